This design comes from an exercise in tuning for small area, a short achievable clock period and few clock cycles per item on the open sky130 flow, not from production work.
RTL that was checked went through simulation tests only; none was proved equivalent to the original.
Runs are listed by start time; runs that overlapped did not see each other's results, and the first one shown may already differ from the original design.
Not every run is shown, and edits may drop behaviour that the tests do not exercise.
The RTL of runs 5 to 9, 15 to 18, 20 to 29 and 31 was laid out without a check of its function.
Power and IR drop assume default switching activity.

## flow/config.mk

```make
export PLATFORM = sky130hd
export DESIGN_NAME = bson_field_locator
export DESIGN_NICKNAME = bson_field_locator
export VERILOG_FILES = /design/flow/design.v
export SDC_FILE = /design/flow/constraint.sdc
export NUM_CORES = 4
export LEC_CHECK = 0
export CAP_MARGIN = 20
export CORE_MARGIN = 2
export CORE_UTILIZATION = 40
export SLEW_MARGIN = 20
```

## flow/constraint.sdc

```tcl
create_clock -name core_clock -period 5.0 [get_ports {clk}]
set_input_delay 1.0000 -clock core_clock [delete_from_list [all_inputs] [get_ports {clk}]]
set_output_delay 1.0000 -clock core_clock [all_outputs]
set_load 0.01 [all_outputs]
```

## flow/design.v

```verilog
package bfl_pkg;
  localparam int unsigned MAX_NAME_BYTES_DEF = 16;
  localparam int unsigned OFFSET_BITS_DEF    = 24;
  localparam int unsigned OUT_OFS_W  = 24;
  localparam int unsigned NAME_IDX_W = 5;
  localparam logic [1:0] REG_NAME_LOW  = 2'd0;
  localparam logic [1:0] REG_NAME_HIGH = 2'd1;
  localparam logic [1:0] REG_NAME_LEN  = 2'd2;
  localparam logic [1:0] ST_FOUND     = 2'd0;
  localparam logic [1:0] ST_NOT_FOUND = 2'd1;
  localparam logic [1:0] ST_BAD_TYPE  = 2'd2;
  localparam logic [1:0] ST_TRUNCATED = 2'd3;
  localparam logic [7:0] SZ_LEN  = 8'h80;
  localparam logic [7:0] SZ_LEN4 = 8'h84;
  localparam logic [7:0] SZ_LEN5 = 8'h85;
  localparam logic [7:0] SZ_NONE = 8'hff;
  localparam logic [7:0] TYPE_STRING  = 8'd2;
  localparam logic [7:0] TYPE_BINDATA = 8'd5;
  localparam logic [7:0] TYPE_REGEX   = 8'd11;
  localparam logic [7:0] TYPE_DBREF   = 8'd12;
  localparam logic [7:0] TYPE_CODE    = 8'd13;
  localparam logic [7:0] TYPE_SYMBOL  = 8'd14;
  localparam logic [7:0] TYPE_CWS     = 8'd15;
  typedef enum logic [3:0] {
    PH_HEADER = 4'd0,
    PH_TYPE   = 4'd1,
    PH_NAME   = 4'd2,
    PH_LENGTH = 4'd3,
    PH_SKIP   = 4'd4,
    PH_REGEX1 = 4'd5,
    PH_REGEX2 = 4'd6,
    PH_IDLE   = 4'd7
  } phase_t;
  function automatic logic [7:0] size_code(input logic [7:0] t);
    logic [7:0] z;
    case (t)
      8'd0, 8'd6, 8'd10, 8'd127, 8'd255: z = 8'd0;
      8'd1, 8'd9, 8'd17, 8'd18:          z = 8'd8;
      8'd2:                              z = SZ_LEN4;
      8'd3, 8'd4:                        z = SZ_LEN;
      8'd5:                              z = SZ_LEN5;
      8'd7:                              z = 8'd12;
      8'd8:                              z = 8'd1;
      8'd16:                             z = 8'd4;
      default:                           z = SZ_NONE;
    endcase
    size_code = z;
  endfunction
  function automatic logic signed [5:0] length_adjust(input logic [7:0] t);
    logic signed [5:0] a;
    case (t)
      TYPE_STRING, TYPE_CODE, TYPE_SYMBOL: a = 6'sd0;
      TYPE_BINDATA:                        a = 6'sd1;
      TYPE_DBREF:                          a = 6'sd12;
      default:                             a = -6'sd4;
    endcase
    length_adjust = a;
  endfunction
endpackage
module bson_field_locator #(
  parameter int unsigned MAX_NAME_BYTES = bfl_pkg::MAX_NAME_BYTES_DEF,
  parameter int unsigned OFFSET_BITS    = bfl_pkg::OFFSET_BITS_DEF
) (
  input  logic                 clk,
  input  logic                 rst,
  input  logic                 in_valid,
  output logic                 in_ready,
  input  logic [7:0]           doc_byte,
  input  logic                 doc_last,
  output logic                 out_valid,
  input  logic                 out_ready,
  output logic [1:0]           status,
  output logic [bfl_pkg::OUT_OFS_W-1:0] element_offset,
  output logic [7:0]           element_type,
  output logic [bfl_pkg::OUT_OFS_W-1:0] value_offset,
  input  logic                 cfg_valid,
  output logic                 cfg_ready,
  input  logic [1:0]           cfg_index,
  input  logic [63:0]          cfg_data
);
  localparam logic [bfl_pkg::NAME_IDX_W-1:0] MAX_IDX = bfl_pkg::NAME_IDX_W'(MAX_NAME_BYTES);
  logic [63:0]           target_name_low;
  logic [63:0]           target_name_high;
  logic [bfl_pkg::NAME_IDX_W-1:0] target_name_length;
  bfl_pkg::phase_t                 phase, phase_next;
  logic [OFFSET_BITS-1:0] byte_position;
  logic [OFFSET_BITS-1:0] element_start, element_start_next;
  logic [7:0]             current_type, current_type_next;
  logic [bfl_pkg::NAME_IDX_W-1:0]  name_index, name_index_next;
  logic                   name_mismatch, name_mismatch_next;
  logic [3:0][7:0]        length_accumulator, length_accumulator_next;
  logic [31:0]            skip_remaining, skip_remaining_next;
  logic                   result_sent;
  logic                   in_fire;
  logic [OFFSET_BITS-1:0] pos_inc;
  logic [bfl_pkg::NAME_IDX_W-1:0]  len_eff;
  logic [15:0][7:0]       tgt_arr;
  logic                   name_match;
  logic [7:0]             code;
  logic                   len_type;
  logic [31:0]            len_val;
  logic signed [5:0]      len_adj;
  logic [33:0]            len_sum;
  logic [31:0]            skip_len;
  logic                   emit;
  logic [1:0]             emit_status;
  logic                   emit_found;
  logic [OFFSET_BITS+bfl_pkg::OUT_OFS_W-1:0] start_ext;
  logic [OFFSET_BITS+bfl_pkg::OUT_OFS_W-1:0] value_ext;
  assign in_fire   = in_valid && in_ready;
  assign in_ready  = !out_valid || out_ready;
  assign cfg_ready = 1'b1;
  assign pos_inc   = byte_position + OFFSET_BITS'(1);
  always_ff @(posedge clk) begin
    if (rst) begin
      target_name_low    <= '0;
      target_name_high   <= '0;
      target_name_length <= bfl_pkg::NAME_IDX_W'(1);
    end else if (cfg_valid && cfg_ready) begin
      case (cfg_index)
        bfl_pkg::REG_NAME_LOW:  target_name_low    <= cfg_data;
        bfl_pkg::REG_NAME_HIGH: target_name_high   <= cfg_data;
        bfl_pkg::REG_NAME_LEN:  target_name_length <= cfg_data[bfl_pkg::NAME_IDX_W-1:0];
        default: ;
      endcase
    end
  end
  assign len_eff    = (target_name_length > MAX_IDX) ? MAX_IDX : target_name_length;
  assign tgt_arr    = {target_name_high, target_name_low};
  assign name_match = !name_mismatch && (name_index == len_eff);
  assign code       = bfl_pkg::size_code(current_type);
  assign len_type   = (code != bfl_pkg::SZ_NONE) ||
                      (current_type >= bfl_pkg::TYPE_DBREF && current_type <= bfl_pkg::TYPE_CWS);
  assign len_val    = {doc_byte, length_accumulator[2], length_accumulator[1],
                       length_accumulator[0]};
  assign len_adj    = bfl_pkg::length_adjust(current_type);
  assign len_sum    = {{2{len_val[31]}}, len_val} + {{28{len_adj[5]}}, len_adj};
  assign skip_len   = len_sum[33] ? 32'd0 : (len_sum[32] ? 32'hffff_ffff : len_sum[31:0]);
  always_comb begin
    phase_next = phase;
    if (!result_sent) begin
      case (phase)
        bfl_pkg::PH_HEADER: if (byte_position >= OFFSET_BITS'(3)) phase_next = bfl_pkg::PH_TYPE;
        bfl_pkg::PH_TYPE:   phase_next = (doc_byte == 8'd0) ? bfl_pkg::PH_IDLE : bfl_pkg::PH_NAME;
        bfl_pkg::PH_NAME: begin
          if (doc_byte == 8'd0 && !doc_last) begin
            if (name_match) phase_next = bfl_pkg::PH_IDLE;
            else if (!code[7]) phase_next = (code == 8'd0) ? bfl_pkg::PH_TYPE : bfl_pkg::PH_SKIP;
            else if (len_type) phase_next = bfl_pkg::PH_LENGTH;
            else if (current_type == bfl_pkg::TYPE_REGEX) phase_next = bfl_pkg::PH_REGEX1;
            else phase_next = bfl_pkg::PH_IDLE;
          end
        end
        bfl_pkg::PH_LENGTH: begin
          if (name_index[1:0] == 2'd3) phase_next = (skip_len == 32'd0) ? bfl_pkg::PH_TYPE : bfl_pkg::PH_SKIP;
        end
        bfl_pkg::PH_SKIP:   if (skip_remaining <= 32'd1) phase_next = bfl_pkg::PH_TYPE;
        bfl_pkg::PH_REGEX1: if (doc_byte == 8'd0) phase_next = bfl_pkg::PH_REGEX2;
        bfl_pkg::PH_REGEX2: if (doc_byte == 8'd0) phase_next = bfl_pkg::PH_TYPE;
        default: ;
      endcase
    end
    if (doc_last) phase_next = bfl_pkg::PH_HEADER;
  end
  always_comb begin
    emit        = 1'b0;
    emit_status = bfl_pkg::ST_NOT_FOUND;
    emit_found  = 1'b0;
    if (!result_sent) begin
      if (phase == bfl_pkg::PH_TYPE && doc_byte == 8'd0) begin
        emit = 1'b1;
      end else if (phase == bfl_pkg::PH_NAME && doc_byte == 8'd0 && !doc_last) begin
        if (name_match) begin
          emit        = 1'b1;
          emit_status = bfl_pkg::ST_FOUND;
          emit_found  = 1'b1;
        end else if (code[7] && !len_type && current_type != bfl_pkg::TYPE_REGEX) begin
          emit        = 1'b1;
          emit_status = bfl_pkg::ST_BAD_TYPE;
        end
      end
      if (!emit && doc_last) begin
        emit        = 1'b1;
        emit_status = (phase == bfl_pkg::PH_TYPE) ? bfl_pkg::ST_NOT_FOUND : bfl_pkg::ST_TRUNCATED;
      end
    end
  end
  always_comb begin
    element_start_next      = element_start;
    current_type_next       = current_type;
    name_index_next         = name_index;
    name_mismatch_next      = name_mismatch;
    length_accumulator_next = length_accumulator;
    skip_remaining_next     = skip_remaining;
    if (!result_sent) begin
      case (phase)
        bfl_pkg::PH_TYPE: begin
          if (doc_byte != 8'd0) begin
            element_start_next = byte_position;
            current_type_next  = doc_byte;
            name_index_next    = '0;
            name_mismatch_next = 1'b0;
          end
        end
        bfl_pkg::PH_NAME: begin
          if (doc_byte != 8'd0) begin
            if (name_index >= len_eff || doc_byte != tgt_arr[name_index[3:0]]) begin
              name_mismatch_next = 1'b1;
            end
            if (name_index <= MAX_IDX) name_index_next = name_index + bfl_pkg::NAME_IDX_W'(1);
          end else if (!doc_last && !name_match) begin
            if (!code[7]) begin
              skip_remaining_next = {24'd0, code};
            end else if (len_type) begin
              length_accumulator_next = '0;
              name_index_next         = '0;
            end
          end
        end
        bfl_pkg::PH_LENGTH: begin
          length_accumulator_next[name_index[1:0]] = doc_byte;
          if (name_index[1:0] == 2'd3) begin
            name_index_next     = '0;
            skip_remaining_next = skip_len;
          end else begin
            name_index_next = name_index + bfl_pkg::NAME_IDX_W'(1);
          end
        end
        bfl_pkg::PH_SKIP: begin
          if (skip_remaining != 32'd0) skip_remaining_next = skip_remaining - 32'd1;
        end
        default: ;
      endcase
    end
  end
  always_ff @(posedge clk) begin
    if (rst) begin
      phase              <= bfl_pkg::PH_HEADER;
      byte_position      <= '0;
      element_start      <= '0;
      current_type       <= '0;
      name_index         <= '0;
      name_mismatch      <= 1'b0;
      length_accumulator <= '0;
      skip_remaining     <= '0;
      result_sent        <= 1'b0;
    end else if (in_fire) begin
      phase <= phase_next;
      if (doc_last) begin
        byte_position      <= '0;
        element_start      <= '0;
        current_type       <= '0;
        name_index         <= '0;
        name_mismatch      <= 1'b0;
        length_accumulator <= '0;
        skip_remaining     <= '0;
        result_sent        <= 1'b0;
      end else begin
        byte_position      <= pos_inc;
        element_start      <= element_start_next;
        current_type       <= current_type_next;
        name_index         <= name_index_next;
        name_mismatch      <= name_mismatch_next;
        length_accumulator <= length_accumulator_next;
        skip_remaining     <= skip_remaining_next;
        result_sent        <= result_sent || emit;
      end
    end
  end
  assign start_ext = {{bfl_pkg::OUT_OFS_W{1'b0}}, element_start};
  assign value_ext = {{bfl_pkg::OUT_OFS_W{1'b0}}, pos_inc};
  always_ff @(posedge clk) begin
    if (rst) begin
      out_valid <= 1'b0;
    end else if (in_fire && emit) begin
      out_valid <= 1'b1;
    end else if (out_ready) begin
      out_valid <= 1'b0;
    end
  end
  always_ff @(posedge clk) begin
    if (in_fire && emit) begin
      status         <= emit_status;
      element_offset <= emit_found ? start_ext[bfl_pkg::OUT_OFS_W-1:0] : '0;
      element_type   <= emit_found ? current_type : 8'd0;
      value_offset   <= emit_found ? value_ext[bfl_pkg::OUT_OFS_W-1:0] : '0;
    end
  end
endmodule
```

## flow/run.sh

```bash
#!/bin/bash
# synth_recipe.tcl (not shown) runs the flow's synth.tcl, then flattens the netlist and writes it again
# the make line also repeats each setting of config.mk as NAME=value (left out here)
make -C /OpenROAD-flow-scripts/flow DESIGN_CONFIG=/design/flow/config.mk WORK_HOME=/design/flow/orfs CLKGATE_MAP_FILE= SYNTH_SCRIPT=/design/flow/synth_recipe.tcl finish
```

==> results.txt, run 1 <==
number of global-route vias before repair 14400; worst skew pair latency 560 ps; sequential share of the synthesized area 41.1%; dpl hpwl 34700 um; total track usage 22.6%; Max Cap Viol 0; Multi-input gate area 0.00921 mm^2; Util after Layout 48.9%; IO Count 141; CP endpoint kind flip-flop; Power Internal 4.65 mW; IO buf count 139; clk buf depth 3; Clock Skews 35.3 ps; Wirelength per Cell 18.8 um; met3 wire length 2490 um; Mapped Nets 2118; drt drc 0; DP Cell Count 2587; Clk pin slew, worst setup/hold paths 60 ps; Max Fclk 214 MHz; Num CTS Buffers 38; final WL 49800 um; asr flop ratio synth 0%; most common cell after layout, fill and taps aside nand2_1; Rel. slew slack 27.4%; Die Height 208 um; run status no timing/DRC/antenna violations; WP data required 5390 ps; post-route clock period utilization 93.3%; fin cells 2655; top-area cell type share of the netlist area 30.7%; part of the power in registers 42.8%; WL met2 23800 um; first-pass GRT wire length 79400 um; FF+latch area 0.00687 mm^2; Ys Warns 1; leakage 7.21 nW; Mapped Cells 1993; Post-Syn Area 0.0167 mm^2; FILL cells 3959; Die Wd 208 um; largest net degree at the start of global routing 167; CTS tree built; DR vias 15200; PwrDens 311 mW/mm^2; sw frac 25.4%; Hold Fails Final Rpt 0; top_reg_cell synth dfxtp_1; Syn Area/Cell 8.38 um^2; top cells by area, synth dfxtp_1, edfxtp_1, nand2_1; post-route ant nets 0; Max VDD drop 0.221 mV; drt first pass iters 7; slew of the pin with the lowest slew margin 1090 ps; Layout area overhead 20.0%; fin nets 2220; share of post-route cells with drive strength above 1 9.14%; die area 0.0434 mm^2; total power 6.23 mW; Worst Hold Class flip-flop to flip-flop; Core Region 0.0410 mm^2; combinational share of power 11.4%; RSZ-0062 raised after global routing no; GP Congestion 0.910; Yosys cell types 82; grt total ovfl 0; crit path launch type flip-flop; Ant. Diodes 0; NetSw 1.58 mW; max layer used met4; M1 WL 22400 um; critical path data arrival time 5060 ps; Root Driver clkbuf_16; kind of critical path flip-flop to flip-flop; final setup TNS 0 ps; number of synthesized flops with an enable pin 58; initial antenna violation count 0; Iter 0 DRT Violations 1346; Vias/cell 5.72; most frequent cells in the layout nand2_1, a21oi_1, dfxtp_1; H-Tree Depth 2; Yosys top cell by area dfxtp_1; Min Clock Period, post-route 4660 ps; Clock power frac 45.8%; Setup-failing EPs final 0; Worst Path Max Fanout 28; FP Rows 74; CTS sink cnt 314; initial core utilization 40.7%; Seq cells post-synth 314; Final Max Tran Viols 0
-- worst max-delay path, cell delays in order, from the launching register on --
cell and delay [ps]:
dfxtp_1 330, or3_1 430, nor2_1 170, nand2_1 120, buf_12 180, ha_1 390, and2_1 260, and3_1 200
a221o_1 350, or3_1 340, a21oi_1 140, or4b_1 430, or4_4 550, nor4b_2 280, o22a_1 230, a31oi_1 100
-- cell type report --
cell class / instances / share of cell area (%)
timing repair buffer: 202 / 9.50
multi-input combinational: 1513 / 45.9
clock buffer: 47 / 5.16
clock inverter: 21 / 1.32
sequential: 314 / 34.3
inverter: 26 / 0.487
tap: 532 / 3.32
-- cell families (layout without fill, tap and decap cells) --
group | Yosys count | after routing | share of synthesized area, %
AO/OA/AOI/OAI | 537 | 537 | 19.8
flip-flops | 314 | 314 | 41.1
other | 1 | 1 | 0.0225
XOR/XNOR | 70 | 70 | 3.67
adder cells (fa/ha/maj) | 45 | 45 | 3.37
buffers and inverters | 166 | 296 | 3.99
multiplexers | 55 | 55 | 5.93
AND/OR/NAND/NOR | 805 | 805 | 22.1
-- synthesized netlist by cell type (4+ instances only) --
| cell | number |
|---|---|
| buf_2 | 7 |
| xor2_1 | 37 |
| mux4_2 | 35 |
| and3_1 | 25 |
| dfxtp_1 | 256 |
| nand2b_1 | 7 |
| nor3b_1 | 4 |
| nand3b_1 | 4 |
| o32ai_1 | 4 |
| o21a_1 | 7 |
| a22oi_1 | 16 |
| nor2b_1 | 10 |
| nor4_1 | 20 |
| nor2_1 | 139 |
| a211oi_1 | 11 |
| o21bai_1 | 7 |
| or4_1 | 7 |
| mux2i_1 | 18 |
| o211ai_1 | 8 |
| xnor2_1 | 33 |
| clkbuf_1 | 115 |
| or3_1 | 18 |
| inv_1 | 25 |
| a41oi_1 | 4 |
| or2_2 | 5 |
| o21ai_0 | 87 |
| nand3_1 | 28 |
| buf_1 | 13 |
| a21oi_1 | 261 |
| a32oi_1 | 4 |
| nor3_1 | 31 |
| a31oi_1 | 16 |
| edfxtp_1 | 58 |
| ha_1 | 45 |
| and2_1 | 41 |
| and4_1 | 4 |
| o31ai_1 | 9 |
| nand2_1 | 402 |
| a21o_1 | 13 |
| nand4_1 | 44 |
| o211a_1 | 4 |
| o22ai_1 | 7 |
| a211o_1 | 5 |
| a22o_1 | 36 |
-- power groups by stage --
| stage | Combinational [mW] | Clock [mW] | Sequential [mW] |
|---|---|---|---|
| floorplan | 0.412 | 0 | 2.72 |
| global placement | 0.699 | 0 | 2.72 |
| detailed placement | 0.701 | 0 | 2.72 |
| CTS | 0.705 | 2.90 | 2.67 |
| global route | 0.774 | 3.00 | 2.67 |
| finish | 0.710 | 2.85 | 2.67 |
-- timing repair --
| action | in CTS | in global routing |
|---|---|---|
| hold buffers | 0 | 0 |
| gates resized for setup | 0 | 6 |
| setup endpoints to repair | 0 | 17 |
| setup buffers | 0 | 0 |
-- through the flow --
| step | instance area (um^2) | setup WS (ps) | hold slack, ps |
|---|---|---|---|
| after floorplan | 16700 | 153 | 427 |
| after global placement | 18700 | 350 | 438 |
| after detailed placement | 18700 | 285 | 439 |
| after CTS | 20000 | 257 | 447 |
| after global routing | 20000 | 45.4 | 463 |
| final | 20000 | 335 | 446 |
-- flip-flops by register name, indices dropped and copies added (netlist names) --
register,cells
target_name_length,5
out_valid,1
result_sent,1
target_name_high,64
element_start,24
skip_remaining,32
current_type,8
byte_position,24
element_type,8
name_mismatch,1
target_name_low,64
status,2
element_offset,24
value_offset,24
length_accumulator,24
phase,3
name_index,5
-- final timing paths --
path | end | slack (ps) | start | cells after the start
setup / recovery | phase[2]$_SDFFE_PP0P_ | 340 | current_type[5]$_SDFFE_PP0P_ | 15
hold / removal | element_start[1]$_SDFFE_PP0P_ | 450 | element_start[1]$_SDFFE_PP0P_ | 2
setup reg to reg | phase[2]$_SDFFE_PP0P_ | 340 | current_type[5]$_SDFFE_PP0P_ | 15
hold reg to reg | element_start[1]$_SDFFE_PP0P_ | 450 | element_start[1]$_SDFFE_PP0P_ | 2
-- routing by layer --
layer / GRT usage, % / vias to the layer above
met4: 6.38 / 0
li1: - / 7350
met3: 3.02 / 73
met5: 0 / -
met2: 37.5 / 444
met1: 30.7 / 7311
Testbench counts, summed over its fixed seeds: cycles 48,411, items 48,258.
==> inputs of run 2 (changes only) <==
==> flow/design.v (replaced) <==
package bfl_pkg;
  localparam int unsigned MAX_NAME_BYTES_DEF = 16;
  localparam int unsigned OFFSET_BITS_DEF    = 24;
  localparam int unsigned OUT_OFS_W  = 24;
  localparam int unsigned NAME_IDX_W = 5;
  localparam logic [1:0] REG_NAME_LOW  = 2'd0;
  localparam logic [1:0] REG_NAME_HIGH = 2'd1;
  localparam logic [1:0] REG_NAME_LEN  = 2'd2;
  localparam logic [1:0] ST_FOUND     = 2'd0;
  localparam logic [1:0] ST_NOT_FOUND = 2'd1;
  localparam logic [1:0] ST_BAD_TYPE  = 2'd2;
  localparam logic [1:0] ST_TRUNCATED = 2'd3;
  localparam logic [7:0] SZ_LEN  = 8'h80;
  localparam logic [7:0] SZ_LEN4 = 8'h84;
  localparam logic [7:0] SZ_LEN5 = 8'h85;
  localparam logic [7:0] SZ_NONE = 8'hff;
  localparam logic [7:0] TYPE_STRING  = 8'd2;
  localparam logic [7:0] TYPE_BINDATA = 8'd5;
  localparam logic [7:0] TYPE_REGEX   = 8'd11;
  localparam logic [7:0] TYPE_DBREF   = 8'd12;
  localparam logic [7:0] TYPE_CODE    = 8'd13;
  localparam logic [7:0] TYPE_SYMBOL  = 8'd14;
  localparam logic [7:0] TYPE_CWS     = 8'd15;
  typedef enum logic [3:0] {
    PH_HEADER = 4'd0,
    PH_TYPE   = 4'd1,
    PH_NAME   = 4'd2,
    PH_LENGTH = 4'd3,
    PH_SKIP   = 4'd4,
    PH_REGEX1 = 4'd5,
    PH_REGEX2 = 4'd6,
    PH_IDLE   = 4'd7
  } phase_t;
  function automatic logic [7:0] size_code(input logic [7:0] t);
    logic [7:0] z;
    case (t)
      8'd0, 8'd6, 8'd10, 8'd127, 8'd255: z = 8'd0;
      8'd1, 8'd9, 8'd17, 8'd18:          z = 8'd8;
      8'd2:                              z = SZ_LEN4;
      8'd3, 8'd4:                        z = SZ_LEN;
      8'd5:                              z = SZ_LEN5;
      8'd7:                              z = 8'd12;
      8'd8:                              z = 8'd1;
      8'd16:                             z = 8'd4;
      default:                           z = SZ_NONE;
    endcase
    size_code = z;
  endfunction
  function automatic logic signed [5:0] length_adjust(input logic [7:0] t);
    logic signed [5:0] a;
    case (t)
      TYPE_STRING, TYPE_CODE, TYPE_SYMBOL: a = 6'sd0;
      TYPE_BINDATA:                        a = 6'sd1;
      TYPE_DBREF:                          a = 6'sd12;
      default:                             a = -6'sd4;
    endcase
    length_adjust = a;
  endfunction
endpackage
module bson_field_locator (
  input  logic                 clk,
  input  logic                 rst,
  input  logic                 in_valid,
  output logic                 in_ready,
  input  logic [7:0]           doc_byte,
  input  logic                 doc_last,
  output logic                 out_valid,
  input  logic                 out_ready,
  output logic [1:0]           status,
  output logic [bfl_pkg::OUT_OFS_W-1:0] element_offset,
  output logic [7:0]           element_type,
  output logic [bfl_pkg::OUT_OFS_W-1:0] value_offset,
  input  logic                 cfg_valid,
  output logic                 cfg_ready,
  input  logic [1:0]           cfg_index,
  input  logic [63:0]          cfg_data
);
  localparam logic [2:0] S_HEADER = 3'd0;
  localparam logic [2:0] S_TYPE   = 3'd1;
  localparam logic [2:0] S_NAME   = 3'd2;
  localparam logic [2:0] S_LENGTH = 3'd3;
  localparam logic [2:0] S_SKIP   = 3'd4;
  localparam logic [2:0] S_REGEX1 = 3'd5;
  localparam logic [2:0] S_REGEX2 = 3'd6;
  localparam logic [2:0] S_IDLE   = 3'd7;
  logic [63:0] name_lo, name_hi;
  logic        lo_set, hi_set;
  logic [4:0]  len_eff;             
  logic [2:0]  phase, phase_next;
  logic [4:0]  cnt;                 
  logic        aux;                 
  logic [31:0] skip;                
  logic [23:0] pos;                 
  logic [23:0] estart;              
  logic [7:0]  etype;               
  logic [1:0]  st;
  logic        in_fire;
  logic        in_rdy;
  logic        zero_byte;
  logic [7:0]  tgt_byte;
  logic        tgt_set;
  logic        at_len;
  logic        name_match;
  logic        emit;
  logic [1:0]  emit_status;
  logic        clear_res;
  logic        out_valid_next;
  logic        t_zero, t_fixed, t_len, t_regex;
  logic [3:0]  t_size;
  logic [7:0]  adj_lo;              
  logic        adj_neg;
  logic [8:0]  lsum;
  logic        lneg, lzero;
  assign in_ready  = in_rdy;
  assign cfg_ready = 1'b1;
  assign in_fire   = in_valid && in_rdy;
  assign zero_byte = (doc_byte == 8'd0);
  always_ff @(posedge clk) begin
    if (cfg_valid && !rst && cfg_index == bfl_pkg::REG_NAME_LOW)  name_lo <= cfg_data;
    if (cfg_valid && !rst && cfg_index == bfl_pkg::REG_NAME_HIGH) name_hi <= cfg_data;
  end
  always_ff @(posedge clk) begin
    if (rst) begin
      lo_set  <= 1'b0;
      hi_set  <= 1'b0;
      len_eff <= 5'd1;
    end else if (cfg_valid) begin
      case (cfg_index)
        bfl_pkg::REG_NAME_LOW:  lo_set <= 1'b1;
        bfl_pkg::REG_NAME_HIGH: hi_set <= 1'b1;
        bfl_pkg::REG_NAME_LEN:  len_eff <= cfg_data[4] ? 5'd16 : {1'b0, cfg_data[3:0]};
        default: ;
      endcase
    end
  end
  always_comb begin
    case (cnt[2:0])
      3'd0: tgt_byte = cnt[3] ? name_hi[7:0]   : name_lo[7:0];
      3'd1: tgt_byte = cnt[3] ? name_hi[15:8]  : name_lo[15:8];
      3'd2: tgt_byte = cnt[3] ? name_hi[23:16] : name_lo[23:16];
      3'd3: tgt_byte = cnt[3] ? name_hi[31:24] : name_lo[31:24];
      3'd4: tgt_byte = cnt[3] ? name_hi[39:32] : name_lo[39:32];
      3'd5: tgt_byte = cnt[3] ? name_hi[47:40] : name_lo[47:40];
      3'd6: tgt_byte = cnt[3] ? name_hi[55:48] : name_lo[55:48];
      default: tgt_byte = cnt[3] ? name_hi[63:56] : name_lo[63:56];
    endcase
  end
  assign tgt_set    = cnt[3] ? hi_set : lo_set;
  assign at_len     = (cnt == len_eff);
  assign name_match = !aux && at_len;
  always_comb begin
    t_zero  = 1'b0;
    t_fixed = 1'b0;
    t_len   = 1'b0;
    t_regex = 1'b0;
    t_size  = 4'd0;
    adj_lo  = 8'd0;
    adj_neg = 1'b0;
    case (etype)
      8'd6, 8'd10, 8'd127, 8'd255: t_zero = 1'b1;
      8'd1, 8'd9, 8'd17, 8'd18: begin t_fixed = 1'b1; t_size = 4'd8; end
      8'd7:  begin t_fixed = 1'b1; t_size = 4'd12; end
      8'd8:  begin t_fixed = 1'b1; t_size = 4'd1; end
      8'd16: begin t_fixed = 1'b1; t_size = 4'd4; end
      8'd2, 8'd13, 8'd14: t_len = 1'b1;
      8'd5:  begin t_len = 1'b1; adj_lo = 8'd1; end
      8'd12: begin t_len = 1'b1; adj_lo = 8'd12; end
      8'd3, 8'd4, 8'd15: begin t_len = 1'b1; adj_lo = 8'hfc; adj_neg = 1'b1; end
      8'd11: t_regex = 1'b1;
      default: ;
    endcase
  end
  assign lsum  = {doc_byte[7], doc_byte}
               + ((cnt[1:0] == 2'd0) ? {adj_lo[7], adj_lo} : {9{adj_neg}})
               + {8'd0, (cnt[1:0] != 2'd0) && aux};
  assign lneg  = lsum[8];
  assign lzero = (lsum[7:0] == 8'd0) && (skip[31:8] == 24'd0);
  always_comb begin
    phase_next  = phase;
    emit        = 1'b0;
    emit_status = bfl_pkg::ST_NOT_FOUND;
    case (phase)
      S_HEADER: if (cnt[1:0] == 2'd3) phase_next = S_TYPE;
      S_TYPE: begin
        if (zero_byte) begin
          phase_next = S_IDLE;
          emit       = 1'b1;
        end else begin
          phase_next = S_NAME;
        end
      end
      S_NAME: begin
        if (zero_byte && !doc_last) begin
          if (name_match) begin
            phase_next  = S_IDLE;
            emit        = 1'b1;
            emit_status = bfl_pkg::ST_FOUND;
          end else if (t_zero) phase_next = S_TYPE;
          else if (t_fixed) phase_next = S_SKIP;
          else if (t_len) phase_next = S_LENGTH;
          else if (t_regex) phase_next = S_REGEX1;
          else begin
            phase_next  = S_IDLE;
            emit        = 1'b1;
            emit_status = bfl_pkg::ST_BAD_TYPE;
          end
        end
      end
      S_LENGTH: if (cnt[1:0] == 2'd3) phase_next = (lneg || lzero) ? S_TYPE : S_SKIP;
      S_SKIP:   if (skip[31:1] == 31'd0) phase_next = S_TYPE;
      S_REGEX1: if (zero_byte) phase_next = S_REGEX2;
      S_REGEX2: if (zero_byte) phase_next = S_TYPE;
      default: ;
    endcase
    if (doc_last) begin
      phase_next = S_HEADER;
      if (phase != S_IDLE) begin
        emit        = 1'b1;
        emit_status = (phase == S_TYPE) ? bfl_pkg::ST_NOT_FOUND : bfl_pkg::ST_TRUNCATED;
      end
    end
  end
  assign clear_res = emit && (emit_status != bfl_pkg::ST_FOUND);
  always_ff @(posedge clk) begin
    if (rst) begin
      phase <= S_HEADER;
      cnt   <= 5'd0;
    end else if (in_fire) begin
      phase <= phase_next;
      if (doc_last) cnt <= 5'd0;
      else begin
        case (phase)
          S_HEADER, S_NAME, S_LENGTH: cnt <= cnt + 5'd1;
          S_TYPE: cnt <= 5'd0;
          default: ;
        endcase
        if (phase == S_NAME && zero_byte) cnt <= 5'd0;
      end
    end
  end
  always_ff @(posedge clk) begin
    if (in_fire) begin
      case (phase)
        S_TYPE: aux <= 1'b0;
        S_NAME: if (!zero_byte && (at_len || !tgt_set || doc_byte != tgt_byte)) aux <= 1'b1;
        S_LENGTH: aux <= lsum[8] ^ doc_byte[7] ^ ((cnt[1:0] == 2'd0) ? adj_lo[7] : adj_neg);
        default: ;
      endcase
    end
  end
  always_ff @(posedge clk) begin
    if (in_fire) begin
      case (phase)
        S_NAME: if (zero_byte) skip <= {28'd0, t_size};
        S_LENGTH: skip <= {lsum[7:0], skip[31:8]};
        S_SKIP: skip <= skip - 32'd1;
        default: ;
      endcase
    end
  end
  always_ff @(posedge clk) begin
    if (in_fire) begin
      if (clear_res) begin
        pos    <= 24'd0;
        estart <= 24'd0;
        etype  <= 8'd0;
      end else begin
        case (phase)
          S_HEADER: if (cnt[1:0] == 2'd3) pos <= 24'd4;
          S_IDLE: ;
          default: pos <= pos + 24'd1;
        endcase
        if (phase == S_TYPE) begin
          estart <= pos;
          etype  <= doc_byte;
        end
      end
      if (emit) st <= emit_status;
    end
  end
  assign out_valid_next = (in_fire && emit) || (out_valid && !out_ready);
  always_ff @(posedge clk) begin
    if (rst) begin
      out_valid <= 1'b0;
      in_rdy    <= 1'b1;
    end else begin
      out_valid <= out_valid_next;
      in_rdy    <= !out_valid_next || ((in_fire ? phase_next : phase) == S_IDLE);
    end
  end
  assign status         = st;
  assign element_offset = estart;
  assign element_type   = etype;
  assign value_offset   = pos;
endmodule
==> results.txt, run 2 <==
top_reg_cell synth edfxtp_1 (was dfxtp_1); Root Driver clkbuf_16 (unchanged); Core Region 0.0276 mm^2 (was 0.0410 mm^2); Max Cap Viol 0 (unchanged); Mapped Cells 872 (was 1993); Yosys top cell by area edfxtp_1 (was dfxtp_1); Clock Skews 20.1 ps (was 35.3 ps); drt first pass iters 5 (was 7); largest net degree at the start of global routing 66 (was 167); critical path data arrival time 4060 ps (was 5060 ps); Max VDD drop 0.276 mV (was 0.221 mV); Max Fclk 258 MHz (was 214 MHz); count leader, synth edfxtp_1 (was nand2_1); Final Max Tran Viols 0 (unchanged); FP Rows 61 (was 74); IO Count 141 (unchanged); dpl cell area 0.0130 mm^2 (was 0.0187 mm^2); most frequent cells in the layout edfxtp_1, clkdlybuf4s50_1, nand2_1 (was nand2_1, a21oi_1, dfxtp_1); post-route ant nets 0 (unchanged); initial core utilization 40.4% (was 40.7%); flop-to-flop setup slack 1130 ps (was 340 ps); FILL cells 2419 (was 3959); initial antenna violation count 2 (was 0); CTS tree built (unchanged); final instance area 0.0138 mm^2 (was 0.0200 mm^2); dpl hpwl 17800 um (was 34700 um); cts repair resizes 0 (unchanged); Die Wd 171 um (was 208 um); top-area cell type share of the netlist area 59.1% (was 30.7%); grt total ovfl 0 (unchanged); CP endpoint kind flip-flop (unchanged); Worst Path Max Fanout 32 (was 28); PwrDens 319 mW/mm^2 (was 311 mW/mm^2); Rel. slew slack 34.1% (was 27.4%); first-pass GRT wire length 40100 um (was 79400 um); CTS sink cnt 236 (was 314); asr flop ratio synth 0% (unchanged); total track usage 17.6% (was 22.6%); Synth top cells by count edfxtp_1, nand2_1, nor2_1, nor2b_1, o21ai_0 (was nand2_1, a21oi_1, dfxtp_1, nor2_1, clkbuf_1); post-route clock period utilization 77.6% (was 93.3%); Worst Setup EP estart[19]$_SDFFCE_PP0P_ (was phase[2]$_SDFFE_PP0P_); setup ws final 1120 ps (was 335 ps); clk buf depth 3 (unchanged); number of synthesized flops with an enable pin 219 (was 58); top cells by area, synth edfxtp_1, xnor2_1, dfxtp_1 (was dfxtp_1, edfxtp_1, nand2_1); Ys Warns 1 (unchanged); largest registers name_hi (64), name_lo (64), skip (32) (was target_name_high (64), target_name_low (64), skip_remaining (32)); Post-Syn Area 0.0111 mm^2 (was 0.0167 mm^2); met3 GRT Util 3.08% (was 3.02%); Yosys cell types 73 (was 82); most common cell after layout, fill and taps aside edfxtp_1 (was nand2_1); Hold Fails Final Rpt 0 (unchanged); Iter 0 DRT Violations 520 (was 1346); share of post-route cells with drive strength above 1 7.95% (was 9.14%); crit path launch type primary input (was flip-flop); IO buf count 139 (unchanged); DR vias 7415 (was 15200); number of global-route vias before repair 7303 (was 14400); RR Startpoint etype[4]$_SDFFCE_PP0P_ (was current_type[5]$_SDFFE_PP0P_); RSZ-0062 raised after global routing no (unchanged); Mapped Nets 968 (was 2118); drt drc 0 (unchanged); WP data required 5180 ps (was 5390 ps); leakage 4.45 nW (was 7.21 nW); Seq cells post-synth 236 (was 314); final WL 25700 um (was 49800 um); depth of the most critical reg-to-reg path 12 (was 15); final setup TNS 0 ps (unchanged); Worst Hold Class flip-flop to flip-flop (unchanged); GP Congestion 0.883 (was 0.910); fin nets 1108 (was 2220); Num CTS Buffers 26 (was 38); Syn Area/Cell 12.8 um^2 (was 8.38 um^2); slew of the pin with the lowest slew margin 985 ps (was 1090 ps); Crit Reg-Reg Endpoint in_rdy$_SDFF_PP1_ (was phase[2]$_SDFFE_PP0P_); Vias/cell 5.26 (was 5.72); Die Height 171 um (was 208 um); Clk pin slew, worst setup/hold paths 60 ps (about the same); run status no timing/DRC/antenna violations (unchanged); kind of critical path primary input to flip-flop (was flip-flop to flip-flop); postcts setup bufs 0 (unchanged); met1 Use GR 23.1% (was 30.7%); crit path from doc_byte[1] (was current_type[5]$_SDFFE_PP0P_); Min Clock Period, post-route 3880 ps (was 4660 ps); die area 0.0292 mm^2 (was 0.0434 mm^2); M2 GR Usage 30.0% (was 37.5%); Setup-failing EPs final 0 (unchanged); Layout area overhead 23.9% (was 20.0%); Hold Buf Count CTS 0 (unchanged); pre-CTS WS 633 ps (was 285 ps); sequential share of the synthesized area 62.1% (was 41.1%); Wirelength per Cell 18.2 um (was 18.8 um); grt peak-use layer met2 (unchanged); H-Tree Depth 1 (was 2); worst skew pair latency 540 ps (was 560 ps)
-- run 2: cell count changes in the layout (fill, tap and decap cells not counted), sizes merged, moves of 36 or more --
cell	delta
nand4	-36
buf	-51
dfxtp	-239
nand2	-336
and2	-36
o21ai	-45
edfxtp	+161
nor2	-73
a21oi	-226
-- run 2: where the power goes --
| group | internal (mW) | switching (mW) | total, mW |
|---|---|---|---|
| clock network | 1.06 | 0.750 | 1.81 |
| registers | 2.22 | 0.0401 | 2.27 |
| logic | 0.161 | 0.163 | 0.325 |
| total | 3.45 | 0.953 | 4.40 |
-- run 2: kinds of logic after synthesis --
| logic type | count (synthesis) | synth area share, % |
|---|---|---|
| buf+inv | 61 | 2.24 |
| fa+ha+maj | 16 | 1.93 |
| other cells | 1 | 0.0337 |
| mux | 38 | 5.17 |
| simple gates | 295 | 13.8 |
| compound gates | 155 | 9.18 |
| xor+xnor | 70 | 5.51 |
| flops | 236 | 62.1 |
-- run 2: cell type report --
type | instances | area, um^2 | area share, %
Tap cell | 378 | 473 | 3.43
Multi-Input combinational cell | 575 | 4010 | 29.1
Timing Repair Buffer | 152 | 1490 | 10.8
Sequential cell | 236 | 6920 | 50.2
Inverter | 21 | 78.8 | 0.572
Clock inverter | 12 | 130 | 0.944
Clock buffer | 35 | 684 | 4.96
Antenna cell | 1 | 2.50 | 0.0182
-- run 2: layer usage --
| layer | up-vias | wire length, um |
|---|---|---|
| li1 | 3598 | - |
| met1 | 3567 | 11100 |
| met2 | 208 | 12500 |
| met3 | 40 | 1330 |
| met4 | 2 | 725 |
| met5 | - | 13 |
-- run 2: worst min-delay path by stage --
stage | to | cells past startpoint | slack [ps] | startpoint
global placement | hi_set$_SDFFE_PP0P_ | 1 | 430 | hi_set$_SDFFE_PP0P_
detailed placement | lo_set$_SDFFE_PP0P_ | 1 | 450 | lo_set$_SDFFE_PP0P_
global route | lo_set$_SDFFE_PP0P_ | 1 | 480 | lo_set$_SDFFE_PP0P_
floorplan | lo_set$_SDFFE_PP0P_ | 1 | 430 | lo_set$_SDFFE_PP0P_
finish | lo_set$_SDFFE_PP0P_ | 1 | 460 | lo_set$_SDFFE_PP0P_
CTS | lo_set$_SDFFE_PP0P_ | 1 | 460 | lo_set$_SDFFE_PP0P_
-- run 2: critical path, cell delays in order --
cell	delay (ps)
clkdlybuf4s50_1	570
nor4_1	380
nand2_1	190
nor4_1	580
nand2_1	110
o2111a_1	190
a21oi_2	420
nor2_1	110
nor2_2	100
buf_4	400
-- run 2: stage by stage --
| step | power (mW) | hold slack, ps | util (%) | cells |
|---|---|---|---|---|
| after floorplan | 2.45 | 426 | - | 872 |
| after global placement | 2.63 | 434 | 47.1 | 1362 |
| after detailed placement | 2.63 | 448 | 47.1 | 1362 |
| after CTS | 4.45 | 462 | 50.0 | 1409 |
| after global routing | 4.56 | 476 | 50.0 | 1410 |
| final | 4.40 | 459 | 50.0 | 1410 |
Testbench counts for the RTL of run 2, summed over its fixed seeds: cycles 48,568, items 48,258.
==> inputs of run 3 (changes only) <==
--- a/flow/config.mk
+++ b/flow/config.mk
@@ -6,6 +6,9 @@
 export NUM_CORES = 4
 export LEC_CHECK = 0
+export ABC_CLOCK_PERIOD_IN_PS = 2500
 export CAP_MARGIN = 20
 export CORE_MARGIN = 2
-export CORE_UTILIZATION = 40
+export CORE_UTILIZATION = 60
+export PLACE_DENSITY = 0.75
+export SETUP_SLACK_MARGIN = 2.5
 export SLEW_MARGIN = 20
==> results.txt, run 3 <==
Yosys top cell by area edfxtp_1 (unchanged); Min Clock Period, post-route 3550 ps (was 3880 ps); sequential share of the synthesized area 62.1% (unchanged); RR Startpoint etype[2]$_SDFFCE_PP0P_ (was etype[4]$_SDFFCE_PP0P_); DP Cell Count 1207 (was 1362); slew of the pin with the lowest slew margin 799 ps (was 985 ps); largest net degree at the start of global routing 66 (unchanged); Vias/cell 6.40 (was 5.26); GP Congestion 0.882 (was 0.883); final instance area 0.0157 mm^2 (was 0.0138 mm^2); clk buf depth 3 (unchanged); count leader, synth edfxtp_1 (unchanged); leakage 5.39 nW (was 4.45 nW); asr flop ratio synth 0% (unchanged); worst skew pair latency 510 ps (was 540 ps); grt total ovfl 0 (unchanged); Yosys cell types 73 (unchanged); Max Fclk 281 MHz (was 258 MHz); Ys Warns 1 (unchanged); Max VDD drop 0.452 mV (was 0.276 mV); Seq cells post-synth 236 (unchanged); CTS sink cnt 236 (unchanged); CTS tree built (unchanged); crit path buf inv count 1 (was 2); dpl hpwl 17100 um (was 17800 um); Critical Path Max Stage Delay 480 ps (was 580 ps); die area 0.0197 mm^2 (was 0.0292 mm^2); drt first pass iters 5 (unchanged); H-Tree Depth 1 (unchanged); initial core utilization 61.5% (was 40.4%); top cells by area, synth edfxtp_1, xnor2_1, dfxtp_1 (unchanged); Iter 0 DRT Violations 763 (was 520); slowest CP cell edfxtp_1 (was nor4_1); post-route clock period utilization 71.1% (was 77.6%); number of synthesized flops with an enable pin 219 (unchanged); FP Rows 49 (was 61); hold path depth 1 (unchanged); Wirelength per Cell 23.4 um (was 18.2 um); setup ws final 1450 ps (was 1120 ps); Rel. slew slack 46.2% (was 34.1%); crit path launch type flip-flop (was primary input); fin nets 1234 (was 1108); Largest delay share family, worst path compound AO/OA/AOI/OAI gates (was simple AND/OR/NAND/NOR gates); depth of the most critical reg-to-reg path 16 (was 12); dpl cell area 0.0130 mm^2 (about the same); Max Cap Viol 0 (unchanged); DR vias 8863 (was 7415); flop-to-flop setup slack 1450 ps (was 1130 ps); kind of critical path flip-flop to flip-flop (was primary input to flip-flop); most frequent cells in the layout edfxtp_1, clkdlybuf4s50_1, buf_4 (was edfxtp_1, clkdlybuf4s50_1, nand2_1); fin cells 1384 (was 1410); Worst path depth 16 (was 10); share of post-route cells with drive strength above 1 28.7% (was 7.95%); final setup TNS 0 ps (unchanged); RSZ-0062 raised after global routing yes (was no); IO buf count 139 (unchanged); WP data required 5390 ps (was 5180 ps); PwrDens 293 mW/mm^2 (was 319 mW/mm^2); total track usage 30.8% (was 17.6%); run status no timing/DRC/antenna violations (unchanged); post-route ant nets 0 (unchanged); Final Max Tran Viols 0 (unchanged); hold path startpoint hi_set$_SDFFE_PP0P_ (was lo_set$_SDFFE_PP0P_); Die Height 140 um (was 171 um); most common cell after layout, fill and taps aside edfxtp_1 (unchanged); Worst Path Max Fanout 5 (was 32); Clock Skews 6.96 ps (was 20.1 ps); Crit Reg-Reg Endpoint in_rdy$_SDFF_PP1_ (unchanged); Core Region 0.0181 mm^2 (was 0.0276 mm^2); number of global-route vias before repair 8880 (was 7303); Synth top cells by count edfxtp_1, nand2_1, nor2_1, nor2b_1, o21ai_0 (unchanged); Mapped Nets 968 (unchanged); Clk pin slew, worst setup/hold paths 60 ps (about the same); Layout area overhead 41.3% (was 23.9%); final WL 32400 um (was 25700 um); critical path data arrival time 3950 ps (was 4060 ps); IO Count 141 (unchanged); Num CTS Buffers 24 (was 26); Post-Syn Area 0.0111 mm^2 (unchanged); hold endpoint hi_set$_SDFFE_PP0P_ (was lo_set$_SDFFE_PP0P_); Worst Hold Class flip-flop to flip-flop (unchanged); Hold Buf Count CTS 0 (unchanged); top-area cell type share of the netlist area 59.1% (unchanged); pre-CTS WS 730 ps (was 633 ps); CP endpoint kind flip-flop (unchanged); drt drc 0 (unchanged); largest registers name_hi (64), name_lo (64), skip (32) (unchanged); first-pass GRT wire length 47600 um (was 40100 um); Root Driver clkbuf_16 (unchanged); Setup-failing EPs final 0 (unchanged); top_reg_cell synth edfxtp_1 (unchanged); worst path cell trace nor2b_4, and3_4, o21ai_2, o21ai_2, nand2_2, fa_2, inv_2, fa_2, a21o_1, a21oi_2, xor2_2, o2111ai_2, and4b_1, nor2_1, a21o_1, a311o_1 (was clkdlybuf4s50_1, nor4_1, nand2_1, nor4_1, nand2_1, o2111a_1, a21oi_2, nor2_1, nor2_2, buf_4); Ant. Diodes 0 (was 1); WHS 462 ps (was 459 ps); Hold Fails Final Rpt 0 (unchanged); Die Wd 140 um (was 171 um); initial antenna violation count 0 (was 2); Syn Area/Cell 12.8 um^2 (unchanged); Mapped Cells 872 (unchanged)
-- run 3: cell counts after synthesis --
No cell type changed its count.
-- run 3: power by group --
group	switching (mW)	internal, mW	total [mW]
clock network	0.728	1.11	1.84
logic	0.250	0.266	0.515
registers	0.0347	2.22	2.26
-- run 3: worst max-delay path by stage --
stage                                  to  slack, ps                   start
global route            in_rdy$_SDFF_PP1_       1350  etype[2]$_SDFFCE_PP0P_
global placement    pos[21]$_SDFFCE_PP0P_        850             doc_byte[5]
finish                  in_rdy$_SDFF_PP1_       1450  etype[2]$_SDFFCE_PP0P_
CTS                     in_rdy$_SDFF_PP1_       1610  etype[2]$_SDFFCE_PP0P_
detailed placement  pos[13]$_SDFFCE_PP0P_        730             doc_byte[5]
floorplan            name_hi[0]$_DFFE_PP_       1370               cfg_valid
-- run 3: repair_timing --
action,in CTS,in global routing
cloned,11,0
pin swaps,37,25
setup endpoints to repair,328,261
setup buffers,88,35
gates resized for setup,184,58
-- run 3: metrics by stage --
| stage | total power, mW | utilization [%] |
|---|---|---|
| after global routing | 4.73 | 86.9 |
| after CTS | 4.56 | 84.1 |
| after floorplan | 2.47 | - |
| after global placement | 2.63 | 72.1 |
| after detailed placement | 2.65 | 72.1 |
| final | 4.61 | 86.9 |
-- run 3: cell families after synthesis --
group | synth area share, %
other | 0.0337
adder cells (fa/ha/maj) | 1.93
AO/OA/AOI/OAI | 9.18
flip-flops | 62.1
multiplexers | 5.17
XOR/XNOR | 5.51
buffers and inverters | 2.24
AND/OR/NAND/NOR | 13.8
-- run 3: final cells by class --
cell class / count / area [um^2]
clock buffers: 29 / 641
clock inverters: 14 / 166
fillers: 785 / 2360
inverters: 21 / 91.3
multi-input cells: 580 / 4810
flip-flops and latches: 236 / 6930
well taps: 229 / 287
repair buffers: 275 / 2800
-- run 3: per-layer routing --
layer	vias to the layer above	global-route usage, %	routed length (um)
met3	127	5.13	2510
li1	3857	-	-
met4	0	12.7	1420
met5	-	0	0
met1	4372	38.4	11900
met2	507	53.9	16500
==> inputs of run 4 (changes only) <==
--- a/flow/config.mk
+++ b/flow/config.mk
@@ -9,6 +9,5 @@
 export CAP_MARGIN = 20
 export CORE_MARGIN = 2
-export CORE_UTILIZATION = 60
-export PLACE_DENSITY = 0.75
+export CORE_UTILIZATION = 40
 export SETUP_SLACK_MARGIN = 2.5
 export SLEW_MARGIN = 20
==> results.txt, run 4 <==
run status no timing/DRC/antenna violations (unchanged); kind of critical path flip-flop to flip-flop (unchanged); Synth top cells by count edfxtp_1, nand2_1, nor2_1, nor2b_1, o21ai_0 (unchanged); post-route ant nets 0 (unchanged); count leader, synth edfxtp_1 (unchanged); CTS tree built (unchanged); Die Wd 171 um (was 140 um); Core Region 0.0276 mm^2 (was 0.0181 mm^2); GP Congestion 0.829 (was 0.882); RSZ-0062 raised after global routing yes (unchanged); asr flop ratio synth 0% (unchanged); Seq cells post-synth 236 (unchanged); CTS sink cnt 236 (unchanged); top-area cell type share of the netlist area 59.1% (unchanged); IO Count 141 (unchanged); slowest CP cell fa_2 (was edfxtp_1); Setup-failing EPs final 0 (unchanged); worst skew pair latency 540 ps (was 510 ps); FF+latch area 0.00693 mm^2 (about the same); pre-CTS WS 728 ps (was 730 ps); combinational share of power 10.6% (was 11.2%); Ant. Diodes 0 (unchanged); part of the power in registers 49.2% (was 48.9%); Clock Skews 17.2 ps (was 6.96 ps); largest registers name_hi (64), name_lo (64), skip (32) (unchanged); H-Tree Depth 1 (unchanged); Iter 0 DRT Violations 698 (was 763); setup ws final 1590 ps (was 1450 ps); drt drc 0 (unchanged); number of synthesized flops with an enable pin 219 (unchanged); Max Fclk 293 MHz (was 281 MHz); total track usage 19.4% (was 30.8%); total power 4.58 mW (was 4.61 mW); Max VDD drop 0.203 mV (was 0.452 mV); fin nets 1228 (was 1234); Hold Fails Final Rpt 0 (unchanged); number of global-route vias before repair 7963 (was 8880); most frequent cells in the layout edfxtp_1, clkdlybuf4s50_1, buf_4 (unchanged); FILL cells 2246 (was 785); Clk pin slew, worst setup/hold paths 60 ps (about the same); Die Height 171 um (was 140 um); final setup TNS 0 ps (unchanged); post-route clock period utilization 68.2% (was 71.1%); Power Internal 3.54 mW (was 3.60 mW); dpl cell area 0.0133 mm^2 (was 0.0130 mm^2); worst path cell trace buf_6, nor2b_4, and3_1, o21ai_1, o21ai_1, nand2_2, fa_2, inv_2, fa_2, and3b_1, o2111ai_1, and4b_1, nor2_1, a21o_1, a311o_1 (was nor2b_4, and3_4, o21ai_2, o21ai_2, nand2_2, fa_2, inv_2, fa_2, a21o_1, a21oi_2, xor2_2, o2111ai_2, and4b_1, nor2_1, a21o_1, a311o_1); crit path launch type flip-flop (unchanged); Final Max Tran Viols 0 (unchanged); WP data required 5410 ps (was 5390 ps); Mapped Nets 968 (unchanged); top_reg_cell synth edfxtp_1 (unchanged); clk buf depth 3 (unchanged); top cells by area, synth edfxtp_1, xnor2_1, dfxtp_1 (unchanged); PwrDens 291 mW/mm^2 (was 293 mW/mm^2); Num CTS Buffers 26 (was 24); largest net degree at the start of global routing 66 (unchanged); grt total ovfl 0 (unchanged); Max Cap Viol 0 (unchanged); final instance area 0.0157 mm^2 (about the same); critical path data arrival time 3820 ps (was 3950 ps); IO buf count 139 (unchanged); Util after Layout 57.1% (was 86.9%); Root Driver clkbuf_16 (unchanged); leakage 5.37 nW (was 5.39 nW); Yosys top cell by area edfxtp_1 (unchanged); Yosys cell types 73 (unchanged); initial core utilization 40.4% (was 61.5%); CP endpoint kind flip-flop (unchanged); FP Rows 61 (was 49); Layout area overhead 41.5% (was 41.3%); first-pass GRT wire length 44000 um (was 47600 um); Syn Area/Cell 12.8 um^2 (unchanged); slew of the pin with the lowest slew margin 746 ps (was 799 ps); final WL 29200 um (was 32400 um); Mapped Cells 872 (unchanged); Ys Warns 1 (unchanged); Min Clock Period, post-route 3410 ps (was 3550 ps); Hold Buf Count CTS 0 (unchanged); die area 0.0292 mm^2 (was 0.0197 mm^2); Worst Path Max Fanout 5 (unchanged); DR vias 8107 (was 8863); Post-Syn Area 0.0111 mm^2 (unchanged); DP Cell Count 1360 (was 1207); NetSw 1.04 mW (was 1.01 mW); Multi-input gate area 0.00472 mm^2 (was 0.00481 mm^2); sequential share of the synthesized area 62.1% (unchanged); share of post-route cells with drive strength above 1 28.1% (was 28.7%); Rel. slew slack 50.3% (was 46.2%); Clock power frac 40.2% (was 39.9%); Vias/cell 5.30 (was 6.40); fin cells 1529 (was 1384); Worst Hold Class flip-flop to flip-flop (unchanged); WHS 454 ps (was 462 ps); most common cell after layout, fill and taps aside edfxtp_1 (unchanged); dpl hpwl 17300 um (was 17100 um); drt first pass iters 6 (was 5); Critical Path Max Stage Delay 440 ps (was 480 ps); Wirelength per Cell 19.1 um (was 23.4 um); initial antenna violation count 0 (unchanged); sw frac 22.6% (was 21.9%)
==> run 4: cell counts after synthesis <==
Identical to the previous run, type by type.
==> run 4: routing by layer <==
layer / GRT usage (%) / up-vias / wire length, um
met3: 3.28 / 48 / 1540
met5: 0 / - / 0
met4: 5.12 / 0 / 737
met2: 32.5 / 239 / 14000
met1: 26.4 / 3990 / 12900
li1: - / 3830 / -
==> run 4: area by class of cell <==
cell class	count	area share (%)
flip-flops and latches	236	44.0
multi-input cells	578	30.0
repair buffers	269	17.3
clock buffers	31	4.25
well taps	378	3.00
clock inverters	16	0.922
inverters	21	0.580
==> run 4: worst max-delay path: cells and delay by family (launching register included) <==
family / cells / cell delay, ps
compound gates: 5 / 750
fa+ha+maj: 2 / 810
simple gates: 6 / 1090
buf+inv: 2 / 220
flops: 1 / 410
==> run 4: power groups by stage <==
stage | logic (mW) | registers, mW | clock network, mW
after global routing | 0.517 | 2.26 | 1.96
after global placement | 0.340 | 2.31 | 0
final | 0.484 | 2.25 | 1.84
after floorplan | 0.169 | 2.30 | 0
after CTS | 0.445 | 2.25 | 1.88
after detailed placement | 0.343 | 2.31 | 0
==> run 4: cell families after synthesis <==
logic type | after synthesis | synth area share [%]
multiplexers | 38 | 5.17
other | 1 | 0.0337
AO/OA/AOI/OAI | 155 | 9.18
flip-flops | 236 | 62.1
XOR/XNOR | 70 | 5.51
AND/OR/NAND/NOR | 295 | 13.8
buffers and inverters | 61 | 2.24
adder cells (fa/ha/maj) | 16 | 1.93
==> run 4: path summary, 6_finish.rpt <==
kind,start,endpoint,slack [ps],cells after the start
max,etype[3]$_SDFFCE_PP0P_,in_rdy$_SDFF_PP1_,1590,15
min,lo_set$_SDFFE_PP0P_,lo_set$_SDFFE_PP0P_,450,1
max reg2reg,etype[3]$_SDFFCE_PP0P_,in_rdy$_SDFF_PP1_,1590,15
min reg2reg,lo_set$_SDFFE_PP0P_,lo_set$_SDFFE_PP0P_,450,1
==> run 4: repair_timing <==
| item | CTS | global route |
|---|---|---|
| setup buffers | 82 | 29 |
| endpoints found under the setup margin | 330 | 206 |
| gates resized for setup | 161 | 71 |
| pin swaps | 25 | 26 |
| gates cloned | 9 | 2 |
==> inputs of run 5 (changes only) <==
--- a/flow/design.v
+++ b/flow/design.v
@@ -95,7 +95,13 @@
   logic [7:0]  etype;               
   logic [1:0]  st;
+  logic [7:0]  b_r;
+  logic        z_r, l_r, v_r;
   logic        in_fire;
   logic        in_rdy;
+  logic        proc;
+  logic        can_proc;
   logic        zero_byte;
+  logic [7:0]  cur;
+  logic        last;
   logic [7:0]  tgt_byte;
   logic        tgt_set;
@@ -115,5 +121,14 @@
   assign cfg_ready = 1'b1;
   assign in_fire   = in_valid && in_rdy;
-  assign zero_byte = (doc_byte == 8'd0);
+  assign cur       = b_r;
+  assign zero_byte = z_r;
+  assign last      = l_r;
+  always_ff @(posedge clk) begin
+    if (in_fire) begin
+      b_r <= doc_byte;
+      z_r <= (doc_byte == 8'd0);
+      l_r <= doc_last;
+    end
+  end
   always_ff @(posedge clk) begin
     if (cfg_valid && !rst && cfg_index == bfl_pkg::REG_NAME_LOW)  name_lo <= cfg_data;
@@ -171,5 +186,5 @@
     endcase
   end
-  assign lsum  = {doc_byte[7], doc_byte}
+  assign lsum  = {cur[7], cur}
                + ((cnt[1:0] == 2'd0) ? {adj_lo[7], adj_lo} : {9{adj_neg}})
                + {8'd0, (cnt[1:0] != 2'd0) && aux};
@@ -191,5 +206,5 @@
       end
       S_NAME: begin
-        if (zero_byte && !doc_last) begin
+        if (zero_byte && !last) begin
           if (name_match) begin
             phase_next  = S_IDLE;
@@ -213,5 +228,5 @@
       default: ;
     endcase
-    if (doc_last) begin
+    if (last) begin
       phase_next = S_HEADER;
       if (phase != S_IDLE) begin
@@ -226,7 +241,7 @@
       phase <= S_HEADER;
       cnt   <= 5'd0;
-    end else if (in_fire) begin
+    end else if (proc) begin
       phase <= phase_next;
-      if (doc_last) cnt <= 5'd0;
+      if (last) cnt <= 5'd0;
       else begin
         case (phase)
@@ -240,9 +255,9 @@
   end
   always_ff @(posedge clk) begin
-    if (in_fire) begin
+    if (proc) begin
       case (phase)
         S_TYPE: aux <= 1'b0;
-        S_NAME: if (!zero_byte && (at_len || !tgt_set || doc_byte != tgt_byte)) aux <= 1'b1;
-        S_LENGTH: aux <= lsum[8] ^ doc_byte[7] ^ ((cnt[1:0] == 2'd0) ? adj_lo[7] : adj_neg);
+        S_NAME: if (!zero_byte && (at_len || !tgt_set || cur != tgt_byte)) aux <= 1'b1;
+        S_LENGTH: aux <= lsum[8] ^ cur[7] ^ ((cnt[1:0] == 2'd0) ? adj_lo[7] : adj_neg);
         default: ;
       endcase
@@ -250,5 +265,5 @@
   end
   always_ff @(posedge clk) begin
-    if (in_fire) begin
+    if (proc) begin
       case (phase)
         S_NAME: if (zero_byte) skip <= {28'd0, t_size};
@@ -260,5 +275,5 @@
   end
   always_ff @(posedge clk) begin
-    if (in_fire) begin
+    if (proc) begin
       if (clear_res) begin
         pos    <= 24'd0;
@@ -273,5 +288,5 @@
         if (phase == S_TYPE) begin
           estart <= pos;
-          etype  <= doc_byte;
+          etype  <= cur;
         end
       end
@@ -279,12 +294,27 @@
     end
   end
-  assign out_valid_next = (in_fire && emit) || (out_valid && !out_ready);
+  function automatic logic may_walk(input logic [2:0] ph, input logic [1:0] c, input logic l);
+    may_walk = (ph == S_IDLE) || (ph == S_HEADER && c != 2'd3 && !l);
+  endfunction
+  logic [2:0] ph_n;
+  logic [4:0] cnt_n;
+  logic       v_n, l_n;
+  assign can_proc       = !out_valid || may_walk(phase, cnt[1:0], last);
+  assign proc           = v_r && can_proc;
+  assign out_valid_next = (proc && emit) || (out_valid && !out_ready);
+  assign ph_n           = proc ? phase_next : phase;
+  assign cnt_n          = !proc ? cnt : (last || phase == S_TYPE || (phase == S_NAME && zero_byte)) ? 5'd0 :
+                          (phase == S_HEADER || phase == S_NAME || phase == S_LENGTH) ? cnt + 5'd1 : cnt;
+  assign v_n            = in_fire || (v_r && !proc);
+  assign l_n            = in_fire ? doc_last : last;
   always_ff @(posedge clk) begin
     if (rst) begin
       out_valid <= 1'b0;
       in_rdy    <= 1'b1;
+      v_r       <= 1'b0;
     end else begin
       out_valid <= out_valid_next;
-      in_rdy    <= !out_valid_next || ((in_fire ? phase_next : phase) == S_IDLE);
+      v_r       <= v_n;
+      in_rdy    <= !v_n || !out_valid_next || may_walk(ph_n, cnt_n[1:0], l_n);
     end
   end
--- a/flow/config.mk
+++ b/flow/config.mk
@@ -6,8 +6,6 @@
 export NUM_CORES = 4
 export LEC_CHECK = 0
-export ABC_CLOCK_PERIOD_IN_PS = 2500
 export CAP_MARGIN = 20
 export CORE_MARGIN = 2
 export CORE_UTILIZATION = 40
-export SETUP_SLACK_MARGIN = 2.5
 export SLEW_MARGIN = 20
==> results.txt, run 5 <==
run status no timing/DRC/antenna violations (unchanged); Ys Warns 1 (unchanged); largest registers name_hi (64), name_lo (64), skip (32) (unchanged); initial antenna violation count 0 (unchanged); kind of critical path flip-flop to flip-flop (unchanged); first-pass GRT wire length 41900 um (was 44000 um); Synth top cells by count edfxtp_1, nor2_1, nand2_1, o21ai_0, xnor2_1 (was edfxtp_1, nand2_1, nor2_1, nor2b_1, o21ai_0); Worst Hold Class flip-flop to flip-flop (unchanged); Min Clock Period, post-route 4130 ps (was 3410 ps); post-route clock period utilization 82.6% (was 68.2%); PwrDens 325 mW/mm^2 (was 291 mW/mm^2); Hold Fails Final Rpt 0 (unchanged); crit path launch type flip-flop (unchanged); DP Cell Count 1431 (was 1360); Max Cap Viol 0 (unchanged); IO Count 141 (unchanged); postcts setup bufs 0 (was 82); Rel. slew slack 40.0% (was 50.3%); Mapped Nets 1034 (was 968); Wirelength per Cell 18.1 um (was 19.1 um); Root Driver clkbuf_16 (unchanged); fin cells 1479 (was 1529); drt first pass iters 5 (was 6); pre-CTS WS 959 ps (was 728 ps); critical path data arrival time 4550 ps (was 3820 ps); GP Congestion 0.878 (was 0.829); top_reg_cell synth edfxtp_1 (unchanged); Yosys top cell by area edfxtp_1 (unchanged); Mapped Cells 938 (was 872); fin nets 1171 (was 1228); met3 wire length 1320 um (was 1540 um); die area 0.0307 mm^2 (was 0.0292 mm^2); total track usage 17.2% (was 19.4%); Iter 0 DRT Violations 593 (was 698); cts repair resizes 0 (was 161); dpl hpwl 18500 um (was 17300 um); top cells by area, synth edfxtp_1, dfxtp_1, xnor2_1 (was edfxtp_1, xnor2_1, dfxtp_1); M1 WL 11900 um (was 12900 um); DR vias 7863 (was 8107); asr flop ratio synth 0% (unchanged); share of post-route cells with drive strength above 1 8.86% (was 28.1%); final WL 26700 um (was 29200 um); Layout area overhead 22.2% (was 41.5%); most frequent cells in the layout edfxtp_1, clkdlybuf4s50_1, nor2_1 (was edfxtp_1, clkdlybuf4s50_1, buf_4); worst skew pair latency 530 ps (was 540 ps); FP Rows 62 (was 61); Setup-failing EPs final 0 (unchanged); Worst Path Max Fanout 18 (was 5); FILL cells 2568 (was 2246); WHS 453 ps (was 454 ps); final setup TNS 0 ps (unchanged); most common cell after layout, fill and taps aside edfxtp_1 (unchanged); WL met2 12700 um (was 14000 um); Core Region 0.0288 mm^2 (was 0.0276 mm^2); number of global-route vias before repair 7679 (was 7963); H-Tree Depth 1 (unchanged); Max VDD drop 0.264 mV (was 0.203 mV); Clk pin slew, worst setup/hold paths 60 ps (about the same); clk buf depth 3 (unchanged); grt total ovfl 0 (unchanged); Syn Area/Cell 12.5 um^2 (was 12.8 um^2); IO buf count 139 (unchanged); CP endpoint kind flip-flop (unchanged); Clock Skews 8.58 ps (was 17.2 ps); Ant. Diodes 0 (unchanged); number of synthesized flops with an enable pin 228 (was 219); drt drc 0 (unchanged); count leader, synth edfxtp_1 (unchanged); total power 4.66 mW (was 4.58 mW); Max Fclk 242 MHz (was 293 MHz); CTS tree built (unchanged); Final Max Tran Viols 0 (unchanged); Vias/cell 5.32 (was 5.30); RSZ-0062 raised after global routing no (was yes); Seq cells post-synth 247 (was 236); post-route ant nets 0 (unchanged); initial core utilization 40.8% (was 40.4%); Num CTS Buffers 26 (unchanged); setup ws final 872 ps (was 1590 ps); slew of the pin with the lowest slew margin 900 ps (was 746 ps); Yosys cell types 84 (was 73); Hold Buf Count CTS 0 (unchanged); sequential share of the synthesized area 61.6% (was 62.1%); top-area cell type share of the netlist area 58.3% (was 59.1%); max layer used met4 (unchanged); Die Wd 175 um (was 171 um); largest net degree at the start of global routing 66 (unchanged); Die Height 175 um (was 171 um); Post-Syn Area 0.0117 mm^2 (was 0.0111 mm^2); leakage 4.59 nW (was 5.37 nW); CTS sink cnt 247 (was 236); WP data required 5420 ps (was 5410 ps)
## run 5: worst paths after layout
kind	endpoint	start	slack (ps)	cells after the start
max	in_rdy$_SDFF_PP1_	etype[2]$_SDFFCE_PP0P_	870	15
min	hi_set$_SDFFE_PP0P_	hi_set$_SDFFE_PP0P_	450	1
max reg2reg	in_rdy$_SDFF_PP1_	etype[2]$_SDFFCE_PP0P_	870	15
min reg2reg	hi_set$_SDFFE_PP0P_	hi_set$_SDFFE_PP0P_	450	1
## run 5: area by class of cell
type	count	area [um^2]	share of cell area, %
multi-input combinational	626	4290	29.9
clock buffer	32	673	4.69
sequential	247	7230	50.4
clock inverter	16	104	0.724
inverter	22	82.6	0.576
tap	384	480	3.35
timing repair buffer	152	1490	10.4
## run 5: where the power goes
part	leakage [nW]	internal [mW]	total (mW)	switching, mW
logic	1.95	0.225	0.477	0.252
registers	2.26	2.35	2.42	0.0654
clock network	0.380	1.00	1.77	0.769
total	4.59	3.58	4.66	1.09
## run 5: worst max-delay path: stages (launching register included)
cell      delay (ps)
edfxtp_1         620
xnor2_1          310
and3b_1          210
o21ai_0           80
o21ai_0          100
nand2_1           90
fa_1             460
fa_1             410
nand2b_1         180
a21oi_1          160
xnor2_1          100
and3_1           160
and4_1           230
o31a_2           320
o311a_1          290
a211o_1          280
## run 5: cells by family (layout without fill, tap and decap cells)
| family | after synthesis | count (layout) | synth area share [%] |
|---|---|---|---|
| other | 1 | 1 | 0.0319 |
| adders and majority gates | 16 | 16 | 1.83 |
| DFF | 247 | 247 | 61.6 |
| AOI/OAI and AO/OA | 164 | 164 | 9.52 |
| xor gates and xnor gates | 76 | 76 | 5.67 |
| buffers and inverters | 65 | 222 | 2.25 |
| muxes | 43 | 43 | 4.82 |
| and+or+nand+nor | 326 | 326 | 14.3 |
## run 5: routing by layer
metal	vias up	GRT usage, %
met3	51	2.71
met1	3814	23.6
met5	-	0
met2	213	28.1
li1	3785	-
met4	0	5.17
## run 5: through the flow
| stage | area (um^2) | util (%) |
|---|---|---|
| floorplan | 11800 | - |
| global placement | 13600 | 47.1 |
| detailed placement | 13600 | 47.1 |
| CTS | 14300 | 49.8 |
| global route | 14300 | 49.8 |
| finish | 14300 | 49.8 |
==> inputs of run 6 (changes only) <==
--- a/flow/design.v
+++ b/flow/design.v
@@ -87,7 +87,10 @@
   logic        lo_set, hi_set;
   logic [4:0]  len_eff;             
+  logic [7:0]  cur;
+  logic        zero_byte, last, v_r;
   logic [2:0]  phase, phase_next;
   logic [4:0]  cnt;                 
-  logic        aux;                 
+  logic        mism;                
+  logic [7:0]  tgt_r;               
   logic [31:0] skip;                
   logic [23:0] pos;                 
@@ -95,40 +98,15 @@
   logic [7:0]  etype;               
   logic [1:0]  st;
-  logic [7:0]  b_r;
-  logic        z_r, l_r, v_r;
-  logic        in_fire;
   logic        in_rdy;
-  logic        proc;
-  logic        can_proc;
-  logic        zero_byte;
-  logic [7:0]  cur;
-  logic        last;
-  logic [7:0]  tgt_byte;
-  logic        tgt_set;
-  logic        at_len;
-  logic        name_match;
-  logic        emit;
+  logic        in_fire, proc, emit, emit_fire, clear_res, ov_next;
   logic [1:0]  emit_status;
-  logic        clear_res;
-  logic        out_valid_next;
+  logic        at_len, name_match;
+  logic [7:0]  tgt_next;
   logic        t_zero, t_fixed, t_len, t_regex;
   logic [3:0]  t_size;
-  logic [7:0]  adj_lo;              
-  logic        adj_neg;
-  logic [8:0]  lsum;
-  logic        lneg, lzero;
+  logic        a_p1, a_p12, a_m4;   
   assign in_ready  = in_rdy;
   assign cfg_ready = 1'b1;
   assign in_fire   = in_valid && in_rdy;
-  assign cur       = b_r;
-  assign zero_byte = z_r;
-  assign last      = l_r;
-  always_ff @(posedge clk) begin
-    if (in_fire) begin
-      b_r <= doc_byte;
-      z_r <= (doc_byte == 8'd0);
-      l_r <= doc_last;
-    end
-  end
   always_ff @(posedge clk) begin
     if (cfg_valid && !rst && cfg_index == bfl_pkg::REG_NAME_LOW)  name_lo <= cfg_data;
@@ -149,19 +127,36 @@
     end
   end
+  always_ff @(posedge clk) begin
+    if (in_fire) begin
+      cur       <= doc_byte;
+      zero_byte <= (doc_byte == 8'd0);
+      last      <= doc_last;
+    end
+  end
   always_comb begin
-    case (cnt[2:0])
-      3'd0: tgt_byte = cnt[3] ? name_hi[7:0]   : name_lo[7:0];
-      3'd1: tgt_byte = cnt[3] ? name_hi[15:8]  : name_lo[15:8];
-      3'd2: tgt_byte = cnt[3] ? name_hi[23:16] : name_lo[23:16];
-      3'd3: tgt_byte = cnt[3] ? name_hi[31:24] : name_lo[31:24];
-      3'd4: tgt_byte = cnt[3] ? name_hi[39:32] : name_lo[39:32];
-      3'd5: tgt_byte = cnt[3] ? name_hi[47:40] : name_lo[47:40];
-      3'd6: tgt_byte = cnt[3] ? name_hi[55:48] : name_lo[55:48];
-      default: tgt_byte = cnt[3] ? name_hi[63:56] : name_lo[63:56];
-    endcase
+    if (phase == S_TYPE) tgt_next = lo_set ? name_lo[7:0] : 8'd0;
+    else begin
+      case (cnt[3:0])
+        4'd0:  tgt_next = lo_set ? name_lo[15:8]  : 8'd0;
+        4'd1:  tgt_next = lo_set ? name_lo[23:16] : 8'd0;
+        4'd2:  tgt_next = lo_set ? name_lo[31:24] : 8'd0;
+        4'd3:  tgt_next = lo_set ? name_lo[39:32] : 8'd0;
+        4'd4:  tgt_next = lo_set ? name_lo[47:40] : 8'd0;
+        4'd5:  tgt_next = lo_set ? name_lo[55:48] : 8'd0;
+        4'd6:  tgt_next = lo_set ? name_lo[63:56] : 8'd0;
+        4'd7:  tgt_next = hi_set ? name_hi[7:0]   : 8'd0;
+        4'd8:  tgt_next = hi_set ? name_hi[15:8]  : 8'd0;
+        4'd9:  tgt_next = hi_set ? name_hi[23:16] : 8'd0;
+        4'd10: tgt_next = hi_set ? name_hi[31:24] : 8'd0;
+        4'd11: tgt_next = hi_set ? name_hi[39:32] : 8'd0;
+        4'd12: tgt_next = hi_set ? name_hi[47:40] : 8'd0;
+        4'd13: tgt_next = hi_set ? name_hi[55:48] : 8'd0;
+        4'd14: tgt_next = hi_set ? name_hi[63:56] : 8'd0;
+        default: tgt_next = 8'd0;
+      endcase
+    end
   end
-  assign tgt_set    = cnt[3] ? hi_set : lo_set;
   assign at_len     = (cnt == len_eff);
-  assign name_match = !aux && at_len;
+  assign name_match = !mism && at_len;
   always_comb begin
     t_zero  = 1'b0;
@@ -170,6 +165,7 @@
     t_regex = 1'b0;
     t_size  = 4'd0;
-    adj_lo  = 8'd0;
-    adj_neg = 1'b0;
+    a_p1    = 1'b0;
+    a_p12   = 1'b0;
+    a_m4    = 1'b0;
     case (etype)
       8'd6, 8'd10, 8'd127, 8'd255: t_zero = 1'b1;
@@ -179,16 +175,31 @@
       8'd16: begin t_fixed = 1'b1; t_size = 4'd4; end
       8'd2, 8'd13, 8'd14: t_len = 1'b1;
-      8'd5:  begin t_len = 1'b1; adj_lo = 8'd1; end
-      8'd12: begin t_len = 1'b1; adj_lo = 8'd12; end
-      8'd3, 8'd4, 8'd15: begin t_len = 1'b1; adj_lo = 8'hfc; adj_neg = 1'b1; end
+      8'd5:  begin t_len = 1'b1; a_p1 = 1'b1; end
+      8'd12: begin t_len = 1'b1; a_p12 = 1'b1; end
+      8'd3, 8'd4, 8'd15: begin t_len = 1'b1; a_m4 = 1'b1; end
       8'd11: t_regex = 1'b1;
       default: ;
     endcase
   end
-  assign lsum  = {cur[7], cur}
-               + ((cnt[1:0] == 2'd0) ? {adj_lo[7], adj_lo} : {9{adj_neg}})
-               + {8'd0, (cnt[1:0] != 2'd0) && aux};
-  assign lneg  = lsum[8];
-  assign lzero = (lsum[7:0] == 8'd0) && (skip[31:8] == 24'd0);
+  logic [31:0] nlen;
+  logic        n_hi_zero, n_hi_ones, n_short;
+  logic        s_hi_zero, s_hi_ones, s_end;
+  assign nlen      = {cur, skip[31:8]};
+  assign n_hi_zero = (nlen[30:4] == 27'd0);
+  assign n_hi_ones = (nlen[30:4] == {27{1'b1}});
+  always_comb begin
+    if (a_m4)       n_short = nlen[31] || (n_hi_zero && !(nlen[3] || (nlen[2] && (nlen[1] || nlen[0]))));
+    else if (a_p1)  n_short = nlen[31];
+    else if (a_p12) n_short = nlen[31] && !(n_hi_ones && (nlen[3] || (nlen[2] && (nlen[1] || nlen[0]))));
+    else            n_short = nlen[31] || (n_hi_zero && nlen[3:0] == 4'd0);
+  end
+  assign s_hi_zero = (skip[31:4] == 28'd0);
+  assign s_hi_ones = (skip[31:4] == {28{1'b1}});
+  always_comb begin
+    if (a_m4)       s_end = s_hi_zero && skip[3:0] == 4'd5;
+    else if (a_p1)  s_end = s_hi_zero && skip[3:0] == 4'd0;
+    else if (a_p12) s_end = s_hi_ones && skip[3:0] == 4'd5;
+    else            s_end = s_hi_zero && skip[3:0] == 4'd1;
+  end
   always_comb begin
     phase_next  = phase;
@@ -222,6 +233,6 @@
         end
       end
-      S_LENGTH: if (cnt[1:0] == 2'd3) phase_next = (lneg || lzero) ? S_TYPE : S_SKIP;
-      S_SKIP:   if (skip[31:1] == 31'd0) phase_next = S_TYPE;
+      S_LENGTH: if (cnt[1:0] == 2'd3) phase_next = n_short ? S_TYPE : S_SKIP;
+      S_SKIP:   if (s_end) phase_next = S_TYPE;
       S_REGEX1: if (zero_byte) phase_next = S_REGEX2;
       S_REGEX2: if (zero_byte) phase_next = S_TYPE;
@@ -236,5 +247,9 @@
     end
   end
+  assign proc      = v_r && (!out_valid || phase == S_IDLE ||
+                             (phase == S_HEADER && cnt[1:0] != 2'd3 && !last));
+  assign emit_fire = proc && emit;
   assign clear_res = emit && (emit_status != bfl_pkg::ST_FOUND);
+  assign ov_next   = emit_fire || (out_valid && !out_ready);
   always_ff @(posedge clk) begin
     if (rst) begin
@@ -243,13 +258,6 @@
     end else if (proc) begin
       phase <= phase_next;
-      if (last) cnt <= 5'd0;
-      else begin
-        case (phase)
-          S_HEADER, S_NAME, S_LENGTH: cnt <= cnt + 5'd1;
-          S_TYPE: cnt <= 5'd0;
-          default: ;
-        endcase
-        if (phase == S_NAME && zero_byte) cnt <= 5'd0;
-      end
+      if (last || phase == S_TYPE || (phase == S_NAME && zero_byte)) cnt <= 5'd0;
+      else if (phase == S_HEADER || phase == S_NAME || phase == S_LENGTH) cnt <= cnt + 5'd1;
     end
   end
@@ -257,7 +265,12 @@
     if (proc) begin
       case (phase)
-        S_TYPE: aux <= 1'b0;
-        S_NAME: if (!zero_byte && (at_len || !tgt_set || cur != tgt_byte)) aux <= 1'b1;
-        S_LENGTH: aux <= lsum[8] ^ cur[7] ^ ((cnt[1:0] == 2'd0) ? adj_lo[7] : adj_neg);
+        S_TYPE: begin
+          mism  <= 1'b0;
+          tgt_r <= tgt_next;
+        end
+        S_NAME: if (!zero_byte) begin
+          if (at_len || cur != tgt_r) mism <= 1'b1;
+          tgt_r <= tgt_next;
+        end
         default: ;
       endcase
@@ -268,5 +281,5 @@
       case (phase)
         S_NAME: if (zero_byte) skip <= {28'd0, t_size};
-        S_LENGTH: skip <= {lsum[7:0], skip[31:8]};
+        S_LENGTH: skip <= nlen;
         S_SKIP: skip <= skip - 32'd1;
         default: ;
@@ -294,18 +307,7 @@
     end
   end
-  function automatic logic may_walk(input logic [2:0] ph, input logic [1:0] c, input logic l);
-    may_walk = (ph == S_IDLE) || (ph == S_HEADER && c != 2'd3 && !l);
-  endfunction
-  logic [2:0] ph_n;
-  logic [4:0] cnt_n;
-  logic       v_n, l_n;
-  assign can_proc       = !out_valid || may_walk(phase, cnt[1:0], last);
-  assign proc           = v_r && can_proc;
-  assign out_valid_next = (proc && emit) || (out_valid && !out_ready);
-  assign ph_n           = proc ? phase_next : phase;
-  assign cnt_n          = !proc ? cnt : (last || phase == S_TYPE || (phase == S_NAME && zero_byte)) ? 5'd0 :
-                          (phase == S_HEADER || phase == S_NAME || phase == S_LENGTH) ? cnt + 5'd1 : cnt;
-  assign v_n            = in_fire || (v_r && !proc);
-  assign l_n            = in_fire ? doc_last : last;
+  logic v_n, l_n;
+  assign v_n = in_fire || (v_r && !proc);
+  assign l_n = in_fire ? doc_last : last;
   always_ff @(posedge clk) begin
     if (rst) begin
@@ -314,7 +316,7 @@
       v_r       <= 1'b0;
     end else begin
-      out_valid <= out_valid_next;
+      out_valid <= ov_next;
       v_r       <= v_n;
-      in_rdy    <= !v_n || !out_valid_next || may_walk(ph_n, cnt_n[1:0], l_n);
+      in_rdy    <= !v_n || !ov_next || (emit_fire && !(last && l_n));
     end
   end
==> results.txt, run 6 <==
Worst path depth 7 (was 15); Ys Warns 1 (unchanged); initial core utilization 40.8% (about the same); PwrDens 332 mW/mm^2 (was 325 mW/mm^2); clk buf depth 3 (unchanged); FP Rows 62 (unchanged); Worst Hold Class flip-flop to flip-flop (unchanged); Synth top cells by count edfxtp_1, nand2_1, nor2_1, o21ai_0, clkbuf_1 (was edfxtp_1, nor2_1, nand2_1, o21ai_0, xnor2_1); drt drc 0 (unchanged); Final Max Tran Viols 0 (unchanged); asr flop ratio synth 0% (unchanged); Max VDD drop 0.292 mV (was 0.264 mV); top_reg_cell synth edfxtp_1 (unchanged); Max Cap Viol 0 (unchanged); Rel. slew slack 24.3% (was 40.0%); Min Clock Period, post-route 3550 ps (was 4130 ps); Mapped Cells 952 (was 938); Yosys top cell by area edfxtp_1 (unchanged); hold path depth 1 (unchanged); fin nets 1170 (was 1171); worst path cell trace nor2b_1, nand2b_1, clkinv_1, nand2_1, o41ai_2, o21ai_0, a21oi_4 (was xnor2_1, and3b_1, o21ai_0, o21ai_0, nand2_1, fa_1, fa_1, nand2b_1, a21oi_1, xnor2_1, and3_1, and4_1, o31a_2, o311a_1, a211o_1); Vias/cell 5.43 (was 5.32); run status no timing/DRC/antenna violations (unchanged); DR vias 8078 (was 7863); cts repair resizes 0 (unchanged); drt first pass iters 5 (unchanged); sequential share of the synthesized area 63.6% (was 61.6%); grt total ovfl 0 (unchanged); dpl hpwl 18600 um (was 18500 um); crit path launch type flip-flop (unchanged); Post-Syn Area 0.0117 mm^2 (about the same); Hold Fails Final Rpt 0 (unchanged); Setup-failing EPs final 0 (unchanged); most frequent cells in the layout edfxtp_1, clkdlybuf4s50_1, nand2_1 (was edfxtp_1, clkdlybuf4s50_1, nor2_1); count leader, synth edfxtp_1 (unchanged); total track usage 17.9% (was 17.2%); Num CTS Buffers 28 (was 26); Die Wd 175 um (about the same); top-area cell type share of the netlist area 60.4% (was 58.3%); Hold Buf Count CTS 0 (unchanged); kind of critical path flip-flop to flip-flop (unchanged); Worst Path Max Fanout 32 (was 18); WP data required 5160 ps (was 5420 ps); slew of the pin with the lowest slew margin 1140 ps (was 900 ps); Root Driver clkbuf_16 (unchanged); IO Count 141 (unchanged); first-pass GRT wire length 44200 um (was 41900 um); critical path data arrival time 3710 ps (was 4550 ps); share of post-route cells with drive strength above 1 6.79% (was 8.86%); Mapped Nets 1039 (was 1034); setup ws final 1450 ps (was 872 ps); RSZ-0062 raised after global routing no (unchanged); Max Fclk 282 MHz (was 242 MHz); H-Tree Depth 1 (unchanged); Iter 0 DRT Violations 729 (was 593); worst skew pair latency 550 ps (was 530 ps); Layout area overhead 23.4% (was 22.2%); Seq cells post-synth 255 (was 247); post-route ant nets 0 (unchanged); largest registers name_hi (64), name_lo (64), skip (32) (unchanged); CTS tree built (unchanged); Clk pin slew, worst setup/hold paths 60 ps (about the same); Critical Path Max Stage Delay 810 ps (was 620 ps); largest net degree at the start of global routing 66 (unchanged); Syn Area/Cell 12.3 um^2 (was 12.5 um^2); slowest CP cell a21oi_4 (was edfxtp_1); final WL 27600 um (was 26700 um); Ant. Diodes 0 (unchanged); top cells by area, synth edfxtp_1, dfxtp_1, nand2_1 (was edfxtp_1, dfxtp_1, xnor2_1); final setup TNS 0 ps (unchanged); total power 4.80 mW (was 4.66 mW); most common cell after layout, fill and taps aside edfxtp_1 (unchanged); leakage 4.70 nW (was 4.59 nW); GP Congestion 0.853 (was 0.878); Wirelength per Cell 18.5 um (was 18.1 um); postcts setup bufs 0 (unchanged); Yosys cell types 71 (was 84); dpl cell area 0.0136 mm^2 (about the same); Core Region 0.0288 mm^2 (unchanged); number of synthesized flops with an enable pin 236 (was 228); depth of the most critical reg-to-reg path 7 (was 15); Largest delay share family, worst path compound AO/OA/AOI/OAI gates (unchanged); crit path buf inv count 1 (was 0); CTS sink cnt 255 (was 247); CP endpoint kind flip-flop (unchanged); final instance area 0.0145 mm^2 (was 0.0143 mm^2); Clock Skews 8.92 ps (was 8.58 ps); number of global-route vias before repair 7907 (was 7679); Die Height 175 um (about the same); pre-CTS WS 1290 ps (was 959 ps); post-route clock period utilization 70.9% (was 82.6%); initial antenna violation count 0 (unchanged); IO buf count 139 (unchanged); die area 0.0307 mm^2 (about the same)
-- run 6: cell count changes after synthesis, moves of 16 or more --
cell,previous run,this run
a22o_1,0,23
and2_1,4,38
mux2i_1,25,3
nand2_1,69,85
nor2_1,95,61
nor2b_1,38,16
o22ai_1,18,2
-- run 6: logic make-up after synthesis --
family          Yosys count  synth area share (%)
buf+inv                  72                  2.50
mux                       9                 0.864
simple gates            337                  15.1
flops                   255                  63.6
fa+ha+maj                 7                 0.746
other cells               1                0.0320
xor+xnor                 64                  4.78
compound gates          207                  12.3
-- run 6: cell type report --
cell class	count	area, um^2
well taps	384	480
multi-input cells	625	4050
clock inverters	13	148
flip-flops and latches	255	7470
fillers	2507	14300
repair buffers	155	1510
clock buffers	39	762
inverters	18	67.6
-- run 6: worst reg2reg max path, stage by stage, from the launching register on --
cell,delay [ps]
dfxtp_1,680
nor2b_1,320
nand2b_1,130
clkinv_1,170
nand2_1,100
o41ai_2,690
o21ai_0,250
a21oi_4,810
-- run 6: per-stage QoR --
stage          hold slack (ps)  std cells  utilization [%]
3_5_place_dp               433       1437             47.1
2_1_floorplan              418        952                -
6_report                   443       1489             50.3
4_1_cts                    448       1489             50.3
5_1_grt                    465       1489             50.3
3_3_place_gp               431       1437             47.1
-- run 6: path summary, 6_finish.rpt --
check	slack, ps	endpoint	startpoint
hold reg to reg	440	hi_set$_SDFFE_PP0P_	hi_set$_SDFFE_PP0P_
setup reg to reg	1450	estart[16]$_SDFFCE_PP0P_	phase[1]$_SDFFE_PP0P_
hold / removal	440	hi_set$_SDFFE_PP0P_	hi_set$_SDFFE_PP0P_
setup / recovery	1450	estart[16]$_SDFFCE_PP0P_	phase[1]$_SDFFE_PP0P_
-- run 6: where the power goes --
part	switching, mW	total [mW]	leakage [nW]	internal [mW]
Combinational	0.164	0.327	1.97	0.163
Sequential	0.0499	2.45	2.29	2.40
Clock	0.814	2.03	0.439	1.21
-- run 6: per-layer routing --
| layer | wire length [um] | GRT usage (%) | part of all wire [%] | up-vias |
|---|---|---|---|---|
| li1 | - | - | - | 3893 |
| met1 | 12400 | 25.4 | 45 | 3912 |
| met2 | 13100 | 29.0 | 48 | 234 |
| met3 | 1590 | 2.90 | 5.8 | 39 |
| met4 | 512 | 4.13 | 1.9 | 0 |
| met5 | 0 | 0 | 0 | - |
==> inputs of run 7 (changes only) <==
--- a/flow/config.mk
+++ b/flow/config.mk
@@ -9,3 +9,4 @@
 export CORE_MARGIN = 2
 export CORE_UTILIZATION = 40
+export SETUP_SLACK_MARGIN = 2.6
 export SLEW_MARGIN = 20
==> results.txt, run 7 <==
top_reg_cell synth edfxtp_1 (unchanged); WHS 460 ps (was 443 ps); most frequent cells in the layout edfxtp_1, buf_4, nand2_1 (was edfxtp_1, clkdlybuf4s50_1, nand2_1); Wirelength per Cell 19.5 um (was 18.5 um); leakage 5.52 nW (was 4.70 nW); crit path launch type flip-flop (unchanged); crit path from skip[22]$_DFFE_PP_ (was phase[1]$_SDFFE_PP0P_); largest net degree at the start of global routing 50 (was 66); Setup-failing EPs final 0 (unchanged); Worst Path Max Fanout 3 (was 32); RR Startpoint skip[22]$_DFFE_PP_ (was phase[1]$_SDFFE_PP0P_); Synth top cells by count edfxtp_1, nand2_1, nor2_1, o21ai_0, clkbuf_1 (unchanged); number of synthesized flops with an enable pin 236 (unchanged); total track usage 19.9% (was 17.9%); top-area cell type share of the netlist area 60.4% (unchanged); slew of the pin with the lowest slew margin 772 ps (was 1140 ps); post-route clock period utilization 54.1% (was 70.9%); sequential share of the synthesized area 63.6% (unchanged); worst skew pair latency 550 ps (about the same); CP endpoint kind flip-flop (unchanged); Clk pin slew, worst setup/hold paths 60 ps (about the same); dpl hpwl 18900 um (was 18600 um); hold path depth 1 (unchanged); clk buf depth 3 (unchanged); Hold Buf Count CTS 0 (unchanged); count leader, synth edfxtp_1 (unchanged); Rel. slew slack 48.0% (was 24.3%); Mapped Cells 952 (unchanged); run status no timing/DRC/antenna violations (unchanged); GP Congestion 0.849 (was 0.853); CTS tree built (unchanged); Iter 0 DRT Violations 863 (was 729); Layout area overhead 35.1% (was 23.4%); final setup TNS 0 ps (unchanged); dpl cell area 0.0136 mm^2 (about the same); most used cell, CP or4_4; asr flop ratio synth 0% (unchanged); fin cells 1594 (was 1489); Max VDD drop 0.272 mV (was 0.292 mV); Mapped Nets 1039 (unchanged); PwrDens 311 mW/mm^2 (was 332 mW/mm^2); Min Clock Period, post-route 2710 ps (was 3550 ps); Max Cap Viol 0 (unchanged); Clock Skews 19.5 ps (was 8.92 ps); Util after Layout 55.1% (was 50.3%); most common cell after layout, fill and taps aside edfxtp_1 (unchanged); IO Count 141 (unchanged); top cells by area, synth edfxtp_1, dfxtp_1, nand2_1 (unchanged); slowest CP cell or4_4 (was a21oi_4); initial antenna violation count 0 (unchanged); kind of critical path flip-flop to flip-flop (unchanged); FF+latch area 0.00748 mm^2 (was 0.00747 mm^2); IO buf count 139 (unchanged); CTS sink cnt 255 (unchanged); crit path buf inv count 0 (was 1); final instance area 0.0159 mm^2 (was 0.0145 mm^2); final WL 31100 um (was 27600 um); Final Max Tran Viols 0 (unchanged); Seq cells post-synth 255 (unchanged); Syn Area/Cell 12.3 um^2 (unchanged); grt total ovfl 0 (unchanged); Largest delay share family, worst path simple AND/OR/NAND/NOR gates (was compound AO/OA/AOI/OAI gates); Critical Path Max Stage Delay 570 ps (was 810 ps); critical path data arrival time 3130 ps (was 3710 ps); first-pass GRT wire length 48300 um (was 44200 um); Die Wd 175 um (unchanged); Yosys top cell by area edfxtp_1 (unchanged); Num CTS Buffers 28 (unchanged); H-Tree Depth 1 (unchanged); hold path startpoint hi_set$_SDFFE_PP0P_ (unchanged); DP Cell Count 1432 (was 1437); Post-Syn Area 0.0117 mm^2 (unchanged); depth of the most critical reg-to-reg path 6 (was 7); die area 0.0307 mm^2 (unchanged); Worst Hold Class flip-flop to flip-flop (unchanged); drt drc 0 (unchanged); Worst path depth 6 (was 7); FP Rows 62 (unchanged); RSZ-0062 raised after global routing yes (was no); Multi-input gate area 0.00449 mm^2 (was 0.00405 mm^2); Root Driver clkbuf_16 (unchanged); Yosys cell types 71 (unchanged); share of post-route cells with drive strength above 1 20.2% (was 6.79%); post-route ant nets 0 (unchanged); Max Fclk 369 MHz (was 282 MHz); largest registers name_hi (64), name_lo (64), skip (32) (unchanged); fin nets 1275 (was 1170); Vias/cell 5.47 (was 5.43); worst path cell trace or4_4, nor4_4, a31oi_2, or4_4, o22a_4, mux2_4 (was nor2b_1, nand2b_1, clkinv_1, nand2_1, o41ai_2, o21ai_0, a21oi_4); Ant. Diodes 0 (unchanged); Core Region 0.0288 mm^2 (unchanged); FILL cells 2399 (was 2507); Die Height 175 um (unchanged); number of global-route vias before repair 8696 (was 7907); Hold Fails Final Rpt 0 (unchanged); WP data required 5430 ps (was 5160 ps); DR vias 8721 (was 8078); initial core utilization 40.8% (unchanged); Ys Warns 1 (unchanged); drt first pass iters 6 (was 5)
-- run 7: report_power, final --
| part | switching (mW) | internal, mW | total [mW] | leakage, nW |
|---|---|---|---|---|
| clock | 0.840 | 1.22 | 2.06 | 0.443 |
| sequential | 0.0433 | 2.40 | 2.44 | 2.29 |
| combinational | 0.216 | 0.225 | 0.441 | 2.79 |
-- run 7: layer usage --
metal	vias to the layer above	global-route usage, %	part of all wire, %
met5	-	0	0
met4	0	6.08	2.4
met3	51	3.12	5.2
met2	278	33.0	48
met1	4274	26.9	44
li1	4118	-	-
-- run 7: logic make-up (layout without fill, tap and decap cells) --
kind of cell    after synthesis  after routing  synth area share (%)
simple gates                337            338                  15.1
flops                       255            255                  63.6
compound gates              207            211                  12.3
buf+inv                      72            325                  2.50
xor+xnor                     64             64                  4.78
mux                           9              9                 0.864
fa+ha+maj                     7              7                 0.746
other cells                   1              1                0.0320
-- run 7: timing repair --
item                       in CTS  in global routing
resized for setup             117                 39
setup endpoints to repair     245                216
gates cloned                    8                  0
pin swaps                      19                 14
setup buffers                  71                 31
-- run 7: layout make-up --
type	instances	share of cell area [%]
Clock buffer	36	4.74
Clock inverter	16	1.10
Inverter	18	0.426
Multi-Input combinational cell	630	28.3
Sequential cell	255	47.2
Tap cell	384	3.03
Timing Repair Buffer	255	15.2
-- run 7: final timing paths --
check,slack (ps),to
max,2290,phase[1]$_SDFFE_PP0P_
min reg2reg,460,hi_set$_SDFFE_PP0P_
min,460,hi_set$_SDFFE_PP0P_
max reg2reg,2290,phase[1]$_SDFFE_PP0P_
-- run 7: through the flow --
step	total power [mW]	worst slack (ps)
global placement	2.82	1740
CTS	4.96	2330
finish	4.94	2290
floorplan	2.65	1370
detailed placement	2.82	1630
global route	5.09	2260
==> inputs of run 8 (changes only) <==
==> flow/flow/run.sh (new file) <==
#!/bin/bash
# The standard layout (standard.sh: its synthesis, floorplan, placement, CTS and routing
# unchanged), with the port buffers that global placement inserts made buf_1 cells instead of the
# default delay-buffer cells. Every input and output port still gets its own buffer.
set -euo pipefail
bash standard.sh "BUFFER_PORTS_ARGS=-buffer_cell sky130_fd_sc_hd__buf_1" finish > standard_make.log 2>&1
==> flow/standard.sh (new file) <==
#!/bin/bash
# synth_recipe.tcl (not shown) runs the flow's synth.tcl, then flattens the netlist and writes it again
# the make line also repeats each setting of config.mk as NAME=value (left out here)
make -C /OpenROAD-flow-scripts/flow DESIGN_CONFIG=/design/flow/config.mk WORK_HOME=/design/flow/orfs CLKGATE_MAP_FILE= SYNTH_SCRIPT=/design/flow/synth_recipe.tcl "${@:-finish}"
--- a/flow/config.mk
+++ b/flow/config.mk
@@ -9,4 +9,3 @@
 export CORE_MARGIN = 2
 export CORE_UTILIZATION = 40
-export SETUP_SLACK_MARGIN = 2.6
 export SLEW_MARGIN = 20
removed: flow/run.sh
==> results.txt, run 8 <==
run status no timing/DRC/antenna violations (unchanged); most frequent cells in the layout edfxtp_1, buf_1, nand2_1 (was edfxtp_1, buf_4, nand2_1); Die Height 175 um (unchanged); slew of the pin with the lowest slew margin 1130 ps (was 772 ps); Ant. Diodes 0 (unchanged); CP endpoint kind flip-flop (unchanged); Max Cap Viol 0 (unchanged); Worst Path Max Fanout 20 (was 3); share of post-route cells with drive strength above 1 6.72% (was 20.2%); Crit Reg-Reg Endpoint estart[15]$_SDFFCE_PP0P_ (was phase[1]$_SDFFE_PP0P_); leakage 4.29 nW (was 5.52 nW); IO buf count 139 (unchanged); Power Internal 3.61 mW (was 3.84 mW); M1 WL 12200 um (was 13700 um); Clock Skews 8.04 ps (was 19.5 ps); Root Driver clkbuf_16 (unchanged); WP data required 5240 ps (was 5430 ps); initial core utilization 40.8% (unchanged); CTS sink cnt 255 (unchanged); H-Tree Depth 1 (unchanged); NetSw 1.01 mW (was 1.10 mW); Post-Syn Area 0.0117 mm^2 (unchanged); Yosys cell types 71 (unchanged); IO Count 141 (unchanged); drt drc 0 (unchanged); Clock power frac 41.3% (was 41.6%); fin cells 1485 (was 1594); top cells by area, synth edfxtp_1, dfxtp_1, nand2_1 (unchanged); Seq cells post-synth 255 (unchanged); largest net degree at the start of global routing 62 (was 50); critical path data arrival time 3950 ps (was 3130 ps); initial antenna violation count 1 (was 0); Hold Buf Count CTS 0 (unchanged); Iter 0 DRT Violations 656 (was 863); crit path launch type flip-flop (unchanged); depth of the most critical reg-to-reg path 8 (was 6); met3 wire length 1760 um (was 1630 um); Hold Fails Final Rpt 0 (unchanged); hold path startpoint hi_set$_SDFFE_PP0P_ (unchanged); Final Max Tran Viols 0 (unchanged); kind of critical path flip-flop to flip-flop (unchanged); post-route ant nets 0 (unchanged); most common cell after layout, fill and taps aside edfxtp_1 (unchanged); part of the power in registers 53.0% (was 49.4%); DR vias 8071 (was 8721); final setup TNS 0 ps (unchanged); total track usage 17.7% (was 19.9%); dpl hpwl 18400 um (was 18900 um); clk buf depth 3 (unchanged); sequential share of the synthesized area 63.6% (unchanged); worst skew pair latency 540 ps (was 550 ps); Ys Warns 1 (unchanged); flop-to-flop setup slack 1290 ps (was 2290 ps); hold path depth 1 (unchanged); number of global-route vias before repair 7848 (was 8696); number of synthesized flops with an enable pin 236 (unchanged); asr flop ratio synth 0% (unchanged); Mapped Nets 1039 (unchanged); Max Fclk 269 MHz (was 369 MHz); Die Wd 175 um (unchanged); max layer used met5 (was met4); FP Rows 62 (unchanged); fin nets 1167 (was 1275); PwrDens 341 mW/mm^2 (was 311 mW/mm^2); Syn Area/Cell 12.3 um^2 (unchanged); drt first pass iters 5 (was 6); RSZ-0062 raised after global routing no (was yes); hold endpoint hi_set$_SDFFE_PP0P_ (unchanged); WL met2 12900 um (was 15000 um); Min Clock Period, post-route 3710 ps (was 2710 ps); final WL 27400 um (was 31100 um); top-area cell type share of the netlist area 60.4% (unchanged); largest registers name_hi (64), name_lo (64), skip (32) (unchanged); Num CTS Buffers 27 (was 28); Vias/cell 5.44 (was 5.47); Setup-failing EPs final 0 (unchanged); sw frac 21.8% (was 22.3%); postcts setup bufs 0 (was 71); grt total ovfl 0 (unchanged); die area 0.0307 mm^2 (unchanged); GP Congestion 0.786 (was 0.849); CTS tree built (unchanged); Mapped Cells 952 (unchanged); Rel. slew slack 23.5% (was 48.0%); Core Region 0.0288 mm^2 (unchanged); Synth top cells by count edfxtp_1, nand2_1, nor2_1, o21ai_0, clkbuf_1 (unchanged); cts repair resizes 0 (was 117); total power 4.62 mW (was 4.94 mW); first-pass GRT wire length 43400 um (was 48300 um); Clk pin slew, worst setup/hold paths 60 ps (about the same); combinational share of power 5.7% (was 8.9%); count leader, synth edfxtp_1 (unchanged); Layout area overhead 15.5% (was 35.1%); post-route clock period utilization 74.3% (was 54.1%); top_reg_cell synth edfxtp_1 (unchanged); Worst Hold Class flip-flop to flip-flop (unchanged); Wirelength per Cell 18.4 um (was 19.5 um); Max VDD drop 0.273 mV (was 0.272 mV); FILL cells 2637 (was 2399); DP Cell Count 1434 (was 1432); RR Startpoint phase[1]$_SDFFE_PP0P_ (was skip[22]$_DFFE_PP_); Yosys top cell by area edfxtp_1 (unchanged)
==> run 8: cell count changes in the layout (fill, tap and decap cells not counted), sizes merged <==
| cell | delta |
|---|---|
| buf | +36 |
| a2bb2oi | -1 |
| a21oi | -3 |
| clkdlybuf4s50 | -79 |
| inv | +1 |
| dlygate4sd2 | -53 |
| nor2 | -1 |
| bufinv | -1 |
| dlymetal6s2s | -6 |
| clkinv | +1 |
| clkinvlp | -3 |
==> run 8: logic make-up (layout without fill, tap and decap cells) <==
logic type               after synthesis  after routing  share of synthesized area [%]
AO/OA/AOI/OAI                        207            207                           12.3
XOR/XNOR                              64             64                           4.78
adder cells (fa/ha/maj)                7              7                          0.746
buffers and inverters                 72            221                           2.50
flip-flops                           255            255                           63.6
multiplexers                           9              9                          0.864
other                                  1              1                         0.0320
AND/OR/NAND/NOR                      337            337                           15.1
==> run 8: worst max-delay path by stage <==
stage	from	slack, ps	cells after the start	end
final	phase[1]$_SDFFE_PP0P_	1290	8	estart[15]$_SDFFCE_PP0P_
after global placement	phase[1]$_SDFFE_PP0P_	1430	7	estart[9]$_SDFFCE_PP0P_
after floorplan	etype[3]$_SDFFCE_PP0P_	1190	6	estart[0]$_SDFFCE_PP0P_
after detailed placement	phase[1]$_SDFFE_PP0P_	1220	7	estart[7]$_SDFFCE_PP0P_
after global routing	phase[1]$_SDFFE_PP0P_	1080	7	pos[9]$_SDFFCE_PP0P_
after CTS	phase[1]$_SDFFE_PP0P_	1200	7	estart[9]$_SDFFCE_PP0P_
==> run 8: cell type report <==
type | count | area (um^2) | area share [%]
Clock buffer | 36 | 719 | 5.31
Tap cell | 384 | 480 | 3.55
Clock inverter | 14 | 123 | 0.905
Multi-Input combinational cell | 625 | 4050 | 29.9
Timing Repair Buffer | 153 | 647 | 4.77
Sequential cell | 255 | 7470 | 55.1
Inverter | 18 | 67.6 | 0.499
==> run 8: critical path: stages, from the launching register on <==
cell and delay [ps]:
dfxtp_1 680, nor2b_1 300, nand2b_1 120, clkinv_1 160, nand2_1 80, o41ai_1 1030, o21ai_0 300, a21oi_4 500
buf_16 230
==> run 8: metal layers <==
metal / vias up / global-route usage, %
li1: 3893 / -
met1: 3890 / 24.5
met2: 247 / 28.7
met3: 39 / 3.68
met4: 2 / 3.99
met5: - / 0
==> run 8: power by group through the flow <==
stage,clock network [mW],registers (mW),logic [mW]
after floorplan,0,2.48,0.164
after global placement,0,2.49,0.260
after detailed placement,0,2.49,0.264
after CTS,1.96,2.45,0.266
after global routing,2.04,2.46,0.296
final,1.91,2.45,0.265
==> run 8: stage by stage <==
stage / worst slack (ps) / hold WS [ps] / cell area (um^2) / utilization [%]
after floorplan: 1190 / 418 / 11800 / -
after global placement: 1430 / 436 / 12700 / 44.0
after detailed placement: 1220 / 437 / 12700 / 44.0
after CTS: 1200 / 451 / 13500 / 47.0
after global routing: 1080 / 482 / 13500 / 47.1
final: 1290 / 449 / 13500 / 47.1
==> inputs of run 9 (changes only) <==
==> flow/run.sh (new file) <==
#!/bin/bash
# synth_recipe.tcl (not shown) runs the flow's synth.tcl, then flattens the netlist and writes it again
# the make line also repeats each setting of config.mk as NAME=value (left out here)
make -C /OpenROAD-flow-scripts/flow DESIGN_CONFIG=/design/flow/config.mk WORK_HOME=/design/flow/orfs CLKGATE_MAP_FILE= SYNTH_SCRIPT=/design/flow/synth_recipe.tcl finish
--- a/flow/config.mk
+++ b/flow/config.mk
@@ -6,6 +6,8 @@
 export NUM_CORES = 4
 export LEC_CHECK = 0
+export ABC_CLOCK_PERIOD_IN_PS = 2000
 export CAP_MARGIN = 20
 export CORE_MARGIN = 2
 export CORE_UTILIZATION = 40
+export SETUP_SLACK_MARGIN = 2.6
 export SLEW_MARGIN = 20
removed: flow/flow/run.sh
removed: flow/standard.sh
==> results.txt, run 9 <==
run status no timing/DRC/antenna violations (unchanged); Mapped Nets 1039 (unchanged); slew of the pin with the lowest slew margin 772 ps (was 1130 ps); largest net degree at the start of global routing 50 (was 62); die area 0.0307 mm^2 (unchanged); fin cells 1594 (was 1485); Max Cap Viol 0 (unchanged); grt total ovfl 0 (unchanged); dpl cell area 0.0136 mm^2 (was 0.0127 mm^2); flop-to-flop setup slack 2290 ps (was 1290 ps); Power Internal 3.84 mW (was 3.61 mW); IO buf count 139 (unchanged); Synth top cells by count edfxtp_1, nand2_1, nor2_1, o21ai_0, clkbuf_1 (unchanged); dpl hpwl 18900 um (was 18400 um); combinational share of power 8.9% (was 5.7%); worst skew pair latency 550 ps (was 540 ps); Worst Path Max Fanout 3 (was 20); Vias/cell 5.47 (was 5.44); Final Max Tran Viols 0 (unchanged); final setup TNS 0 ps (unchanged); Rel. slew slack 48.0% (was 23.5%); first-pass GRT wire length 48300 um (was 43400 um); critical path data arrival time 3130 ps (was 3950 ps); Die Height 175 um (unchanged); most common cell after layout, fill and taps aside edfxtp_1 (unchanged); Mapped Cells 952 (unchanged); initial antenna violation count 0 (was 1); crit path from skip[22]$_DFFE_PP_ (was phase[1]$_SDFFE_PP0P_); final WL 31100 um (was 27400 um); Syn Area/Cell 12.3 um^2 (unchanged); Core Region 0.0288 mm^2 (unchanged); final instance area 0.0159 mm^2 (was 0.0135 mm^2); largest family of logic cells by synthesized area simple AND/OR/NAND/NOR gates (unchanged); CP endpoint kind flip-flop (unchanged); XOR/XNOR share of the synthesized area 4.78% (unchanged); top-area cell type share of the netlist area 60.4% (unchanged); Num CTS Buffers 28 (was 27); RSZ-0062 raised after global routing yes (was no); leakage 5.52 nW (was 4.29 nW); part of the power in registers 49.4% (was 53.0%); DR vias 8721 (was 8071); Ant. Diodes 0 (unchanged); IO Count 141 (unchanged); DP Cell Count 1432 (was 1434); Die Wd 175 um (unchanged); count leader, synth edfxtp_1 (unchanged); sw frac 22.3% (was 21.8%); initial core utilization 40.8% (unchanged); H-Tree Depth 1 (unchanged); NetSw 1.10 mW (was 1.01 mW); Layout area overhead 35.1% (was 15.5%); Crit Reg-Reg Endpoint phase[1]$_SDFFE_PP0P_ (was estart[15]$_SDFFCE_PP0P_); Worst Hold Class flip-flop to flip-flop (unchanged); CTS sink cnt 255 (unchanged); most frequent cells in the layout edfxtp_1, buf_4, nand2_1 (was edfxtp_1, buf_1, nand2_1); number of global-route vias before repair 8696 (was 7848); Max Fclk 369 MHz (was 269 MHz); clk buf depth 3 (unchanged); Min Clock Period, post-route 2710 ps (was 3710 ps); CTS tree built (unchanged); post-synthesis adder-cell area fraction 0.747% (unchanged); largest registers name_hi (64), name_lo (64), skip (32) (unchanged); FP Rows 62 (unchanged); post-synthesis simple-gate area fraction 15.1% (unchanged); Setup-failing EPs final 0 (unchanged); top cells by area, synth edfxtp_1, dfxtp_1, nand2_1 (unchanged); Yosys top cell by area edfxtp_1 (unchanged); Yosys cell types 71 (unchanged); Wirelength per Cell 19.5 um (was 18.4 um); depth of the most critical reg-to-reg path 6 (was 8); Seq cells post-synth 255 (unchanged); Clock Skews 19.5 ps (was 8.04 ps); share of post-route cells with drive strength above 1 20.2% (was 6.72%); Hold Fails Final Rpt 0 (unchanged); Iter 0 DRT Violations 863 (was 656); total track usage 19.9% (was 17.7%); RR Startpoint skip[22]$_DFFE_PP_ (was phase[1]$_SDFFE_PP0P_); asr flop ratio synth 0% (unchanged); PwrDens 311 mW/mm^2 (was 341 mW/mm^2); Util after Layout 55.1% (was 47.1%); number of synthesized flops with an enable pin 236 (unchanged); Ys Warns 1 (unchanged); post-route ant nets 0 (unchanged); WHS 460 ps (was 449 ps); kind of critical path flip-flop to flip-flop (unchanged); crit path launch type flip-flop (unchanged); Root Driver clkbuf_16 (unchanged); drt drc 0 (unchanged); Worst Setup EP phase[1]$_SDFFE_PP0P_ (was estart[15]$_SDFFCE_PP0P_); post-synthesis mux area share 0.864% (unchanged); post-route clock period utilization 54.1% (was 74.3%); fin nets 1275 (was 1167); drt first pass iters 6 (was 5); compound-cell area share of the yosys netlist 12.3% (unchanged); GP Congestion 0.849 (was 0.786); Clk pin slew, worst setup/hold paths 60 ps (about the same); Max VDD drop 0.272 mV (was 0.273 mV); Post-Syn Area 0.0117 mm^2 (unchanged); top_reg_cell synth edfxtp_1 (unchanged); sequential share of the synthesized area 63.6% (unchanged); WP data required 5430 ps (was 5240 ps); Clock power frac 41.6% (was 41.3%)
run 9: cell counts after synthesis:
Identical to the previous run, type by type.
run 9: routing by layer:
layer / global-route usage [%] / vias to the layer above / share of wire (%)
met5: 0 / - / 0
met2: 33.0 / 278 / 48
met1: 26.9 / 4274 / 44
li1: - / 4118 / -
met3: 3.12 / 51 / 5.2
met4: 6.08 / 0 / 2.4
run 9: through the flow:
stage,total power [mW],setup WS (ps)
finish,4.94,2290
global route,5.09,2260
CTS,4.96,2330
detailed placement,2.82,1630
global placement,2.82,1740
floorplan,2.65,1370
run 9: worst min path at each step:
stage	start	depth (start not counted)	to
3_3_place_gp	hi_set$_SDFFE_PP0P_	1	hi_set$_SDFFE_PP0P_
2_1_floorplan	hi_set$_SDFFE_PP0P_	1	hi_set$_SDFFE_PP0P_
3_5_place_dp	hi_set$_SDFFE_PP0P_	1	hi_set$_SDFFE_PP0P_
4_1_cts	hi_set$_SDFFE_PP0P_	1	hi_set$_SDFFE_PP0P_
5_1_grt	hi_set$_SDFFE_PP0P_	1	hi_set$_SDFFE_PP0P_
6_report	hi_set$_SDFFE_PP0P_	1	hi_set$_SDFFE_PP0P_
run 9: area by class of cell:
type	instances	area, um^2
fill	2399	12900
sequential	255	7480
multi-input combinational	630	4490
timing repair buffer	255	2410
clock buffer	36	751
tap	384	480
clock inverter	16	174
inverter	18	67.6
run 9: cells by family (layout without fill, tap and decap cells):
kind of cell / after synthesis / in the layout
AOI/OAI and AO/OA: 207 / 211
xor gates and xnor gates: 64 / 64
adders and majority gates: 7 / 7
buffers and inverters: 72 / 325
DFF: 255 / 255
muxes: 9 / 9
other: 1 / 1
and+or+nand+nor: 337 / 338
run 9: worst max-delay path: stages, from the launching register on:
cell	delay, ps
edfxtp_1	420
or4_4	570
nor4_4	380
a31oi_2	170
or4_4	510
o22a_4	260
mux2_4	290
run 9: timing repair:
item	CTS	global route
endpoints found under the setup margin	245	216
hold buffers	0	0
gates resized for setup	117	39
gates cloned	8	0
setup buffers	71	31
pin swaps	19	14
run 9: power by group through the flow:
stage / sequential, mW / combinational [mW] / clock, mW
final: 2.44 / 0.441 / 2.06
after global placement: 2.49 / 0.327 / 0
after CTS: 2.44 / 0.421 / 2.10
after floorplan: 2.48 / 0.167 / 0
after global routing: 2.44 / 0.474 / 2.17
after detailed placement: 2.50 / 0.329 / 0
==> inputs of run 10 (changes only) <==
--- a/flow/design.v
+++ b/flow/design.v
@@ -76,20 +76,15 @@
   input  logic [63:0]          cfg_data
 );
-  localparam logic [2:0] S_HEADER = 3'd0;
-  localparam logic [2:0] S_TYPE   = 3'd1;
-  localparam logic [2:0] S_NAME   = 3'd2;
-  localparam logic [2:0] S_LENGTH = 3'd3;
-  localparam logic [2:0] S_SKIP   = 3'd4;
-  localparam logic [2:0] S_REGEX1 = 3'd5;
-  localparam logic [2:0] S_REGEX2 = 3'd6;
-  localparam logic [2:0] S_IDLE   = 3'd7;
   logic [63:0] name_lo, name_hi;
   logic        lo_set, hi_set;
   logic [4:0]  len_eff;             
   logic [7:0]  cur;
-  logic        zero_byte, last, v_r;
-  logic [2:0]  phase, phase_next;
+  logic        zero_byte, ones_byte, last, v_r;
+  logic        p_hdr, p_type, p_name, p_len, p_skip, p_rx1, p_rx2, p_idle;
   logic [4:0]  cnt;                 
   logic        mism;                
+  logic        bad;                 
+  logic        at_len;              
+  logic        s_end;               
   logic [7:0]  tgt_r;               
   logic [31:0] skip;                
@@ -99,11 +94,8 @@
   logic [1:0]  st;
   logic        in_rdy;
-  logic        in_fire, proc, emit, emit_fire, clear_res, ov_next;
+  logic        in_fire, proc, emit, found, emit_fire, clear_res, ov_next;
   logic [1:0]  emit_status;
-  logic        at_len, name_match;
+  logic        name_match, name_end, cnt3;
   logic [7:0]  tgt_next;
-  logic        t_zero, t_fixed, t_len, t_regex;
-  logic [3:0]  t_size;
-  logic        a_p1, a_p12, a_m4;   
   assign in_ready  = in_rdy;
   assign cfg_ready = 1'b1;
@@ -131,9 +123,10 @@
       cur       <= doc_byte;
       zero_byte <= (doc_byte == 8'd0);
+      ones_byte <= (doc_byte == 8'hff);
       last      <= doc_last;
     end
   end
   always_comb begin
-    if (phase == S_TYPE) tgt_next = lo_set ? name_lo[7:0] : 8'd0;
+    if (p_type) tgt_next = lo_set ? name_lo[7:0] : 8'd0;
     else begin
       case (cnt[3:0])
@@ -157,132 +150,160 @@
     end
   end
-  assign at_len     = (cnt == len_eff);
-  assign name_match = !mism && at_len;
-  always_comb begin
-    t_zero  = 1'b0;
-    t_fixed = 1'b0;
-    t_len   = 1'b0;
-    t_regex = 1'b0;
-    t_size  = 4'd0;
-    a_p1    = 1'b0;
-    a_p12   = 1'b0;
-    a_m4    = 1'b0;
-    case (etype)
-      8'd6, 8'd10, 8'd127, 8'd255: t_zero = 1'b1;
-      8'd1, 8'd9, 8'd17, 8'd18: begin t_fixed = 1'b1; t_size = 4'd8; end
-      8'd7:  begin t_fixed = 1'b1; t_size = 4'd12; end
-      8'd8:  begin t_fixed = 1'b1; t_size = 4'd1; end
-      8'd16: begin t_fixed = 1'b1; t_size = 4'd4; end
-      8'd2, 8'd13, 8'd14: t_len = 1'b1;
-      8'd5:  begin t_len = 1'b1; a_p1 = 1'b1; end
-      8'd12: begin t_len = 1'b1; a_p12 = 1'b1; end
-      8'd3, 8'd4, 8'd15: begin t_len = 1'b1; a_m4 = 1'b1; end
-      8'd11: t_regex = 1'b1;
-      default: ;
+  function automatic logic [3:0] fixed_size(input logic [7:0] t);
+    case (t)
+      8'd1, 8'd9, 8'd17, 8'd18: fixed_size = 4'd8;
+      8'd7:                     fixed_size = 4'd12;
+      8'd8:                     fixed_size = 4'd1;
+      8'd16:                    fixed_size = 4'd4;
+      default:                  fixed_size = 4'd0;
     endcase
-  end
+  endfunction
+  function automatic logic known_type(input logic [7:0] t);
+    known_type = (t >= 8'd1 && t <= 8'd18) || t == 8'd127 || t == 8'd255;
+  endfunction
+  logic        t_fixed, t_len, t_regex, a_p1, a_p12, a_m4;
+  logic [3:0]  t_size;
+  assign t_size  = fixed_size(etype);
+  assign t_fixed = (t_size != 4'd0);
+  assign t_len   = (etype >= 8'd2 && etype <= 8'd5) || (etype >= 8'd12 && etype <= 8'd15);
+  assign t_regex = (etype == 8'd11);
+  assign a_p1    = (etype == 8'd5);
+  assign a_p12   = (etype == 8'd12);
+  assign a_m4    = (etype == 8'd3 || etype == 8'd4 || etype == 8'd15);
+  assign cnt3       = (cnt[1:0] == 2'd3);
+  assign name_match = !mism && at_len;
+  assign name_end   = p_name && zero_byte && !last;    
   logic [31:0] nlen;
-  logic        n_hi_zero, n_hi_ones, n_short;
-  logic        s_hi_zero, s_hi_ones, s_end;
+  logic        n_zero_hi, n_ones_hi, n_short, n_one;
   assign nlen      = {cur, skip[31:8]};
-  assign n_hi_zero = (nlen[30:4] == 27'd0);
-  assign n_hi_ones = (nlen[30:4] == {27{1'b1}});
+  assign n_zero_hi = mism && zero_byte;      
+  assign n_ones_hi = bad && ones_byte;       
   always_comb begin
-    if (a_m4)       n_short = nlen[31] || (n_hi_zero && !(nlen[3] || (nlen[2] && (nlen[1] || nlen[0]))));
-    else if (a_p1)  n_short = nlen[31];
-    else if (a_p12) n_short = nlen[31] && !(n_hi_ones && (nlen[3] || (nlen[2] && (nlen[1] || nlen[0]))));
-    else            n_short = nlen[31] || (n_hi_zero && nlen[3:0] == 4'd0);
-  end
-  assign s_hi_zero = (skip[31:4] == 28'd0);
-  assign s_hi_ones = (skip[31:4] == {28{1'b1}});
+    if (a_m4) begin
+      n_short = nlen[31] || (n_zero_hi && nlen[3:0] < 4'd5);
+      n_one   = n_zero_hi && nlen[3:0] == 4'd5;
+    end else if (a_p1) begin
+      n_short = nlen[31];
+      n_one   = n_zero_hi && nlen[3:0] == 4'd0;
+    end else if (a_p12) begin
+      n_short = nlen[31] && !(n_ones_hi && nlen[3:0] >= 4'd5);
+      n_one   = n_ones_hi && nlen[3:0] == 4'd5;
+    end else begin
+      n_short = nlen[31] || (n_zero_hi && nlen[3:0] == 4'd0);
+      n_one   = n_zero_hi && nlen[3:0] == 4'd1;
+    end
+  end
+  logic s_zero_hi, s_ones_hi, s_two;
+  assign s_zero_hi = (skip[31:4] == 28'd0);
+  assign s_ones_hi = (skip[31:4] == {28{1'b1}});
   always_comb begin
-    if (a_m4)       s_end = s_hi_zero && skip[3:0] == 4'd5;
-    else if (a_p1)  s_end = s_hi_zero && skip[3:0] == 4'd0;
-    else if (a_p12) s_end = s_hi_ones && skip[3:0] == 4'd5;
-    else            s_end = s_hi_zero && skip[3:0] == 4'd1;
+    if (a_m4)       s_two = s_zero_hi && skip[3:0] == 4'd6;
+    else if (a_p1)  s_two = s_zero_hi && skip[3:0] == 4'd1;
+    else if (a_p12) s_two = s_ones_hi && skip[3:0] == 4'd6;
+    else            s_two = s_zero_hi && skip[3:0] == 4'd2;
   end
   always_comb begin
-    phase_next  = phase;
     emit        = 1'b0;
+    found       = 1'b0;
     emit_status = bfl_pkg::ST_NOT_FOUND;
-    case (phase)
-      S_HEADER: if (cnt[1:0] == 2'd3) phase_next = S_TYPE;
-      S_TYPE: begin
-        if (zero_byte) begin
-          phase_next = S_IDLE;
-          emit       = 1'b1;
-        end else begin
-          phase_next = S_NAME;
-        end
-      end
-      S_NAME: begin
-        if (zero_byte && !last) begin
-          if (name_match) begin
-            phase_next  = S_IDLE;
-            emit        = 1'b1;
-            emit_status = bfl_pkg::ST_FOUND;
-          end else if (t_zero) phase_next = S_TYPE;
-          else if (t_fixed) phase_next = S_SKIP;
-          else if (t_len) phase_next = S_LENGTH;
-          else if (t_regex) phase_next = S_REGEX1;
-          else begin
-            phase_next  = S_IDLE;
-            emit        = 1'b1;
-            emit_status = bfl_pkg::ST_BAD_TYPE;
-          end
-        end
-      end
-      S_LENGTH: if (cnt[1:0] == 2'd3) phase_next = n_short ? S_TYPE : S_SKIP;
-      S_SKIP:   if (s_end) phase_next = S_TYPE;
-      S_REGEX1: if (zero_byte) phase_next = S_REGEX2;
-      S_REGEX2: if (zero_byte) phase_next = S_TYPE;
-      default: ;
-    endcase
-    if (last) begin
-      phase_next = S_HEADER;
-      if (phase != S_IDLE) begin
-        emit        = 1'b1;
-        emit_status = (phase == S_TYPE) ? bfl_pkg::ST_NOT_FOUND : bfl_pkg::ST_TRUNCATED;
-      end
+    if (last && !p_idle) begin
+      emit        = 1'b1;
+      emit_status = p_type ? bfl_pkg::ST_NOT_FOUND : bfl_pkg::ST_TRUNCATED;
+    end else if (p_type && zero_byte) begin
+      emit = 1'b1;
+    end else if (name_end && name_match) begin
+      emit        = 1'b1;
+      found       = 1'b1;
+      emit_status = bfl_pkg::ST_FOUND;
+    end else if (name_end && bad) begin
+      emit        = 1'b1;
+      emit_status = bfl_pkg::ST_BAD_TYPE;
     end
   end
-  assign proc      = v_r && (!out_valid || phase == S_IDLE ||
-                             (phase == S_HEADER && cnt[1:0] != 2'd3 && !last));
+  assign clear_res = (last && !p_idle) || (p_type && zero_byte) || (name_end && !name_match && bad);
+  assign proc      = v_r && (!out_valid || p_idle || (p_hdr && !cnt3 && !last));
   assign emit_fire = proc && emit;
-  assign clear_res = emit && (emit_status != bfl_pkg::ST_FOUND);
   assign ov_next   = emit_fire || (out_valid && !out_ready);
   always_ff @(posedge clk) begin
     if (rst) begin
-      phase <= S_HEADER;
-      cnt   <= 5'd0;
+      p_hdr  <= 1'b1;
+      p_type <= 1'b0;
+      p_name <= 1'b0;
+      p_len  <= 1'b0;
+      p_skip <= 1'b0;
+      p_rx1  <= 1'b0;
+      p_rx2  <= 1'b0;
+      p_idle <= 1'b0;
     end else if (proc) begin
-      phase <= phase_next;
-      if (last || phase == S_TYPE || (phase == S_NAME && zero_byte)) cnt <= 5'd0;
-      else if (phase == S_HEADER || phase == S_NAME || phase == S_LENGTH) cnt <= cnt + 5'd1;
+      if (last) begin
+        p_hdr  <= 1'b1;
+        p_type <= 1'b0;
+        p_name <= 1'b0;
+        p_len  <= 1'b0;
+        p_skip <= 1'b0;
+        p_rx1  <= 1'b0;
+        p_rx2  <= 1'b0;
+        p_idle <= 1'b0;
+      end else begin
+        p_hdr  <= p_hdr && !cnt3;
+        p_type <= (p_hdr && cnt3) || (p_name && zero_byte && !name_match && !bad && t_size == 4'd0 &&
+                   !t_len && !t_regex) || (p_len && cnt3 && n_short) || (p_skip && s_end) ||
+                  (p_rx2 && zero_byte);
+        p_name <= (p_type && !zero_byte) || (p_name && !zero_byte);
+        p_len  <= (name_end && !name_match && t_len) || (p_len && !cnt3);
+        p_skip <= (name_end && !name_match && t_fixed) || (p_len && cnt3 && !n_short) ||
+                  (p_skip && !s_end);
+        p_rx1  <= (name_end && !name_match && t_regex) || (p_rx1 && !zero_byte);
+        p_rx2  <= (p_rx1 && zero_byte) || (p_rx2 && !zero_byte);
+        p_idle <= p_idle || (p_type && zero_byte) || (name_end && (name_match || bad));
+      end
+    end
+  end
+  always_ff @(posedge clk) begin
+    if (rst) begin
+      cnt <= 5'd0;
+    end else if (proc) begin
+      if (last || p_type || (p_name && zero_byte)) cnt <= 5'd0;
+      else if (p_hdr || p_name || p_len) cnt <= cnt + 5'd1;
     end
   end
   always_ff @(posedge clk) begin
     if (proc) begin
-      case (phase)
-        S_TYPE: begin
-          mism  <= 1'b0;
-          tgt_r <= tgt_next;
-        end
-        S_NAME: if (!zero_byte) begin
-          if (at_len || cur != tgt_r) mism <= 1'b1;
-          tgt_r <= tgt_next;
+      if (p_type) begin
+        mism   <= 1'b0;
+        bad    <= !known_type(cur);
+        at_len <= (len_eff == 5'd0);
+        tgt_r  <= tgt_next;
+      end
+      if (p_name && !zero_byte) begin
+        if (at_len || cur != tgt_r) mism <= 1'b1;
+        at_len <= (cnt + 5'd1 == len_eff);
+        tgt_r  <= tgt_next;
+      end
+      if (p_len) begin
+        if (cnt[1:0] == 2'd0) begin
+          mism <= (cur[7:4] == 4'h0);
+          bad  <= (cur[7:4] == 4'hf);
+        end else begin
+          mism <= mism && zero_byte;
+          bad  <= bad && ones_byte;
         end
-        default: ;
-      endcase
+      end
     end
   end
   always_ff @(posedge clk) begin
     if (proc) begin
-      case (phase)
-        S_NAME: if (zero_byte) skip <= {28'd0, t_size};
-        S_LENGTH: skip <= nlen;
-        S_SKIP: skip <= skip - 32'd1;
-        default: ;
-      endcase
+      if (name_end) begin
+        skip  <= {28'd0, t_size};
+        s_end <= (t_size == 4'd1);
+      end
+      if (p_len) begin
+        skip  <= nlen;
+        s_end <= n_one;
+      end
+      if (p_skip) begin
+        skip  <= skip - 32'd1;
+        s_end <= s_two;
+      end
     end
   end
@@ -294,10 +315,7 @@
         etype  <= 8'd0;
       end else begin
-        case (phase)
-          S_HEADER: if (cnt[1:0] == 2'd3) pos <= 24'd4;
-          S_IDLE: ;
-          default: pos <= pos + 24'd1;
-        endcase
-        if (phase == S_TYPE) begin
+        if (p_hdr && cnt3) pos <= 24'd4;
+        else if (!p_hdr && !p_idle) pos <= pos + 24'd1;
+        if (p_type) begin
           estart <= pos;
           etype  <= cur;
==> flow/flow/run.sh (new file) <==
#!/bin/bash
# The standard layout (standard.sh: its synthesis, floorplan, placement, CTS and routing
# unchanged), with the port buffers that global placement inserts made buf_1 cells instead of the
# default delay-buffer cells. Every input and output port still gets its own buffer.
set -euo pipefail
bash standard.sh "BUFFER_PORTS_ARGS=-buffer_cell sky130_fd_sc_hd__buf_1" finish > standard_make.log 2>&1
==> flow/standard.sh (new file) <==
#!/bin/bash
# synth_recipe.tcl (not shown) runs the flow's synth.tcl, then flattens the netlist and writes it again
# the make line also repeats each setting of config.mk as NAME=value (left out here)
make -C /OpenROAD-flow-scripts/flow DESIGN_CONFIG=/design/flow/config.mk WORK_HOME=/design/flow/orfs CLKGATE_MAP_FILE= SYNTH_SCRIPT=/design/flow/synth_recipe.tcl "${@:-finish}"
--- a/flow/config.mk
+++ b/flow/config.mk
@@ -6,8 +6,7 @@
 export NUM_CORES = 4
 export LEC_CHECK = 0
-export ABC_CLOCK_PERIOD_IN_PS = 2000
 export CAP_MARGIN = 20
 export CORE_MARGIN = 2
 export CORE_UTILIZATION = 40
-export SETUP_SLACK_MARGIN = 2.6
+export SETUP_SLACK_MARGIN = 2.8
 export SLEW_MARGIN = 20
removed: flow/run.sh
==> results.txt, run 10 <==
dpl hpwl 18800 um (was 18900 um); H-Tree Depth 1 (unchanged); Ys Warns 1 (unchanged); crit path buf inv count 0 (unchanged); sequential share of the synthesized area 63.8% (was 63.6%); Multi-input gate area 0.00433 mm^2 (was 0.00449 mm^2); most frequent cells in the layout edfxtp_1, buf_1, buf_4 (was edfxtp_1, buf_4, nand2_1); Max VDD drop 0.278 mV (was 0.272 mV); clk buf depth 3 (unchanged); depth of the most critical reg-to-reg path 5 (was 6); Die Height 178 um (was 175 um); Crit Reg-Reg Endpoint skip[23]$_DFFE_PP_ (was phase[1]$_SDFFE_PP0P_); Vias/cell 5.54 (was 5.47); most common cell after layout, fill and taps aside edfxtp_1 (unchanged); PwrDens 334 mW/mm^2 (was 311 mW/mm^2); Ant. Diodes 0 (unchanged); Rel. slew slack 42.0% (was 48.0%); number of synthesized flops with an enable pin 240 (was 236); crit path launch type flip-flop (unchanged); drt first pass iters 6 (unchanged); final setup TNS 0 ps (unchanged); Clock Skews 13.1 ps (was 19.5 ps); count leader, synth edfxtp_1 (unchanged); Clk pin slew, worst setup/hold paths 60 ps (about the same); Root Driver clkbuf_16 (unchanged); Mapped Cells 974 (was 952); largest net degree at the start of global routing 66 (was 50); share of post-route cells with drive strength above 1 15.2% (was 20.2%); FF+latch area 0.00770 mm^2 (was 0.00748 mm^2); top_reg_cell synth edfxtp_1 (unchanged); slew of the pin with the lowest slew margin 870 ps (was 772 ps); Iter 0 DRT Violations 848 (was 863); number of global-route vias before repair 8591 (was 8696); flop-to-flop setup slack 2700 ps (was 2290 ps); kind of critical path flip-flop to flip-flop (unchanged); top cells by area, synth edfxtp_1, dfxtp_1, xnor2_1 (was edfxtp_1, dfxtp_1, nand2_1); Hold Fails Final Rpt 0 (unchanged); die area 0.0315 mm^2 (was 0.0307 mm^2); Seq cells post-synth 264 (was 255); CP endpoint kind flip-flop (unchanged); Setup-failing EPs final 0 (unchanged); post-route ant nets 0 (unchanged); Worst Path Max Fanout 5 (was 3); CTS sink cnt 264 (was 255); grt total ovfl 0 (unchanged); final WL 30700 um (was 31100 um); CTS tree built (unchanged); Critical Path Max Stage Delay 510 ps (was 570 ps); Core Region 0.0296 mm^2 (was 0.0288 mm^2); FP Rows 63 (was 62); run status no timing/DRC/antenna violations (unchanged); hold endpoint lo_set$_SDFFE_PP0P_ (was hi_set$_SDFFE_PP0P_); Hold Buf Count CTS 0 (unchanged); Max Fclk 435 MHz (was 369 MHz); Worst Hold Class flip-flop to flip-flop (unchanged); initial antenna violation count 0 (unchanged); RR Startpoint skip[5]$_DFFE_PP_ (was skip[22]$_DFFE_PP_); critical path data arrival time 2580 ps (was 3130 ps); Util after Layout 50.1% (was 55.1%); largest registers name_hi (64), name_lo (64), skip (32) (unchanged); hold path depth 1 (unchanged); top-area cell type share of the netlist area 59.8% (was 60.4%); Max Cap Viol 0 (unchanged); first-pass GRT wire length 47900 um (was 48300 um); initial core utilization 40.7% (was 40.8%); fin nets 1262 (was 1275); worst path cell trace or4_4, or3_4, or4_1, o21ai_1, a31oi_1 (was or4_4, nor4_4, a31oi_2, or4_4, o22a_4, mux2_4); Wirelength per Cell 19.4 um (was 19.5 um); drt drc 0 (unchanged); worst skew pair latency 560 ps (was 550 ps); GP Congestion 0.787 (was 0.849); leakage 4.95 nW (was 5.52 nW); Synth top cells by count edfxtp_1, nor2_1, nand2_1, a21oi_1, clkbuf_1 (was edfxtp_1, nand2_1, nor2_1, o21ai_0, clkbuf_1); RSZ-0062 raised after global routing yes (unchanged); WP data required 5280 ps (was 5430 ps); Min Clock Period, post-route 2300 ps (was 2710 ps); Num CTS Buffers 28 (unchanged); Yosys top cell by area edfxtp_1 (unchanged); Die Wd 178 um (was 175 um); asr flop ratio synth 0% (unchanged); Post-Syn Area 0.0121 mm^2 (was 0.0117 mm^2); IO Count 141 (unchanged); Layout area overhead 23.2% (was 35.1%); Mapped Nets 1062 (was 1039); Yosys cell types 75 (was 71); total track usage 19.3% (was 19.9%); pre-CTS WS 1890 ps (was 1630 ps); post-route clock period utilization 46.0% (was 54.1%); Final Max Tran Viols 0 (unchanged); setup ws final 2700 ps (was 2290 ps); IO buf count 139 (unchanged); Largest delay share family, worst path simple AND/OR/NAND/NOR gates (unchanged); hold path startpoint lo_set$_SDFFE_PP0P_ (was hi_set$_SDFFE_PP0P_); DR vias 8792 (was 8721); Syn Area/Cell 12.4 um^2 (was 12.3 um^2); slowest CP cell or4_4 (unchanged); FILL cells 2672 (was 2399)
[run 10: cell types whose count changed in the layout (fill, tap and decap cells not counted), sizes merged, moves of 9 or more]
cell and change:
buf +108, clkdlybuf4s50 -79, dlygate4sd2 -53, nand2 -20
a21oi +13, o21ai -12, nand4 +9
[run 10: power by group]
group / switching (mW) / internal, mW
clock: 0.849 / 1.28
combinational: 0.190 / 0.124
sequential: 0.0395 / 2.48
[run 10: cells by family (layout without fill, tap and decap cells)]
kind of cell,count (synthesis),count (layout),synth area share (%)
buffers and inverters,81,300,2.63
and+or+nand+nor,329,330,14.9
adders and majority gates,8,8,0.831
other,1,1,0.0311
muxes,10,10,0.893
xor gates and xnor gates,60,60,4.36
DFF,264,264,63.8
AOI/OAI and AO/OA,221,223,12.6
[run 10: metrics by stage]
step | total power, mW | instance area [um^2] | std cells | hold WS (ps)
6_report | 4.96 | 14900 | 1586 | 455
5_1_grt | 5.11 | 14900 | 1586 | 465
3_5_place_dp | 2.83 | 13000 | 1457 | 441
4_1_cts | 4.98 | 14600 | 1565 | 456
2_1_floorplan | 2.72 | 12200 | 974 | 427
3_3_place_gp | 2.82 | 13000 | 1457 | 433
[run 10: final cells by class]
class / instances / share of cell area, %
Sequential cell: 264 / 51.8
Multi-Input combinational cell: 632 / 29.1
Timing Repair Buffer: 226 / 8.81
Clock buffer: 37 / 5.15
Tap cell: 390 / 3.29
Clock inverter: 15 / 1.20
Inverter: 22 / 0.573
[run 10: layer usage]
metal | vias to the layer above | track usage [%] | wire length [um]
met5 | - | 0 | 0
met1 | 4315 | 26.2 | 13200
li1 | 4159 | - | -
met2 | 272 | 32.3 | 15000
met3 | 46 | 3.30 | 1830
met4 | 0 | 4.47 | 605
[run 10: what timing repair did]
| action | 4_1_cts | 5_1_grt |
|---|---|---|
| pin swaps | 10 | 15 |
| gates cloned | 3 | 0 |
| setup endpoints to repair | 185 | 137 |
| gates resized for setup | 27 | 30 |
| setup buffers | 53 | 21 |
[run 10: worst max-delay path by stage]
stage,start,endpoint,slack (ps),cells past startpoint
floorplan,rst,name_hi[0]$_DFFE_PP_,1220,2
global placement,p_type$_SDFFE_PP0P_,pos[11]$_SDFFCE_PN0P_,1980,6
detailed placement,p_type$_SDFFE_PP0P_,pos[9]$_SDFFCE_PN0P_,1890,6
CTS,skip[7]$_DFFE_PP_,skip[23]$_DFFE_PP_,2700,5
global route,skip[4]$_DFFE_PP_,skip[23]$_DFFE_PP_,2670,5
finish,skip[5]$_DFFE_PP_,skip[23]$_DFFE_PP_,2700,5
[run 10: worst reg2reg max path, stage by stage, from the launching register on]
cell and delay [ps]:
edfxtp_1 500, or4_4 510, or3_4 410, or4_1 400
o21ai_1 130, a31oi_1 90
Testbench counts for the RTL of run 10, summed over its fixed seeds: cycles 48,421, items 48,258.
==> inputs of run 11 (changes only) <==
--- a/flow/config.mk
+++ b/flow/config.mk
@@ -6,7 +6,9 @@
 export NUM_CORES = 4
 export LEC_CHECK = 0
+export ABC_AREA = 1
 export CAP_MARGIN = 20
 export CORE_MARGIN = 2
-export CORE_UTILIZATION = 40
+export CORE_UTILIZATION = 70
+export PLACE_DENSITY = 0.8
 export SETUP_SLACK_MARGIN = 2.8
 export SLEW_MARGIN = 20
==> results.txt, run 11 <==
dpl hpwl 20000 um (was 18800 um); total track usage 32.9% (was 19.3%); Max Cap Viol 0 (unchanged); PwrDens 335 mW/mm^2 (was 334 mW/mm^2); CTS tree built (unchanged); critical path data arrival time 2500 ps (was 2580 ps); post-route ant nets 0 (unchanged); Iter 0 DRT Violations 1006 (was 848); Mapped Cells 1223 (was 974); FP Rows 48 (was 63); first-pass GRT wire length 46800 um (was 47900 um); count leader, synth nand2_1 (was edfxtp_1); WP data required 5300 ps (was 5280 ps); run status no timing/DRC/antenna violations (unchanged); number of synthesized flops with an enable pin 240 (unchanged); top_reg_cell synth edfxtp_1 (unchanged); top-area cell type share of the netlist area 58.8% (was 59.8%); post-route clock period utilization 44.1% (was 46.0%); number of global-route vias before repair 9366 (was 8591); Util after Layout 83.4% (was 50.1%); CP endpoint kind flip-flop (unchanged); clk buf depth 3 (unchanged); RSZ-0062 raised after global routing yes (unchanged); GP Congestion 0.916 (was 0.787); kind of critical path flip-flop to flip-flop (unchanged); Syn Area/Cell 10.0 um^2 (was 12.4 um^2); sequential share of the synthesized area 62.7% (was 63.8%); Vias/cell 6.09 (was 5.54); CTS sink cnt 264 (unchanged); die area 0.0186 mm^2 (was 0.0315 mm^2); Post-Syn Area 0.0123 mm^2 (was 0.0121 mm^2); Num CTS Buffers 26 (was 28); final setup TNS 0 ps (unchanged); leakage 5.24 nW (was 4.95 nW); Ys Warns 1 (unchanged); initial core utilization 71.3% (was 40.7%); Synth top cells by count nand2_1, edfxtp_1, nor2_1, inv_1, o21ai_0 (was edfxtp_1, nor2_1, nand2_1, a21oi_1, clkbuf_1); Mapped Nets 1311 (was 1062); final WL 31400 um (was 30700 um); most frequent cells in the layout nand2_1, edfxtp_1, buf_1 (was edfxtp_1, buf_1, buf_4); Max VDD drop 0.315 mV (was 0.278 mV); Final Max Tran Viols 0 (unchanged); Ant. Diodes 0 (unchanged); IO buf count 139 (unchanged); crit path launch type flip-flop (unchanged); drt first pass iters 5 (was 6); fin nets 1496 (was 1262); H-Tree Depth 1 (unchanged); Seq cells post-synth 264 (unchanged); Worst Hold Class flip-flop to flip-flop (unchanged); Wirelength per Cell 19.0 um (was 19.4 um); Yosys top cell by area edfxtp_1 (unchanged); drt drc 0 (unchanged); FILL cells 1004 (was 2672); Clk pin slew, worst setup/hold paths 60 ps (about the same); Hold Fails Final Rpt 0 (unchanged); Die Wd 136 um (was 178 um); asr flop ratio synth 0% (unchanged); IO Count 141 (unchanged); Min Clock Period, post-route 2200 ps (was 2300 ps); worst skew pair latency 540 ps (was 560 ps); slew of the pin with the lowest slew margin 632 ps (was 870 ps); grt total ovfl 0 (unchanged); DR vias 10100 (was 8792); Layout area overhead 17.0% (was 23.2%); largest net degree at the start of global routing 47 (was 66); Worst Path Max Fanout 12 (was 5); share of post-route cells with drive strength above 1 10.6% (was 15.2%); Yosys cell types 54 (was 75); Clock Skews 8.57 ps (was 13.1 ps); Max Fclk 454 MHz (was 435 MHz); largest registers name_hi (64), name_lo (64), skip (32) (unchanged); initial antenna violation count 0 (unchanged); Die Height 136 um (was 178 um); top cells by area, synth edfxtp_1, nand2_1, nor2_1 (was edfxtp_1, dfxtp_1, xnor2_1); Rel. slew slack 57.8% (was 42.0%); Core Region 0.0172 mm^2 (was 0.0296 mm^2); most common cell after layout, fill and taps aside nand2_1 (was edfxtp_1); Setup-failing EPs final 0 (unchanged); Root Driver clkbuf_16 (unchanged)
run 11: changes by cell type after synthesis, moves of 14 or more:
cell | before | now
a22o_1 | 24 | 6
a22oi_1 | 26 | 2
and2_1 | 35 | 0
clkbuf_1 | 50 | 5
inv_1 | 20 | 134
nand2_1 | 65 | 285
nand3_1 | 19 | 58
nand4_1 | 24 | 38
nor2_1 | 69 | 147
o21ai_0 | 35 | 74
xnor2_1 | 35 | 5
run 11: critical path, cell delays in order (launching register included):
cell and delay, ps:
edfxtp_1 460, nand2_1 160, nor2_2 60, inv_2 150
nor2_4 70, nand2_2 180, nand2_8 90, a21oi_4 140
o21ai_0 110, nand2_1 220, clkinvlp_4 160, buf_12 160
run 11: layout make-up:
cell class | count | area, um^2 | share of cell area, %
flip-flops and latches | 264 | 7690 | 53.7
multi-input cells | 804 | 4190 | 29.2
repair buffers | 171 | 777 | 5.42
clock buffers | 38 | 706 | 4.92
inverters | 138 | 532 | 3.71
well taps | 225 | 282 | 1.96
clock inverters | 10 | 133 | 0.926
repair inverters | 3 | 22.5 | 0.157
run 11: timing repair:
action / CTS / global route
setup buffers: 10 / 17
hold buffers: 0 / 0
pin swaps: 1 / 7
endpoints found under the setup margin: 153 / 109
gates resized for setup: 33 / 23
cloned: 3 / 2
run 11: power breakdown:
| part | total [mW] | internal, mW | switching (mW) |
|---|---|---|---|
| sequential | 2.53 | 2.48 | 0.0421 |
| clock | 1.94 | 1.13 | 0.811 |
| combinational | 0.334 | 0.0995 | 0.234 |
| total | 4.81 | 3.72 | 1.09 |
run 11: final timing paths:
path | depth (start not counted) | from | endpoint | slack [ps]
max reg2reg | 11 | zero_byte$_DFFE_PP_ | pos[10]$_SDFFCE_PN0P_ | 2800
max | 11 | zero_byte$_DFFE_PP_ | pos[10]$_SDFFCE_PN0P_ | 2800
min | 2 | len_eff[3]$_SDFFE_PP0P_ | len_eff[3]$_SDFFE_PP0P_ | 510
min reg2reg | 2 | len_eff[3]$_SDFFE_PP0P_ | len_eff[3]$_SDFFE_PP0P_ | 510
run 11: stage by stage:
stage          cell area (um^2)  setup WS [ps]  cells  hold WS, ps  total power, mW
2_1_floorplan             12300           1250   1223          450             2.74
3_3_place_gp              13000           2150   1573          475             2.84
3_5_place_dp              13000           1990   1573          477             2.86
4_1_cts                   14100           2800   1634          503             4.78
5_1_grt                   14300           2730   1653          529             4.92
6_report                  14300           2800   1653          510             4.81
run 11: routing by layer:
layer / wire length, um / global-route usage, % / vias to the layer above / share of wire [%]
met3: 2670 / 4.77 / 123 / 8.5
met4: 1660 / 17.5 / 0 / 5.3
li1: - / - / 4601 / -
met1: 11800 / 42.2 / 4755 / 38
met5: 0 / 0 / - / 0
met2: 15200 / 54.7 / 590 / 49
run 11: cell families after synthesis:
logic type,Yosys count,synth area share (%)
simple gates,602,21.9
other cells,1,0.0306
xor+xnor,21,1.50
fa+ha+maj,8,0.817
buf+inv,157,5.01
compound gates,170,7.95
flops,264,62.7
==> inputs of run 12 (changes only) <==
--- a/flow/config.mk
+++ b/flow/config.mk
@@ -9,6 +9,6 @@
 export CAP_MARGIN = 20
 export CORE_MARGIN = 2
-export CORE_UTILIZATION = 70
-export PLACE_DENSITY = 0.8
+export CORE_UTILIZATION = 40
+export CTS_BUF_LIST = sky130_fd_sc_hd__clkbuf_4 sky130_fd_sc_hd__clkbuf_8
 export SETUP_SLACK_MARGIN = 2.8
 export SLEW_MARGIN = 20
==> results.txt, run 12 <==
run status no timing/DRC/antenna violations (unchanged); Seq cells post-synth 264 (unchanged); PwrDens 325 mW/mm^2 (was 335 mW/mm^2); Critical Path Max Stage Delay 480 ps (was 460 ps); H-Tree Depth 2 (was 1); Mapped Cells 1223 (unchanged); Hold Fails Final Rpt 0 (unchanged); worst path cell trace buf_1 (was nand2_1, nor2_2, inv_2, nor2_4, nand2_2, nand2_8, a21oi_4, o21ai_0, nand2_1, clkinvlp_4, buf_12); slew of the pin with the lowest slew margin 680 ps (was 632 ps); Syn Area/Cell 10.0 um^2 (unchanged); Largest delay share family, worst path flip-flops (was simple AND/OR/NAND/NOR gates); slowest CP cell edfxtp_1 (unchanged); Yosys top cell by area edfxtp_1 (unchanged); total track usage 20.4% (was 32.9%); number of synthesized flops with an enable pin 240 (unchanged); GP Congestion 0.875 (was 0.916); depth of the most critical reg-to-reg path 9 (was 11); drt drc 0 (unchanged); top_reg_cell synth edfxtp_1 (unchanged); Max VDD drop 0.215 mV (was 0.315 mV); Crit Reg-Reg Endpoint tgt_r[4]$_DFFE_PP_ (was pos[10]$_SDFFCE_PN0P_); Num CTS Buffers 45 (was 26); Worst Path Max Fanout 5 (was 12); Die Height 179 um (was 136 um); Setup-failing EPs final 0 (unchanged); Worst Hold Class flip-flop to flip-flop (unchanged); Clk pin slew, worst setup/hold paths 60 ps (about the same); Root Driver clkbuf_8 (was clkbuf_16); FP Rows 64 (was 48); top-area cell type share of the netlist area 58.8% (unchanged); post-route ant nets 0 (unchanged); crit path buf inv count 1 (was 3); Max Cap Viol 0 (unchanged); RR Startpoint cnt[1]$_SDFFE_PP0P_ (was zero_byte$_DFFE_PP_); asr flop ratio synth 0% (unchanged); largest net degree at the start of global routing 42 (was 47); Post-Syn Area 0.0123 mm^2 (unchanged); Max Fclk 452 MHz (was 454 MHz); Iter 0 DRT Violations 827 (was 1006); share of post-route cells with drive strength above 1 14.1% (was 10.6%); Mapped Nets 1311 (unchanged); most frequent cells in the layout nand2_1, edfxtp_1, buf_1 (unchanged); Ys Warns 1 (unchanged); Die Wd 179 um (was 136 um); CTS tree built (unchanged); initial antenna violation count 0 (unchanged); flop-to-flop setup slack 2920 ps (was 2800 ps); Vias/cell 5.18 (was 6.09); Util after Layout 48.5% (was 83.4%); CTS sink cnt 264 (unchanged); critical path data arrival time 1210 ps (was 2500 ps); Worst path depth 1 (was 11); initial core utilization 40.4% (was 71.3%); Wirelength per Cell 17.7 um (was 19.0 um); final setup TNS 0 ps (unchanged); final instance area 0.0147 mm^2 (was 0.0143 mm^2); WHS 481 ps (was 510 ps); Ant. Diodes 0 (unchanged); dpl hpwl 22100 um (was 20000 um); largest registers name_hi (64), name_lo (64), skip (32) (unchanged); DR vias 9732 (was 10100); Worst Setup EP value_offset[2] (was pos[10]$_SDFFCE_PN0P_); RSZ-0062 raised after global routing yes (unchanged); Final Max Tran Viols 0 (unchanged); sequential share of the synthesized area 62.7% (unchanged); grt total ovfl 0 (unchanged); CP endpoint kind output pin (was flip-flop); drt first pass iters 5 (unchanged); Layout area overhead 20.2% (was 17.0%); number of global-route vias before repair 9442 (was 9366); IO buf count 139 (unchanged); IO Count 141 (unchanged); clk buf depth 3 (unchanged); count leader, synth nand2_1 (unchanged); post-route clock period utilization 44.2% (was 44.1%); leakage 5.41 nW (was 5.24 nW); Synth top cells by count nand2_1, edfxtp_1, nor2_1, inv_1, o21ai_0 (unchanged); final WL 33200 um (was 31400 um); most common cell after layout, fill and taps aside nand2_1 (unchanged); worst skew pair latency 560 ps (was 540 ps); fin nets 1533 (was 1496); top cells by area, synth edfxtp_1, nand2_1, nor2_1 (unchanged); dpl cell area 0.0133 mm^2 (was 0.0130 mm^2); crit path launch type flip-flop (unchanged); Yosys cell types 54 (unchanged); crit path from pos[2]$_SDFFCE_PP0P_ (was zero_byte$_DFFE_PP_); Core Region 0.0303 mm^2 (was 0.0172 mm^2); die area 0.0320 mm^2 (was 0.0186 mm^2); Clock Skews 22.7 ps (was 8.57 ps); Rel. slew slack 54.6% (was 57.8%); first-pass GRT wire length 50100 um (was 46800 um); WP data required 4000 ps (was 5300 ps); kind of critical path flip-flop to output pin (was flip-flop to flip-flop); FILL cells 2834 (was 1004); Min Clock Period, post-route 2210 ps (was 2200 ps)
==> run 12: layout make-up <==
cell class,count,area [um^2],area share (%)
Clock inverter,24,143,0.968
Timing Repair inverter,3,22.5,0.153
Inverter,138,533,3.62
Tap cell,396,495,3.36
Clock buffer,60,744,5.05
Multi-Input combinational cell,804,4170,28.3
Sequential cell,264,7690,52.2
Timing Repair Buffer,189,928,6.30
==> run 12: cell families (layout without fill, tap and decap cells) <==
| group | after synthesis | in the layout | share of synthesized area, % |
|---|---|---|---|
| AOI/OAI and AO/OA | 170 | 171 | 7.95 |
| xor gates and xnor gates | 21 | 21 | 1.50 |
| adders and majority gates | 8 | 8 | 0.817 |
| buffers and inverters | 157 | 414 | 5.01 |
| DFF | 264 | 264 | 62.7 |
| other | 1 | 1 | 0.0306 |
| and+or+nand+nor | 602 | 603 | 21.9 |
==> run 12: per-stage QoR <==
stage          instances  power, mW  setup WS (ps)
2_1_floorplan       1223       2.74           1250
3_3_place_gp        1745       2.86           2080
3_5_place_dp        1745       2.86           1910
4_1_cts             1855       4.80           2770
5_1_grt             1878       4.97           2750
6_report            1878       4.79           2790
==> run 12: timing repair <==
| item | 4_1_cts | 5_1_grt |
|---|---|---|
| gates cloned | 3 | 2 |
| hold buffers | 0 | 0 |
| setup buffers | 23 | 21 |
| setup endpoints to repair | 144 | 150 |
| resized for setup | 23 | 29 |
| pin swaps | 0 | 2 |
==> run 12: worst min path at each step <==
stage	end	start	cells after the start	slack (ps)
2_1_floorplan	p_rx1$_SDFFE_PP0P_	p_rx1$_SDFFE_PP0P_	2	450
3_3_place_gp	p_rx1$_SDFFE_PP0P_	p_rx1$_SDFFE_PP0P_	2	480
3_5_place_dp	p_rx1$_SDFFE_PP0P_	p_rx1$_SDFFE_PP0P_	2	470
4_1_cts	p_rx1$_SDFFE_PP0P_	p_rx1$_SDFFE_PP0P_	2	480
5_1_grt	p_rx1$_SDFFE_PP0P_	p_rx1$_SDFFE_PP0P_	2	520
6_report	p_rx1$_SDFFE_PP0P_	p_rx1$_SDFFE_PP0P_	2	480
==> run 12: where the power goes <==
group / leakage [nW] / internal, mW / total (mW) / switching (mW)
sequential: 2.40 / 2.49 / 2.53 / 0.0396
combinational: 2.54 / 0.112 / 0.346 / 0.235
clock: 0.471 / 1.03 / 1.92 / 0.888
total: 5.41 / 3.63 / 4.79 / 1.16
==> run 12: routing by layer <==
layer / global-route usage, % / vias up / part of all wire, %
li1: - / 4665 / -
met1: 27.3 / 4631 / 44
met2: 33.5 / 374 / 47
met3: 3.39 / 62 / 6.7
met4: 6.74 / 0 / 2.2
met5: 0 / - / 0
==> inputs of run 13 (changes only) <==
--- a/flow/config.mk
+++ b/flow/config.mk
@@ -10,5 +10,4 @@
 export CORE_MARGIN = 2
 export CORE_UTILIZATION = 40
-export CTS_BUF_LIST = sky130_fd_sc_hd__clkbuf_4 sky130_fd_sc_hd__clkbuf_8
 export SETUP_SLACK_MARGIN = 2.8
 export SLEW_MARGIN = 20
==> results.txt, run 13 <==
run status no timing/DRC/antenna violations (unchanged); crit path launch type flip-flop (unchanged); share of post-route cells with drive strength above 1 11.7% (was 14.1%); pre-CTS WS 1910 ps (unchanged); WHS 480 ps (was 481 ps); WP data required 4000 ps (about the same); number of global-route vias before repair 9181 (was 9442); slowest CP cell edfxtp_1 (unchanged); Clock Skews 14.0 ps (was 22.7 ps); IO Count 141 (unchanged); RSZ-0062 raised after global routing yes (unchanged); Worst Path Max Fanout 5 (unchanged); Mapped Cells 1223 (unchanged); Yosys cell types 54 (unchanged); DR vias 9619 (was 9732); IO buf count 139 (unchanged); leakage 5.37 nW (was 5.41 nW); worst skew pair latency 550 ps (was 560 ps); Ant. Diodes 0 (unchanged); Hold Fails Final Rpt 0 (unchanged); dpl hpwl 22100 um (unchanged); CTS sink cnt 264 (unchanged); GP Congestion 0.875 (unchanged); Root Driver clkbuf_16 (was clkbuf_8); drt drc 0 (unchanged); Yosys top cell by area edfxtp_1 (unchanged); Clk pin slew, worst setup/hold paths 60 ps (about the same); Final Max Tran Viols 0 (unchanged); slew of the pin with the lowest slew margin 665 ps (was 680 ps); Max VDD drop 0.234 mV (was 0.215 mV); Largest delay share family, worst path flip-flops (unchanged); asr flop ratio synth 0% (unchanged); count leader, synth nand2_1 (unchanged); most frequent cells in the layout nand2_1, edfxtp_1, buf_1 (unchanged); Die Wd 179 um (unchanged); drt first pass iters 8 (was 5); final setup TNS 0 ps (unchanged); final WL 32600 um (was 33200 um); Max Fclk 458 MHz (was 452 MHz); FF+latch area 0.00769 mm^2 (unchanged); fin nets 1513 (was 1533); Rel. slew slack 55.6% (was 54.6%); Layout area overhead 20.3% (was 20.2%); hold path depth 2 (unchanged); initial antenna violation count 0 (unchanged); first-pass GRT wire length 49000 um (was 50100 um); Crit Reg-Reg Endpoint tgt_r[4]$_DFFE_PP_ (unchanged); die area 0.0320 mm^2 (unchanged); Max Cap Viol 0 (unchanged); Min Clock Period, post-route 2180 ps (was 2210 ps); Syn Area/Cell 10.0 um^2 (unchanged); grt total ovfl 0 (unchanged); Vias/cell 5.22 (was 5.18); number of synthesized flops with an enable pin 240 (unchanged); Synth top cells by count nand2_1, edfxtp_1, nor2_1, inv_1, o21ai_0 (unchanged); CP endpoint kind output pin (unchanged); hold path startpoint p_rx1$_SDFFE_PP0P_ (unchanged); Worst Hold Class flip-flop to flip-flop (unchanged); Setup-failing EPs final 0 (unchanged); Post-Syn Area 0.0123 mm^2 (unchanged); worst path cell trace buf_1 (unchanged); initial core utilization 40.4% (unchanged); Seq cells post-synth 264 (unchanged); H-Tree Depth 1 (was 2); Ys Warns 1 (unchanged); Critical Path Max Stage Delay 460 ps (was 480 ps); largest registers name_hi (64), name_lo (64), skip (32) (unchanged); Iter 0 DRT Violations 747 (was 827); kind of critical path flip-flop to output pin (unchanged); Multi-input gate area 0.00417 mm^2 (unchanged); total track usage 19.9% (was 20.4%); post-route clock period utilization 43.7% (was 44.2%); top cells by area, synth edfxtp_1, nand2_1, nor2_1 (unchanged); CTS tree built (unchanged); top-area cell type share of the netlist area 58.8% (unchanged); clk buf depth 3 (unchanged); critical path data arrival time 1180 ps (was 1210 ps); FP Rows 64 (unchanged); hold endpoint p_rx1$_SDFFE_PP0P_ (unchanged); crit path buf inv count 1 (unchanged); Num CTS Buffers 29 (was 45); Die Height 179 um (unchanged); Wirelength per Cell 17.7 um (about the same); flop-to-flop setup slack 2890 ps (was 2920 ps); RR Startpoint cnt[1]$_SDFFE_PP0P_ (unchanged); largest net degree at the start of global routing 42 (unchanged); setup ws final 2820 ps (was 2790 ps); sequential share of the synthesized area 62.7% (unchanged); post-route ant nets 0 (unchanged); depth of the most critical reg-to-reg path 9 (unchanged); FILL cells 2825 (was 2834); Mapped Nets 1311 (unchanged); most common cell after layout, fill and taps aside nand2_1 (unchanged); Core Region 0.0303 mm^2 (unchanged); PwrDens 338 mW/mm^2 (was 325 mW/mm^2); top_reg_cell synth edfxtp_1 (unchanged)
==> run 13: cell count changes in the layout (fill, tap and decap cells not counted), sizes merged <==
cell,previous run,this run
clkbuf,65,45
clkinv,20,8
buf,184,182
bufinv,1,3
clkinvlp,9,7
==> run 13: cell families (layout without fill, tap and decap cells) <==
kind of cell	count (synthesis)	in the layout	share of synthesized area (%)
xor gates and xnor gates	21	21	1.50
and+or+nand+nor	602	603	21.9
AOI/OAI and AO/OA	170	171	7.95
other	1	1	0.0306
adders and majority gates	8	8	0.817
buffers and inverters	157	380	5.01
DFF	264	264	62.7
==> run 13: worst max-delay path by stage <==
stage,start,end,slack (ps),cells past startpoint
2_1_floorplan,rst,name_hi[0]$_DFFE_PP_,1250,2
3_3_place_gp,cnt[0]$_SDFFE_PP0P_,estart[15]$_SDFFCE_PP0P_,2080,8
3_5_place_dp,cnt[0]$_SDFFE_PP0P_,estart[21]$_SDFFCE_PP0P_,1910,8
4_1_cts,cnt[0]$_SDFFE_PP0P_,pos[3]$_SDFFCE_PN0P_,2780,9
5_1_grt,skip[0]$_DFFE_PP_,skip[28]$_DFFE_PP_,2760,9
6_report,pos[2]$_SDFFCE_PP0P_,value_offset[2],2820,1
==> run 13: power breakdown <==
part | internal (mW) | total, mW | switching [mW]
Clock | 1.25 | 2.11 | 0.860
Combinational | 0.111 | 0.342 | 0.232
Sequential | 2.49 | 2.53 | 0.0404
==> run 13: cell type report <==
cell class	count	area share, %
clock buffers	42	5.39
inverters	138	3.62
well taps	396	3.36
flip-flops and latches	264	52.2
repair buffers	185	6.08
clock inverters	12	0.942
repair inverters	3	0.153
multi-input cells	804	28.3
==> run 13: per-layer routing <==
metal / vias to the layer above / share of wire [%] / global-route usage (%)
met5: - / 0 / 0
met4: 0 / 2.7 / 6.00
met3: 68 / 6.5 / 2.84
met2: 402 / 47 / 32.7
met1: 4527 / 44 / 27.2
li1: 4622 / - / -
==> run 13: metrics by stage <==
stage                     cells  power [mW]  instance area [um^2]  utilization [%]
after floorplan            1223        2.74                 12300                -
after global placement     1745        2.86                 13300             43.7
after detailed placement   1745        2.86                 13300             43.7
after CTS                  1815        4.98                 14400             47.5
after global routing       1844        5.14                 14700             48.6
final                      1844        4.98                 14700             48.6
==> run 13: repair_timing <==
action / 4_1_cts / 5_1_grt
pin swaps: 0 / 4
setup buffers: 13 / 27
gates cloned: 3 / 2
gates resized for setup: 25 / 25
endpoints found under the setup margin: 135 / 148
hold buffers: 0 / 0
==> inputs of run 14 (changes only) <==
--- a/flow/config.mk
+++ b/flow/config.mk
@@ -9,5 +9,8 @@
 export CAP_MARGIN = 20
 export CORE_MARGIN = 2
-export CORE_UTILIZATION = 40
+export CORE_UTILIZATION = 60
+export CTS_CLUSTER_DIAMETER = 80
+export CTS_CLUSTER_SIZE = 30
+export PLACE_DENSITY = 0.7
 export SETUP_SLACK_MARGIN = 2.8
 export SLEW_MARGIN = 20
==> results.txt, run 14 <==
Root Driver clkbuf_16 (unchanged); clk buf depth 3 (unchanged); dpl hpwl 20000 um (was 22100 um); post-route clock period utilization 43.5% (was 43.7%); drt drc 0 (unchanged); total track usage 26.7% (was 19.9%); dpl cell area 0.0131 mm^2 (was 0.0133 mm^2); compound-cell area share of the yosys netlist 7.95% (unchanged); Power Internal 3.24 mW (was 3.85 mW); final setup TNS 0 ps (unchanged); die area 0.0216 mm^2 (was 0.0320 mm^2); Die Wd 147 um (was 179 um); Syn Area/Cell 10.0 um^2 (unchanged); Worst Path Max Fanout 4 (was 5); post-synthesis adder-cell area fraction 0.817% (unchanged); largest net degree at the start of global routing 66 (was 42); M2 GR Usage 44.7% (was 32.7%); PwrDens 300 mW/mm^2 (was 338 mW/mm^2); Yosys top cell by area edfxtp_1 (unchanged); Wirelength per Cell 17.6 um (was 17.7 um); part of the power in registers 59.6% (was 50.7%); Mapped Nets 1311 (unchanged); crit path buf inv count 1 (unchanged); Iter 0 DRT Violations 801 (was 747); Clock power frac 32.6% (was 42.4%); initial antenna violation count 0 (unchanged); top-area cell type share of the netlist area 58.8% (unchanged); Clk pin slew, worst setup/hold paths 100 ps (was 60 ps); Hold Buf Count CTS 0 (unchanged); CTS sink cnt 264 (unchanged); RSZ-0062 raised after global routing yes (unchanged); post-synthesis mux area share 0% (unchanged); Ant. Diodes 0 (unchanged); Worst path depth 1 (unchanged); met1 Use GR 36.0% (was 27.2%); H-Tree Depth 1 (unchanged); Clock Skews 20.6 ps (was 14.0 ps); met3 GRT Util 3.26% (was 2.84%); top_reg_cell synth edfxtp_1 (unchanged); final instance area 0.0141 mm^2 (was 0.0147 mm^2); final WL 29400 um (was 32600 um); Core Region 0.0201 mm^2 (was 0.0303 mm^2); IO Count 141 (unchanged); number of synthesized flops with an enable pin 240 (unchanged); share of post-route cells with drive strength above 1 10.1% (was 11.7%); Worst Hold Class flip-flop to flip-flop (unchanged); Rel. slew slack 42.6% (was 55.6%); depth of the most critical reg-to-reg path 10 (was 9); Die Height 147 um (was 179 um); Max Fclk 460 MHz (was 458 MHz); Synth top cells by count nand2_1, edfxtp_1, nor2_1, inv_1, o21ai_0 (unchanged); NetSw 0.995 mW (was 1.13 mW); Yosys cell types 54 (unchanged); hold path depth 2 (unchanged); Min Clock Period, post-route 2180 ps (about the same); Mapped Cells 1223 (unchanged); combinational share of power 7.8% (was 6.9%); leakage 5.09 nW (was 5.37 nW); most frequent cells in the layout nand2_1, edfxtp_1, buf_1 (unchanged); WP data required 4000 ps (about the same); fin nets 1487 (was 1513); grt peak-use layer met2 (unchanged); CTS tree built (unchanged); flop-to-flop setup slack 2920 ps (was 2890 ps); kind of critical path flip-flop to output pin (unchanged); Max Cap Viol 0 (unchanged); sequential share of the synthesized area 62.7% (unchanged); Vias/cell 5.63 (was 5.22); CP endpoint kind output pin (unchanged); critical path data arrival time 1180 ps (about the same); DR vias 9440 (was 9619); post-route ant nets 0 (unchanged); number of global-route vias before repair 8820 (was 9181); post-synthesis simple-gate area fraction 21.9% (unchanged); largest family of logic cells by synthesized area simple AND/OR/NAND/NOR gates (unchanged); Layout area overhead 15.3% (was 20.3%); Max VDD drop 0.412 mV (was 0.234 mV); crit path launch type flip-flop (unchanged); XOR/XNOR share of the synthesized area 1.50% (unchanged); top cells by area, synth edfxtp_1, nand2_1, nor2_1 (unchanged); Largest delay share family, worst path flip-flops (unchanged); Post-Syn Area 0.0123 mm^2 (unchanged); grt total ovfl 0 (unchanged); Setup-failing EPs final 0 (unchanged); Critical Path Max Stage Delay 500 ps (was 460 ps); IO buf count 139 (unchanged); run status no timing/DRC/antenna violations (unchanged); Seq cells post-synth 264 (unchanged); Final Max Tran Viols 0 (unchanged); count leader, synth nand2_1 (unchanged); first-pass GRT wire length 45700 um (was 49000 um); Hold Fails Final Rpt 0 (unchanged); largest registers name_hi (64), name_lo (64), skip (32) (unchanged); drt first pass iters 5 (was 8); GP Congestion 0.907 (was 0.875); worst skew pair latency 510 ps (was 550 ps); most common cell after layout, fill and taps aside nand2_1 (unchanged); Num CTS Buffers 14 (was 29); asr flop ratio synth 0% (unchanged); slew of the pin with the lowest slew margin 861 ps (was 665 ps); slowest CP cell edfxtp_1 (unchanged); initial core utilization 60.9% (was 40.4%); FP Rows 52 (was 64); sw frac 23.5% (was 22.7%); Ys Warns 1 (unchanged); worst path cell trace buf_1 (unchanged)
-- run 14: cell counts after synthesis --
No cell type changed its count.
-- run 14: through the flow --
step	power (mW)	util (%)	hold WS (ps)	worst slack (ps)	std cells
after floorplan	2.74	-	450	1250	1223
after global placement	2.85	65.1	480	2150	1616
after detailed placement	2.86	65.1	480	2000	1616
after CTS	4.23	68.5	499	2790	1651
after global routing	4.38	70.3	529	2780	1677
final	4.23	70.3	499	2820	1677
-- run 14: kinds of logic after synthesis --
| family | count (synthesis) |
|---|---|
| DFF | 264 |
| buffers and inverters | 157 |
| other | 1 |
| adders and majority gates | 8 |
| and+or+nand+nor | 602 |
| AOI/OAI and AO/OA | 170 |
| xor gates and xnor gates | 21 |
-- run 14: layer usage --
metal,up-vias,part of all wire [%]
li1,4563,-
met1,4414,41
met2,384,49
met3,79,6.6
met4,0,3.7
met5,-,0
-- run 14: path summary, 6_finish.rpt --
kind,start,to
max,pos[14]$_SDFFCE_PN0P_,value_offset[14]
min,p_rx1$_SDFFE_PP0P_,p_rx1$_SDFFE_PP0P_
max reg2reg,zero_byte$_DFFE_PP_,etype[7]$_SDFFCE_PP0P_
min reg2reg,p_rx1$_SDFFE_PP0P_,p_rx1$_SDFFE_PP0P_
-- run 14: power groups by stage --
stage / Combinational (mW) / Clock, mW / Sequential (mW)
2_1_floorplan: 0.167 / 0 / 2.57
3_3_place_gp: 0.276 / 0 / 2.57
3_5_place_dp: 0.282 / 0 / 2.57
4_1_cts: 0.305 / 1.40 / 2.52
5_1_grt: 0.367 / 1.48 / 2.53
6_report: 0.332 / 1.38 / 2.52
-- run 14: timing repair --
| action | CTS | global route |
|---|---|---|
| cloned | 3 | 3 |
| setup endpoints to repair | 156 | 195 |
| pin swaps | 1 | 5 |
| setup buffers | 8 | 23 |
| resized for setup | 30 | 31 |
-- run 14: layout make-up --
class	count	area (um^2)
Inverter	138	536
Multi-Input combinational cell	804	4220
Timing Repair Buffer	173	818
Clock inverter	6	101
Clock buffer	18	397
Fill cell	1537	5980
Sequential cell	264	7690
Tap cell	270	338
Timing Repair inverter	4	30.0
==> inputs of run 15 (changes only) <==
--- a/flow/design.v
+++ b/flow/design.v
@@ -80,16 +80,13 @@
   logic [4:0]  len_eff;             
   logic [7:0]  cur;
-  logic        zero_byte, ones_byte, last, v_r;
+  logic        zero_byte, last, v_r;
   logic        p_hdr, p_type, p_name, p_len, p_skip, p_rx1, p_rx2, p_idle;
   logic [4:0]  cnt;                 
   logic        mism;                
   logic        bad;                 
-  logic        at_len;              
-  logic        s_end;               
+  logic        flag;                
   logic [7:0]  tgt_r;               
   logic [31:0] skip;                
   logic [23:0] pos;                 
-  logic [23:0] estart;              
-  logic [7:0]  etype;               
   logic [1:0]  st;
   logic        in_rdy;
@@ -123,5 +120,4 @@
       cur       <= doc_byte;
       zero_byte <= (doc_byte == 8'd0);
-      ones_byte <= (doc_byte == 8'hff);
       last      <= doc_last;
     end
@@ -162,13 +158,18 @@
     known_type = (t >= 8'd1 && t <= 8'd18) || t == 8'd127 || t == 8'd255;
   endfunction
+  logic [7:0]  etype;
   logic        t_fixed, t_len, t_regex, a_p1, a_p12, a_m4;
   logic [3:0]  t_size;
+  assign etype   = skip[31:24];        
   assign t_size  = fixed_size(etype);
   assign t_fixed = (t_size != 4'd0);
   assign t_len   = (etype >= 8'd2 && etype <= 8'd5) || (etype >= 8'd12 && etype <= 8'd15);
   assign t_regex = (etype == 8'd11);
-  assign a_p1    = (etype == 8'd5);
-  assign a_p12   = (etype == 8'd12);
-  assign a_m4    = (etype == 8'd3 || etype == 8'd4 || etype == 8'd15);
+  assign a_p1    = tgt_r[0];
+  assign a_p12   = tgt_r[1];
+  assign a_m4    = tgt_r[2];
+  logic at_len, s_end;
+  assign at_len = flag;
+  assign s_end  = flag;
   assign cnt3       = (cnt[1:0] == 2'd3);
   assign name_match = !mism && at_len;
@@ -178,5 +179,5 @@
   assign nlen      = {cur, skip[31:8]};
   assign n_zero_hi = mism && zero_byte;      
-  assign n_ones_hi = bad && ones_byte;       
+  assign n_ones_hi = bad && (cur == 8'hff);  
   always_comb begin
     if (a_m4) begin
@@ -273,13 +274,19 @@
         mism   <= 1'b0;
         bad    <= !known_type(cur);
-        at_len <= (len_eff == 5'd0);
+        flag   <= (len_eff == 5'd0);
         tgt_r  <= tgt_next;
       end
       if (p_name && !zero_byte) begin
         if (at_len || cur != tgt_r) mism <= 1'b1;
-        at_len <= (cnt + 5'd1 == len_eff);
+        flag   <= (cnt + 5'd1 == len_eff);
         tgt_r  <= tgt_next;
       end
+      if (name_end && !name_match) begin
+        flag  <= (t_size == 4'd1);
+        tgt_r <= {5'd0, etype == 8'd3 || etype == 8'd4 || etype == 8'd15, etype == 8'd12, etype == 8'd5};
+      end
+      if (p_skip) flag <= s_two;
       if (p_len) begin
+        flag <= n_one;
         if (cnt[1:0] == 2'd0) begin
           mism <= (cur[7:4] == 4'h0);
@@ -287,5 +294,5 @@
         end else begin
           mism <= mism && zero_byte;
-          bad  <= bad && ones_byte;
+          bad  <= bad && (cur == 8'hff);
         end
       end
@@ -294,32 +301,18 @@
   always_ff @(posedge clk) begin
     if (proc) begin
-      if (name_end) begin
+      if (p_type) skip <= {cur, pos};
+      if (name_end && !name_match) begin
         skip  <= {28'd0, t_size};
-        s_end <= (t_size == 4'd1);
-      end
-      if (p_len) begin
-        skip  <= nlen;
-        s_end <= n_one;
-      end
-      if (p_skip) begin
-        skip  <= skip - 32'd1;
-        s_end <= s_two;
       end
+      if (p_len) skip <= nlen;
+      if (p_skip) skip <= skip - 32'd1;
+      if (clear_res) skip <= 32'd0;
     end
   end
   always_ff @(posedge clk) begin
     if (proc) begin
-      if (clear_res) begin
-        pos    <= 24'd0;
-        estart <= 24'd0;
-        etype  <= 8'd0;
-      end else begin
-        if (p_hdr && cnt3) pos <= 24'd4;
-        else if (!p_hdr && !p_idle) pos <= pos + 24'd1;
-        if (p_type) begin
-          estart <= pos;
-          etype  <= cur;
-        end
-      end
+      if (clear_res) pos <= 24'd0;
+      else if (p_hdr && cnt3) pos <= 24'd4;
+      else if (!p_hdr && !p_idle) pos <= pos + 24'd1;
       if (emit) st <= emit_status;
     end
@@ -340,6 +333,6 @@
   end
   assign status         = st;
-  assign element_offset = estart;
-  assign element_type   = etype;
+  assign element_offset = skip[23:0];
+  assign element_type   = skip[31:24];
   assign value_offset   = pos;
 endmodule
--- a/flow/config.mk
+++ b/flow/config.mk
@@ -9,8 +9,7 @@
 export CAP_MARGIN = 20
 export CORE_MARGIN = 2
-export CORE_UTILIZATION = 60
+export CORE_UTILIZATION = 40
 export CTS_CLUSTER_DIAMETER = 80
 export CTS_CLUSTER_SIZE = 30
-export PLACE_DENSITY = 0.7
 export SETUP_SLACK_MARGIN = 2.8
 export SLEW_MARGIN = 20
==> results.txt, run 15 <==
CTS tree built (unchanged); dpl hpwl 23400 um (was 20000 um); part of the power in registers 56.4% (was 59.6%); Yosys top cell by area edfxtp_1 (unchanged); Ys Warns 1 (unchanged); slew of the pin with the lowest slew margin 986 ps (was 861 ps); most common cell after layout, fill and taps aside nand2_1 (unchanged); FILL cells 2579 (was 1537); Clock Skews 48.0 ps (was 20.6 ps); Die Wd 173 um (was 147 um); Multi-input gate area 0.00452 mm^2 (was 0.00422 mm^2); Die Height 173 um (was 147 um); FP Rows 61 (was 52); Power Internal 2.90 mW (was 3.24 mW); asr flop ratio synth 0% (unchanged); NetSw 1.06 mW (was 0.995 mW); Min Clock Period, post-route 2250 ps (was 2180 ps); Setup-failing EPs final 0 (unchanged); Critical Path Max Stage Delay 500 ps (about the same); CTS sink cnt 230 (was 264); initial core utilization 40.9% (was 60.9%); Mapped Cells 1248 (was 1223); Iter 0 DRT Violations 1152 (was 801); drt drc 0 (unchanged); final setup TNS 0 ps (unchanged); Layout area overhead 23.3% (was 15.3%); most used cell, CP buf_6; Clock power frac 32.9% (was 32.6%); crit path buf inv count 2 (was 1); final WL 35100 um (was 29400 um); Yosys cell types 46 (was 54); post-route ant nets 0 (unchanged); fin cells 1867 (was 1677); first-pass GRT wire length 51900 um (was 45700 um); Max VDD drop 0.253 mV (was 0.412 mV); kind of critical path flip-flop to output pin (unchanged); most frequent cells in the layout nand2_1, edfxtp_1, buf_1 (unchanged); leakage 5.19 nW (was 5.09 nW); grt total ovfl 0 (unchanged); critical path data arrival time 1250 ps (was 1180 ps); share of post-route cells with drive strength above 1 15.3% (was 10.1%); WP data required 4000 ps (about the same); Post-Syn Area 0.0115 mm^2 (was 0.0123 mm^2); Synth top cells by count nand2_1, edfxtp_1, nor2_1, inv_1, a21oi_1 (was nand2_1, edfxtp_1, nor2_1, inv_1, o21ai_0); sw frac 26.7% (was 23.5%); count leader, synth nand2_1 (unchanged); Max Cap Viol 0 (unchanged); FF+latch area 0.00668 mm^2 (was 0.00769 mm^2); RSZ-0062 raised after global routing yes (unchanged); top_reg_cell synth edfxtp_1 (unchanged); top-area cell type share of the netlist area 54.0% (was 58.8%); Hold Fails Final Rpt 0 (unchanged); Core Region 0.0280 mm^2 (was 0.0201 mm^2); crit path launch type flip-flop (unchanged); number of global-route vias before repair 9067 (was 8820); number of synthesized flops with an enable pin 206 (was 240); slowest CP cell edfxtp_1 (unchanged); Clk pin slew, worst setup/hold paths 100 ps (about the same); IO Count 141 (unchanged); combinational share of power 10.7% (was 7.8%); Seq cells post-synth 230 (was 264); total track usage 22.0% (was 26.7%); sequential share of the synthesized area 58.2% (was 62.7%); post-route clock period utilization 45.0% (was 43.5%); Num CTS Buffers 14 (unchanged); clk buf depth 3 (unchanged); Mapped Nets 1336 (was 1311); initial antenna violation count 2 (was 0); DR vias 10100 (was 9440); fin nets 1568 (was 1487); Rel. slew slack 34.3% (was 42.6%); GP Congestion 0.910 (was 0.907); largest registers name_hi (64), name_lo (64), skip (32) (unchanged); top cells by area, synth edfxtp_1, nand2_1, nor2_1 (unchanged); die area 0.0300 mm^2 (was 0.0216 mm^2); PwrDens 280 mW/mm^2 (was 300 mW/mm^2); run status no timing/DRC/antenna violations (unchanged); CP endpoint kind output pin (unchanged); Worst Hold Class flip-flop to flip-flop (unchanged); Hold Buf Count CTS 0 (unchanged); largest net degree at the start of global routing 66 (unchanged); drt first pass iters 7 (was 5); Worst Path Max Fanout 5 (was 4); worst skew pair latency 520 ps (was 510 ps); H-Tree Depth 1 (unchanged); Largest delay share family, worst path flip-flops (unchanged); worst path cell trace buf_6, buf_6 (was buf_1); Final Max Tran Viols 0 (unchanged); Max Fclk 444 MHz (was 460 MHz); Root Driver clkbuf_16 (unchanged); Vias/cell 5.41 (was 5.63); DP Cell Count 1740 (was 1616); Wirelength per Cell 18.8 um (was 17.6 um); Syn Area/Cell 9.19 um^2 (was 10.0 um^2); IO buf count 139 (unchanged)
## run 15: cell count changes in the layout (fill, tap and decap cells not counted), sizes merged, moves of 8 or more
cell / delta
o21ai: -16
buf: +69
o211ai: +10
nand3: +24
edfxtp: -34
nor2: -25
inv: -18
nand2: +23
a21oi: +30
or2: +8
## run 15: cell families after synthesis
| group | count (synthesis) | share of synthesized area [%] |
|---|---|---|
| XOR/XNOR | 24 | 1.83 |
| AND/OR/NAND/NOR | 630 | 24.0 |
| adder cells (fa/ha/maj) | 8 | 0.873 |
| other | 1 | 0.0327 |
| AO/OA/AOI/OAI | 198 | 9.69 |
| flip-flops | 230 | 58.2 |
| buffers and inverters | 157 | 5.38 |
## run 15: area by class of cell
| cell class | instances | area share, % |
|---|---|---|
| diodes | 1 | 0.0177 |
| repair buffers | 245 | 10.3 |
| multi-input cells | 862 | 31.9 |
| inverters | 124 | 3.51 |
| clock buffers | 16 | 2.60 |
| well taps | 378 | 3.35 |
| clock inverters | 8 | 0.850 |
| repair inverters | 3 | 0.159 |
| flip-flops and latches | 230 | 47.2 |
## run 15: repair_timing
action                     in CTS  in global routing
gates resized for setup        55                 60
cloned                          5                  2
pin swaps                       3                 17
setup endpoints to repair     265                100
setup buffers                  34                 61
## run 15: path summary, 6_finish.rpt
path,from,endpoint,slack [ps],cells after the start
setup / recovery,skip[4]$_SDFFCE_PP0P_,element_offset[4],2750,2
hold / removal,p_rx1$_SDFFE_PP0P_,p_rx1$_SDFFE_PP0P_,470,2
setup reg to reg,mism$_DFFE_PP_,skip[2]$_SDFFCE_PP0P_,2840,12
hold reg to reg,p_rx1$_SDFFE_PP0P_,p_rx1$_SDFFE_PP0P_,470,2
## run 15: layer usage
metal / vias up / part of all wire (%) / GRT usage [%]
met4: 2 / 3.1 / 6.18
met2: 479 / 45 / 34.8
li1: 4773 / - / -
met3: 82 / 8.8 / 3.40
met1: 4766 / 43 / 31.5
met5: - / 0.037 / 0
## run 15: through the flow
stage | power (mW) | area [um^2] | hold WS [ps] | setup WS [ps] | utilization, %
6_report | 3.96 | 14100 | 467 | 2750 | 50.5
5_1_grt | 4.09 | 14100 | 487 | 2730 | 50.5
4_1_cts | 3.92 | 13400 | 468 | 2790 | 47.8
3_5_place_dp | 2.60 | 12400 | 453 | 1710 | 44.3
3_3_place_gp | 2.60 | 12400 | 450 | 1800 | 44.3
2_1_floorplan | 2.46 | 11500 | 429 | 1350 | -
## run 15: worst register-to-register path, delay by kind of cell, from the launching register on
kind,cells,cell delay (ps)
flip-flops,1,420
AO/OA/AOI/OAI,1,230
AND/OR/NAND/NOR,4,330
buffers and inverters,7,900
## run 15: power by group through the flow
stage          combinational, mW  sequential [mW]  clock (mW)
6_report                   0.423             2.23        1.30
3_3_place_gp               0.309             2.29           0
2_1_floorplan              0.188             2.27           0
4_1_cts                    0.369             2.23        1.32
3_5_place_dp               0.312             2.29           0
5_1_grt                    0.460             2.24        1.39
==> inputs of run 16 (changes only) <==
--- a/flow/config.mk
+++ b/flow/config.mk
@@ -14,2 +14,3 @@
 export SETUP_SLACK_MARGIN = 2.8
 export SLEW_MARGIN = 20
+export TNS_END_PERCENT = 10
==> results.txt, run 16 <==
fin cells 1810 (was 1867); dpl cell area 0.0124 mm^2 (unchanged); most frequent cells in the layout nand2_1, edfxtp_1, buf_1 (unchanged); flop-to-flop setup slack 2770 ps (was 2840 ps); Seq cells post-synth 230 (unchanged); Mapped Cells 1248 (unchanged); drt drc 0 (unchanged); CTS tree built (unchanged); Hold Buf Count CTS 0 (unchanged); Clk pin slew, worst setup/hold paths 100 ps (about the same); Worst Hold Class flip-flop to flip-flop (unchanged); Yosys cell types 46 (unchanged); die area 0.0300 mm^2 (unchanged); hold path startpoint p_rx1$_SDFFE_PP0P_ (unchanged); leakage 4.92 nW (was 5.19 nW); WP data required 4000 ps (about the same); initial core utilization 40.9% (unchanged); Synth top cells by count nand2_1, edfxtp_1, nor2_1, inv_1, a21oi_1 (unchanged); top-area cell type share of the netlist area 54.0% (unchanged); Yosys top cell by area edfxtp_1 (unchanged); FILL cells 2656 (was 2579); RR Startpoint zero_byte$_DFFE_PP_ (was mism$_DFFE_PP_); critical path data arrival time 1310 ps (was 1250 ps); sequential share of the synthesized area 58.2% (unchanged); Core Region 0.0280 mm^2 (unchanged); Wirelength per Cell 19.0 um (was 18.8 um); FP Rows 61 (unchanged); top cells by area, synth edfxtp_1, nand2_1, nor2_1 (unchanged); post-route ant nets 0 (unchanged); Syn Area/Cell 9.19 um^2 (unchanged); depth of the most critical reg-to-reg path 10 (was 12); clk buf depth 3 (unchanged); grt total ovfl 0 (unchanged); number of synthesized flops with an enable pin 206 (unchanged); first-pass GRT wire length 52600 um (was 51900 um); final setup TNS 0 ps (unchanged); share of post-route cells with drive strength above 1 11.5% (was 15.3%); Mapped Nets 1336 (unchanged); dpl hpwl 23700 um (was 23400 um); fin nets 1512 (was 1568); Max Cap Viol 0 (unchanged); initial antenna violation count 0 (was 2); Vias/cell 5.43 (was 5.41); number of global-route vias before repair 9229 (was 9067); CTS sink cnt 230 (unchanged); post-route clock period utilization 46.2% (was 45.0%); Iter 0 DRT Violations 1023 (was 1152); hold endpoint p_rx1$_SDFFE_PP0P_ (unchanged); largest registers name_hi (64), name_lo (64), skip (32) (unchanged); Post-Syn Area 0.0115 mm^2 (unchanged); Num CTS Buffers 14 (unchanged); worst path cell trace buf_1 (was buf_6, buf_6); count leader, synth nand2_1 (unchanged); IO Count 141 (unchanged); Hold Fails Final Rpt 0 (unchanged); PwrDens 290 mW/mm^2 (was 280 mW/mm^2); Setup-failing EPs final 0 (unchanged); total track usage 22.2% (was 22.0%); crit path launch type flip-flop (unchanged); DR vias 9826 (was 10100); Critical Path Max Stage Delay 620 ps (was 500 ps); Die Wd 173 um (unchanged); largest net degree at the start of global routing 66 (unchanged); GP Congestion 0.900 (was 0.910); CP endpoint kind output pin (unchanged); Clock Skews 51.1 ps (was 48.0 ps); Worst Path Max Fanout 8 (was 5); Max Fclk 433 MHz (was 444 MHz); slowest CP cell edfxtp_1 (unchanged); Layout area overhead 18.9% (was 23.3%); hold path depth 2 (unchanged); top_reg_cell synth edfxtp_1 (unchanged); Die Height 173 um (unchanged); H-Tree Depth 1 (unchanged); final instance area 0.0136 mm^2 (was 0.0141 mm^2); crit path buf inv count 1 (was 2); worst skew pair latency 520 ps (about the same); Largest delay share family, worst path flip-flops (unchanged); Root Driver clkbuf_16 (unchanged); kind of critical path flip-flop to output pin (unchanged); most common cell after layout, fill and taps aside nand2_1 (unchanged); Min Clock Period, post-route 2310 ps (was 2250 ps); drt first pass iters 5 (was 7); Rel. slew slack 39.8% (was 34.3%); Final Max Tran Viols 0 (unchanged); slew of the pin with the lowest slew margin 904 ps (was 986 ps); final WL 34300 um (was 35100 um); Util after Layout 48.7% (was 50.5%); Ys Warns 1 (unchanged); Ant. Diodes 0 (was 1); Max VDD drop 0.257 mV (was 0.253 mV); run status no timing/DRC/antenna violations (unchanged); asr flop ratio synth 0% (unchanged); Crit Reg-Reg Endpoint pos[21]$_SDFFCE_PN0P_ (was skip[2]$_SDFFCE_PP0P_); DP Cell Count 1743 (was 1740); IO buf count 139 (unchanged); RSZ-0062 raised after global routing yes (unchanged)
run 16: area by class of cell:
| cell class | instances | area [um^2] | share of cell area [%] |
|---|---|---|---|
| flip-flops and latches | 230 | 6680 | 49.0 |
| multi-input cells | 863 | 4500 | 33.0 |
| repair buffers | 190 | 1000 | 7.36 |
| inverters | 124 | 487 | 3.57 |
| well taps | 378 | 473 | 3.47 |
| clock buffers | 20 | 414 | 3.04 |
| clock inverters | 4 | 73.8 | 0.541 |
| repair inverters | 1 | 7.51 | 0.0551 |
run 16: kinds of logic after synthesis:
logic type	after synthesis	share of synthesized area [%]
and+or+nand+nor	630	24.0
DFF	230	58.2
AOI/OAI and AO/OA	198	9.69
buffers and inverters	157	5.38
xor gates and xnor gates	24	1.83
adders and majority gates	8	0.873
other	1	0.0327
run 16: worst max path at each step:
stage,startpoint,end,cells past startpoint
2_1_floorplan,cfg_valid,name_lo[0]$_DFFE_PP_,2
3_3_place_gp,zero_byte$_DFFE_PP_,pos[12]$_SDFFCE_PN0P_,11
3_5_place_dp,zero_byte$_DFFE_PP_,pos[13]$_SDFFCE_PN0P_,11
4_1_cts,pos[8]$_SDFFCE_PN0P_,value_offset[8],1
5_1_grt,flag$_DFFE_PP_,skip[16]$_SDFFCE_PP0P_,12
6_report,skip[24]$_SDFFCE_PP0P_,element_type[0],1
run 16: what timing repair did:
action | in CTS | in global routing
hold endpoints to repair | 0 | 0
setup endpoints to repair | 149 | 110
setup buffers | 11 | 27
pin swaps | 3 | 11
gates cloned | 5 | 0
resized for setup | 59 | 45
run 16: report_power, final:
| part | switching [mW] | total (mW) | internal [mW] | leakage (nW) |
|---|---|---|---|---|
| clock | 0.704 | 1.32 | 0.615 | 0.234 |
| combinational | 0.253 | 0.388 | 0.134 | 2.59 |
| sequential | 0.0706 | 2.24 | 2.17 | 2.10 |
| total | 1.03 | 3.95 | 2.92 | 4.92 |
run 16: stage by stage:
stage	power, mW	hold WS (ps)	setup slack, ps
2_1_floorplan	2.46	429	1350
3_3_place_gp	2.59	458	1580
3_5_place_dp	2.60	461	1450
4_1_cts	3.94	476	2700
5_1_grt	4.09	517	2660
6_report	3.95	469	2690
run 16: routing by layer:
metal	vias to the layer above	GRT usage, %	routed length, um
met3	59	3.90	2660
met1	4689	30.7	14800
li1	4657	-	-
met4	0	4.98	774
met5	-	0	0
met2	421	36.4	16100
==> inputs of run 17 (changes only) <==
--- a/flow/config.mk
+++ b/flow/config.mk
@@ -12,5 +12,4 @@
 export CTS_CLUSTER_DIAMETER = 80
 export CTS_CLUSTER_SIZE = 30
-export SETUP_SLACK_MARGIN = 2.8
+export SETUP_SLACK_MARGIN = 2.7
 export SLEW_MARGIN = 20
-export TNS_END_PERCENT = 10
==> results.txt, run 17 <==
drt drc 0 (unchanged); Largest delay share family, worst path flip-flops (unchanged); Util after Layout 48.6% (was 48.7%); Worst Hold Class flip-flop to flip-flop (unchanged); RSZ-0062 raised after global routing yes (unchanged); IO buf count 139 (unchanged); initial core utilization 40.9% (unchanged); Layout area overhead 18.7% (was 18.9%); Clock Skews 20.5 ps (was 51.1 ps); Num CTS Buffers 15 (was 14); GP Congestion 0.908 (was 0.900); Rel. slew slack 30.3% (was 39.8%); critical path data arrival time 1300 ps (was 1310 ps); Max Cap Viol 0 (unchanged); IO Count 141 (unchanged); slew of the pin with the lowest slew margin 1050 ps (was 904 ps); post-route ant nets 0 (unchanged); part of the power in registers 55.3% (was 56.8%); Ant. Diodes 0 (unchanged); total power 4.06 mW (was 3.95 mW); first-pass GRT wire length 51800 um (was 52600 um); asr flop ratio synth 0% (unchanged); most frequent cells in the layout nand2_1, edfxtp_1, buf_1 (unchanged); worst path cell trace buf_4, buf_1 (was buf_1); Wirelength per Cell 18.7 um (was 19.0 um); Yosys cell types 46 (unchanged); H-Tree Depth 1 (unchanged); top_reg_cell synth edfxtp_1 (unchanged); most common cell after layout, fill and taps aside nand2_1 (unchanged); PwrDens 298 mW/mm^2 (was 290 mW/mm^2); Root Driver clkbuf_16 (unchanged); Min Clock Period, post-route 2300 ps (was 2310 ps); number of synthesized flops with an enable pin 206 (unchanged); CTS tree built (unchanged); crit path launch type flip-flop (unchanged); Die Wd 173 um (unchanged); Critical Path Max Stage Delay 500 ps (was 620 ps); Core Region 0.0280 mm^2 (unchanged); pre-CTS WS 1960 ps (was 1450 ps); FILL cells 2687 (was 2656); top-area cell type share of the netlist area 54.0% (unchanged); Seq cells post-synth 230 (unchanged); WP data required 4000 ps (about the same); total track usage 21.9% (was 22.2%); drt first pass iters 7 (was 5); Vias/cell 5.37 (was 5.43); Power Internal 2.97 mW (was 2.92 mW); Final Max Tran Viols 0 (unchanged); FP Rows 61 (unchanged); worst skew pair latency 500 ps (was 520 ps); crit path buf inv count 2 (was 1); Max Fclk 435 MHz (was 433 MHz); clk buf depth 3 (unchanged); die area 0.0300 mm^2 (unchanged); Syn Area/Cell 9.19 um^2 (unchanged); Yosys top cell by area edfxtp_1 (unchanged); CTS sink cnt 230 (unchanged); sequential share of the synthesized area 58.2% (unchanged); Post-Syn Area 0.0115 mm^2 (unchanged); run status no timing/DRC/antenna violations (unchanged); dpl hpwl 23300 um (was 23700 um); slowest CP cell edfxtp_1 (unchanged); Clock power frac 35.5% (was 33.4%); NetSw 1.09 mW (was 1.03 mW); Iter 0 DRT Violations 975 (was 1023); combinational share of power 9.2% (was 9.8%); setup ws final 2700 ps (was 2690 ps); Clk pin slew, worst setup/hold paths 100 ps (about the same); Mapped Nets 1336 (unchanged); Die Height 173 um (unchanged); initial antenna violation count 0 (unchanged); number of global-route vias before repair 9112 (was 9229); leakage 4.89 nW (was 4.92 nW); final setup TNS 0 ps (unchanged); post-route clock period utilization 46.0% (was 46.2%); Hold Buf Count CTS 0 (unchanged); share of post-route cells with drive strength above 1 10.8% (was 11.5%); final WL 33800 um (was 34300 um); fin nets 1511 (was 1512); grt total ovfl 0 (unchanged); Max VDD drop 0.295 mV (was 0.257 mV); Ys Warns 1 (unchanged); kind of critical path flip-flop to output pin (unchanged); Worst Path Max Fanout 5 (was 8); sw frac 26.9% (was 26.0%); count leader, synth nand2_1 (unchanged); DR vias 9716 (was 9826); largest registers name_hi (64), name_lo (64), skip (32) (unchanged); Synth top cells by count nand2_1, edfxtp_1, nor2_1, inv_1, a21oi_1 (unchanged); largest net degree at the start of global routing 66 (unchanged); top cells by area, synth edfxtp_1, nand2_1, nor2_1 (unchanged); Mapped Cells 1248 (unchanged); Hold Fails Final Rpt 0 (unchanged); CP endpoint kind output pin (unchanged); Setup-failing EPs final 0 (unchanged)
-- run 17: cell counts after synthesis --
Identical to the previous run, type by type.
-- run 17: through the flow --
step	hold WS, ps	cells	area, um^2
after global placement	450	1739	12400
after global routing	486	1808	13600
final	466	1808	13600
after detailed placement	459	1739	12400
after floorplan	429	1248	11500
after CTS	473	1781	13200
-- run 17: power by group through the flow --
stage / sequential, mW / clock (mW) / combinational, mW
after floorplan: 2.27 / 0 / 0.188
after global routing: 2.25 / 1.53 / 0.415
after CTS: 2.24 / 1.47 / 0.344
after detailed placement: 2.29 / 0 / 0.311
after global placement: 2.29 / 0 / 0.308
final: 2.24 / 1.44 / 0.375
-- run 17: metal layers --
layer | global-route usage (%) | wire (um) | vias up
met1 | 31.7 | 15000 | 4574
met4 | 5.26 | 795 | 0
met5 | 0 | 0 | -
met2 | 34.2 | 15200 | 438
li1 | - | - | 4649
met3 | 3.90 | 2700 | 55
-- run 17: logic make-up after synthesis --
kind of cell / after synthesis / share of synthesized area [%]
buffers and inverters: 157 / 5.38
and+or+nand+nor: 630 / 24.0
xor gates and xnor gates: 24 / 1.83
adders and majority gates: 8 / 0.873
other: 1 / 0.0327
DFF: 230 / 58.2
AOI/OAI and AO/OA: 198 / 9.69
-- run 17: tightest hold or removal path: cells and delay by family, from the launching register on --
kind	cells	cell delay [ps]
compound gates	1	50
flops	1	320
simple gates	1	60
-- run 17: final timing paths --
path	startpoint	to	slack [ps]	cells after the start
worst max register to register	p_len$_SDFFE_PP0P_	skip[4]$_SDFFCE_PP0P_	2750	4
worst max-delay path	skip[4]$_SDFFCE_PP0P_	element_offset[4]	2700	2
worst min-delay path	p_rx1$_SDFFE_PP0P_	p_rx1$_SDFFE_PP0P_	470	2
worst min register to register	p_rx1$_SDFFE_PP0P_	p_rx1$_SDFFE_PP0P_	470	2
-- run 17: cell type report --
cell class | count | area (um^2) | share of cell area (%)
repair buffers | 186 | 931 | 6.84
well taps | 378 | 473 | 3.48
repair inverters | 4 | 25.0 | 0.184
flip-flops and latches | 230 | 6670 | 49.0
multi-input cells | 862 | 4470 | 32.8
inverters | 124 | 492 | 3.61
clock buffers | 15 | 375 | 2.76
clock inverters | 9 | 171 | 1.26
-- run 17: repair_timing --
item,4_1_cts,5_1_grt
endpoints found under the hold margin,0,0
resized for setup,46,37
setup buffers,14,26
pin swaps,0,11
endpoints found under the setup margin,164,157
cloned,4,1
==> inputs of run 18 (changes only) <==
--- a/flow/config.mk
+++ b/flow/config.mk
@@ -12,4 +12,4 @@
 export CTS_CLUSTER_DIAMETER = 80
 export CTS_CLUSTER_SIZE = 30
-export SETUP_SLACK_MARGIN = 2.7
+export SETUP_SLACK_MARGIN = 2.76
 export SLEW_MARGIN = 20
==> results.txt, run 18 <==
run status no timing/DRC/antenna violations (unchanged); sw frac 26.6% (was 26.9%); dpl hpwl 23400 um (was 23300 um); IO buf count 139 (unchanged); IO Count 141 (unchanged); Die Wd 173 um (unchanged); combinational share of power 10.2% (was 9.2%); CTS sink cnt 230 (unchanged); Yosys cell types 46 (unchanged); slowest CP cell edfxtp_1 (unchanged); count leader, synth nand2_1 (unchanged); Final Max Tran Viols 0 (unchanged); CP endpoint kind output pin (unchanged); Post-Syn Area 0.0115 mm^2 (unchanged); number of global-route vias before repair 9098 (was 9112); clk buf depth 3 (unchanged); most frequent cells in the layout nand2_1, edfxtp_1, buf_1 (unchanged); top-area cell type share of the netlist area 54.0% (unchanged); Max VDD drop 0.249 mV (was 0.295 mV); Num CTS Buffers 14 (was 15); Hold Fails Final Rpt 0 (unchanged); pre-CTS WS 1710 ps (was 1960 ps); FP Rows 61 (unchanged); Setup-failing EPs final 0 (unchanged); RR Startpoint cnt[0]$_SDFFE_PP0P_ (was p_len$_SDFFE_PP0P_); Max Fclk 443 MHz (was 435 MHz); most common cell after layout, fill and taps aside nand2_1 (unchanged); fin cells 1836 (was 1808); final WL 34500 um (was 33800 um); Vias/cell 5.42 (was 5.37); initial antenna violation count 2 (was 0); H-Tree Depth 1 (unchanged); top_reg_cell synth edfxtp_1 (unchanged); Iter 0 DRT Violations 1059 (was 975); Layout area overhead 20.2% (was 18.7%); crit path launch type flip-flop (unchanged); Ys Warns 1 (unchanged); GP Congestion 0.910 (was 0.908); DP Cell Count 1740 (was 1739); Synth top cells by count nand2_1, edfxtp_1, nor2_1, inv_1, a21oi_1 (unchanged); post-route ant nets 0 (unchanged); RSZ-0062 raised after global routing yes (unchanged); Mapped Nets 1336 (unchanged); initial core utilization 40.9% (unchanged); part of the power in registers 56.7% (was 55.3%); Max Cap Viol 0 (unchanged); total track usage 21.9% (about the same); Crit Reg-Reg Endpoint tgt_r[0]$_DFFE_PP_ (was skip[4]$_SDFFCE_PP0P_); Clk pin slew, worst setup/hold paths 100 ps (about the same); top cells by area, synth edfxtp_1, nand2_1, nor2_1 (unchanged); Wirelength per Cell 18.8 um (was 18.7 um); fin nets 1537 (was 1511); critical path data arrival time 1260 ps (was 1300 ps); Yosys top cell by area edfxtp_1 (unchanged); number of synthesized flops with an enable pin 206 (unchanged); PwrDens 286 mW/mm^2 (was 298 mW/mm^2); Worst Path Max Fanout 5 (unchanged); depth of the most critical reg-to-reg path 11 (was 4); worst skew pair latency 520 ps (was 500 ps); final setup TNS 0 ps (unchanged); drt first pass iters 9 (was 7); Mapped Cells 1248 (unchanged); Critical Path Max Stage Delay 470 ps (was 500 ps); flop-to-flop setup slack 2820 ps (was 2750 ps); total power 3.94 mW (was 4.06 mW); WHS 465 ps (was 466 ps); Syn Area/Cell 9.19 um^2 (unchanged); asr flop ratio synth 0% (unchanged); Clock power frac 33.0% (was 35.5%); WP data required 4000 ps (about the same); largest net degree at the start of global routing 66 (unchanged); share of post-route cells with drive strength above 1 12.9% (was 10.8%); grt total ovfl 0 (unchanged); Worst Hold Class flip-flop to flip-flop (unchanged); NetSw 1.05 mW (was 1.09 mW); first-pass GRT wire length 51600 um (was 51800 um); largest registers name_hi (64), name_lo (64), skip (32) (unchanged); sequential share of the synthesized area 58.2% (unchanged); worst path cell trace buf_4, buf_1 (unchanged); hold path depth 2 (unchanged); Rel. slew slack 35.5% (was 30.3%); Root Driver clkbuf_16 (unchanged); Power Internal 2.89 mW (was 2.97 mW); die area 0.0300 mm^2 (unchanged); leakage 5.03 nW (was 4.89 nW); setup ws final 2740 ps (was 2700 ps); DR vias 9954 (was 9716); Seq cells post-synth 230 (unchanged); slew of the pin with the lowest slew margin 968 ps (was 1050 ps); post-route clock period utilization 45.1% (was 46.0%); kind of critical path flip-flop to output pin (unchanged); CTS tree built (unchanged); Min Clock Period, post-route 2260 ps (was 2300 ps); Clock Skews 40.7 ps (was 20.5 ps); Core Region 0.0280 mm^2 (unchanged); hold path startpoint p_rx1$_SDFFE_PP0P_ (unchanged); drt drc 0 (unchanged); hold endpoint p_rx1$_SDFFE_PP0P_ (unchanged); Die Height 173 um (unchanged)
-- run 18: cell counts after synthesis --
No cell type changed its count.
-- run 18: layout make-up --
class                      count  area [um^2]
antenna                        1         2.50
clock buffer                  16          368
clock inverter                 8          120
fill                        2637        14200
inverter                     124          485
multi-input combinational    862         4470
sequential                   230         6680
tap                          378          473
timing repair buffer         214         1170
timing repair inverter         3         22.5
-- run 18: what timing repair did --
action | CTS | global route
resized for setup | 51 | 42
pin swaps | 2 | 8
setup endpoints to repair | 206 | 102
gates cloned | 6 | 0
setup buffers | 20 | 45
hold buffers | 0 | 0
endpoints found under the hold margin | 0 | 0
-- run 18: cells by family (layout without fill, tap and decap cells) --
logic type	Yosys count	after routing	synth area share, %
AO/OA/AOI/OAI	198	198	9.69
AND/OR/NAND/NOR	630	631	24.0
XOR/XNOR	24	24	1.83
adder cells (fa/ha/maj)	8	8	0.873
flip-flops	230	230	58.2
buffers and inverters	157	365	5.38
other	1	2	0.0327
-- run 18: how the worst max path moves through the flow --
stage	cells past startpoint	slack, ps	from	to
finish	2	2740	pos[0]$_SDFFCE_PN0P_	value_offset[0]
global route	9	2700	cnt[1]$_SDFFE_PP0P_	tgt_r[2]$_DFFE_PP_
CTS	13	2750	zero_byte$_DFFE_PP_	pos[15]$_SDFFCE_PN0P_
detailed placement	12	1710	zero_byte$_DFFE_PP_	pos[14]$_SDFFCE_PN0P_
global placement	12	1800	zero_byte$_DFFE_PP_	pos[14]$_SDFFCE_PN0P_
floorplan	2	1350	cfg_valid	name_lo[0]$_DFFE_PP_
-- run 18: through the flow --
stage	area, um^2	utilization [%]
floorplan	11500	-
global placement	12400	44.3
detailed placement	12400	44.3
CTS	13300	47.5
global route	13800	49.2
finish	13800	49.2
-- run 18: power groups by stage --
stage	registers [mW]	logic, mW	clock network (mW)
floorplan	2.27	0.188	0
detailed placement	2.29	0.312	0
finish	2.24	0.403	1.30
CTS	2.24	0.364	1.32
global route	2.24	0.439	1.39
global placement	2.29	0.309	0
-- run 18: worst max-delay path: cells and delay by family (launching register included) --
family   cells  cell delay, ps
buf+inv      2             300
flops        1             470
-- run 18: layer usage --
layer	part of all wire (%)	wire (um)	global-route usage [%]
met5	0.038	13	0
met4	2.6	906	6.60
met3	8.0	2760	3.62
met2	46	15700	34.4
met1	44	15100	31.2
==> inputs of run 19 (changes only) <==
==> flow/design.v: back to that of run 10 <==
--- a/flow/config.mk
+++ b/flow/config.mk
@@ -12,4 +12,4 @@
 export CTS_CLUSTER_DIAMETER = 80
 export CTS_CLUSTER_SIZE = 30
-export SETUP_SLACK_MARGIN = 2.76
+export SETUP_SLACK_MARGIN = 2.8
 export SLEW_MARGIN = 20
==> results.txt, run 19 <==
Mapped Cells 1223 (was 1248); Final Max Tran Viols 0 (unchanged); Rel. slew slack 55.2% (was 35.5%); leakage 5.14 nW (was 5.03 nW); Seq cells post-synth 264 (was 230); top cells by area, synth edfxtp_1, nand2_1, nor2_1 (unchanged); share of post-route cells with drive strength above 1 10.3% (was 12.9%); Largest delay share family, worst path flip-flops (unchanged); Ant. Diodes 0 (was 1); Hold Buf Count CTS 0 (unchanged); FP Rows 64 (was 61); H-Tree Depth 1 (unchanged); drt first pass iters 7 (was 9); Max Cap Viol 0 (unchanged); top_reg_cell synth edfxtp_1 (unchanged); largest registers name_hi (64), name_lo (64), skip (32) (unchanged); post-route clock period utilization 43.1% (was 45.1%); die area 0.0320 mm^2 (was 0.0300 mm^2); initial antenna violation count 0 (was 2); Clock Skews 16.2 ps (was 40.7 ps); Synth top cells by count nand2_1, edfxtp_1, nor2_1, inv_1, o21ai_0 (was nand2_1, edfxtp_1, nor2_1, inv_1, a21oi_1); total track usage 19.5% (was 21.9%); Hold Fails Final Rpt 0 (unchanged); asr flop ratio synth 0% (unchanged); RSZ-0062 raised after global routing yes (unchanged); Setup-failing EPs final 0 (unchanged); Worst Hold Class flip-flop to flip-flop (unchanged); Multi-input gate area 0.00420 mm^2 (was 0.00447 mm^2); slew of the pin with the lowest slew margin 672 ps (was 968 ps); pre-CTS WS 1910 ps (was 1710 ps); final setup TNS 0 ps (unchanged); top-area cell type share of the netlist area 58.8% (was 54.0%); Num CTS Buffers 15 (was 14); worst skew pair latency 500 ps (was 520 ps); Layout area overhead 16.7% (was 20.2%); Min Clock Period, post-route 2160 ps (was 2260 ps); Core Region 0.0303 mm^2 (was 0.0280 mm^2); final WL 32000 um (was 34500 um); worst path cell trace buf_1 (was buf_4, buf_1); Clk pin slew, worst setup/hold paths 110 ps (was 100 ps); crit path launch type flip-flop (unchanged); fin nets 1495 (was 1537); setup ws final 2840 ps (was 2740 ps); most frequent cells in the layout nand2_1, edfxtp_1, buf_1 (unchanged); CP endpoint kind output pin (unchanged); Worst Path Max Fanout 5 (unchanged); Max Fclk 464 MHz (was 443 MHz); run status no timing/DRC/antenna violations (unchanged); clk buf depth 3 (unchanged); WP data required 4000 ps (about the same); Post-Syn Area 0.0123 mm^2 (was 0.0115 mm^2); IO buf count 139 (unchanged); initial core utilization 40.4% (was 40.9%); Critical Path Max Stage Delay 480 ps (was 470 ps); first-pass GRT wire length 48200 um (was 51600 um); drt drc 0 (unchanged); most common cell after layout, fill and taps aside nand2_1 (unchanged); count leader, synth nand2_1 (unchanged); CTS tree built (unchanged); total power 4.26 mW (was 3.94 mW); number of global-route vias before repair 9054 (was 9098); grt total ovfl 0 (unchanged); crit path buf inv count 1 (was 2); Syn Area/Cell 10.0 um^2 (was 9.19 um^2); Ys Warns 1 (unchanged); DR vias 9423 (was 9954); Yosys top cell by area edfxtp_1 (unchanged); kind of critical path flip-flop to output pin (unchanged); sequential share of the synthesized area 62.7% (was 58.2%); largest net degree at the start of global routing 42 (was 66); Mapped Nets 1311 (was 1336); Wirelength per Cell 17.7 um (was 18.8 um); Vias/cell 5.20 (was 5.42); GP Congestion 0.875 (was 0.910); Die Wd 179 um (was 173 um); Iter 0 DRT Violations 808 (was 1059); Max VDD drop 0.244 mV (was 0.249 mV); PwrDens 298 mW/mm^2 (was 286 mW/mm^2); number of synthesized flops with an enable pin 240 (was 206); CTS sink cnt 264 (was 230); IO Count 141 (unchanged); slowest CP cell edfxtp_1 (unchanged); post-route ant nets 0 (unchanged); Yosys cell types 54 (was 46); dpl hpwl 22100 um (was 23400 um); FILL cells 2864 (was 2637); Die Height 179 um (was 173 um); Root Driver clkbuf_16 (unchanged); FF+latch area 0.00769 mm^2 (was 0.00668 mm^2); critical path data arrival time 1160 ps (was 1260 ps)
[run 19: cell families (layout without fill, tap and decap cells)]
family	Yosys count	count (layout)	synth area share, %
AND/OR/NAND/NOR	602	603	21.9
flip-flops	264	264	62.7
AO/OA/AOI/OAI	170	171	7.95
buffers and inverters	157	347	5.01
XOR/XNOR	21	21	1.50
adder cells (fa/ha/maj)	8	8	0.817
other	1	1	0.0306
[run 19: final timing paths]
kind,startpoint,to,slack (ps),cells after the start
min,p_rx1$_SDFFE_PP0P_,p_rx1$_SDFFE_PP0P_,490,2
min reg2reg,p_rx1$_SDFFE_PP0P_,p_rx1$_SDFFE_PP0P_,490,2
max,pos[2]$_SDFFCE_PP0P_,value_offset[2],2840,1
max reg2reg,skip[0]$_DFFE_PP_,skip[28]$_DFFE_PP_,2920,9
[run 19: per-stage QoR]
step	cell area, um^2	std cells	utilization [%]	hold WS, ps
5_1_grt	14300	1811	47.1	525
4_1_cts	13900	1781	45.9	491
6_report	14300	1811	47.1	488
2_1_floorplan	12300	1223	-	450
3_3_place_gp	13300	1745	43.7	476
3_5_place_dp	13300	1745	43.7	475
[run 19: final cells by class]
type | count | area share [%]
Timing Repair inverter | 3 | 0.158
Clock buffer | 17 | 2.68
Timing Repair Buffer | 181 | 6.04
Multi-Input combinational cell | 804 | 29.4
Clock inverter | 8 | 0.805
Inverter | 138 | 3.73
Sequential cell | 264 | 53.8
Tap cell | 396 | 3.47
[run 19: what timing repair did]
| item | CTS | global route |
|---|---|---|
| endpoints found under the setup margin | 129 | 124 |
| setup buffers | 8 | 28 |
| pin swaps | 0 | 3 |
| gates cloned | 3 | 2 |
| endpoints found under the hold margin | 0 | 0 |
| gates resized for setup | 26 | 26 |
[run 19: worst register-to-register path, stage by stage (launching register included)]
cell	delay, ps
edfxtp_1	410
inv_1	160
ha_1	220
nand2_2	110
nor2_4	240
nand3_4	170
nor4_4	220
a21oi_1	100
o21ai_0	90
o21ai_0	90
[run 19: routing by layer]
layer  global-route usage, %  share of wire (%)
met1                    26.8                 44
met2                    32.3                 47
met3                    2.25                6.0
met4                    5.79                2.5
met5                       0                  0
[run 19: report_power, final]
part / switching, mW / internal, mW
combinational: 0.228 / 0.106
clock: 0.792 / 0.607
sequential: 0.0415 / 2.48
total: 1.06 / 3.19
Testbench counts for the RTL of run 19, summed over its fixed seeds: cycles 48,421, items 48,258.
==> inputs of run 20 (changes only) <==
==> flow/design.v: back to that of run 15 <==
==> flow/flow/run.sh (replaced) <==
#!/bin/bash
# The standard layout (standard.sh: its synthesis, floorplan, placement, CTS and routing
# unchanged), with the port buffers that global placement inserts made buf_1 cells instead of the
# default delay-buffer cells (every input and output port still gets its own buffer), and timing
# repair limited to resizing, swapping and removing buffers.
set -euo pipefail
bash standard.sh "BUFFER_PORTS_ARGS=-buffer_cell sky130_fd_sc_hd__buf_1" \
  "SETUP_MOVE_SEQUENCE=unbuffer,sizeup,swap" finish > standard_make.log 2>&1
==> results.txt, run 20 <==
run status no timing/DRC/antenna violations (unchanged); NetSw 1.04 mW (was 1.06 mW); post-route clock period utilization 56.0% (was 43.1%); Die Wd 173 um (was 179 um); drt first pass iters 6 (was 7); number of synthesized flops with an enable pin 206 (was 240); final instance area 0.0133 mm^2 (was 0.0143 mm^2); Syn Area/Cell 9.19 um^2 (was 10.0 um^2); sequential share of the synthesized area 58.2% (was 62.7%); slew of the pin with the lowest slew margin 968 ps (was 672 ps); Num CTS Buffers 14 (was 15); kind of critical path flip-flop to flip-flop (was flip-flop to output pin); PwrDens 293 mW/mm^2 (was 298 mW/mm^2); IO buf count 139 (unchanged); FP Rows 61 (was 64); Ys Warns 1 (unchanged); Setup-failing EPs final 0 (unchanged); Max VDD drop 0.248 mV (was 0.244 mV); initial antenna violation count 2 (was 0); Root Driver clkbuf_16 (unchanged); Worst Path Max Fanout 32 (was 5); asr flop ratio synth 0% (unchanged); Synth top cells by count nand2_1, edfxtp_1, nor2_1, inv_1, a21oi_1 (was nand2_1, edfxtp_1, nor2_1, inv_1, o21ai_0); RSZ-0062 raised after global routing yes (unchanged); Rel. slew slack 35.5% (was 55.2%); dpl hpwl 23400 um (was 22100 um); fin cells 1765 (was 1811); top-area cell type share of the netlist area 54.0% (was 58.8%); FF+latch area 0.00668 mm^2 (was 0.00769 mm^2); Min Clock Period, post-route 2800 ps (was 2160 ps); Die Height 173 um (was 179 um); top cells by area, synth edfxtp_1, nand2_1, nor2_1 (unchanged); Hold Fails Final Rpt 0 (unchanged); Largest delay share family, worst path buffers and inverters (was flip-flops); most common cell after layout, fill and taps aside nand2_1 (unchanged); count leader, synth nand2_1 (unchanged); CTS sink cnt 230 (was 264); share of post-route cells with drive strength above 1 9.45% (was 10.3%); Core Region 0.0280 mm^2 (was 0.0303 mm^2); DP Cell Count 1740 (was 1745); Max Cap Viol 0 (unchanged); drt drc 0 (unchanged); crit path launch type flip-flop (unchanged); Mapped Cells 1248 (was 1223); worst path cell trace nand2_2, nor2_4, nand2_2, buf_12, inv_6, buf_12, nand2_8, nand2_8, buf_16, o21ai_4, clkinvlp_4 (was buf_1); Max Fclk 357 MHz (was 464 MHz); pre-CTS WS 1710 ps (was 1910 ps); CTS tree built (unchanged); Worst Hold Class flip-flop to flip-flop (unchanged); number of global-route vias before repair 8868 (was 9054); Multi-input gate area 0.00453 mm^2 (was 0.00420 mm^2); largest net degree at the start of global routing 66 (was 42); CP endpoint kind flip-flop (was output pin); first-pass GRT wire length 50600 um (was 48200 um); grt total ovfl 0 (unchanged); sw frac 26.6% (was 24.9%); leakage 4.70 nW (was 5.14 nW); Mapped Nets 1336 (was 1311); Vias/cell 5.41 (was 5.20); final setup TNS 0 ps (unchanged); combinational share of power 8.9% (was 7.8%); GP Congestion 0.910 (was 0.875); H-Tree Depth 1 (unchanged); most frequent cells in the layout nand2_1, edfxtp_1, buf_1 (unchanged); postcts setup bufs 0 (was 8); final WL 33000 um (was 32000 um); part of the power in registers 57.7% (was 59.3%); setup ws final 2200 ps (was 2840 ps); Wirelength per Cell 18.7 um (was 17.7 um); worst skew pair latency 520 ps (was 500 ps); total track usage 21.4% (was 19.5%); Power Internal 2.86 mW (was 3.19 mW); WHS 468 ps (was 488 ps); post-route ant nets 0 (unchanged); critical path data arrival time 2800 ps (was 1160 ps); Layout area overhead 16.2% (was 16.7%); Seq cells post-synth 230 (was 264); initial core utilization 40.9% (was 40.4%); Post-Syn Area 0.0115 mm^2 (was 0.0123 mm^2); IO Count 141 (unchanged); Final Max Tran Viols 0 (unchanged); WP data required 5000 ps (was 4000 ps); FILL cells 2702 (was 2864); Yosys cell types 46 (was 54); clk buf depth 3 (unchanged); crit path buf inv count 5 (was 1); dpl cell area 0.0124 mm^2 (was 0.0133 mm^2); Iter 0 DRT Violations 963 (was 808); Clock power frac 33.5% (was 32.9%); Critical Path Max Stage Delay 620 ps (was 480 ps); Yosys top cell by area edfxtp_1 (unchanged); largest registers name_hi (64), name_lo (64), skip (32) (unchanged); slowest CP cell clkinvlp_4 (was edfxtp_1); Clock Skews 43.5 ps (was 16.2 ps); fin nets 1466 (was 1495); top_reg_cell synth edfxtp_1 (unchanged); DR vias 9548 (was 9423); die area 0.0300 mm^2 (was 0.0320 mm^2); Clk pin slew, worst setup/hold paths 110 ps (about the same)
[run 20: cell count changes in the layout (fill, tap and decap cells not counted), sizes merged, moves of 22 or more]
cell,change
edfxtp,-34
nor2,-25
nand2,+22
nand3,+24
a21oi,+30
buf,-39
[run 20: kinds of logic (layout without fill, tap and decap cells)]
kind of cell             Yosys count  count (layout)  synth area share (%)
AO/OA/AOI/OAI                    198             198                  9.69
XOR/XNOR                          24              24                  1.83
adder cells (fa/ha/maj)            8               8                 0.873
buffers and inverters            157             295                  5.38
flip-flops                       230             230                  58.2
other                              1               2                0.0327
AND/OR/NAND/NOR                  630             630                  24.0
[run 20: path summary, 6_finish.rpt]
check | startpoint | slack (ps) | end | depth (start not counted)
worst max-delay path | zero_byte$_DFFE_PP_ | 2200 | skip[7]$_SDFFCE_PP0P_ | 11
worst min-delay path | p_rx1$_SDFFE_PP0P_ | 470 | p_rx1$_SDFFE_PP0P_ | 2
worst max register to register | zero_byte$_DFFE_PP_ | 2200 | skip[7]$_SDFFCE_PP0P_ | 11
worst min register to register | p_rx1$_SDFFE_PP0P_ | 470 | p_rx1$_SDFFE_PP0P_ | 2
[run 20: power by group through the flow]
stage / combinational [mW] / clock (mW) / sequential [mW]
finish: 0.345 / 1.30 / 2.25
CTS: 0.331 / 1.32 / 2.24
global route: 0.381 / 1.39 / 2.26
floorplan: 0.188 / 0 / 2.27
global placement: 0.309 / 0 / 2.29
detailed placement: 0.312 / 0 / 2.29
[run 20: final cells by class]
cell class	instances	area share, %
flip-flops and latches	230	50.1
multi-input cells	861	34.1
repair buffers	147	4.87
inverters	124	3.70
well taps	378	3.55
clock buffers	16	2.76
clock inverters	8	0.902
diodes	1	0.0188
[run 20: worst min-delay path: cells and delay by family, from the launching register on]
kind | cells | cell delay (ps)
AOI/OAI and AO/OA | 1 | 50
DFF | 1 | 320
and+or+nand+nor | 1 | 60
[run 20: per-layer routing]
layer	routed length (um)	track usage [%]	vias up	share of wire, %
met5	13	0	-	0.039
met4	869	6.39	2	2.6
met3	2340	2.96	64	7.1
met2	14900	33.3	374	45
met1	14900	31.1	4542	45
li1	-	-	4566	-
[run 20: repair_timing]
action                                  CTS  global route
gates resized for setup                  62            61
hold buffers                              0             0
pin swaps                                 4            23
endpoints found under the setup margin  265           130
[run 20: per-stage QoR]
stage	utilization, %	total power [mW]
after floorplan	-	2.46
after global placement	44.3	2.60
after detailed placement	44.3	2.60
after CTS	46.8	3.90
after global routing	47.5	4.03
final	47.5	3.90
==> inputs of run 21 (changes only) <==
--- a/flow/design.v
+++ b/flow/design.v
@@ -80,13 +80,16 @@
   logic [4:0]  len_eff;             
   logic [7:0]  cur;
-  logic        zero_byte, last, v_r;
+  logic        zero_byte, ones_byte, last, v_r;
   logic        p_hdr, p_type, p_name, p_len, p_skip, p_rx1, p_rx2, p_idle;
   logic [4:0]  cnt;                 
   logic        mism;                
   logic        bad;                 
-  logic        flag;                
+  logic        at_len;              
+  logic        s_end;               
   logic [7:0]  tgt_r;               
   logic [31:0] skip;                
   logic [23:0] pos;                 
+  logic [23:0] estart;              
+  logic [7:0]  etype;               
   logic [1:0]  st;
   logic        in_rdy;
@@ -99,6 +102,6 @@
   assign in_fire   = in_valid && in_rdy;
   always_ff @(posedge clk) begin
-    if (cfg_valid && !rst && cfg_index == bfl_pkg::REG_NAME_LOW)  name_lo <= cfg_data;
-    if (cfg_valid && !rst && cfg_index == bfl_pkg::REG_NAME_HIGH) name_hi <= cfg_data;
+    if (cfg_valid && cfg_index == bfl_pkg::REG_NAME_LOW)  name_lo <= cfg_data;
+    if (cfg_valid && cfg_index == bfl_pkg::REG_NAME_HIGH) name_hi <= cfg_data;
   end
   always_ff @(posedge clk) begin
@@ -120,4 +123,5 @@
       cur       <= doc_byte;
       zero_byte <= (doc_byte == 8'd0);
+      ones_byte <= (doc_byte == 8'hff);
       last      <= doc_last;
     end
@@ -158,18 +162,13 @@
     known_type = (t >= 8'd1 && t <= 8'd18) || t == 8'd127 || t == 8'd255;
   endfunction
-  logic [7:0]  etype;
   logic        t_fixed, t_len, t_regex, a_p1, a_p12, a_m4;
   logic [3:0]  t_size;
-  assign etype   = skip[31:24];        
   assign t_size  = fixed_size(etype);
   assign t_fixed = (t_size != 4'd0);
   assign t_len   = (etype >= 8'd2 && etype <= 8'd5) || (etype >= 8'd12 && etype <= 8'd15);
   assign t_regex = (etype == 8'd11);
-  assign a_p1    = tgt_r[0];
-  assign a_p12   = tgt_r[1];
-  assign a_m4    = tgt_r[2];
-  logic at_len, s_end;
-  assign at_len = flag;
-  assign s_end  = flag;
+  assign a_p1    = (etype == 8'd5);
+  assign a_p12   = (etype == 8'd12);
+  assign a_m4    = (etype == 8'd3 || etype == 8'd4 || etype == 8'd15);
   assign cnt3       = (cnt[1:0] == 2'd3);
   assign name_match = !mism && at_len;
@@ -179,5 +178,5 @@
   assign nlen      = {cur, skip[31:8]};
   assign n_zero_hi = mism && zero_byte;      
-  assign n_ones_hi = bad && (cur == 8'hff);  
+  assign n_ones_hi = bad && ones_byte;       
   always_comb begin
     if (a_m4) begin
@@ -274,19 +273,13 @@
         mism   <= 1'b0;
         bad    <= !known_type(cur);
-        flag   <= (len_eff == 5'd0);
+        at_len <= (len_eff == 5'd0);
         tgt_r  <= tgt_next;
       end
       if (p_name && !zero_byte) begin
         if (at_len || cur != tgt_r) mism <= 1'b1;
-        flag   <= (cnt + 5'd1 == len_eff);
+        at_len <= (cnt + 5'd1 == len_eff);
         tgt_r  <= tgt_next;
       end
-      if (name_end && !name_match) begin
-        flag  <= (t_size == 4'd1);
-        tgt_r <= {5'd0, etype == 8'd3 || etype == 8'd4 || etype == 8'd15, etype == 8'd12, etype == 8'd5};
-      end
-      if (p_skip) flag <= s_two;
       if (p_len) begin
-        flag <= n_one;
         if (cnt[1:0] == 2'd0) begin
           mism <= (cur[7:4] == 4'h0);
@@ -294,5 +287,5 @@
         end else begin
           mism <= mism && zero_byte;
-          bad  <= bad && (cur == 8'hff);
+          bad  <= bad && ones_byte;
         end
       end
@@ -301,18 +294,32 @@
   always_ff @(posedge clk) begin
     if (proc) begin
-      if (p_type) skip <= {cur, pos};
-      if (name_end && !name_match) begin
+      if (name_end) begin
         skip  <= {28'd0, t_size};
+        s_end <= (t_size == 4'd1);
+      end
+      if (p_len) begin
+        skip  <= nlen;
+        s_end <= n_one;
+      end
+      if (p_skip) begin
+        skip  <= skip - 32'd1;
+        s_end <= s_two;
       end
-      if (p_len) skip <= nlen;
-      if (p_skip) skip <= skip - 32'd1;
-      if (clear_res) skip <= 32'd0;
     end
   end
   always_ff @(posedge clk) begin
     if (proc) begin
-      if (clear_res) pos <= 24'd0;
-      else if (p_hdr && cnt3) pos <= 24'd4;
-      else if (!p_hdr && !p_idle) pos <= pos + 24'd1;
+      if (clear_res) begin
+        pos    <= 24'd0;
+        estart <= 24'd0;
+        etype  <= 8'd0;
+      end else begin
+        if (p_hdr && cnt3) pos <= 24'd4;
+        else if (!p_hdr && !p_idle) pos <= pos + 24'd1;
+        if (p_type) begin
+          estart <= pos;
+          etype  <= cur;
+        end
+      end
       if (emit) st <= emit_status;
     end
@@ -333,6 +340,6 @@
   end
   assign status         = st;
-  assign element_offset = skip[23:0];
-  assign element_type   = skip[31:24];
+  assign element_offset = estart;
+  assign element_type   = etype;
   assign value_offset   = pos;
 endmodule
==> flow/flow/run.sh (replaced) <==
#!/bin/bash
# The standard layout (standard.sh: its synthesis, floorplan, placement, CTS and routing
# unchanged), with the port buffers that global placement inserts made buf_1 cells instead of the
# default delay-buffer cells. Every input and output port still gets its own buffer.
set -euo pipefail
bash standard.sh "BUFFER_PORTS_ARGS=-buffer_cell sky130_fd_sc_hd__buf_1" finish > standard_make.log 2>&1
==> results.txt, run 21 <==
run status no timing/DRC/antenna violations (unchanged); Largest delay share family, worst path flip-flops (was buffers and inverters); leakage 5.17 nW (was 4.70 nW); worst path cell trace buf_1 (was nand2_2, nor2_4, nand2_2, buf_12, inv_6, buf_12, nand2_8, nand2_8, buf_16, o21ai_4, clkinvlp_4); Root Driver clkbuf_16 (unchanged); depth of the most critical reg-to-reg path 7 (was 11); Vias/cell 5.25 (was 5.41); worst skew pair latency 500 ps (was 520 ps); GP Congestion 0.884 (was 0.910); final setup TNS 0 ps (unchanged); Num CTS Buffers 15 (was 14); CTS sink cnt 264 (was 230); hold path startpoint cnt[4]$_SDFFE_PP0P_ (was p_rx1$_SDFFE_PP0P_); Ant. Diodes 0 (was 1); total power 4.33 mW (was 3.90 mW); FP Rows 64 (was 61); largest net degree at the start of global routing 66 (unchanged); CP endpoint kind output pin (was flip-flop); max layer used met4 (was met5); Die Height 180 um (was 173 um); fin cells 1828 (was 1765); met3 wire length 2060 um (was 2340 um); DR vias 9601 (was 9548); die area 0.0325 mm^2 (was 0.0300 mm^2); total track usage 19.7% (was 21.4%); RSZ-0062 raised after global routing yes (unchanged); largest registers name_hi (64), name_lo (64), skip (32) (unchanged); WHS 492 ps (was 468 ps); initial antenna violation count 0 (was 2); M1 WL 14800 um (was 14900 um); clk buf depth 3 (unchanged); most common cell after layout, fill and taps aside nand2_1 (unchanged); Seq cells post-synth 264 (was 230); fin nets 1512 (was 1466); post-route ant nets 0 (unchanged); Syn Area/Cell 9.95 um^2 (was 9.19 um^2); crit path buf inv count 1 (was 5); hold endpoint cnt[4]$_SDFFE_PP0P_ (was p_rx1$_SDFFE_PP0P_); top-area cell type share of the netlist area 58.0% (was 54.0%); RR Startpoint cnt[3]$_SDFFE_PP0P_ (was zero_byte$_DFFE_PP_); number of global-route vias before repair 8971 (was 8868); slew of the pin with the lowest slew margin 891 ps (was 968 ps); H-Tree Depth 1 (unchanged); most frequent cells in the layout nand2_1, edfxtp_1, buf_1 (unchanged); Layout area overhead 15.2% (was 16.2%); Hold Fails Final Rpt 0 (unchanged); post-route clock period utilization 43.4% (was 56.0%); Worst Hold Class flip-flop to flip-flop (unchanged); Yosys cell types 58 (was 46); IO buf count 139 (unchanged); Clk pin slew, worst setup/hold paths 110 ps (about the same); share of post-route cells with drive strength above 1 11.2% (was 9.45%); Max Cap Viol 0 (unchanged); dpl hpwl 22500 um (was 23400 um); IO Count 141 (unchanged); WP data required 4000 ps (was 5000 ps); Min Clock Period, post-route 2170 ps (was 2800 ps); flop-to-flop setup slack 2840 ps (was 2200 ps); WL met2 15100 um (was 14900 um); FILL cells 2912 (was 2702); first-pass GRT wire length 50700 um (was 50600 um); Crit Reg-Reg Endpoint tgt_r[1]$_DFFE_PP_ (was skip[7]$_SDFFCE_PP0P_); drt first pass iters 5 (was 6); hold path depth 2 (unchanged); final WL 32800 um (was 33000 um); Mapped Cells 1249 (was 1248); Max Fclk 460 MHz (was 357 MHz); asr flop ratio synth 0% (unchanged); top cells by area, synth edfxtp_1, nand2_1, nor2_1 (unchanged); PwrDens 303 mW/mm^2 (was 293 mW/mm^2); Hold Buf Count CTS 0 (unchanged); critical path data arrival time 1170 ps (was 2800 ps); Mapped Nets 1337 (was 1336); kind of critical path flip-flop to output pin (was flip-flop to flip-flop); Rel. slew slack 40.6% (was 35.5%); count leader, synth nand2_1 (unchanged); Max VDD drop 0.274 mV (was 0.248 mV); DP Cell Count 1769 (was 1740); Wirelength per Cell 17.9 um (was 18.7 um); Die Wd 180 um (was 173 um); top_reg_cell synth edfxtp_1 (unchanged); sequential share of the synthesized area 61.9% (was 58.2%); drt drc 0 (unchanged); CTS tree built (unchanged); Worst Path Max Fanout 5 (was 32); Post-Syn Area 0.0124 mm^2 (was 0.0115 mm^2); Ys Warns 1 (unchanged); grt total ovfl 0 (unchanged); Critical Path Max Stage Delay 500 ps (was 620 ps); Iter 0 DRT Violations 811 (was 963); Yosys top cell by area edfxtp_1 (unchanged); Core Region 0.0306 mm^2 (was 0.0280 mm^2); Synth top cells by count nand2_1, edfxtp_1, nor2_1, inv_1, nand3_1 (was nand2_1, edfxtp_1, nor2_1, inv_1, a21oi_1); slowest CP cell edfxtp_1 (was clkinvlp_4); crit path launch type flip-flop (unchanged); Final Max Tran Viols 0 (unchanged); number of synthesized flops with an enable pin 240 (was 206); Setup-failing EPs final 0 (unchanged); Clock Skews 18.3 ps (was 43.5 ps); initial core utilization 40.6% (was 40.9%)
## run 21: cell types whose count changed after synthesis, sizes merged, moves of 6 or more
| cell | previous run | this run |
|---|---|---|
| inv | 124 | 150 |
| o211ai | 10 | 4 |
| or2 | 11 | 4 |
| nand2 | 316 | 296 |
| edfxtp | 206 | 240 |
| clkbuf | 15 | 8 |
| a21oi | 88 | 52 |
| nand3 | 83 | 65 |
| o22ai | 3 | 12 |
| buf | 18 | 10 |
| o21ai | 63 | 72 |
| nor2 | 138 | 163 |
## run 21: power breakdown
part           leakage [nW]  internal, mW  total, mW  switching (mW)
clock network         0.250         0.652       1.44           0.787
registers              2.41          2.50       2.55          0.0508
logic                  2.51         0.101      0.339           0.237
## run 21: worst max-delay path by stage
| stage | startpoint | endpoint | slack, ps | depth (start not counted) |
|---|---|---|---|---|
| after global placement | cnt[0]$_SDFFE_PP0P_ | tgt_r[3]$_DFFE_PP_ | 2170 | 6 |
| after detailed placement | cnt[0]$_SDFFE_PP0P_ | estart[8]$_SDFFCE_PP0P_ | 2070 | 9 |
| final | pos[17]$_SDFFCE_PN0P_ | value_offset[17] | 2830 | 1 |
| after floorplan | cfg_valid | name_lo[0]$_DFFE_PP_ | 1950 | 2 |
| after CTS | pos[10]$_SDFFCE_PN0P_ | value_offset[10] | 2800 | 1 |
| after global routing | pos[11]$_SDFFCE_PN0P_ | value_offset[11] | 2780 | 1 |
## run 21: kinds of logic (layout without fill, tap and decap cells)
family / after synthesis / count (layout) / share of synthesized area, %
compound gates: 167 / 168 / 7.99
xor+xnor: 19 / 19 / 1.34
fa+ha+maj: 8 / 8 / 0.806
buf+inv: 170 / 351 / 5.34
flops: 264 / 264 / 61.9
other cells: 1 / 1 / 0.0302
simple gates: 620 / 621 / 22.6
## run 21: what timing repair did
action / CTS / global route
setup buffers: 12 / 18
pin swaps: 2 / 1
gates cloned: 3 / 1
endpoints found under the setup margin: 159 / 100
resized for setup: 21 / 21
## run 21: final cells by class
cell class / count / area (um^2) / area share [%]
clock buffers: 16 / 379 / 2.65
inverters: 152 / 591 / 4.13
well taps: 396 / 495 / 3.46
flip-flops and latches: 264 / 7690 / 53.8
clock inverters: 9 / 133 / 0.927
repair buffers: 172 / 787 / 5.50
multi-input cells: 817 / 4220 / 29.5
repair inverters: 2 / 15.0 / 0.105
## run 21: routing by layer
layer	GRT usage, %	vias up
met4	5.19	0
met5	0	-
met2	31.7	345
met3	2.59	54
met1	28.1	4557
li1	-	4645
## run 21: stage by stage
stage          worst slack (ps)  util, %  instance area (um^2)
2_1_floorplan              1950        -                 12500
3_3_place_gp               2170     43.8                 13400
3_5_place_dp               2070     43.9                 13400
4_1_cts                    2800     46.1                 14100
5_1_grt                    2780     46.8                 14300
6_report                   2830     46.8                 14300
==> inputs of run 22 (changes only) <==
--- a/flow/design.v
+++ b/flow/design.v
@@ -80,16 +80,13 @@
   logic [4:0]  len_eff;             
   logic [7:0]  cur;
-  logic        zero_byte, ones_byte, last, v_r;
+  logic        zero_byte, last, v_r;
   logic        p_hdr, p_type, p_name, p_len, p_skip, p_rx1, p_rx2, p_idle;
   logic [4:0]  cnt;                 
   logic        mism;                
   logic        bad;                 
-  logic        at_len;              
-  logic        s_end;               
+  logic        flag;                
   logic [7:0]  tgt_r;               
   logic [31:0] skip;                
   logic [23:0] pos;                 
-  logic [23:0] estart;              
-  logic [7:0]  etype;               
   logic [1:0]  st;
   logic        in_rdy;
@@ -123,5 +120,4 @@
       cur       <= doc_byte;
       zero_byte <= (doc_byte == 8'd0);
-      ones_byte <= (doc_byte == 8'hff);
       last      <= doc_last;
     end
@@ -162,13 +158,18 @@
     known_type = (t >= 8'd1 && t <= 8'd18) || t == 8'd127 || t == 8'd255;
   endfunction
+  logic [7:0]  etype;
   logic        t_fixed, t_len, t_regex, a_p1, a_p12, a_m4;
   logic [3:0]  t_size;
+  assign etype   = skip[31:24];        
   assign t_size  = fixed_size(etype);
   assign t_fixed = (t_size != 4'd0);
   assign t_len   = (etype >= 8'd2 && etype <= 8'd5) || (etype >= 8'd12 && etype <= 8'd15);
   assign t_regex = (etype == 8'd11);
-  assign a_p1    = (etype == 8'd5);
-  assign a_p12   = (etype == 8'd12);
-  assign a_m4    = (etype == 8'd3 || etype == 8'd4 || etype == 8'd15);
+  assign a_p1    = tgt_r[0];
+  assign a_p12   = tgt_r[1];
+  assign a_m4    = tgt_r[2];
+  logic at_len, s_end;
+  assign at_len = flag;
+  assign s_end  = flag;
   assign cnt3       = (cnt[1:0] == 2'd3);
   assign name_match = !mism && at_len;
@@ -178,5 +179,5 @@
   assign nlen      = {cur, skip[31:8]};
   assign n_zero_hi = mism && zero_byte;      
-  assign n_ones_hi = bad && ones_byte;       
+  assign n_ones_hi = bad && (cur == 8'hff);  
   always_comb begin
     if (a_m4) begin
@@ -273,13 +274,19 @@
         mism   <= 1'b0;
         bad    <= !known_type(cur);
-        at_len <= (len_eff == 5'd0);
+        flag   <= (len_eff == 5'd0);
         tgt_r  <= tgt_next;
       end
       if (p_name && !zero_byte) begin
         if (at_len || cur != tgt_r) mism <= 1'b1;
-        at_len <= (cnt + 5'd1 == len_eff);
+        flag   <= (cnt + 5'd1 == len_eff);
         tgt_r  <= tgt_next;
       end
+      if (name_end && !name_match) begin
+        flag  <= (t_size == 4'd1);
+        tgt_r <= {5'd0, etype == 8'd3 || etype == 8'd4 || etype == 8'd15, etype == 8'd12, etype == 8'd5};
+      end
+      if (p_skip) flag <= s_two;
       if (p_len) begin
+        flag <= n_one;
         if (cnt[1:0] == 2'd0) begin
           mism <= (cur[7:4] == 4'h0);
@@ -287,5 +294,5 @@
         end else begin
           mism <= mism && zero_byte;
-          bad  <= bad && ones_byte;
+          bad  <= bad && (cur == 8'hff);
         end
       end
@@ -294,32 +301,18 @@
   always_ff @(posedge clk) begin
     if (proc) begin
-      if (name_end) begin
+      if (p_type) skip <= {cur, pos};
+      if (name_end && !name_match) begin
         skip  <= {28'd0, t_size};
-        s_end <= (t_size == 4'd1);
-      end
-      if (p_len) begin
-        skip  <= nlen;
-        s_end <= n_one;
-      end
-      if (p_skip) begin
-        skip  <= skip - 32'd1;
-        s_end <= s_two;
       end
+      if (p_len) skip <= nlen;
+      if (p_skip) skip <= skip - 32'd1;
+      if (clear_res) skip <= 32'd0;
     end
   end
   always_ff @(posedge clk) begin
     if (proc) begin
-      if (clear_res) begin
-        pos    <= 24'd0;
-        estart <= 24'd0;
-        etype  <= 8'd0;
-      end else begin
-        if (p_hdr && cnt3) pos <= 24'd4;
-        else if (!p_hdr && !p_idle) pos <= pos + 24'd1;
-        if (p_type) begin
-          estart <= pos;
-          etype  <= cur;
-        end
-      end
+      if (clear_res) pos <= 24'd0;
+      else if (p_hdr && cnt3) pos <= 24'd4;
+      else if (!p_hdr && !p_idle) pos <= pos + 24'd1;
       if (emit) st <= emit_status;
     end
@@ -340,6 +333,6 @@
   end
   assign status         = st;
-  assign element_offset = estart;
-  assign element_type   = etype;
+  assign element_offset = skip[23:0];
+  assign element_type   = skip[31:24];
   assign value_offset   = pos;
 endmodule
==> results.txt, run 22 <==
Max VDD drop 0.383 mV (was 0.274 mV); Setup-failing EPs final 0 (unchanged); Worst Path Max Fanout 4 (was 5); H-Tree Depth 1 (unchanged); compound-cell area share of the yosys netlist 9.59% (was 7.99%); IO Count 141 (unchanged); top_reg_cell synth edfxtp_1 (unchanged); largest registers name_hi (64), name_lo (64), skip (32) (unchanged); Layout area overhead 23.0% (was 15.2%); top cells by area, synth edfxtp_1, nand2_1, dfxtp_1 (was edfxtp_1, nand2_1, nor2_1); leakage 5.28 nW (was 5.17 nW); final instance area 0.0143 mm^2 (about the same); largest net degree at the start of global routing 66 (unchanged); Mapped Nets 1357 (was 1337); drt first pass iters 5 (unchanged); Wirelength per Cell 19.2 um (was 17.9 um); asr flop ratio synth 0% (unchanged); Post-Syn Area 0.0116 mm^2 (was 0.0124 mm^2); CTS sink cnt 230 (was 264); post-synthesis simple-gate area fraction 25.1% (was 22.6%); most frequent cells in the layout nand2_1, edfxtp_1, buf_1 (unchanged); Clk pin slew, worst setup/hold paths 120 ps (was 110 ps); Synth top cells by count nand2_1, edfxtp_1, inv_1, nor2_1, nand3_1 (was nand2_1, edfxtp_1, nor2_1, inv_1, nand3_1); flop-to-flop setup slack 2820 ps (was 2840 ps); post-synthesis mux area share 0% (unchanged); Num CTS Buffers 14 (was 15); share of post-route cells with drive strength above 1 16.4% (was 11.2%); Die Wd 174 um (was 180 um); critical path data arrival time 1240 ps (was 1170 ps); Ys Warns 1 (unchanged); run status no timing/DRC/antenna violations (unchanged); Seq cells post-synth 230 (was 264); Root Driver clkbuf_16 (unchanged); worst skew pair latency 510 ps (was 500 ps); Power Internal 3.00 mW (was 3.26 mW); Rel. slew slack 41.0% (was 40.6%); Core Region 0.0286 mm^2 (was 0.0306 mm^2); Syn Area/Cell 9.14 um^2 (was 9.95 um^2); CTS tree built (unchanged); sw frac 26.7% (was 24.8%); WP data required 4000 ps (about the same); Hold Fails Final Rpt 0 (unchanged); count leader, synth nand2_1 (unchanged); Hold Buf Count CTS 0 (unchanged); Min Clock Period, post-route 2240 ps (was 2170 ps); Final Max Tran Viols 0 (unchanged); Iter 0 DRT Violations 1045 (was 811); fin nets 1594 (was 1512); RSZ-0062 raised after global routing yes (unchanged); most common cell after layout, fill and taps aside nand2_1 (unchanged); top-area cell type share of the netlist area 53.4% (was 58.0%); Vias/cell 5.43 (was 5.25); initial antenna violation count 0 (unchanged); Max Cap Viol 0 (unchanged); Util after Layout 49.8% (was 46.8%); Worst Hold Class flip-flop to flip-flop (unchanged); NetSw 1.09 mW (was 1.07 mW); number of synthesized flops with an enable pin 206 (was 240); dpl cell area 0.0125 mm^2 (was 0.0134 mm^2); initial core utilization 40.5% (was 40.6%); Clock Skews 32.0 ps (was 18.3 ps); FP Rows 62 (was 64); part of the power in registers 54.9% (was 59.0%); DR vias 10300 (was 9601); crit path launch type flip-flop (unchanged); Max Fclk 447 MHz (was 460 MHz); kind of critical path flip-flop to output pin (unchanged); PwrDens 287 mW/mm^2 (was 303 mW/mm^2); slew of the pin with the lowest slew margin 886 ps (was 891 ps); total track usage 23.3% (was 19.7%); GP Congestion 0.939 (was 0.884); sequential share of the synthesized area 57.5% (was 61.9%); combinational share of power 11.1% (was 7.8%); post-route clock period utilization 44.7% (was 43.4%); largest family of logic cells by synthesized area simple AND/OR/NAND/NOR gates (unchanged); number of global-route vias before repair 9555 (was 8971); grt total ovfl 0 (unchanged); XOR/XNOR share of the synthesized area 1.21% (was 1.34%); IO buf count 139 (unchanged); Yosys cell types 50 (was 58); post-route ant nets 0 (unchanged); die area 0.0304 mm^2 (was 0.0325 mm^2); WHS 493 ps (was 492 ps); clk buf depth 3 (unchanged); post-synthesis adder-cell area fraction 0.863% (was 0.806%); Clock power frac 34.0% (was 33.2%); CP endpoint kind output pin (unchanged); final WL 36500 um (was 32800 um); drt drc 0 (unchanged); final setup TNS 0 ps (unchanged); Mapped Cells 1269 (was 1249); total power 4.10 mW (was 4.33 mW); Ant. Diodes 0 (unchanged); dpl hpwl 23900 um (was 22500 um); Yosys top cell by area edfxtp_1 (unchanged); first-pass GRT wire length 54900 um (was 50700 um); Die Height 174 um (was 180 um)
==> run 22: per-stage QoR <==
stage                     std cells  setup slack (ps)
final                          1898              2760
after global routing           1898              2730
after detailed placement       1766              1840
after global placement         1766              1920
after CTS                      1850              2710
after floorplan                1269              1950
==> run 22: path summary, 6_finish.rpt <==
kind | from | to | depth (start not counted)
hold reg to reg | cnt[4]$_SDFFE_PP0P_ | cnt[4]$_SDFFE_PP0P_ | 2
hold / removal | cnt[4]$_SDFFE_PP0P_ | cnt[4]$_SDFFE_PP0P_ | 2
setup / recovery | skip[0]$_SDFFCE_PP0P_ | element_offset[0] | 2
setup reg to reg | skip[10]$_SDFFCE_PP0P_ | skip[24]$_SDFFCE_PP0P_ | 12
==> run 22: logic make-up (layout without fill, tap and decap cells) <==
| logic type | Yosys count | in the layout |
|---|---|---|
| AND/OR/NAND/NOR | 649 | 650 |
| flip-flops | 230 | 230 |
| AO/OA/AOI/OAI | 198 | 198 |
| buffers and inverters | 167 | 411 |
| XOR/XNOR | 16 | 16 |
| adder cells (fa/ha/maj) | 8 | 8 |
| other | 1 | 1 |
==> run 22: worst max-delay path, stage by stage, from the launching register on <==
cell and delay, ps:
edfxtp_1 460, buf_6 170, buf_6 110
==> run 22: power by group through the flow <==
| stage | sequential [mW] | clock (mW) | combinational (mW) |
|---|---|---|---|
| after floorplan | 2.29 | 0 | 0.205 |
| after global placement | 2.31 | 0 | 0.332 |
| after detailed placement | 2.31 | 0 | 0.335 |
| after CTS | 2.25 | 1.42 | 0.409 |
| after global routing | 2.26 | 1.48 | 0.496 |
| final | 2.25 | 1.39 | 0.454 |
==> run 22: cell type report <==
type | count | area (um^2)
Multi-Input combinational cell | 873 | 4520
Timing Repair Buffer | 250 | 1500
Fill cell | 2703 | 14400
Sequential cell | 230 | 6670
Clock buffer | 17 | 383
Tap cell | 384 | 480
Clock inverter | 7 | 148
Timing Repair inverter | 3 | 22.5
Inverter | 134 | 532
==> run 22: metal layers <==
metal / track usage (%) / vias to the layer above / routed length (um)
li1: - / 4852 / -
met4: 8.12 / 0 / 1360
met5: 0 / - / 0
met2: 38.8 / 462 / 17400
met3: 3.35 / 93 / 2770
met1: 31.2 / 4902 / 15000
==> run 22: timing repair <==
action                                  4_1_cts  5_1_grt
gates resized for setup                      34       45
endpoints found under the setup margin      147      136
setup buffers                                56       48
cloned                                        4        0
pin swaps                                     9       11
==> inputs of run 23 (changes only) <==
==> flow/design.v: back to that of run 21 <==
--- a/flow/config.mk
+++ b/flow/config.mk
@@ -9,7 +9,8 @@
 export CAP_MARGIN = 20
 export CORE_MARGIN = 2
-export CORE_UTILIZATION = 40
+export CORE_UTILIZATION = 55
 export CTS_CLUSTER_DIAMETER = 80
 export CTS_CLUSTER_SIZE = 30
+export PLACE_DENSITY = 0.65
 export SETUP_SLACK_MARGIN = 2.8
 export SLEW_MARGIN = 20
==> results.txt, run 23 <==
most common cell after layout, fill and taps aside nand2_1 (unchanged); worst skew pair latency 520 ps (was 510 ps); total track usage 25.7% (was 23.3%); sequential share of the synthesized area 61.9% (was 57.5%); slowest CP cell edfxtp_1 (unchanged); crit path launch type flip-flop (unchanged); Hold Fails Final Rpt 0 (unchanged); Synth top cells by count nand2_1, edfxtp_1, nor2_1, inv_1, nand3_1 (was nand2_1, edfxtp_1, inv_1, nor2_1, nand3_1); Die Height 154 um (was 174 um); Ant. Diodes 0 (unchanged); GP Congestion 0.886 (was 0.939); drt first pass iters 5 (unchanged); post-synthesis adder-cell area fraction 0.806% (was 0.863%); IO buf count 139 (unchanged); clk buf depth 3 (unchanged); Num CTS Buffers 15 (was 14); Final Max Tran Viols 0 (unchanged); CTS tree built (unchanged); Clock Skews 20.7 ps (was 32.0 ps); kind of critical path flip-flop to output pin (unchanged); FP Rows 54 (was 62); top cells by area, synth edfxtp_1, nand2_1, nor2_1 (was edfxtp_1, nand2_1, dfxtp_1); worst path cell trace buf_6, buf_6 (unchanged); Die Wd 154 um (was 174 um); Core Region 0.0220 mm^2 (was 0.0286 mm^2); H-Tree Depth 1 (unchanged); post-route clock period utilization 44.7% (about the same); Ys Warns 1 (unchanged); WHS 497 ps (was 493 ps); Clk pin slew, worst setup/hold paths 100 ps (was 120 ps); top_reg_cell synth edfxtp_1 (unchanged); Critical Path Max Stage Delay 470 ps (was 460 ps); first-pass GRT wire length 48000 um (was 54900 um); Seq cells post-synth 264 (was 230); asr flop ratio synth 0% (unchanged); leakage 5.19 nW (was 5.28 nW); top-area cell type share of the netlist area 58.0% (was 53.4%); Layout area overhead 14.1% (was 23.0%); Multi-input gate area 0.00423 mm^2 (was 0.00452 mm^2); die area 0.0238 mm^2 (was 0.0304 mm^2); final setup TNS 0 ps (unchanged); RSZ-0062 raised after global routing yes (unchanged); most used cell, CP buf_6 (unchanged); XOR/XNOR share of the synthesized area 1.34% (was 1.21%); most frequent cells in the layout nand2_1, edfxtp_1, buf_1 (unchanged); post-synthesis mux area share 0% (unchanged); Yosys top cell by area edfxtp_1 (unchanged); Wirelength per Cell 17.9 um (was 19.2 um); largest registers name_hi (64), name_lo (64), skip (32) (unchanged); flop-to-flop setup slack 2920 ps (was 2820 ps); Root Driver clkbuf_16 (unchanged); Post-Syn Area 0.0124 mm^2 (was 0.0116 mm^2); critical path data arrival time 1230 ps (was 1240 ps); Mapped Cells 1249 (was 1269); drt drc 0 (unchanged); FF+latch area 0.00769 mm^2 (was 0.00667 mm^2); post-route ant nets 0 (unchanged); number of global-route vias before repair 9058 (was 9555); Yosys cell types 58 (was 50); CP endpoint kind output pin (unchanged); compound-cell area share of the yosys netlist 7.99% (was 9.59%); grt total ovfl 0 (unchanged); largest net degree at the start of global routing 66 (unchanged); IO Count 141 (unchanged); Worst Path Max Fanout 4 (unchanged); Mapped Nets 1337 (was 1357); Syn Area/Cell 9.95 um^2 (was 9.14 um^2); Vias/cell 5.56 (was 5.43); Max Fclk 448 MHz (was 447 MHz); initial core utilization 56.4% (was 40.5%); post-synthesis simple-gate area fraction 22.6% (was 25.1%); Rel. slew slack 44.3% (was 41.0%); number of synthesized flops with an enable pin 240 (was 206); DR vias 9531 (was 10300); PwrDens 302 mW/mm^2 (was 287 mW/mm^2); final WL 30600 um (was 36500 um); Setup-failing EPs final 0 (unchanged); dpl hpwl 21400 um (was 23900 um); CTS sink cnt 264 (was 230); Min Clock Period, post-route 2230 ps (was 2240 ps); Max VDD drop 0.395 mV (was 0.383 mV); largest family of logic cells by synthesized area simple AND/OR/NAND/NOR gates (unchanged); slew of the pin with the lowest slew margin 836 ps (was 886 ps); WP data required 4000 ps (about the same); Max Cap Viol 0 (unchanged); run status no timing/DRC/antenna violations (unchanged); Iter 0 DRT Violations 751 (was 1045); share of post-route cells with drive strength above 1 10.8% (was 16.4%); Worst Hold Class flip-flop to flip-flop (unchanged); fin nets 1514 (was 1594); count leader, synth nand2_1 (unchanged); initial antenna violation count 0 (unchanged); FILL cells 1915 (was 2703)
-- run 23: per-layer routing --
layer | up-vias | track usage [%] | routed length (um)
met3 | 48 | 2.69 | 2010
met5 | - | 0 | 0
met1 | 4467 | 35.0 | 12900
met2 | 362 | 44.3 | 15000
li1 | 4654 | - | -
met4 | 0 | 7.10 | 701
-- run 23: timing repair --
item                       CTS  global route
pin swaps                    3             2
hold buffers                 0             0
setup endpoints to repair  159            51
gates cloned                 3             1
setup buffers               14            16
resized for setup           19            22
-- run 23: kinds of logic (layout without fill, tap and decap cells) --
group                      Yosys count  in the layout
AOI/OAI and AO/OA                  167            168
xor gates and xnor gates            19             19
adders and majority gates            8              8
buffers and inverters              170            353
DFF                                264            264
other                                1              1
and+or+nand+nor                    620            621
-- run 23: through the flow --
| stage | util (%) | cell area (um^2) | instances | power [mW] | worst slack [ps] |
|---|---|---|---|---|---|
| floorplan | - | 12500 | 1249 | 2.78 | 1950 |
| global placement | 60.3 | 13300 | 1655 | 2.90 | 2120 |
| detailed placement | 60.3 | 13300 | 1655 | 2.91 | 2020 |
| CTS | 63.5 | 14000 | 1697 | 4.30 | 2800 |
| global route | 64.4 | 14200 | 1714 | 4.43 | 2720 |
| finish | 64.4 | 14200 | 1714 | 4.28 | 2770 |
-- run 23: power by group --
part / switching (mW) / internal [mW] / leakage, nW / total, mW
Combinational: 0.236 / 0.104 / 2.53 / 0.341
Sequential: 0.0492 / 2.50 / 2.41 / 2.55
Clock: 0.783 / 0.607 / 0.242 / 1.39
Total: 1.07 / 3.21 / 5.19 / 4.28
-- run 23: critical path, delay by kind of cell, from the launching register on --
kind / cells / cell delay, ps
buf+inv: 2 / 270
flops: 1 / 470
-- run 23: final cells by class --
cell class | count | share of cell area (%)
Clock buffer | 16 | 2.67
Clock inverter | 9 | 0.821
Inverter | 152 | 4.14
Multi-Input combinational cell | 817 | 29.8
Sequential cell | 264 | 54.2
Tap cell | 280 | 2.47
Timing Repair Buffer | 174 | 5.73
Timing Repair inverter | 2 | 0.106
-- run 23: path summary, 6_finish.rpt --
check	start	end	depth (start not counted)
hold reg to reg	cnt[4]$_SDFFE_PP0P_	cnt[4]$_SDFFE_PP0P_	2
setup / recovery	pos[0]$_SDFFCE_PN0P_	value_offset[0]	2
setup reg to reg	zero_byte$_DFFE_PP_	pos[17]$_SDFFCE_PN0P_	11
hold / removal	cnt[4]$_SDFFE_PP0P_	cnt[4]$_SDFFE_PP0P_	2
==> inputs of run 24 (changes only) <==
--- a/flow/design.v
+++ b/flow/design.v
@@ -80,16 +80,14 @@
   logic [4:0]  len_eff;             
   logic [7:0]  cur;
-  logic        zero_byte, ones_byte, last, v_r;
+  logic        zero_byte, last, v_r;
   logic        p_hdr, p_type, p_name, p_len, p_skip, p_rx1, p_rx2, p_idle;
   logic [4:0]  cnt;                 
   logic        mism;                
   logic        bad;                 
-  logic        at_len;              
-  logic        s_end;               
+  logic        flag;                
   logic [7:0]  tgt_r;               
   logic [31:0] skip;                
   logic [23:0] pos;                 
   logic [23:0] estart;              
-  logic [7:0]  etype;               
   logic [1:0]  st;
   logic        in_rdy;
@@ -123,5 +121,4 @@
       cur       <= doc_byte;
       zero_byte <= (doc_byte == 8'd0);
-      ones_byte <= (doc_byte == 8'hff);
       last      <= doc_last;
     end
@@ -162,13 +159,18 @@
     known_type = (t >= 8'd1 && t <= 8'd18) || t == 8'd127 || t == 8'd255;
   endfunction
+  logic [7:0]  etype;
   logic        t_fixed, t_len, t_regex, a_p1, a_p12, a_m4;
   logic [3:0]  t_size;
+  assign etype   = skip[31:24];        
   assign t_size  = fixed_size(etype);
   assign t_fixed = (t_size != 4'd0);
   assign t_len   = (etype >= 8'd2 && etype <= 8'd5) || (etype >= 8'd12 && etype <= 8'd15);
   assign t_regex = (etype == 8'd11);
-  assign a_p1    = (etype == 8'd5);
-  assign a_p12   = (etype == 8'd12);
-  assign a_m4    = (etype == 8'd3 || etype == 8'd4 || etype == 8'd15);
+  assign a_p1    = tgt_r[0];
+  assign a_p12   = tgt_r[1];
+  assign a_m4    = tgt_r[2];
+  logic at_len, s_end;
+  assign at_len = flag;
+  assign s_end  = flag;
   assign cnt3       = (cnt[1:0] == 2'd3);
   assign name_match = !mism && at_len;
@@ -178,5 +180,5 @@
   assign nlen      = {cur, skip[31:8]};
   assign n_zero_hi = mism && zero_byte;      
-  assign n_ones_hi = bad && ones_byte;       
+  assign n_ones_hi = bad && (cur == 8'hff);  
   always_comb begin
     if (a_m4) begin
@@ -273,13 +275,19 @@
         mism   <= 1'b0;
         bad    <= !known_type(cur);
-        at_len <= (len_eff == 5'd0);
+        flag   <= (len_eff == 5'd0);
         tgt_r  <= tgt_next;
       end
       if (p_name && !zero_byte) begin
         if (at_len || cur != tgt_r) mism <= 1'b1;
-        at_len <= (cnt + 5'd1 == len_eff);
+        flag   <= (cnt + 5'd1 == len_eff);
         tgt_r  <= tgt_next;
       end
+      if (name_end && !name_match) begin
+        flag  <= (t_size == 4'd1);
+        tgt_r <= {5'd0, etype == 8'd3 || etype == 8'd4 || etype == 8'd15, etype == 8'd12, etype == 8'd5};
+      end
+      if (p_skip) flag <= s_two;
       if (p_len) begin
+        flag <= n_one;
         if (cnt[1:0] == 2'd0) begin
           mism <= (cur[7:4] == 4'h0);
@@ -287,5 +295,5 @@
         end else begin
           mism <= mism && zero_byte;
-          bad  <= bad && ones_byte;
+          bad  <= bad && (cur == 8'hff);
         end
       end
@@ -294,16 +302,9 @@
   always_ff @(posedge clk) begin
     if (proc) begin
-      if (name_end) begin
-        skip  <= {28'd0, t_size};
-        s_end <= (t_size == 4'd1);
-      end
-      if (p_len) begin
-        skip  <= nlen;
-        s_end <= n_one;
-      end
-      if (p_skip) begin
-        skip  <= skip - 32'd1;
-        s_end <= s_two;
-      end
+      if (p_type) skip <= {cur, 24'd0};
+      if (name_end && !name_match) skip <= {28'd0, t_size};
+      if (p_len) skip <= nlen;
+      if (p_skip) skip <= skip - 32'd1;
+      if (clear_res) skip <= 32'd0;
     end
   end
@@ -313,12 +314,8 @@
         pos    <= 24'd0;
         estart <= 24'd0;
-        etype  <= 8'd0;
       end else begin
         if (p_hdr && cnt3) pos <= 24'd4;
         else if (!p_hdr && !p_idle) pos <= pos + 24'd1;
-        if (p_type) begin
-          estart <= pos;
-          etype  <= cur;
-        end
+        if (p_type) estart <= pos;
       end
       if (emit) st <= emit_status;
@@ -341,5 +338,5 @@
   assign status         = st;
   assign element_offset = estart;
-  assign element_type   = etype;
+  assign element_type   = skip[31:24];
   assign value_offset   = pos;
 endmodule
--- a/flow/config.mk
+++ b/flow/config.mk
@@ -9,8 +9,7 @@
 export CAP_MARGIN = 20
 export CORE_MARGIN = 2
-export CORE_UTILIZATION = 55
+export CORE_UTILIZATION = 40
 export CTS_CLUSTER_DIAMETER = 80
 export CTS_CLUSTER_SIZE = 30
-export PLACE_DENSITY = 0.65
-export SETUP_SLACK_MARGIN = 2.8
+export SETUP_SLACK_MARGIN = 2.75
 export SLEW_MARGIN = 20
==> results.txt, run 24 <==
crit path launch type flip-flop (unchanged); FF+latch area 0.00739 mm^2 (was 0.00769 mm^2); worst path cell trace buf_1 (was buf_6, buf_6); Util after Layout 46.3% (was 64.4%); run status no timing/DRC/antenna violations (unchanged); IO buf count 139 (unchanged); Largest delay share family, worst path flip-flops (unchanged); Setup-failing EPs final 0 (unchanged); part of the power in registers 58.3% (was 59.6%); Power Internal 3.22 mW (was 3.21 mW); leakage 5.09 nW (was 5.19 nW); final WL 31800 um (was 30600 um); largest registers name_hi (64), name_lo (64), skip (32) (unchanged); kind of critical path flip-flop to output pin (unchanged); Num CTS Buffers 15 (unchanged); Mapped Nets 1374 (was 1337); critical path data arrival time 1180 ps (was 1230 ps); Synth top cells by count nand2_1, edfxtp_1, nor2_1, inv_1, a21oi_1 (was nand2_1, edfxtp_1, nor2_1, inv_1, nand3_1); RR Startpoint zero_byte$_DFFE_PP_ (unchanged); Die Wd 179 um (was 154 um); met1 Use GR 26.5% (was 35.0%); worst skew pair latency 510 ps (was 520 ps); DR vias 9556 (was 9531); FP Rows 64 (was 54); Worst path depth 1 (was 2); final setup TNS 0 ps (unchanged); Mapped Cells 1286 (was 1249); clk buf depth 3 (unchanged); Seq cells post-synth 254 (was 264); combinational share of power 8.7% (was 8.0%); most common cell after layout, fill and taps aside nand2_1 (unchanged); Min Clock Period, post-route 2180 ps (was 2230 ps); H-Tree Depth 1 (unchanged); asr flop ratio synth 0% (unchanged); Wirelength per Cell 17.3 um (was 17.9 um); NetSw 1.04 mW (was 1.07 mW); dpl hpwl 22200 um (was 21400 um); fin nets 1523 (was 1514); slowest CP cell edfxtp_1 (unchanged); met3 GRT Util 2.93% (was 2.69%); flop-to-flop setup slack 2850 ps (was 2920 ps); drt first pass iters 5 (unchanged); sw frac 24.4% (was 24.9%); slew of the pin with the lowest slew margin 848 ps (was 836 ps); Critical Path Max Stage Delay 520 ps (was 470 ps); Max Fclk 458 MHz (was 448 MHz); FILL cells 2959 (was 1915); CP endpoint kind output pin (unchanged); count leader, synth nand2_1 (unchanged); WP data required 4000 ps (about the same); CTS tree built (unchanged); Core Region 0.0304 mm^2 (was 0.0220 mm^2); Multi-input gate area 0.00434 mm^2 (was 0.00423 mm^2); GP Congestion 0.849 (was 0.886); grt peak-use layer met2 (unchanged); sequential share of the synthesized area 60.1% (was 61.9%); Die Height 179 um (was 154 um); CTS sink cnt 254 (was 264); number of global-route vias before repair 9199 (was 9058); total power 4.27 mW (was 4.28 mW); Root Driver clkbuf_16 (unchanged); drt drc 0 (unchanged); total track usage 19.7% (was 25.7%); post-route ant nets 0 (unchanged); hold path startpoint p_rx1$_SDFFE_PP0P_ (was cnt[4]$_SDFFE_PP0P_); post-route clock period utilization 43.7% (was 44.7%); Iter 0 DRT Violations 754 (was 751); top cells by area, synth edfxtp_1, nand2_1, nor2_1 (unchanged); grt total ovfl 0 (unchanged); hold endpoint p_rx1$_SDFFE_PP0P_ (was cnt[4]$_SDFFE_PP0P_); Clk pin slew, worst setup/hold paths 90 ps (was 100 ps); Yosys top cell by area edfxtp_1 (unchanged); M2 GR Usage 33.7% (was 44.3%); die area 0.0321 mm^2 (was 0.0238 mm^2); Crit Reg-Reg Endpoint pos[15]$_SDFFCE_PN0P_ (was pos[17]$_SDFFCE_PN0P_); hold path depth 2 (unchanged); Post-Syn Area 0.0123 mm^2 (was 0.0124 mm^2); Yosys cell types 53 (was 58); share of post-route cells with drive strength above 1 9.84% (was 10.8%); Vias/cell 5.19 (was 5.56); number of synthesized flops with an enable pin 230 (was 240); top_reg_cell synth edfxtp_1 (unchanged); Hold Fails Final Rpt 0 (unchanged); initial antenna violation count 1 (was 0); most frequent cells in the layout nand2_1, edfxtp_1, buf_1 (unchanged); Worst Path Max Fanout 7 (was 4); largest net degree at the start of global routing 66 (unchanged); Worst Hold Class flip-flop to flip-flop (unchanged); first-pass GRT wire length 49200 um (was 48000 um); initial core utilization 40.4% (was 56.4%); crit path buf inv count 1 (was 2); IO Count 141 (unchanged); Rel. slew slack 43.4% (was 44.3%); Final Max Tran Viols 0 (unchanged); depth of the most critical reg-to-reg path 11 (unchanged); Syn Area/Cell 9.55 um^2 (was 9.95 um^2); RSZ-0062 raised after global routing yes (unchanged); top-area cell type share of the netlist area 56.2% (was 58.0%); Max Cap Viol 0 (unchanged); Max VDD drop 0.226 mV (was 0.395 mV); Layout area overhead 14.8% (was 14.1%); PwrDens 303 mW/mm^2 (was 302 mW/mm^2); Clock Skews 30.8 ps (was 20.7 ps); Clock power frac 33.0% (was 32.5%); Ys Warns 1 (unchanged)
[run 24: changes by cell type after synthesis, sizes merged, moves of 6 or more]
cell / change
edfxtp: -10
o22ai: -9
buf: +15
inv: -12
nand2: +35
a22oi: +9
o21ai: -11
a21oi: +34
nand4: -6
[run 24: cell type report]
cell class,count,share of cell area [%]
inverters,139,3.81
flip-flops and latches,254,52.4
repair buffers,165,5.74
multi-input cells,858,30.8
repair inverters,2,0.106
well taps,396,3.51
clock inverters,8,0.958
diodes,1,0.0177
clock buffers,17,2.71
[run 24: power by group through the flow]
stage / Clock [mW] / Sequential [mW] / Combinational (mW)
finish: 1.41 / 2.49 / 0.371
CTS: 1.44 / 2.49 / 0.351
global route: 1.51 / 2.50 / 0.415
detailed placement: 0 / 2.54 / 0.321
global placement: 0 / 2.54 / 0.316
floorplan: 0 / 2.52 / 0.205
[run 24: worst max-delay path by stage]
stage | from | endpoint
2_1_floorplan | cfg_valid | name_lo[0]$_DFFE_PP_
3_3_place_gp | zero_byte$_DFFE_PP_ | estart[9]$_SDFFCE_PP0P_
3_5_place_dp | zero_byte$_DFFE_PP_ | estart[20]$_SDFFCE_PP0P_
4_1_cts | skip[29]$_SDFFCE_PP0P_ | element_type[5]
5_1_grt | cnt[2]$_SDFFE_PP0P_ | tgt_r[2]$_DFFE_PP_
6_report | pos[3]$_SDFFCE_PN0P_ | value_offset[3]
[run 24: kinds of logic (layout without fill, tap and decap cells)]
logic type / after synthesis / count (layout) / share of synthesized area (%)
compound gates: 178 / 178 / 8.00
xor+xnor: 16 / 16 / 1.14
fa+ha+maj: 8 / 8 / 0.815
buf+inv: 174 / 331 / 5.85
flops: 254 / 254 / 60.1
other cells: 1 / 2 / 0.0305
simple gates: 655 / 655 / 24.0
[run 24: metal layers]
metal / wire, um / vias up
li1: - / 4666
met1: 13900 / 4516
met2: 15200 / 328
met3: 2120 / 46
met4: 598 / 0
met5: 0 / -
[run 24: through the flow]
step | instance area (um^2) | hold WS [ps] | instances | setup slack, ps
3_5_place_dp | 13200 | 453 | 1792 | 1880
3_3_place_gp | 13200 | 451 | 1792 | 1990
4_1_cts | 13900 | 466 | 1833 | 2750
2_1_floorplan | 12300 | 430 | 1286 | 1950
6_report | 14100 | 464 | 1840 | 2820
5_1_grt | 14100 | 511 | 1839 | 2720
[run 24: repair_timing]
| item | in CTS | in global routing |
|---|---|---|
| setup endpoints to repair | 108 | 108 |
| gates cloned | 2 | 2 |
| resized for setup | 28 | 20 |
| hold buffers | 0 | 0 |
| pin swaps | 0 | 1 |
| setup buffers | 14 | 4 |
==> inputs of run 25 (changes only) <==
--- a/flow/config.mk
+++ b/flow/config.mk
@@ -12,4 +12,4 @@
 export CTS_CLUSTER_DIAMETER = 80
 export CTS_CLUSTER_SIZE = 30
-export SETUP_SLACK_MARGIN = 2.75
+export SETUP_SLACK_MARGIN = 2.8
 export SLEW_MARGIN = 20
==> results.txt, run 25 <==
run status no timing/DRC/antenna violations (unchanged); max layer used met4 (unchanged); pre-CTS WS 1520 ps (was 1880 ps); largest registers name_hi (64), name_lo (64), skip (32) (unchanged); IO buf count 139 (unchanged); WP data required 4000 ps (about the same); Max Cap Viol 0 (unchanged); met3 wire length 1930 um (was 2120 um); IO Count 141 (unchanged); worst skew pair latency 510 ps (about the same); Seq cells post-synth 254 (unchanged); number of global-route vias before repair 9014 (was 9199); final WL 32100 um (was 31800 um); most frequent cells in the layout nand2_1, edfxtp_1, buf_1 (unchanged); CTS tree built (unchanged); Mapped Cells 1286 (unchanged); dpl hpwl 21900 um (was 22200 um); H-Tree Depth 1 (unchanged); Util after Layout 47.3% (was 46.3%); largest net degree at the start of global routing 66 (unchanged); flop-to-flop setup slack 2890 ps (was 2850 ps); top cells by area, synth edfxtp_1, nand2_1, nor2_1 (unchanged); Final Max Tran Viols 0 (unchanged); crit path from pos[0]$_SDFFCE_PN0P_ (was pos[3]$_SDFFCE_PN0P_); M1 WL 14000 um (was 13900 um); count leader, synth nand2_1 (unchanged); top_reg_cell synth edfxtp_1 (unchanged); Setup-failing EPs final 0 (unchanged); top-area cell type share of the netlist area 56.2% (unchanged); clk buf depth 3 (unchanged); Clock Skews 23.9 ps (was 30.8 ps); FP Rows 64 (unchanged); Wirelength per Cell 17.2 um (was 17.3 um); worst path cell trace buf_1 (unchanged); Clock power frac 34.6% (was 33.0%); combinational share of power 8.7% (about the same); dpl cell area 0.0132 mm^2 (about the same); DP Cell Count 1789 (was 1792); kind of critical path flip-flop to output pin (unchanged); setup ws final 2830 ps (was 2820 ps); Post-Syn Area 0.0123 mm^2 (unchanged); critical path data arrival time 1170 ps (was 1180 ps); post-synthesis simple-gate area fraction 24.0% (unchanged); Critical Path Max Stage Delay 490 ps (was 520 ps); RSZ-0062 raised after global routing no (was yes); final setup TNS 0 ps (unchanged); DR vias 9641 (was 9556); drt drc 0 (unchanged); Syn Area/Cell 9.55 um^2 (unchanged); drt first pass iters 5 (unchanged); Worst Path Max Fanout 4 (was 7); Die Height 179 um (unchanged); Yosys cell types 53 (unchanged); Ant. Diodes 0 (was 1); first-pass GRT wire length 49100 um (was 49200 um); Max VDD drop 0.260 mV (was 0.226 mV); Iter 0 DRT Violations 820 (was 754); final instance area 0.0144 mm^2 (was 0.0141 mm^2); leakage 5.21 nW (was 5.09 nW); Root Driver clkbuf_16 (unchanged); post-route clock period utilization 43.4% (was 43.7%); grt total ovfl 0 (unchanged); slew of the pin with the lowest slew margin 861 ps (was 848 ps); number of synthesized flops with an enable pin 230 (unchanged); WL met2 15700 um (was 15200 um); crit path buf inv count 1 (unchanged); Min Clock Period, post-route 2170 ps (was 2180 ps); RR Startpoint zero_byte$_DFFE_PP_ (unchanged); Core Region 0.0304 mm^2 (unchanged); Clk pin slew, worst setup/hold paths 110 ps (was 90 ps); sequential share of the synthesized area 60.1% (unchanged); post-synthesis adder-cell area fraction 0.815% (unchanged); initial core utilization 40.4% (unchanged); Max Fclk 461 MHz (was 458 MHz); CP endpoint kind output pin (unchanged); compound-cell area share of the yosys netlist 8.00% (unchanged); Rel. slew slack 42.6% (was 43.4%); post-route ant nets 0 (unchanged); most common cell after layout, fill and taps aside nand2_1 (unchanged); crit path launch type flip-flop (unchanged); FF+latch area 0.00739 mm^2 (about the same); Hold Buf Count CTS 0 (unchanged); Die Wd 179 um (unchanged); GP Congestion 0.879 (was 0.849); die area 0.0321 mm^2 (unchanged); Ys Warns 1 (unchanged); Power Internal 3.23 mW (was 3.22 mW); largest family of logic cells by synthesized area simple AND/OR/NAND/NOR gates (unchanged); Mapped Nets 1374 (unchanged); fin cells 1865 (was 1840); PwrDens 305 mW/mm^2 (was 303 mW/mm^2); Multi-input gate area 0.00442 mm^2 (was 0.00434 mm^2); post-synthesis mux area share 0% (unchanged); total power 4.38 mW (was 4.27 mW); total track usage 19.7% (about the same); CTS sink cnt 254 (unchanged); Vias/cell 5.17 (was 5.19); sw frac 26.2% (was 24.4%); fin nets 1547 (was 1523); FILL cells 2932 (was 2959); slowest CP cell edfxtp_1 (unchanged); XOR/XNOR share of the synthesized area 1.14% (unchanged); asr flop ratio synth 0% (unchanged); Yosys top cell by area edfxtp_1 (unchanged); Synth top cells by count nand2_1, edfxtp_1, nor2_1, inv_1, a21oi_1 (unchanged); Num CTS Buffers 16 (was 15); Worst Hold Class flip-flop to flip-flop (unchanged); Layout area overhead 17.1% (was 14.8%); NetSw 1.15 mW (was 1.04 mW); share of post-route cells with drive strength above 1 12.0% (was 9.84%); Hold Fails Final Rpt 0 (unchanged); hold path startpoint p_rx1$_SDFFE_PP0P_ (unchanged); Largest delay share family, worst path flip-flops (unchanged); initial antenna violation count 0 (was 1); part of the power in registers 56.7% (was 58.3%); WHS 485 ps (was 464 ps)
## run 25: cell counts after synthesis
No cell type changed its count.
## run 25: cells by family (layout without fill, tap and decap cells)
family,Yosys count,after routing
flip-flops,254,254
other,1,1
XOR/XNOR,16,16
AO/OA/AOI/OAI,178,178
adder cells (fa/ha/maj),8,8
AND/OR/NAND/NOR,655,657
buffers and inverters,174,355
## run 25: worst paths after layout
check | endpoint | cells past startpoint
hold reg to reg | p_rx1$_SDFFE_PP0P_ | 2
setup reg to reg | pos[22]$_SDFFCE_PN0P_ | 10
hold / removal | p_rx1$_SDFFE_PP0P_ | 2
setup / recovery | value_offset[0] | 1
## run 25: layer usage
metal	vias to the layer above	GRT usage (%)
li1	4712	-
met1	4552	27.0
met2	346	34.3
met3	31	2.25
met4	0	3.09
met5	-	0
## run 25: power groups by stage
| stage | registers [mW] | logic [mW] | clock network, mW |
|---|---|---|---|
| after floorplan | 2.52 | 0.205 | 0 |
| after detailed placement | 2.54 | 0.318 | 0 |
| after global routing | 2.49 | 0.425 | 1.62 |
| after global placement | 2.54 | 0.313 | 0 |
| after CTS | 2.48 | 0.366 | 1.56 |
| final | 2.48 | 0.382 | 1.52 |
## run 25: area by class of cell
type	instances	area share [%]
Clock buffer	19	3.01
Timing Repair Buffer	184	6.32
Timing Repair inverter	4	0.191
Inverter	139	3.83
Clock inverter	9	1.10
Sequential cell	254	51.4
Multi-Input combinational cell	860	30.7
Tap cell	396	3.44
## run 25: timing repair
item | CTS | global route
endpoints found under the setup margin | 139 | 120
hold endpoints to repair | 0 | 0
resized for setup | 37 | 27
pin swaps | 4 | 3
setup buffers | 21 | 21
cloned | 5 | 1
==> inputs of run 26 (changes only) <==
--- a/flow/design.v
+++ b/flow/design.v
@@ -224,5 +224,6 @@
   end
   assign clear_res = (last && !p_idle) || (p_type && zero_byte) || (name_end && !name_match && bad);
-  assign proc      = v_r && (!out_valid || p_idle || (p_hdr && !cnt3 && !last));
+  logic blk;                          
+  assign proc      = v_r && !blk;
   assign emit_fire = proc && emit;
   assign ov_next   = emit_fire || (out_valid && !out_ready);
@@ -322,7 +323,8 @@
     end
   end
-  logic v_n, l_n;
-  assign v_n = in_fire || (v_r && !proc);
-  assign l_n = in_fire ? doc_last : last;
+  logic v_n, l_n, blk_n;
+  assign v_n   = in_fire || (v_r && !proc);
+  assign l_n   = in_fire ? doc_last : last;
+  assign blk_n = ov_next && !(emit_fire && !(last && l_n));
   always_ff @(posedge clk) begin
     if (rst) begin
@@ -330,8 +332,10 @@
       in_rdy    <= 1'b1;
       v_r       <= 1'b0;
+      blk       <= 1'b0;
     end else begin
       out_valid <= ov_next;
       v_r       <= v_n;
-      in_rdy    <= !v_n || !ov_next || (emit_fire && !(last && l_n));
+      blk       <= blk_n;
+      in_rdy    <= !v_n || !blk_n;
     end
   end
--- a/flow/config.mk
+++ b/flow/config.mk
@@ -12,4 +12,4 @@
 export CTS_CLUSTER_DIAMETER = 80
 export CTS_CLUSTER_SIZE = 30
-export SETUP_SLACK_MARGIN = 2.8
+export SETUP_SLACK_MARGIN = 2.75
 export SLEW_MARGIN = 20
==> results.txt, run 26 <==
grt total ovfl 0 (unchanged); Mapped Nets 1360 (was 1374); count leader, synth nand2_1 (unchanged); critical path data arrival time 1230 ps (was 1170 ps); Rel. slew slack 42.0% (was 42.6%); Die Wd 179 um (about the same); initial core utilization 40.4% (about the same); first-pass GRT wire length 49700 um (was 49100 um); Ys Warns 1 (unchanged); run status no timing/DRC/antenna violations (unchanged); die area 0.0322 mm^2 (was 0.0321 mm^2); asr flop ratio synth 0% (unchanged); Clock Skews 18.5 ps (was 23.9 ps); post-synthesis adder-cell area fraction 0.814% (was 0.815%); Syn Area/Cell 9.67 um^2 (was 9.55 um^2); post-route ant nets 0 (unchanged); post-route clock period utilization 44.6% (was 43.4%); Vias/cell 5.18 (was 5.17); Yosys top cell by area edfxtp_1 (unchanged); FP Rows 64 (unchanged); Max Cap Viol 0 (unchanged); Yosys cell types 55 (was 53); number of synthesized flops with an enable pin 230 (unchanged); clk buf depth 3 (unchanged); kind of critical path flip-flop to output pin (unchanged); WP data required 4000 ps (about the same); fin nets 1515 (was 1547); Setup-failing EPs final 0 (unchanged); Iter 0 DRT Violations 887 (was 820); largest registers name_hi (64), name_lo (64), skip (32) (unchanged); post-synthesis mux area share 0% (unchanged); Max Fclk 448 MHz (was 461 MHz); final setup TNS 0 ps (unchanged); worst skew pair latency 500 ps (was 510 ps); Mapped Cells 1272 (was 1286); Post-Syn Area 0.0123 mm^2 (about the same); Synth top cells by count nand2_1, edfxtp_1, nor2_1, inv_1, a21oi_1 (unchanged); sequential share of the synthesized area 60.2% (was 60.1%); Ant. Diodes 0 (unchanged); top_reg_cell synth edfxtp_1 (unchanged); total track usage 20.0% (was 19.7%); dpl cell area 0.0132 mm^2 (about the same); CP endpoint kind output pin (unchanged); RSZ-0062 raised after global routing yes (was no); DP Cell Count 1777 (was 1789); leakage 5.06 nW (was 5.21 nW); largest family of logic cells by synthesized area simple AND/OR/NAND/NOR gates (unchanged); most frequent cells in the layout nand2_1, edfxtp_1, buf_1 (unchanged); post-synthesis simple-gate area fraction 24.0% (about the same); Num CTS Buffers 15 (was 16); share of post-route cells with drive strength above 1 10.2% (was 12.0%); CTS sink cnt 255 (was 254); dpl hpwl 22300 um (was 21900 um); IO Count 141 (unchanged); Wirelength per Cell 17.6 um (was 17.2 um); Final Max Tran Viols 0 (unchanged); compound-cell area share of the yosys netlist 7.78% (was 8.00%); CTS tree built (unchanged); Seq cells post-synth 255 (was 254); DR vias 9493 (was 9641); Root Driver clkbuf_16 (unchanged); H-Tree Depth 1 (unchanged); largest net degree at the start of global routing 41 (was 66); Clk pin slew, worst setup/hold paths 90 ps (was 110 ps); top cells by area, synth edfxtp_1, nand2_1, nor2_1 (unchanged); Min Clock Period, post-route 2230 ps (was 2170 ps); slew of the pin with the lowest slew margin 870 ps (was 861 ps); top-area cell type share of the netlist area 56.2% (about the same); drt first pass iters 5 (unchanged); Max VDD drop 0.281 mV (was 0.260 mV); initial antenna violation count 0 (unchanged); Worst Hold Class flip-flop to flip-flop (unchanged); Die Height 179 um (about the same); final instance area 0.0141 mm^2 (was 0.0144 mm^2); Hold Fails Final Rpt 0 (unchanged); GP Congestion 0.842 (was 0.879); Core Region 0.0304 mm^2 (unchanged); IO buf count 139 (unchanged); fin cells 1831 (was 1865); drt drc 0 (unchanged); Layout area overhead 14.7% (was 17.1%); PwrDens 297 mW/mm^2 (was 305 mW/mm^2); most common cell after layout, fill and taps aside nand2_1 (unchanged); crit path launch type flip-flop (unchanged); number of global-route vias before repair 9078 (was 9014); final WL 32200 um (was 32100 um); XOR/XNOR share of the synthesized area 1.64% (was 1.14%); Worst Path Max Fanout 3 (was 4)
run 26: cell types whose count changed in the layout (fill, tap and decap cells not counted), moves of 6 or more:
cell / before / now
buf_4: 41 / 26
inv_1: 113 / 107
inv_2: 16 / 9
nand2_1: 317 / 324
nor3_1: 30 / 24
xnor2_1: 1 / 8
run 26: stage by stage:
step	utilization, %	hold WS [ps]	power [mW]	worst slack [ps]
3_5_place_dp	43.3	448	2.83	1900
3_3_place_gp	43.3	450	2.82	1930
2_1_floorplan	-	423	2.70	1950
6_report	46.3	465	4.18	2770
4_1_cts	45.8	465	4.22	2750
5_1_grt	46.3	487	4.33	2720
run 26: path summary, 6_finish.rpt:
path / start / to / slack, ps / depth (start not counted)
worst min register to register: p_rx2$_SDFFE_PP0P_ / p_rx2$_SDFFE_PP0P_ / 470 / 2
worst max-delay path: pos[0]$_SDFFCE_PN0P_ / value_offset[0] / 2770 / 2
worst max register to register: p_skip$_SDFFE_PP0P_ / skip[13]$_SDFFCE_PP0P_ / 2850 / 6
worst min-delay path: p_rx2$_SDFFE_PP0P_ / p_rx2$_SDFFE_PP0P_ / 470 / 2
run 26: area by class of cell:
cell class	count	area, um^2
clock inverter	6	83.8
inverter	123	478
multi-input combinational	860	4420
fill	2931	16300
timing repair inverter	3	20.0
tap	396	495
sequential	255	7410
clock buffer	19	404
timing repair buffer	169	792
run 26: critical path, stage by stage (launching register included):
cell,delay (ps)
edfxtp_1,430
buf_4,180
buf_1,120
run 26: where the power goes:
group	total, mW	switching (mW)	internal, mW
Sequential	2.48	0.0564	2.42
Combinational	0.334	0.233	0.101
Clock	1.37	0.754	0.616
run 26: cell families after synthesis:
kind of cell | after synthesis
buffers and inverters | 159
AND/OR/NAND/NOR | 652
adder cells (fa/ha/maj) | 8
flip-flops | 255
XOR/XNOR | 23
other | 1
AO/OA/AOI/OAI | 174
run 26: repair_timing:
item	in CTS	in global routing
gates resized for setup	31	18
pin swaps	2	4
gates cloned	3	2
setup endpoints to repair	128	107
setup buffers	15	9
hold buffers	0	0
run 26: routing by layer:
metal	vias up	GRT usage [%]	wire length, um	part of all wire, %
met5	-	0	0	0
met4	0	5.07	561	1.7
met3	40	2.11	2030	6.3
met1	4493	27.5	13800	43
met2	321	33.9	15800	49
li1	4639	-	-	-
==> inputs of run 27 (changes only) <==
--- a/flow/config.mk
+++ b/flow/config.mk
@@ -12,4 +12,4 @@
 export CTS_CLUSTER_DIAMETER = 80
 export CTS_CLUSTER_SIZE = 30
-export SETUP_SLACK_MARGIN = 2.75
+export SETUP_SLACK_MARGIN = 2.8
 export SLEW_MARGIN = 20
==> results.txt, run 27 <==
run status no timing/DRC/antenna violations (unchanged); worst skew pair latency 500 ps (about the same); grt total ovfl 0 (unchanged); Yosys top cell by area edfxtp_1 (unchanged); Mapped Cells 1272 (unchanged); Clk pin slew, worst setup/hold paths 100 ps (was 90 ps); dpl hpwl 22300 um (unchanged); grt peak-use layer met2 (unchanged); Root Driver clkbuf_16 (unchanged); hold path startpoint p_rx2$_SDFFE_PP0P_ (unchanged); pre-CTS WS 1900 ps (unchanged); largest registers name_hi (64), name_lo (64), skip (32) (unchanged); critical path data arrival time 1220 ps (was 1230 ps); PwrDens 295 mW/mm^2 (was 297 mW/mm^2); Power Internal 3.15 mW (was 3.14 mW); part of the power in registers 58.9% (was 59.2%); Syn Area/Cell 9.67 um^2 (unchanged); hold path depth 2 (unchanged); largest family of logic cells by synthesized area simple AND/OR/NAND/NOR gates (unchanged); RR Startpoint skip[0]$_SDFFCE_PP0P_ (was p_skip$_SDFFE_PP0P_); GP Congestion 0.842 (unchanged); met1 Use GR 27.9% (was 27.5%); NetSw 1.06 mW (was 1.04 mW); top cells by area, synth edfxtp_1, nand2_1, nor2_1 (unchanged); setup ws final 2780 ps (was 2770 ps); Final Max Tran Viols 0 (unchanged); flop-to-flop setup slack 2870 ps (was 2850 ps); WHS 467 ps (was 465 ps); dpl cell area 0.0132 mm^2 (unchanged); kind of critical path flip-flop to output pin (unchanged); Vias/cell 5.17 (was 5.18); Clock Skews 18.5 ps (about the same); sw frac 25.1% (was 25.0%); final instance area 0.0143 mm^2 (was 0.0141 mm^2); Clock power frac 32.8% (about the same); DP Cell Count 1777 (unchanged); worst path cell trace buf_6, buf_6 (was buf_4, buf_1); Hold Buf Count CTS 0 (unchanged); Max VDD drop 0.283 mV (was 0.281 mV); top_reg_cell synth edfxtp_1 (unchanged); crit path buf inv count 2 (unchanged); drt first pass iters 5 (unchanged); CTS tree built (unchanged); XOR/XNOR share of the synthesized area 1.64% (unchanged); compound-cell area share of the yosys netlist 7.78% (unchanged); Worst Hold Class flip-flop to flip-flop (unchanged); Hold Fails Final Rpt 0 (unchanged); Wirelength per Cell 17.7 um (was 17.6 um); Layout area overhead 16.2% (was 14.7%); count leader, synth nand2_1 (unchanged); FP Rows 64 (unchanged); Critical Path Max Stage Delay 450 ps (was 430 ps); Iter 0 DRT Violations 905 (was 887); Min Clock Period, post-route 2220 ps (was 2230 ps); DR vias 9566 (was 9493); Yosys cell types 55 (unchanged); slowest CP cell edfxtp_1 (unchanged); Max Cap Viol 0 (unchanged); initial antenna violation count 0 (unchanged); sequential share of the synthesized area 60.2% (unchanged); IO buf count 139 (unchanged); Worst Path Max Fanout 3 (unchanged); initial core utilization 40.4% (unchanged); crit path launch type flip-flop (unchanged); leakage 5.15 nW (was 5.06 nW); number of global-route vias before repair 9089 (was 9078); post-route ant nets 0 (unchanged); post-synthesis mux area share 0% (unchanged); Ant. Diodes 0 (unchanged); die area 0.0322 mm^2 (unchanged); Synth top cells by count nand2_1, edfxtp_1, nor2_1, inv_1, a21oi_1 (unchanged); Num CTS Buffers 15 (unchanged); fin cells 1849 (was 1831); top-area cell type share of the netlist area 56.2% (unchanged); Post-Syn Area 0.0123 mm^2 (unchanged); total track usage 20.1% (was 20.0%); asr flop ratio synth 0% (unchanged); post-synthesis simple-gate area fraction 24.0% (unchanged); CP endpoint kind output pin (unchanged); combinational share of power 8.3% (was 8.0%); Crit Reg-Reg Endpoint skip[28]$_SDFFCE_PP0P_ (was skip[13]$_SDFFCE_PP0P_); post-synthesis adder-cell area fraction 0.814% (unchanged); share of post-route cells with drive strength above 1 11.8% (was 10.2%); final setup TNS 0 ps (unchanged); CTS sink cnt 255 (unchanged); final WL 32700 um (was 32200 um); total power 4.21 mW (was 4.18 mW); fin nets 1533 (was 1515); RSZ-0062 raised after global routing yes (unchanged); Die Height 179 um (unchanged); first-pass GRT wire length 50100 um (was 49700 um); slew of the pin with the lowest slew margin 878 ps (was 870 ps); M2 GR Usage 34.1% (was 33.9%); depth of the most critical reg-to-reg path 11 (was 6); Seq cells post-synth 255 (unchanged); Ys Warns 1 (unchanged); Largest delay share family, worst path flip-flops (unchanged); Max Fclk 450 MHz (was 448 MHz); most common cell after layout, fill and taps aside nand2_1 (unchanged); most used cell, CP buf_6; met3 GRT Util 2.07% (was 2.11%); Core Region 0.0304 mm^2 (unchanged); clk buf depth 3 (unchanged); IO Count 141 (unchanged); H-Tree Depth 1 (unchanged); Die Wd 179 um (unchanged); WP data required 4000 ps (about the same); largest net degree at the start of global routing 41 (unchanged); Setup-failing EPs final 0 (unchanged); drt drc 0 (unchanged); Util after Layout 46.9% (was 46.3%); most frequent cells in the layout nand2_1, edfxtp_1, buf_1 (unchanged); Mapped Nets 1360 (unchanged); Rel. slew slack 41.5% (was 42.0%); post-route clock period utilization 44.5% (was 44.6%); number of synthesized flops with an enable pin 230 (unchanged); hold endpoint p_rx2$_SDFFE_PP0P_ (unchanged)
==> run 27: power groups by stage <==
| stage | clock network, mW | registers [mW] | logic, mW |
|---|---|---|---|
| 2_1_floorplan | 0 | 2.52 | 0.183 |
| 3_3_place_gp | 0 | 2.53 | 0.287 |
| 3_5_place_dp | 0 | 2.53 | 0.294 |
| 4_1_cts | 1.41 | 2.48 | 0.329 |
| 5_1_grt | 1.47 | 2.49 | 0.390 |
| 6_report | 1.38 | 2.48 | 0.351 |
==> run 27: layer usage <==
layer,up-vias,part of all wire (%)
li1,4677,-
met1,4537,44
met2,313,49
met3,39,5.6
met4,0,1.8
met5,-,0
==> run 27: cells by family (layout without fill, tap and decap cells) <==
group	count (synthesis)	count (layout)
adders and majority gates	8	8
other	1	1
AOI/OAI and AO/OA	174	174
buffers and inverters	159	338
and+or+nand+nor	652	654
DFF	255	255
xor gates and xnor gates	23	23
==> run 27: worst max-delay path by stage <==
stage,slack (ps),cells after the start,startpoint,endpoint
6_report,2780,2,pos[0]$_SDFFCE_PN0P_,value_offset[0]
5_1_grt,2730,2,pos[0]$_SDFFCE_PN0P_,value_offset[0]
4_1_cts,2800,12,cnt[0]$_SDFFE_PP0P_,tgt_r[2]$_DFFE_PP_
3_5_place_dp,1900,10,zero_byte$_DFFE_PP_,pos[13]$_SDFFCE_PN0P_
3_3_place_gp,1930,10,zero_byte$_DFFE_PP_,pos[10]$_SDFFCE_PN0P_
2_1_floorplan,1950,2,cfg_valid,name_lo[0]$_DFFE_PP_
==> run 27: tightest hold or removal path: stages (launching register included) <==
cell and delay [ps]:
dfxtp_1 330, inv_1 50, a21oi_1 50
==> run 27: layout make-up <==
cell class,instances,area [um^2]
timing repair inverter,3,20.0
multi-input combinational,860,4430
clock buffer,19,404
inverter,123,484
clock inverter,6,83.8
tap,396,495
timing repair buffer,187,952
fill,2917,16100
sequential,255,7410
==> run 27: repair_timing <==
action	CTS	global route
gates resized for setup	32	30
gates cloned	4	1
setup endpoints to repair	133	145
pin swaps	2	4
setup buffers	18	24
==> inputs of run 28 (changes only) <==
--- a/flow/design.v
+++ b/flow/design.v
@@ -80,14 +80,16 @@
   logic [4:0]  len_eff;             
   logic [7:0]  cur;
-  logic        zero_byte, last, v_r;
+  logic        zero_byte, ones_byte, last, v_r;
   logic        p_hdr, p_type, p_name, p_len, p_skip, p_rx1, p_rx2, p_idle;
   logic [4:0]  cnt;                 
   logic        mism;                
   logic        bad;                 
-  logic        flag;                
+  logic        at_len;              
+  logic        s_end;               
   logic [7:0]  tgt_r;               
   logic [31:0] skip;                
   logic [23:0] pos;                 
   logic [23:0] estart;              
+  logic [7:0]  etype;               
   logic [1:0]  st;
   logic        in_rdy;
@@ -121,4 +123,5 @@
       cur       <= doc_byte;
       zero_byte <= (doc_byte == 8'd0);
+      ones_byte <= (doc_byte == 8'hff);
       last      <= doc_last;
     end
@@ -159,18 +162,13 @@
     known_type = (t >= 8'd1 && t <= 8'd18) || t == 8'd127 || t == 8'd255;
   endfunction
-  logic [7:0]  etype;
   logic        t_fixed, t_len, t_regex, a_p1, a_p12, a_m4;
   logic [3:0]  t_size;
-  assign etype   = skip[31:24];        
   assign t_size  = fixed_size(etype);
   assign t_fixed = (t_size != 4'd0);
   assign t_len   = (etype >= 8'd2 && etype <= 8'd5) || (etype >= 8'd12 && etype <= 8'd15);
   assign t_regex = (etype == 8'd11);
-  assign a_p1    = tgt_r[0];
-  assign a_p12   = tgt_r[1];
-  assign a_m4    = tgt_r[2];
-  logic at_len, s_end;
-  assign at_len = flag;
-  assign s_end  = flag;
+  assign a_p1    = (etype == 8'd5);
+  assign a_p12   = (etype == 8'd12);
+  assign a_m4    = (etype == 8'd3 || etype == 8'd4 || etype == 8'd15);
   assign cnt3       = (cnt[1:0] == 2'd3);
   assign name_match = !mism && at_len;
@@ -180,5 +178,5 @@
   assign nlen      = {cur, skip[31:8]};
   assign n_zero_hi = mism && zero_byte;      
-  assign n_ones_hi = bad && (cur == 8'hff);  
+  assign n_ones_hi = bad && ones_byte;       
   always_comb begin
     if (a_m4) begin
@@ -224,6 +222,5 @@
   end
   assign clear_res = (last && !p_idle) || (p_type && zero_byte) || (name_end && !name_match && bad);
-  logic blk;                          
-  assign proc      = v_r && !blk;
+  assign proc      = v_r && (!out_valid || p_idle || (p_hdr && !cnt3 && !last));
   assign emit_fire = proc && emit;
   assign ov_next   = emit_fire || (out_valid && !out_ready);
@@ -276,19 +273,13 @@
         mism   <= 1'b0;
         bad    <= !known_type(cur);
-        flag   <= (len_eff == 5'd0);
+        at_len <= (len_eff == 5'd0);
         tgt_r  <= tgt_next;
       end
       if (p_name && !zero_byte) begin
         if (at_len || cur != tgt_r) mism <= 1'b1;
-        flag   <= (cnt + 5'd1 == len_eff);
+        at_len <= (cnt + 5'd1 == len_eff);
         tgt_r  <= tgt_next;
       end
-      if (name_end && !name_match) begin
-        flag  <= (t_size == 4'd1);
-        tgt_r <= {5'd0, etype == 8'd3 || etype == 8'd4 || etype == 8'd15, etype == 8'd12, etype == 8'd5};
-      end
-      if (p_skip) flag <= s_two;
       if (p_len) begin
-        flag <= n_one;
         if (cnt[1:0] == 2'd0) begin
           mism <= (cur[7:4] == 4'h0);
@@ -296,5 +287,5 @@
         end else begin
           mism <= mism && zero_byte;
-          bad  <= bad && (cur == 8'hff);
+          bad  <= bad && ones_byte;
         end
       end
@@ -303,28 +294,33 @@
   always_ff @(posedge clk) begin
     if (proc) begin
-      if (p_type) skip <= {cur, 24'd0};
-      if (name_end && !name_match) skip <= {28'd0, t_size};
-      if (p_len) skip <= nlen;
-      if (p_skip) skip <= skip - 32'd1;
-      if (clear_res) skip <= 32'd0;
-    end
-  end
-  always_ff @(posedge clk) begin
-    if (proc) begin
-      if (clear_res) begin
-        pos    <= 24'd0;
-        estart <= 24'd0;
-      end else begin
-        if (p_hdr && cnt3) pos <= 24'd4;
-        else if (!p_hdr && !p_idle) pos <= pos + 24'd1;
-        if (p_type) estart <= pos;
+      if (name_end) begin
+        skip  <= {28'd0, t_size};
+        s_end <= (t_size == 4'd1);
+      end
+      if (p_len) begin
+        skip  <= nlen;
+        s_end <= n_one;
+      end
+      if (p_skip) begin
+        skip  <= skip - 32'd1;
+        s_end <= s_two;
       end
-      if (emit) st <= emit_status;
     end
   end
-  logic v_n, l_n, blk_n;
-  assign v_n   = in_fire || (v_r && !proc);
-  assign l_n   = in_fire ? doc_last : last;
-  assign blk_n = ov_next && !(emit_fire && !(last && l_n));
+  logic        pos_ld, pos_inc, es_ld, st_ld;
+  logic [23:0] pos_new;
+  assign pos_ld  = proc && (clear_res || (p_hdr && cnt3) || (!p_hdr && !p_idle));
+  assign pos_new = clear_res ? 24'd0 : (p_hdr ? 24'd4 : pos + 24'd1);
+  assign es_ld   = proc && (clear_res || p_type);
+  assign st_ld   = proc && emit;
+  always_ff @(posedge clk) begin
+    pos    <= (pos_new & {24{pos_ld}}) | (pos & {24{!pos_ld}});
+    estart <= (pos & {24{es_ld && !clear_res}}) | (estart & {24{!es_ld}});
+    etype  <= (cur & {8{es_ld && !clear_res}}) | (etype & {8{!es_ld}});
+    st     <= (emit_status & {2{st_ld}}) | (st & {2{!st_ld}});
+  end
+  logic v_n, l_n;
+  assign v_n = in_fire || (v_r && !proc);
+  assign l_n = in_fire ? doc_last : last;
   always_ff @(posedge clk) begin
     if (rst) begin
@@ -332,15 +328,13 @@
       in_rdy    <= 1'b1;
       v_r       <= 1'b0;
-      blk       <= 1'b0;
     end else begin
       out_valid <= ov_next;
       v_r       <= v_n;
-      blk       <= blk_n;
-      in_rdy    <= !v_n || !blk_n;
+      in_rdy    <= !v_n || !ov_next || (emit_fire && !(last && l_n));
     end
   end
   assign status         = st;
   assign element_offset = estart;
-  assign element_type   = skip[31:24];
+  assign element_type   = etype;
   assign value_offset   = pos;
 endmodule
==> results.txt, run 28 <==
run status no timing/DRC/antenna violations (unchanged); dpl hpwl 21900 um (was 22300 um); Yosys cell types 51 (was 55); slowest CP cell edfxtp_1 (unchanged); Hold Fails Final Rpt 0 (unchanged); leakage 4.95 nW (was 5.15 nW); hold path startpoint estart[17]$_DFF_P_ (was p_rx2$_SDFFE_PP0P_); crit path buf inv count 2 (unchanged); total track usage 19.7% (was 20.1%); count leader, synth nand2_1 (unchanged); Iter 0 DRT Violations 780 (was 905); Yosys top cell by area edfxtp_1 (unchanged); largest registers name_hi (64), name_lo (64), skip (32) (unchanged); Max Cap Viol 0 (unchanged); top_reg_cell synth edfxtp_1 (unchanged); largest net degree at the start of global routing 66 (was 41); DP Cell Count 1736 (was 1777); PwrDens 317 mW/mm^2 (was 295 mW/mm^2); total power 4.43 mW (was 4.21 mW); FILL cells 2888 (was 2917); share of post-route cells with drive strength above 1 11.6% (was 11.8%); Die Wd 178 um (was 179 um); worst path cell trace buf_4, buf_1 (was buf_6, buf_6); Util after Layout 47.1% (was 46.9%); Worst Hold Class flip-flop to flip-flop (unchanged); fin nets 1480 (was 1533); asr flop ratio synth 0% (unchanged); clk buf depth 3 (unchanged); number of global-route vias before repair 8764 (was 9089); kind of critical path flip-flop to output pin (unchanged); sequential share of the synthesized area 61.1% (was 60.2%); final setup TNS 0 ps (unchanged); slew of the pin with the lowest slew margin 894 ps (was 878 ps); most frequent cells in the layout nand2_1, edfxtp_1, buf_1 (unchanged); Mapped Cells 1220 (was 1272); H-Tree Depth 1 (unchanged); Final Max Tran Viols 0 (unchanged); FF+latch area 0.00737 mm^2 (was 0.00741 mm^2); Largest delay share family, worst path flip-flops (unchanged); top-area cell type share of the netlist area 51.8% (was 56.2%); Seq cells post-synth 264 (was 255); Worst Path Max Fanout 2 (was 3); dpl cell area 0.0130 mm^2 (was 0.0132 mm^2); Layout area overhead 15.8% (was 16.2%); Clk pin slew, worst setup/hold paths 120 ps (was 100 ps); worst skew pair latency 520 ps (was 500 ps); most common cell after layout, fill and taps aside nand2_1 (unchanged); final WL 31300 um (was 32700 um); IO buf count 139 (unchanged); GP Congestion 0.859 (was 0.842); crit path launch type flip-flop (unchanged); CTS sink cnt 264 (was 255); hold path depth 2 (unchanged); IO Count 141 (unchanged); depth of the most critical reg-to-reg path 11 (unchanged); Worst path depth 2 (unchanged); RSZ-0062 raised after global routing yes (unchanged); Vias/cell 5.22 (was 5.17); CTS tree built (unchanged); top cells by area, synth edfxtp_1, dfxtp_1, nand2_1 (was edfxtp_1, nand2_1, nor2_1); post-route clock period utilization 44.5% (about the same); Die Height 178 um (was 179 um); FP Rows 63 (was 64); WP data required 4000 ps (about the same); Wirelength per Cell 17.5 um (was 17.7 um); initial core utilization 40.7% (was 40.4%); Critical Path Max Stage Delay 430 ps (was 450 ps); Max Fclk 449 MHz (was 450 MHz); Rel. slew slack 40.4% (was 41.5%); CP endpoint kind output pin (unchanged); Hold Buf Count CTS 0 (unchanged); fin cells 1791 (was 1849); Min Clock Period, post-route 2230 ps (was 2220 ps); DR vias 9342 (was 9566); first-pass GRT wire length 48500 um (was 50100 um); Root Driver clkbuf_16 (unchanged); final instance area 0.0140 mm^2 (was 0.0143 mm^2); Core Region 0.0296 mm^2 (was 0.0304 mm^2); Syn Area/Cell 9.88 um^2 (was 9.67 um^2); Mapped Nets 1308 (was 1360); Post-Syn Area 0.0121 mm^2 (was 0.0123 mm^2); drt drc 0 (unchanged); number of synthesized flops with an enable pin 208 (was 230); post-route ant nets 0 (unchanged); drt first pass iters 5 (unchanged); Ys Warns 1 (unchanged); Max VDD drop 0.346 mV (was 0.283 mV); flop-to-flop setup slack 2870 ps (about the same); hold endpoint estart[17]$_DFF_P_ (was p_rx2$_SDFFE_PP0P_); critical path data arrival time 1230 ps (was 1220 ps); Synth top cells by count nand2_1, edfxtp_1, nor2_1, inv_1, o21ai_0 (was nand2_1, edfxtp_1, nor2_1, inv_1, a21oi_1); Num CTS Buffers 14 (was 15); grt total ovfl 0 (unchanged); initial antenna violation count 1 (was 0); Clock Skews 33.9 ps (was 18.5 ps); Multi-input gate area 0.00433 mm^2 (was 0.00443 mm^2); die area 0.0315 mm^2 (was 0.0322 mm^2); Setup-failing EPs final 0 (unchanged)
run 28: cell count changes in the layout (fill, tap and decap cells not counted), sizes merged, moves of 22 or more:
| cell | previous run | this run |
|---|---|---|
| a21oi | 85 | 49 |
| edfxtp | 230 | 208 |
| nand2 | 336 | 297 |
| nor2 | 166 | 134 |
| dfxtp | 25 | 56 |
| o21ai | 59 | 98 |
run 28: per-layer routing:
layer | part of all wire (%) | global-route usage, % | routed length (um)
met1 | 45 | 27.2 | 14000
met2 | 48 | 33.2 | 15100
met4 | 2.2 | 4.92 | 689
met3 | 4.9 | 1.95 | 1520
met5 | 0 | 0 | 0
run 28: how the worst max path moves through the flow:
stage,startpoint,to,slack (ps)
2_1_floorplan,cfg_valid,name_lo[0]$_DFFE_PP_,1950
3_3_place_gp,cnt[0]$_SDFFE_PP0P_,etype[1]$_DFF_P_,2090
3_5_place_dp,cnt[0]$_SDFFE_PP0P_,etype[7]$_DFF_P_,1960
4_1_cts,cnt[1]$_SDFFE_PP0P_,p_name$_SDFFE_PP0P_,2660
5_1_grt,flip-flop,flip-flop,2740
6_report,flip-flop,value_offset[1],2770
run 28: power breakdown:
| group | switching, mW | internal [mW] |
|---|---|---|
| clock network | 0.755 | 0.647 |
| logic | 0.310 | 0.153 |
| registers | 0.0772 | 2.49 |
| total | 1.14 | 3.29 |
run 28: tightest hold or removal path: stages, from the launching register on:
cell and delay [ps]:
dfxtp_1 330, nand2_1 60, nand2_1 40
run 28: final cells by class:
type / count / share of cell area [%]
well taps: 390 / 3.49
clock inverters: 5 / 0.493
repair buffers: 169 / 5.61
multi-input cells: 820 / 31.0
clock buffers: 19 / 3.10
repair inverters: 1 / 0.0538
flip-flops and latches: 264 / 52.8
inverters: 122 / 3.45
diodes: 1 / 0.0179
run 28: logic make-up after synthesis:
group	after synthesis	share of synthesized area, %
adder cells (fa/ha/maj)	8	0.830
other	1	0.0311
XOR/XNOR	22	1.60
buffers and inverters	139	4.74
AO/OA/AOI/OAI	197	10.0
flip-flops	264	61.1
AND/OR/NAND/NOR	589	21.7
run 28: what timing repair did:
action / in CTS / in global routing
setup buffers: 7 / 19
setup endpoints to repair: 171 / 104
pin swaps: 4 / 3
cloned: 4 / 0
resized for setup: 28 / 26
run 28: metrics by stage:
step                      worst slack, ps  hold slack [ps]
after detailed placement             1960              441
after CTS                            2660              460
after global placement               2090              442
after floorplan                      1950              455
after global routing                 2740              495
final                                2770              459
==> inputs of run 29 (changes only) <==
--- a/flow/config.mk
+++ b/flow/config.mk
@@ -12,4 +12,4 @@
 export CTS_CLUSTER_DIAMETER = 80
 export CTS_CLUSTER_SIZE = 30
-export SETUP_SLACK_MARGIN = 2.8
+export SETUP_SLACK_MARGIN = 2.75
 export SLEW_MARGIN = 20
==> results.txt, run 29 <==
run status no timing/DRC/antenna violations (unchanged); Wirelength per Cell 17.5 um (about the same); most frequent cells in the layout nand2_1, edfxtp_1, buf_1 (unchanged); critical path data arrival time 1250 ps (was 1230 ps); WP data required 4000 ps (about the same); H-Tree Depth 1 (unchanged); grt total ovfl 0 (unchanged); dpl hpwl 21900 um (unchanged); clk buf depth 3 (unchanged); drt first pass iters 5 (unchanged); Hold Fails Final Rpt 0 (unchanged); largest net degree at the start of global routing 66 (unchanged); slowest CP cell edfxtp_1 (unchanged); IO buf count 139 (unchanged); post-route ant nets 0 (unchanged); Vias/cell 5.25 (was 5.22); number of synthesized flops with an enable pin 208 (unchanged); kind of critical path flip-flop to output pin (unchanged); Root Driver clkbuf_16 (unchanged); largest registers name_hi (64), name_lo (64), skip (32) (unchanged); Worst Hold Class flip-flop to flip-flop (unchanged); worst skew pair latency 520 ps (about the same); Clk pin slew, worst setup/hold paths 120 ps (about the same); count leader, synth nand2_1 (unchanged); IO Count 141 (unchanged); Max Fclk 444 MHz (was 449 MHz); Final Max Tran Viols 0 (unchanged); crit path buf inv count 2 (unchanged); Hold Buf Count CTS 0 (unchanged); GP Congestion 0.859 (unchanged); Max VDD drop 0.345 mV (was 0.346 mV); Mapped Nets 1308 (unchanged); Syn Area/Cell 9.88 um^2 (unchanged); total track usage 19.7% (about the same); Ys Warns 1 (unchanged); top-area cell type share of the netlist area 51.8% (unchanged); Min Clock Period, post-route 2250 ps (was 2230 ps); drt drc 0 (unchanged); Post-Syn Area 0.0121 mm^2 (unchanged); post-route clock period utilization 45.1% (was 44.5%); Largest delay share family, worst path flip-flops (unchanged); Max Cap Viol 0 (unchanged); initial antenna violation count 1 (unchanged); fin nets 1473 (was 1480); asr flop ratio synth 0% (unchanged); crit path launch type flip-flop (unchanged); slew of the pin with the lowest slew margin 891 ps (was 894 ps); final WL 31300 um (about the same); Clock Skews 37.4 ps (was 33.9 ps); Yosys top cell by area edfxtp_1 (unchanged); share of post-route cells with drive strength above 1 10.5% (was 11.6%); Mapped Cells 1220 (unchanged); top cells by area, synth edfxtp_1, dfxtp_1, nand2_1 (unchanged); Multi-input gate area 0.00429 mm^2 (was 0.00433 mm^2); most common cell after layout, fill and taps aside nand2_1 (unchanged); FF+latch area 0.00737 mm^2 (about the same); Layout area overhead 15.0% (was 15.8%); sequential share of the synthesized area 61.1% (unchanged); Yosys cell types 51 (unchanged); Core Region 0.0296 mm^2 (unchanged); Num CTS Buffers 14 (unchanged); top_reg_cell synth edfxtp_1 (unchanged); FILL cells 2903 (was 2888); CTS tree built (unchanged); PwrDens 319 mW/mm^2 (was 317 mW/mm^2); Die Wd 178 um (unchanged); final setup TNS 0 ps (unchanged); Worst Path Max Fanout 3 (was 2); initial core utilization 40.7% (unchanged); die area 0.0315 mm^2 (unchanged); first-pass GRT wire length 48500 um (about the same); Setup-failing EPs final 0 (unchanged); Die Height 178 um (unchanged); Synth top cells by count nand2_1, edfxtp_1, nor2_1, inv_1, o21ai_0 (unchanged); leakage 4.90 nW (was 4.95 nW); WHS 458 ps (was 459 ps); DR vias 9369 (was 9342); CP endpoint kind output pin (unchanged); CTS sink cnt 264 (unchanged); Iter 0 DRT Violations 833 (was 780); FP Rows 63 (unchanged); Rel. slew slack 40.6% (was 40.4%); worst path cell trace buf_4, buf_1 (unchanged); Seq cells post-synth 264 (unchanged); number of global-route vias before repair 8763 (was 8764); RSZ-0062 raised after global routing yes (unchanged); Critical Path Max Stage Delay 450 ps (was 430 ps)
==> run 29: cells by family (layout without fill, tap and decap cells) <==
group,after synthesis,count (layout),share of synthesized area [%]
AOI/OAI and AO/OA,197,199,10.0
buffers and inverters,139,309,4.74
xor gates and xnor gates,22,22,1.60
adders and majority gates,8,8,0.830
other,1,2,0.0311
DFF,264,264,61.1
and+or+nand+nor,589,590,21.7
==> run 29: area by class of cell <==
cell class	count	area share, %
sequential	264	53.2
clock buffer	19	3.12
multi-input combinational	820	31.0
antenna	1	0.0181
tap	390	3.52
inverter	122	3.47
timing repair inverter	2	0.108
clock inverter	5	0.496
timing repair buffer	161	5.14
==> run 29: repair_timing <==
action	4_1_cts	5_1_grt
gates cloned	4	1
resized for setup	22	16
setup buffers	6	12
setup endpoints to repair	161	82
pin swaps	4	2
==> run 29: report_power, final <==
| group | total [mW] | switching, mW | leakage, nW | internal, mW |
|---|---|---|---|---|
| Combinational | 0.455 | 0.306 | 2.29 | 0.149 |
| Clock | 1.40 | 0.753 | 0.241 | 0.647 |
| Sequential | 2.56 | 0.0785 | 2.38 | 2.49 |
| Total | 4.42 | 1.14 | 4.90 | 3.28 |
==> run 29: worst paths after layout <==
path	startpoint	end	slack [ps]	cells after the start
setup / recovery	flip-flop	value_offset[0]	2750	2
hold / removal	estart[17]$_DFF_P_	estart[17]$_DFF_P_	460	2
setup reg to reg	skip[0]$_DFFE_PP_	skip[16]$_DFFE_PP_	2840	9
hold reg to reg	estart[17]$_DFF_P_	estart[17]$_DFF_P_	460	2
==> run 29: per-layer routing <==
layer,vias to the layer above,share of wire (%),GRT usage [%]
met4,0,2.7,5.40
met2,286,48,33.0
li1,4579,-,-
met1,4458,44,27.3
met3,46,5.0,1.91
met5,-,0,0
==> run 29: through the flow <==
step	total power, mW	instances	instance area [um^2]	utilization, %	setup slack (ps)
final	4.42	1784	13900	46.8	2750
after global routing	4.58	1783	13900	46.8	2720
after CTS	4.43	1770	13700	46.2	2660
after detailed placement	3.04	1736	13000	44.0	1960
after global placement	3.03	1736	13000	44.0	2090
after floorplan	2.86	1220	12100	-	1950
==> run 29: tightest hold or removal path, delay by kind of cell, from the launching register on <==
kind,cells,cell delay (ps)
AND/OR/NAND/NOR,2,100
flip-flops,1,320
==> inputs of run 30 (changes only) <==
--- a/flow/design.v
+++ b/flow/design.v
@@ -102,6 +102,6 @@
   assign in_fire   = in_valid && in_rdy;
   always_ff @(posedge clk) begin
-    if (cfg_valid && cfg_index == bfl_pkg::REG_NAME_LOW)  name_lo <= cfg_data;
-    if (cfg_valid && cfg_index == bfl_pkg::REG_NAME_HIGH) name_hi <= cfg_data;
+    if (cfg_valid && !rst && cfg_index == bfl_pkg::REG_NAME_LOW)  name_lo <= cfg_data;
+    if (cfg_valid && !rst && cfg_index == bfl_pkg::REG_NAME_HIGH) name_hi <= cfg_data;
   end
   always_ff @(posedge clk) begin
@@ -308,15 +308,20 @@
     end
   end
-  logic        pos_ld, pos_inc, es_ld, st_ld;
-  logic [23:0] pos_new;
-  assign pos_ld  = proc && (clear_res || (p_hdr && cnt3) || (!p_hdr && !p_idle));
-  assign pos_new = clear_res ? 24'd0 : (p_hdr ? 24'd4 : pos + 24'd1);
-  assign es_ld   = proc && (clear_res || p_type);
-  assign st_ld   = proc && emit;
-  always_ff @(posedge clk) begin
-    pos    <= (pos_new & {24{pos_ld}}) | (pos & {24{!pos_ld}});
-    estart <= (pos & {24{es_ld && !clear_res}}) | (estart & {24{!es_ld}});
-    etype  <= (cur & {8{es_ld && !clear_res}}) | (etype & {8{!es_ld}});
-    st     <= (emit_status & {2{st_ld}}) | (st & {2{!st_ld}});
+  always_ff @(posedge clk) begin
+    if (proc) begin
+      if (clear_res) begin
+        pos    <= 24'd0;
+        estart <= 24'd0;
+        etype  <= 8'd0;
+      end else begin
+        if (p_hdr && cnt3) pos <= 24'd4;
+        else if (!p_hdr && !p_idle) pos <= pos + 24'd1;
+        if (p_type) begin
+          estart <= pos;
+          etype  <= cur;
+        end
+      end
+      if (emit) st <= emit_status;
+    end
   end
   logic v_n, l_n;
--- a/flow/config.mk
+++ b/flow/config.mk
@@ -7,9 +7,9 @@
 export LEC_CHECK = 0
 export ABC_AREA = 1
-export CAP_MARGIN = 20
+export CAP_MARGIN = 5
 export CORE_MARGIN = 2
 export CORE_UTILIZATION = 40
 export CTS_CLUSTER_DIAMETER = 80
 export CTS_CLUSTER_SIZE = 30
-export SETUP_SLACK_MARGIN = 2.75
-export SLEW_MARGIN = 20
+export SETUP_SLACK_MARGIN = 2.8
+export SLEW_MARGIN = 5
==> results.txt, run 30 <==
CTS sink cnt 264 (unchanged); kind of critical path flip-flop to output pin (unchanged); GP Congestion 0.875 (was 0.859); Synth top cells by count nand2_1, edfxtp_1, nor2_1, inv_1, o21ai_0 (unchanged); Clock power frac 32.9% (was 31.7%); run status no timing/DRC/antenna violations (unchanged); Syn Area/Cell 10.0 um^2 (was 9.88 um^2); most frequent cells in the layout nand2_1, edfxtp_1, buf_1 (unchanged); IO Count 141 (unchanged); total track usage 19.5% (was 19.7%); Hold Buf Count CTS 0 (unchanged); Post-Syn Area 0.0123 mm^2 (was 0.0121 mm^2); Power Internal 3.19 mW (was 3.28 mW); sw frac 24.9% (was 25.7%); DR vias 9438 (was 9369); initial core utilization 40.4% (was 40.7%); largest net degree at the start of global routing 42 (was 66); FILL cells 2866 (was 2903); number of global-route vias before repair 9056 (was 8763); worst path cell trace buf_1 (was buf_4, buf_1); dpl hpwl 22100 um (was 21900 um); Yosys cell types 54 (was 51); drt drc 0 (unchanged); top cells by area, synth edfxtp_1, nand2_1, nor2_1 (was edfxtp_1, dfxtp_1, nand2_1); Wirelength per Cell 17.7 um (was 17.5 um); final setup TNS 0 ps (unchanged); total power 4.26 mW (was 4.42 mW); Clock Skews 15.1 ps (was 37.4 ps); Clk pin slew, worst setup/hold paths 110 ps (was 120 ps); IO buf count 139 (unchanged); asr flop ratio synth 0% (unchanged); WP data required 4000 ps (about the same); pre-CTS WS 1930 ps (was 1960 ps); share of post-route cells with drive strength above 1 10.3% (was 10.5%); Iter 0 DRT Violations 768 (was 833); Min Clock Period, post-route 2160 ps (was 2250 ps); CP endpoint kind output pin (unchanged); Largest delay share family, worst path flip-flops (unchanged); post-route clock period utilization 43.2% (was 45.1%); Worst Hold Class flip-flop to flip-flop (unchanged); slew of the pin with the lowest slew margin 677 ps (was 891 ps); crit path launch type flip-flop (unchanged); Worst Path Max Fanout 5 (was 3); final instance area 0.0143 mm^2 (was 0.0139 mm^2); Hold Fails Final Rpt 0 (unchanged); Num CTS Buffers 15 (was 14); Critical Path Max Stage Delay 480 ps (was 450 ps); Ys Warns 1 (unchanged); FP Rows 64 (was 63); Mapped Nets 1311 (was 1308); Mapped Cells 1223 (was 1220); final WL 32000 um (was 31300 um); Multi-input gate area 0.00420 mm^2 (was 0.00429 mm^2); Rel. slew slack 54.9% (was 40.6%); fin nets 1495 (was 1473); worst skew pair latency 500 ps (was 520 ps); slowest CP cell edfxtp_1 (unchanged); Setup-failing EPs final 0 (unchanged); count leader, synth nand2_1 (unchanged); Util after Layout 47.1% (was 46.8%); top-area cell type share of the netlist area 58.8% (was 51.8%); Yosys top cell by area edfxtp_1 (unchanged); CTS tree built (unchanged); Max Cap Viol 0 (unchanged); number of synthesized flops with an enable pin 240 (was 208); part of the power in registers 59.3% (was 58.0%); Die Wd 179 um (was 178 um); Layout area overhead 16.7% (was 15.0%); H-Tree Depth 1 (unchanged); combinational share of power 7.8% (was 10.3%); top_reg_cell synth edfxtp_1 (unchanged); critical path data arrival time 1160 ps (was 1250 ps); setup ws final 2840 ps (was 2750 ps); grt total ovfl 0 (unchanged); die area 0.0320 mm^2 (was 0.0315 mm^2); Die Height 179 um (was 178 um); Max Fclk 463 MHz (was 444 MHz); sequential share of the synthesized area 62.7% (was 61.1%); Root Driver clkbuf_16 (unchanged); FF+latch area 0.00769 mm^2 (was 0.00737 mm^2); Max VDD drop 0.242 mV (was 0.345 mV); Ant. Diodes 0 (was 1); Core Region 0.0303 mm^2 (was 0.0296 mm^2); Seq cells post-synth 264 (unchanged); post-route ant nets 0 (unchanged); initial antenna violation count 0 (was 1); RSZ-0062 raised after global routing yes (unchanged); first-pass GRT wire length 48200 um (was 48500 um); drt first pass iters 6 (was 5); leakage 5.14 nW (was 4.90 nW); PwrDens 298 mW/mm^2 (was 319 mW/mm^2); crit path buf inv count 1 (was 2); most common cell after layout, fill and taps aside nand2_1 (unchanged); clk buf depth 3 (unchanged); dpl cell area 0.0133 mm^2 (was 0.0130 mm^2); Vias/cell 5.21 (was 5.25); NetSw 1.06 mW (was 1.14 mW); Final Max Tran Viols 0 (unchanged); largest registers name_hi (64), name_lo (64), skip (32) (unchanged)
-- run 30: worst paths after layout --
check,to,slack [ps],from,depth (start not counted)
max,value_offset[2],2840,pos[2]$_SDFFCE_PP0P_,1
min,p_rx1$_SDFFE_PP0P_,490,p_rx1$_SDFFE_PP0P_,2
min reg2reg,p_rx1$_SDFFE_PP0P_,490,p_rx1$_SDFFE_PP0P_,2
max reg2reg,skip[28]$_DFFE_PP_,2930,skip[0]$_DFFE_PP_,9
-- run 30: layer usage --
metal / vias to the layer above / share of wire (%) / track usage, %
li1: 4571 / - / -
met1: 4453 / 44 / 26.8
met2: 361 / 47 / 32.3
met3: 53 / 6.3 / 2.33
met4: 0 / 2.6 / 5.83
met5: - / 0 / 0
-- run 30: cell type report --
type	instances	area share [%]
well taps	396	3.47
flip-flops and latches	264	53.8
repair inverters	3	0.158
multi-input cells	804	29.4
clock inverters	8	0.805
inverters	138	3.73
clock buffers	17	2.68
repair buffers	181	6.04
-- run 30: repair_timing --
action                                  CTS  global route
pin swaps                                 0             3
endpoints found under the setup margin  128           124
hold endpoints to repair                  0             0
setup buffers                             8            28
resized for setup                        27            26
cloned                                    3             2
-- run 30: logic make-up after synthesis --
kind of cell	count (synthesis)	share of synthesized area, %
AO/OA/AOI/OAI	170	7.95
XOR/XNOR	21	1.50
adder cells (fa/ha/maj)	8	0.817
buffers and inverters	157	5.01
flip-flops	264	62.7
other	1	0.0306
AND/OR/NAND/NOR	602	21.9
-- run 30: through the flow --
stage	hold slack [ps]	instances
finish	488	1811
CTS	491	1781
detailed placement	475	1745
floorplan	450	1223
global route	525	1811
global placement	476	1745
-- run 30: power by group through the flow --
stage / logic, mW / registers [mW] / clock network, mW
global route: 0.370 / 2.53 / 1.50
CTS: 0.307 / 2.53 / 1.43
floorplan: 0.167 / 2.57 / 0
global placement: 0.281 / 2.58 / 0
finish: 0.334 / 2.52 / 1.40
detailed placement: 0.286 / 2.58 / 0
Testbench counts for the RTL of run 30, summed over its fixed seeds: cycles 48,421, items 48,258.
==> inputs of run 31 (changes only) <==
==> flow/design.v: back to that of run 24 <==
--- a/flow/config.mk
+++ b/flow/config.mk
@@ -12,4 +12,4 @@
 export CTS_CLUSTER_DIAMETER = 80
 export CTS_CLUSTER_SIZE = 30
-export SETUP_SLACK_MARGIN = 2.8
+export SETUP_SLACK_MARGIN = 2.75
 export SLEW_MARGIN = 5
==> results.txt, run 31 <==
run status no timing/DRC/antenna violations (unchanged); top cells by area, synth edfxtp_1, nand2_1, nor2_1 (unchanged); part of the power in registers 58.3% (was 59.3%); flop-to-flop setup slack 2850 ps (was 2930 ps); Power Internal 3.22 mW (was 3.19 mW); Vias/cell 5.19 (was 5.21); Max Cap Viol 0 (unchanged); hold endpoint p_rx1$_SDFFE_PP0P_ (unchanged); H-Tree Depth 1 (unchanged); Root Driver clkbuf_16 (unchanged); Yosys top cell by area edfxtp_1 (unchanged); number of synthesized flops with an enable pin 230 (was 240); WP data required 4000 ps (about the same); initial core utilization 40.4% (about the same); fin nets 1523 (was 1495); dpl hpwl 22200 um (was 22100 um); slowest CP cell edfxtp_1 (unchanged); post-synthesis adder-cell area fraction 0.815% (was 0.817%); CP endpoint kind output pin (unchanged); RSZ-0062 raised after global routing yes (unchanged); asr flop ratio synth 0% (unchanged); GP Congestion 0.849 (was 0.875); crit path launch type flip-flop (unchanged); Max VDD drop 0.226 mV (was 0.242 mV); Max Fclk 458 MHz (was 463 MHz); die area 0.0321 mm^2 (was 0.0320 mm^2); XOR/XNOR share of the synthesized area 1.14% (was 1.50%); number of global-route vias before repair 9199 (was 9056); Syn Area/Cell 9.55 um^2 (was 10.0 um^2); DR vias 9556 (was 9438); Clock Skews 30.8 ps (was 15.1 ps); hold path startpoint p_rx1$_SDFFE_PP0P_ (unchanged); Die Wd 179 um (about the same); Core Region 0.0304 mm^2 (was 0.0303 mm^2); IO buf count 139 (unchanged); Layout area overhead 14.8% (was 16.7%); RR Startpoint zero_byte$_DFFE_PP_ (was skip[0]$_DFFE_PP_); Clk pin slew, worst setup/hold paths 90 ps (was 110 ps); hold path depth 2 (unchanged); PwrDens 303 mW/mm^2 (was 298 mW/mm^2); Hold Buf Count CTS 0 (unchanged); Crit Reg-Reg Endpoint pos[15]$_SDFFCE_PN0P_ (was skip[28]$_DFFE_PP_); critical path data arrival time 1180 ps (was 1160 ps); drt drc 0 (unchanged); total track usage 19.7% (was 19.5%); Ys Warns 1 (unchanged); FP Rows 64 (unchanged); post-route ant nets 0 (unchanged); top_reg_cell synth edfxtp_1 (unchanged); most frequent cells in the layout nand2_1, edfxtp_1, buf_1 (unchanged); most common cell after layout, fill and taps aside nand2_1 (unchanged); Num CTS Buffers 15 (unchanged); CTS sink cnt 254 (was 264); CTS tree built (unchanged); share of post-route cells with drive strength above 1 9.84% (was 10.3%); Clock power frac 33.0% (was 32.9%); Iter 0 DRT Violations 754 (was 768); Seq cells post-synth 254 (was 264); fin cells 1840 (was 1811); pre-CTS WS 1880 ps (was 1930 ps); sequential share of the synthesized area 60.1% (was 62.7%); count leader, synth nand2_1 (unchanged); Largest delay share family, worst path flip-flops (unchanged); leakage 5.09 nW (was 5.14 nW); largest family of logic cells by synthesized area simple AND/OR/NAND/NOR gates (unchanged); post-synthesis mux area share 0% (unchanged); clk buf depth 3 (unchanged); post-synthesis simple-gate area fraction 24.0% (was 21.9%); final setup TNS 0 ps (unchanged); final WL 31800 um (was 32000 um); met1 Use GR 26.5% (was 26.8%); Wirelength per Cell 17.3 um (was 17.7 um); combinational share of power 8.7% (was 7.8%); worst path cell trace buf_1 (unchanged); largest registers name_hi (64), name_lo (64), skip (32) (unchanged); Util after Layout 46.3% (was 47.1%); top-area cell type share of the netlist area 56.2% (was 58.8%); Setup-failing EPs final 0 (unchanged); initial antenna violation count 1 (was 0); depth of the most critical reg-to-reg path 11 (was 9); slew of the pin with the lowest slew margin 848 ps (was 677 ps); worst skew pair latency 510 ps (was 500 ps); Mapped Cells 1286 (was 1223); grt peak-use layer met2 (unchanged); largest net degree at the start of global routing 66 (was 42); first-pass GRT wire length 49200 um (was 48200 um); grt total ovfl 0 (unchanged); sw frac 24.4% (was 24.9%); post-route clock period utilization 43.7% (was 43.2%); Worst Hold Class flip-flop to flip-flop (unchanged); IO Count 141 (unchanged); Worst Path Max Fanout 7 (was 5); kind of critical path flip-flop to output pin (unchanged); Post-Syn Area 0.0123 mm^2 (about the same); crit path buf inv count 1 (unchanged); Mapped Nets 1374 (was 1311); compound-cell area share of the yosys netlist 8.00% (was 7.95%); drt first pass iters 5 (was 6); Yosys cell types 53 (was 54); Rel. slew slack 43.4% (was 54.9%); Min Clock Period, post-route 2180 ps (was 2160 ps); M2 GR Usage 33.7% (was 32.3%); met3 GRT Util 2.93% (was 2.33%); Final Max Tran Viols 0 (unchanged); Synth top cells by count nand2_1, edfxtp_1, nor2_1, inv_1, a21oi_1 (was nand2_1, edfxtp_1, nor2_1, inv_1, o21ai_0); NetSw 1.04 mW (was 1.06 mW); Hold Fails Final Rpt 0 (unchanged); setup ws final 2820 ps (was 2840 ps); Critical Path Max Stage Delay 520 ps (was 480 ps); DP Cell Count 1792 (was 1745); Die Height 179 um (about the same)
run 31: through the flow:
step | instance area, um^2 | hold slack (ps) | total power [mW]
6_report | 14100 | 464 | 4.27
5_1_grt | 14100 | 511 | 4.43
4_1_cts | 13900 | 466 | 4.28
3_5_place_dp | 13200 | 453 | 2.86
3_3_place_gp | 13200 | 451 | 2.85
2_1_floorplan | 12300 | 430 | 2.73
run 31: worst max-delay path by stage:
stage	start	endpoint	slack, ps	cells after the start
after floorplan	cfg_valid	name_lo[0]$_DFFE_PP_	1950	2
after global placement	zero_byte$_DFFE_PP_	estart[9]$_SDFFCE_PP0P_	1990	9
after detailed placement	zero_byte$_DFFE_PP_	estart[20]$_SDFFCE_PP0P_	1880	9
after CTS	skip[29]$_SDFFCE_PP0P_	element_type[5]	2750	1
after global routing	cnt[2]$_SDFFE_PP0P_	tgt_r[2]$_DFFE_PP_	2720	10
final	pos[3]$_SDFFCE_PN0P_	value_offset[3]	2820	1
run 31: cells by family (layout without fill, tap and decap cells):
logic type | after synthesis | in the layout
and+or+nand+nor | 655 | 655
buffers and inverters | 174 | 331
other | 1 | 2
xor gates and xnor gates | 16 | 16
DFF | 254 | 254
adders and majority gates | 8 | 8
AOI/OAI and AO/OA | 178 | 178
run 31: final cells by class:
cell class,count,area (um^2)
fill,2959,16300
clock buffer,17,383
sequential,254,7390
timing repair inverter,2,15.0
timing repair buffer,165,810
clock inverter,8,135
tap,396,495
inverter,139,537
multi-input combinational,858,4340
antenna,1,2.50
run 31: power groups by stage:
stage	sequential (mW)	clock, mW	combinational [mW]
finish	2.49	1.41	0.371
floorplan	2.52	0	0.205
CTS	2.49	1.44	0.351
global route	2.50	1.51	0.415
detailed placement	2.54	0	0.321
global placement	2.54	0	0.316
run 31: layer usage:
metal / vias up / part of all wire, %
met5: - / 0
met4: 0 / 1.9
met3: 46 / 6.7
met2: 328 / 48
met1: 4516 / 44
li1: 4666 / -
run 31: timing repair:
action,4_1_cts,5_1_grt
setup buffers,14,4
gates resized for setup,28,20
setup endpoints to repair,108,108
cloned,2,2
pin swaps,0,1

afterwards: timing with drivers on the ports:
How much do the figures lean on ideal ports? The routed layouts below were timed once more, with nothing changed but the port constraints. Step 1 assumes that a clkbuf_16 drives the clock port and a buf_2 every other input. Step 2 moves the port delays by t, midway between the first and last clock arrival at a register: inputs arrive t later, outputs are due t later. That takes back most of the time a late clock gives input paths. a / b / c = ideal ports / drivers / drivers and shift; a / b = the first two.
run	t, ns	slack for setup (ns)	clock arrival spread, ns
run 1	0.596	0.335 / 0.335 / 0.335	0.035 / 0.036
run 2	0.578	1.122 / 1.116 / 0.538	0.020 / 0.020
run 3	0.545	1.445 / 1.445 / 1.405	0.010 / 0.010
run 4	0.581	1.591 / 1.591 / 1.373	0.017 / 0.017
run 5	0.575	0.872 / 0.872 / 0.872	0.009 / 0.009
run 6	0.590	1.453 / 1.453 / 1.453	0.009 / 0.010
run 7	0.591	2.293 / 2.293 / 2.181	0.025 / 0.025
run 8	0.581	1.287 / 1.287 / 1.287	0.008 / 0.009
run 9	0.591	2.293 / 2.293 / 2.181	0.025 / 0.025
run 10	0.601	2.702 / 2.702 / 2.344	0.013 / 0.013
run 11	0.577	2.795 / 2.758 / 2.432	0.010 / 0.009
run 12	0.593	2.789 / 2.745 / 2.523	0.028 / 0.028
run 13	0.593	2.816 / 2.769 / 2.511	0.016 / 0.016
run 14	0.544	2.825 / 2.777 / 2.414	0.025 / 0.025
run 15	0.548	2.748 / 2.700 / 2.343	0.049 / 0.049
run 16	0.545	2.689 / 2.643 / 2.429	0.052 / 0.051
run 17	0.546	2.701 / 2.653 / 2.321	0.029 / 0.029
run 18	0.546	2.743 / 2.694 / 2.365	0.042 / 0.042
run 19	0.543	2.844 / 2.795 / 2.519	0.020 / 0.020
run 20	0.546	2.199 / 2.199 / 2.199	0.043 / 0.044
run 21	0.541	2.828 / 2.780 / 2.441	0.018 / 0.018
run 22	0.540	2.764 / 2.718 / 2.458	0.034 / 0.034
run 23	0.552	2.767 / 2.721 / 2.486	0.021 / 0.021
run 24	0.538	2.816 / 2.769 / 2.469	0.031 / 0.031
run 25	0.550	2.830 / 2.780 / 2.437	0.027 / 0.027
run 26	0.540	2.768 / 2.721 / 2.490	0.019 / 0.020
run 27	0.541	2.776 / 2.729 / 2.482	0.021 / 0.020
run 28	0.551	2.774 / 2.723 / 2.431	0.035 / 0.036
run 29	0.550	2.745 / 2.696 / 2.429	0.038 / 0.038
run 30	0.544	2.841 / 2.792 / 2.526	0.018 / 0.019
run 31	0.538	2.816 / 2.769 / 2.469	0.031 / 0.031
After both steps setup and hold are still met in every run listed. The setup slack of run 2, which loses most, moves by -0.006 ns with the drivers and by -0.584 ns with both steps.
